This is an optimization exercise on Yosys and OpenROAD, whose aim is small area, a short achievable clock period and few clock cycles, not a production implementation.
RTL that was checked went through simulation tests only; none was proved equivalent to the original.
The runs stand in the order in which they began. Some may have run side by side, so a run need not build on the results above it, and the first need not be the original design.
Not every run is shown, and edits may drop behaviour that the tests do not exercise.
Only the layout flow was run in runs 1 to 4, 6 to 14, 18, 19, 24 and 30 to 32; the RTL was not checked for function there.
Power is estimated from default activity; no workload was simulated.

**design/flow/design.v**
```verilog
package mfh_pkg;
	localparam int VAL_W = 18;    
	localparam int DEG_W = 9;
	localparam int CFG_W = 16;
	localparam int XW  = 34;
	localparam int YAW = 34;
	localparam int YBW = 27;
	localparam int SW  = 24;      
	localparam logic [CFG_W-1:0] TIMEOUT_RESET = 16'd50;
	localparam logic [7:0] CH_S     = 8'h53;
	localparam logic [7:0] CH_PLUS  = 8'h2B;
	localparam logic [7:0] CH_MINUS = 8'h2D;
	localparam logic [1:0] PH_BLANK = 2'd0;
	localparam logic [1:0] PH_SIGN  = 2'd1;
	localparam logic [1:0] PH_DIGIT = 2'd2;
	localparam logic [1:0] PH_STOP  = 2'd3;
	localparam logic [1:0] RUN_XZ      = 2'd0;
	localparam logic [1:0] RUN_HEADING = 2'd1;
	localparam logic [1:0] RUN_YZ      = 2'd2;
	localparam logic signed [SW-1:0] ATAN0 = 24'sd2949120;
	function automatic logic [SW-1:0] atan_entry(input logic [3:0] i);
		logic [SW-1:0] v;
		case (i)
			4'd0:  v = 24'd2949120;
			4'd1:  v = 24'd1740967;
			4'd2:  v = 24'd919879;
			4'd3:  v = 24'd466945;
			4'd4:  v = 24'd234379;
			4'd5:  v = 24'd117304;
			4'd6:  v = 24'd58666;
			4'd7:  v = 24'd29335;
			4'd8:  v = 24'd14668;
			4'd9:  v = 24'd7334;
			4'd10: v = 24'd3667;
			4'd11: v = 24'd1833;
			4'd12: v = 24'd917;
			4'd13: v = 24'd458;
			4'd14: v = 24'd229;
			default: v = 24'd115;
		endcase
		atan_entry = v;
	endfunction
endpackage
module mfh_cordic_step #(
	parameter int YW  = 34,
	parameter int SH0 = 1
) (
	input  logic [2:0]                    j,
	input  logic [mfh_pkg::XW-1:0]        x,
	input  logic signed [YW-1:0]          y,
	input  logic signed [mfh_pkg::SW-1:0] s,
	output logic [mfh_pkg::XW-1:0]        x_n,
	output logic signed [YW-1:0]          y_n,
	output logic signed [mfh_pkg::SW-1:0] s_n
);
	logic                          up;
	logic signed [YW-1:0]          ysh0, ysh;
	logic [mfh_pkg::XW-1:0]        xsh0, xsh;
	logic [mfh_pkg::SW-1:0]        t;
	logic signed [mfh_pkg::XW-1:0] ysh_x;
	assign up   = !y[YW-1];
	assign ysh0 = y >>> SH0;
	assign xsh0 = x >> SH0;
	assign ysh  = ysh0 >>> j;
	assign xsh  = xsh0 >> j;
	assign t    = mfh_pkg::atan_entry(4'(SH0) + 4'(j));
	assign ysh_x = ysh;
	assign x_n = up ? x + ysh_x : x - ysh_x;
	assign y_n = up ? y - YW'(xsh) : y + YW'(xsh);
	assign s_n = up ? s + t : s - t;
endmodule
module magnetometer_frame_heading (
	input  logic                                 clk,
	input  logic                                 arst_n,
	input  logic                                 in_valid,
	output logic                                 in_stall,
	input  logic                                 command,
	input  logic [7:0]                           rx_byte,
	output logic                                 out_valid,
	input  logic                                 out_stall,
	output logic                                 send_request,
	output logic                                 frame_done,
	output logic                                 frame_ok,
	output logic [mfh_pkg::DEG_W-1:0]            heading_deg,
	output logic [mfh_pkg::DEG_W-1:0]            tilt_xz_deg,
	output logic [mfh_pkg::DEG_W-1:0]            tilt_yz_deg,
	output logic signed [mfh_pkg::VAL_W-1:0]     field_x,
	output logic signed [mfh_pkg::VAL_W-1:0]     field_y,
	output logic signed [mfh_pkg::VAL_W-1:0]     field_z,
	input  logic                                 cfg_we,
	input  logic                                 cfg_index,
	input  logic [mfh_pkg::CFG_W-1:0]            cfg_data
);
	localparam int XW  = mfh_pkg::XW;
	localparam int YAW = mfh_pkg::YAW;
	localparam int YBW = mfh_pkg::YBW;
	localparam int SW  = mfh_pkg::SW;
	localparam int VW  = mfh_pkg::VAL_W;
	localparam int DW  = mfh_pkg::DEG_W;
	logic [15:0]          timeout_q;
	logic                 link_q;
	logic                 in_stall_q;
	logic [4:0]           pos_q;
	logic                 start_q;
	logic [15:0]          silence_q;
	logic                 armed_q;
	logic [1:0]           ph_q;
	logic                 mn_q;
	logic signed [VW-1:0] vx_q, vz_q, vy_q;
	logic [1:0]           ld_q;       
	logic                 jc_q;       
	logic                 a_v_q, a_spec_q, a_ex_q;
	logic [1:0]           a_t_q;
	logic [2:0]           a_code_q, a_j_q;
	logic [XW-1:0]        a_x_q;
	logic signed [YAW-1:0] a_y_q;
	logic signed [SW-1:0] a_s_q;
	logic                 b_v_q, b_spec_q, b_ex_q;
	logic [1:0]           b_t_q;
	logic [2:0]           b_code_q, b_j_q;
	logic [XW-1:0]        b_x_q;
	logic signed [YBW-1:0] b_y_q;
	logic signed [SW-1:0] b_s_q;
	logic                 o_valid_q, o_fill_q;
	logic                 o_send_q, o_done_q, o_ok_q;
	logic [DW-1:0]        o_head_q, o_xz_q, o_yz_q;
	logic signed [VW-1:0] o_x_q, o_y_q, o_z_q;
	logic        in_acc, acc_byte, acc_tick, close, close_now;
	logic [15:0] tick_inc, limit;
	logic        tick_fire, drop, fire_res;
	assign in_acc    = in_valid && !in_stall_q;
	assign acc_byte  = in_acc && !command;
	assign acc_tick  = in_acc && command;
	assign close     = (pos_q == 5'd27);
	assign close_now = acc_byte && close;
	assign tick_inc  = (silence_q == 16'hFFFF) ? silence_q : silence_q + 16'd1;
	assign limit     = (timeout_q == 16'd0) ? 16'd1 : timeout_q;
	assign tick_fire = armed_q && (tick_inc >= limit);
	assign drop      = acc_tick && tick_fire;
	assign fire_res  = drop && link_q;
	logic                 win_x, win_z, win_y, win, first;
	logic                 blank, digit, sgn;
	logic [1:0]           ph_cur, ph_nxt;
	logic                 mn_cur, mn_nxt, take_digit;
	logic signed [VW-1:0] v_sel, v_cur, v_nxt, v_dig, dv;
	assign win_x = (pos_q >= 5'd4)  && (pos_q <= 5'd8);
	assign win_z = (pos_q >= 5'd12) && (pos_q <= 5'd16);
	assign win_y = (pos_q >= 5'd20) && (pos_q <= 5'd24);
	assign win   = win_x || win_z || win_y;
	assign first = (pos_q == 5'd4) || (pos_q == 5'd12) || (pos_q == 5'd20);
	assign blank = (rx_byte == 8'h20) || (rx_byte >= 8'h09 && rx_byte <= 8'h0D);
	assign digit = (rx_byte >= 8'h30) && (rx_byte <= 8'h39);
	assign sgn   = (rx_byte == mfh_pkg::CH_PLUS) || (rx_byte == mfh_pkg::CH_MINUS);
	always_comb begin
		v_sel  = win_x ? vx_q : (win_z ? vz_q : vy_q);
		ph_cur = first ? mfh_pkg::PH_BLANK : ph_q;
		mn_cur = first ? 1'b0 : mn_q;
		v_cur  = first ? '0 : v_sel;
		ph_nxt = ph_cur;
		mn_nxt = mn_cur;
		take_digit = 1'b0;
		case (ph_cur)
			mfh_pkg::PH_BLANK: begin
				if (blank) begin
					ph_nxt = mfh_pkg::PH_BLANK;
				end else if (sgn) begin
					ph_nxt = mfh_pkg::PH_SIGN;
					mn_nxt = (rx_byte == mfh_pkg::CH_MINUS);
				end else if (digit) begin
					ph_nxt = mfh_pkg::PH_DIGIT;
					take_digit = 1'b1;
				end else begin
					ph_nxt = mfh_pkg::PH_STOP;
				end
			end
			mfh_pkg::PH_SIGN, mfh_pkg::PH_DIGIT: begin
				if (digit) begin
					ph_nxt = mfh_pkg::PH_DIGIT;
					take_digit = 1'b1;
				end else begin
					ph_nxt = mfh_pkg::PH_STOP;
				end
			end
			default: begin
			end
		endcase
		dv    = {{(VW-4){1'b0}}, rx_byte[3:0]};
		v_dig = (v_cur <<< 3) + (v_cur <<< 1) + (mn_cur ? -dv : dv);
		v_nxt = take_digit ? v_dig : v_cur;
	end
	logic signed [VW-1:0] y_op, x_op;
	logic                 xneg, yneg, xzero, yzero, eqmag, ld_ex, ld_s;
	logic [VW-2:0]        ax, ay;
	logic [VW-1:0]        x1;
	logic signed [VW-1:0] y1;
	logic [2:0]           ld_code;
	logic                 ld_ready, a_free, a_load, a_iter, a_xfer, spec_new;
	logic                 b_free, b_wb;
	logic [XW-1:0]        a_x_n;
	logic signed [YAW-1:0] a_y_n;
	logic signed [SW-1:0] a_s_n;
	always_comb begin
		y_op  = (ld_q == mfh_pkg::RUN_YZ) ? vy_q : vx_q;
		x_op  = (ld_q == mfh_pkg::RUN_HEADING) ? vy_q : vz_q;
		xneg  = x_op[VW-1];
		yneg  = y_op[VW-1];
		ax    = xneg ? (VW-1)'(-x_op) : x_op[VW-2:0];
		ay    = yneg ? (VW-1)'(-y_op) : y_op[VW-2:0];
		xzero = (x_op == '0);
		yzero = (y_op == '0);
		eqmag = (ax == ay);
		ld_ex = xzero || yzero || eqmag;
		ld_s  = xneg ^ yneg;
		if (yzero) begin
			ld_code = xneg ? 3'd4 : 3'd0;
		end else if (xzero) begin
			ld_code = yneg ? 3'd6 : 3'd2;
		end else if (eqmag) begin
			ld_code = xneg ? (yneg ? 3'd5 : 3'd3) : (yneg ? 3'd7 : 3'd1);
		end else begin
			ld_code = xneg ? 3'd4 : 3'd0;
		end
		x1 = VW'(ax) + VW'(ay);
		y1 = ld_s ? $signed(VW'(ax) - VW'(ay)) : $signed(VW'(ay) - VW'(ax));
	end
	assign ld_ready = (ld_q != 2'd3) && (jc_q || (start_q &&
		((ld_q == mfh_pkg::RUN_XZ) ? (pos_q >= 5'd17) : (pos_q >= 5'd25))));
	assign b_wb     = b_v_q && (b_j_q == 3'd7) && !b_spec_q;
	assign b_free   = !b_v_q || b_wb;
	assign a_xfer   = a_v_q && (a_j_q == 3'd7) && b_free;
	assign a_iter   = a_v_q && ((a_j_q != 3'd7) || b_free);
	assign a_free   = !a_v_q || a_xfer;
	assign a_load   = ld_ready && a_free;
	assign spec_new = !jc_q && !close_now;
	mfh_cordic_step #(.YW(YAW), .SH0(1)) u_step_a (
		.j   (a_j_q),
		.x   (a_x_q),
		.y   (a_y_q),
		.s   (a_s_q),
		.x_n (a_x_n),
		.y_n (a_y_n),
		.s_n (a_s_n)
	);
	logic [XW-1:0]         b_x_n;
	logic signed [YBW-1:0] b_y_n;
	logic signed [SW-1:0]  b_s_n;
	logic signed [9:0]     k_off, v_deg;
	logic signed [7:0]     s_hi;
	logic                  s_frac;
	logic [DW-1:0]         deg;
	mfh_cordic_step #(.YW(YBW), .SH0(9)) u_step_b (
		.j   (b_j_q),
		.x   (b_x_q),
		.y   (b_y_q),
		.s   (b_s_q),
		.x_n (b_x_n),
		.y_n (b_y_n),
		.s_n (b_s_n)
	);
	always_comb begin
		case (b_code_q)
			3'd0:    k_off = 10'sd0;
			3'd1:    k_off = -10'sd45;
			3'd2:    k_off = -10'sd90;
			3'd3:    k_off = -10'sd135;
			3'd4:    k_off = -10'sd180;
			3'd5:    k_off = -10'sd225;
			3'd6:    k_off = -10'sd270;
			default: k_off = -10'sd315;
		endcase
		k_off  = k_off + ((b_t_q == mfh_pkg::RUN_HEADING) ? 10'sd270 : 10'sd180);
		s_hi   = b_s_q[SW-1:16];
		s_frac = |b_s_q[15:0];
		v_deg  = b_ex_q ? k_off : k_off - 10'(s_hi) - 10'(s_frac);
		if (v_deg < 0) begin
			deg = DW'(v_deg + 10'sd360);
		end else if (v_deg >= 10'sd360) begin
			deg = DW'(v_deg - 10'sd360);
		end else begin
			deg = DW'(v_deg);
		end
	end
	logic [4:0]  pos_d;
	logic [1:0]  ld_d, ld_inc;
	logic        jc_d, o_fill_d, o_valid_d, maybe_fire, stall_d;
	always_comb begin
		pos_d = pos_q;
		if (acc_byte) begin
			pos_d = close ? 5'd0 : pos_q + 5'd1;
		end else if (drop) begin
			pos_d = 5'd0;
		end
		ld_inc = ld_q + (a_load ? 2'd1 : 2'd0);
		ld_d   = ld_inc;
		jc_d   = jc_q;
		if (close_now) begin
			if (ld_inc == 2'd3) begin
				ld_d = 2'd0;
				jc_d = 1'b0;
			end else begin
				jc_d = start_q;
			end
		end else if (jc_q) begin
			if (ld_inc == 2'd3) begin
				ld_d = 2'd0;
				jc_d = 1'b0;
			end
		end else if (drop) begin
			ld_d = 2'd0;
		end
		o_fill_d  = o_fill_q;
		o_valid_d = o_valid_q && out_stall;
		if (close_now) begin
			o_fill_d  = start_q;
			o_valid_d = !start_q;
		end else if (fire_res) begin
			o_valid_d = 1'b1;
		end else if (b_wb && b_t_q == mfh_pkg::RUN_YZ) begin
			o_fill_d  = 1'b0;
			o_valid_d = 1'b1;
		end
		maybe_fire = ({1'b0, silence_q} + 17'd2) >= {1'b0, limit};
		stall_d = ((o_fill_d || o_valid_d) && ((pos_d == 5'd27) || maybe_fire))
			|| (jc_d && (((ld_d != mfh_pkg::RUN_YZ) && (pos_d == 5'd4)) || (pos_d == 5'd12)));
	end
	always_ff @(posedge clk or negedge arst_n) begin
		if (!arst_n) begin
			timeout_q  <= mfh_pkg::TIMEOUT_RESET;
			link_q     <= 1'b1;
			in_stall_q <= 1'b0;
			pos_q      <= '0;
			start_q    <= 1'b0;
			silence_q  <= '0;
			armed_q    <= 1'b1;
			ld_q       <= '0;
			jc_q       <= 1'b0;
			a_v_q      <= 1'b0;
			b_v_q      <= 1'b0;
			o_valid_q  <= 1'b0;
			o_fill_q   <= 1'b0;
		end else begin
			if (cfg_we) begin
				if (cfg_index) begin
					link_q <= cfg_data[0];
				end else begin
					timeout_q <= cfg_data;
				end
			end
			in_stall_q <= stall_d;
			pos_q      <= pos_d;
			ld_q       <= ld_d;
			jc_q       <= jc_d;
			o_fill_q   <= o_fill_d;
			o_valid_q  <= o_valid_d;
			if (acc_byte) begin
				silence_q <= '0;
				armed_q   <= 1'b1;
				if (close) begin
					start_q <= 1'b0;
				end else if (pos_q == 5'd0) begin
					start_q <= (rx_byte == mfh_pkg::CH_S);
				end
			end else if (acc_tick && armed_q) begin
				if (tick_fire) begin
					start_q   <= 1'b0;
					silence_q <= '0;
					armed_q   <= link_q;
				end else begin
					silence_q <= tick_inc;
				end
			end
			if (a_load) begin
				a_v_q <= !(drop && spec_new);
			end else if (a_xfer) begin
				a_v_q <= 1'b0;
			end else if (drop && a_spec_q) begin
				a_v_q <= 1'b0;
			end
			if (a_xfer) begin
				b_v_q <= !(drop && a_spec_q);
			end else if (b_wb) begin
				b_v_q <= 1'b0;
			end else if (drop && b_spec_q) begin
				b_v_q <= 1'b0;
			end
		end
	end
	always_ff @(posedge clk) begin
		if (acc_byte && win) begin
			ph_q <= ph_nxt;
			mn_q <= mn_nxt;
			if (win_x) vx_q <= v_nxt;
			if (win_z) vz_q <= v_nxt;
			if (win_y) vy_q <= v_nxt;
		end
		if (a_load) begin
			a_spec_q <= spec_new;
			a_t_q    <= ld_q;
			a_code_q <= ld_code;
			a_ex_q   <= ld_ex;
			a_j_q    <= 3'd0;
			a_x_q    <= {x1, 16'd0};
			a_y_q    <= {y1, 16'd0};
			a_s_q    <= ld_s ? -mfh_pkg::ATAN0 : mfh_pkg::ATAN0;
		end else begin
			if (close_now) begin
				a_spec_q <= 1'b0;
			end
			if (a_iter) begin
				a_j_q <= a_j_q + 3'd1;
				a_x_q <= a_x_n;
				a_y_q <= a_y_n;
				a_s_q <= a_s_n;
			end
		end
		if (a_xfer) begin
			b_spec_q <= a_spec_q && !close_now;
			b_t_q    <= a_t_q;
			b_code_q <= a_code_q;
			b_ex_q   <= a_ex_q;
			b_j_q    <= 3'd0;
			b_x_q    <= a_x_n;
			b_y_q    <= a_y_n[YBW-1:0];
			b_s_q    <= a_s_n;
		end else begin
			if (close_now) begin
				b_spec_q <= 1'b0;
			end
			if (b_v_q && b_j_q != 3'd7) begin
				b_j_q <= b_j_q + 3'd1;
				b_x_q <= b_x_n;
				b_y_q <= b_y_n;
				b_s_q <= b_s_n;
			end
		end
		if (close_now) begin
			o_send_q <= link_q;
			o_done_q <= 1'b1;
			o_ok_q   <= start_q;
			o_head_q <= '0;
			o_xz_q   <= '0;
			o_yz_q   <= '0;
			o_x_q    <= start_q ? vx_q : '0;
			o_y_q    <= start_q ? vy_q : '0;
			o_z_q    <= start_q ? vz_q : '0;
		end else if (fire_res) begin
			o_send_q <= 1'b1;
			o_done_q <= 1'b0;
			o_ok_q   <= 1'b0;
			o_head_q <= '0;
			o_xz_q   <= '0;
			o_yz_q   <= '0;
			o_x_q    <= '0;
			o_y_q    <= '0;
			o_z_q    <= '0;
		end else if (b_wb) begin
			case (b_t_q)
				mfh_pkg::RUN_XZ:      o_xz_q   <= deg;
				mfh_pkg::RUN_HEADING: o_head_q <= deg;
				default:              o_yz_q   <= deg;
			endcase
		end
	end
	assign in_stall     = in_stall_q;
	assign out_valid    = o_valid_q;
	assign send_request = o_send_q;
	assign frame_done   = o_done_q;
	assign frame_ok     = o_ok_q;
	assign heading_deg  = o_head_q;
	assign tilt_xz_deg  = o_xz_q;
	assign tilt_yz_deg  = o_yz_q;
	assign field_x      = o_x_q;
	assign field_y      = o_y_q;
	assign field_z      = o_z_q;
endmodule
```
**design/flow/run.sh**
```bash
#!/bin/bash
# synth_recipe.tcl (not shown) runs the flow's synth.tcl, then flattens the netlist and writes it again
# the make line also repeats each setting of config.mk as NAME=value (left out here)
make -C /OpenROAD-flow-scripts/flow DESIGN_CONFIG=/design/flow/config.mk WORK_HOME=/design/flow/orfs CLKGATE_MAP_FILE= SYNTH_SCRIPT=/design/flow/synth_recipe.tcl finish
```
**design/flow/config.mk**
```make
export PLATFORM = sky130hd
export DESIGN_NAME = magnetometer_frame_heading
export DESIGN_NICKNAME = magnetometer_frame_heading
export VERILOG_FILES = /design/flow/design.v
export SDC_FILE = /design/flow/constraint.sdc
export NUM_CORES = 4
export LEC_CHECK = 0
export CAP_MARGIN = 20
export CORE_MARGIN = 2
export CORE_UTILIZATION = 40
export SLEW_MARGIN = 20
```
**design/flow/constraint.sdc**
```tcl
create_clock -name core_clock -period 7.5 [get_ports {clk}]
set_input_delay 1.5000 -clock core_clock [delete_from_list [all_inputs] [get_ports {clk}]]
set_output_delay 1.5000 -clock core_clock [all_outputs]
set_load 0.01 [all_outputs]
```
==> results of run 1 <==
-- metal layers --
metal	routed length (um)	share of wire, %
met2	54200	46
met5	0	0
met1	54200	46
met3	5910	5.0
met4	4460	3.8
-- worst min path at each step --
stage,endpoint,slack [ns],depth (start not counted)
after floorplan,b_code_q[0]$_DFFE_PP_,0.40,0
after global placement,o_done_q$_SDFFE_PP1P_,0.43,2
after detailed placement,o_done_q$_SDFFE_PP1P_,0.45,2
after CTS,o_done_q$_SDFFE_PP1P_,0.45,2
after global routing,o_done_q$_SDFFE_PP1P_,0.46,2
final,o_done_q$_SDFFE_PP1P_,0.45,2
-- flip-flops by register name, summed over array words and instances, names as in the netlist, 16 cells and up --
signal	cells
a_x_q	34
a_y_q	34
b_x_q	34
b_y_q	27
a_s_q	24
b_s_q	24
o_x_q	18
o_y_q	18
o_z_q	18
vx_q	18
vy_q	18
vz_q	18
silence_q	16
timeout_q	16
-- logic make-up after synthesis --
| group | Yosys count | synth area share [%] |
|---|---|---|
| flops | 386 | 27.2 |
| simple gates | 1443 | 17.6 |
| mux | 317 | 10.1 |
| fa+ha+maj | 358 | 11.9 |
| xor+xnor | 408 | 9.09 |
| buf+inv | 403 | 4.41 |
| compound gates | 1237 | 19.7 |
-- worst max-delay path: cells and delay by family (launching register included) --
family,cells,cell delay [ns]
flops,1,0.68
fa+ha+maj,4,1.64
compound gates,10,2.47
xor+xnor,2,0.26
buf+inv,4,0.43
simple gates,8,0.99
-- layout by cell type, fill, tap and decap left out, types with 14 or more instances in the layout --
| cell | Yosys | layout |
|---|---|---|
| o31ai_1 | 33 | 33 |
| inv_1 | 168 | 167 |
| nor4_1 | 19 | 18 |
| a31oi_1 | 64 | 64 |
| nor2_1 | 429 | 429 |
| o22ai_1 | 39 | 38 |
| nand3_1 | 77 | 76 |
| mux4_2 | 52 | 52 |
| a21oi_1 | 387 | 387 |
| dfxtp_1 | 66 | 60 |
| mux2_2 | 50 | 50 |
| mux2i_1 | 206 | 206 |
| or3_1 | 27 | 26 |
| o21a_1 | 45 | 45 |
| a211oi_1 | 70 | 70 |
| edfxtp_1 | 272 | 272 |
| xnor2_1 | 237 | 237 |
| nor3_1 | 125 | 124 |
| o21bai_1 | 40 | 40 |
| xor2_1 | 171 | 171 |
| nand2b_1 | 54 | 54 |
| o211ai_1 | 15 | 15 |
| a21o_1 | 89 | 89 |
| or2_2 | 24 | 23 |
| a21boi_0 | 15 | 15 |
| nor2b_1 | 43 | 43 |
| nand4_1 | 28 | 28 |
| dfrtp_1 | 43 | 43 |
| and2_1 | 94 | 94 |
| clkdlybuf4s50_1 | 0 | 115 |
| o21ai_0 | 277 | 275 |
| ha_1 | 331 | 331 |
| nand2_1 | 398 | 396 |
| nor4b_1 | 19 | 19 |
| and3_1 | 45 | 45 |
| buf_4 | 8 | 50 |
| and4_1 | 14 | 14 |
| clkbuf_16 | 0 | 50 |
| fa_1 | 26 | 26 |
-- metrics by stage --
step,hold slack [ns],utilization (%),setup slack (ns),instances
final,0.447,44.1,0.788,5867
after global routing,0.462,44.1,0.176,5867
after CTS,0.452,44.1,0.847,5867
after detailed placement,0.448,42.4,0.892,5777
after global placement,0.433,42.4,0.834,5777
after floorplan,0.400,-,0.823,4552
-- final cells by class --
type | count | area [sq um] | area share (%)
clock inverters | 23 | 339 | 0.784
clock buffers | 67 | 1410 | 3.26
multi-input cells | 3763 | 27000 | 62.4
flip-flops and latches | 386 | 10700 | 24.8
inverters | 174 | 654 | 1.51
repair buffers | 167 | 1550 | 3.59
well taps | 1287 | 1610 | 3.72
==> flow_summary.json, run 1 <==
{
  "floorplan.initialDensity_pct": 40.1,
  "synthFlopType": "edfxtp_1",
  "final-setup-viol-count": 0,
  "r2r_slack_ns": 0.79,
  "finalHoldViolCount": 0,
  "hold_path.class": "register to register",
  "coreArea_sq_mm": 0.0980,
  "vias": 34100,
  "period_share_pct": 89.5,
  "rows": 115,
  "drt-initial-drc-count": 2769,
  "grt_max_degree": 67,
  "critPathMaxStageDelay_ns": 0.82,
  "cp.arrival_ns": 7.12,
  "ctsHoldBuffers": 0,
  "synthToLayoutAreaGrowth_pct": 9.97,
  "worst_path_max_delay_cell": "ha_1",
  "cts-resized-gates": 0,
  "grt_pass1_vias": 32800,
  "worst_pin_slew_ns": 1.04,
  "clk_pin_slew_worst_paths_ns": 0.06,
  "worstPathRequired_ns": 7.90,
  "synthCells": 4552,
  "antenna_found_initial": 1,
  "crit_fanout": 36,
  "htreeDepth": 2,
  "dieArea_sq_mm": 0.101,
  "crit_end": "b_s_q[23]$_DFFE_PP_",
  "r2r-end": "b_s_q[23]$_DFFE_PP_",
  "cts_tree": "done",
  "die_w_um": 318,
  "setup_tns_ns": 0,
  "seq_area_frac_synth_pct": 27.2,
  "track_usage_pct": 22.9,
  "fin_worst_skew_ns": 0.0366,
  "met1_usage_pct": 31.3,
  "period_needed_ns": 6.71,
  "max_cap_viol_count": 0,
  "ant_nets": 0,
  "totalWireLength_um": 119000,
  "clock_latency_ns": 0.64,
  "synth_top_area_share_pct": 20.8,
  "synth.distinct_cells": 111,
  "yosys.area.top_type": "edfxtp_1",
  "synthesis.area_sq_mm": 0.0393,
  "via_per_inst": 5.81,
  "async_flop_share_pct": 12.4,
  "criticalPathCategory": "register to register",
  "ys_warn_count": 3,
  "wl_per_cell_um": 20.2,
  "crit_path_start": "a_j_q[1]$_SDFFE_PP0P_",
  "drc": 0,
  "cts_made_buffers": 48,
  "fmax_mhz": 149,
  "final_nets": 4928,
  "root_buffer": "clkbuf_16",
  "syn-mean-instance-area_sq_um": 8.64,
  "gp_congestion": 0.937,
  "port-buffer-count": 116,
  "grt_util_met2_pct": 37.4,
  "drive_gt1_share_pct": 7.18,
  "dp_hpwl_um": 90400,
  "synth_edf_count": 272,
  "clock_path_buffers": 3,
  "final-max-slew-violation-count": 0,
  "drt_pre_antenna_iters": 5,
  "top_usage_layer": "met2",
  "final_area_sq_mm": 0.0433,
  "synth_most_common_cell": "nor2_1",
  "use_met3_pct": 2.52,
  "ys_ff_latch": 386,
  "crit_path_end_kind": "register",
  "postCtsSetupBuffers": 0,
  "diodes": 0,
  "r2r_start": "a_j_q[1]$_SDFFE_PP0P_",
  "grt_pass1_wl_um": 187000,
  "grt_overflow": 0,
  "synth_nets": 4940,
  "fillers": 9603,
  "die-height_um": 318,
  "clock-sinks": 386,
  "synth.area.top_cells": "edfxtp_1 21%, ha_1 11%, xnor2_1 5.3%, mux2i_1 5.2%, a21oi_1 4.9%",
  "cp-start-kind": "register",
  "slew_headroom_pct": 30.7,
  "r2r_cells": 28,
  "io_pins": 117,
  "rsz0062_at_grt": "false",
  "status": "complete, no violations",
  "ys_top_cells_by_count": "429 x nor2_1, 398 x nand2_1, 387 x a21oi_1",
  "place_area_sq_mm": 0.0415,
  "hold_path_startpoint": "o_done_q$_SDFFE_PP1P_"
}
Power of run 1 is left out: the tool's default activity adds up to more than one toggle a clock period on the data nets, which glitch-free logic cannot reach.
==> inputs of run 2 (changes only) <==
--- a/design/flow/design.v
+++ b/design/flow/design.v
@@ -20,23 +20,28 @@
 	localparam logic signed [SW-1:0] ATAN0 = 24'sd2949120;
-	function automatic logic [SW-1:0] atan_entry(input logic [3:0] i);
+	function automatic logic [SW-1:0] atan_a(input logic [2:0] j);
 		logic [SW-1:0] v;
-		case (i)
-			4'd0:  v = 24'd2949120;
-			4'd1:  v = 24'd1740967;
-			4'd2:  v = 24'd919879;
-			4'd3:  v = 24'd466945;
-			4'd4:  v = 24'd234379;
-			4'd5:  v = 24'd117304;
-			4'd6:  v = 24'd58666;
-			4'd7:  v = 24'd29335;
-			4'd8:  v = 24'd14668;
-			4'd9:  v = 24'd7334;
-			4'd10: v = 24'd3667;
-			4'd11: v = 24'd1833;
-			4'd12: v = 24'd917;
-			4'd13: v = 24'd458;
-			4'd14: v = 24'd229;
+		case (j)
+			3'd0:    v = 24'd1740967;
+			3'd1:    v = 24'd919879;
+			3'd2:    v = 24'd466945;
+			3'd3:    v = 24'd234379;
+			3'd4:    v = 24'd117304;
+			3'd5:    v = 24'd58666;
+			3'd6:    v = 24'd29335;
+			default: v = 24'd14668;
+		endcase
+		atan_a = v;
+	endfunction
+	function automatic logic [SW-1:0] atan_b(input logic [2:0] j);
+		logic [SW-1:0] v;
+		case (j)
+			3'd0:    v = 24'd7334;
+			3'd1:    v = 24'd3667;
+			3'd2:    v = 24'd1833;
+			3'd3:    v = 24'd917;
+			3'd4:    v = 24'd458;
+			3'd5:    v = 24'd229;
 			default: v = 24'd115;
 		endcase
-		atan_entry = v;
+		atan_b = v;
 	endfunction
@@ -65,3 +70,3 @@
 	assign xsh  = xsh0 >> j;
-	assign t    = mfh_pkg::atan_entry(4'(SH0) + 4'(j));
+	assign t    = (SH0 == 1) ? mfh_pkg::atan_a(j) : mfh_pkg::atan_b(j);
 	assign ysh_x = ysh;
--- a/design/flow/config.mk
+++ b/design/flow/config.mk
@@ -10,2 +10,3 @@
 export CORE_UTILIZATION = 40
+export SETUP_SLACK_MARGIN = 4.5
 export SLEW_MARGIN = 20
==> run 2 against run 1 <==
Sequential share of layout area is 4.9 points lower. Global-route usage is 2.4 points higher. Fmax is 29% higher. Cell count is 6.1% higher. First-iteration DRC count is 7.0% higher. Synthesized area is 3.5% lower. Still clean.
==> flow_summary.json, run 2 <==
{
  "status": "complete, no violations",
  "grt_pass1_wl_um": 198000,
  "rsz0062_at_grt": "true",
  "grt_max_degree": 101,
  "fillers": 7819,
  "leakagePower_nw": 21.4,
  "clk_pin_slew_worst_paths_ns": 0.06,
  "die-height_um": 312,
  "port-buffer-count": 116,
  "synth_nets": 4753,
  "totalWireLength_um": 135000,
  "stdcell_count": 6226,
  "setup_tns_ns": 0,
  "mostFrequentLayoutCell": "buf_4",
  "track_usage_pct": 25.3,
  "cts_made_buffers": 49,
  "clock-sinks": 386,
  "r2r-end": "b_x_q[32]$_DFFE_PP_",
  "clock_path_buffers": 3,
  "via_per_inst": 5.88,
  "cp.arrival_ns": 5.57,
  "wl_per_cell_um": 21.7,
  "async_flop_share_pct": 12.4,
  "coreArea_sq_mm": 0.0946,
  "io_pins": 117,
  "drive_gt1_share_pct": 35.4,
  "r2r_slack_ns": 2.29,
  "worst_pin_slew_ns": 0.955,
  "clock_latency_ns": 0.64,
  "synthToLayoutAreaGrowth_pct": 42.4,
  "ant_nets": 0,
  "finalHoldViolCount": 0,
  "synthesis.area_sq_mm": 0.0380,
  "synth_edf_count": 272,
  "syn-mean-instance-area_sq_um": 8.69,
  "dieArea_sq_mm": 0.0974,
  "cts_tree": "done",
  "rows": 113,
  "synth.distinct_cells": 115,
  "fin_worst_skew_ns": 0.0487,
  "criticalPathCategory": "register to register",
  "dp_hpwl_um": 85400,
  "cp-start-kind": "register",
  "synth.area.top_cells": "edfxtp_1 22%, ha_1 11%, a21oi_1 5.1%, xnor2_1 5.1%, mux2i_1 4.4%",
  "peakVddDrop_uv": 944,
  "htreeDepth": 2,
  "grt_pass1_vias": 35200,
  "gp_congestion": 0.934,
  "synthCells": 4371,
  "max_cap_viol_count": 0,
  "vias": 36600,
  "final_nets": 5303,
  "synth_most_common_cell": "nor2_1",
  "antenna_found_initial": 0,
  "final-max-slew-violation-count": 0,
  "power.density_mw_per_mm2": 232,
  "yosys.area.top_type": "edfxtp_1",
  "diodes": 0,
  "period_share_pct": 69.5,
  "synthFlopType": "edfxtp_1",
  "drc": 0,
  "ctsHoldBuffers": 0,
  "ys_top_cells_by_count": "419 x nor2_1, 395 x nand2_1, 389 x a21oi_1",
  "ys_warn_count": 3,
  "post-place-ws_ns": 1.58,
  "final-setup-viol-count": 0,
  "root_buffer": "clkbuf_16",
  "seq_area_frac_synth_pct": 28.2,
  "drt-initial-drc-count": 2964,
  "layout_common_cells": "374 x buf_4, 338 x nand2_1, 337 x nor2_1",
  "r2r_start": "a_j_q[0]$_SDFFE_PP0P_",
  "crit_fanout": 6,
  "die_w_um": 312,
  "crit_path_end_kind": "register",
  "r2r_cells": 19,
  "slew_headroom_pct": 36.1,
  "ys_ff_latch": 386,
  "hold_path_startpoint": "a_code_q[2]$_DFFE_PP_",
  "fmax_mhz": 192,
  "whs_path_depth": 0,
  "grt_overflow": 0,
  "worstPathRequired_ns": 7.85,
  "holdPathEnd": "b_code_q[2]$_DFFE_PP_",
  "period_needed_ns": 5.21,
  "floorplan.initialDensity_pct": 40.1,
  "reg.largest.list": "a_x_q: 34 flops, a_y_q: 34 flops, b_x_q: 34 flops",
  "drt_pre_antenna_iters": 6,
  "hold_path.class": "register to register",
  "power_mw": 12.5,
  "dp_cells": 5577,
  "synth_top_area_share_pct": 21.5,
  "fin_ws_ns": 2.29
}
==> run 2: cell count changes after synthesis, sizes merged, moves of 9 or more <==
cell and change:
nor4b -17, a21o -12, clkbuf -14, and3 -17, a211oi -10, mux2i -36
and2 -9, and4 -9, xnor2 -15, nor3 +15
==> run 2: routing by layer <==
layer / wire [um] / up-vias / track usage [%]
li1: - / 17100 / -
met2: 65600 / 1317 / 42.8
met3: 8530 / 309 / 3.17
met4: 4970 / 0 / 8.25
met5: 0 / - / 0
met1: 56000 / 17900 / 33.4
==> run 2: power by group <==
group,switching [mW],internal [mW]
clock,1.03,1.43
combinational,3.94,3.62
sequential,0.109,2.42
==> run 2: worst max-delay path, cell delays in order, from the launching register on <==
cell       delay [ns]
dfxtp_4          0.41
buf_8            0.15
mux4_2           0.60
nor3_1           0.43
nor2_2           0.16
nor4_4           0.40
nand2_1          0.15
nor2_4           0.16
a41oi_2          0.13
xor2_1           0.19
ha_1             0.38
nand3_4          0.12
nor4_4           0.36
a32oi_2          0.12
a41oi_2          0.30
o2111ai_4        0.19
a21oi_2          0.21
o21ai_2          0.08
xnor2_2          0.17
o211a_1          0.21
==> run 2: what timing repair did <==
| item | in CTS | in global routing |
|---|---|---|
| endpoints found under the setup margin | 690 | 499 |
| resized for setup | 718 | 596 |
| pin swaps | 281 | 370 |
| gates cloned | 28 | 10 |
| endpoints found under the hold margin | 0 | 0 |
| setup buffers | 327 | 193 |
==> run 2: logic make-up (layout without fill, tap and decap cells) <==
group	after synthesis	after routing	share of synthesized area [%]
flops	386	386	28.2
simple gates	1390	1400	17.2
fa+ha+maj	352	352	12.1
mux	280	280	9.64
buf+inv	381	955	4.20
compound gates	1189	1195	19.6
xor+xnor	393	393	9.12
==> run 2: final cells by class <==
type                       count  area (sq um)  area share, %
timing repair inverter         3          26.3         0.0486
sequential                   386         10700           19.9
timing repair buffer         687          6880           12.7
inverter                     174           741           1.37
clock buffer                  64          1290           2.39
tap                         1265          1580           2.93
clock inverter                27           349          0.646
multi-input combinational   3620         32500           60.0
==> run 2: worst max-delay path by stage <==
stage	startpoint	endpoint	slack, ns	depth (start not counted)
after floorplan	rx_byte[2]	vx_q[16]$_DFFE_PP_	2.70	16
after detailed placement	a_j_q[0]$_SDFFE_PP0P_	a_y_q[33]$_DFFE_PP_	1.58	19
after global placement	a_j_q[0]$_SDFFE_PP0P_	a_y_q[33]$_DFFE_PP_	1.63	19
final	a_j_q[0]$_SDFFE_PP0P_	b_x_q[32]$_DFFE_PP_	2.29	19
after CTS	a_j_q[0]$_SDFFE_PP0P_	a_y_q[33]$_DFFE_PP_	2.39	21
after global routing	b_j_q[0]$_SDFFE_PP0P_	b_x_q[30]$_DFFE_PP_	2.17	23
==> run 2: metrics by stage <==
stage          util [%]  hold slack (ns)  cell area (sq um)
2_1_floorplan         -            0.400              39900
3_3_place_gp       43.9            0.405              41600
3_5_place_dp       43.9            0.405              41600
4_1_cts            52.2            0.418              49400
5_1_grt            57.2            0.423              54100
6_report           57.2            0.416              54100
==> inputs of run 3 (changes only) <==
--- a/design/flow/config.mk
+++ b/design/flow/config.mk
@@ -10,3 +10,3 @@
 export CORE_UTILIZATION = 40
-export SETUP_SLACK_MARGIN = 4.5
+export SETUP_SLACK_MARGIN = 3
 export SLEW_MARGIN = 20
==> run 3 against run 2 <==
Worst setup slack improved by 0.021 ns. Sequential share of layout area is 2.2 points higher. Sequential cell count is the same. Largest power group unchanged. Highest routed layer unchanged.
==> flow_summary.json, run 3 <==
{
  "status": "complete, no violations",
  "worstPathRequired_ns": 7.85,
  "drive_gt1_share_pct": 24.8,
  "track_usage_pct": 24.1,
  "hold_path.class": "register to register",
  "r2r_cells": 23,
  "clock_path_buffers": 3,
  "htreeDepth": 2,
  "io_pins": 117,
  "fmax_mhz": 193,
  "power.density_mw_per_mm2": 217,
  "crit_fanout": 7,
  "rsz0062_at_grt": "true",
  "synth_top_area_share_pct": 21.5,
  "clkPwrFrac_pct": 24.5,
  "power.switching_mw": 4.28,
  "clock_latency_ns": 0.63,
  "dieArea_sq_mm": 0.0974,
  "finalHoldViolCount": 0,
  "crit_end": "a_y_q[33]$_DFFE_PP_",
  "r2r_slack_ns": 2.31,
  "final_nets": 5081,
  "cp-start-kind": "register",
  "rows": 113,
  "synth-xor-area-share_pct": 9.12,
  "fin_worst_skew_ns": 0.0310,
  "final-setup-viol-count": 0,
  "leakagePower_nw": 19.6,
  "synth_most_common_cell": "nor2_1",
  "r2r-end": "a_y_q[33]$_DFFE_PP_",
  "syn-mean-instance-area_sq_um": 8.69,
  "die_w_um": 312,
  "die-height_um": 312,
  "swShare_pct": 40.6,
  "dp_hpwl_um": 84900,
  "cts_made_buffers": 49,
  "reg.largest.list": "a_x_q: 34 flops, a_y_q: 34 flops, b_x_q: 34 flops",
  "grt_max_degree": 95,
  "vias": 35200,
  "p_seq_share_pct": 23.8,
  "cp.arrival_ns": 5.54,
  "max_cap_viol_count": 0,
  "port-buffer-count": 116,
  "layout_common_cells": "381 x nor2_1, 367 x nand2_1, 314 x a21oi_1",
  "synthFlopType": "edfxtp_1",
  "seq_area_frac_synth_pct": 28.2,
  "final-max-slew-violation-count": 0,
  "period_needed_ns": 5.19,
  "synthToLayoutAreaGrowth_pct": 28.2,
  "synth_compound_area_share_pct": 19.6,
  "antenna_found_initial": 3,
  "ys_warn_count": 3,
  "clk_pin_slew_worst_paths_ns": 0.06,
  "slew_headroom_pct": 12.6,
  "power_mw": 10.5,
  "async_flop_share_pct": 12.4,
  "synth_edf_count": 272,
  "gp_congestion": 0.955,
  "peakVddDrop_uv": 557,
  "grt_pass1_vias": 33700,
  "period_share_pct": 69.2,
  "r2r_start": "a_j_q[0]$_SDFFE_PP0P_",
  "synth.area.mux_share_pct": 9.64,
  "ant_nets": 0,
  "synthesis.area_sq_mm": 0.0380,
  "wl_per_cell_um": 20.8,
  "totalWireLength_um": 125000,
  "ys_ff_latch": 386,
  "cts_tree": "done",
  "clock-sinks": 386,
  "crit_path_start": "a_j_q[0]$_SDFFE_PP0P_",
  "crit_path_end_kind": "register",
  "synth_nets": 4753,
  "synthCells": 4371,
  "mostFrequentLayoutCell": "nor2_1",
  "drc": 0,
  "drt-initial-drc-count": 3384,
  "root_buffer": "clkbuf_16",
  "synth-simple-area-share_pct": 17.2,
  "floorplan.initialDensity_pct": 40.1,
  "via_per_inst": 5.86,
  "criticalPathCategory": "register to register",
  "synth_comb_area_leader": "compound AO/OA/AOI/OAI gates",
  "grt_overflow": 0,
  "grt_pass1_wl_um": 190000,
  "ys_top_cells_by_count": "419 x nor2_1, 395 x nand2_1, 389 x a21oi_1",
  "yosys.area.top_type": "edfxtp_1",
  "synthAdderAreaFrac_pct": 12.1,
  "drt_pre_antenna_iters": 6,
  "coreArea_sq_mm": 0.0946,
  "p_int_mw": 6.26,
  "synth.distinct_cells": 115,
  "setup_tns_ns": 0,
  "combPwrFrac_pct": 51.7,
  "synth.area.top_cells": "edfxtp_1 22%, ha_1 11%, a21oi_1 5.1%, xnor2_1 5.1%, mux2i_1 4.4%",
  "worst_pin_slew_ns": 1.31
}
[run 3: cell counts after synthesis]
Identical to the previous run, type by type.
[run 3: worst min-delay path by stage]
stage / end / cells past startpoint / from
floorplan: b_code_q[0]$_DFFE_PP_ / 0 / a_code_q[0]$_SDFFCE_PP0P_
global placement: b_code_q[0]$_DFFE_PP_ / 0 / a_code_q[0]$_SDFFCE_PP0P_
detailed placement: b_t_q[1]$_DFFE_PP_ / 0 / a_t_q[1]$_DFFE_PP_
CTS: b_t_q[1]$_DFFE_PP_ / 0 / a_t_q[1]$_DFFE_PP_
global route: b_code_q[1]$_DFFE_PP_ / 0 / a_code_q[1]$_SDFFCE_PP0P_
finish: b_t_q[1]$_DFFE_PP_ / 0 / a_t_q[1]$_DFFE_PP_
[run 3: timing repair]
| item | CTS | global route |
|---|---|---|
| endpoints found under the setup margin | 359 | 196 |
| resized for setup | 441 | 335 |
| hold buffers | 0 | 0 |
| setup buffers | 201 | 115 |
| gates cloned | 10 | 3 |
| pin swaps | 185 | 199 |
[run 3: power groups by stage]
stage / combinational (mW) / sequential, mW / clock [mW]
after floorplan: 3.02 / 2.51 / 0
after global placement: 4.04 / 2.58 / 0
after detailed placement: 4.06 / 2.58 / 0
after CTS: 4.84 / 2.51 / 2.63
after global routing: 5.86 / 2.52 / 2.70
final: 5.45 / 2.51 / 2.59
[run 3: logic make-up after synthesis]
| family | count (synthesis) |
|---|---|
| AND/OR/NAND/NOR | 1390 |
| AO/OA/AOI/OAI | 1189 |
| XOR/XNOR | 393 |
| flip-flops | 386 |
| buffers and inverters | 381 |
| adder cells (fa/ha/maj) | 352 |
| multiplexers | 280 |
[run 3: area by class of cell]
class | instances | area [sq um]
antenna | 4 | 10.0
clock buffer | 54 | 1250
clock inverter | 37 | 467
fill | 8530 | 45900
inverter | 174 | 691
multi-input combinational | 3610 | 29500
sequential | 386 | 10700
tap | 1265 | 1580
timing repair buffer | 478 | 4470
[run 3: metal layers]
metal / track usage, % / wire, um / vias up
li1: - / - / 16600
met1: 33.3 / 54900 / 17000
met2: 39.0 / 57100 / 1341
met3: 3.11 / 8380 / 285
met4: 8.21 / 4550 / 0
met5: 0 / 0 / -
[run 3: per-stage QoR]
| stage | hold slack (ns) | setup WS [ns] | utilization (%) | std cells | instance area, sq um |
|---|---|---|---|---|---|
| after floorplan | 0.400 | 2.69 | - | 4371 | 38600 |
| after global placement | 0.402 | 1.41 | 42.8 | 5584 | 40500 |
| after detailed placement | 0.405 | 1.32 | 42.8 | 5584 | 40500 |
| after CTS | 0.416 | 2.47 | 48.8 | 5886 | 46200 |
| after global routing | 0.432 | 2.19 | 51.5 | 6006 | 48700 |
| final | 0.416 | 2.31 | 51.5 | 6008 | 48700 |
[run 3: worst max-delay path, stage by stage (launching register included)]
cell and delay, ns:
dfxtp_4 0.43, buf_6 0.13, buf_4 0.10, mux4_2 0.58
nor3_2 0.20, a21oi_1 0.10, nor4_4 0.40, o21ai_2 0.17
nor2_4 0.15, buf_4 0.12, a31oi_1 0.08, xnor2_1 0.18
ha_1 0.36, a21oi_1 0.17, o21ai_1 0.10, a21oi_2 0.17
o21bai_1 0.09, a21o_1 0.20, o41ai_4 0.33, buf_4 0.20
o221ai_4 0.13, o41ai_2 0.26, xor2_1 0.18, o22ai_1 0.09
==> inputs of run 4 (changes only) <==
--- a/design/flow/design.v
+++ b/design/flow/design.v
@@ -60,8 +60,13 @@
 );
-	logic                          up;
-	logic signed [YW-1:0]          ysh0, ysh;
-	logic [mfh_pkg::XW-1:0]        xsh0, xsh;
-	logic [mfh_pkg::SW-1:0]        t;
-	logic signed [mfh_pkg::XW-1:0] ysh_x;
-	assign up   = !y[YW-1];
+	localparam int XW = mfh_pkg::XW;
+	localparam int SW = mfh_pkg::SW;
+	logic                 neg;
+	logic signed [YW-1:0] ysh0, ysh;
+	logic [XW-1:0]        xsh0, xsh;
+	logic [SW-1:0]        t;
+	logic signed [XW-1:0] ysh_x;
+	logic [XW:0]          x_sum;
+	logic [YW:0]          y_sum;
+	logic [SW:0]          s_sum;
+	assign neg  = y[YW-1];
 	assign ysh0 = y >>> SH0;
@@ -72,5 +77,8 @@
 	assign ysh_x = ysh;
-	assign x_n = up ? x + ysh_x : x - ysh_x;
-	assign y_n = up ? y - YW'(xsh) : y + YW'(xsh);
-	assign s_n = up ? s + t : s - t;
+	assign x_sum = {x, 1'b1} + {ysh_x ^ {XW{neg}}, neg};
+	assign y_sum = {y, 1'b1} + {xsh[YW-1:0] ^ {YW{!neg}}, !neg};
+	assign s_sum = {s, 1'b1} + {t ^ {SW{neg}}, neg};
+	assign x_n = x_sum[XW:1];
+	assign y_n = y_sum[YW:1];
+	assign s_n = s_sum[SW:1];
 endmodule
@@ -140,3 +148,3 @@
 	assign close_now = acc_byte && close;
-	assign tick_inc  = (silence_q == 16'hFFFF) ? silence_q : silence_q + 16'd1;
+	assign tick_inc  = silence_q + 16'd1;
 	assign limit     = (timeout_q == 16'd0) ? 16'd1 : timeout_q;
@@ -197,4 +205,3 @@
 	logic                 xneg, yneg, xzero, yzero, eqmag, ld_ex, ld_s;
-	logic [VW-2:0]        ax, ay;
-	logic [VW-1:0]        x1;
+	logic [VW-1:0]        x1, cx, cy;
 	logic signed [VW-1:0] y1;
@@ -211,9 +218,11 @@
 		yneg  = y_op[VW-1];
-		ax    = xneg ? (VW-1)'(-x_op) : x_op[VW-2:0];
-		ay    = yneg ? (VW-1)'(-y_op) : y_op[VW-2:0];
 		xzero = (x_op == '0);
 		yzero = (y_op == '0);
-		eqmag = (ax == ay);
-		ld_ex = xzero || yzero || eqmag;
 		ld_s  = xneg ^ yneg;
+		cx    = {{(VW-2){1'b0}}, xneg && yneg, ld_s};
+		cy    = {{(VW-2){1'b0}}, xneg && !yneg, !ld_s};
+		x1    = (x_op ^ {VW{xneg}}) + (y_op ^ {VW{yneg}}) + cx;
+		y1    = (y_op ^ {VW{xneg}}) + (x_op ^ {VW{!yneg}}) + cy;
+		eqmag = (y1 == '0);
+		ld_ex = xzero || yzero || eqmag;
 		if (yzero) begin
@@ -227,4 +236,2 @@
 		end
-		x1 = VW'(ax) + VW'(ay);
-		y1 = ld_s ? $signed(VW'(ax) - VW'(ay)) : $signed(VW'(ay) - VW'(ax));
 	end
--- a/design/flow/config.mk
+++ b/design/flow/config.mk
@@ -10,3 +10,3 @@
 export CORE_UTILIZATION = 40
-export SETUP_SLACK_MARGIN = 3
+export SETUP_SLACK_MARGIN = 1.5
 export SLEW_MARGIN = 20
==> run 4 against run 3 <==
First-iteration DRC count shrank 37%. Critical endpoint is now vz_q[16]$_DFFE_PP_. Clock skew grew 0.016 ns. Worst hold slack gained 0.0071 ns. Clock-buffer cell count is the same. Still clean on timing, DRC and antenna. Largest cell class unchanged. Final area shrank 21%.
==> flow_summary.json, run 4 <==
{
  "period_needed_ns": 5.67,
  "whs_path_depth": 0,
  "synthAdderAreaFrac_pct": 12.9,
  "synthCells": 3707,
  "floorplan.initialDensity_pct": 40.5,
  "grt_pass1_wl_um": 153000,
  "die_w_um": 298,
  "final-max-slew-violation-count": 0,
  "synthFlopType": "edfxtp_1",
  "drive_gt1_share_pct": 7.04,
  "seq_area_frac_synth_pct": 30.9,
  "async_flop_share_pct": 12.4,
  "drt_pre_antenna_iters": 6,
  "clk_pin_slew_worst_paths_ns": 0.06,
  "crit_path_end_kind": "register",
  "ys_top_cells_by_count": "318 x ha_1, 294 x nand2_1, 293 x nor2_1",
  "final-setup-viol-count": 0,
  "root_buffer": "clkbuf_16",
  "fin_worst_skew_ns": 0.0473,
  "ys_warn_count": 3,
  "place_area_sq_mm": 0.0369,
  "cts_made_buffers": 48,
  "track_usage_pct": 21.4,
  "syn-mean-instance-area_sq_um": 9.33,
  "drc": 0,
  "cp-start-kind": "primary input",
  "crit_fanout": 8,
  "hold_path_startpoint": "a_code_q[1]$_SDFFCE_PP0P_",
  "htreeDepth": 2,
  "path_buf_inv": 1,
  "rsz0062_at_grt": "true",
  "dp_hpwl_um": 73500,
  "synth.distinct_cells": 94,
  "port-buffer-count": 116,
  "wl_per_cell_um": 19.7,
  "totalWireLength_um": 97100,
  "synthesis.area_sq_mm": 0.0346,
  "crit_path_start": "rx_byte[2]",
  "die-height_um": 298,
  "slew_headroom_pct": 36.6,
  "coreArea_sq_mm": 0.0854,
  "synth-simple-area-share_pct": 14.3,
  "critPathMaxStageDelay_ns": 0.57,
  "crit_path_frequent_cell": "o21ai_0",
  "rows": 107,
  "status": "complete, no violations",
  "mostFrequentLayoutCell": "ha_1",
  "worst_path_max_delay_cell": "clkdlybuf4s50_1",
  "synth.area.top_cells": "edfxtp_1 24%, ha_1 12%, xnor2_1 7.3%, mux2i_1 5.4%, xor2_1 4.4%",
  "clock-sinks": 386,
  "layout_common_cells": "318 x ha_1, 293 x nor2_1, 291 x nand2_1",
  "holdPathEnd": "b_code_q[1]$_DFFE_PP_",
  "synthToLayoutAreaGrowth_pct": 11.8,
  "r2r_cells": 19,
  "io_pins": 117,
  "final_nets": 4114,
  "synth_top_area_share_pct": 23.6,
  "finalHoldViolCount": 0,
  "crit_chain": "clkdlybuf4s50_1, nor3_1, ha_1, nand2_1, o21ai_0, fa_1, fa_1, a21o_1, a21oi_1, o21bai_1, a21oi_1, o21bai_1, a21o_1, a211oi_1, o21ai_0, a31oi_1, xor2_1, o21ai_0",
  "synth.area.mux_share_pct": 10.2,
  "worstPathRequired_ns": 7.84,
  "dp_cells": 4834,
  "antenna_found_initial": 0,
  "via_per_inst": 5.60,
  "clock_latency_ns": 0.65,
  "gp_congestion": 0.893,
  "fmax_mhz": 176,
  "stdcell_count": 4925,
  "r2r-end": "a_ex_q$_DFFE_PP_",
  "drt-initial-drc-count": 2125,
  "r2r_start": "ld_q[0]$_DFF_PN0_",
  "yosys.area.top_type": "edfxtp_1",
  "clock_path_buffers": 3,
  "cp.arrival_ns": 6.01,
  "synth-xor-area-share_pct": 11.7,
  "worst_pin_slew_ns": 0.951,
  "ant_nets": 0,
  "hold_path.class": "register to register",
  "synth_most_common_cell": "ha_1",
  "synth_edf_count": 272,
  "setup_tns_ns": 0,
  "r2r_slack_ns": 1.86,
  "grt_pass1_vias": 26800,
  "synth_comb_area_leader": "compound AO/OA/AOI/OAI gates",
  "ys_ff_latch": 386,
  "dieArea_sq_mm": 0.0888,
  "max_cap_viol_count": 0,
  "reg.largest.list": "a_x_q: 34 flops, a_y_q: 34 flops, b_x_q: 34 flops",
  "grt_max_degree": 71,
  "synth_nets": 4079,
  "grt_overflow": 0,
  "period_share_pct": 75.6,
  "cpLargestDelayFamily": "compound AO/OA/AOI/OAI gates",
  "criticalPathCategory": "primary input to register",
  "vias": 27600,
  "cts_tree": "done",
  "final_area_sq_mm": 0.0387,
  "synth_compound_area_share_pct": 16.7
}
==> run 4: cells by family (layout without fill, tap and decap cells) <==
group                    Yosys count  after routing
adder cells (fa/ha/maj)          342            342
multiplexers                     269            269
flip-flops                       386            386
buffers and inverters            299            372
other                              0              1
XOR/XNOR                         464            464
AO/OA/AOI/OAI                    910            910
AND/OR/NAND/NOR                 1037           1037
==> run 4: worst reg2reg max path, stage by stage (launching register included) <==
cell       delay, ns
dfrtp_1         0.42
nand2b_1        0.13
buf_4           0.32
mux2i_4         0.30
buf_4           0.49
xnor2_1         0.18
fa_1            0.51
ha_1            0.16
inv_1           0.05
fa_1            0.39
nor2b_1         0.13
o21a_1          0.13
o21ai_0         0.19
a2111oi_2       0.49
o21ai_0         0.22
a21oi_2         0.22
nor4_1          0.06
a311o_1         0.35
and4bb_2        0.27
or3_1           0.36
==> run 4: how the worst max path moves through the flow <==
stage | end | slack (ns) | cells after the start
final | vz_q[16]$_DFFE_PP_ | 1.83 | 18
after global routing | a_ex_q$_DFFE_PP_ | 1.47 | 17
after CTS | a_ex_q$_DFFE_PP_ | 1.51 | 21
after detailed placement | vz_q[16]$_DFFE_PP_ | 1.22 | 18
after global placement | vx_q[16]$_DFFE_PP_ | 1.27 | 18
after floorplan | a_ex_q$_DFFE_PP_ | 1.93 | 21
==> run 4: cell type report <==
type	instances	area (sq um)
fill	8331	46700
multi-input combinational	3022	22900
sequential	386	10700
timing repair buffer	161	1530
tap	1144	1430
clock buffer	54	1240
inverter	123	462
clock inverter	34	428
antenna	1	2.50
==> run 4: layer usage <==
metal,global-route usage [%],vias to the layer above,share of wire (%)
met5,0,-,0
met4,6.89,0,3.2
met3,2.25,136,4.2
met2,36.6,593,48
met1,28.3,13300,45
li1,-,13600,-
==> run 4: repair_timing <==
item                       in CTS  in global routing
setup buffers                   0                  1
resized for setup               1                 12
hold buffers                    0                  0
setup endpoints to repair       2                 10
pin swaps                       0                  1
cloned                          0                  1
==> run 4: through the flow <==
stage | hold WS [ns] | utilization (%) | setup slack (ns)
global route | 0.438 | 45.3 | 1.47
floorplan | 0.400 | - | 1.93
detailed placement | 0.411 | 43.2 | 1.22
global placement | 0.405 | 43.2 | 1.27
finish | 0.423 | 45.3 | 1.83
CTS | 0.426 | 45.2 | 1.51
Power of run 4 is left out: the tool's default activity adds up to more than one toggle a clock period on the data nets, which glitch-free logic cannot reach.
==> inputs of run 5 (changes only) <==
--- a/design/flow/design.v
+++ b/design/flow/design.v
@@ -103,3 +103,3 @@
 	input  logic                                 cfg_we,
-	input  logic                                 cfg_index,
+	input  logic [0:0]                           cfg_index,
 	input  logic [mfh_pkg::CFG_W-1:0]            cfg_data
@@ -354,3 +354,3 @@
 			if (cfg_we) begin
-				if (cfg_index) begin
+				if (cfg_index[0]) begin
 					link_q <= cfg_data[0];
--- a/design/flow/config.mk
+++ b/design/flow/config.mk
@@ -10,3 +10,3 @@
 export CORE_UTILIZATION = 40
-export SETUP_SLACK_MARGIN = 1.5
+export SETUP_SLACK_MARGIN = 2.5
 export SLEW_MARGIN = 20
==> run 5 against run 4 <==
Clock skew grew 0.0067 ns. Synthesized area unchanged. Worst hold slack got worse by 0.0062 ns. Via count increased by 1.6%. Critical path type is now register to register. Critical endpoint is now a_ex_q$_DFFE_PP_. Largest cell class unchanged. Highest routed layer is now met5.
==> flow_summary.json, run 5 <==
{
  "status": "complete, no violations",
  "synth.area.top_cells": "edfxtp_1 24%, ha_1 12%, xnor2_1 7.3%, mux2i_1 5.4%, xor2_1 4.4%",
  "ant_nets": 0,
  "cts_made_buffers": 47,
  "ys_warn_count": 3,
  "track_usage_pct": 21.6,
  "critPathMaxStageDelay_ns": 0.53,
  "via_per_inst": 5.60,
  "r2r_slack_ns": 2.69,
  "cp.arrival_ns": 5.17,
  "hold_path.class": "register to register",
  "syn-mean-instance-area_sq_um": 9.33,
  "grt_overflow": 0,
  "drt-initial-drc-count": 2091,
  "final_area_sq_mm": 0.0398,
  "drc": 0,
  "die_w_um": 298,
  "final-setup-viol-count": 0,
  "worst_path_max_delay_cell": "fa_1",
  "criticalPathCategory": "register to register",
  "place_area_sq_mm": 0.0369,
  "dieArea_sq_mm": 0.0888,
  "synth_edf_count": 272,
  "finalHoldViolCount": 0,
  "synth.distinct_cells": 94,
  "r2r-end": "a_ex_q$_DFFE_PP_",
  "ys_top_cells_by_count": "318 x ha_1, 294 x nand2_1, 293 x nor2_1",
  "clk_pin_slew_worst_paths_ns": 0.06,
  "crit_chain": "nand2b_4, buf_12, mux2i_4, buf_12, inv_1, ha_2, fa_1, ha_1, inv_1, fa_2, nor2b_1, o21a_1, o21ai_4, a2111oi_4, o21ai_1, a21oi_1, nor4_1, a311o_1, and4bb_2, or3_1",
  "synth_most_common_cell": "ha_1",
  "worst_pin_slew_ns": 0.889,
  "ctsHoldBuffers": 0,
  "clock-sinks": 386,
  "grt_pass1_wl_um": 154000,
  "fin_worst_skew_ns": 0.0539,
  "worstPathRequired_ns": 7.86,
  "totalWireLength_um": 99900,
  "synth_top_area_share_pct": 23.6,
  "reg.largest.list": "a_x_q: 34 flops, a_y_q: 34 flops, b_x_q: 34 flops",
  "fmax_mhz": 208,
  "wl_per_cell_um": 20.0,
  "max_cap_viol_count": 0,
  "cts_tree": "done",
  "layout_common_cells": "311 x ha_1, 290 x nor2_1, 289 x xnor2_1, 289 x nand2_1, 272 x edfxtp_1",
  "grt_pass1_vias": 27000,
  "r2r_cells": 20,
  "synth_nets": 4079,
  "holdPathEnd": "b_t_q[1]$_DFFE_PP_",
  "rows": 107,
  "final_nets": 4189,
  "gp_congestion": 0.879,
  "r2r_start": "ld_q[0]$_DFF_PN0_",
  "dp_hpwl_um": 73000,
  "setup_tns_ns": 0,
  "whs_path_depth": 0,
  "grt_max_degree": 85,
  "coreArea_sq_mm": 0.0854,
  "die-height_um": 298,
  "cp-start-kind": "register",
  "final-max-slew-violation-count": 0,
  "port-buffer-count": 116,
  "drt_pre_antenna_iters": 6,
  "rsz0062_at_grt": "true",
  "async_flop_share_pct": 12.4,
  "yosys.area.top_type": "edfxtp_1",
  "synthFlopType": "edfxtp_1",
  "hold_path_startpoint": "a_t_q[1]$_DFFE_PP_",
  "seq_area_frac_synth_pct": 30.9,
  "crit_path_end_kind": "register",
  "drive_gt1_share_pct": 10.6,
  "synthCells": 3707,
  "crit_path_start": "ld_q[0]$_DFF_PN0_",
  "root_buffer": "clkbuf_16",
  "htreeDepth": 2,
  "clock_latency_ns": 0.61,
  "io_pins": 117,
  "slew_headroom_pct": 40.6,
  "antenna_found_initial": 2,
  "mostFrequentLayoutCell": "ha_1",
  "clock_path_buffers": 3,
  "period_needed_ns": 4.81,
  "crit_fanout": 10,
  "synthesis.area_sq_mm": 0.0346,
  "synthToLayoutAreaGrowth_pct": 15.0,
  "period_share_pct": 64.2,
  "ys_ff_latch": 386,
  "floorplan.initialDensity_pct": 40.5,
  "vias": 28000
}
[run 5: cell counts after synthesis]
Identical to the previous run, type by type.
[run 5: worst max path at each step]
stage / to / slack, ns / cells past startpoint
2_1_floorplan: a_ex_q$_DFFE_PP_ / 2.43 / 21
3_3_place_gp: vx_q[16]$_DFFE_PP_ / 1.48 / 17
3_5_place_dp: vy_q[16]$_DFFE_PP_ / 1.43 / 17
4_1_cts: a_ex_q$_DFFE_PP_ / 2.47 / 21
5_1_grt: a_ex_q$_DFFE_PP_ / 2.38 / 22
6_report: a_ex_q$_DFFE_PP_ / 2.69 / 20
[run 5: layout make-up]
cell class	instances	area (sq um)
fillers	8249	45600
multi-input cells	3023	23200
flip-flops and latches	386	10700
repair buffers	236	2330
well taps	1144	1430
clock buffers	65	1340
inverters	123	479
clock inverters	23	240
diodes	2	5.00
[run 5: routing by layer]
metal / share of wire [%] / vias up / track usage (%)
li1: - / 13800 / -
met1: 45 / 13400 / 28.9
met2: 47 / 682 / 35.5
met3: 4.6 / 180 / 2.83
met4: 3.8 / 2 / 8.46
met5: 0.0090 / - / 0
[run 5: worst max-delay path, delay by kind of cell (launching register included)]
kind,cells,cell delay [ns]
adder cells (fa/ha/maj),4,1.25
AO/OA/AOI/OAI,6,1.29
AND/OR/NAND/NOR,5,0.92
multiplexers,1,0.27
flip-flops,1,0.42
buffers and inverters,4,0.42
[run 5: what timing repair did]
item | 4_1_cts | 5_1_grt
gates cloned | 3 | 3
endpoints found under the setup margin | 78 | 57
setup buffers | 28 | 47
pin swaps | 10 | 27
resized for setup | 57 | 82
[run 5: metrics by stage]
stage / hold slack (ns) / cells / setup WS, ns / util (%)
floorplan: 0.400 / 3707 / 2.43 / -
global placement: 0.407 / 4831 / 1.48 / 43.2
detailed placement: 0.409 / 4831 / 1.43 / 43.2
CTS: 0.419 / 4950 / 2.47 / 45.7
global route: 0.437 / 5001 / 2.38 / 46.6
finish: 0.416 / 5002 / 2.69 / 46.6
[run 5: kinds of logic after synthesis]
family                   synth area share (%)
AO/OA/AOI/OAI                            16.7
XOR/XNOR                                 11.7
adder cells (fa/ha/maj)                  12.9
buffers and inverters                    3.29
flip-flops                               30.9
multiplexers                             10.2
AND/OR/NAND/NOR                          14.3
Testbench counts for the RTL of run 5, summed over its fixed seeds: cycles 7,288.
Power of run 5 is left out for the same reason.
==> inputs of run 6 (changes only) <==
--- a/design/flow/design.v
+++ b/design/flow/design.v
@@ -116,2 +116,3 @@
 	logic [4:0]           pos_q;
+	logic                 win_x_q, win_z_q, win_y_q, first_q;
 	logic                 start_q;
@@ -124,2 +125,3 @@
 	logic                 jc_q;       
+	logic                 ld_hd_q, ld_yz_q;   
 	logic                 a_v_q, a_spec_q, a_ex_q;
@@ -157,8 +159,10 @@
 	logic                 mn_cur, mn_nxt, take_digit;
-	logic signed [VW-1:0] v_sel, v_cur, v_nxt, v_dig, dv;
-	assign win_x = (pos_q >= 5'd4)  && (pos_q <= 5'd8);
-	assign win_z = (pos_q >= 5'd12) && (pos_q <= 5'd16);
-	assign win_y = (pos_q >= 5'd20) && (pos_q <= 5'd24);
+	logic signed [VW-1:0] v_sel, v_cur, v_nxt, v_dig, v10;
+	logic [VW-5:0]        v10_p, v10_m;
+	logic [5:0]           lo;
+	assign win_x = win_x_q;
+	assign win_z = win_z_q;
+	assign win_y = win_y_q;
 	assign win   = win_x || win_z || win_y;
-	assign first = (pos_q == 5'd4) || (pos_q == 5'd12) || (pos_q == 5'd20);
+	assign first = first_q;
 	assign blank = (rx_byte == 8'h20) || (rx_byte >= 8'h09 && rx_byte <= 8'h0D);
@@ -199,4 +203,9 @@
 		endcase
-		dv    = {{(VW-4){1'b0}}, rx_byte[3:0]};
-		v_dig = (v_cur <<< 3) + (v_cur <<< 1) + (mn_cur ? -dv : dv);
+		v10   = (v_cur <<< 3) + (v_cur <<< 1);
+		v10_p = v10[VW-1:4] + 14'd1;
+		v10_m = v10[VW-1:4] - 14'd1;
+		lo    = {2'b00, v10[3:0]} + (mn_cur ? -{2'b00, rx_byte[3:0]} : {2'b00, rx_byte[3:0]});
+		v_dig = {({(VW-4){!lo[5] &&  lo[4]}} & v10_p)
+			| ({(VW-4){lo[5]}} & v10_m)
+			| ({(VW-4){!lo[4]}} & v10[VW-1:4]), lo[3:0]};
 		v_nxt = take_digit ? v_dig : v_cur;
@@ -214,4 +223,4 @@
 	always_comb begin
-		y_op  = (ld_q == mfh_pkg::RUN_YZ) ? vy_q : vx_q;
-		x_op  = (ld_q == mfh_pkg::RUN_HEADING) ? vy_q : vz_q;
+		y_op  = ld_yz_q ? vy_q : vx_q;
+		x_op  = ld_hd_q ? vy_q : vz_q;
 		xneg  = x_op[VW-1];
@@ -225,3 +234,3 @@
 		y1    = (y_op ^ {VW{xneg}}) + (x_op ^ {VW{!yneg}}) + cy;
-		eqmag = (y1 == '0);
+		eqmag = (x_op == y_op) || ((x_op ^ y_op) == ((x_op | y_op) << 1));
 		ld_ex = xzero || yzero || eqmag;
@@ -343,2 +352,6 @@
 			pos_q      <= '0;
+			win_x_q    <= 1'b0;
+			win_z_q    <= 1'b0;
+			win_y_q    <= 1'b0;
+			first_q    <= 1'b0;
 			start_q    <= 1'b0;
@@ -347,2 +360,4 @@
 			ld_q       <= '0;
+			ld_hd_q    <= 1'b0;
+			ld_yz_q    <= 1'b0;
 			jc_q       <= 1'b0;
@@ -362,3 +377,9 @@
 			pos_q      <= pos_d;
+			win_x_q    <= (pos_d >= 5'd4)  && (pos_d <= 5'd8);
+			win_z_q    <= (pos_d >= 5'd12) && (pos_d <= 5'd16);
+			win_y_q    <= (pos_d >= 5'd20) && (pos_d <= 5'd24);
+			first_q    <= (pos_d == 5'd4) || (pos_d == 5'd12) || (pos_d == 5'd20);
 			ld_q       <= ld_d;
+			ld_hd_q    <= (ld_d == mfh_pkg::RUN_HEADING);
+			ld_yz_q    <= (ld_d == mfh_pkg::RUN_YZ);
 			jc_q       <= jc_d;
--- a/design/flow/config.mk
+++ b/design/flow/config.mk
@@ -10,3 +10,3 @@
 export CORE_UTILIZATION = 40
-export SETUP_SLACK_MARGIN = 2.5
+export SETUP_SLACK_MARGIN = 3.5
 export SLEW_MARGIN = 20
==> run 6 against run 5 <==
Fmax is 12% higher. Register-to-register slack better by 0.53 ns. Clock skew is 0.015 ns lower. Die area is 2.6% higher. Synthesized cell count is 4.6% higher. Largest cell class unchanged. Sequential share of layout area is 3.6 points lower. Worst setup slack better by 0.53 ns. Worst hold slack better by 0.00057 ns. Clock-buffer cell count is 6 lower. Cell count is 9.8% higher. Critical path type unchanged. Global-route usage is 2.7 points higher. Routed wire length is 16% higher.
==> flow_summary.json, run 6 <==
{
  "status": "complete, no violations",
  "io_pins": 117,
  "antenna_found_initial": 0,
  "synth.area.top_cells": "edfxtp_1 23%, ha_1 12%, xnor2_1 6.4%, xor2_1 5.2%, mux2i_1 5.0%",
  "ctsHoldBuffers": 0,
  "synth_nets": 4256,
  "worst_path_max_delay_cell": "edfxtp_1",
  "synth_edf_count": 272,
  "synth_top_area_share_pct": 23.0,
  "place_area_sq_mm": 0.0382,
  "p_int_mw": 7.70,
  "r2r_start": "b_code_q[2]$_DFFE_PP_",
  "die-height_um": 302,
  "synth.distinct_cells": 81,
  "criticalPathCategory": "register to register",
  "period_needed_ns": 4.28,
  "grt_overflow": 0,
  "root_buffer": "clkbuf_16",
  "fin_worst_hold_slack_ns": 0.417,
  "final_area_sq_mm": 0.0466,
  "crit_cells": 21,
  "grt_pass1_vias": 30500,
  "rsz0062_at_grt": "true",
  "setup_tns_ns": 0,
  "grt_max_degree": 76,
  "ys_warn_count": 3,
  "cts_made_buffers": 49,
  "holdPathEnd": "b_code_q[1]$_DFFE_PP_",
  "wl_per_cell_um": 21.1,
  "htreeDepth": 2,
  "period_share_pct": 57.1,
  "async_flop_share_pct": 13.8,
  "power.switching_mw": 5.96,
  "ys_top_cells_by_count": "337 x nand2_1, 336 x ha_1, 315 x a21oi_1",
  "worstPathRequired_ns": 8.03,
  "fin_worst_skew_ns": 0.0391,
  "r2r_slack_ns": 3.22,
  "ant_nets": 0,
  "synth_most_common_cell": "nand2_1",
  "crit_chain": "nor2b_4, o21bai_4, ha_4, a21bo_4, a21oi_4, o21ai_2, a21oi_2, nor2_1, xor2_1, ha_1, inv_2, ha_4, nand2b_4, or3_1, o211ai_1, buf_4, xnor2_4, buf_6, and3_4, a211o_1, o31ai_1",
  "clkPwrFrac_pct": 18.6,
  "clock_latency_ns": 0.64,
  "layout_common_cells": "325 x nand2_1, 302 x buf_4, 289 x ha_1",
  "synthCells": 3879,
  "seq_area_frac_synth_pct": 30.6,
  "synthToLayoutAreaGrowth_pct": 31.3,
  "vias": 31700,
  "cp.arrival_ns": 4.81,
  "synthFlopType": "edfxtp_1",
  "power.density_mw_per_mm2": 293,
  "clock_path_buffers": 3,
  "slew_headroom_pct": 26.2,
  "swShare_pct": 43.6,
  "die_w_um": 302,
  "leakagePower_nw": 18.7,
  "via_per_inst": 5.77,
  "mostFrequentLayoutCell": "nand2_1",
  "track_usage_pct": 24.3,
  "totalWireLength_um": 116000,
  "crit_path_frequent_cell": "ha_4",
  "hold_path.class": "register to register",
  "drive_gt1_share_pct": 26.0,
  "path_buf_inv": 3,
  "critPathMaxStageDelay_ns": 0.45,
  "fmax_mhz": 234,
  "drt-initial-drc-count": 2463,
  "cts_tree": "done",
  "crit_fanout": 8,
  "grt_pass1_wl_um": 175000,
  "cpLargestDelayFamily": "compound AO/OA/AOI/OAI gates",
  "floorplan.initialDensity_pct": 40.3,
  "ys_ff_latch": 392,
  "r2r-end": "o_head_q[6]$_SDFFE_PP0P_",
  "whs_path_depth": 0,
  "combPwrFrac_pct": 61.2,
  "hold_path_startpoint": "a_code_q[1]$_SDFFCE_PP0P_",
  "drc": 0,
  "finalHoldViolCount": 0,
  "dp_hpwl_um": 77400,
  "crit_path_end_kind": "register",
  "reg.largest.list": "a_x_q: 34 flops, a_y_q: 34 flops, b_x_q: 34 flops",
  "rows": 109,
  "diodes": 0,
  "gp_congestion": 0.931,
  "p_seq_share_pct": 20.3,
  "final-setup-viol-count": 0,
  "cp-start-kind": "register",
  "dieArea_sq_mm": 0.0911,
  "syn-mean-instance-area_sq_um": 9.15,
  "fillers": 7853,
  "synthesis.area_sq_mm": 0.0355,
  "yosys.area.top_type": "edfxtp_1",
  "max_cap_viol_count": 0,
  "final-max-slew-violation-count": 0,
  "coreArea_sq_mm": 0.0881,
  "final_nets": 4664,
  "peakVddDrop_uv": 235,
  "clk_pin_slew_worst_paths_ns": 0.06,
  "drt_pre_antenna_iters": 8,
  "r2r_cells": 21,
  "port-buffer-count": 116,
  "worst_pin_slew_ns": 1.11,
  "clock-sinks": 392
}
run 6: cell count changes in the layout (fill, tap and decap cells not counted), moves of 36 or more:
cell     previous run  this run
a21oi_2             7        65
buf_4              96       302
buf_6               7        62
mux2i_1           184       143
nand2_1           289       325
o21ai_0           200       145
xnor2_1           289       230
run 6: final cells by class:
cell class | count | area [sq um] | area share [%]
clock inverters | 33 | 349 | 0.749
repair inverters | 1 | 7.51 | 0.0161
repair buffers | 524 | 5070 | 10.9
multi-input cells | 3184 | 26900 | 57.7
flip-flops and latches | 392 | 10900 | 23.3
well taps | 1165 | 1460 | 3.13
clock buffers | 59 | 1350 | 2.90
inverters | 135 | 579 | 1.24
run 6: worst max-delay path by stage:
stage	start	to
after CTS	b_code_q[2]$_DFFE_PP_	o_head_q[6]$_SDFFE_PP0P_
after floorplan	ld_hd_q$_DFF_PN0_	a_y_q[31]$_DFFE_PP_
after global routing	b_code_q[2]$_DFFE_PP_	o_head_q[6]$_SDFFE_PP0P_
after global placement	rx_byte[1]	vx_q[12]$_DFFE_PP_
final	b_code_q[2]$_DFFE_PP_	o_head_q[6]$_SDFFE_PP0P_
after detailed placement	rx_byte[1]	vx_q[12]$_DFFE_PP_
run 6: repair_timing:
action	in CTS	in global routing
resized for setup	420	366
cloned	16	1
setup buffers	247	107
endpoints found under the setup margin	450	290
pin swaps	206	244
run 6: cells by family (layout without fill, tap and decap cells):
| logic type | after synthesis | after routing | synth area share [%] |
|---|---|---|---|
| buffers and inverters | 308 | 752 | 3.30 |
| multiplexers | 264 | 266 | 9.93 |
| flip-flops | 392 | 392 | 30.6 |
| adder cells (fa/ha/maj) | 347 | 347 | 12.4 |
| AND/OR/NAND/NOR | 1114 | 1117 | 14.9 |
| XOR/XNOR | 472 | 472 | 11.6 |
| AO/OA/AOI/OAI | 982 | 982 | 17.2 |
run 6: stage by stage:
stage | util (%) | worst slack (ns) | power, mW | instances
after floorplan | - | 3.19 | 7.17 | 3879
after global placement | 43.4 | 1.94 | 8.73 | 5030
after detailed placement | 43.4 | 1.95 | 8.75 | 5030
after CTS | 50.0 | 3.21 | 12.6 | 5385
after global routing | 52.9 | 3.03 | 14.4 | 5493
final | 52.9 | 3.22 | 13.7 | 5493
run 6: worst register-to-register path, stage by stage (launching register included):
cell and delay, ns:
edfxtp_1 0.45, nor2b_4 0.17, o21bai_4 0.18, ha_4 0.27, a21bo_4 0.23, a21oi_4 0.15
o21ai_2 0.08, a21oi_2 0.17, nor2_1 0.07, xor2_1 0.15, ha_1 0.30, inv_2 0.05
ha_4 0.15, nand2b_4 0.13, or3_1 0.31, o211ai_1 0.18, buf_4 0.19, xnor2_4 0.11
buf_6 0.17, and3_4 0.16, a211o_1 0.28, o31ai_1 0.24
run 6: per-layer routing:
layer	track usage, %	routed length (um)	up-vias
met5	0	0	-
met4	11.9	6500	0
met3	3.02	5650	297
met2	40.5	54700	975
met1	31.2	49000	15400
li1	-	-	15000
run 6: power groups by stage:
| stage | sequential, mW | clock, mW | combinational [mW] |
|---|---|---|---|
| floorplan | 2.71 | 0 | 4.45 |
| global placement | 2.85 | 0 | 5.89 |
| detailed placement | 2.85 | 0 | 5.89 |
| CTS | 2.76 | 2.59 | 7.30 |
| global route | 2.79 | 2.66 | 8.91 |
| finish | 2.77 | 2.54 | 8.36 |
==> inputs of run 7 (changes only) <==
--- a/design/flow/config.mk
+++ b/design/flow/config.mk
@@ -10,3 +10,3 @@
 export CORE_UTILIZATION = 40
-export SETUP_SLACK_MARGIN = 3.5
+export SETUP_SLACK_MARGIN = 4.5
 export SLEW_MARGIN = 20
==> run 7 against run 6 <==
Sequential power is essentially flat. Sequential share of layout area fell by 2.2 points. Clock skew up 0.011 ns. Final area increased by 11%. Still clean. Worst setup slack worse by 0.11 ns. Clock-buffer cell count is 6 higher. Utilization rose by 5.6 points. Global-route usage rose by 1.6 points. Clock power is 5% higher. Worst hold slack got worse by 0.0080 ns. Sequential cell count stayed put. Fmax shrank 2.5%.
==> flow_summary.json, run 7 <==
{
  "fin_worst_hold_slack_ns": 0.409,
  "async_flop_share_pct": 13.8,
  "rows": 109,
  "worst_pin_slew_ns": 1.04,
  "crit_end": "o_head_q[6]$_SDFFE_PP0P_",
  "grt_util_met2_pct": 43.6,
  "combPwrFrac_pct": 65.3,
  "drt-initial-drc-count": 2695,
  "synthFlopType": "edfxtp_1",
  "fin_worst_skew_ns": 0.0504,
  "seqCellArea_sq_mm": 0.0109,
  "layout_common_cells": "388 x buf_4, 297 x nand2_1, 274 x ha_1",
  "period_share_pct": 58.5,
  "track_usage_pct": 26.0,
  "hold_path.class": "register to register",
  "synthesis.area_sq_mm": 0.0355,
  "io_pins": 117,
  "crit_fanout": 5,
  "gp_congestion": 0.927,
  "synth_most_common_cell": "nand2_1",
  "crit_path_end_kind": "register",
  "top_usage_layer": "met2",
  "synth.area.top_cells": "edfxtp_1 23%, ha_1 12%, xnor2_1 6.4%, xor2_1 5.2%, mux2i_1 5.0%",
  "power.density_mw_per_mm2": 306,
  "root_buffer": "clkbuf_16",
  "cts_tree": "done",
  "power.switching_mw": 6.79,
  "clock_latency_ns": 0.64,
  "drt_pre_antenna_iters": 5,
  "grt_max_degree": 61,
  "multi_input_area_sq_mm": 0.0291,
  "power_mw": 15.7,
  "floorplan.initialDensity_pct": 40.3,
  "grt_pass1_vias": 32000,
  "r2r_cells": 21,
  "clock-sinks": 392,
  "seq_area_frac_synth_pct": 30.6,
  "p_int_mw": 8.96,
  "setup_tns_ns": 0,
  "reg.largest.list": "a_x_q: 34 flops, a_y_q: 34 flops, b_x_q: 34 flops",
  "htreeDepth": 2,
  "ant_nets": 0,
  "r2r_slack_ns": 3.11,
  "drc": 0,
  "synthCells": 3879,
  "max_cap_viol_count": 0,
  "yosys.area.top_type": "edfxtp_1",
  "drive_gt1_share_pct": 36.3,
  "cp.arrival_ns": 4.92,
  "synth_top_area_share_pct": 23.0,
  "clk_pin_slew_worst_paths_ns": 0.06,
  "die_w_um": 302,
  "wl_per_cell_um": 22.3,
  "swShare_pct": 43.1,
  "synth_nets": 4256,
  "coreArea_sq_mm": 0.0881,
  "final_nets": 4889,
  "final-max-slew-violation-count": 0,
  "met1_usage_pct": 33.9,
  "r2r_start": "b_code_q[2]$_DFFE_PP_",
  "syn-mean-instance-area_sq_um": 9.15,
  "ys_warn_count": 3,
  "rsz0062_at_grt": "true",
  "post-place-ws_ns": 1.93,
  "r2r-end": "o_head_q[6]$_SDFFE_PP0P_",
  "clock_path_buffers": 3,
  "synth.distinct_cells": 81,
  "cp-start-kind": "register",
  "die-height_um": 302,
  "slew_headroom_pct": 30.4,
  "cts_made_buffers": 50,
  "fillers": 7150,
  "synth_edf_count": 272,
  "finalHoldViolCount": 0,
  "grt_overflow": 0,
  "fin_ws_ns": 3.11,
  "period_needed_ns": 4.39,
  "use_met3_pct": 2.74,
  "status": "complete, no violations",
  "vias": 33500,
  "synthToLayoutAreaGrowth_pct": 45.2,
  "grt_pass1_wl_um": 186000,
  "crit_path_start": "b_code_q[2]$_DFFE_PP_",
  "worstPathRequired_ns": 8.03,
  "ys_ff_latch": 392,
  "dp_hpwl_um": 76900,
  "dieArea_sq_mm": 0.0911,
  "final-setup-viol-count": 0,
  "leakagePower_nw": 21.1,
  "peakVddDrop_uv": 449,
  "final_util_pct": 58.5,
  "totalWireLength_um": 128000,
  "clkPwrFrac_pct": 16.9,
  "antenna_found_initial": 1,
  "criticalPathCategory": "register to register",
  "port-buffer-count": 116,
  "mostFrequentLayoutCell": "buf_4",
  "p_seq_share_pct": 17.7,
  "via_per_inst": 5.85,
  "fmax_mhz": 228,
  "ys_top_cells_by_count": "337 x nand2_1, 336 x ha_1, 315 x a21oi_1"
}
## run 7: cell types whose count changed in the layout (fill, tap and decap cells not counted), moves of 29 or more
cell             delta
buf_6              +91
clkdlybuf4s50_1    -90
dlygate4sd2_1      +88
buf_4              +86
a21oi_1            -61
o21ai_0            -60
a21oi_2            +48
o21ai_2            +29
## run 7: per-stage QoR
| stage | instance area (sq um) | std cells |
|---|---|---|
| after CTS | 48100 | 5550 |
| after floorplan | 37100 | 3879 |
| final | 51500 | 5719 |
| after global placement | 38900 | 5031 |
| after detailed placement | 38900 | 5031 |
| after global routing | 51500 | 5719 |
## run 7: area by class of cell
cell class | instances | area share (%)
diodes | 1 | 0.00486
clock buffers | 65 | 2.78
clock inverters | 28 | 0.728
inverters | 135 | 1.21
multi-input cells | 3185 | 56.5
flip-flops and latches | 392 | 21.1
well taps | 1165 | 2.83
repair buffers | 732 | 14.3
repair inverters | 16 | 0.580
## run 7: repair_timing
item	CTS	global route
hold buffers	0	0
resized for setup	882	423
gates cloned	33	8
pin swaps	379	309
setup buffers	393	160
setup endpoints to repair	645	439
## run 7: worst max-delay path: stages, from the launching register on
cell      delay (ns)
edfxtp_1        0.47
nor2b_4         0.17
o21bai_4        0.17
ha_4            0.27
a21bo_4         0.23
a21oi_4         0.15
o21ai_2         0.07
a21oi_2         0.18
nor2_2          0.06
xor2_1          0.14
ha_1            0.29
inv_2           0.04
ha_4            0.14
nand2b_4        0.13
or3_1           0.37
o211ai_1        0.17
buf_4           0.19
buf_12          0.11
xor2_4          0.20
nand4_1         0.13
a211o_1         0.37
o31ai_1         0.25
## run 7: kinds of logic (layout without fill, tap and decap cells)
logic type	after synthesis	in the layout	synth area share (%)
compound gates	982	982	17.2
mux	264	264	9.93
other cells	0	1	0
xor+xnor	472	472	11.6
buf+inv	308	976	3.30
simple gates	1114	1120	14.9
fa+ha+maj	347	347	12.4
flops	392	392	30.6
## run 7: metal layers
layer  vias to the layer above  wire length, um
li1                      15500                -
met1                     16400            52500
met2                      1207            61200
met3                       337             6850
met4                         0             6960
met5                         -                0
## run 7: worst min-delay path by stage
stage               slack [ns]                 startpoint                     to  depth (start not counted)
floorplan                 0.40  a_code_q[0]$_SDFFCE_PP0P_  b_code_q[0]$_DFFE_PP_                          0
global placement          0.40         a_t_q[1]$_DFFE_PP_     b_t_q[1]$_DFFE_PP_                          0
detailed placement        0.40           a_ex_q$_DFFE_PP_       b_ex_q$_DFFE_PP_                          0
CTS                       0.41           a_ex_q$_DFFE_PP_       b_ex_q$_DFFE_PP_                          0
global route              0.42           a_ex_q$_DFFE_PP_       b_ex_q$_DFFE_PP_                          0
finish                    0.41           a_ex_q$_DFFE_PP_       b_ex_q$_DFFE_PP_                          0
## run 7: power by group through the flow
stage               Clock, mW  Sequential, mW  Combinational, mW
finish                   2.67            2.79               10.3
detailed placement          0            2.86               6.01
CTS                      2.70            2.78               8.55
global route             2.78            2.81               10.8
global placement            0            2.86               5.99
floorplan                   0            2.72               4.65
==> inputs of run 8 (changes only) <==
--- a/design/flow/config.mk
+++ b/design/flow/config.mk
@@ -10,3 +10,3 @@
 export CORE_UTILIZATION = 40
-export SETUP_SLACK_MARGIN = 4.5
+export SETUP_SLACK_MARGIN = 3.0
 export SLEW_MARGIN = 20
==> run 8 against run 7 <==
Global-route usage shrank 3.4 points. Fmax shrank 1.1%. First-iteration DRC count shrank 22%. Utilization shrank 11 points. Worst hold slack gained 0.013 ns. Clock skew shrank 0.021 ns. Critical path depth shrank 1. Critical path type unchanged. Largest cell class unchanged.
==> flow_summary.json, run 8 <==
{
  "power.density_mw_per_mm2": 281,
  "period_share_pct": 59.2,
  "drt-initial-drc-count": 2097,
  "gp_congestion": 0.907,
  "worst_pin_slew_ns": 1.12,
  "synth_compound_area_share_pct": 17.2,
  "reg.largest.list": "a_x_q: 34 flops, a_y_q: 34 flops, b_x_q: 34 flops",
  "synth.distinct_cells": 81,
  "die-height_um": 302,
  "fmax_mhz": 225,
  "via_per_inst": 5.69,
  "hold_path.class": "register to register",
  "diodes": 0,
  "die_w_um": 302,
  "max_cap_viol_count": 0,
  "drc": 0,
  "synth-simple-area-share_pct": 14.9,
  "synthAdderAreaFrac_pct": 12.4,
  "power_mw": 11.7,
  "criticalPathCategory": "register to register",
  "ys_warn_count": 3,
  "place_area_sq_mm": 0.0379,
  "mostFrequentLayoutCell": "nand2_1",
  "synth_nets": 4256,
  "stdcell_count": 5226,
  "fin_worst_hold_slack_ns": 0.422,
  "fin_ws_ns": 3.06,
  "drt_pre_antenna_iters": 8,
  "cts_tree": "done",
  "track_usage_pct": 22.6,
  "slew_headroom_pct": 25.4,
  "clk_pin_slew_worst_paths_ns": 0.06,
  "synthToLayoutAreaGrowth_pct": 16.8,
  "critPathMaxStageDelay_ns": 0.50,
  "grt_max_degree": 68,
  "rsz0062_at_grt": "true",
  "drive_gt1_share_pct": 12.5,
  "dp_hpwl_um": 77000,
  "dieArea_sq_mm": 0.0911,
  "worstPathRequired_ns": 8.04,
  "ant_nets": 0,
  "synth_most_common_cell": "nand2_1",
  "synthFlopType": "edfxtp_1",
  "post-place-ws_ns": 1.94,
  "synthCells": 3879,
  "peakVddDrop_uv": 239,
  "cp-start-kind": "register",
  "status": "complete, no violations",
  "period_needed_ns": 4.44,
  "synth.area.top_cells": "edfxtp_1 23%, ha_1 12%, xnor2_1 6.4%, xor2_1 5.2%, mux2i_1 5.0%",
  "floorplan.initialDensity_pct": 40.3,
  "yosys.area.top_type": "edfxtp_1",
  "final-max-slew-violation-count": 0,
  "cp.arrival_ns": 4.98,
  "synth.area.mux_share_pct": 9.93,
  "synth_edf_count": 272,
  "setup_tns_ns": 0,
  "fillers": 8460,
  "finalHoldViolCount": 0,
  "root_buffer": "clkbuf_16",
  "async_flop_share_pct": 13.8,
  "totalWireLength_um": 105000,
  "synth-xor-area-share_pct": 11.6,
  "clock_latency_ns": 0.63,
  "final-setup-viol-count": 0,
  "synthesis.area_sq_mm": 0.0355,
  "crit_fanout": 5,
  "vias": 29700,
  "port-buffer-count": 116,
  "final_nets": 4398,
  "leakagePower_nw": 16.8,
  "seq_area_frac_synth_pct": 30.6,
  "ys_top_cells_by_count": "337 x nand2_1, 336 x ha_1, 315 x a21oi_1",
  "clock-sinks": 392,
  "layout_common_cells": "335 x nand2_1, 326 x ha_1, 291 x a21oi_1",
  "cts_made_buffers": 49,
  "dp_cells": 5032,
  "antenna_found_initial": 0,
  "ys_ff_latch": 392,
  "htreeDepth": 2,
  "ctsHoldBuffers": 0,
  "io_pins": 117,
  "synth_top_area_share_pct": 23.0,
  "grt_pass1_vias": 28700,
  "crit_chain": "nor2b_4, o21bai_1, ha_1, buf_4, nand2b_4, a21oi_2, o21a_1, or2_4, ha_4, inv_2, ha_4, a21boi_1, o21a_1, o21a_2, o211ai_1, buf_4, xor2_4, nand4_1, a211o_1, o31ai_1",
  "final_area_sq_mm": 0.0415,
  "synth_comb_area_leader": "compound AO/OA/AOI/OAI gates",
  "final_util_pct": 47.1,
  "grt_overflow": 0,
  "seqCellArea_sq_mm": 0.0109,
  "rows": 109,
  "crit_path_end_kind": "register",
  "grt_pass1_wl_um": 163000,
  "fin_worst_skew_ns": 0.0292,
  "clock_path_buffers": 3,
  "coreArea_sq_mm": 0.0881,
  "syn-mean-instance-area_sq_um": 9.15,
  "worst_path_max_delay_cell": "edfxtp_1",
  "wl_per_cell_um": 20.2,
  "multi_input_area_sq_mm": 0.0244
}
run 8: cell counts after synthesis:
Identical to the previous run, type by type.
run 8: power by group:
group,switching (mW),internal (mW),leakage (nW)
combinational,3.86,2.64,12.3
clock,1.03,1.39,0.780
sequential,0.198,2.56,3.70
total,5.09,6.58,16.8
run 8: logic make-up (layout without fill, tap and decap cells):
group,count (synthesis),in the layout
simple gates,1114,1114
buf+inv,308,489
xor+xnor,472,473
mux,264,264
compound gates,982,982
flops,392,392
fa+ha+maj,347,347
run 8: repair_timing:
item                                    CTS  global route
setup buffers                            50            49
pin swaps                                18            53
gates resized for setup                 100           158
cloned                                    3             1
endpoints found under the setup margin  322           194
run 8: worst paths after layout:
path | from | slack, ns | end | cells after the start
setup / recovery | b_code_q[1]$_DFFE_PP_ | 3.06 | o_xz_q[6]$_SDFFE_PP0P_ | 20
hold / removal | a_t_q[0]$_DFFE_PP_ | 0.42 | b_t_q[0]$_DFFE_PP_ | 0
setup reg to reg | b_code_q[1]$_DFFE_PP_ | 3.06 | o_xz_q[6]$_SDFFE_PP0P_ | 20
hold reg to reg | a_t_q[0]$_DFFE_PP_ | 0.42 | b_t_q[0]$_DFFE_PP_ | 0
max in group asynchronous | arst_n | 5.94 | win_z_q$_DFF_PN0_ | 2
min in group asynchronous | arst_n | 1.01 | silence_q[9]$_DFFE_PN0P_ | 2
run 8: area by class of cell:
| cell class | instances | share of cell area (%) |
|---|---|---|
| sequential | 392 | 26.2 |
| clock buffer | 66 | 3.21 |
| inverter | 135 | 1.29 |
| multi-input combinational | 3180 | 59.0 |
| timing repair buffer | 262 | 6.17 |
| clock inverter | 25 | 0.625 |
| tap | 1165 | 3.51 |
| timing repair inverter | 1 | 0.0121 |
run 8: per-layer routing:
| metal | wire, um | track usage, % |
|---|---|---|
| met5 | 0 | 0 |
| met4 | 4610 | 8.95 |
| met3 | 4360 | 2.41 |
| met2 | 49300 | 37.8 |
| met1 | 47200 | 30.0 |
run 8: critical path: cells and delay by family (launching register included):
kind                       cells  cell delay [ns]
xor gates and xnor gates       1             0.25
AOI/OAI and AO/OA              9             1.79
DFF                            1             0.50
adders and majority gates      3             0.77
and+or+nand+nor                4             0.59
buffers and inverters          3             0.44
==> inputs of run 9 (changes only) <==
--- a/design/flow/config.mk
+++ b/design/flow/config.mk
@@ -10,3 +10,3 @@
 export CORE_UTILIZATION = 40
-export SETUP_SLACK_MARGIN = 3.0
+export SETUP_SLACK_MARGIN = 2.5
 export SLEW_MARGIN = 20
==> run 9 against run 8 <==
Still clean on timing, DRC and antenna. Synthesized cell count is the same. Utilization shrank 1.5 points. Global-route usage shrank 0.49 points. Critical path depth shrank 2. Register-to-register slack lost 0.38 ns. Sequential share of layout area grew 0.83 points. Synthesized area is the same. Total power shrank 3.3%. Combinational power shrank 8.8%. Largest cell class unchanged. Largest power group unchanged. Highest routed layer unchanged.
==> flow_summary.json, run 9 <==
{
  "grt_max_degree": 67,
  "final-setup-viol-count": 0,
  "ys_warn_count": 3,
  "mostFrequentLayoutCell": "nand2_1",
  "r2r-end": "vz_q[17]$_DFFE_PP_",
  "ys_top_cells_by_count": "337 x nand2_1, 336 x ha_1, 315 x a21oi_1",
  "synthFlopType": "edfxtp_1",
  "fillers": 8587,
  "multi_input_area_sq_mm": 0.0237,
  "status": "complete, no violations",
  "syn-mean-instance-area_sq_um": 9.15,
  "r2r_start": "win_z_q$_DFF_PN0_",
  "yosys.area.top_type": "edfxtp_1",
  "cp.arrival_ns": 5.15,
  "synth_nets": 4256,
  "layout_common_cells": "336 x nand2_1, 334 x ha_1, 313 x a21oi_1",
  "synthesis.area_sq_mm": 0.0355,
  "crit_path_frequent_cell": "nor2_1",
  "path_buf_inv": 1,
  "seqCellArea_sq_mm": 0.0109,
  "period_share_pct": 64.2,
  "fin_worst_skew_ns": 0.0480,
  "htreeDepth": 2,
  "drt-initial-drc-count": 2165,
  "drive_gt1_share_pct": 8.17,
  "fmax_mhz": 208,
  "die_w_um": 302,
  "clk_pin_slew_worst_paths_ns": 0.06,
  "synth.area.top_cells": "edfxtp_1 23%, ha_1 12%, xnor2_1 6.4%, xor2_1 5.2%, mux2i_1 5.0%",
  "final_util_pct": 45.6,
  "async_flop_share_pct": 13.8,
  "synth_most_common_cell": "nand2_1",
  "totalWireLength_um": 102000,
  "cpLargestDelayFamily": "compound AO/OA/AOI/OAI gates",
  "setup_tns_ns": 0,
  "vias": 29300,
  "via_per_inst": 5.67,
  "ctsHoldBuffers": 0,
  "synth_edf_count": 272,
  "antenna_found_initial": 1,
  "root_buffer": "clkbuf_16",
  "period_needed_ns": 4.82,
  "die-height_um": 302,
  "critPathMaxStageDelay_ns": 0.60,
  "reg.largest.list": "a_x_q: 34 flops, a_y_q: 34 flops, b_x_q: 34 flops",
  "power_mw": 11.3,
  "synthCells": 3879,
  "coreArea_sq_mm": 0.0881,
  "clock-sinks": 392,
  "worstPathRequired_ns": 7.84,
  "gp_congestion": 0.944,
  "grt_pass1_wl_um": 161000,
  "seq_area_frac_synth_pct": 30.6,
  "track_usage_pct": 22.1,
  "slew_headroom_pct": 28.4,
  "floorplan.initialDensity_pct": 40.3,
  "rows": 109,
  "peakVddDrop_uv": 195,
  "dieArea_sq_mm": 0.0911,
  "worst_path_max_delay_cell": "dfrtp_2",
  "ys_ff_latch": 392,
  "hold_path_startpoint": "a_t_q[1]$_DFFE_PP_",
  "drt_pre_antenna_iters": 6,
  "grt_pass1_vias": 28400,
  "worst_pin_slew_ns": 1.07,
  "drc": 0,
  "whs_path_depth": 0,
  "leakagePower_nw": 16.3,
  "power.density_mw_per_mm2": 281,
  "ant_nets": 0,
  "port-buffer-count": 116,
  "r2r_cells": 18,
  "criticalPathCategory": "register to register",
  "max_cap_viol_count": 0,
  "clock_latency_ns": 0.63,
  "cts_made_buffers": 50,
  "finalHoldViolCount": 0,
  "diodes": 0,
  "cts_tree": "done",
  "crit_chain": "mux2i_1, nor2_1, a21oi_1, nor2_1, ha_1, fa_1, a21o_1, a21oi_2, o21bai_1, a211o_1, a221oi_1, o21ai_0, nor4_2, buf_4, nand4_1, xnor2_1, nor2_1, o41a_1",
  "synthToLayoutAreaGrowth_pct": 13.1,
  "crit_fanout": 11,
  "clock_path_buffers": 3,
  "dp_hpwl_um": 76600,
  "holdPathEnd": "b_t_q[1]$_DFFE_PP_",
  "cp-start-kind": "register",
  "synth.distinct_cells": 81,
  "hold_path.class": "register to register",
  "final-max-slew-violation-count": 0,
  "final_nets": 4327,
  "r2r_slack_ns": 2.68,
  "wl_per_cell_um": 19.8,
  "io_pins": 117,
  "grt_overflow": 0,
  "rsz0062_at_grt": "true",
  "synth_top_area_share_pct": 23.0,
  "crit_path_end_kind": "register"
}
[run 9: per-stage QoR]
stage / instances / hold slack, ns / instance area (sq um) / setup slack (ns)
global placement: 5034 / 0.404 / 37900 / 1.66
CTS: 5133 / 0.418 / 39800 / 2.48
global route: 5157 / 0.424 / 40200 / 2.40
floorplan: 3879 / 0.400 / 35500 / 2.46
detailed placement: 5034 / 0.405 / 37900 / 1.63
finish: 5157 / 0.417 / 40200 / 2.68
[run 9: power breakdown]
part	internal, mW	switching, mW
clock	1.52	1.05
sequential	2.55	0.230
combinational	2.31	3.62
total	6.39	4.90
[run 9: cell families (layout without fill, tap and decap cells)]
kind of cell / after synthesis / count (layout) / synth area share, %
XOR/XNOR: 472 / 472 / 11.6
adder cells (fa/ha/maj): 347 / 347 / 12.4
AND/OR/NAND/NOR: 1114 / 1114 / 14.9
AO/OA/AOI/OAI: 982 / 982 / 17.2
buffers and inverters: 308 / 421 / 3.30
multiplexers: 264 / 264 / 9.93
flip-flops: 392 / 392 / 30.6
[run 9: per-layer routing]
| layer | share of wire, % | GRT usage [%] | vias up |
|---|---|---|---|
| li1 | - | - | 14300 |
| met1 | 45 | 29.7 | 14100 |
| met2 | 48 | 37.5 | 637 |
| met3 | 3.7 | 2.10 | 159 |
| met4 | 3.4 | 7.17 | 0 |
| met5 | 0 | 0 | - |
[run 9: worst reg2reg max path: stages (launching register included)]
cell	delay, ns
dfrtp_2	0.60
mux2i_1	0.24
nor2_1	0.06
a21oi_1	0.13
nor2_1	0.10
ha_1	0.25
fa_1	0.42
a21o_1	0.19
a21oi_2	0.23
o21bai_1	0.09
a211o_1	0.32
a221oi_1	0.44
o21ai_0	0.27
nor4_2	0.30
buf_4	0.19
nand4_1	0.11
xnor2_1	0.16
nor2_1	0.05
o41a_1	0.38
[run 9: cell type report]
type / count / share of cell area [%]
Clock inverter: 34 / 1.04
Clock buffer: 60 / 3.31
Inverter: 135 / 1.30
Timing Repair Buffer: 192 / 4.60
Multi-Input combinational cell: 3179 / 59.1
Sequential cell: 392 / 27.1
Tap cell: 1165 / 3.63
[run 9: repair_timing]
action                                  4_1_cts  5_1_grt
endpoints found under the hold margin         0        0
pin swaps                                     1        7
endpoints found under the setup margin      110      147
setup buffers                                 5       24
gates resized for setup                      24       49
[run 9: worst max-delay path by stage]
stage               depth (start not counted)  slack (ns)          startpoint                     end
floorplan                                  24        2.46   ld_hd_q$_DFF_PN0_     a_y_q[33]$_DFFE_PP_
global placement                           17        1.66          rx_byte[0]      vy_q[16]$_DFFE_PP_
detailed placement                         17        1.63          rx_byte[0]      vy_q[16]$_DFFE_PP_
CTS                                        19        2.48   ld_yz_q$_DFF_PN0_     a_x_q[33]$_DFFE_PP_
global route                               22        2.40  b_t_q[1]$_DFFE_PP_  o_yz_q[8]$_SDFFE_PP0P_
finish                                     18        2.68   win_z_q$_DFF_PN0_      vz_q[17]$_DFFE_PP_
==> inputs of run 10 (changes only) <==
--- a/design/flow/design.v
+++ b/design/flow/design.v
@@ -463,6 +463,6 @@
 				b_j_q <= b_j_q + 3'd1;
-				b_x_q <= b_x_n;
-				b_y_q <= b_y_n;
 				b_s_q <= b_s_n;
 			end
+			b_x_q <= b_x_n;
+			b_y_q <= b_y_n;
 		end
--- a/design/flow/config.mk
+++ b/design/flow/config.mk
@@ -10,3 +10,3 @@
 export CORE_UTILIZATION = 40
-export SETUP_SLACK_MARGIN = 2.5
+export SETUP_SLACK_MARGIN = 3.0
 export SLEW_MARGIN = 20
==> run 10 against run 9 <==
Non-clock buffer count rose by 42. First-iteration DRC count shrank 2.5%. Fmax increased by 9.3%. Synthesized cell count increased by 1.4%. Critical path type unchanged. Clock skew shrank 0.032 ns. Via count increased by 1.9%. Highest routed layer unchanged. Worst setup slack better by 0.41 ns. Synthesized area shrank 0.80%. Still clean on timing, DRC and antenna.
==> flow_summary.json, run 10 <==
{
  "cts_tree": "done",
  "crit_chain": "buf_4, buf_4, xnor2_2, ha_1, o21a_1, o31a_1, or3_4, nand2_1, ha_1, inv_1, ha_4, o21a_1, o41ai_4, mux2i_1, a21oi_2, xnor2_2, buf_4, o21ai_0, xnor2_1, buf_4, a211oi_1",
  "status": "complete, no violations",
  "ys_top_cells_by_count": "336 x ha_1, 330 x nand2_1, 321 x nor2_1",
  "synthToLayoutAreaGrowth_pct": 16.4,
  "slew_headroom_pct": 29.2,
  "grt_max_degree": 102,
  "floorplan.initialDensity_pct": 40.5,
  "clock_path_buffers": 3,
  "crit_path_frequent_cell": "buf_4",
  "crit_fanout": 5,
  "yosys.area.top_type": "edfxtp_1",
  "worstPathRequired_ns": 8.03,
  "mostFrequentLayoutCell": "nand2_1",
  "fillers": 8253,
  "totalWireLength_um": 104000,
  "synthFlopType": "edfxtp_1",
  "final_nets": 4419,
  "cp-start-kind": "register",
  "gp_congestion": 0.893,
  "critPathMaxStageDelay_ns": 0.45,
  "r2r_slack_ns": 3.09,
  "coreArea_sq_mm": 0.0870,
  "antenna_found_initial": 0,
  "clock_latency_ns": 0.62,
  "grt_overflow": 0,
  "hold_path.class": "register to register",
  "ys_warn_count": 3,
  "ys_ff_latch": 392,
  "fmax_mhz": 227,
  "synth_edf_count": 211,
  "drt_pre_antenna_iters": 6,
  "fin_worst_hold_slack_ns": 0.423,
  "period_needed_ns": 4.41,
  "cts_made_buffers": 49,
  "ant_nets": 0,
  "synthCells": 3935,
  "via_per_inst": 5.69,
  "port-buffer-count": 116,
  "grt_pass1_vias": 28300,
  "root_buffer": "clkbuf_16",
  "setup_tns_ns": 0,
  "diodes": 0,
  "rows": 108,
  "dp_hpwl_um": 75500,
  "ctsHoldBuffers": 0,
  "seq_area_frac_synth_pct": 29.1,
  "die_w_um": 301,
  "cp.arrival_ns": 4.93,
  "use_met3_pct": 2.64,
  "synth_most_common_cell": "ha_1",
  "synthesis.area_sq_mm": 0.0352,
  "layout_common_cells": "325 x nand2_1, 324 x ha_1, 315 x nor2_1",
  "met1_usage_pct": 31.7,
  "track_usage_pct": 22.2,
  "htreeDepth": 2,
  "grt_util_met2_pct": 35.3,
  "synth_top_area_share_pct": 18.0,
  "finalHoldViolCount": 0,
  "final-setup-viol-count": 0,
  "io_pins": 117,
  "synth_nets": 4312,
  "worst_path_max_delay_cell": "edfxtp_1",
  "wl_per_cell_um": 19.9,
  "drc": 0,
  "grt_pass1_wl_um": 161000,
  "final-max-slew-violation-count": 0,
  "drive_gt1_share_pct": 11.7,
  "syn-mean-instance-area_sq_um": 8.95,
  "drt-initial-drc-count": 2111,
  "fin_worst_skew_ns": 0.0159,
  "crit_path_end_kind": "register",
  "vias": 29800,
  "reg.largest.list": "a_x_q: 34 flops, a_y_q: 34 flops, b_x_q: 34 flops",
  "dieArea_sq_mm": 0.0904,
  "clk_pin_slew_worst_paths_ns": 0.06,
  "top_usage_layer": "met2",
  "worst_pin_slew_ns": 1.06,
  "clock-sinks": 392,
  "die-height_um": 301,
  "rsz0062_at_grt": "true",
  "async_flop_share_pct": 13.8,
  "max_cap_viol_count": 0,
  "synth.distinct_cells": 86,
  "criticalPathCategory": "register to register",
  "period_share_pct": 58.8,
  "synth.area.top_cells": "edfxtp_1 18%, ha_1 12%, dfxtp_1 7.2%, xnor2_1 6.5%, xor2_1 5.6%"
}
run 10: final cells by class:
| class | instances | area, sq um | share of cell area (%) |
|---|---|---|---|
| Tap cell | 1155 | 1450 | 3.53 |
| Timing Repair inverter | 1 | 7.51 | 0.0183 |
| Inverter | 122 | 477 | 1.16 |
| Timing Repair Buffer | 234 | 2330 | 5.68 |
| Clock buffer | 60 | 1290 | 3.14 |
| Sequential cell | 392 | 10300 | 25.1 |
| Clock inverter | 32 | 339 | 0.828 |
| Multi-Input combinational cell | 3242 | 24800 | 60.6 |
run 10: worst max-delay path: cells and delay by family, from the launching register on:
family          cells  cell delay, ns
flops               1            0.45
mux                 1            0.28
fa+ha+maj           3            0.79
compound gates      7            1.01
simple gates        2            0.43
xor+xnor            3            0.53
buf+inv             5            0.80
run 10: per-layer routing:
layer / routed length (um) / vias up
met4: 2980 / 0
li1: - / 14600
met5: 0 / -
met1: 49300 / 14300
met2: 47400 / 735
met3: 4800 / 165
run 10: metrics by stage:
step                      util, %  worst slack (ns)  std cells  cell area [sq um]
after global routing         47.1              2.87       5238              41000
after CTS                    45.9              2.92       5201              39900
after floorplan                 -              2.97       3935              35300
after detailed placement     43.1              1.82       5058              37500
after global placement       43.1              1.87       5058              37500
final                        47.1              3.09       5238              41000
run 10: what timing repair did:
item / CTS / global route
cloned: 6 / 2
setup buffers: 45 / 35
setup endpoints to repair: 292 / 221
pin swaps: 15 / 50
resized for setup: 81 / 157
run 10: kinds of logic after synthesis:
logic type | synth area share (%)
compound gates | 18.0
flops | 29.1
fa+ha+maj | 12.5
mux | 9.76
xor+xnor | 12.1
simple gates | 15.2
buf+inv | 3.29
run 10: worst paths after layout:
| path | startpoint | endpoint | cells past startpoint |
|---|---|---|---|
| worst max-delay path | b_code_q[0]$_DFFE_PP_ | o_xz_q[3]$_SDFFE_PP0P_ | 21 |
| worst min-delay path | a_t_q[1]$_DFFE_PP_ | b_t_q[1]$_DFFE_PP_ | 0 |
| worst max register to register | b_code_q[0]$_DFFE_PP_ | o_xz_q[3]$_SDFFE_PP0P_ | 21 |
| worst min register to register | a_t_q[1]$_DFFE_PP_ | b_t_q[1]$_DFFE_PP_ | 0 |
| max in group asynchronous | arst_n | win_z_q$_DFF_PN0_ | 2 |
| min in group asynchronous | arst_n | timeout_q[2]$_DFFE_PN0P_ | 2 |
Power of run 10 is left out: the tool's default activity adds up to more than one toggle a clock period on the data nets, which glitch-free logic cannot reach.
==> inputs of run 11 (changes only) <==
--- a/design/flow/config.mk
+++ b/design/flow/config.mk
@@ -7,2 +7,3 @@
 export LEC_CHECK = 0
+export ABC_AREA = 1
 export CAP_MARGIN = 20
==> run 11 against run 10 <==
Utilization down 1.9 points. Clock skew increased by 0.031 ns. Cell count grew 25%. Sequential cell count unchanged. Highest routed layer unchanged. Still clean. Routed wire length is 10% higher. Largest cell class unchanged.
==> flow_summary.json, run 11 <==
{
  "status": "complete, no violations",
  "worstPathRequired_ns": 7.93,
  "floorplan.initialDensity_pct": 40.2,
  "cts_made_buffers": 48,
  "grt_pass1_wl_um": 181000,
  "crit_path_end_kind": "register",
  "coreArea_sq_mm": 0.0912,
  "synthFlopType": "edfxtp_1",
  "ys_warn_count": 3,
  "grt_overflow": 0,
  "die_w_um": 307,
  "synthToLayoutAreaGrowth_pct": 12.3,
  "fin_worst_skew_ns": 0.0466,
  "gp_congestion": 0.931,
  "die-height_um": 307,
  "critPathMaxStageDelay_ns": 0.41,
  "synth_edf_count": 211,
  "async_flop_share_pct": 13.8,
  "worst_pin_slew_ns": 1.04,
  "vias": 35300,
  "root_buffer": "clkbuf_16",
  "cpLargestDelayFamily": "simple AND/OR/NAND/NOR gates",
  "drc": 0,
  "hold_path.class": "register to register",
  "synth_most_common_cell": "nand2_1",
  "synthesis.area_sq_mm": 0.0367,
  "seqCellArea_sq_mm": 0.0103,
  "wl_per_cell_um": 17.6,
  "mostFrequentLayoutCell": "nand2_1",
  "clock_path_buffers": 3,
  "synth_nets": 5626,
  "drt-initial-drc-count": 2915,
  "track_usage_pct": 23.8,
  "final-setup-viol-count": 0,
  "via_per_inst": 5.40,
  "io_pins": 117,
  "port-buffer-count": 116,
  "setup_tns_ns": 0,
  "final-max-slew-violation-count": 0,
  "cp.arrival_ns": 4.70,
  "synth.distinct_cells": 77,
  "rsz0062_at_grt": "true",
  "dp_hpwl_um": 88500,
  "worst_path_max_delay_cell": "a31oi_1",
  "cts_tree": "done",
  "ys_top_cells_by_count": "1214 x nand2_1, 572 x inv_1, 530 x o21ai_0",
  "max_cap_viol_count": 0,
  "clk_pin_slew_worst_paths_ns": 0.06,
  "crit_fanout": 60,
  "slew_headroom_pct": 30.9,
  "synthCells": 5249,
  "synth.area.top_cells": "edfxtp_1 17%, nand2_1 12%, ha_1 11%, o21ai_0 7.2%, dfxtp_1 6.9%",
  "htreeDepth": 2,
  "finalHoldViolCount": 0,
  "cp-start-kind": "register",
  "ant_nets": 0,
  "drt_pre_antenna_iters": 8,
  "path_buf_inv": 2,
  "grt_max_degree": 77,
  "syn-mean-instance-area_sq_um": 6.99,
  "synth_top_area_share_pct": 17.3,
  "seq_area_frac_synth_pct": 27.9,
  "period_needed_ns": 4.27,
  "fmax_mhz": 234,
  "layout_common_cells": "1205 x nand2_1, 568 x inv_1, 518 x o21ai_0",
  "multi_input_area_sq_mm": 0.0239,
  "drive_gt1_share_pct": 6.12,
  "clock_latency_ns": 0.63,
  "yosys.area.top_type": "edfxtp_1",
  "rows": 111,
  "ys_ff_latch": 392,
  "crit_chain": "clkbuf_8, inv_4, nand2_1, o21ai_0, o21ai_0, mux2i_1, xor2_1, ha_1, nand2_1, nor4_2, nand4_1, a31oi_1, nand2_1, nor2_1, nand3_1, xor2_1, o21ai_0",
  "fillers": 9414,
  "antenna_found_initial": 2,
  "totalWireLength_um": 115000,
  "reg.largest.list": "a_x_q: 34 flops, a_y_q: 34 flops, b_x_q: 34 flops",
  "period_share_pct": 56.9,
  "clock-sinks": 392,
  "grt_pass1_vias": 33200,
  "dieArea_sq_mm": 0.0941,
  "criticalPathCategory": "register to register",
  "final_nets": 5685
}
[run 11: what timing repair did]
action                                  CTS  global route
resized for setup                        21            75
hold buffers                              0             0
gates cloned                              2             1
pin swaps                                 1            10
setup buffers                             3            24
endpoints found under the setup margin  207           199
[run 11: through the flow]
step / instance area [sq um] / cells / util (%) / setup slack, ns / hold WS [ns]
after global placement: 38900 / 6414 / 42.7 / 2.11 / 0.405
after floorplan: 36700 / 5249 / - / 3.00 / 0.400
final: 41200 / 6533 / 45.1 / 3.23 / 0.419
after CTS: 40700 / 6507 / 44.6 / 2.93 / 0.421
after global routing: 41200 / 6532 / 45.1 / 2.98 / 0.431
after detailed placement: 38900 / 6414 / 42.7 / 2.09 / 0.405
[run 11: worst reg2reg max path: stages, from the launching register on]
cell	delay (ns)
dfxtp_2	0.31
clkbuf_8	0.33
inv_4	0.22
nand2_1	0.13
o21ai_0	0.14
o21ai_0	0.36
mux2i_1	0.15
xor2_1	0.16
ha_1	0.38
nand2_1	0.14
nor4_2	0.32
nand4_1	0.28
a31oi_1	0.41
nand2_1	0.20
nor2_1	0.20
nand3_1	0.12
xor2_1	0.13
o21ai_0	0.08
[run 11: area by class of cell]
cell class | instances | share of cell area [%]
antenna | 1 | 0.00607
clock buffer | 63 | 3.27
clock inverter | 25 | 0.686
inverter | 587 | 5.38
multi-input combinational | 4101 | 58.0
sequential | 392 | 24.9
tap | 1186 | 3.60
timing repair buffer | 178 | 4.18
[run 11: layer usage]
metal  wire (um)  global-route usage (%)  vias up
met4        2970                    6.13        0
met3        6480                    2.35      158
met1       54200                    33.8    16400
li1            -                       -    17800
met2       51600                    38.7      948
met5           0                       0        -
[run 11: worst paths after layout]
path | endpoint | slack [ns] | start | cells past startpoint
worst min-delay path | b_code_q[0]$_DFFE_PP_ | 0.42 | a_code_q[0]$_SDFFCE_PP0P_ | 0
worst max-delay path | b_x_q[32]$_DFF_P_ | 3.23 | b_j_q[0]$_SDFFE_PP0P_ | 17
worst min register to register | b_code_q[0]$_DFFE_PP_ | 0.42 | a_code_q[0]$_SDFFCE_PP0P_ | 0
min in group asynchronous | timeout_q[0]$_DFFE_PN0P_ | 1.05 | arst_n | 2
max in group asynchronous | ld_hd_q$_DFF_PN0_ | 5.91 | arst_n | 2
worst max register to register | b_x_q[32]$_DFF_P_ | 3.23 | b_j_q[0]$_SDFFE_PP0P_ | 17
[run 11: kinds of logic (layout without fill, tap and decap cells)]
group | count (synthesis) | after routing | share of synthesized area, %
AND/OR/NAND/NOR | 2206 | 2208 | 25.4
AO/OA/AOI/OAI | 1176 | 1176 | 17.6
buffers and inverters | 758 | 853 | 7.96
flip-flops | 392 | 392 | 27.9
adder cells (fa/ha/maj) | 346 | 346 | 12.0
XOR/XNOR | 342 | 342 | 8.29
multiplexers | 29 | 29 | 0.795
other | 0 | 1 | 0
Power of run 11 is left out for the same reason.
==> inputs of run 12 (changes only) <==
--- a/design/flow/design.v
+++ b/design/flow/design.v
@@ -267,5 +267,6 @@
 	logic signed [SW-1:0]  b_s_n;
-	logic signed [9:0]     k_off, v_deg;
+	logic signed [10:0]    k_off, k_p, k_m, s_inv, sh11;
+	logic [11:0]           v_sum, p_sum, m_sum;
 	logic signed [7:0]     s_hi;
-	logic                  s_frac;
+	logic                  s_frac, c_in;
 	logic [DW-1:0]         deg;
@@ -281,22 +282,30 @@
 	always_comb begin
+		logic signed [10:0] kb;
 		case (b_code_q)
-			3'd0:    k_off = 10'sd0;
-			3'd1:    k_off = -10'sd45;
-			3'd2:    k_off = -10'sd90;
-			3'd3:    k_off = -10'sd135;
-			3'd4:    k_off = -10'sd180;
-			3'd5:    k_off = -10'sd225;
-			3'd6:    k_off = -10'sd270;
-			default: k_off = -10'sd315;
+			3'd0:    kb = 11'sd0;
+			3'd1:    kb = -11'sd45;
+			3'd2:    kb = -11'sd90;
+			3'd3:    kb = -11'sd135;
+			3'd4:    kb = -11'sd180;
+			3'd5:    kb = -11'sd225;
+			3'd6:    kb = -11'sd270;
+			default: kb = -11'sd315;
 		endcase
-		k_off  = k_off + ((b_t_q == mfh_pkg::RUN_HEADING) ? 10'sd270 : 10'sd180);
+		k_off  = kb + ((b_t_q == mfh_pkg::RUN_HEADING) ? 11'sd270 : 11'sd180);
+		k_p    = k_off + 11'sd360;
+		k_m    = k_off - 11'sd360;
 		s_hi   = b_s_q[SW-1:16];
 		s_frac = |b_s_q[15:0];
-		v_deg  = b_ex_q ? k_off : k_off - 10'(s_hi) - 10'(s_frac);
-		if (v_deg < 0) begin
-			deg = DW'(v_deg + 10'sd360);
-		end else if (v_deg >= 10'sd360) begin
-			deg = DW'(v_deg - 10'sd360);
+		sh11   = s_hi;
+		s_inv  = b_ex_q ? 11'h7FF : ~sh11;
+		c_in   = b_ex_q || !s_frac;
+		v_sum  = {k_off, 1'b1} + {s_inv, c_in};
+		p_sum  = {k_p, 1'b1} + {s_inv, c_in};
+		m_sum  = {k_m, 1'b1} + {s_inv, c_in};
+		if (v_sum[11]) begin
+			deg = p_sum[DW:1];
+		end else if (!m_sum[11]) begin
+			deg = m_sum[DW:1];
 		end else begin
-			deg = DW'(v_deg);
+			deg = v_sum[DW:1];
 		end
--- a/design/flow/config.mk
+++ b/design/flow/config.mk
@@ -7,3 +7,2 @@
 export LEC_CHECK = 0
-export ABC_AREA = 1
 export CAP_MARGIN = 20
==> run 12 against run 11 <==
Largest cell class unchanged. Critical path depth decreased by 1. Cell count down 19%. Global-route usage shrank 1.3 points. Non-clock buffer count grew 94. Utilization is 1.9 points higher. Critical endpoint is now a_x_q[28]$_DFFE_PP_. Register-to-register slack got worse by 0.11 ns. Routed wire length fell by 7.4%.
==> flow_summary.json, run 12 <==
{
  "fin_worst_skew_ns": 0.0428,
  "ys_top_cells_by_count": "367 x nand2_1, 341 x ha_1, 328 x a21oi_1",
  "reg.largest.list": "a_x_q: 34 flops, a_y_q: 34 flops, b_x_q: 34 flops",
  "cts_made_buffers": 45,
  "wl_per_cell_um": 20.2,
  "post-place-ws_ns": 1.92,
  "drt_pre_antenna_iters": 5,
  "crit_chain": "buf_4, buf_4, mux2i_2, mux4_2, xnor2_1, ha_1, a21o_1, a21oi_2, o21a_1, nor3_1, o41a_1, a21oi_4, nor3_1, o41ai_2, xor2_1, o22ai_1",
  "async_flop_share_pct": 13.8,
  "clock_latency_ns": 0.61,
  "fin_ws_ns": 3.12,
  "ctsHoldBuffers": 0,
  "synth.distinct_cells": 96,
  "mostFrequentLayoutCell": "nand2_1",
  "layout_common_cells": "364 x nand2_1, 324 x ha_1, 305 x a21oi_1, 305 x xnor2_1, 289 x nor2_1",
  "crit_path_start": "a_j_q[1]$_SDFFE_PP0P_",
  "dp_hpwl_um": 77500,
  "r2r_cells": 16,
  "rsz0062_at_grt": "true",
  "final-setup-viol-count": 0,
  "synth_top_area_share_pct": 17.9,
  "worst_pin_slew_ns": 1.11,
  "critPathMaxStageDelay_ns": 0.54,
  "synthToLayoutAreaGrowth_pct": 17.1,
  "fmax_mhz": 228,
  "crit_fanout": 6,
  "r2r_slack_ns": 3.12,
  "synthesis.area_sq_mm": 0.0354,
  "grt_pass1_wl_um": 164000,
  "drt-initial-drc-count": 2619,
  "final_area_sq_mm": 0.0414,
  "r2r-end": "a_x_q[28]$_DFFE_PP_",
  "stdcell_count": 5294,
  "cp.arrival_ns": 4.67,
  "yosys.area.top_type": "edfxtp_1",
  "ant_nets": 0,
  "cp-start-kind": "register",
  "antenna_found_initial": 2,
  "die-height_um": 301,
  "place_area_sq_mm": 0.0377,
  "r2r_start": "a_j_q[1]$_SDFFE_PP0P_",
  "syn-mean-instance-area_sq_um": 8.96,
  "grt_pass1_vias": 28600,
  "max_cap_viol_count": 0,
  "root_buffer": "clkbuf_16",
  "ys_ff_latch": 392,
  "multi_input_area_sq_mm": 0.0251,
  "diodes": 0,
  "rows": 109,
  "seqCellArea_sq_mm": 0.0103,
  "period_needed_ns": 4.38,
  "status": "complete, no violations",
  "slew_headroom_pct": 26.2,
  "floorplan.initialDensity_pct": 40.2,
  "gp_congestion": 0.940,
  "dp_cells": 5089,
  "die_w_um": 301,
  "worst_path_max_delay_cell": "mux4_2",
  "period_share_pct": 58.4,
  "final-max-slew-violation-count": 0,
  "grt_overflow": 0,
  "hold_path.class": "register to register",
  "track_usage_pct": 22.5,
  "worstPathRequired_ns": 7.79,
  "clock_path_buffers": 3,
  "setup_tns_ns": 0,
  "totalWireLength_um": 107000,
  "via_per_inst": 5.71,
  "vias": 30200,
  "synth_nets": 4333,
  "synthCells": 3952,
  "drc": 0,
  "coreArea_sq_mm": 0.0881,
  "drive_gt1_share_pct": 13.1,
  "finalHoldViolCount": 0,
  "synth_edf_count": 211,
  "grt_max_degree": 78,
  "clk_pin_slew_worst_paths_ns": 0.06,
  "seq_area_frac_synth_pct": 28.9,
  "htreeDepth": 2,
  "fillers": 8453,
  "dieArea_sq_mm": 0.0909,
  "synth_most_common_cell": "nand2_1",
  "cts_tree": "done",
  "ys_warn_count": 3,
  "clock-sinks": 392,
  "crit_path_end_kind": "register",
  "crit_end": "a_x_q[28]$_DFFE_PP_",
  "synth.area.top_cells": "edfxtp_1 18%, ha_1 12%, xnor2_1 7.8%, dfxtp_1 7.2%, mux2i_1 5.0%",
  "synthFlopType": "edfxtp_1",
  "port-buffer-count": 116,
  "final_nets": 4473,
  "criticalPathCategory": "register to register",
  "io_pins": 117
}
run 12: critical path, delay by kind of cell, from the launching register on:
kind,cells,cell delay [ns]
compound gates,7,1.74
mux,2,0.70
xor+xnor,2,0.41
flops,1,0.37
buf+inv,2,0.32
fa+ha+maj,1,0.30
simple gates,2,0.20
run 12: cells by family (layout without fill, tap and decap cells):
kind of cell | count (synthesis) | after routing | synth area share, %
compound gates | 1000 | 1000 | 17.9
xor+xnor | 504 | 504 | 12.5
fa+ha+maj | 351 | 351 | 12.6
buf+inv | 291 | 467 | 3.19
flops | 392 | 392 | 28.9
mux | 250 | 251 | 9.28
simple gates | 1164 | 1164 | 15.7
run 12: per-layer routing:
metal | track usage, % | up-vias | wire length, um
met2 | 36.4 | 861 | 49000
met5 | 0 | - | 0
li1 | - | 14700 | -
met1 | 32.0 | 14500 | 49600
met4 | 6.02 | 0 | 2790
met3 | 2.28 | 161 | 5340
run 12: layout make-up:
type	count	area share [%]
inverters	111	1.04
clock buffers	55	2.96
well taps	1165	3.52
repair buffers	272	6.31
clock inverters	29	0.875
multi-input cells	3270	60.5
flip-flops and latches	392	24.8
run 12: worst min-delay path by stage:
stage,from,endpoint,cells after the start
after CTS,a_t_q[0]$_DFFE_PP_,b_t_q[0]$_DFFE_PP_,0
after floorplan,a_code_q[0]$_SDFFCE_PP0P_,b_code_q[0]$_DFFE_PP_,0
after global placement,a_code_q[1]$_SDFFCE_PP0P_,b_code_q[1]$_DFFE_PP_,0
final,a_t_q[0]$_DFFE_PP_,b_t_q[0]$_DFFE_PP_,0
after detailed placement,a_t_q[0]$_DFFE_PP_,b_t_q[0]$_DFFE_PP_,0
after global routing,a_t_q[0]$_DFFE_PP_,b_t_q[0]$_DFFE_PP_,0
run 12: timing repair:
item	CTS	global route
setup endpoints to repair	235	193
pin swaps	16	66
resized for setup	88	173
setup buffers	53	63
gates cloned	1	4
run 12: per-stage QoR:
stage | util (%) | hold WS [ns]
after floorplan | - | 0.400
after global placement | 42.7 | 0.403
after detailed placement | 42.7 | 0.410
after CTS | 45.5 | 0.424
after global routing | 47.0 | 0.426
final | 47.0 | 0.422
Power of run 12 is not shown: the default activity estimate is doubtful for this run.
==> inputs of run 13 (changes only) <==
--- a/design/flow/design.v
+++ b/design/flow/design.v
@@ -52,3 +52,3 @@
 ) (
-	input  logic [2:0]                    j,
+	input  logic [7:0]                    jh,    
 	input  logic [mfh_pkg::XW-1:0]        x,
@@ -67,2 +67,3 @@
 	logic signed [XW-1:0] ysh_x;
+	logic signed [YW-1:0] ysk;
 	logic [XW:0]          x_sum;
@@ -73,5 +74,13 @@
 	assign xsh0 = x >> SH0;
-	assign ysh  = ysh0 >>> j;
-	assign xsh  = xsh0 >> j;
-	assign t    = (SH0 == 1) ? mfh_pkg::atan_a(j) : mfh_pkg::atan_b(j);
+	always_comb begin
+		ysh = '0;
+		xsh = '0;
+		t   = '0;
+		for (int k = 0; k < 8; k++) begin
+			ysk = ysh0 >>> k;
+			ysh = ysh | ({YW{jh[k]}} & ysk);
+			xsh = xsh | ({XW{jh[k]}} & (xsh0 >> k));
+			t   = t | ({SW{jh[k]}} & ((SH0 == 1) ? mfh_pkg::atan_a(3'(k)) : mfh_pkg::atan_b(3'(k))));
+		end
+	end
 	assign ysh_x = ysh;
@@ -128,3 +137,4 @@
 	logic [1:0]           a_t_q;
-	logic [2:0]           a_code_q, a_j_q;
+	logic [2:0]           a_code_q;
+	logic [7:0]           a_j_q;
 	logic [XW-1:0]        a_x_q;
@@ -134,3 +144,4 @@
 	logic [1:0]           b_t_q;
-	logic [2:0]           b_code_q, b_j_q;
+	logic [2:0]           b_code_q;
+	logic [7:0]           b_j_q;
 	logic [XW-1:0]        b_x_q;
@@ -248,6 +259,6 @@
 		((ld_q == mfh_pkg::RUN_XZ) ? (pos_q >= 5'd17) : (pos_q >= 5'd25))));
-	assign b_wb     = b_v_q && (b_j_q == 3'd7) && !b_spec_q;
+	assign b_wb     = b_v_q && b_j_q[7] && !b_spec_q;
 	assign b_free   = !b_v_q || b_wb;
-	assign a_xfer   = a_v_q && (a_j_q == 3'd7) && b_free;
-	assign a_iter   = a_v_q && ((a_j_q != 3'd7) || b_free);
+	assign a_xfer   = a_v_q && a_j_q[7] && b_free;
+	assign a_iter   = a_v_q && (!a_j_q[7] || b_free);
 	assign a_free   = !a_v_q || a_xfer;
@@ -256,3 +267,3 @@
 	mfh_cordic_step #(.YW(YAW), .SH0(1)) u_step_a (
-		.j   (a_j_q),
+		.jh  (a_j_q),
 		.x   (a_x_q),
@@ -273,3 +284,3 @@
 	mfh_cordic_step #(.YW(YBW), .SH0(9)) u_step_b (
-		.j   (b_j_q),
+		.jh  (b_j_q),
 		.x   (b_x_q),
@@ -442,3 +453,3 @@
 			a_ex_q   <= ld_ex;
-			a_j_q    <= 3'd0;
+			a_j_q    <= 8'd1;
 			a_x_q    <= {x1, 16'd0};
@@ -451,3 +462,3 @@
 			if (a_iter) begin
-				a_j_q <= a_j_q + 3'd1;
+				a_j_q <= {a_j_q[6:0], 1'b0};
 				a_x_q <= a_x_n;
@@ -462,3 +473,3 @@
 			b_ex_q   <= a_ex_q;
-			b_j_q    <= 3'd0;
+			b_j_q    <= 8'd1;
 			b_x_q    <= a_x_n;
@@ -470,4 +481,4 @@
 			end
-			if (b_v_q && b_j_q != 3'd7) begin
-				b_j_q <= b_j_q + 3'd1;
+			if (b_v_q && !b_j_q[7]) begin
+				b_j_q <= {b_j_q[6:0], 1'b0};
 				b_s_q <= b_s_n;
==> run 13 against run 12 <==
Still clean. First-iteration DRC count grew 54%. Non-clock buffer count shrank 30. Worst setup slack gained 0.011 ns. Global-route usage grew 0.74 points. Clock skew grew 0.0045 ns. Synthesized cell count grew 11%. Clock-buffer cell count grew 10. Final area grew 1.7%. Utilization shrank 1.0 points. Sequential share of layout area grew 0.095 points. Cell count grew 5.6%.
==> flow_summary.json, run 13 <==
{
  "status": "complete, no violations",
  "floorplan.initialDensity_pct": 40.4,
  "met1_usage_pct": 33.9,
  "dp_hpwl_um": 82200,
  "grt_max_degree": 80,
  "ys_warn_count": 3,
  "mostFrequentLayoutCell": "a22oi_1",
  "synth.area.top_cells": "edfxtp_1 17%, ha_1 12%, xnor2_1 7.9%, dfxtp_1 7.4%, a22oi_1 7.1%",
  "fmax_mhz": 229,
  "ys_ff_latch": 402,
  "seqCellArea_sq_mm": 0.0105,
  "totalWireLength_um": 116000,
  "die-height_um": 308,
  "fin_worst_skew_ns": 0.0472,
  "synth_edf_count": 211,
  "grt_overflow": 0,
  "drt-initial-drc-count": 4045,
  "ys_top_cells_by_count": "349 x a22oi_1, 349 x ha_1, 349 x nand2_1",
  "grt_pass1_vias": 31000,
  "root_buffer": "clkbuf_16",
  "rsz0062_at_grt": "true",
  "via_per_inst": 6.04,
  "async_flop_share_pct": 13.4,
  "finalHoldViolCount": 0,
  "synth_top_area_share_pct": 17.1,
  "drc": 0,
  "peakVddDrop_uv": 327,
  "crit_path_frequent_cell": "o21ai_2",
  "grt_util_met2_pct": 35.6,
  "cp.arrival_ns": 4.87,
  "worst_pin_slew_ns": 1.03,
  "multi_input_area_sq_mm": 0.0256,
  "synthFlopType": "edfxtp_1",
  "reg.largest.list": "a_x_q: 34 flops, a_y_q: 34 flops, b_x_q: 34 flops",
  "die_w_um": 308,
  "criticalPathCategory": "register to register",
  "clock-sinks": 402,
  "vias": 33800,
  "crit_fanout": 6,
  "drt_pre_antenna_iters": 12,
  "coreArea_sq_mm": 0.0917,
  "port-buffer-count": 116,
  "final-max-slew-violation-count": 0,
  "slew_headroom_pct": 31.1,
  "clk_pin_slew_worst_paths_ns": 0.06,
  "wl_per_cell_um": 20.7,
  "final-setup-viol-count": 0,
  "path_buf_inv": 4,
  "worstPathRequired_ns": 8.00,
  "dieArea_sq_mm": 0.0950,
  "hold_path.class": "register to register",
  "io_pins": 117,
  "use_met3_pct": 3.32,
  "htreeDepth": 2,
  "rows": 111,
  "critPathMaxStageDelay_ns": 0.54,
  "grt_pass1_wl_um": 178000,
  "top_usage_layer": "met2",
  "max_cap_viol_count": 0,
  "cts_made_buffers": 51,
  "layout_common_cells": "349 x a22oi_1, 343 x nand2_1, 343 x ha_1",
  "leakagePower_nw": 17.0,
  "synthToLayoutAreaGrowth_pct": 13.9,
  "final_area_sq_mm": 0.0422,
  "yosys.area.top_type": "edfxtp_1",
  "antenna_found_initial": 1,
  "period_share_pct": 58.3,
  "fin_worst_hold_slack_ns": 0.418,
  "crit_chain": "buf_6, a21boi_1, ha_1, buf_6, nand2_1, nand2_2, o31a_1, nor2_4, nand2_2, xnor2_1, ha_1, a21oi_2, buf_4, o21ai_2, o21ai_2, o21ai_2, xor2_4, mux2i_1, mux2i_2, buf_4, nand2_1, a21oi_1",
  "ctsHoldBuffers": 0,
  "cts_tree": "done",
  "synthesis.area_sq_mm": 0.0370,
  "cpLargestDelayFamily": "compound AO/OA/AOI/OAI gates",
  "final_nets": 4753,
  "synthCells": 4387,
  "track_usage_pct": 23.3,
  "gp_congestion": 0.926,
  "place_area_sq_mm": 0.0389,
  "drive_gt1_share_pct": 9.26,
  "worst_path_max_delay_cell": "edfxtp_1",
  "fillers": 8951,
  "synth.distinct_cells": 108,
  "power_mw": 15.7,
  "ant_nets": 0,
  "cp-start-kind": "register",
  "clock_latency_ns": 0.64,
  "power.density_mw_per_mm2": 371,
  "period_needed_ns": 4.37,
  "clock_path_buffers": 3,
  "seq_area_frac_synth_pct": 28.2,
  "setup_tns_ns": 0,
  "synth_nets": 4776,
  "crit_path_end_kind": "register",
  "syn-mean-instance-area_sq_um": 8.44
}
## run 13: cell count changes after synthesis, moves of 16 or more
cell	previous run	this run
buf_1	36	98
o21ai_0	187	213
mux4_2	61	0
nand4_1	37	117
nand2_1	367	349
xor2_1	186	144
nor2b_1	63	44
xnor2_1	317	333
clkbuf_1	132	188
a21o_1	127	110
mux2i_1	177	89
nor2_1	298	317
a22oi_1	1	349
## run 13: per-stage QoR
stage               util (%)  worst slack [ns]  cells
floorplan                  -              3.01   4387
global placement        42.4              2.42   5419
detailed placement      42.4              2.33   5419
CTS                     44.8              3.00   5536
global route            46.0              2.90   5592
finish                  46.0              3.13   5593
## run 13: path summary, 6_finish.rpt
check,start,endpoint,slack (ns),cells after the start
max in group asynchronous,arst_n,silence_q[3]$_DFFE_PN0P_,5.92,2
setup reg to reg,b_code_q[1]$_DFFE_PP_,o_yz_q[8]$_SDFFE_PP0P_,3.13,22
setup / recovery,b_code_q[1]$_DFFE_PP_,o_yz_q[8]$_SDFFE_PP0P_,3.13,22
hold / removal,a_t_q[0]$_DFFE_PP_,b_t_q[0]$_DFFE_PP_,0.42,0
min in group asynchronous,arst_n,timeout_q[6]$_DFFE_PN0P_,1.02,2
hold reg to reg,a_t_q[0]$_DFFE_PP_,b_t_q[0]$_DFFE_PP_,0.42,0
## run 13: cell type report
cell class / count / share of cell area, %
Multi-Input combinational cell: 3551 / 60.7
Sequential cell: 402 / 24.9
Timing Repair Buffer: 242 / 5.61
Tap cell: 1186 / 3.52
Clock buffer: 65 / 3.20
Clock inverter: 30 / 1.06
Inverter: 116 / 1.04
Antenna cell: 1 / 0.00594
## run 13: layer usage
metal	vias to the layer above	wire length, um
li1	16200	-
met1	16000	52400
met2	1314	51200
met3	193	8840
met4	0	3280
met5	-	0
## run 13: logic make-up after synthesis
kind of cell	after synthesis	share of synthesized area, %
buf+inv	435	4.56
mux	99	2.71
simple gates	1251	16.5
compound gates	1362	24.3
fa+ha+maj	359	12.3
flops	402	28.2
xor+xnor	479	11.4
## run 13: report_power, final
| part | switching (mW) | internal (mW) |
|---|---|---|
| logic | 5.48 | 3.68 |
| clock network | 1.06 | 1.60 |
| registers | 0.768 | 3.07 |
| total | 7.31 | 8.34 |
## run 13: repair_timing
action                     in CTS  in global routing
pin swaps                       3                 43
resized for setup              49                146
gates cloned                    2                  1
hold endpoints to repair        0                  0
setup buffers                  20                 54
setup endpoints to repair     133                163
==> inputs of run 14 (changes only) <==
--- a/design/flow/design.v
+++ b/design/flow/design.v
@@ -52,3 +52,3 @@
 ) (
-	input  logic [7:0]                    jh,    
+	input  logic [2:0]                    j,
 	input  logic [mfh_pkg::XW-1:0]        x,
@@ -67,3 +67,2 @@
 	logic signed [XW-1:0] ysh_x;
-	logic signed [YW-1:0] ysk;
 	logic [XW:0]          x_sum;
@@ -74,13 +73,5 @@
 	assign xsh0 = x >> SH0;
-	always_comb begin
-		ysh = '0;
-		xsh = '0;
-		t   = '0;
-		for (int k = 0; k < 8; k++) begin
-			ysk = ysh0 >>> k;
-			ysh = ysh | ({YW{jh[k]}} & ysk);
-			xsh = xsh | ({XW{jh[k]}} & (xsh0 >> k));
-			t   = t | ({SW{jh[k]}} & ((SH0 == 1) ? mfh_pkg::atan_a(3'(k)) : mfh_pkg::atan_b(3'(k))));
-		end
-	end
+	assign ysh  = ysh0 >>> j;
+	assign xsh  = xsh0 >> j;
+	assign t    = (SH0 == 1) ? mfh_pkg::atan_a(j) : mfh_pkg::atan_b(j);
 	assign ysh_x = ysh;
@@ -137,4 +128,3 @@
 	logic [1:0]           a_t_q;
-	logic [2:0]           a_code_q;
-	logic [7:0]           a_j_q;
+	logic [2:0]           a_code_q, a_j_q;
 	logic [XW-1:0]        a_x_q;
@@ -144,4 +134,3 @@
 	logic [1:0]           b_t_q;
-	logic [2:0]           b_code_q;
-	logic [7:0]           b_j_q;
+	logic [2:0]           b_code_q, b_j_q;
 	logic [XW-1:0]        b_x_q;
@@ -259,6 +248,6 @@
 		((ld_q == mfh_pkg::RUN_XZ) ? (pos_q >= 5'd17) : (pos_q >= 5'd25))));
-	assign b_wb     = b_v_q && b_j_q[7] && !b_spec_q;
+	assign b_wb     = b_v_q && (b_j_q == 3'd7) && !b_spec_q;
 	assign b_free   = !b_v_q || b_wb;
-	assign a_xfer   = a_v_q && a_j_q[7] && b_free;
-	assign a_iter   = a_v_q && (!a_j_q[7] || b_free);
+	assign a_xfer   = a_v_q && (a_j_q == 3'd7) && b_free;
+	assign a_iter   = a_v_q && ((a_j_q != 3'd7) || b_free);
 	assign a_free   = !a_v_q || a_xfer;
@@ -267,3 +256,3 @@
 	mfh_cordic_step #(.YW(YAW), .SH0(1)) u_step_a (
-		.jh  (a_j_q),
+		.j   (a_j_q),
 		.x   (a_x_q),
@@ -284,3 +273,3 @@
 	mfh_cordic_step #(.YW(YBW), .SH0(9)) u_step_b (
-		.jh  (b_j_q),
+		.j   (b_j_q),
 		.x   (b_x_q),
@@ -453,3 +442,3 @@
 			a_ex_q   <= ld_ex;
-			a_j_q    <= 8'd1;
+			a_j_q    <= 3'd0;
 			a_x_q    <= {x1, 16'd0};
@@ -462,3 +451,3 @@
 			if (a_iter) begin
-				a_j_q <= {a_j_q[6:0], 1'b0};
+				a_j_q <= a_j_q + 3'd1;
 				a_x_q <= a_x_n;
@@ -473,3 +462,3 @@
 			b_ex_q   <= a_ex_q;
-			b_j_q    <= 8'd1;
+			b_j_q    <= 3'd0;
 			b_x_q    <= a_x_n;
@@ -481,4 +470,4 @@
 			end
-			if (b_v_q && !b_j_q[7]) begin
-				b_j_q <= {b_j_q[6:0], 1'b0};
+			if (b_v_q && b_j_q != 3'd7) begin
+				b_j_q <= b_j_q + 3'd1;
 				b_s_q <= b_s_n;
--- a/design/flow/config.mk
+++ b/design/flow/config.mk
@@ -7,5 +7,6 @@
 export LEC_CHECK = 0
+export ABC_AREA = 1
 export CAP_MARGIN = 20
 export CORE_MARGIN = 2
-export CORE_UTILIZATION = 40
+export CORE_UTILIZATION = 60
 export SETUP_SLACK_MARGIN = 3.0
==> run 14 against run 13 <==
Non-clock buffer count fell by 62. Final area is 3.6% lower. Clock skew shrank 0.024 ns. Utilization increased by 21 points. Worst setup slack better by 0.018 ns. Sequential share of layout area increased by 0.37 points. Die area fell by 34%. Still clean. Sequential cell count down 10. Fmax grew 0.41%.
==> flow_summary.json, run 14 <==
{
  "status": "complete, no violations",
  "ys_ff_latch": 392,
  "yosys.area.top_type": "edfxtp_1",
  "synthesis.area_sq_mm": 0.0366,
  "track_usage_pct": 34.8,
  "syn-mean-instance-area_sq_um": 7.07,
  "antenna_found_initial": 6,
  "io_pins": 117,
  "fillers": 5408,
  "dieArea_sq_mm": 0.0630,
  "period_needed_ns": 4.35,
  "synth_nets": 5564,
  "cts_tree": "done",
  "drt-initial-drc-count": 3605,
  "htreeDepth": 2,
  "final-setup-viol-count": 0,
  "synth_edf_count": 211,
  "totalWireLength_um": 114000,
  "cts_made_buffers": 48,
  "setup_tns_ns": 0,
  "dp_hpwl_um": 85500,
  "synth_most_common_cell": "nand2_1",
  "coreArea_sq_mm": 0.0604,
  "die_w_um": 251,
  "grt_pass1_vias": 33000,
  "root_buffer": "clkbuf_16",
  "cp-start-kind": "register",
  "via_per_inst": 5.90,
  "synth.distinct_cells": 78,
  "ys_top_cells_by_count": "1153 x nand2_1, 541 x inv_1, 484 x o21ai_0",
  "finalHoldViolCount": 0,
  "synthFlopType": "edfxtp_1",
  "drt_pre_antenna_iters": 8,
  "wl_per_cell_um": 18.7,
  "synthCells": 5183,
  "cp.arrival_ns": 4.86,
  "port-buffer-count": 116,
  "worstPathRequired_ns": 8.01,
  "clock-sinks": 392,
  "max_cap_viol_count": 0,
  "seq_area_frac_synth_pct": 28.0,
  "r2r_cells": 27,
  "drive_gt1_share_pct": 6.41,
  "synth_top_area_share_pct": 17.3,
  "grt_overflow": 0,
  "clk_pin_slew_worst_paths_ns": 0.06,
  "synthToLayoutAreaGrowth_pct": 10.9,
  "final-max-slew-violation-count": 0,
  "synth.area.top_cells": "edfxtp_1 17%, nand2_1 12%, ha_1 12%, dfxtp_1 6.9%, o21ai_0 6.6%",
  "dp_cells": 5946,
  "fin_worst_skew_ns": 0.0236,
  "clock_path_buffers": 3,
  "gp_congestion": 0.976,
  "criticalPathCategory": "register to register",
  "async_flop_share_pct": 13.8,
  "grt_pass1_wl_um": 177000,
  "reg.largest.list": "a_x_q: 34 flops, a_y_q: 34 flops, b_x_q: 34 flops",
  "grt_max_degree": 64,
  "fmax_mhz": 230,
  "ant_nets": 0,
  "rows": 90,
  "crit_path_end_kind": "register",
  "ys_warn_count": 3,
  "mostFrequentLayoutCell": "nand2_1",
  "drc": 0,
  "period_share_pct": 58.0,
  "floorplan.initialDensity_pct": 60.7,
  "whs_path_depth": 0,
  "rsz0062_at_grt": "true",
  "final_nets": 5626,
  "die-height_um": 251,
  "stdcell_count": 6069,
  "slew_headroom_pct": 32.3,
  "vias": 35800,
  "hold_path.class": "register to register",
  "worst_pin_slew_ns": 1.02,
  "clock_latency_ns": 0.62,
  "layout_common_cells": "1147 x nand2_1, 532 x inv_1, 475 x o21ai_0",
  "crit_fanout": 6
}
[run 14: per-layer routing]
metal  up-vias  GRT usage (%)  routed length, um
li1      17700              -                  -
met1     16600           48.0              49800
met2      1301           56.3              51600
met3       220           4.96               8340
met4         2           11.6               3950
met5         -              0                 11
[run 14: cells by family (layout without fill, tap and decap cells)]
kind of cell / count (synthesis) / in the layout / share of synthesized area, %
XOR/XNOR: 357 / 357 / 8.64
buffers and inverters: 731 / 832 / 7.64
other: 0 / 2 / 0
adder cells (fa/ha/maj): 350 / 350 / 12.1
AO/OA/AOI/OAI: 1169 / 1170 / 17.7
multiplexers: 33 / 33 / 0.905
AND/OR/NAND/NOR: 2151 / 2151 / 25.0
flip-flops: 392 / 392 / 28.0
[run 14: final cells by class]
type                            count  area (sq um)  share of cell area [%]
Sequential cell                   392         10200                    25.2
Multi-Input combinational cell   4061         23900                    58.8
Timing Repair Buffer              180          1840                    4.52
Antenna cell                        2          5.00                  0.0123
Inverter                          562          2140                    5.28
Tap cell                          782           978                    2.41
Clock inverter                     28           210                   0.517
Clock buffer                       62          1330                    3.28
[run 14: worst paths after layout]
check	startpoint	end	slack (ns)
worst max-delay path	b_code_q[0]$_DFFE_PP_	o_xz_q[8]$_SDFFE_PP0P_	3.15
worst min-delay path	a_ex_q$_DFFE_PP_	b_ex_q$_DFFE_PP_	0.42
worst max register to register	b_code_q[0]$_DFFE_PP_	o_xz_q[8]$_SDFFE_PP0P_	3.15
worst min register to register	a_ex_q$_DFFE_PP_	b_ex_q$_DFFE_PP_	0.42
max in group asynchronous	arst_n	ld_hd_q$_DFF_PN0_	5.90
min in group asynchronous	arst_n	timeout_q[10]$_DFFE_PN0P_	1.02
[run 14: repair_timing]
action / CTS / global route
pin swaps: 1 / 8
setup buffers: 5 / 20
hold buffers: 0 / 0
resized for setup: 23 / 75
cloned: 1 / 4
endpoints found under the setup margin: 221 / 288
[run 14: metrics by stage]
| step | hold slack, ns | utilization, % | instance area (sq um) | setup slack, ns |
|---|---|---|---|---|
| CTS | 0.420 | 66.4 | 40100 | 2.87 |
| global route | 0.431 | 67.3 | 40600 | 2.89 |
| floorplan | 0.400 | - | 36600 | 3.02 |
| finish | 0.418 | 67.3 | 40600 | 3.15 |
| detailed placement | 0.406 | 63.6 | 38400 | 1.92 |
| global placement | 0.401 | 63.6 | 38400 | 2.11 |
[run 14: worst max-delay path, stage by stage, from the launching register on]
cell,delay (ns)
edfxtp_1,0.49
nand2_2,0.15
nand2_1,0.05
o21ai_0,0.10
inv_1,0.09
ha_2,0.40
nand2_1,0.11
o21ai_4,0.18
nand2_2,0.10
nand2_1,0.09
nand2_2,0.09
xnor2_4,0.21
inv_2,0.10
o21ai_0,0.11
xor2_1,0.22
inv_1,0.07
ha_1,0.30
nand2_1,0.07
inv_1,0.07
a221o_1,0.36
a31oi_4,0.22
nand3_4,0.14
nand2_4,0.15
nand2_2,0.06
nand3_2,0.11
nand3_1,0.09
nand2_1,0.09
inv_1,0.03
Power of run 14 is left out: the tool's default activity adds up to more than one toggle a clock period on the data nets, which glitch-free logic cannot reach.
==> inputs of run 15 (changes only) <==
--- a/design/flow/design.v
+++ b/design/flow/design.v
@@ -125,2 +125,3 @@
 	logic                 jc_q;       
+	logic                 adone_q;    
 	logic                 ld_hd_q, ld_yz_q;   
@@ -217,4 +218,4 @@
 	logic [2:0]           ld_code;
-	logic                 ld_ready, a_free, a_load, a_iter, a_xfer, spec_new;
-	logic                 b_free, b_wb;
+	logic                 ld_ready, a_free, a_load, a_xfer, spec_new;
+	logic                 b_done, b_wb, flush, kill, all_done;
 	logic [XW-1:0]        a_x_n;
@@ -248,6 +249,7 @@
 		((ld_q == mfh_pkg::RUN_XZ) ? (pos_q >= 5'd17) : (pos_q >= 5'd25))));
-	assign b_wb     = b_v_q && (b_j_q == 3'd7) && !b_spec_q;
-	assign b_free   = !b_v_q || b_wb;
-	assign a_xfer   = a_v_q && (a_j_q == 3'd7) && b_free;
-	assign a_iter   = a_v_q && ((a_j_q != 3'd7) || b_free);
+	assign b_done   = b_v_q && (b_j_q == 3'd7);
+	assign flush    = b_done && b_spec_q && o_valid_q;
+	assign b_wb     = b_done && !flush;
+	assign kill     = drop || flush;
+	assign a_xfer   = a_v_q && (a_j_q == 3'd7);
 	assign a_free   = !a_v_q || a_xfer;
@@ -337,5 +339,6 @@
 			end
-		end else if (drop) begin
+		end else if (kill) begin
 			ld_d = 2'd0;
 		end
+		all_done  = adone_q || (b_wb && b_t_q == mfh_pkg::RUN_YZ);
 		o_fill_d  = o_fill_q;
@@ -343,7 +346,7 @@
 		if (close_now) begin
-			o_fill_d  = start_q;
-			o_valid_d = !start_q;
+			o_fill_d  = start_q && !all_done;
+			o_valid_d = !start_q || all_done;
 		end else if (fire_res) begin
 			o_valid_d = 1'b1;
-		end else if (b_wb && b_t_q == mfh_pkg::RUN_YZ) begin
+		end else if (b_wb && b_t_q == mfh_pkg::RUN_YZ && !b_spec_q) begin
 			o_fill_d  = 1'b0;
@@ -376,2 +379,3 @@
 			o_fill_q   <= 1'b0;
+			adone_q    <= 1'b0;
 		end else begin
@@ -396,2 +400,7 @@
 			o_valid_q  <= o_valid_d;
+			if (close_now || kill) begin
+				adone_q <= 1'b0;
+			end else if (b_wb && b_t_q == mfh_pkg::RUN_YZ && b_spec_q) begin
+				adone_q <= 1'b1;
+			end
 			if (acc_byte) begin
@@ -414,6 +423,6 @@
 			if (a_load) begin
-				a_v_q <= !(drop && spec_new);
+				a_v_q <= !(kill && spec_new);
 			end else if (a_xfer) begin
 				a_v_q <= 1'b0;
-			end else if (drop && a_spec_q) begin
+			end else if (kill && a_spec_q) begin
 				a_v_q <= 1'b0;
@@ -421,6 +430,6 @@
 			if (a_xfer) begin
-				b_v_q <= !(drop && a_spec_q);
-			end else if (b_wb) begin
+				b_v_q <= !(kill && a_spec_q);
+			end else if (b_done) begin
 				b_v_q <= 1'b0;
-			end else if (drop && b_spec_q) begin
+			end else if (kill && b_spec_q) begin
 				b_v_q <= 1'b0;
@@ -450,8 +459,6 @@
 			end
-			if (a_iter) begin
-				a_j_q <= a_j_q + 3'd1;
-				a_x_q <= a_x_n;
-				a_y_q <= a_y_n;
-				a_s_q <= a_s_n;
-			end
+			a_j_q <= a_j_q + 3'd1;
+			a_x_q <= a_x_n;
+			a_y_q <= a_y_n;
+			a_s_q <= a_s_n;
 		end
@@ -470,8 +477,6 @@
 			end
-			if (b_v_q && b_j_q != 3'd7) begin
-				b_j_q <= b_j_q + 3'd1;
-				b_s_q <= b_s_n;
-			end
+			b_j_q <= b_j_q + 3'd1;
 			b_x_q <= b_x_n;
 			b_y_q <= b_y_n;
+			b_s_q <= b_s_n;
 		end
@@ -481,5 +486,2 @@
 			o_ok_q   <= start_q;
-			o_head_q <= '0;
-			o_xz_q   <= '0;
-			o_yz_q   <= '0;
 			o_x_q    <= start_q ? vx_q : '0;
@@ -491,5 +493,2 @@
 			o_ok_q   <= 1'b0;
-			o_head_q <= '0;
-			o_xz_q   <= '0;
-			o_yz_q   <= '0;
 			o_x_q    <= '0;
@@ -497,2 +496,7 @@
 			o_z_q    <= '0;
+		end
+		if ((close_now && !start_q) || fire_res) begin
+			o_head_q <= '0;
+			o_xz_q   <= '0;
+			o_yz_q   <= '0;
 		end else if (b_wb) begin
--- a/design/flow/config.mk
+++ b/design/flow/config.mk
@@ -7,6 +7,5 @@
 export LEC_CHECK = 0
-export ABC_AREA = 1
 export CAP_MARGIN = 20
 export CORE_MARGIN = 2
-export CORE_UTILIZATION = 60
+export CORE_UTILIZATION = 40
 export SETUP_SLACK_MARGIN = 3.0
==> run 15 against run 14 <==
Still clean. Fmax decreased by 1.5%. Routed wire length decreased by 12%. Critical path depth decreased by 9. Die area increased by 38%. Largest cell class unchanged.
==> flow_summary.json, run 15 <==
{
  "synth_edf_count": 127,
  "period_needed_ns": 4.42,
  "crit_path_start": "rx_byte[0]",
  "layout_common_cells": "347 x nand2_1, 328 x ha_1, 315 x nor2_1",
  "synthCells": 3912,
  "htreeDepth": 2,
  "worst_path_max_delay_cell": "clkdlybuf4s50_1",
  "drive_gt1_share_pct": 11.9,
  "ant_nets": 0,
  "reg.largest.list": "a_x_q: 34 flops, a_y_q: 34 flops, b_x_q: 34 flops",
  "grt_pass1_vias": 27700,
  "wl_per_cell_um": 19.1,
  "drt_pre_antenna_iters": 6,
  "grt_max_degree": 78,
  "syn-mean-instance-area_sq_um": 8.68,
  "fmax_mhz": 226,
  "totalWireLength_um": 99600,
  "final-setup-viol-count": 0,
  "clock_latency_ns": 0.63,
  "r2r_start": "win_z_q$_DFF_PN0_",
  "final_nets": 4416,
  "synthFlopType": "dfxtp_1",
  "cp.arrival_ns": 4.78,
  "coreArea_sq_mm": 0.0838,
  "crit_fanout": 12,
  "cts_made_buffers": 50,
  "floorplan.initialDensity_pct": 40.5,
  "cts_tree": "done",
  "via_per_inst": 5.57,
  "synth_most_common_cell": "nand2_1",
  "diodes": 0,
  "setup_tns_ns": 0,
  "period_share_pct": 58.9,
  "root_buffer": "clkbuf_16",
  "cp-start-kind": "primary input",
  "ys_ff_latch": 393,
  "crit_chain": "clkdlybuf4s50_1, inv_1, ha_2, nand2_1, o21ai_0, ha_1, fa_1, a21oi_2, nor3_1, a21oi_1, nor3_1, o21ai_1, buf_6, buf_4, nand3_1, o21ai_0, a21oi_1, o21ai_0",
  "die-height_um": 295,
  "clk_pin_slew_worst_paths_ns": 0.06,
  "vias": 29000,
  "r2r-end": "vy_q[17]$_DFFE_PP_",
  "io_pins": 117,
  "seq_area_frac_synth_pct": 27.7,
  "worst_pin_slew_ns": 1.19,
  "synth_nets": 4293,
  "hold_path.class": "register to register",
  "whs_path_depth": 0,
  "fillers": 8103,
  "hold_path_startpoint": "a_code_q[2]$_DFFE_PP_",
  "r2r_slack_ns": 3.12,
  "critPathMaxStageDelay_ns": 0.50,
  "slew_headroom_pct": 18.5,
  "synth.area.top_cells": "ha_1 13%, dfxtp_1 12%, edfxtp_1 11%, xnor2_1 7.5%, mux2i_1 5.7%",
  "mostFrequentLayoutCell": "nand2_1",
  "status": "complete, no violations",
  "clock-sinks": 393,
  "die_w_um": 295,
  "synth_top_area_share_pct": 12.6,
  "drc": 0,
  "track_usage_pct": 22.0,
  "final-max-slew-violation-count": 0,
  "r2r_cells": 16,
  "grt_overflow": 0,
  "synthToLayoutAreaGrowth_pct": 17.5,
  "fin_worst_skew_ns": 0.0492,
  "port-buffer-count": 116,
  "max_cap_viol_count": 0,
  "ys_top_cells_by_count": "349 x nand2_1, 341 x ha_1, 328 x nor2_1",
  "crit_path_end_kind": "register",
  "async_flop_share_pct": 14.0,
  "criticalPathCategory": "primary input to register",
  "worstPathRequired_ns": 7.86,
  "ys_warn_count": 3,
  "gp_congestion": 0.904,
  "rows": 106,
  "antenna_found_initial": 0,
  "holdPathEnd": "b_code_q[2]$_DFFE_PP_",
  "dieArea_sq_mm": 0.0873,
  "crit_path_frequent_cell": "o21ai_0",
  "rsz0062_at_grt": "true",
  "finalHoldViolCount": 0,
  "yosys.area.top_type": "ha_1",
  "drt-initial-drc-count": 2103,
  "synth.distinct_cells": 96,
  "dp_hpwl_um": 72400,
  "grt_pass1_wl_um": 154000,
  "clock_path_buffers": 3,
  "synthesis.area_sq_mm": 0.0340
}
-- run 15: timing repair --
action / 4_1_cts / 5_1_grt
hold buffers: 0 / 0
gates resized for setup: 96 / 146
setup buffers: 30 / 56
cloned: 6 / 4
endpoints found under the hold margin: 0 / 0
endpoints found under the setup margin: 201 / 167
pin swaps: 13 / 54
-- run 15: worst max path at each step --
| stage | slack, ns | end |
|---|---|---|
| global route | 2.92 | o_xz_q[5]$_SDFFE_PP0P_ |
| CTS | 2.92 | b_s_q[22]$_DFF_P_ |
| floorplan | 2.93 | a_y_q[32]$_DFF_P_ |
| detailed placement | 2.13 | vx_q[6]$_DFFE_PP_ |
| finish | 3.08 | vx_q[5]$_DFFE_PP_ |
| global placement | 2.16 | vx_q[6]$_DFFE_PP_ |
-- run 15: kinds of logic (layout without fill, tap and decap cells) --
group,count (synthesis),in the layout,share of synthesized area [%]
buf+inv,298,461,3.35
xor+xnor,507,507,13.1
flops,393,393,27.7
compound gates,946,947,17.1
mux,260,260,9.52
fa+ha+maj,351,351,13.1
simple gates,1157,1157,16.1
-- run 15: critical path: cells and delay by family --
family | cells | cell delay [ns]
buf+inv | 4 | 0.88
compound gates | 7 | 1.19
fa+ha+maj | 3 | 0.94
simple gates | 4 | 0.26
-- run 15: stage by stage --
step                      setup slack, ns  std cells  instance area [sq um]  hold slack (ns)  util (%)
after global placement               2.16       5021                  36200            0.400      43.2
final                                3.08       5210                  39900            0.425      47.6
after detailed placement             2.13       5021                  36200            0.406      43.2
after global routing                 2.92       5210                  39900            0.428      47.6
after CTS                            2.92       5150                  38800            0.416      46.2
after floorplan                      2.93       3912                  34100            0.400         -
-- run 15: area by class of cell --
| class | instances | area [sq um] | share of cell area [%] |
|---|---|---|---|
| well taps | 1134 | 1420 | 3.55 |
| clock inverters | 21 | 255 | 0.639 |
| multi-input cells | 3222 | 24300 | 60.9 |
| inverters | 122 | 479 | 1.20 |
| flip-flops and latches | 393 | 9460 | 23.7 |
| clock buffers | 72 | 1430 | 3.59 |
| repair inverters | 1 | 5.00 | 0.0125 |
| repair buffers | 245 | 2560 | 6.40 |
-- run 15: layer usage --
metal / GRT usage [%] / part of all wire [%]
met5: 0 / 0.050
met4: 5.16 / 2.1
met3: 3.11 / 5.1
met2: 35.4 / 45
met1: 31.1 / 47
Testbench counts for the RTL of run 15, summed over its fixed seeds: cycles 7,288.
Power of run 15 is not shown: the default activity estimate is doubtful for this run.
==> inputs of run 16 (changes only) <==
--- a/design/flow/config.mk
+++ b/design/flow/config.mk
@@ -7,5 +7,6 @@
 export LEC_CHECK = 0
+export ABC_AREA = 1
 export CAP_MARGIN = 20
 export CORE_MARGIN = 2
-export CORE_UTILIZATION = 40
+export CORE_UTILIZATION = 45
 export SETUP_SLACK_MARGIN = 3.0
==> run 16 against run 15 <==
Cell count up 21%. Still clean on timing, DRC and antenna. Highest routed layer is now met4. Routed wire length up 9.2%. Die area down 6.5%. Critical endpoint is now b_y_q[22]$_DFF_P_. Global-route usage up 4.0 points. Sequential share of layout area about the same. Fmax up 4.9%.
==> flow_summary.json, run 16 <==
{
  "multi_input_area_sq_mm": 0.0237,
  "setup_tns_ns": 0,
  "layout_common_cells": "1149 x nand2_1, 531 x inv_1, 450 x o21ai_0",
  "die_w_um": 286,
  "die-height_um": 286,
  "final-max-slew-violation-count": 0,
  "fmax_mhz": 237,
  "place_area_sq_mm": 0.0378,
  "period_needed_ns": 4.21,
  "synthFlopType": "dfxtp_1",
  "crit_fanout": 23,
  "ys_ff_latch": 393,
  "slew_headroom_pct": 31.3,
  "dieArea_sq_mm": 0.0816,
  "via_per_inst": 5.39,
  "crit_path_frequent_cell": "nand2_1",
  "synthCells": 5178,
  "grt_max_degree": 83,
  "dp_hpwl_um": 84900,
  "ys_warn_count": 3,
  "status": "complete, no violations",
  "criticalPathCategory": "register to register",
  "grt_overflow": 0,
  "final-setup-viol-count": 0,
  "cp-start-kind": "register",
  "ys_top_cells_by_count": "1158 x nand2_1, 535 x inv_1, 457 x o21ai_0",
  "clock_path_buffers": 3,
  "floorplan.initialDensity_pct": 45.3,
  "async_flop_share_pct": 14.0,
  "cts_made_buffers": 48,
  "port-buffer-count": 116,
  "mostFrequentLayoutCell": "nand2_1",
  "cts_tree": "done",
  "crit_chain": "clkinvlp_4, buf_4, nand2_1, nand2_1, o21ai_0, o21ai_0, xor2_1, ha_1, a21oi_1, nand2_1, nand2_1, nand2_1, a21oi_2, o21ai_2, nand2_1, nand2_1, a21oi_1, o21ai_1, or2_2, nand3_1, nand2_1",
  "drt_pre_antenna_iters": 6,
  "totalWireLength_um": 109000,
  "synthesis.area_sq_mm": 0.0357,
  "syn-mean-instance-area_sq_um": 6.89,
  "clk_pin_slew_worst_paths_ns": 0.06,
  "fillers": 8063,
  "yosys.area.top_type": "nand2_1",
  "synth_nets": 5559,
  "worst_path_max_delay_cell": "xor2_1",
  "seq_area_frac_synth_pct": 26.4,
  "crit_path_end_kind": "register",
  "dp_cells": 6212,
  "rows": 103,
  "gp_congestion": 0.967,
  "max_cap_viol_count": 0,
  "seqCellArea_sq_mm": 0.00944,
  "htreeDepth": 2,
  "synth_most_common_cell": "nand2_1",
  "fin_worst_hold_slack_ns": 0.436,
  "worst_pin_slew_ns": 1.03,
  "diodes": 0,
  "grt_pass1_vias": 31700,
  "synthToLayoutAreaGrowth_pct": 11.5,
  "final_nets": 5609,
  "io_pins": 117,
  "synth_edf_count": 127,
  "antenna_found_initial": 0,
  "worstPathRequired_ns": 7.99,
  "clock-sinks": 393,
  "final_area_sq_mm": 0.0398,
  "coreArea_sq_mm": 0.0787,
  "synth.area.top_cells": "nand2_1 12%, ha_1 12%, dfxtp_1 12%, edfxtp_1 11%, xor2_1 6.8%",
  "period_share_pct": 56.2,
  "clock_latency_ns": 0.61,
  "root_buffer": "clkbuf_16",
  "finalHoldViolCount": 0,
  "reg.largest.list": "a_x_q: 34 flops, a_y_q: 34 flops, b_x_q: 34 flops",
  "cp.arrival_ns": 4.70,
  "critPathMaxStageDelay_ns": 0.45,
  "ctsHoldBuffers": 0,
  "fin_worst_skew_ns": 0.0238,
  "hold_path.class": "register to register",
  "vias": 34000,
  "wl_per_cell_um": 17.2,
  "stdcell_count": 6316,
  "grt_pass1_wl_um": 172000,
  "rsz0062_at_grt": "true",
  "drt-initial-drc-count": 2532,
  "synth.distinct_cells": 77,
  "drive_gt1_share_pct": 6.21,
  "drc": 0,
  "track_usage_pct": 26.0,
  "synth_top_area_share_pct": 12.2,
  "ant_nets": 0
}
-- run 16: metal layers --
layer	global-route usage (%)	wire length, um	up-vias
li1	-	-	17500
met1	35.6	51200	15600
met2	42.8	49400	780
met3	2.66	4600	176
met4	8.77	3610	0
met5	0	0	-
-- run 16: worst paths after layout --
kind	cells after the start	slack, ns	start	to
worst min-delay path	0	0.44	a_t_q[0]$_DFFE_PP_	b_t_q[0]$_DFFE_PP_
worst max register to register	21	3.29	b_j_q[0]$_SDFF_PP0_	b_y_q[22]$_DFF_P_
worst max-delay path	21	3.29	b_j_q[0]$_SDFF_PP0_	b_y_q[22]$_DFF_P_
min in group asynchronous	2	1.05	arst_n	timeout_q[9]$_DFFE_PN0P_
max in group asynchronous	2	5.85	arst_n	ld_hd_q$_DFF_PN0_
worst min register to register	0	0.44	a_t_q[0]$_DFFE_PP_	b_t_q[0]$_DFFE_PP_
-- run 16: metrics by stage --
stage          setup slack, ns  util [%]
6_report                  3.29      50.5
5_1_grt                   2.98      50.5
4_1_cts                   2.97      50.1
3_5_place_dp              2.53      48.0
3_3_place_gp              2.55      48.0
2_1_floorplan             3.07         -
-- run 16: cell type report --
class / count / area share [%]
clock buffer: 62 / 3.28
sequential: 393 / 23.7
tap: 1050 / 3.30
timing repair buffer: 169 / 4.19
inverter: 560 / 5.31
multi-input combinational: 4056 / 59.5
clock inverter: 26 / 0.751
-- run 16: cells by family (layout without fill, tap and decap cells) --
kind of cell / after synthesis / after routing / synth area share [%]
AOI/OAI and AO/OA: 1130 / 1130 / 17.4
xor gates and xnor gates: 353 / 353 / 8.76
adders and majority gates: 350 / 350 / 12.5
buffers and inverters: 729 / 817 / 7.80
DFF: 393 / 393 / 26.4
muxes: 24 / 24 / 0.673
and+or+nand+nor: 2199 / 2199 / 26.5
-- run 16: critical path, delay by kind of cell (launching register included) --
kind	cells	cell delay, ns
buffers and inverters	2	0.57
AO/OA/AOI/OAI	7	1.39
AND/OR/NAND/NOR	10	0.96
XOR/XNOR	1	0.45
flip-flops	1	0.35
adder cells (fa/ha/maj)	1	0.38
-- run 16: timing repair --
item	4_1_cts	5_1_grt
gates cloned	0	1
pin swaps	0	9
endpoints found under the setup margin	27	168
gates resized for setup	6	67
setup buffers	2	13
Power of run 16 is not shown: default switching activity piles up to over one toggle a cycle in this logic, so the estimate is an artifact.
==> inputs of run 17 (changes only) <==
--- a/design/flow/config.mk
+++ b/design/flow/config.mk
@@ -11,3 +11,3 @@
 export CORE_UTILIZATION = 45
-export SETUP_SLACK_MARGIN = 3.0
+export SETUP_SLACK_MARGIN = 3.5
 export SLEW_MARGIN = 20
==> run 17 against run 16 <==
Still clean. Sequential share of layout area is 0.88 points lower. Global-route usage is 0.28 points higher. Synthesized area stayed put. Routed wire length is 3.5% higher. Via count is 1.1% higher. Critical path type unchanged. Critical endpoint is now o_head_q[3]$_SDFFE_PP0P_.
==> flow_summary.json, run 17 <==
{
  "status": "complete, no violations",
  "die_w_um": 286,
  "seq_area_frac_synth_pct": 26.4,
  "synthCells": 5178,
  "clock-sinks": 393,
  "hold_path.class": "register to register",
  "synth.area.top_cells": "nand2_1 12%, ha_1 12%, dfxtp_1 12%, edfxtp_1 11%, xor2_1 6.8%",
  "fin_worst_skew_ns": 0.0320,
  "critPathMaxStageDelay_ns": 0.47,
  "dieArea_sq_mm": 0.0816,
  "synth_most_common_cell": "nand2_1",
  "grt_pass1_vias": 31800,
  "dp_hpwl_um": 84800,
  "wl_per_cell_um": 17.7,
  "syn-mean-instance-area_sq_um": 6.89,
  "synth_nets": 5559,
  "clk_pin_slew_worst_paths_ns": 0.06,
  "stdcell_count": 6380,
  "grt_pass1_wl_um": 173000,
  "yosys.area.top_type": "nand2_1",
  "io_pins": 117,
  "criticalPathCategory": "register to register",
  "gp_congestion": 0.961,
  "final-max-slew-violation-count": 0,
  "clock_path_buffers": 3,
  "synthesis.area_sq_mm": 0.0357,
  "mostFrequentLayoutCell": "nand2_1",
  "final_nets": 5671,
  "worst_pin_slew_ns": 1.05,
  "cts_tree": "done",
  "finalHoldViolCount": 0,
  "synth_top_area_share_pct": 12.2,
  "fin_ws_ns": 3.50,
  "ys_ff_latch": 393,
  "drive_gt1_share_pct": 9.74,
  "antenna_found_initial": 1,
  "vias": 34400,
  "grt_max_degree": 83,
  "track_usage_pct": 26.3,
  "cp.arrival_ns": 4.50,
  "worst_path_max_delay_cell": "edfxtp_1",
  "synthFlopType": "dfxtp_1",
  "die-height_um": 286,
  "period_share_pct": 53.4,
  "synthToLayoutAreaGrowth_pct": 15.9,
  "crit_fanout": 8,
  "async_flop_share_pct": 14.0,
  "period_needed_ns": 4.00,
  "synth.distinct_cells": 77,
  "grt_overflow": 0,
  "cp-start-kind": "register",
  "port-buffer-count": 116,
  "ant_nets": 0,
  "fmax_mhz": 250,
  "htreeDepth": 2,
  "setup_tns_ns": 0,
  "synth_edf_count": 127,
  "drc": 0,
  "fillers": 7865,
  "coreArea_sq_mm": 0.0787,
  "totalWireLength_um": 113000,
  "root_buffer": "clkbuf_16",
  "max_cap_viol_count": 0,
  "diodes": 0,
  "rsz0062_at_grt": "true",
  "layout_common_cells": "1138 x nand2_1, 522 x inv_1, 422 x nor2_1",
  "crit_path_end_kind": "register",
  "post-place-ws_ns": 1.75,
  "final-setup-viol-count": 0,
  "via_per_inst": 5.39,
  "ys_warn_count": 3,
  "ys_top_cells_by_count": "1158 x nand2_1, 535 x inv_1, 457 x o21ai_0",
  "drt_pre_antenna_iters": 5,
  "rows": 103,
  "floorplan.initialDensity_pct": 45.3,
  "clock_latency_ns": 0.62,
  "drt-initial-drc-count": 2488,
  "worstPathRequired_ns": 8.00,
  "reg.largest.list": "a_x_q: 34 flops, a_y_q: 34 flops, b_x_q: 34 flops",
  "cts_made_buffers": 48,
  "slew_headroom_pct": 29.8,
  "dp_cells": 6210
}
run 17: final cells by class:
cell class | instances | area, sq um | share of cell area [%]
Clock inverter | 33 | 404 | 0.977
Tap cell | 1050 | 1310 | 3.18
Timing Repair Buffer | 231 | 2460 | 5.95
Sequential cell | 393 | 9450 | 22.8
Clock buffer | 57 | 1320 | 3.18
Multi-Input combinational cell | 4056 | 24300 | 58.8
Inverter | 560 | 2120 | 5.14
run 17: final timing paths:
path / from / to / slack (ns) / cells past startpoint
setup / recovery: b_code_q[0]$_DFFE_PP_ / o_head_q[3]$_SDFFE_PP0P_ / 3.50 / 25
hold / removal: a_code_q[1]$_SDFFCE_PP0P_ / b_code_q[1]$_DFFE_PP_ / 0.42 / 0
setup reg to reg: b_code_q[0]$_DFFE_PP_ / o_head_q[3]$_SDFFE_PP0P_ / 3.50 / 25
hold reg to reg: a_code_q[1]$_SDFFCE_PP0P_ / b_code_q[1]$_DFFE_PP_ / 0.42 / 0
max in group asynchronous: arst_n / win_x_q$_DFF_PN0_ / 5.88 / 2
min in group asynchronous: arst_n / silence_q[9]$_DFFE_PN0P_ / 1.03 / 2
run 17: what timing repair did:
action                     in CTS  in global routing
gates resized for setup        95                192
hold buffers                    0                  0
setup endpoints to repair     202                219
gates cloned                    2                  9
pin swaps                      31                 55
setup buffers                  38                 31
run 17: logic make-up (layout without fill, tap and decap cells):
logic type	Yosys count	in the layout	share of synthesized area [%]
compound gates	1130	1130	17.4
xor+xnor	353	353	8.76
fa+ha+maj	350	350	12.5
buf+inv	729	881	7.80
flops	393	393	26.4
mux	24	24	0.673
simple gates	2199	2199	26.5
run 17: per-layer routing:
metal,wire [um],track usage [%],vias to the layer above
met2,52000,43.8,878
li1,-,-,17600
met3,5440,2.87,178
met4,3780,8.65,0
met1,51400,35.5,15700
met5,0,0,-
run 17: metrics by stage:
step,area (sq um),utilization (%),hold WS [ns]
after floorplan,35700,-,0.400
after global placement,37800,48.0,0.406
after detailed placement,37800,48.0,0.410
after CTS,40200,51.1,0.424
after global routing,41400,52.5,0.443
final,41400,52.5,0.420
run 17: critical path, delay by kind of cell, from the launching register on:
kind / cells / cell delay [ns]
AOI/OAI and AO/OA: 6 / 1.10
adders and majority gates: 3 / 0.69
buffers and inverters: 7 / 0.66
DFF: 1 / 0.47
and+or+nand+nor: 9 / 0.96
Power of run 17 is left out for the same reason.
==> inputs of run 18 (changes only) <==
--- a/design/flow/design.v
+++ b/design/flow/design.v
@@ -112,3 +112,3 @@
 	localparam int DW  = mfh_pkg::DEG_W;
-	logic [15:0]          timeout_q;
+	logic [15:0]          limit_q;    
 	logic                 link_q;
@@ -152,3 +152,3 @@
 	assign tick_inc  = silence_q + 16'd1;
-	assign limit     = (timeout_q == 16'd0) ? 16'd1 : timeout_q;
+	assign limit     = limit_q;
 	assign tick_fire = armed_q && (tick_inc >= limit);
@@ -360,3 +360,3 @@
 		if (!arst_n) begin
-			timeout_q  <= mfh_pkg::TIMEOUT_RESET;
+			limit_q    <= mfh_pkg::TIMEOUT_RESET;
 			link_q     <= 1'b1;
@@ -385,3 +385,3 @@
 				end else begin
-					timeout_q <= cfg_data;
+					limit_q <= (cfg_data == 16'd0) ? 16'd1 : cfg_data;
 				end
==> run 18 against run 17 <==
Synthesized cell count shrank 1.1%. Final area increased by 0.76%. Critical endpoint is now o_xz_q[3]$_SDFFE_PP0P_. Critical path type unchanged. Via count is 0.28% higher. Still clean on timing, DRC and antenna. Worst setup slack worse by 0.026 ns. Fmax decreased by 0.64%. First-iteration DRC count up 3.5%.
==> flow_summary.json, run 18 <==
{
  "synth.area.mux_share_pct": 0.648,
  "r2r_cells": 27,
  "ys_top_cells_by_count": "1117 x nand2_1, 546 x inv_1, 491 x o21ai_0",
  "crit_cells": 27,
  "met1Wirelength_um": 54100,
  "vias": 34500,
  "port-buffer-count": 116,
  "cp-start-kind": "register",
  "ys_warn_count": 3,
  "drive_gt1_share_pct": 10.6,
  "status": "complete, no violations",
  "io_pins": 117,
  "final_util_pct": 53.1,
  "worst_pin_slew_ns": 1.01,
  "drc": 0,
  "wl_per_cell_um": 17.9,
  "max_cap_viol_count": 0,
  "synth_top_area_share_pct": 12.0,
  "crit_path_end_kind": "register",
  "synth_most_common_cell": "nand2_1",
  "rows": 103,
  "htreeDepth": 2,
  "yosys.area.top_type": "ha_1",
  "synth_nets": 5502,
  "dp_hpwl_um": 84900,
  "final_nets": 5653,
  "dieArea_sq_mm": 0.0812,
  "ys_ff_latch": 393,
  "final-max-slew-violation-count": 0,
  "synth-xor-area-share_pct": 9.39,
  "coreArea_sq_mm": 0.0785,
  "grt_pass1_wl_um": 174000,
  "final-setup-viol-count": 0,
  "crit_path_frequent_cell": "inv_2",
  "rsz0062_at_grt": "true",
  "drt_pre_antenna_iters": 6,
  "ant_nets": 0,
  "totalWireLength_um": 114000,
  "synthesis.area_sq_mm": 0.0355,
  "worstPathRequired_ns": 8.01,
  "hold_path.class": "register to register",
  "synth.distinct_cells": 72,
  "layout_common_cells": "1092 x nand2_1, 527 x inv_1, 444 x o21ai_0",
  "antenna_found_initial": 3,
  "crit_fanout": 7,
  "path_buf_inv": 6,
  "ctsHoldBuffers": 0,
  "die_w_um": 285,
  "die-height_um": 285,
  "period_share_pct": 53.7,
  "synth_edf_count": 127,
  "synthAdderAreaFrac_pct": 12.5,
  "fin_worst_skew_ns": 0.0224,
  "via_per_inst": 5.42,
  "whs_path_depth": 0,
  "finalHoldViolCount": 0,
  "clock_latency_ns": 0.62,
  "async_flop_share_pct": 14.0,
  "root_buffer": "clkbuf_16",
  "fmax_mhz": 248,
  "critPathMaxStageDelay_ns": 0.45,
  "setup_tns_ns": 0,
  "criticalPathCategory": "register to register",
  "top_layer_used": "met4",
  "syn-mean-instance-area_sq_um": 6.93,
  "cts_tree": "done",
  "track_usage_pct": 26.5,
  "synthFlopType": "dfxtp_1",
  "cts_made_buffers": 49,
  "clk_pin_slew_worst_paths_ns": 0.06,
  "mostFrequentLayoutCell": "nand2_1",
  "synth_comb_area_leader": "simple AND/OR/NAND/NOR gates",
  "clock-sinks": 393,
  "grt_max_degree": 83,
  "period_needed_ns": 4.03,
  "worst_path_max_delay_cell": "edfxtp_1",
  "fin_worst_hold_slack_ns": 0.416,
  "diodes": 0,
  "synthCells": 5121,
  "grt_pass1_vias": 32100,
  "slew_headroom_pct": 32.4,
  "synth_compound_area_share_pct": 17.9,
  "synth-simple-area-share_pct": 25.1,
  "synth.area.top_cells": "ha_1 12%, dfxtp_1 12%, nand2_1 12%, edfxtp_1 11%, xor2_1 7.0%",
  "grt_overflow": 0,
  "gp_congestion": 0.941,
  "floorplan.initialDensity_pct": 45.2,
  "clock_path_buffers": 3,
  "routed-wl-met3_um": 6110,
  "seq_area_frac_synth_pct": 26.5,
  "drt-initial-drc-count": 2575,
  "synthToLayoutAreaGrowth_pct": 17.4,
  "cp.arrival_ns": 4.54,
  "wl_met2_um": 50600,
  "cpLargestDelayFamily": "compound AO/OA/AOI/OAI gates",
  "reg.largest.list": "a_x_q: 34 flops, a_y_q: 34 flops, b_x_q: 34 flops"
}
[run 18: cell type report]
| cell class | count | area [sq um] |
|---|---|---|
| clock buffer | 66 | 1350 |
| clock inverter | 25 | 292 |
| fill | 7807 | 36800 |
| inverter | 567 | 2190 |
| multi-input combinational | 3996 | 24400 |
| sequential | 393 | 9460 |
| tap | 1050 | 1310 |
| timing repair buffer | 262 | 2650 |
| timing repair inverter | 3 | 33.8 |
[run 18: cell families (layout without fill, tap and decap cells)]
logic type / Yosys count / count (layout)
xor gates and xnor gates: 375 / 375
adders and majority gates: 350 / 350
and+or+nand+nor: 2097 / 2097
buffers and inverters: 732 / 923
AOI/OAI and AO/OA: 1151 / 1151
DFF: 393 / 393
muxes: 23 / 23
[run 18: timing repair]
| item | in CTS | in global routing |
|---|---|---|
| pin swaps | 22 | 72 |
| setup buffers | 37 | 72 |
| gates resized for setup | 125 | 233 |
| setup endpoints to repair | 248 | 211 |
| gates cloned | 2 | 9 |
[run 18: worst paths after layout]
| path | slack (ns) | to | from |
|---|---|---|---|
| worst max-delay path | 3.47 | o_xz_q[3]$_SDFFE_PP0P_ | b_code_q[0]$_DFFE_PP_ |
| worst min-delay path | 0.42 | b_code_q[1]$_DFFE_PP_ | a_code_q[1]$_SDFFCE_PP0P_ |
| worst max register to register | 3.47 | o_xz_q[3]$_SDFFE_PP0P_ | b_code_q[0]$_DFFE_PP_ |
| worst min register to register | 0.42 | b_code_q[1]$_DFFE_PP_ | a_code_q[1]$_SDFFCE_PP0P_ |
| max in group asynchronous | 5.93 | ld_hd_q$_DFF_PN0_ | arst_n |
| min in group asynchronous | 1.03 | adone_q$_DFFE_PN0P_ | arst_n |
[run 18: metal layers]
layer	vias to the layer above	GRT usage, %
met5	-	0
met4	0	7.18
met3	166	2.88
met2	912	42.0
met1	15900	38.1
li1	17500	-
[run 18: worst reg2reg max path: cells and delay by family, from the launching register on]
kind                     cells  cell delay [ns]
flip-flops                   1             0.45
adder cells (fa/ha/maj)      3             0.62
AND/OR/NAND/NOR             10             0.84
AO/OA/AOI/OAI                6             1.29
buffers and inverters        6             0.42
XOR/XNOR                     2             0.30
[run 18: per-stage QoR]
stage / setup slack (ns) / cells / area (sq um)
2_1_floorplan: 3.45 / 5121 / 35500
3_3_place_gp: 2.02 / 6151 / 37600
3_5_place_dp: 1.98 / 6151 / 37600
4_1_cts: 3.49 / 6281 / 40100
5_1_grt: 3.23 / 6362 / 41700
6_report: 3.47 / 6362 / 41700
Power of run 18 is left out for the same reason.
==> inputs of run 19 (changes only) <==
--- a/design/flow/config.mk
+++ b/design/flow/config.mk
@@ -11,3 +11,3 @@
 export CORE_UTILIZATION = 45
-export SETUP_SLACK_MARGIN = 3.5
+export SETUP_SLACK_MARGIN = 4.0
 export SLEW_MARGIN = 20
==> run 19 against run 18 <==
Critical path depth is 5 lower. Routed wire length rose by 19%. Cell count increased by 6.3%. Sequential share of layout area shrank 4.1 points. Synthesized area unchanged. Die area stayed put. Largest cell class unchanged. Non-clock buffer count increased by 392. Still clean on timing, DRC and antenna. Final area up 22%. Highest routed layer is now met5. Global-route usage increased by 2.7 points. First-iteration DRC count rose by 32%.
==> flow_summary.json, run 19 <==
{
  "final-setup-viol-count": 0,
  "port-buffer-count": 116,
  "synthesis.area_sq_mm": 0.0355,
  "synthCells": 5121,
  "ys_warn_count": 3,
  "ys_ff_latch": 393,
  "drt_pre_antenna_iters": 6,
  "worst_path_max_delay_cell": "ha_2",
  "worstPathRequired_ns": 7.98,
  "synth.area.top_cells": "ha_1 12%, dfxtp_1 12%, nand2_1 12%, edfxtp_1 11%, xor2_1 7.0%",
  "via_per_inst": 5.74,
  "wl_per_cell_um": 20.1,
  "hold_path.class": "register to register",
  "track_usage_pct": 29.2,
  "clock-sinks": 393,
  "synth_nets": 5502,
  "coreArea_sq_mm": 0.0785,
  "io_pins": 117,
  "dp_hpwl_um": 84400,
  "crit_path_end_kind": "register",
  "clock_latency_ns": 0.64,
  "r2r_slack_ns": 3.45,
  "rows": 103,
  "synth_top_area_share_pct": 12.0,
  "yosys.area.top_type": "ha_1",
  "cp-start-kind": "register",
  "crit_path_frequent_cell": "nand3_1",
  "floorplan.initialDensity_pct": 45.2,
  "r2r_start": "a_j_q[0]$_SDFF_PP0_",
  "r2r-end": "a_x_q[24]$_DFF_P_",
  "crit_chain": "buf_6, buf_12, buf_12, buf_16, inv_12, buf_6, nand2_1, nand3_1, nand3_1, o21ai_0, xor2_1, ha_2, a21oi_1, o21ai_0, a21oi_2, inv_1, a21boi_2, o21ai_2, a21o_1, or2_1, nand3_1, o21ai_1",
  "dieArea_sq_mm": 0.0812,
  "drive_gt1_share_pct": 30.9,
  "ys_top_cells_by_count": "1117 x nand2_1, 546 x inv_1, 491 x o21ai_0",
  "final_nets": 6055,
  "vias": 38800,
  "synth_edf_count": 127,
  "final-max-slew-violation-count": 0,
  "ant_nets": 0,
  "cp.arrival_ns": 4.53,
  "crit_fanout": 5,
  "seq_area_frac_synth_pct": 26.5,
  "path_buf_inv": 7,
  "r2r_cells": 22,
  "fin_worst_skew_ns": 0.0201,
  "async_flop_share_pct": 14.0,
  "slew_headroom_pct": 23.9,
  "max_cap_viol_count": 0,
  "critPathMaxStageDelay_ns": 0.38,
  "htreeDepth": 2,
  "grt_overflow": 0,
  "period_share_pct": 54.1,
  "fmax_mhz": 247,
  "rsz0062_at_grt": "true",
  "die-height_um": 285,
  "root_buffer": "clkbuf_16",
  "antenna_found_initial": 2,
  "cpLargestDelayFamily": "compound AO/OA/AOI/OAI gates",
  "synthToLayoutAreaGrowth_pct": 43.2,
  "setup_tns_ns": 0,
  "status": "complete, no violations",
  "grt_pass1_vias": 34900,
  "syn-mean-instance-area_sq_um": 6.93,
  "totalWireLength_um": 136000,
  "criticalPathCategory": "register to register",
  "clock_path_buffers": 3,
  "reg.largest.list": "a_x_q: 34 flops, a_y_q: 34 flops, b_x_q: 34 flops",
  "drt-initial-drc-count": 3391,
  "fillers": 6465,
  "worst_pin_slew_ns": 1.14,
  "crit_end": "a_x_q[24]$_DFF_P_",
  "synth_most_common_cell": "nand2_1",
  "drc": 0,
  "clk_pin_slew_worst_paths_ns": 0.06,
  "layout_common_cells": "913 x nand2_1, 456 x inv_1, 378 x buf_4",
  "mostFrequentLayoutCell": "nand2_1",
  "finalHoldViolCount": 0,
  "cts_tree": "done",
  "die_w_um": 285,
  "period_needed_ns": 4.05,
  "grt_max_degree": 82,
  "gp_congestion": 0.963,
  "crit_path_start": "a_j_q[0]$_SDFF_PP0_",
  "synthFlopType": "dfxtp_1",
  "cts_made_buffers": 49,
  "synth.distinct_cells": 72,
  "crit_cells": 22,
  "grt_pass1_wl_um": 191000
}
-- run 19: cell count changes in the layout (fill, tap and decap cells not counted), moves of 84 or more --
cell | before | now
o21ai_2 | 32 | 155
nand2_2 | 40 | 158
buf_4 | 110 | 378
a21oi_1 | 354 | 270
nand2_1 | 1092 | 913
o21ai_0 | 444 | 232
-- run 19: worst register-to-register path: cells and delay by family, from the launching register on --
kind	cells	cell delay (ns)
adders and majority gates	1	0.38
DFF	1	0.36
xor gates and xnor gates	1	0.24
AOI/OAI and AO/OA	8	1.38
buffers and inverters	7	0.91
and+or+nand+nor	5	0.64
-- run 19: worst min path at each step --
stage | from | to | depth (start not counted)
after global routing | a_code_q[1]$_SDFFCE_PP0P_ | b_code_q[1]$_DFFE_PP_ | 0
after detailed placement | a_code_q[0]$_SDFFCE_PP0P_ | b_code_q[0]$_DFFE_PP_ | 0
after global placement | a_code_q[2]$_DFFE_PP_ | b_code_q[2]$_DFFE_PP_ | 0
final | a_code_q[1]$_SDFFCE_PP0P_ | b_code_q[1]$_DFFE_PP_ | 0
after floorplan | a_code_q[0]$_SDFFCE_PP0P_ | b_code_q[0]$_DFFE_PP_ | 0
after CTS | a_code_q[0]$_SDFFCE_PP0P_ | b_code_q[0]$_DFFE_PP_ | 0
-- run 19: cell families (layout without fill, tap and decap cells) --
family,after synthesis,in the layout,share of synthesized area [%]
and+or+nand+nor,2097,2103,25.1
buffers and inverters,732,1317,7.88
xor gates and xnor gates,375,375,9.39
adders and majority gates,350,350,12.5
DFF,393,393,26.5
muxes,23,23,0.648
other,0,1,0
AOI/OAI and AO/OA,1151,1151,17.9
-- run 19: layout make-up --
class                           count  area (sq um)  share of cell area, %
Multi-Input combinational cell   4002         29300                   57.7
Antenna cell                        1          2.50                0.00492
Clock buffer                       68          1380                   2.71
Sequential cell                   393          9450                   18.6
Clock inverter                     21           256                  0.504
Timing Repair inverter              7           125                  0.246
Tap cell                         1050          1310                   2.58
Timing Repair Buffer              654          6690                   13.1
Inverter                          567          2310                   4.54
-- run 19: per-stage QoR --
stage / utilization [%] / setup WS (ns) / instances / hold slack [ns] / area (sq um)
floorplan: - / 3.74 / 5121 / 0.400 / 36000
global placement: 48.3 / 2.27 / 6149 / 0.403 / 37900
detailed placement: 48.3 / 2.28 / 6149 / 0.405 / 37900
CTS: 56.7 / 3.53 / 6507 / 0.415 / 44500
global route: 64.8 / 3.23 / 6762 / 0.423 / 50800
finish: 64.8 / 3.45 / 6763 / 0.418 / 50800
-- run 19: layer usage --
layer  global-route usage (%)  up-vias  wire length, um
met4                     9.37        4             6460
li1                         -    18400                -
met2                     47.7     1726            61600
met3                     3.18      446            10700
met5                        0        -               26
met1                     40.4    18300            57000
-- run 19: repair_timing --
item,CTS,global route
setup buffers,236,248
pin swaps,229,492
hold buffers,0,0
setup endpoints to repair,352,380
resized for setup,622,1094
cloned,33,7
Power of run 19 is left out for the same reason.
==> inputs of run 20 (changes only) <==
--- a/design/flow/design.v
+++ b/design/flow/design.v
@@ -63,4 +63,4 @@
 	logic                 neg;
-	logic signed [YW-1:0] ysh0, ysh;
-	logic [XW-1:0]        xsh0, xsh;
+	logic signed [YW-1:0] yi, ysh0, ysh;
+	logic signed [XW:0]   xi, xsh0, xsh;
 	logic [SW-1:0]        t;
@@ -71,10 +71,12 @@
 	assign neg  = y[YW-1];
-	assign ysh0 = y >>> SH0;
-	assign xsh0 = x >> SH0;
+	assign yi   = y ^ {YW{neg}};
+	assign xi   = {1'b0, x} ^ {(XW+1){!neg}};
+	assign ysh0 = yi >>> SH0;
+	assign xsh0 = xi >>> SH0;
 	assign ysh  = ysh0 >>> j;
-	assign xsh  = xsh0 >> j;
+	assign xsh  = xsh0 >>> j;
 	assign t    = (SH0 == 1) ? mfh_pkg::atan_a(j) : mfh_pkg::atan_b(j);
 	assign ysh_x = ysh;
-	assign x_sum = {x, 1'b1} + {ysh_x ^ {XW{neg}}, neg};
-	assign y_sum = {y, 1'b1} + {xsh[YW-1:0] ^ {YW{!neg}}, !neg};
+	assign x_sum = {x, 1'b1} + {ysh_x, neg};
+	assign y_sum = {y, 1'b1} + {xsh[YW-1:0], !neg};
 	assign s_sum = {s, 1'b1} + {t ^ {SW{neg}}, neg};
--- a/design/flow/config.mk
+++ b/design/flow/config.mk
@@ -11,3 +11,3 @@
 export CORE_UTILIZATION = 45
-export SETUP_SLACK_MARGIN = 4.0
+export SETUP_SLACK_MARGIN = 3.0
 export SLEW_MARGIN = 20
==> run 20 against run 19 <==
Cell count decreased by 11%. Critical path type unchanged. Synthesized cell count decreased by 4.6%. Largest cell class unchanged. Synthesized area decreased by 1.2%. Global-route usage shrank 3.9 points. Register-to-register slack got worse by 0.24 ns. Critical endpoint is now a_x_q[23]$_DFF_P_. Routed wire length fell by 22%. Via count shrank 16%. Highest routed layer unchanged. Sequential share of layout area up 5.2 points. Fmax shrank 5.6%. Worst setup slack worse by 0.24 ns. Non-clock buffer count is 473 lower.
==> flow_summary.json, run 20 <==
{
  "status": "complete, no violations",
  "worstPathRequired_ns": 8.04,
  "wl_per_cell_um": 17.5,
  "crit_path_end_kind": "register",
  "drt_pre_antenna_iters": 6,
  "grt_max_degree": 82,
  "io_pins": 117,
  "fillers": 7815,
  "clock_latency_ns": 0.62,
  "synthToLayoutAreaGrowth_pct": 13.0,
  "synth_top_area_share_pct": 12.2,
  "track_usage_pct": 25.3,
  "max_cap_viol_count": 0,
  "synth_edf_count": 127,
  "syn-mean-instance-area_sq_um": 7.18,
  "dp_cells": 5917,
  "die_w_um": 283,
  "ant_nets": 0,
  "fmax_mhz": 233,
  "ys_top_cells_by_count": "981 x nand2_1, 533 x inv_1, 451 x o21ai_0",
  "grt_pass1_vias": 30800,
  "criticalPathCategory": "register to register",
  "drt-initial-drc-count": 2235,
  "die-height_um": 283,
  "cts_made_buffers": 50,
  "crit_fanout": 60,
  "synth_nets": 5271,
  "cp.arrival_ns": 4.83,
  "fin_worst_skew_ns": 0.0182,
  "async_flop_share_pct": 14.0,
  "yosys.area.top_type": "ha_1",
  "ys_ff_latch": 393,
  "final_util_pct": 51.2,
  "mostFrequentLayoutCell": "nand2_1",
  "grt_pass1_wl_um": 165000,
  "period_needed_ns": 4.29,
  "final-max-slew-violation-count": 0,
  "via_per_inst": 5.39,
  "vias": 32600,
  "cts_tree": "done",
  "rows": 102,
  "totalWireLength_um": 106000,
  "synthFlopType": "dfxtp_1",
  "synth_most_common_cell": "nand2_1",
  "clk_pin_slew_worst_paths_ns": 0.06,
  "seq_area_frac_synth_pct": 26.9,
  "clock-sinks": 393,
  "htreeDepth": 2,
  "synth.distinct_cells": 66,
  "coreArea_sq_mm": 0.0773,
  "final_nets": 5352,
  "period_share_pct": 57.2,
  "hold_path.class": "register to register",
  "floorplan.initialDensity_pct": 45.3,
  "port-buffer-count": 116,
  "slew_headroom_pct": 30.6,
  "antenna_found_initial": 1,
  "synthesis.area_sq_mm": 0.0351,
  "final-setup-viol-count": 0,
  "dp_hpwl_um": 81300,
  "cp-start-kind": "register",
  "fin_worst_hold_slack_ns": 0.424,
  "drive_gt1_share_pct": 5.77,
  "synthCells": 4885,
  "worst_pin_slew_ns": 1.04,
  "root_buffer": "clkbuf_16",
  "setup_tns_ns": 0,
  "grt_overflow": 0,
  "gp_congestion": 0.944,
  "drc": 0,
  "finalHoldViolCount": 0,
  "rsz0062_at_grt": "true",
  "ys_warn_count": 3,
  "dieArea_sq_mm": 0.0802,
  "synth.area.top_cells": "ha_1 12%, dfxtp_1 12%, edfxtp_1 11%, nand2_1 11%, o21ai_0 6.4%",
  "clock_path_buffers": 3,
  "layout_common_cells": "977 x nand2_1, 530 x inv_1, 440 x o21ai_0",
  "stdcell_count": 6049,
  "reg.largest.list": "a_x_q: 34 flops, a_y_q: 34 flops, b_x_q: 34 flops"
}
-- run 20: cell types whose count changed after synthesis, moves of 40 or more --
cell / previous run / this run
nand2_1: 1117 / 981
mux2i_1: 23 / 145
nand3_1: 338 / 258
xnor2_1: 86 / 134
xor2_1: 284 / 237
o21ai_0: 491 / 451
-- run 20: path summary, 6_finish.rpt --
kind | to | depth (start not counted) | slack [ns] | startpoint
min in group asynchronous | limit_q[11]$_DFFE_PN0P_ | 2 | 1.00 | arst_n
setup / recovery | a_x_q[23]$_DFF_P_ | 19 | 3.21 | a_j_q[1]$_SDFF_PP0_
max in group asynchronous | ld_hd_q$_DFF_PN0_ | 2 | 5.93 | arst_n
setup reg to reg | a_x_q[23]$_DFF_P_ | 19 | 3.21 | a_j_q[1]$_SDFF_PP0_
hold reg to reg | b_t_q[1]$_DFFE_PP_ | 0 | 0.42 | a_t_q[1]$_DFFE_PP_
hold / removal | b_t_q[1]$_DFFE_PP_ | 0 | 0.42 | a_t_q[1]$_DFFE_PP_
-- run 20: per-layer routing --
layer / global-route usage [%] / up-vias / wire length, um
met3: 2.34 / 153 / 4200
met2: 43.6 / 697 / 50300
li1: - / 16700 / -
met5: 0 / - / 13
met1: 33.3 / 15100 / 47900
met4: 7.72 / 2 / 3360
-- run 20: layout make-up --
| class | instances | area [sq um] | share of cell area, % |
|---|---|---|---|
| multi-input cells | 3790 | 23100 | 58.4 |
| well taps | 1040 | 1300 | 3.29 |
| inverters | 550 | 2080 | 5.26 |
| flip-flops and latches | 393 | 9430 | 23.8 |
| clock buffers | 64 | 1470 | 3.71 |
| repair buffers | 181 | 1820 | 4.60 |
| clock inverters | 30 | 362 | 0.913 |
| diodes | 1 | 2.50 | 0.00632 |
-- run 20: cell families (layout without fill, tap and decap cells) --
| kind of cell | count (synthesis) | count (layout) | share of synthesized area [%] |
|---|---|---|---|
| and+or+nand+nor | 1843 | 1844 | 22.3 |
| AOI/OAI and AO/OA | 1073 | 1073 | 16.8 |
| buffers and inverters | 703 | 825 | 7.62 |
| DFF | 393 | 393 | 26.9 |
| xor gates and xnor gates | 372 | 372 | 9.31 |
| adders and majority gates | 355 | 355 | 12.9 |
| muxes | 146 | 146 | 4.17 |
| other | 0 | 1 | 0 |
-- run 20: worst max-delay path, stage by stage (launching register included) --
cell and delay [ns]:
dfxtp_2 0.33, clkbuf_8 0.30, nor2_1 0.28, inv_2 0.18
a221oi_1 0.42, a211oi_1 0.15, fa_1 0.53, nand3_1 0.16
o21bai_1 0.15, nand2_1 0.09, nand2_1 0.10, nand3_1 0.08
nand2_1 0.12, nand2_1 0.08, nand2_1 0.07, a21boi_0 0.45
o21ai_0 0.19, xor2_1 0.33, nand2_1 0.09, o21ai_0 0.08
-- run 20: through the flow --
stage	worst slack (ns)	cell area [sq um]
final	3.21	39600
after floorplan	2.98	35100
after detailed placement	2.39	37200
after global routing	2.95	39600
after CTS	2.92	39100
after global placement	2.46	37200
-- run 20: repair_timing --
action,4_1_cts,5_1_grt
endpoints found under the setup margin,116,190
gates cloned,0,2
gates resized for setup,11,54
hold endpoints to repair,0,0
setup buffers,4,30
hold buffers,0,0
Testbench counts for the RTL of run 20, summed over its fixed seeds: cycles 7,288.
Power of run 20 is left out for the same reason.
==> inputs of run 21 (changes only) <==
--- a/design/flow/config.mk
+++ b/design/flow/config.mk
@@ -11,3 +11,3 @@
 export CORE_UTILIZATION = 45
-export SETUP_SLACK_MARGIN = 3.0
+export SETUP_SLACK_MARGIN = 3.5
 export SLEW_MARGIN = 20
==> run 21 against run 20 <==
Final area up 4.8%. Worst hold slack worse by 0.0071 ns. Cell count up 1.1%. Fmax up 11%. Routed wire length up 3.4%.
==> flow_summary.json, run 21 <==
{
  "status": "complete, no violations",
  "dieArea_sq_mm": 0.0802,
  "clock_path_buffers": 3,
  "path_buf_inv": 2,
  "finalHoldViolCount": 0,
  "root_buffer": "clkbuf_16",
  "place_area_sq_mm": 0.0372,
  "synth.distinct_cells": 66,
  "cpLargestDelayFamily": "compound AO/OA/AOI/OAI gates",
  "htreeDepth": 2,
  "synthAdderAreaFrac_pct": 12.9,
  "drt_pre_antenna_iters": 5,
  "clock_latency_ns": 0.62,
  "syn-mean-instance-area_sq_um": 7.18,
  "period_share_pct": 51.7,
  "mostFrequentLayoutCell": "nand2_1",
  "via_per_inst": 5.40,
  "synthesis.area_sq_mm": 0.0351,
  "grt_pass1_vias": 31400,
  "ctsHoldBuffers": 0,
  "synth_comb_area_leader": "simple AND/OR/NAND/NOR gates",
  "worstPathRequired_ns": 7.93,
  "cp.arrival_ns": 4.31,
  "die-height_um": 283,
  "multi_input_area_sq_mm": 0.0243,
  "final-max-slew-violation-count": 0,
  "seq_area_frac_synth_pct": 26.9,
  "grt_pass1_wl_um": 169000,
  "slew_headroom_pct": 32.5,
  "drt-initial-drc-count": 2179,
  "rsz0062_at_grt": "true",
  "hold_path.class": "register to register",
  "dp_hpwl_um": 81900,
  "clk_pin_slew_worst_paths_ns": 0.06,
  "reg.largest.list": "a_x_q: 34 flops, a_y_q: 34 flops, b_x_q: 34 flops",
  "die_w_um": 283,
  "totalWireLength_um": 109000,
  "grt_max_degree": 84,
  "grt_overflow": 0,
  "synthCells": 4885,
  "criticalPathCategory": "register to register",
  "crit_chain": "buf_4, buf_4, xnor2_2, mux2i_1, mux2i_1, a21oi_1, ha_1, a21oi_1, o21ai_1, o21bai_2, nand2_1, nand2_1, nand3_1, nand2_2, nand2_1, nand2_1, a21boi_2, xor2_1, o21ai_0",
  "max_cap_viol_count": 0,
  "ys_warn_count": 3,
  "crit_path_end_kind": "register",
  "synth.area.top_cells": "ha_1 12%, dfxtp_1 12%, edfxtp_1 11%, nand2_1 11%, o21ai_0 6.4%",
  "cts_tree": "done",
  "fmax_mhz": 258,
  "yosys.area.top_type": "ha_1",
  "gp_congestion": 0.972,
  "synth_edf_count": 127,
  "vias": 33100,
  "cts_made_buffers": 51,
  "fillers": 7647,
  "ys_top_cells_by_count": "981 x nand2_1, 533 x inv_1, 451 x o21ai_0",
  "setup_tns_ns": 0,
  "drive_gt1_share_pct": 10.9,
  "rows": 102,
  "synth_compound_area_share_pct": 16.8,
  "final_area_sq_mm": 0.0415,
  "cp-start-kind": "register",
  "period_needed_ns": 3.88,
  "wl_per_cell_um": 17.9,
  "synth_most_common_cell": "nand2_1",
  "seqCellArea_sq_mm": 0.00945,
  "diodes": 0,
  "synth-xor-area-share_pct": 9.31,
  "coreArea_sq_mm": 0.0773,
  "synth_top_area_share_pct": 12.2,
  "layout_common_cells": "949 x nand2_1, 517 x inv_1, 407 x o21ai_0",
  "antenna_found_initial": 1,
  "crit_path_frequent_cell": "nand2_1",
  "final_nets": 5419,
  "async_flop_share_pct": 14.0,
  "io_pins": 117,
  "crit_fanout": 7,
  "worst_pin_slew_ns": 1.01,
  "synth_nets": 5271,
  "worst_path_max_delay_cell": "dfxtp_4",
  "critPathMaxStageDelay_ns": 0.44,
  "track_usage_pct": 25.9,
  "synth.area.mux_share_pct": 4.17,
  "synthFlopType": "dfxtp_1",
  "synth-simple-area-share_pct": 22.3,
  "fin_worst_skew_ns": 0.0301,
  "ant_nets": 0,
  "final-setup-viol-count": 0,
  "clock-sinks": 393,
  "floorplan.initialDensity_pct": 45.3,
  "ys_ff_latch": 393,
  "port-buffer-count": 116,
  "synthToLayoutAreaGrowth_pct": 18.4,
  "drc": 0
}
==> run 21: timing repair <==
action	4_1_cts	5_1_grt
pin swaps	7	55
setup buffers	28	60
cloned	5	10
gates resized for setup	104	284
setup endpoints to repair	263	309
==> run 21: final timing paths <==
| path | from | endpoint | slack (ns) | cells after the start |
|---|---|---|---|---|
| min in group asynchronous | arst_n | limit_q[10]$_DFFE_PN0P_ | 1.02 | 2 |
| min reg2reg | a_ex_q$_DFFE_PP_ | b_ex_q$_DFFE_PP_ | 0.42 | 0 |
| max reg2reg | a_y_q[33]$_DFF_P_ | a_x_q[19]$_DFF_P_ | 3.62 | 19 |
| max in group asynchronous | arst_n | first_q$_DFF_PN0_ | 5.93 | 2 |
| min | a_ex_q$_DFFE_PP_ | b_ex_q$_DFFE_PP_ | 0.42 | 0 |
| max | a_y_q[33]$_DFF_P_ | a_x_q[19]$_DFF_P_ | 3.62 | 19 |
==> run 21: kinds of logic after synthesis <==
group           count (synthesis)
compound gates               1073
xor+xnor                      372
fa+ha+maj                     355
buf+inv                       703
flops                         393
mux                           146
simple gates                 1843
==> run 21: stage by stage <==
step / hold slack [ns] / setup WS (ns) / cells / utilization (%)
after floorplan: 0.400 / 3.45 / 4885 / -
after global placement: 0.401 / 2.23 / 5917 / 48.1
after detailed placement: 0.405 / 2.19 / 5917 / 48.1
after CTS: 0.418 / 3.39 / 6045 / 51.4
after global routing: 0.432 / 3.40 / 6115 / 53.7
final: 0.417 / 3.62 / 6115 / 53.7
==> run 21: routing by layer <==
layer	share of wire [%]	global-route usage (%)	vias up
met3	4.1	2.57	224
met2	48	44.6	758
met5	0.012	0	-
met1	45	33.5	15300
met4	3.8	9.62	2
li1	-	-	16800
==> run 21: layout make-up <==
type,instances,area share [%]
inverters,550,5.12
clock inverters,19,0.591
clock buffers,76,3.70
repair buffers,244,6.28
multi-input cells,3793,58.4
well taps,1040,3.13
flip-flops and latches,393,22.8
Power of run 21 is left out for the same reason.
==> inputs of run 22 (changes only) <==
--- a/design/flow/config.mk
+++ b/design/flow/config.mk
@@ -10,3 +10,3 @@
 export CORE_MARGIN = 2
-export CORE_UTILIZATION = 45
+export CORE_UTILIZATION = 55
 export SETUP_SLACK_MARGIN = 3.5
==> run 22 against run 21 <==
Fmax decreased by 0.81%. Largest cell class unchanged. Still clean on timing, DRC and antenna. Sequential share of layout area increased by 0.15 points. Clock skew decreased by 0.0077 ns. Clock-buffer cell count decreased by 9. Cell count decreased by 2.8%. Synthesized area unchanged. Utilization increased by 12 points.
==> flow_summary.json, run 22 <==
{
  "crit_path_start": "ld_yz_q$_DFF_PN0_",
  "ys_top_cells_by_count": "981 x nand2_1, 533 x inv_1, 451 x o21ai_0",
  "whs_path_depth": 0,
  "async_flop_share_pct": 14.0,
  "die_w_um": 256,
  "floorplan.initialDensity_pct": 55.6,
  "layout_common_cells": "944 x nand2_1, 514 x inv_1, 407 x o21ai_0",
  "finalHoldViolCount": 0,
  "grt_overflow": 0,
  "fmax_mhz": 256,
  "grt_pass1_vias": 31300,
  "diodes": 0,
  "grt_max_degree": 92,
  "crit_path_end_kind": "register",
  "seq_area_frac_synth_pct": 26.9,
  "via_per_inst": 5.67,
  "rsz0062_at_grt": "true",
  "totalWireLength_um": 110000,
  "r2r_cells": 23,
  "wl_per_cell_um": 18.4,
  "synth_top_area_share_pct": 12.2,
  "synthFlopType": "dfxtp_1",
  "cp.arrival_ns": 4.45,
  "reg.largest.list": "a_x_q: 34 flops, a_y_q: 34 flops, b_x_q: 34 flops",
  "clock_path_buffers": 3,
  "antenna_found_initial": 0,
  "crit_chain": "o21ai_4, buf_12, buf_4, xor2_2, fa_1, inv_2, ha_4, inv_1, fa_2, nor2_2, nor2_2, o21ai_2, nand3_1, nand2_2, nand3_1, nand2_1, nand2_2, a21oi_2, nand3_1, o21ai_1, xnor2_1, nand2_1, nand2_1",
  "r2r_slack_ns": 3.59,
  "synthCells": 4885,
  "ys_warn_count": 3,
  "stdcell_count": 5943,
  "synth_nets": 5271,
  "gp_congestion": 0.962,
  "critPathMaxStageDelay_ns": 0.56,
  "r2r_start": "ld_yz_q$_DFF_PN0_",
  "drt-initial-drc-count": 2636,
  "ys_ff_latch": 393,
  "dp_hpwl_um": 79400,
  "clk_pin_slew_worst_paths_ns": 0.06,
  "hold_path.class": "register to register",
  "fillers": 5842,
  "track_usage_pct": 31.4,
  "criticalPathCategory": "register to register",
  "clock-sinks": 393,
  "root_buffer": "clkbuf_16",
  "setup_tns_ns": 0,
  "htreeDepth": 2,
  "drive_gt1_share_pct": 11.7,
  "worst_pin_slew_ns": 1.12,
  "place_area_sq_mm": 0.0370,
  "dp_cells": 5727,
  "final_nets": 5443,
  "syn-mean-instance-area_sq_um": 7.18,
  "period_share_pct": 52.1,
  "coreArea_sq_mm": 0.0631,
  "fin_worst_skew_ns": 0.0225,
  "synth.distinct_cells": 66,
  "max_cap_viol_count": 0,
  "cts_made_buffers": 49,
  "final-setup-viol-count": 0,
  "slew_headroom_pct": 25.6,
  "ant_nets": 0,
  "crit_fanout": 7,
  "vias": 33700,
  "mostFrequentLayoutCell": "nand2_1",
  "synthToLayoutAreaGrowth_pct": 17.7,
  "grt_pass1_wl_um": 167000,
  "drc": 0,
  "synth_edf_count": 127,
  "clock_latency_ns": 0.61,
  "period_needed_ns": 3.91,
  "hold_path_startpoint": "a_t_q[1]$_DFFE_PP_",
  "die-height_um": 256,
  "status": "complete, no violations",
  "rows": 92,
  "io_pins": 117,
  "worstPathRequired_ns": 8.04,
  "synthesis.area_sq_mm": 0.0351,
  "final_area_sq_mm": 0.0413,
  "yosys.area.top_type": "ha_1",
  "final-max-slew-violation-count": 0,
  "worst_path_max_delay_cell": "dfrtp_4",
  "synth.area.top_cells": "ha_1 12%, dfxtp_1 12%, edfxtp_1 11%, nand2_1 11%, o21ai_0 6.4%",
  "port-buffer-count": 116,
  "synth_most_common_cell": "nand2_1",
  "cp-start-kind": "register",
  "cts_tree": "done",
  "drt_pre_antenna_iters": 5,
  "dieArea_sq_mm": 0.0658
}
[run 22: cell counts after synthesis]
No cell type changed its count.
[run 22: stage by stage]
step                setup slack (ns)  hold slack [ns]  util [%]
floorplan                       3.45            0.400         -
global placement                2.34            0.402      58.6
detailed placement              2.32            0.406      58.6
CTS                             3.48            0.420      62.4
global route                    3.41            0.433      65.5
finish                          3.59            0.417      65.5
[run 22: worst max-delay path: cells and delay by family (launching register included)]
family | cells | cell delay, ns
adder cells (fa/ha/maj) | 3 | 0.99
AND/OR/NAND/NOR | 10 | 0.85
AO/OA/AOI/OAI | 4 | 0.73
flip-flops | 1 | 0.56
buffers and inverters | 4 | 0.45
XOR/XNOR | 2 | 0.29
[run 22: cell families after synthesis]
kind of cell,count (synthesis),synth area share [%]
AO/OA/AOI/OAI,1073,16.8
XOR/XNOR,372,9.31
adder cells (fa/ha/maj),355,12.9
buffers and inverters,703,7.62
flip-flops,393,26.9
multiplexers,146,4.17
AND/OR/NAND/NOR,1843,22.3
[run 22: final timing paths]
path,endpoint
max,a_y_q[33]$_DFF_P_
min,b_t_q[1]$_DFFE_PP_
min reg2reg,b_t_q[1]$_DFFE_PP_
max reg2reg,a_y_q[33]$_DFF_P_
max in group asynchronous,first_q$_DFF_PN0_
min in group asynchronous,limit_q[14]$_DFFE_PN0P_
[run 22: cell type report]
class	instances	area (sq um)	area share [%]
sequential	393	9460	22.9
timing repair buffer	270	2790	6.77
inverter	550	2120	5.14
clock buffer	67	1380	3.33
clock inverter	24	248	0.600
multi-input combinational	3793	24200	58.7
tap	846	1060	2.56
[run 22: what timing repair did]
| item | CTS | global route |
|---|---|---|
| hold buffers | 0 | 0 |
| pin swaps | 3 | 84 |
| setup buffers | 27 | 81 |
| setup endpoints to repair | 268 | 300 |
| gates resized for setup | 104 | 288 |
| gates cloned | 7 | 10 |
[run 22: per-layer routing]
metal | part of all wire [%] | vias up | wire (um) | global-route usage (%)
met5 | 0 | - | 0 | 0
met4 | 3.5 | 0 | 3880 | 10.2
met3 | 5.3 | 199 | 5790 | 3.05
met2 | 47 | 1002 | 51500 | 53.2
met1 | 44 | 15700 | 48400 | 41.9
li1 | - | 16800 | - | -
Power of run 22 is left out for the same reason.
==> inputs of run 23 (changes only) <==
--- a/design/flow/config.mk
+++ b/design/flow/config.mk
@@ -10,4 +10,5 @@
 export CORE_MARGIN = 2
-export CORE_UTILIZATION = 55
+export CORE_UTILIZATION = 45
 export SETUP_SLACK_MARGIN = 3.5
 export SLEW_MARGIN = 20
+export TNS_END_PERCENT = 50
==> run 23 against run 22 <==
Sequential share of layout area down 0.19 points. First-iteration DRC count shrank 22%. Die area rose by 22%. Global-route usage shrank 5.5 points. Register-to-register slack got worse by 0.06 ns. Critical endpoint is now b_x_q[22]$_DFF_P_.
==> flow_summary.json, run 23 <==
{
  "worst_pin_slew_ns": 1.13,
  "clock_latency_ns": 0.62,
  "r2r-end": "b_x_q[22]$_DFF_P_",
  "totalWireLength_um": 111000,
  "final-setup-viol-count": 0,
  "holdPathEnd": "b_code_q[0]$_DFFE_PP_",
  "path_buf_inv": 2,
  "mostFrequentLayoutCell": "nand2_1",
  "grt_pass1_vias": 31000,
  "clk_pin_slew_worst_paths_ns": 0.06,
  "period_needed_ns": 3.97,
  "worstPathRequired_ns": 7.98,
  "synthToLayoutAreaGrowth_pct": 18.7,
  "final-max-slew-violation-count": 0,
  "die-height_um": 283,
  "reg.largest.list": "a_x_q: 34 flops, a_y_q: 34 flops, b_x_q: 34 flops",
  "clock-sinks": 393,
  "cpLargestDelayFamily": "compound AO/OA/AOI/OAI gates",
  "dieArea_sq_mm": 0.0802,
  "synthCells": 4885,
  "coreArea_sq_mm": 0.0773,
  "grt_overflow": 0,
  "cts_tree": "done",
  "root_buffer": "clkbuf_16",
  "max_cap_viol_count": 0,
  "fin_ws_ns": 3.53,
  "synth_top_area_share_pct": 12.2,
  "crit_fanout": 15,
  "crit_chain": "buf_12, nor2_1, inv_2, a221oi_1, a211oi_2, ha_1, nand2_1, o21ai_1, a21oi_2, o21ai_2, a21oi_2, o21ai_1, a21oi_1, o21ai_1, nand2_1, nand2_1, nand2_1, nand3_1, nand2_1",
  "yosys.area.top_type": "ha_1",
  "status": "complete, no violations",
  "cp-start-kind": "register",
  "r2r_cells": 19,
  "gp_congestion": 0.948,
  "synth_most_common_cell": "nand2_1",
  "htreeDepth": 2,
  "io_pins": 117,
  "clock_path_buffers": 3,
  "ys_ff_latch": 393,
  "fillers": 7654,
  "synth_nets": 5271,
  "worst_path_max_delay_cell": "a221oi_1",
  "period_share_pct": 52.9,
  "seqCellArea_sq_mm": 0.00945,
  "synth.area.top_cells": "ha_1 12%, dfxtp_1 12%, edfxtp_1 11%, nand2_1 11%, o21ai_0 6.4%",
  "dp_hpwl_um": 80800,
  "diodes": 0,
  "finalHoldViolCount": 0,
  "grt_pass1_wl_um": 168000,
  "grt_max_degree": 92,
  "r2r_start": "a_j_q[1]$_SDFF_PP0_",
  "syn-mean-instance-area_sq_um": 7.18,
  "multi_input_area_sq_mm": 0.0241,
  "drive_gt1_share_pct": 11.2,
  "fin_worst_hold_slack_ns": 0.418,
  "hold_path.class": "register to register",
  "via_per_inst": 5.41,
  "async_flop_share_pct": 14.0,
  "rows": 102,
  "synth_edf_count": 127,
  "antenna_found_initial": 2,
  "cp.arrival_ns": 4.45,
  "synthesis.area_sq_mm": 0.0351,
  "post-place-ws_ns": 2.40,
  "fmax_mhz": 252,
  "ctsHoldBuffers": 0,
  "hold_path_startpoint": "a_code_q[0]$_SDFFCE_PP0P_",
  "whs_path_depth": 0,
  "rsz0062_at_grt": "true",
  "ys_warn_count": 3,
  "r2r_slack_ns": 3.53,
  "die_w_um": 283,
  "vias": 33200,
  "ant_nets": 0,
  "setup_tns_ns": 0,
  "drt-initial-drc-count": 2045,
  "track_usage_pct": 25.8,
  "final_nets": 5450,
  "drt_pre_antenna_iters": 7,
  "slew_headroom_pct": 23.9,
  "critPathMaxStageDelay_ns": 0.46,
  "synthFlopType": "dfxtp_1",
  "criticalPathCategory": "register to register",
  "synth.distinct_cells": 66,
  "crit_path_frequent_cell": "nand2_1",
  "ys_top_cells_by_count": "981 x nand2_1, 533 x inv_1, 451 x o21ai_0",
  "floorplan.initialDensity_pct": 45.3,
  "wl_per_cell_um": 18.0,
  "seq_area_frac_synth_pct": 26.9,
  "fin_worst_skew_ns": 0.0277,
  "drc": 0,
  "cts_made_buffers": 49,
  "crit_path_end_kind": "register",
  "layout_common_cells": "948 x nand2_1, 514 x inv_1, 408 x o21ai_0",
  "port-buffer-count": 116
}
==> run 23: through the flow <==
| stage | util, % | cells | area [sq um] |
|---|---|---|---|
| 2_1_floorplan | - | 4885 | 35100 |
| 3_3_place_gp | 48.1 | 5917 | 37200 |
| 3_5_place_dp | 48.1 | 5917 | 37200 |
| 4_1_cts | 51.3 | 6048 | 39700 |
| 5_1_grt | 53.8 | 6144 | 41600 |
| 6_report | 53.8 | 6144 | 41600 |
==> run 23: per-layer routing <==
| layer | GRT usage (%) | wire, um | share of wire, % | vias up |
|---|---|---|---|---|
| li1 | - | - | - | 16900 |
| met1 | 33.4 | 49100 | 44 | 15300 |
| met2 | 44.7 | 52200 | 47 | 781 |
| met3 | 2.49 | 4550 | 4.1 | 215 |
| met4 | 9.48 | 4820 | 4.4 | 2 |
| met5 | 0 | 13 | 0.012 | - |
==> run 23: cells by family (layout without fill, tap and decap cells) <==
family                   count (synthesis)  after routing  synth area share (%)
adder cells (fa/ha/maj)                355            355                  12.9
buffers and inverters                  703            918                  7.62
XOR/XNOR                               372            372                  9.31
flip-flops                             393            393                  26.9
AND/OR/NAND/NOR                       1843           1845                  22.3
AO/OA/AOI/OAI                         1073           1075                  16.8
multiplexers                           146            146                  4.17
==> run 23: worst max path at each step <==
stage                             start                  endpoint  slack, ns  depth (start not counted)
floorplan             ld_hd_q$_DFF_PN0_         a_y_q[33]$_DFF_P_       3.45                         27
global placement             rx_byte[0]         vx_q[9]$_DFFE_PP_       2.41                         14
detailed placement           rx_byte[0]         vx_q[9]$_DFFE_PP_       2.40                         14
CTS                  b_t_q[1]$_DFFE_PP_  o_head_q[3]$_SDFFE_PP0P_       3.38                         22
global route          ld_hd_q$_DFF_PN0_         a_y_q[33]$_DFF_P_       3.33                         24
finish              a_j_q[1]$_SDFF_PP0_         b_x_q[22]$_DFF_P_       3.53                         19
==> run 23: layout make-up <==
cell class | count | share of cell area [%]
sequential | 393 | 22.7
inverter | 550 | 5.12
timing repair buffer | 277 | 7.04
tap | 1040 | 3.13
clock buffer | 67 | 3.35
multi-input combinational | 3793 | 57.9
clock inverter | 24 | 0.755
==> run 23: timing repair <==
action | CTS | global route
setup endpoints to repair | 271 | 245
setup buffers | 34 | 84
resized for setup | 94 | 270
pin swaps | 6 | 69
gates cloned | 6 | 12
==> run 23: worst register-to-register path, cell delays in order (launching register included) <==
cell and delay [ns]:
dfxtp_4 0.41, buf_12 0.18, nor2_1 0.24, inv_2 0.19, a221oi_1 0.46, a211oi_2 0.11, ha_1 0.31, nand2_1 0.14
o21ai_1 0.27, a21oi_2 0.14, o21ai_2 0.21, a21oi_2 0.11, o21ai_1 0.27, a21oi_1 0.17, o21ai_1 0.25, nand2_1 0.10
nand2_1 0.07, nand2_1 0.06, nand3_1 0.10, nand2_1 0.06
Power of run 23 is left out for the same reason.
==> inputs of run 24 (changes only) <==
--- a/design/flow/design.v
+++ b/design/flow/design.v
@@ -67,5 +67,2 @@
 	logic signed [XW-1:0] ysh_x;
-	logic [XW:0]          x_sum;
-	logic [YW:0]          y_sum;
-	logic [SW:0]          s_sum;
 	assign neg  = y[YW-1];
@@ -79,8 +76,48 @@
 	assign ysh_x = ysh;
-	assign x_sum = {x, 1'b1} + {ysh_x, neg};
-	assign y_sum = {y, 1'b1} + {xsh[YW-1:0], !neg};
-	assign s_sum = {s, 1'b1} + {t ^ {SW{neg}}, neg};
-	assign x_n = x_sum[XW:1];
-	assign y_n = y_sum[YW:1];
-	assign s_n = s_sum[SW:1];
+	mfh_add #(.W(XW)) u_add_x (.a(x), .b(ysh_x), .cin(neg), .sum(x_n));
+	mfh_add #(.W(YW)) u_add_y (.a(y), .b(xsh[YW-1:0]), .cin(!neg), .sum(y_n));
+	mfh_add #(.W(SW)) u_add_s (.a(s), .b(t ^ {SW{neg}}), .cin(neg), .sum(s_n));
+endmodule
+module mfh_add #(
+	parameter int W = 34
+) (
+	input  logic [W-1:0] a,
+	input  logic [W-1:0] b,
+	input  logic         cin,
+	output logic [W-1:0] sum
+);
+	localparam int L = $clog2(W);
+	logic [W-1:0] p, g0;
+	logic [W-1:0] gs [0:L+1];
+	logic [W-1:0] ps [0:L+1];
+	always_comb begin
+		p  = a ^ b;
+		g0 = a & b;
+		g0[0] = (a[0] & b[0]) | (p[0] & cin);
+		gs[0] = g0;
+		ps[0] = p;
+		for (int i = 1; i < W; i += 2) begin
+			gs[0][i] = g0[i] | (p[i] & g0[i-1]);
+			ps[0][i] = p[i] & p[i-1];
+		end
+		for (int l = 1; l <= L; l++) begin
+			gs[l] = gs[l-1];
+			ps[l] = ps[l-1];
+			for (int i = 1; i < W; i += 2) begin
+				if (i - (1 << l) >= 0) begin
+					gs[l][i] = gs[l-1][i] | (ps[l-1][i] & gs[l-1][i - (1 << l)]);
+					ps[l][i] = ps[l-1][i] & ps[l-1][i - (1 << l)];
+				end
+			end
+		end
+		gs[L+1] = gs[L];
+		ps[L+1] = ps[L];
+		for (int i = 2; i < W; i += 2) begin
+			gs[L+1][i] = g0[i] | (p[i] & gs[L][i-1]);
+		end
+		sum[0] = p[0] ^ cin;
+		for (int i = 1; i < W; i++) begin
+			sum[i] = p[i] ^ gs[L+1][i-1];
+		end
+	end
 endmodule
--- a/design/flow/config.mk
+++ b/design/flow/config.mk
@@ -13,2 +13 @@
 export SLEW_MARGIN = 20
-export TNS_END_PERCENT = 50
==> run 24 against run 23 <==
Synthesized area is 4.3% lower. Sequential cell count did not move. Fmax down 9.5%. Clock-buffer cell count down 3. Global-route usage shrank 1.0 points. Worst hold slack worse by 0.0016 ns. Critical path depth up 6. Utilization up 1.8 points.
==> flow_summary.json, run 24 <==
{
  "drc": 0,
  "grt_pass1_wl_um": 153000,
  "criticalPathCategory": "register to register",
  "synthToLayoutAreaGrowth_pct": 23.0,
  "final_nets": 5078,
  "grt_overflow": 0,
  "cts_tree": "done",
  "root_buffer": "clkbuf_16",
  "gp_congestion": 0.951,
  "yosys.area.top_type": "dfxtp_1",
  "drt_pre_antenna_iters": 5,
  "whs_path_depth": 0,
  "crit_path_start": "a_y_q[33]$_DFF_P_",
  "dp_hpwl_um": 70500,
  "slew_headroom_pct": 28.5,
  "clk_pin_slew_worst_paths_ns": 0.06,
  "syn-mean-instance-area_sq_um": 7.65,
  "critPathMaxStageDelay_ns": 0.51,
  "wl_per_cell_um": 17.4,
  "ant_nets": 0,
  "crit_path_frequent_cell": "fa_2",
  "r2r_start": "a_y_q[33]$_DFF_P_",
  "synth.area.top_cells": "dfxtp_1 13%, ha_1 13%, edfxtp_1 11%, nand2_1 9.2%, inv_1 7.1%",
  "io_pins": 117,
  "vias": 29600,
  "clock-sinks": 393,
  "floorplan.initialDensity_pct": 45.2,
  "crit_path_end_kind": "register",
  "final-max-slew-violation-count": 0,
  "ys_warn_count": 12,
  "r2r_cells": 25,
  "r2r_slack_ns": 3.11,
  "synth.distinct_cells": 62,
  "max_cap_viol_count": 0,
  "drt-initial-drc-count": 2052,
  "clock_path_buffers": 3,
  "synthFlopType": "dfxtp_1",
  "die_w_um": 277,
  "fillers": 6796,
  "ctsHoldBuffers": 0,
  "worst_path_max_delay_cell": "fa_2",
  "drive_gt1_share_pct": 15.5,
  "clock_latency_ns": 0.63,
  "async_flop_share_pct": 14.0,
  "die-height_um": 277,
  "synthesis.area_sq_mm": 0.0336,
  "antenna_found_initial": 0,
  "dieArea_sq_mm": 0.0768,
  "period_share_pct": 58.5,
  "worstPathRequired_ns": 8.02,
  "layout_common_cells": "784 x nand2_1, 597 x inv_1, 333 x o21ai_0",
  "synth_edf_count": 127,
  "via_per_inst": 5.26,
  "diodes": 0,
  "rows": 100,
  "crit_end": "a_y_q[32]$_DFF_P_",
  "hold_path.class": "register to register",
  "synthCells": 4387,
  "synth_most_common_cell": "nand2_1",
  "period_needed_ns": 4.39,
  "reg.largest.list": "a_x_q: 34 flops, a_y_q: 34 flops, b_x_q: 34 flops",
  "cts_made_buffers": 51,
  "synth_nets": 4846,
  "totalWireLength_um": 98100,
  "synth_top_area_share_pct": 12.6,
  "mostFrequentLayoutCell": "nand2_1",
  "fmax_mhz": 228,
  "crit_fanout": 6,
  "grt_max_degree": 86,
  "port-buffer-count": 116,
  "status": "complete, no violations",
  "cp-start-kind": "register",
  "rsz0062_at_grt": "true",
  "ys_ff_latch": 393,
  "final-setup-viol-count": 0,
  "ys_top_cells_by_count": "821 x nand2_1, 634 x inv_1, 457 x o21ai_0",
  "setup_tns_ns": 0,
  "coreArea_sq_mm": 0.0742,
  "seq_area_frac_synth_pct": 28.1,
  "r2r-end": "a_y_q[32]$_DFF_P_",
  "track_usage_pct": 24.8,
  "worst_pin_slew_ns": 1.07,
  "htreeDepth": 2,
  "grt_pass1_vias": 28400,
  "finalHoldViolCount": 0,
  "cp.arrival_ns": 4.90,
  "fin_worst_skew_ns": 0.0179
}
[run 24: repair_timing]
| item | CTS | global route |
|---|---|---|
| resized for setup | 304 | 275 |
| gates cloned | 12 | 3 |
| hold endpoints to repair | 0 | 0 |
| setup buffers | 121 | 47 |
| endpoints found under the setup margin | 257 | 239 |
| pin swaps | 98 | 127 |
[run 24: worst min-delay path by stage]
stage | startpoint | end | slack, ns
global route | a_t_q[1]$_DFFE_PP_ | b_t_q[1]$_DFFE_PP_ | 0.44
CTS | a_ex_q$_DFFE_PP_ | b_ex_q$_DFFE_PP_ | 0.42
finish | a_ex_q$_DFFE_PP_ | b_ex_q$_DFFE_PP_ | 0.42
detailed placement | a_ex_q$_DFFE_PP_ | b_ex_q$_DFFE_PP_ | 0.41
global placement | a_t_q[1]$_DFFE_PP_ | b_t_q[1]$_DFFE_PP_ | 0.41
floorplan | a_code_q[0]$_SDFFCE_PP0P_ | b_code_q[0]$_DFFE_PP_ | 0.40
[run 24: critical path: cells and delay by family (launching register included)]
| family | cells | cell delay (ns) |
|---|---|---|
| AOI/OAI and AO/OA | 8 | 1.28 |
| buffers and inverters | 5 | 0.53 |
| and+or+nand+nor | 8 | 0.76 |
| DFF | 1 | 0.38 |
| xor gates and xnor gates | 1 | 0.14 |
| adders and majority gates | 3 | 1.21 |
[run 24: logic make-up (layout without fill, tap and decap cells)]
kind of cell / count (synthesis) / count (layout) / share of synthesized area (%)
AOI/OAI and AO/OA: 879 / 879 / 14.3
muxes: 108 / 108 / 3.22
xor gates and xnor gates: 375 / 375 / 9.92
buffers and inverters: 805 / 1078 / 9.12
adders and majority gates: 428 / 428 / 18.0
DFF: 393 / 393 / 28.1
and+or+nand+nor: 1399 / 1399 / 17.4
[run 24: cell type report]
class	count	area [sq um]	share of cell area [%]
multi-input cells	3189	23000	55.8
flip-flops and latches	393	9450	22.9
repair buffers	329	3390	8.22
clock buffers	64	1390	3.36
clock inverters	30	279	0.676
repair inverters	4	30.0	0.0728
inverters	651	2510	6.09
well taps	969	1210	2.94
[run 24: stage by stage]
stage	std cells	setup WS [ns]	instance area, sq um	utilization, %	hold WS (ns)
after floorplan	4387	3.26	33800	-	0.400
after global placement	5352	2.12	35700	48.2	0.408
after detailed placement	5352	2.13	35700	48.2	0.405
after CTS	5579	3.05	39800	53.6	0.417
after global routing	5629	2.89	41300	55.6	0.439
final	5629	3.11	41300	55.6	0.416
[run 24: layer usage]
metal  up-vias  GRT usage, %  share of wire (%)
li1      14900             -                  -
met1     13800          32.6                 44
met2       741          42.2                 48
met3       194          2.46                4.3
met4         0          9.17                3.8
met5         -             0                  0
Power of run 24 is left out for the same reason.
==> inputs of run 25 (changes only) <==
--- a/design/flow/design.v
+++ b/design/flow/design.v
@@ -67,2 +67,5 @@
 	logic signed [XW-1:0] ysh_x;
+	logic [XW:0]          x_sum;
+	logic [YW:0]          y_sum;
+	logic [SW:0]          s_sum;
 	assign neg  = y[YW-1];
@@ -76,48 +79,8 @@
 	assign ysh_x = ysh;
-	mfh_add #(.W(XW)) u_add_x (.a(x), .b(ysh_x), .cin(neg), .sum(x_n));
-	mfh_add #(.W(YW)) u_add_y (.a(y), .b(xsh[YW-1:0]), .cin(!neg), .sum(y_n));
-	mfh_add #(.W(SW)) u_add_s (.a(s), .b(t ^ {SW{neg}}), .cin(neg), .sum(s_n));
-endmodule
-module mfh_add #(
-	parameter int W = 34
-) (
-	input  logic [W-1:0] a,
-	input  logic [W-1:0] b,
-	input  logic         cin,
-	output logic [W-1:0] sum
-);
-	localparam int L = $clog2(W);
-	logic [W-1:0] p, g0;
-	logic [W-1:0] gs [0:L+1];
-	logic [W-1:0] ps [0:L+1];
-	always_comb begin
-		p  = a ^ b;
-		g0 = a & b;
-		g0[0] = (a[0] & b[0]) | (p[0] & cin);
-		gs[0] = g0;
-		ps[0] = p;
-		for (int i = 1; i < W; i += 2) begin
-			gs[0][i] = g0[i] | (p[i] & g0[i-1]);
-			ps[0][i] = p[i] & p[i-1];
-		end
-		for (int l = 1; l <= L; l++) begin
-			gs[l] = gs[l-1];
-			ps[l] = ps[l-1];
-			for (int i = 1; i < W; i += 2) begin
-				if (i - (1 << l) >= 0) begin
-					gs[l][i] = gs[l-1][i] | (ps[l-1][i] & gs[l-1][i - (1 << l)]);
-					ps[l][i] = ps[l-1][i] & ps[l-1][i - (1 << l)];
-				end
-			end
-		end
-		gs[L+1] = gs[L];
-		ps[L+1] = ps[L];
-		for (int i = 2; i < W; i += 2) begin
-			gs[L+1][i] = g0[i] | (p[i] & gs[L][i-1]);
-		end
-		sum[0] = p[0] ^ cin;
-		for (int i = 1; i < W; i++) begin
-			sum[i] = p[i] ^ gs[L+1][i-1];
-		end
-	end
+	assign x_sum = {x, 1'b1} + {ysh_x, neg};
+	assign y_sum = {y, 1'b1} + {xsh[YW-1:0], !neg};
+	assign s_sum = {s, 1'b1} + {t ^ {SW{neg}}, neg};
+	assign x_n = x_sum[XW:1];
+	assign y_n = y_sum[YW:1];
+	assign s_n = s_sum[SW:1];
 endmodule
--- a/design/flow/config.mk
+++ b/design/flow/config.mk
@@ -11,3 +11,3 @@
 export CORE_UTILIZATION = 45
-export SETUP_SLACK_MARGIN = 3.5
+export SETUP_SLACK_MARGIN = 3.75
 export SLEW_MARGIN = 20
==> run 25 against run 24 <==
Final area increased by 8.0%. Worst hold slack got worse by 0.00099 ns. Routed wire length rose by 18%. Synthesized area is 4.5% higher. Sequential cell count is the same. Sequential share of layout area down 1.7 points. Non-clock buffer count is 52 higher. Cell count is 11% higher. Global-route usage grew 1.7 points. First-iteration DRC count grew 16%. Worst setup slack better by 0.56 ns. Still clean. Clock skew down 0.0016 ns.
==> flow_summary.json, run 25 <==
{
  "status": "complete, no violations",
  "ant_nets": 0,
  "clock_latency_ns": 0.64,
  "worst_path_max_delay_cell": "dfrtp_2",
  "drive_gt1_share_pct": 18.6,
  "die_w_um": 283,
  "cts_tree": "done",
  "ys_top_cells_by_count": "981 x nand2_1, 533 x inv_1, 451 x o21ai_0",
  "crit_path_end_kind": "register",
  "fin_worst_skew_ns": 0.0163,
  "synthAdderAreaFrac_pct": 12.9,
  "floorplan.initialDensity_pct": 45.3,
  "clk_pin_slew_worst_paths_ns": 0.06,
  "fillers": 7263,
  "async_flop_share_pct": 14.0,
  "mostFrequentLayoutCell": "nand2_1",
  "cpLargestDelayFamily": "adder cells",
  "synth.distinct_cells": 66,
  "ys_warn_count": 3,
  "synth_most_common_cell": "nand2_1",
  "synth-simple-area-share_pct": 22.3,
  "seq_area_frac_synth_pct": 26.9,
  "io_pins": 117,
  "period_share_pct": 51.1,
  "drc": 0,
  "totalWireLength_um": 116000,
  "path_buf_inv": 5,
  "die-height_um": 283,
  "worstPathRequired_ns": 8.08,
  "dieArea_sq_mm": 0.0802,
  "synthesis.area_sq_mm": 0.0351,
  "rsz0062_at_grt": "true",
  "synth_nets": 5271,
  "cts_made_buffers": 51,
  "final-setup-viol-count": 0,
  "root_buffer": "clkbuf_16",
  "cp-start-kind": "register",
  "setup_tns_ns": 0,
  "synth_comb_area_leader": "simple AND/OR/NAND/NOR gates",
  "max_cap_viol_count": 0,
  "final-max-slew-violation-count": 0,
  "finalHoldViolCount": 0,
  "diodes": 0,
  "port-buffer-count": 116,
  "antenna_found_initial": 1,
  "synth-xor-area-share_pct": 9.31,
  "coreArea_sq_mm": 0.0773,
  "grt_overflow": 0,
  "synthToLayoutAreaGrowth_pct": 27.1,
  "crit_path_frequent_cell": "nand2_2",
  "multi_input_area_sq_mm": 0.0259,
  "synth_top_area_share_pct": 12.2,
  "critPathMaxStageDelay_ns": 0.51,
  "drt_pre_antenna_iters": 6,
  "synthFlopType": "dfxtp_1",
  "synth_compound_area_share_pct": 16.8,
  "synth_edf_count": 127,
  "synth.area.top_cells": "ha_1 12%, dfxtp_1 12%, edfxtp_1 11%, nand2_1 11%, o21ai_0 6.4%",
  "vias": 34300,
  "fmax_mhz": 261,
  "clock-sinks": 393,
  "clock_path_buffers": 3,
  "dp_hpwl_um": 80400,
  "grt_max_degree": 92,
  "period_needed_ns": 3.83,
  "cp.arrival_ns": 4.41,
  "rows": 102,
  "criticalPathCategory": "register to register",
  "reg.largest.list": "a_x_q: 34 flops, a_y_q: 34 flops, b_x_q: 34 flops",
  "hold_path.class": "register to register",
  "yosys.area.top_type": "ha_1",
  "synth.area.mux_share_pct": 4.17,
  "grt_pass1_vias": 31900,
  "ys_ff_latch": 393,
  "grt_pass1_wl_um": 172000,
  "layout_common_cells": "897 x nand2_1, 490 x inv_1, 349 x nor2_1",
  "slew_headroom_pct": 31.2,
  "via_per_inst": 5.49,
  "htreeDepth": 2,
  "crit_fanout": 5,
  "final_nets": 5562,
  "syn-mean-instance-area_sq_um": 7.18,
  "wl_per_cell_um": 18.5,
  "track_usage_pct": 26.5,
  "synthCells": 4885,
  "gp_congestion": 0.943,
  "worst_pin_slew_ns": 1.03,
  "seqCellArea_sq_mm": 0.00946,
  "drt-initial-drc-count": 2379
}
-- run 25: cell families (layout without fill, tap and decap cells) --
| group | count (synthesis) | in the layout |
|---|---|---|
| buf+inv | 703 | 1030 |
| compound gates | 1073 | 1076 |
| simple gates | 1843 | 1846 |
| mux | 146 | 146 |
| flops | 393 | 393 |
| xor+xnor | 372 | 372 |
| fa+ha+maj | 355 | 355 |
-- run 25: stage by stage --
step	area, sq um	cells	hold WS (ns)	setup WS (ns)	util, %
3_5_place_dp	37300	5915	0.406	2.24	48.2
5_1_grt	44600	6258	0.420	3.40	57.6
6_report	44600	6258	0.415	3.67	57.6
4_1_cts	41000	6099	0.418	3.68	53.1
2_1_floorplan	35300	4885	0.400	3.67	-
3_3_place_gp	37300	5915	0.402	2.29	48.2
-- run 25: final cells by class --
| type | instances | area share [%] |
|---|---|---|
| Tap cell | 1040 | 2.92 |
| Clock buffer | 68 | 3.17 |
| Timing Repair Buffer | 381 | 8.89 |
| Multi-Input combinational cell | 3795 | 58.2 |
| Timing Repair inverter | 4 | 0.0842 |
| Sequential cell | 393 | 21.2 |
| Inverter | 550 | 4.90 |
| Clock inverter | 27 | 0.657 |
-- run 25: timing repair --
action                                  in CTS  in global routing
setup buffers                               73                146
pin swaps                                   42                179
resized for setup                          269                517
gates cloned                                16                 12
hold buffers                                 0                  0
endpoints found under the setup margin     310                261
-- run 25: worst paths after layout --
| check | start | end | slack [ns] | depth (start not counted) |
|---|---|---|---|---|
| max | ld_yz_q$_DFF_PN0_ | a_y_q[33]$_DFF_P_ | 3.67 | 25 |
| min | a_code_q[2]$_DFFE_PP_ | b_code_q[2]$_DFFE_PP_ | 0.42 | 0 |
| max reg2reg | ld_yz_q$_DFF_PN0_ | a_y_q[33]$_DFF_P_ | 3.67 | 25 |
| min reg2reg | a_code_q[2]$_DFFE_PP_ | b_code_q[2]$_DFFE_PP_ | 0.42 | 0 |
| max in group asynchronous | arst_n | win_x_q$_DFF_PN0_ | 5.93 | 2 |
| min in group asynchronous | arst_n | silence_q[15]$_DFFE_PN0P_ | 1.02 | 2 |
-- run 25: routing by layer --
metal  vias up  part of all wire (%)  GRT usage [%]
li1      17100                     -              -
met1     16000                    43           34.0
met2       949                    48           45.6
met3       270                   4.7           3.05
met4         0                   4.4           10.2
met5         -                     0              0
Testbench counts for the RTL of run 25, summed over its fixed seeds: cycles 7,288.
Power of run 25 is left out for the same reason.
==> inputs of run 26 (changes only) <==
--- a/design/flow/config.mk
+++ b/design/flow/config.mk
@@ -11,3 +11,3 @@
 export CORE_UTILIZATION = 45
-export SETUP_SLACK_MARGIN = 3.75
+export SETUP_SLACK_MARGIN = 3.25
 export SLEW_MARGIN = 20
==> run 26 against run 25 <==
Still clean on timing, DRC and antenna. Clock skew up 0.019 ns. Synthesized cell count did not move. Cell count down 3.1%. Final area fell by 10%. Largest cell class unchanged. Highest routed layer unchanged.
==> flow_summary.json, run 26 <==
{
  "status": "complete, no violations",
  "worst_pin_slew_ns": 1.08,
  "clock_path_buffers": 3,
  "track_usage_pct": 25.4,
  "cpLargestDelayFamily": "simple AND/OR/NAND/NOR gates",
  "slew_headroom_pct": 27.8,
  "rows": 102,
  "mostFrequentLayoutCell": "nand2_1",
  "reg.largest.list": "a_x_q: 34 flops, a_y_q: 34 flops, b_x_q: 34 flops",
  "ys_warn_count": 3,
  "clock-sinks": 393,
  "synth_edf_count": 127,
  "yosys.area.top_type": "ha_1",
  "port-buffer-count": 116,
  "layout_common_cells": "973 x nand2_1, 524 x inv_1, 425 x o21ai_0",
  "r2r_start": "a_y_q[33]$_DFF_P_",
  "cp.arrival_ns": 4.63,
  "crit_path_start": "a_y_q[33]$_DFF_P_",
  "io_pins": 117,
  "clock_latency_ns": 0.63,
  "synthesis.area_sq_mm": 0.0351,
  "grt_pass1_vias": 31200,
  "ant_nets": 0,
  "synthToLayoutAreaGrowth_pct": 14.1,
  "crit_path_frequent_cell": "nand2_1",
  "cp-start-kind": "register",
  "syn-mean-instance-area_sq_um": 7.18,
  "ctsHoldBuffers": 0,
  "cts_made_buffers": 51,
  "synth.distinct_cells": 66,
  "async_flop_share_pct": 14.0,
  "rsz0062_at_grt": "true",
  "drt-initial-drc-count": 2215,
  "drc": 0,
  "period_share_pct": 54.9,
  "ys_ff_latch": 393,
  "root_buffer": "clkbuf_16",
  "worst_path_max_delay_cell": "dfxtp_4",
  "synthCells": 4885,
  "synth_most_common_cell": "nand2_1",
  "coreArea_sq_mm": 0.0773,
  "totalWireLength_um": 106000,
  "fillers": 7763,
  "fmax_mhz": 243,
  "clk_pin_slew_worst_paths_ns": 0.06,
  "via_per_inst": 5.39,
  "cts_tree": "done",
  "htreeDepth": 2,
  "period_needed_ns": 4.11,
  "ys_top_cells_by_count": "981 x nand2_1, 533 x inv_1, 451 x o21ai_0",
  "final_nets": 5379,
  "dp_hpwl_um": 80500,
  "final-setup-viol-count": 0,
  "path_buf_inv": 2,
  "max_cap_viol_count": 0,
  "crit_cells": 27,
  "synth_top_area_share_pct": 12.2,
  "criticalPathCategory": "register to register",
  "grt_overflow": 0,
  "gp_congestion": 0.920,
  "wl_per_cell_um": 17.5,
  "synth_nets": 5271,
  "finalHoldViolCount": 0,
  "synthFlopType": "dfxtp_1",
  "setup_tns_ns": 0,
  "r2r_slack_ns": 3.39,
  "grt_pass1_wl_um": 166000,
  "fin_worst_skew_ns": 0.0349,
  "seq_area_frac_synth_pct": 26.9,
  "diodes": 0,
  "critPathMaxStageDelay_ns": 0.49,
  "crit_path_end_kind": "register",
  "die-height_um": 283,
  "hold_path.class": "register to register",
  "drt_pre_antenna_iters": 7,
  "antenna_found_initial": 2,
  "grt_max_degree": 92,
  "final-max-slew-violation-count": 0,
  "synth.area.top_cells": "ha_1 12%, dfxtp_1 12%, edfxtp_1 11%, nand2_1 11%, o21ai_0 6.4%",
  "vias": 32700,
  "post-place-ws_ns": 1.94,
  "fin_ws_ns": 3.39,
  "dieArea_sq_mm": 0.0802,
  "r2r-end": "b_y_q[25]$_DFF_P_",
  "crit_fanout": 8,
  "r2r_cells": 27,
  "die_w_um": 283,
  "crit_end": "b_y_q[25]$_DFF_P_",
  "worstPathRequired_ns": 8.01,
  "floorplan.initialDensity_pct": 45.3,
  "drive_gt1_share_pct": 7.32
}
run 26: cell counts after synthesis:
No cell type changed its count.
run 26: cell families after synthesis:
kind of cell / after synthesis / share of synthesized area (%)
buffers and inverters: 703 / 7.62
DFF: 393 / 26.9
AOI/OAI and AO/OA: 1073 / 16.8
and+or+nand+nor: 1843 / 22.3
muxes: 146 / 4.17
adders and majority gates: 355 / 12.9
xor gates and xnor gates: 372 / 9.31
run 26: worst min-delay path by stage:
stage                                         start                    end  slack [ns]  depth (start not counted)
after floorplan           a_code_q[0]$_SDFFCE_PP0P_  b_code_q[0]$_DFFE_PP_        0.40                          0
final                            a_t_q[0]$_DFFE_PP_     b_t_q[0]$_DFFE_PP_        0.41                          0
after global routing          a_code_q[2]$_DFFE_PP_  b_code_q[2]$_DFFE_PP_        0.42                          0
after detailed placement      a_code_q[2]$_DFFE_PP_  b_code_q[2]$_DFFE_PP_        0.41                          0
after CTS                        a_t_q[0]$_DFFE_PP_     b_t_q[0]$_DFFE_PP_        0.41                          0
after global placement           a_t_q[0]$_DFFE_PP_     b_t_q[0]$_DFFE_PP_        0.40                          0
run 26: metrics by stage:
step / instance area, sq um / hold slack [ns] / std cells / utilization [%]
2_1_floorplan: 35100 / 0.400 / 4885 / -
3_3_place_gp: 37200 / 0.400 / 5917 / 48.1
3_5_place_dp: 37200 / 0.405 / 5917 / 48.1
4_1_cts: 39100 / 0.413 / 6020 / 50.6
5_1_grt: 40000 / 0.422 / 6067 / 51.7
6_report: 40000 / 0.406 / 6067 / 51.7
run 26: cell type report:
cell class,instances,area [sq um],share of cell area [%]
sequential,393,9450,23.6
inverter,550,2090,5.22
multi-input combinational,3791,23400,58.6
clock inverter,21,249,0.622
clock buffer,66,1350,3.38
timing repair buffer,206,2140,5.34
tap,1040,1300,3.25
run 26: timing repair:
action / 4_1_cts / 5_1_grt
pin swaps: 0 / 10
setup buffers: 14 / 40
resized for setup: 41 / 136
setup endpoints to repair: 230 / 230
cloned: 2 / 7
run 26: routing by layer:
| layer | up-vias | part of all wire, % | global-route usage (%) |
|---|---|---|---|
| li1 | 16700 | - | - |
| met1 | 15100 | 45 | 33.1 |
| met2 | 745 | 47 | 43.7 |
| met3 | 196 | 3.6 | 2.19 |
| met4 | 0 | 3.8 | 9.17 |
| met5 | - | 0 | 0 |
Power of run 26 is left out for the same reason.
==> inputs of run 27 (changes only) <==
--- a/design/flow/config.mk
+++ b/design/flow/config.mk
@@ -8,6 +8,6 @@
 export ABC_AREA = 1
-export CAP_MARGIN = 20
+export CAP_MARGIN = 5
 export CORE_MARGIN = 2
 export CORE_UTILIZATION = 45
-export SETUP_SLACK_MARGIN = 3.25
-export SLEW_MARGIN = 20
+export SETUP_SLACK_MARGIN = 3.5
+export SLEW_MARGIN = 5
==> run 27 against run 26 <==
Utilization grew 2.0 points. Synthesized cell count is the same. Largest cell class unchanged. Via count up 1.0%.
==> flow_summary.json, run 27 <==
{
  "clock_latency_ns": 0.62,
  "r2r_cells": 19,
  "dp_cells": 5917,
  "period_share_pct": 51.7,
  "drt_pre_antenna_iters": 5,
  "status": "complete, no violations",
  "synthToLayoutAreaGrowth_pct": 18.4,
  "r2r_start": "a_y_q[33]$_DFF_P_",
  "rows": 102,
  "crit_chain": "buf_4, buf_4, xnor2_2, mux2i_1, mux2i_1, a21oi_1, ha_1, a21oi_1, o21ai_1, o21bai_2, nand2_1, nand2_1, nand3_1, nand2_2, nand2_1, nand2_1, a21boi_2, xor2_1, o21ai_0",
  "final-setup-viol-count": 0,
  "synthesis.area_sq_mm": 0.0351,
  "io_pins": 117,
  "cts_tree": "done",
  "setup_tns_ns": 0,
  "hold_path.class": "register to register",
  "syn-mean-instance-area_sq_um": 7.18,
  "worst_pin_slew_ns": 1.01,
  "antenna_found_initial": 1,
  "drt-initial-drc-count": 2179,
  "synth.area.top_cells": "ha_1 12%, dfxtp_1 12%, edfxtp_1 11%, nand2_1 11%, o21ai_0 6.4%",
  "crit_path_end_kind": "register",
  "cpLargestDelayFamily": "compound AO/OA/AOI/OAI gates",
  "floorplan.initialDensity_pct": 45.3,
  "grt_max_degree": 84,
  "grt_util_met2_pct": 44.6,
  "totalWireLength_um": 109000,
  "grt_pass1_wl_um": 169000,
  "ys_top_cells_by_count": "981 x nand2_1, 533 x inv_1, 451 x o21ai_0",
  "final_util_pct": 53.7,
  "ys_warn_count": 3,
  "via_per_inst": 5.40,
  "htreeDepth": 2,
  "die-height_um": 283,
  "crit_path_start": "a_y_q[33]$_DFF_P_",
  "ant_nets": 0,
  "gp_congestion": 0.972,
  "grt_pass1_vias": 31400,
  "grt_overflow": 0,
  "cp-start-kind": "register",
  "rsz0062_at_grt": "true",
  "fillers": 7647,
  "port-buffer-count": 116,
  "crit_cells": 19,
  "diodes": 0,
  "fin_worst_skew_ns": 0.0301,
  "yosys.area.top_type": "ha_1",
  "final_nets": 5419,
  "top_usage_layer": "met2",
  "coreArea_sq_mm": 0.0773,
  "drive_gt1_share_pct": 10.9,
  "fmax_mhz": 258,
  "period_needed_ns": 3.88,
  "finalHoldViolCount": 0,
  "met1_usage_pct": 33.5,
  "ctsHoldBuffers": 0,
  "track_usage_pct": 25.9,
  "cp.arrival_ns": 4.31,
  "synthFlopType": "dfxtp_1",
  "use_met3_pct": 2.57,
  "die_w_um": 283,
  "max_cap_viol_count": 0,
  "wl_per_cell_um": 17.9,
  "root_buffer": "clkbuf_16",
  "dieArea_sq_mm": 0.0802,
  "clk_pin_slew_worst_paths_ns": 0.06,
  "vias": 33100,
  "synth_most_common_cell": "nand2_1",
  "synth.distinct_cells": 66,
  "criticalPathCategory": "register to register",
  "clock_path_buffers": 3,
  "clock-sinks": 393,
  "path_buf_inv": 2,
  "worstPathRequired_ns": 7.93,
  "hold_path_startpoint": "a_ex_q$_DFFE_PP_",
  "seq_area_frac_synth_pct": 26.9,
  "stdcell_count": 6115,
  "mostFrequentLayoutCell": "nand2_1",
  "reg.largest.list": "a_x_q: 34 flops, a_y_q: 34 flops, b_x_q: 34 flops",
  "drc": 0,
  "synth_top_area_share_pct": 12.2,
  "whs_path_depth": 0,
  "cts_made_buffers": 51,
  "final-max-slew-violation-count": 0,
  "crit_path_frequent_cell": "nand2_1",
  "synth_nets": 5271,
  "synthCells": 4885,
  "dp_hpwl_um": 81900,
  "worst_path_max_delay_cell": "dfxtp_4",
  "synth_edf_count": 127,
  "slew_headroom_pct": 32.5,
  "layout_common_cells": "949 x nand2_1, 517 x inv_1, 407 x o21ai_0",
  "async_flop_share_pct": 14.0,
  "critPathMaxStageDelay_ns": 0.44,
  "ys_ff_latch": 393,
  "place_area_sq_mm": 0.0372,
  "final_area_sq_mm": 0.0415,
  "crit_fanout": 7
}
[run 27: layout make-up]
type / instances / area (sq um) / share of cell area (%)
multi-input combinational: 3793 / 24300 / 58.4
sequential: 393 / 9450 / 22.8
timing repair buffer: 244 / 2610 / 6.28
inverter: 550 / 2130 / 5.12
clock buffer: 76 / 1540 / 3.70
tap: 1040 / 1300 / 3.13
clock inverter: 19 / 245 / 0.591
[run 27: worst paths after layout]
| path | to | slack, ns |
|---|---|---|
| min in group asynchronous | limit_q[10]$_DFFE_PN0P_ | 1.02 |
| worst max-delay path | a_x_q[19]$_DFF_P_ | 3.62 |
| worst max register to register | a_x_q[19]$_DFF_P_ | 3.62 |
| worst min-delay path | b_ex_q$_DFFE_PP_ | 0.42 |
| max in group asynchronous | first_q$_DFF_PN0_ | 5.93 |
| worst min register to register | b_ex_q$_DFFE_PP_ | 0.42 |
[run 27: worst register-to-register path, cell delays in order (launching register included)]
cell and delay, ns:
dfxtp_4 0.44, buf_4 0.21, buf_4 0.17, xnor2_2 0.12
mux2i_1 0.14, mux2i_1 0.23, a21oi_1 0.12, ha_1 0.32
a21oi_1 0.22, o21ai_1 0.13, o21bai_2 0.24, nand2_1 0.08
nand2_1 0.10, nand3_1 0.11, nand2_2 0.10, nand2_1 0.08
nand2_1 0.08, a21boi_2 0.24, xor2_1 0.42, o21ai_0 0.15
[run 27: through the flow]
stage / hold slack (ns) / setup WS (ns)
floorplan: 0.400 / 3.45
global placement: 0.401 / 2.23
detailed placement: 0.405 / 2.19
CTS: 0.418 / 3.39
global route: 0.432 / 3.40
finish: 0.417 / 3.62
[run 27: logic make-up after synthesis]
logic type                 count (synthesis)  share of synthesized area (%)
AOI/OAI and AO/OA                       1073                           16.8
xor gates and xnor gates                 372                           9.31
adders and majority gates                355                           12.9
buffers and inverters                    703                           7.62
DFF                                      393                           26.9
muxes                                    146                           4.17
and+or+nand+nor                         1843                           22.3
[run 27: what timing repair did]
action,CTS,global route
pin swaps,7,55
setup endpoints to repair,263,309
cloned,5,10
setup buffers,28,60
gates resized for setup,104,284
[run 27: per-layer routing]
metal | wire length (um) | share of wire [%] | up-vias
met5 | 13 | 0.012 | -
met4 | 4210 | 3.8 | 2
met3 | 4450 | 4.1 | 224
met2 | 52000 | 48 | 758
met1 | 48700 | 45 | 15300
li1 | - | - | 16800
Power of run 27 is left out for the same reason.
==> inputs of run 28 (changes only) <==
--- a/design/flow/config.mk
+++ b/design/flow/config.mk
@@ -8,6 +8,7 @@
 export ABC_AREA = 1
-export CAP_MARGIN = 5
+export CAP_MARGIN = 20
 export CORE_MARGIN = 2
 export CORE_UTILIZATION = 45
+export PLACE_DENSITY = 0.7
 export SETUP_SLACK_MARGIN = 3.5
-export SLEW_MARGIN = 5
+export SLEW_MARGIN = 20
==> run 28 against run 27 <==
Utilization up 0.52 points. First-iteration DRC count up 25%. Register-to-register slack worse by 0.07 ns. Critical path depth down 2. Largest cell class unchanged. Clock skew down 0.0071 ns. Clock-buffer cell count down 19. Routed wire length up 0.27%. Worst hold slack better by 0.0010 ns. Sequential share of layout area down 0.21 points. Final area up 0.96%.
==> flow_summary.json, run 28 <==
{
  "synth_top_area_share_pct": 12.2,
  "cp-start-kind": "register",
  "slew_headroom_pct": 37.1,
  "final-max-slew-violation-count": 0,
  "mostFrequentLayoutCell": "nand2_1",
  "multi_input_area_sq_mm": 0.0243,
  "ys_ff_latch": 393,
  "worstPathRequired_ns": 8.05,
  "crit_fanout": 16,
  "die_w_um": 283,
  "clk_pin_slew_worst_paths_ns": 0.06,
  "port-buffer-count": 116,
  "track_usage_pct": 25.5,
  "grt_pass1_wl_um": 167000,
  "cp.arrival_ns": 4.50,
  "synthesis.area_sq_mm": 0.0351,
  "synthFlopType": "dfxtp_1",
  "hold_path.class": "register to register",
  "dp_hpwl_um": 80000,
  "htreeDepth": 2,
  "seqCellArea_sq_mm": 0.00945,
  "drive_gt1_share_pct": 11.9,
  "period_share_pct": 52.7,
  "root_buffer": "clkbuf_16",
  "worst_pin_slew_ns": 0.944,
  "yosys.area.top_type": "ha_1",
  "rsz0062_at_grt": "true",
  "via_per_inst": 5.51,
  "dieArea_sq_mm": 0.0802,
  "max_cap_viol_count": 0,
  "finalHoldViolCount": 0,
  "drt-initial-drc-count": 2720,
  "clock_path_buffers": 3,
  "cts_made_buffers": 49,
  "synthToLayoutAreaGrowth_pct": 19.6,
  "async_flop_share_pct": 14.0,
  "whs_path_depth": 0,
  "syn-mean-instance-area_sq_um": 7.18,
  "drt_pre_antenna_iters": 6,
  "ctsHoldBuffers": 0,
  "fin_worst_skew_ns": 0.0230,
  "ant_nets": 0,
  "status": "complete, no violations",
  "wl_per_cell_um": 17.9,
  "synthCells": 4885,
  "grt_overflow": 0,
  "layout_common_cells": "945 x nand2_1, 510 x inv_1, 393 x o21ai_0",
  "synth_most_common_cell": "nand2_1",
  "grt_max_degree": 89,
  "antenna_found_initial": 1,
  "crit_path_end_kind": "register",
  "fillers": 7279,
  "vias": 33900,
  "clock-sinks": 393,
  "synth_nets": 5271,
  "ys_top_cells_by_count": "981 x nand2_1, 533 x inv_1, 451 x o21ai_0",
  "gp_congestion": 0.978,
  "synth.distinct_cells": 66,
  "reg.largest.list": "a_x_q: 34 flops, a_y_q: 34 flops, b_x_q: 34 flops",
  "diodes": 0,
  "ys_warn_count": 3,
  "final_nets": 5450,
  "totalWireLength_um": 110000,
  "criticalPathCategory": "register to register",
  "drc": 0,
  "seq_area_frac_synth_pct": 26.9,
  "r2r_cells": 17,
  "coreArea_sq_mm": 0.0773,
  "io_pins": 117,
  "setup_tns_ns": 0,
  "period_needed_ns": 3.95,
  "cts_tree": "done",
  "synth_edf_count": 127,
  "die-height_um": 283,
  "synth.area.top_cells": "ha_1 12%, dfxtp_1 12%, edfxtp_1 11%, nand2_1 11%, o21ai_0 6.4%",
  "fmax_mhz": 253,
  "rows": 102,
  "grt_pass1_vias": 31600,
  "final-setup-viol-count": 0,
  "clock_latency_ns": 0.61,
  "floorplan.initialDensity_pct": 45.3
}
## run 28: cells by family (layout without fill, tap and decap cells)
logic type	after synthesis	in the layout	share of synthesized area [%]
AOI/OAI and AO/OA	1073	1073	16.8
xor gates and xnor gates	372	372	9.31
adders and majority gates	355	355	12.9
buffers and inverters	703	920	7.62
DFF	393	393	26.9
muxes	146	146	4.17
and+or+nand+nor	1843	1846	22.3
## run 28: path summary, 6_finish.rpt
check / startpoint / end / slack, ns
min in group asynchronous: arst_n / limit_q[8]$_DFFE_PN0P_ / 1.05
worst min register to register: a_code_q[0]$_SDFFCE_PP0P_ / b_code_q[0]$_DFFE_PP_ / 0.42
max in group asynchronous: arst_n / ld_hd_q$_DFF_PN0_ / 5.89
worst max-delay path: a_y_q[33]$_DFF_P_ / b_y_q[24]$_DFF_P_ / 3.55
worst max register to register: a_y_q[33]$_DFF_P_ / b_y_q[24]$_DFF_P_ / 3.55
worst min-delay path: a_code_q[0]$_SDFFCE_PP0P_ / b_code_q[0]$_DFFE_PP_ / 0.42
## run 28: per-stage QoR
step / area (sq um) / worst slack, ns / utilization, % / instances / hold slack, ns
2_1_floorplan: 35100 / 3.45 / - / 4885 / 0.400
3_3_place_gp: 37200 / 2.18 / 48.1 / 5915 / 0.403
3_5_place_dp: 37200 / 2.12 / 48.1 / 5915 / 0.405
4_1_cts: 39800 / 3.49 / 51.4 / 6039 / 0.419
5_1_grt: 41900 / 3.33 / 54.2 / 6145 / 0.435
6_report: 41900 / 3.55 / 54.2 / 6145 / 0.418
## run 28: final cells by class
cell class              instances  area share [%]
repair buffers                277            6.84
clock buffers                  57            3.09
well taps                    1040            3.10
inverters                     550            5.08
clock inverters                35            1.28
flip-flops and latches        393            22.5
repair inverters                1          0.0179
multi-input cells            3792            58.0
## run 28: metal layers
| layer | GRT usage [%] | vias up | share of wire [%] |
|---|---|---|---|
| met2 | 43.0 | 1101 | 46 |
| met4 | 9.42 | 0 | 4.2 |
| li1 | - | 16800 | - |
| met1 | 33.9 | 15700 | 44 |
| met5 | 0 | - | 0 |
| met3 | 2.26 | 247 | 5.6 |
## run 28: worst max-delay path: stages, from the launching register on
cell and delay, ns:
dfxtp_4 0.48, buf_16 0.21, buf_4 0.14, xor2_1 0.32
mux2i_1 0.18, mux2i_1 0.26, o21ai_0 0.17, ha_1 0.38
nand2_1 0.12, nor2_1 0.23, nand2_1 0.16, nor4b_4 0.34
a21oi_2 0.13, o21ai_2 0.21, a21o_1 0.15, or2_2 0.12
nand3_1 0.17, nand2_1 0.12
## run 28: repair_timing
item,4_1_cts,5_1_grt
gates resized for setup,103,319
gates cloned,6,11
setup endpoints to repair,307,243
setup buffers,26,95
pin swaps,4,85
Power of run 28 is left out for the same reason.
==> inputs of run 29 (changes only) <==
--- a/design/flow/config.mk
+++ b/design/flow/config.mk
@@ -11,3 +11,3 @@
 export CORE_UTILIZATION = 45
-export PLACE_DENSITY = 0.7
+export GPL_ROUTABILITY_DRIVEN = 0
 export SETUP_SLACK_MARGIN = 3.5
==> run 29 against run 28 <==
Still clean. Sequential cell count stayed put. Via count is 1.7% lower. Sequential share of layout area is 0.32 points higher. Cell count is 0.54% lower. Critical path depth is 1 higher.
==> flow_summary.json, run 29 <==
{
  "root_buffer": "clkbuf_16",
  "synthAdderAreaFrac_pct": 12.9,
  "synth.area.mux_share_pct": 4.17,
  "ys_ff_latch": 393,
  "grt_max_degree": 92,
  "syn-mean-instance-area_sq_um": 7.18,
  "die_w_um": 283,
  "synthToLayoutAreaGrowth_pct": 17.8,
  "synthCells": 4885,
  "final-setup-viol-count": 0,
  "io_pins": 117,
  "antenna_found_initial": 1,
  "cp-start-kind": "register",
  "synthFlopType": "dfxtp_1",
  "clock_path_buffers": 3,
  "die-height_um": 283,
  "whs_path_depth": 0,
  "crit_end": "a_x_q[19]$_DFF_P_",
  "mostFrequentLayoutCell": "nand2_1",
  "reg.largest.list": "a_x_q: 34 flops, a_y_q: 34 flops, b_x_q: 34 flops",
  "rsz0062_at_grt": "true",
  "r2r_start": "a_y_q[33]$_DFF_P_",
  "drive_gt1_share_pct": 10.6,
  "port-buffer-count": 116,
  "grt_pass1_vias": 31100,
  "track_usage_pct": 25.6,
  "htreeDepth": 2,
  "r2r_cells": 18,
  "totalWireLength_um": 109000,
  "clock-sinks": 393,
  "synth.distinct_cells": 66,
  "r2r-end": "a_x_q[19]$_DFF_P_",
  "fin_worst_skew_ns": 0.0203,
  "synth_nets": 5271,
  "synth-simple-area-share_pct": 22.3,
  "crit_fanout": 9,
  "crit_path_end_kind": "register",
  "synth-xor-area-share_pct": 9.31,
  "drt-initial-drc-count": 2379,
  "period_needed_ns": 3.91,
  "fmax_mhz": 256,
  "synth_top_area_share_pct": 12.2,
  "final-max-slew-violation-count": 0,
  "coreArea_sq_mm": 0.0773,
  "floorplan.initialDensity_pct": 45.3,
  "wl_per_cell_um": 17.8,
  "clk_pin_slew_worst_paths_ns": 0.06,
  "worstPathRequired_ns": 7.95,
  "cts_made_buffers": 50,
  "hold_path.class": "register to register",
  "yosys.area.top_type": "ha_1",
  "diodes": 0,
  "setup_tns_ns": 0,
  "grt_pass1_wl_um": 167000,
  "ys_top_cells_by_count": "981 x nand2_1, 533 x inv_1, 451 x o21ai_0",
  "cts_tree": "done",
  "synth_edf_count": 127,
  "final_nets": 5416,
  "clock_latency_ns": 0.62,
  "seq_area_frac_synth_pct": 26.9,
  "synth_compound_area_share_pct": 16.8,
  "rows": 102,
  "crit_path_start": "a_y_q[33]$_DFF_P_",
  "via_per_inst": 5.45,
  "slew_headroom_pct": 25.4,
  "synth_comb_area_leader": "simple AND/OR/NAND/NOR gates",
  "synth_most_common_cell": "nand2_1",
  "criticalPathCategory": "register to register",
  "drc": 0,
  "finalHoldViolCount": 0,
  "vias": 33300,
  "dieArea_sq_mm": 0.0802,
  "hold_path_startpoint": "a_code_q[0]$_SDFFCE_PP0P_",
  "async_flop_share_pct": 14.0,
  "r2r_slack_ns": 3.59,
  "grt_overflow": 0,
  "period_share_pct": 52.1,
  "synthesis.area_sq_mm": 0.0351,
  "cp.arrival_ns": 4.35,
  "status": "complete, no violations",
  "dp_hpwl_um": 80300,
  "ant_nets": 0,
  "max_cap_viol_count": 0,
  "layout_common_cells": "953 x nand2_1, 515 x inv_1, 409 x o21ai_0",
  "ys_warn_count": 3,
  "ctsHoldBuffers": 0,
  "synth.area.top_cells": "ha_1 12%, dfxtp_1 12%, edfxtp_1 11%, nand2_1 11%, o21ai_0 6.4%",
  "drt_pre_antenna_iters": 6,
  "worst_pin_slew_ns": 1.12
}
-- run 29: cell counts after synthesis --
No cell type changed its count.
-- run 29: stage by stage --
step | util [%] | hold slack (ns) | cells | instance area (sq um) | setup slack (ns)
floorplan | - | 0.400 | 4885 | 35100 | 3.45
global placement | 48.1 | 0.402 | 5917 | 37200 | 2.26
detailed placement | 48.1 | 0.406 | 5917 | 37200 | 2.21
CTS | 51.4 | 0.420 | 6043 | 39800 | 3.39
global route | 53.4 | 0.439 | 6112 | 41300 | 3.38
finish | 53.4 | 0.419 | 6112 | 41300 | 3.59
-- run 29: cell type report --
| type | instances | area [sq um] |
|---|---|---|
| Tap cell | 1040 | 1300 |
| Multi-Input combinational cell | 3793 | 24100 |
| Sequential cell | 393 | 9450 |
| Clock buffer | 68 | 1470 |
| Clock inverter | 26 | 274 |
| Fill cell | 7559 | 36000 |
| Timing Repair Buffer | 242 | 2610 |
| Inverter | 550 | 2120 |
-- run 29: how the worst min path moves through the flow --
| stage | to | slack (ns) |
|---|---|---|
| floorplan | b_code_q[0]$_DFFE_PP_ | 0.40 |
| global placement | b_t_q[0]$_DFFE_PP_ | 0.40 |
| detailed placement | b_code_q[0]$_DFFE_PP_ | 0.41 |
| CTS | b_code_q[0]$_DFFE_PP_ | 0.42 |
| global route | b_code_q[2]$_DFFE_PP_ | 0.44 |
| finish | b_code_q[0]$_DFFE_PP_ | 0.42 |
-- run 29: routing by layer --
metal | track usage (%) | share of wire, % | vias to the layer above
met4 | 8.80 | 3.9 | 0
li1 | - | - | 16800
met5 | 0 | 0 | -
met2 | 44.2 | 47 | 869
met1 | 33.2 | 44 | 15400
met3 | 2.58 | 5.0 | 198
-- run 29: critical path: stages (launching register included) --
cell,delay [ns]
dfxtp_4,0.41
buf_12,0.18
xnor2_1,0.31
mux2i_1,0.16
mux2i_1,0.22
a21oi_1,0.12
ha_1,0.37
a21oi_1,0.28
o21ai_2,0.09
o21bai_2,0.22
nand2_1,0.07
nand2_1,0.12
nand3_1,0.11
nand2_2,0.09
nand2_1,0.07
nand2_1,0.09
a21boi_2,0.22
xor2_1,0.47
o21ai_0,0.14
-- run 29: what timing repair did --
item | in CTS | in global routing
resized for setup | 107 | 258
setup endpoints to repair | 278 | 305
pin swaps | 5 | 60
cloned | 4 | 9
setup buffers | 28 | 60
hold endpoints to repair | 0 | 0
-- run 29: logic make-up after synthesis --
logic type	count (synthesis)
mux	146
compound gates	1073
simple gates	1843
fa+ha+maj	355
xor+xnor	372
flops	393
buf+inv	703
Power of run 29 is left out for the same reason.
==> inputs of run 30 (changes only) <==
--- a/design/flow/design.v
+++ b/design/flow/design.v
@@ -65,3 +65,3 @@
 	logic signed [XW:0]   xi, xsh0, xsh;
-	logic [SW-1:0]        t;
+	logic [SW-1:0]        t, ts;
 	logic signed [XW-1:0] ysh_x;
@@ -81,3 +81,4 @@
 	assign y_sum = {y, 1'b1} + {xsh[YW-1:0], !neg};
-	assign s_sum = {s, 1'b1} + {t ^ {SW{neg}}, neg};
+	assign ts    = neg ? -t : t;     
+	assign s_sum = {s, 1'b0} + {ts, 1'b0};
 	assign x_n = x_sum[XW:1];
--- a/design/flow/config.mk
+++ b/design/flow/config.mk
@@ -11,3 +11,2 @@
 export CORE_UTILIZATION = 45
-export GPL_ROUTABILITY_DRIVEN = 0
 export SETUP_SLACK_MARGIN = 3.5
==> run 30 against run 29 <==
Still clean. Cell count did not move. Utilization up 1.4 points. Worst setup slack worse by 0.42 ns. First-iteration DRC count increased by 6.3%.
==> flow_summary.json, run 30 <==
{
  "status": "complete, no violations",
  "clock_path_buffers": 3,
  "period_needed_ns": 4.33,
  "wl_per_cell_um": 17.8,
  "via_per_inst": 5.39,
  "synthToLayoutAreaGrowth_pct": 21.1,
  "slew_headroom_pct": 33.4,
  "worstPathRequired_ns": 8.00,
  "period_share_pct": 57.7,
  "ctsHoldBuffers": 0,
  "crit_path_start": "a_j_q[0]$_SDFF_PP0_",
  "syn-mean-instance-area_sq_um": 7.23,
  "crit_path_end_kind": "register",
  "drive_gt1_share_pct": 14.2,
  "totalWireLength_um": 109000,
  "synth_top_area_share_pct": 12.4,
  "fmax_mhz": 231,
  "floorplan.initialDensity_pct": 45.3,
  "ys_top_cells_by_count": "954 x nand2_1, 527 x inv_1, 439 x o21ai_0",
  "r2r_slack_ns": 3.17,
  "grt_max_degree": 95,
  "drc": 0,
  "dp_hpwl_um": 79900,
  "synth_edf_count": 127,
  "clock-sinks": 393,
  "setup_tns_ns": 0,
  "worst_pin_slew_ns": 1.00,
  "drt-initial-drc-count": 2529,
  "port-buffer-count": 116,
  "ys_ff_latch": 393,
  "gp_congestion": 0.917,
  "die_w_um": 282,
  "yosys.area.top_type": "ha_1",
  "r2r_start": "a_j_q[0]$_SDFF_PP0_",
  "grt_pass1_wl_um": 168000,
  "rows": 102,
  "holdPathEnd": "b_t_q[1]$_DFFE_PP_",
  "htreeDepth": 2,
  "clk_pin_slew_worst_paths_ns": 0.06,
  "final-max-slew-violation-count": 0,
  "worst_path_max_delay_cell": "dfxtp_4",
  "cts_tree": "done",
  "synth_nets": 5217,
  "vias": 32900,
  "ant_nets": 0,
  "antenna_found_initial": 1,
  "grt_pass1_vias": 31500,
  "max_cap_viol_count": 0,
  "criticalPathCategory": "register to register",
  "fin_worst_skew_ns": 0.0204,
  "layout_common_cells": "900 x nand2_1, 498 x inv_1, 382 x o21ai_0",
  "synth_most_common_cell": "nand2_1",
  "cts_made_buffers": 50,
  "cp.arrival_ns": 4.82,
  "finalHoldViolCount": 0,
  "final-setup-viol-count": 0,
  "grt_overflow": 0,
  "rsz0062_at_grt": "true",
  "synthesis.area_sq_mm": 0.0349,
  "r2r_cells": 33,
  "clock_latency_ns": 0.62,
  "coreArea_sq_mm": 0.0771,
  "whs_path_depth": 0,
  "mostFrequentLayoutCell": "nand2_1",
  "hold_path_startpoint": "a_t_q[1]$_DFFE_PP_",
  "track_usage_pct": 26.3,
  "root_buffer": "clkbuf_16",
  "seq_area_frac_synth_pct": 27.0,
  "synth.area.top_cells": "ha_1 12%, dfxtp_1 12%, edfxtp_1 11%, nand2_1 10%, o21ai_0 6.3%",
  "ys_warn_count": 3,
  "die-height_um": 282,
  "reg.largest.list": "a_x_q: 34 flops, a_y_q: 34 flops, b_x_q: 34 flops",
  "hold_path.class": "register to register",
  "crit_fanout": 4,
  "final_nets": 5422,
  "synth.distinct_cells": 68,
  "synthCells": 4825,
  "r2r-end": "b_s_q[23]$_DFF_P_",
  "synthFlopType": "dfxtp_1",
  "cp-start-kind": "register",
  "async_flop_share_pct": 14.0,
  "dieArea_sq_mm": 0.0798,
  "crit_path_frequent_cell": "nand2_2",
  "drt_pre_antenna_iters": 6,
  "io_pins": 117,
  "critPathMaxStageDelay_ns": 0.35
}
==> run 30: changes by cell type after synthesis, sizes merged, moves of 12 or more <==
cell,before,now
or2,32,45
o21ai,518,504
nand2,995,974
nand3,267,255
nor2,386,398
==> run 30: what timing repair did <==
item	in CTS	in global routing
pin swaps	37	102
cloned	9	6
endpoints found under the setup margin	257	223
hold endpoints to repair	0	0
setup buffers	62	78
resized for setup	136	329
==> run 30: worst max-delay path, delay by kind of cell (launching register included) <==
kind | cells | cell delay (ns)
xor+xnor | 1 | 0.18
flops | 1 | 0.35
compound gates | 4 | 0.46
fa+ha+maj | 3 | 0.64
buf+inv | 4 | 0.39
simple gates | 21 | 2.19
==> run 30: logic make-up (layout without fill, tap and decap cells) <==
group	after synthesis	in the layout	share of synthesized area [%]
simple gates	1812	1812	22.1
compound gates	1046	1047	16.4
buf+inv	698	943	7.59
flops	393	393	27.0
xor+xnor	379	379	9.66
fa+ha+maj	361	361	13.3
mux	136	136	3.90
other cells	0	1	0
==> run 30: layer usage <==
layer / GRT usage [%] / vias up / share of wire, %
met4: 9.01 / 2 / 3.5
met2: 45.2 / 821 / 47
met1: 34.3 / 15300 / 45
li1: - / 16600 / -
met3: 2.67 / 189 / 4.5
met5: 0 / - / 0.018
==> run 30: metrics by stage <==
step | util [%] | instance area (sq um) | cells | setup slack [ns] | hold slack (ns)
2_1_floorplan | - | 35200 | 4825 | 3.20 | 0.400
3_3_place_gp | 48.3 | 37200 | 5862 | 2.03 | 0.401
3_5_place_dp | 48.3 | 37200 | 5863 | 1.88 | 0.405
4_1_cts | 52.2 | 40200 | 6027 | 3.37 | 0.416
5_1_grt | 54.8 | 42200 | 6111 | 2.91 | 0.436
6_report | 54.8 | 42200 | 6112 | 3.17 | 0.417
==> run 30: how the worst max path moves through the flow <==
stage / to / slack (ns) / depth (start not counted)
finish: b_s_q[23]$_DFF_P_ / 3.17 / 33
detailed placement: b_s_q[23]$_DFF_P_ / 1.88 / 33
floorplan: b_s_q[22]$_DFF_P_ / 3.20 / 33
CTS: b_s_q[23]$_DFF_P_ / 3.37 / 34
global route: b_s_q[23]$_DFF_P_ / 2.91 / 33
global placement: b_s_q[22]$_DFF_P_ / 2.03 / 31
==> run 30: cell type report <==
| class | instances | area [sq um] |
|---|---|---|
| antenna | 1 | 2.50 |
| clock buffer | 61 | 1390 |
| clock inverter | 32 | 365 |
| fill | 7397 | 34800 |
| inverter | 550 | 2140 |
| multi-input combinational | 3735 | 24500 |
| sequential | 393 | 9450 |
| tap | 1040 | 1300 |
| timing repair buffer | 298 | 3050 |
| timing repair inverter | 2 | 16.3 |
Power of run 30 is left out for the same reason.
==> inputs of run 31 (changes only) <==
--- a/design/flow/design.v
+++ b/design/flow/design.v
@@ -65,3 +65,3 @@
 	logic signed [XW:0]   xi, xsh0, xsh;
-	logic [SW-1:0]        t, ts;
+	logic [SW-1:0]        t;
 	logic signed [XW-1:0] ysh_x;
@@ -81,4 +81,3 @@
 	assign y_sum = {y, 1'b1} + {xsh[YW-1:0], !neg};
-	assign ts    = neg ? -t : t;     
-	assign s_sum = {s, 1'b0} + {ts, 1'b0};
+	assign s_sum = {s, 1'b1} + {t ^ {SW{neg}}, neg};
 	assign x_n = x_sum[XW:1];
@@ -358,5 +357,42 @@
 		maybe_fire = ({1'b0, silence_q} + 17'd2) >= {1'b0, limit};
-		stall_d = ((o_fill_d || o_valid_d) && ((pos_d == 5'd27) || maybe_fire))
-			|| (jc_d && (((ld_d != mfh_pkg::RUN_YZ) && (pos_d == 5'd4)) || (pos_d == 5'd12)));
 	end
+	function automatic logic stall_after(input logic take_byte, input logic take_tick);
+		logic [4:0] p;
+		logic [1:0] ld_n;
+		logic       cl, dr, jc_n, busy;
+		cl = take_byte && close;
+		dr = take_tick && tick_fire;
+		p  = pos_q;
+		if (take_byte) begin
+			p = close ? 5'd0 : pos_q + 5'd1;
+		end else if (dr) begin
+			p = 5'd0;
+		end
+		ld_n = ld_inc;
+		jc_n = jc_q;
+		if (cl) begin
+			if (ld_inc == 2'd3) begin
+				ld_n = 2'd0;
+				jc_n = 1'b0;
+			end else begin
+				jc_n = start_q;
+			end
+		end else if (jc_q) begin
+			if (ld_inc == 2'd3) begin
+				ld_n = 2'd0;
+				jc_n = 1'b0;
+			end
+		end else if (dr || flush) begin
+			ld_n = 2'd0;
+		end
+		busy = o_fill_q || o_valid_q || cl || (dr && link_q)
+			|| (b_wb && b_t_q == mfh_pkg::RUN_YZ && !b_spec_q);
+		stall_after = (busy && ((p == 5'd27) || maybe_fire))
+			|| (jc_n && (((ld_n != mfh_pkg::RUN_YZ) && (p == 5'd4)) || (p == 5'd12)));
+	endfunction
+	logic stall_none, stall_byte, stall_tick;
+	assign stall_none = stall_after(1'b0, 1'b0);
+	assign stall_byte = stall_after(1'b1, 1'b0);
+	assign stall_tick = stall_after(1'b0, 1'b1);
+	assign stall_d    = !in_acc ? stall_none : (command ? stall_tick : stall_byte);
 	always_ff @(posedge clk or negedge arst_n) begin
==> run 31 against run 30 <==
Fmax grew 10%. Synthesized cell count grew 0.21%. Non-clock buffer count shrank 16. Critical path depth shrank 5. Worst hold slack lost 0.00053 ns. First-iteration DRC count shrank 15%. Routed wire length grew 3.0%. Worst setup slack gained 0.40 ns. Sequential share of layout area grew 0.18 points. Clock-buffer cell count grew 2. Global-route usage grew 0.075 points.
==> flow_summary.json, run 31 <==
{
  "period_share_pct": 52.3,
  "ys_ff_latch": 393,
  "htreeDepth": 2,
  "syn-mean-instance-area_sq_um": 7.28,
  "fillers": 7521,
  "synth.distinct_cells": 79,
  "gp_congestion": 0.921,
  "die_w_um": 284,
  "final-setup-viol-count": 0,
  "synthesis.area_sq_mm": 0.0352,
  "coreArea_sq_mm": 0.0775,
  "fmax_mhz": 255,
  "drt-initial-drc-count": 2157,
  "crit_fanout": 7,
  "status": "complete, no violations",
  "cts_made_buffers": 50,
  "worst_path_max_delay_cell": "edfxtp_1",
  "stdcell_count": 6093,
  "seq_area_frac_synth_pct": 26.7,
  "track_usage_pct": 26.4,
  "synthFlopType": "dfxtp_1",
  "ctsHoldBuffers": 0,
  "wl_per_cell_um": 18.4,
  "reg.largest.list": "a_x_q: 34 flops, a_y_q: 34 flops, b_x_q: 34 flops",
  "worstPathRequired_ns": 8.00,
  "async_flop_share_pct": 14.0,
  "drive_gt1_share_pct": 12.4,
  "ant_nets": 0,
  "final_nets": 5407,
  "grt_pass1_wl_um": 171000,
  "max_cap_viol_count": 0,
  "dieArea_sq_mm": 0.0805,
  "port-buffer-count": 116,
  "fin_worst_skew_ns": 0.0305,
  "drt_pre_antenna_iters": 5,
  "io_pins": 117,
  "cp.arrival_ns": 4.42,
  "synth_most_common_cell": "nand2_1",
  "mostFrequentLayoutCell": "nand2_1",
  "clock-sinks": 393,
  "clock_path_buffers": 3,
  "period_needed_ns": 3.92,
  "synth_top_area_share_pct": 12.3,
  "grt_pass1_vias": 31500,
  "grt_overflow": 0,
  "dp_hpwl_um": 82900,
  "criticalPathCategory": "register to register",
  "worst_pin_slew_ns": 0.968,
  "floorplan.initialDensity_pct": 45.5,
  "crit_path_frequent_cell": "nand2_1",
  "root_buffer": "clkbuf_16",
  "hold_path.class": "register to register",
  "path_buf_inv": 4,
  "drc": 0,
  "synthToLayoutAreaGrowth_pct": 19.0,
  "totalWireLength_um": 112000,
  "clock_latency_ns": 0.62,
  "slew_headroom_pct": 35.5,
  "synth_nets": 5225,
  "layout_common_cells": "907 x nand2_1, 481 x inv_1, 414 x o21ai_0",
  "cts_tree": "done",
  "setup_tns_ns": 0,
  "clk_pin_slew_worst_paths_ns": 0.06,
  "antenna_found_initial": 1,
  "via_per_inst": 5.43,
  "cpLargestDelayFamily": "simple AND/OR/NAND/NOR gates",
  "crit_path_end_kind": "register",
  "ys_warn_count": 3,
  "yosys.area.top_type": "ha_1",
  "die-height_um": 284,
  "grt_max_degree": 91,
  "final-max-slew-violation-count": 0,
  "dp_cells": 5873,
  "rows": 102,
  "cp-start-kind": "register",
  "ys_top_cells_by_count": "947 x nand2_1, 500 x inv_1, 449 x o21ai_0",
  "synth.area.top_cells": "ha_1 12%, dfxtp_1 12%, edfxtp_1 11%, nand2_1 10%, o21ai_0 6.4%",
  "rsz0062_at_grt": "true",
  "synthCells": 4835,
  "vias": 33100,
  "synth_edf_count": 127,
  "finalHoldViolCount": 0,
  "critPathMaxStageDelay_ns": 0.55
}
==> run 31: cells by family (layout without fill, tap and decap cells) <==
kind of cell	count (synthesis)	after routing	share of synthesized area, %
adder cells (fa/ha/maj)	359	359	13.0
multiplexers	149	149	4.24
buffers and inverters	677	893	7.34
XOR/XNOR	376	376	9.52
flip-flops	393	393	26.7
AND/OR/NAND/NOR	1814	1815	22.4
other	0	1	0
AO/OA/AOI/OAI	1067	1067	16.8
==> run 31: repair_timing <==
item	in CTS	in global routing
gates resized for setup	94	299
pin swaps	9	103
setup buffers	46	70
setup endpoints to repair	254	231
cloned	4	12
==> run 31: worst paths after layout <==
check                                       from                  endpoint  slack [ns]  cells after the start
min                           a_t_q[1]$_DFFE_PP_        b_t_q[1]$_DFFE_PP_        0.42                      0
max reg2reg                b_code_q[0]$_DFFE_PP_  o_head_q[5]$_SDFFE_PP0P_        3.58                     28
min reg2reg                   a_t_q[1]$_DFFE_PP_        b_t_q[1]$_DFFE_PP_        0.42                      0
min in group asynchronous                 arst_n   limit_q[15]$_DFFE_PN0P_        1.02                      2
max in group asynchronous                 arst_n         ld_yz_q$_DFF_PN0_        5.92                      2
max                        b_code_q[0]$_DFFE_PP_  o_head_q[5]$_SDFFE_PP0P_        3.58                     28
==> run 31: stage by stage <==
step	util, %	hold slack [ns]	area [sq um]	worst slack (ns)
global placement	48.3	0.405	37400	2.53
finish	54.1	0.416	41900	3.58
global route	54.1	0.431	41900	3.30
CTS	51.5	0.418	39900	3.49
detailed placement	48.3	0.405	37400	2.40
floorplan	-	0.400	35200	3.41
==> run 31: final cells by class <==
cell class / instances / area (sq um) / share of cell area [%]
Multi-Input combinational cell: 3766 / 24500 / 58.5
Sequential cell: 393 / 9450 / 22.6
Timing Repair Buffer: 282 / 3030 / 7.23
Inverter: 523 / 2010 / 4.81
Clock buffer: 63 / 1330 / 3.17
Tap cell: 1040 / 1300 / 3.11
Clock inverter: 24 / 250 / 0.597
Timing Repair inverter: 1 / 8.76 / 0.0209
Antenna cell: 1 / 2.50 / 0.00597
==> run 31: per-layer routing <==
layer / global-route usage [%] / routed length [um] / vias up / part of all wire (%)
met5: 0 / 0 / - / 0
met4: 9.40 / 3900 / 0 / 3.5
met3: 3.24 / 5250 / 214 / 4.7
met2: 43.9 / 52600 / 801 / 47
met1: 35.0 / 50400 / 15300 / 45
li1: - / - / 16700 / -
==> run 31: worst reg2reg max path, delay by kind of cell, from the launching register on <==
family | cells | cell delay [ns]
xor gates and xnor gates | 1 | 0.14
DFF | 1 | 0.55
adders and majority gates | 3 | 0.67
AOI/OAI and AO/OA | 3 | 0.47
buffers and inverters | 4 | 0.23
and+or+nand+nor | 17 | 1.73
Power of run 31 is left out for the same reason.
==> inputs of run 32 (changes only) <==
--- a/design/flow/config.mk
+++ b/design/flow/config.mk
@@ -11,3 +11,3 @@
 export CORE_UTILIZATION = 45
-export SETUP_SLACK_MARGIN = 3.5
+export SETUP_SLACK_MARGIN = 3.65
 export SLEW_MARGIN = 20
==> run 32 against run 31 <==
Fmax is 0.43% higher. Still clean. Critical path depth is 5 lower. Synthesized area stayed put. Clock skew hardly changed.
==> flow_summary.json, run 32 <==
{
  "diodes": 0,
  "fin_ws_ns": 3.59,
  "drc": 0,
  "clock_path_buffers": 3,
  "dieArea_sq_mm": 0.0805,
  "cts_tree": "done",
  "r2r_cells": 23,
  "mostFrequentLayoutCell": "nand2_1",
  "totalWireLength_um": 117000,
  "yosys.area.top_type": "ha_1",
  "fillers": 7266,
  "final_area_sq_mm": 0.0435,
  "cpLargestDelayFamily": "compound AO/OA/AOI/OAI gates",
  "floorplan.initialDensity_pct": 45.5,
  "worst_path_max_delay_cell": "edfxtp_1",
  "synth_top_area_share_pct": 12.3,
  "root_buffer": "clkbuf_16",
  "synth.distinct_cells": 79,
  "drt_pre_antenna_iters": 6,
  "synth.area.top_cells": "ha_1 12%, dfxtp_1 12%, edfxtp_1 11%, nand2_1 10%, o21ai_0 6.4%",
  "synthFlopType": "dfxtp_1",
  "ys_ff_latch": 393,
  "cp-start-kind": "register",
  "coreArea_sq_mm": 0.0775,
  "track_usage_pct": 26.9,
  "worstPathRequired_ns": 8.00,
  "max_cap_viol_count": 0,
  "cp.arrival_ns": 4.41,
  "ant_nets": 0,
  "synth_most_common_cell": "nand2_1",
  "criticalPathCategory": "register to register",
  "finalHoldViolCount": 0,
  "syn-mean-instance-area_sq_um": 7.28,
  "layout_common_cells": "876 x nand2_1, 464 x inv_1, 375 x o21ai_0",
  "final_nets": 5459,
  "fin_worst_skew_ns": 0.0307,
  "vias": 33700,
  "drive_gt1_share_pct": 16.8,
  "cts_made_buffers": 49,
  "synthesis.area_sq_mm": 0.0352,
  "place_area_sq_mm": 0.0374,
  "antenna_found_initial": 2,
  "path_buf_inv": 6,
  "hold_path_startpoint": "a_code_q[2]$_DFFE_PP_",
  "htreeDepth": 2,
  "async_flop_share_pct": 14.0,
  "seqCellArea_sq_mm": 0.00946,
  "worst_pin_slew_ns": 1.04,
  "synth_edf_count": 127,
  "wl_per_cell_um": 19.0,
  "rows": 102,
  "ys_warn_count": 3,
  "ys_top_cells_by_count": "947 x nand2_1, 500 x inv_1, 449 x o21ai_0",
  "clock_latency_ns": 0.63,
  "clock-sinks": 393,
  "period_share_pct": 52.1,
  "grt_overflow": 0,
  "multi_input_area_sq_mm": 0.0255,
  "gp_congestion": 0.936,
  "final-setup-viol-count": 0,
  "whs_path_depth": 0,
  "r2r-end": "o_head_q[4]$_SDFFE_PP0P_",
  "fin_worst_hold_slack_ns": 0.416,
  "status": "complete, no violations",
  "die_w_um": 284,
  "io_pins": 117,
  "synth_nets": 5225,
  "synthCells": 4835,
  "port-buffer-count": 116,
  "crit_path_end_kind": "register",
  "dp_hpwl_um": 83700,
  "slew_headroom_pct": 30.8,
  "crit_fanout": 6,
  "setup_tns_ns": 0,
  "grt_max_degree": 90,
  "rsz0062_at_grt": "true",
  "hold_path.class": "register to register",
  "reg.largest.list": "a_x_q: 34 flops, a_y_q: 34 flops, b_x_q: 34 flops",
  "fmax_mhz": 256,
  "grt_pass1_wl_um": 174000,
  "crit_chain": "buf_6, buf_4, a21oi_1, ha_1, a21oi_2, o21bai_2, inv_2, nand3_2, nand2_4, inv_1, nand2_1, xor2_1, ha_1, a21oi_2, o21ai_2, a21oi_4, inv_4, nand3_4, nand3_4, nand3_4, nand3_2, nand2_1, inv_1",
  "period_needed_ns": 3.91,
  "clk_pin_slew_worst_paths_ns": 0.06,
  "drt-initial-drc-count": 2370,
  "seq_area_frac_synth_pct": 26.7,
  "holdPathEnd": "b_code_q[2]$_DFFE_PP_",
  "critPathMaxStageDelay_ns": 0.55,
  "synthToLayoutAreaGrowth_pct": 23.4,
  "die-height_um": 284,
  "final-max-slew-violation-count": 0,
  "r2r_start": "b_code_q[0]$_DFFE_PP_",
  "post-place-ws_ns": 2.32,
  "crit_path_frequent_cell": "nand3_4",
  "via_per_inst": 5.49,
  "r2r_slack_ns": 3.59,
  "grt_pass1_vias": 31400
}
==> run 32: timing repair <==
item | in CTS | in global routing
hold buffers | 0 | 0
setup buffers | 65 | 106
gates cloned | 11 | 9
setup endpoints to repair | 275 | 246
resized for setup | 189 | 454
pin swaps | 50 | 154
==> run 32: worst reg2reg max path, cell delays in order (launching register included) <==
cell and delay [ns]:
edfxtp_1 0.55, buf_6 0.20, buf_4 0.14, a21oi_1 0.16
ha_1 0.32, a21oi_2 0.26, o21bai_2 0.10, inv_2 0.08
nand3_2 0.16, nand2_4 0.15, inv_1 0.06, nand2_1 0.07
xor2_1 0.15, ha_1 0.28, a21oi_2 0.16, o21ai_2 0.08
a21oi_4 0.21, inv_4 0.09, nand3_4 0.15, nand3_4 0.10
nand3_4 0.09, nand3_2 0.09, nand2_1 0.11, inv_1 0.04
==> run 32: layer usage <==
metal  global-route usage (%)  wire, um
met5                        0        13
met4                     8.48      3640
met3                     2.74      5560
met2                     46.1     55700
met1                     35.5     51600
==> run 32: worst max-delay path by stage <==
| stage | slack [ns] | end | start | depth (start not counted) |
|---|---|---|---|---|
| floorplan | 3.62 | a_y_q[33]$_DFF_P_ | ld_hd_q$_DFF_PN0_ | 27 |
| global placement | 2.32 | vy_q[7]$_DFFE_PP_ | rx_byte[0] | 18 |
| detailed placement | 2.32 | vz_q[7]$_DFFE_PP_ | rx_byte[0] | 18 |
| CTS | 3.60 | a_y_q[33]$_DFF_P_ | ld_yz_q$_DFF_PN0_ | 25 |
| global route | 3.42 | o_head_q[5]$_SDFFE_PP0P_ | b_code_q[0]$_DFFE_PP_ | 23 |
| finish | 3.59 | o_head_q[4]$_SDFFE_PP0P_ | b_code_q[0]$_DFFE_PP_ | 23 |
==> run 32: area by class of cell <==
type | instances | share of cell area, %
Timing Repair Buffer | 335 | 8.21
Tap cell | 1040 | 2.99
Clock buffer | 59 | 3.02
Inverter | 523 | 4.69
Clock inverter | 33 | 0.717
Multi-Input combinational cell | 3766 | 58.6
Sequential cell | 393 | 21.8
Timing Repair inverter | 1 | 0.0202
==> run 32: cell families (layout without fill, tap and decap cells) <==
| logic type | count (synthesis) | after routing | share of synthesized area [%] |
|---|---|---|---|
| mux | 149 | 149 | 4.24 |
| flops | 393 | 393 | 26.7 |
| buf+inv | 677 | 951 | 7.34 |
| xor+xnor | 376 | 376 | 9.52 |
| compound gates | 1067 | 1067 | 16.8 |
| fa+ha+maj | 359 | 359 | 13.0 |
| simple gates | 1814 | 1815 | 22.4 |
==> run 32: per-stage QoR <==
| step | std cells | utilization [%] |
|---|---|---|
| 2_1_floorplan | 4835 | - |
| 3_3_place_gp | 5867 | 48.2 |
| 3_5_place_dp | 5867 | 48.2 |
| 4_1_cts | 6035 | 52.4 |
| 5_1_grt | 6150 | 56.1 |
| 6_report | 6150 | 56.1 |
Power of run 32 is left out for the same reason.
==> inputs of run 33 (changes only) <==
--- a/design/flow/design.v
+++ b/design/flow/design.v
@@ -357,42 +357,5 @@
 		maybe_fire = ({1'b0, silence_q} + 17'd2) >= {1'b0, limit};
+		stall_d = ((o_fill_d || o_valid_d) && ((pos_d == 5'd27) || maybe_fire))
+			|| (jc_d && (((ld_d != mfh_pkg::RUN_YZ) && (pos_d == 5'd4)) || (pos_d == 5'd12)));
 	end
-	function automatic logic stall_after(input logic take_byte, input logic take_tick);
-		logic [4:0] p;
-		logic [1:0] ld_n;
-		logic       cl, dr, jc_n, busy;
-		cl = take_byte && close;
-		dr = take_tick && tick_fire;
-		p  = pos_q;
-		if (take_byte) begin
-			p = close ? 5'd0 : pos_q + 5'd1;
-		end else if (dr) begin
-			p = 5'd0;
-		end
-		ld_n = ld_inc;
-		jc_n = jc_q;
-		if (cl) begin
-			if (ld_inc == 2'd3) begin
-				ld_n = 2'd0;
-				jc_n = 1'b0;
-			end else begin
-				jc_n = start_q;
-			end
-		end else if (jc_q) begin
-			if (ld_inc == 2'd3) begin
-				ld_n = 2'd0;
-				jc_n = 1'b0;
-			end
-		end else if (dr || flush) begin
-			ld_n = 2'd0;
-		end
-		busy = o_fill_q || o_valid_q || cl || (dr && link_q)
-			|| (b_wb && b_t_q == mfh_pkg::RUN_YZ && !b_spec_q);
-		stall_after = (busy && ((p == 5'd27) || maybe_fire))
-			|| (jc_n && (((ld_n != mfh_pkg::RUN_YZ) && (p == 5'd4)) || (p == 5'd12)));
-	endfunction
-	logic stall_none, stall_byte, stall_tick;
-	assign stall_none = stall_after(1'b0, 1'b0);
-	assign stall_byte = stall_after(1'b1, 1'b0);
-	assign stall_tick = stall_after(1'b0, 1'b1);
-	assign stall_d    = !in_acc ? stall_none : (command ? stall_tick : stall_byte);
 	always_ff @(posedge clk or negedge arst_n) begin
--- a/design/flow/config.mk
+++ b/design/flow/config.mk
@@ -10,4 +10,4 @@
 export CORE_MARGIN = 2
-export CORE_UTILIZATION = 45
-export SETUP_SLACK_MARGIN = 3.65
+export CORE_UTILIZATION = 35
+export SETUP_SLACK_MARGIN = 3.5
 export SLEW_MARGIN = 20
==> run 33 against run 32 <==
Still clean on timing, DRC and antenna. Sequential cell count did not move. Via count down 0.64%. Worst hold slack better by 0.0036 ns. Critical path depth is 5 lower. Fmax shrank 1.1%. Cell count increased by 4.3%. Utilization shrank 14 points. Sequential share of layout area is 0.75 points higher. Clock-buffer cell count up 10. Routed wire length fell by 2.7%. Worst setup slack lost 0.045 ns.
==> flow_summary.json, run 33 <==
{
  "synth_nets": 5271,
  "synth-xor-area-share_pct": 9.31,
  "reg.largest.list": "a_x_q: 34 flops, a_y_q: 34 flops, b_x_q: 34 flops",
  "synth_edf_count": 127,
  "die_w_um": 321,
  "floorplan.initialDensity_pct": 35.2,
  "coreArea_sq_mm": 0.0997,
  "synthToLayoutAreaGrowth_pct": 19.8,
  "whs_path_depth": 0,
  "drc": 0,
  "ctsHoldBuffers": 0,
  "r2r_cells": 24,
  "grt_pass1_vias": 31400,
  "diodes": 0,
  "max_cap_viol_count": 0,
  "hold_path.class": "register to register",
  "final_nets": 5456,
  "async_flop_share_pct": 14.0,
  "port-buffer-count": 116,
  "seq_area_frac_synth_pct": 26.9,
  "rsz0062_at_grt": "true",
  "finalHoldViolCount": 0,
  "synth.distinct_cells": 66,
  "synth.area.mux_share_pct": 4.17,
  "cts_made_buffers": 52,
  "yosys.area.top_type": "ha_1",
  "clk_pin_slew_worst_paths_ns": 0.06,
  "drt-initial-drc-count": 2467,
  "drt_pre_antenna_iters": 6,
  "synth_top_area_share_pct": 12.2,
  "vias": 33500,
  "worst_pin_slew_ns": 1.11,
  "antenna_found_initial": 1,
  "synthAdderAreaFrac_pct": 12.9,
  "final-setup-viol-count": 0,
  "clock-sinks": 393,
  "cp.arrival_ns": 4.31,
  "die-height_um": 321,
  "clock_latency_ns": 0.64,
  "synth.area.top_cells": "ha_1 12%, dfxtp_1 12%, edfxtp_1 11%, nand2_1 11%, o21ai_0 6.4%",
  "dieArea_sq_mm": 0.103,
  "synth_most_common_cell": "nand2_1",
  "synth-simple-area-share_pct": 22.3,
  "ys_warn_count": 3,
  "synthCells": 4885,
  "slew_headroom_pct": 26.2,
  "ant_nets": 0,
  "totalWireLength_um": 113000,
  "layout_common_cells": "948 x nand2_1, 511 x inv_1, 400 x o21ai_0",
  "htreeDepth": 2,
  "drive_gt1_share_pct": 11.4,
  "synthesis.area_sq_mm": 0.0351,
  "grt_overflow": 0,
  "ys_ff_latch": 393,
  "crit_path_end_kind": "register",
  "worstPathRequired_ns": 7.86,
  "synthFlopType": "dfxtp_1",
  "setup_tns_ns": 0,
  "gp_congestion": 0.951,
  "root_buffer": "clkbuf_16",
  "via_per_inst": 5.23,
  "cts_tree": "done",
  "mostFrequentLayoutCell": "nand2_1",
  "fin_worst_skew_ns": 0.0349,
  "synth_comb_area_leader": "simple AND/OR/NAND/NOR gates",
  "track_usage_pct": 20.9,
  "status": "complete, no violations",
  "wl_per_cell_um": 17.7,
  "cp-start-kind": "primary input",
  "rows": 116,
  "dp_hpwl_um": 85200,
  "io_pins": 117,
  "synth_compound_area_share_pct": 16.8,
  "crit_fanout": 9,
  "final-max-slew-violation-count": 0,
  "syn-mean-instance-area_sq_um": 7.18,
  "ys_top_cells_by_count": "981 x nand2_1, 533 x inv_1, 451 x o21ai_0",
  "period_needed_ns": 3.95,
  "criticalPathCategory": "primary input to register",
  "grt_max_degree": 89,
  "grt_pass1_wl_um": 173000,
  "fmax_mhz": 253,
  "clock_path_buffers": 3,
  "period_share_pct": 52.7
}
-- run 33: path summary, 6_finish.rpt --
| kind | start | endpoint | slack [ns] |
|---|---|---|---|
| worst max-delay path | rx_byte[1] | vy_q[11]$_DFFE_PP_ | 3.55 |
| worst min-delay path | a_code_q[1]$_SDFFCE_PP0P_ | b_code_q[1]$_DFFE_PP_ | 0.42 |
| worst max register to register | ld_hd_q$_DFF_PN0_ | a_y_q[23]$_DFF_P_ | 3.59 |
| worst min register to register | a_code_q[1]$_SDFFCE_PP0P_ | b_code_q[1]$_DFFE_PP_ | 0.42 |
| max in group asynchronous | arst_n | ld_hd_q$_DFF_PN0_ | 5.90 |
| min in group asynchronous | arst_n | limit_q[8]$_DFFE_PN0P_ | 1.02 |
-- run 33: worst max-delay path, cell delays in order --
cell	delay [ns]
clkdlybuf4s50_1	0.51
inv_1	0.09
ha_2	0.21
nor2_2	0.12
xor2_1	0.09
buf_4	0.15
fa_1	0.40
nand2_1	0.07
inv_1	0.06
o21ai_2	0.16
xor2_2	0.16
buf_6	0.15
inv_2	0.09
a21oi_1	0.14
o21ai_0	0.09
nand2_1	0.07
nand3_1	0.08
o21a_1	0.16
-- run 33: what timing repair did --
action                     in CTS  in global routing
pin swaps                      18                 79
setup endpoints to repair     309                246
gates cloned                    3                 11
setup buffers                  33                 89
gates resized for setup       114                264
-- run 33: metrics by stage --
stage          utilization, %  area, sq um  std cells  hold WS, ns  setup slack, ns
6_report                 42.1        42000       6412        0.420             3.55
5_1_grt                  42.1        42000       6412        0.431             3.40
4_1_cts                  40.2        40100       6312        0.419             3.44
3_5_place_dp             37.7        37500       6178        0.406             2.29
3_3_place_gp             37.7        37500       6178        0.403             2.36
2_1_floorplan               -        35100       4885        0.400             3.45
-- run 33: final cells by class --
type / count / area [sq um]
fill: 10100 / 57700
multi-input combinational: 3793 / 24200
sequential: 393 / 9450
timing repair buffer: 280 / 2810
inverter: 550 / 2130
tap: 1298 / 1620
clock buffer: 69 / 1470
clock inverter: 29 / 349
-- run 33: routing by layer --
metal  vias to the layer above  GRT usage (%)  part of all wire [%]
li1                      16900              -                     -
met1                     15700           28.2                    46
met2                       817           35.2                    46
met3                       172           2.52                   5.3
met4                         0           5.88                   3.0
met5                         -              0                     0
-- run 33: kinds of logic after synthesis --
family                     Yosys count
AOI/OAI and AO/OA                 1073
xor gates and xnor gates           372
adders and majority gates          355
buffers and inverters              703
DFF                                393
muxes                              146
and+or+nand+nor                   1843
Testbench counts for the RTL of run 33, summed over its fixed seeds: cycles 7,288.
Power of run 33 is left out for the same reason.
==> inputs of run 34 (changes only) <==
--- a/design/flow/config.mk
+++ b/design/flow/config.mk
@@ -10,3 +10,4 @@
 export CORE_MARGIN = 2
-export CORE_UTILIZATION = 35
+export CORE_UTILIZATION = 45
+export GPL_TIMING_DRIVEN = 0
 export SETUP_SLACK_MARGIN = 3.5
==> run 34 against run 33 <==
Routed wire length up 7.6%. Critical path depth grew 7. Clock skew fell by 0.0014 ns. Utilization rose by 14 points. Sequential share of layout area decreased by 0.58 points. Final area increased by 2.5%. Sequential cell count unchanged. Global-route usage increased by 8.0 points. Non-clock buffer count up 140. Synthesized cell count unchanged. Fmax down 0.24%. Worst hold slack improved by 0.0037 ns.
==> flow_summary.json, run 34 <==
{
  "status": "complete, no violations",
  "clock_latency_ns": 0.62,
  "reg.largest.list": "a_x_q: 34 flops, a_y_q: 34 flops, b_x_q: 34 flops",
  "fin_worst_hold_slack_ns": 0.423,
  "synthCells": 4885,
  "antenna_found_initial": 1,
  "finalHoldViolCount": 0,
  "clk_pin_slew_worst_paths_ns": 0.06,
  "rsz0062_at_grt": "true",
  "max_cap_viol_count": 0,
  "period_share_pct": 52.8,
  "synth_top_area_share_pct": 12.2,
  "yosys.area.top_type": "ha_1",
  "grt_pass1_wl_um": 184000,
  "grt_overflow": 0,
  "htreeDepth": 2,
  "diodes": 0,
  "vias": 34600,
  "ys_warn_count": 3,
  "io_pins": 117,
  "floorplan.initialDensity_pct": 45.3,
  "syn-mean-instance-area_sq_um": 7.18,
  "criticalPathCategory": "register to register",
  "layout_common_cells": "939 x nand2_1, 508 x inv_1, 376 x o21ai_0",
  "crit_fanout": 10,
  "synthFlopType": "dfxtp_1",
  "wl_per_cell_um": 19.4,
  "final-setup-viol-count": 0,
  "cp.arrival_ns": 4.46,
  "root_buffer": "clkbuf_16",
  "period_needed_ns": 3.96,
  "rows": 102,
  "drc": 0,
  "synthesis.area_sq_mm": 0.0351,
  "cts_tree": "done",
  "seq_area_frac_synth_pct": 26.9,
  "grt_pass1_vias": 33100,
  "ys_top_cells_by_count": "981 x nand2_1, 533 x inv_1, 451 x o21ai_0",
  "fin_worst_skew_ns": 0.0335,
  "dp_hpwl_um": 95200,
  "grt_max_degree": 31,
  "worstPathRequired_ns": 8.00,
  "fmax_mhz": 253,
  "drt-initial-drc-count": 2431,
  "die-height_um": 283,
  "clock-sinks": 393,
  "cp-start-kind": "register",
  "drive_gt1_share_pct": 15.3,
  "totalWireLength_um": 122000,
  "gp_congestion": 0.962,
  "synthToLayoutAreaGrowth_pct": 22.8,
  "ys_ff_latch": 393,
  "clock_path_buffers": 3,
  "coreArea_sq_mm": 0.0773,
  "synth_edf_count": 127,
  "worst_pin_slew_ns": 1.29,
  "slew_headroom_pct": 14.0,
  "mostFrequentLayoutCell": "nand2_1",
  "setup_tns_ns": 0,
  "hold_path.class": "register to register",
  "cts_made_buffers": 49,
  "synth_nets": 5271,
  "async_flop_share_pct": 14.0,
  "final_area_sq_mm": 0.0431,
  "drt_pre_antenna_iters": 5,
  "dieArea_sq_mm": 0.0802,
  "final_util_pct": 55.7,
  "final-max-slew-violation-count": 0,
  "crit_path_end_kind": "register",
  "via_per_inst": 5.51,
  "synth.area.top_cells": "ha_1 12%, dfxtp_1 12%, edfxtp_1 11%, nand2_1 11%, o21ai_0 6.4%",
  "synth_most_common_cell": "nand2_1",
  "track_usage_pct": 28.9,
  "place_area_sq_mm": 0.0376,
  "die_w_um": 283,
  "synth.distinct_cells": 66,
  "ant_nets": 0,
  "final_nets": 5592,
  "port-buffer-count": 116
}
==> run 34: changes by cell type in the layout (fill, tap and decap cells not counted), sizes merged, moves of 2 or more <==
cell and delta:
clkbuf +74, clkinvlp -2, inv +4, clkinv -2
buf +59, bufinv +2, clkdlybuf4s50 -2
==> run 34: path summary, 6_finish.rpt <==
kind | start | end | slack, ns | cells after the start
max in group asynchronous | arst_n | win_z_q$_DFF_PN0_ | 6.20 | 2
worst min-delay path | a_t_q[0]$_DFFE_PP_ | b_t_q[0]$_DFFE_PP_ | 0.42 | 0
worst max-delay path | a_y_q[33]$_DFF_P_ | a_y_q[31]$_DFF_P_ | 3.54 | 25
worst max register to register | a_y_q[33]$_DFF_P_ | a_y_q[31]$_DFF_P_ | 3.54 | 25
worst min register to register | a_t_q[0]$_DFFE_PP_ | b_t_q[0]$_DFFE_PP_ | 0.42 | 0
min in group asynchronous | arst_n | limit_q[11]$_DFFE_PN0P_ | 0.80 | 1
==> run 34: per-stage QoR <==
stage / worst slack (ns) / instances
after floorplan: 3.45 / 4885
after global placement: 1.78 / 6041
after detailed placement: 1.78 / 6045
after CTS: 3.46 / 6197
after global routing: 3.32 / 6285
final: 3.54 / 6285
==> run 34: area by class of cell <==
type / count / area, sq um
Clock buffer: 59 / 1280
Inverter: 550 / 2090
Multi-Input combinational cell: 3792 / 25000
Buffer: 153 / 1150
Sequential cell: 393 / 9440
Fill cell: 7537 / 34300
Tap cell: 1040 / 1300
Clock inverter: 31 / 449
Timing Repair Buffer: 267 / 2370
==> run 34: cell families after synthesis <==
family,synth area share (%)
flops,26.9
mux,4.17
compound gates,16.8
xor+xnor,9.31
fa+ha+maj,12.9
buf+inv,7.62
simple gates,22.3
==> run 34: routing by layer <==
metal	up-vias	GRT usage, %	part of all wire, %
li1	17100	-	-
met2	1046	49.4	47
met3	301	3.08	5.0
met1	16200	37.1	43
met4	0	12.4	5.0
met5	-	0	0
==> run 34: worst max-delay path, cell delays in order, from the launching register on <==
cell	delay (ns)
dfxtp_4	0.38
buf_12	0.16
buf_12	0.14
buf_12	0.16
xor2_2	0.18
o21ai_1	0.24
o211ai_1	0.15
o21ai_2	0.13
inv_2	0.08
fa_2	0.39
nand3b_1	0.18
nand2_2	0.08
nand2_2	0.06
nand2_2	0.07
nand3_2	0.07
nand2_2	0.08
nand2_2	0.07
nand2_4	0.07
nand2_2	0.05
o211ai_1	0.20
nand3_1	0.23
and2_4	0.22
o21ai_4	0.19
a21oi_2	0.07
o21ai_1	0.10
nand2_1	0.06
==> run 34: what timing repair did <==
item / in CTS / in global routing
hold buffers: 0 / 0
hold endpoints to repair: 0 / 0
resized for setup: 320 / 411
pin swaps: 45 / 115
setup buffers: 60 / 85
cloned: 2 / 3
setup endpoints to repair: 305 / 254
Power of run 34 is left out for the same reason.
==> inputs of run 35 (changes only) <==
--- a/design/flow/config.mk
+++ b/design/flow/config.mk
@@ -11,3 +11,3 @@
 export CORE_UTILIZATION = 45
-export GPL_TIMING_DRIVEN = 0
+export CTS_BUF_LIST = sky130_fd_sc_hd__clkbuf_8
 export SETUP_SLACK_MARGIN = 3.5
==> run 35 against run 34 <==
Clock-buffer cell count increased by 35. Synthesized cell count unchanged. Sequential cell count unchanged. First-iteration DRC count decreased by 9.8%. Die area unchanged. Clock skew increased by 0.0040 ns. Global-route usage decreased by 2.9 points. Non-clock buffer count decreased by 186. Critical path depth decreased by 16. Routed wire length decreased by 10%. Final area decreased by 4.5%. Critical endpoint is now o_y_q[14]$_SDFFCE_PN0P_.
==> flow_summary.json, run 35 <==
{
  "status": "complete, no violations",
  "grt_pass1_vias": 31600,
  "antenna_found_initial": 2,
  "rsz0062_at_grt": "true",
  "wl_per_cell_um": 17.9,
  "clock_path_buffers": 3,
  "ant_nets": 0,
  "synthAdderAreaFrac_pct": 12.9,
  "layout_common_cells": "952 x nand2_1, 544 x inv_1, 408 x o21ai_0",
  "ys_top_cells_by_count": "981 x nand2_1, 533 x inv_1, 451 x o21ai_0",
  "cp-start-kind": "primary input",
  "floorplan.initialDensity_pct": 45.3,
  "root_buffer": "clkbuf_8",
  "synth_top_area_share_pct": 12.2,
  "ctsHoldBuffers": 0,
  "drc": 0,
  "synth.area.mux_share_pct": 4.17,
  "period_needed_ns": 3.89,
  "slew_headroom_pct": 32.0,
  "period_share_pct": 51.9,
  "synth-xor-area-share_pct": 9.31,
  "clock_latency_ns": 0.70,
  "htreeDepth": 3,
  "gp_congestion": 0.972,
  "crit_fanout": 54,
  "finalHoldViolCount": 0,
  "cp.arrival_ns": 4.42,
  "die-height_um": 283,
  "cpLargestDelayFamily": "simple AND/OR/NAND/NOR gates",
  "fin_worst_hold_slack_ns": 0.414,
  "path_buf_inv": 4,
  "fillers": 7698,
  "worst_pin_slew_ns": 1.02,
  "multi_input_area_sq_mm": 0.0242,
  "totalWireLength_um": 110000,
  "coreArea_sq_mm": 0.0773,
  "mostFrequentLayoutCell": "nand2_1",
  "max_cap_viol_count": 0,
  "seqCellArea_sq_mm": 0.00945,
  "final_util_pct": 53.2,
  "dp_cells": 5917,
  "grt_max_degree": 84,
  "cts_made_buffers": 78,
  "via_per_inst": 5.41,
  "fin_worst_skew_ns": 0.0375,
  "synth-simple-area-share_pct": 22.3,
  "critPathMaxStageDelay_ns": 0.59,
  "synthFlopType": "dfxtp_1",
  "drt_pre_antenna_iters": 5,
  "dieArea_sq_mm": 0.0802,
  "synthToLayoutAreaGrowth_pct": 17.3,
  "crit_path_frequent_cell": "nor2_1",
  "synth_edf_count": 127,
  "criticalPathCategory": "primary input to register",
  "stdcell_count": 6157,
  "io_pins": 117,
  "grt_pass1_wl_um": 170000,
  "syn-mean-instance-area_sq_um": 7.18,
  "track_usage_pct": 26.1,
  "synth.distinct_cells": 66,
  "seq_area_frac_synth_pct": 26.9,
  "ys_ff_latch": 393,
  "vias": 33300,
  "synth.area.top_cells": "ha_1 12%, dfxtp_1 12%, edfxtp_1 11%, nand2_1 11%, o21ai_0 6.4%",
  "async_flop_share_pct": 14.0,
  "reg.largest.list": "a_x_q: 34 flops, a_y_q: 34 flops, b_x_q: 34 flops",
  "clk_pin_slew_worst_paths_ns": 0.06,
  "final-setup-viol-count": 0,
  "dp_hpwl_um": 81900,
  "yosys.area.top_type": "ha_1",
  "synth_most_common_cell": "nand2_1",
  "hold_path.class": "register to register",
  "final-max-slew-violation-count": 0,
  "die_w_um": 283,
  "synth_nets": 5271,
  "synthCells": 4885,
  "port-buffer-count": 116,
  "grt_overflow": 0,
  "crit_path_end_kind": "register",
  "final_nets": 5439,
  "worst_path_max_delay_cell": "nor2_1",
  "cts_tree": "done",
  "crit_chain": "clkdlybuf4s50_1, inv_1, nor2_1, nand2_1, inv_1, nand2_2, nor2_1, inv_4, nor2_1",
  "fmax_mhz": 257,
  "clock-sinks": 393,
  "synthesis.area_sq_mm": 0.0351,
  "synth_comb_area_leader": "simple AND/OR/NAND/NOR gates",
  "drive_gt1_share_pct": 10.7,
  "synth_compound_area_share_pct": 16.8,
  "setup_tns_ns": 0,
  "drt-initial-drc-count": 2192,
  "rows": 102,
  "ys_warn_count": 3,
  "worstPathRequired_ns": 8.02
}
## run 35: cell type report
type / count / share of cell area (%)
Antenna cell: 1 / 0.00609
Clock buffer: 94 / 3.15
Clock inverter: 49 / 0.709
Inverter: 550 / 5.16
Multi-Input combinational cell: 3796 / 58.7
Sequential cell: 393 / 23.0
Tap cell: 1040 / 3.16
Timing Repair Buffer: 234 / 6.09
## run 35: final timing paths
| kind | to | depth (start not counted) | from | slack [ns] |
|---|---|---|---|---|
| min in group asynchronous | limit_q[12]$_DFFE_PN0P_ | 2 | arst_n | 0.93 |
| setup reg to reg | o_yz_q[5]$_SDFFE_PP0P_ | 27 | b_code_q[0]$_DFFE_PP_ | 3.66 |
| hold reg to reg | b_code_q[2]$_DFFE_PP_ | 0 | a_code_q[2]$_DFFE_PP_ | 0.41 |
| hold / removal | b_code_q[2]$_DFFE_PP_ | 0 | a_code_q[2]$_DFFE_PP_ | 0.41 |
| max in group asynchronous | ld_yz_q$_DFF_PN0_ | 2 | arst_n | 6.00 |
| setup / recovery | o_y_q[14]$_SDFFCE_PN0P_ | 9 | in_valid | 3.61 |
## run 35: per-stage QoR
step | cell area [sq um] | setup WS, ns
2_1_floorplan | 35100 | 3.45
3_3_place_gp | 37200 | 2.23
3_5_place_dp | 37200 | 2.19
4_1_cts | 39500 | 3.45
5_1_grt | 41100 | 3.35
6_report | 41100 | 3.61
## run 35: kinds of logic after synthesis
group                      after synthesis
adders and majority gates              355
muxes                                  146
and+or+nand+nor                       1843
xor gates and xnor gates               372
AOI/OAI and AO/OA                     1073
buffers and inverters                  703
DFF                                    393
## run 35: repair_timing
item | 4_1_cts | 5_1_grt
setup buffers | 22 | 58
cloned | 4 | 12
resized for setup | 95 | 251
endpoints found under the setup margin | 261 | 302
hold endpoints to repair | 0 | 0
pin swaps | 4 | 49
## run 35: per-layer routing
layer / track usage, % / share of wire, % / vias to the layer above / wire, um
met5: 0 / 0.012 / - / 13
met2: 44.5 / 47 / 856 / 51800
met3: 3.20 / 4.6 / 258 / 5070
met1: 33.3 / 44 / 15300 / 48300
met4: 10.7 / 4.3 / 2 / 4750
li1: - / - / 16900 / -
Power of run 35 is left out for the same reason.
==> inputs of run 36 (changes only) <==
--- a/design/flow/config.mk
+++ b/design/flow/config.mk
@@ -11,3 +11,3 @@
 export CORE_UTILIZATION = 45
-export CTS_BUF_LIST = sky130_fd_sc_hd__clkbuf_8
+export CTS_BUF_LIST = sky130_fd_sc_hd__clkbuf_4 sky130_fd_sc_hd__clkbuf_8
 export SETUP_SLACK_MARGIN = 3.5
==> run 36 against run 35 <==
Sequential cell count unchanged. First-iteration DRC count up 2.5%. Critical path depth up 16. Clock skew down 0.0044 ns. Routed wire length down 0.22%. Via count about the same. Critical path type is now register to register.
==> flow_summary.json, run 36 <==
{
  "status": "complete, no violations",
  "period_share_pct": 51.2,
  "yosys.area.top_type": "ha_1",
  "reg.largest.list": "a_x_q: 34 flops, a_y_q: 34 flops, b_x_q: 34 flops",
  "synth.distinct_cells": 66,
  "critPathMaxStageDelay_ns": 0.51,
  "cp-start-kind": "register",
  "drt-initial-drc-count": 2246,
  "coreArea_sq_mm": 0.0773,
  "crit_path_frequent_cell": "nand2_1",
  "worst_path_max_delay_cell": "edfxtp_1",
  "gp_congestion": 0.972,
  "synthToLayoutAreaGrowth_pct": 17.8,
  "worst_pin_slew_ns": 1.03,
  "cts_made_buffers": 78,
  "holdPathEnd": "b_code_q[2]$_DFFE_PP_",
  "synth_nets": 5271,
  "clk_pin_slew_worst_paths_ns": 0.06,
  "root_buffer": "clkbuf_8",
  "ys_warn_count": 3,
  "fillers": 7674,
  "synth_top_area_share_pct": 12.2,
  "synthesis.area_sq_mm": 0.0351,
  "dieArea_sq_mm": 0.0802,
  "rows": 102,
  "mostFrequentLayoutCell": "nand2_1",
  "synthCells": 4885,
  "r2r_slack_ns": 3.66,
  "fmax_mhz": 260,
  "rsz0062_at_grt": "true",
  "grt_max_degree": 84,
  "r2r_start": "b_code_q[0]$_DFFE_PP_",
  "htreeDepth": 3,
  "seq_area_frac_synth_pct": 26.9,
  "seqCellArea_sq_mm": 0.00945,
  "io_pins": 117,
  "hold_path_startpoint": "a_code_q[2]$_DFFE_PP_",
  "die-height_um": 283,
  "dp_hpwl_um": 81900,
  "drive_gt1_share_pct": 11.4,
  "synth.area.top_cells": "ha_1 12%, dfxtp_1 12%, edfxtp_1 11%, nand2_1 11%, o21ai_0 6.4%",
  "hold_path.class": "register to register",
  "final_nets": 5445,
  "antenna_found_initial": 3,
  "clock-sinks": 393,
  "cp.arrival_ns": 4.46,
  "period_needed_ns": 3.84,
  "totalWireLength_um": 110000,
  "drc": 0,
  "ctsHoldBuffers": 0,
  "fin_worst_skew_ns": 0.0331,
  "clock_path_buffers": 3,
  "synth_most_common_cell": "nand2_1",
  "r2r-end": "o_yz_q[5]$_SDFFE_PP0P_",
  "setup_tns_ns": 0,
  "whs_path_depth": 0,
  "track_usage_pct": 26.1,
  "ant_nets": 0,
  "die_w_um": 283,
  "finalHoldViolCount": 0,
  "criticalPathCategory": "register to register",
  "final-max-slew-violation-count": 0,
  "max_cap_viol_count": 0,
  "drt_pre_antenna_iters": 7,
  "multi_input_area_sq_mm": 0.0241,
  "async_flop_share_pct": 14.0,
  "wl_per_cell_um": 17.8,
  "grt_pass1_wl_um": 170000,
  "grt_overflow": 0,
  "crit_fanout": 8,
  "clock_latency_ns": 0.70,
  "worstPathRequired_ns": 8.12,
  "synthFlopType": "dfxtp_1",
  "grt_pass1_vias": 31600,
  "cpLargestDelayFamily": "simple AND/OR/NAND/NOR gates",
  "synth_edf_count": 127,
  "ys_top_cells_by_count": "981 x nand2_1, 533 x inv_1, 451 x o21ai_0",
  "syn-mean-instance-area_sq_um": 7.18,
  "port-buffer-count": 116,
  "layout_common_cells": "954 x nand2_1, 515 x inv_1, 404 x o21ai_0",
  "crit_path_end_kind": "register",
  "final-setup-viol-count": 0,
  "floorplan.initialDensity_pct": 45.3,
  "r2r_cells": 25,
  "cts_tree": "done",
  "ys_ff_latch": 393,
  "fin_worst_hold_slack_ns": 0.416,
  "path_buf_inv": 2,
  "via_per_inst": 5.41,
  "slew_headroom_pct": 31.4,
  "vias": 33300
}
## run 36: cell families (layout without fill, tap and decap cells)
| logic type | count (synthesis) | after routing | synth area share [%] |
|---|---|---|---|
| xor gates and xnor gates | 372 | 372 | 9.31 |
| adders and majority gates | 355 | 355 | 12.9 |
| DFF | 393 | 393 | 26.9 |
| muxes | 146 | 146 | 4.17 |
| and+or+nand+nor | 1843 | 1847 | 22.3 |
| other | 0 | 1 | 0 |
| buffers and inverters | 703 | 935 | 7.62 |
| AOI/OAI and AO/OA | 1073 | 1074 | 16.8 |
## run 36: how the worst max path moves through the flow
| stage | startpoint | slack, ns | cells after the start | end |
|---|---|---|---|---|
| after floorplan | ld_hd_q$_DFF_PN0_ | 3.45 | 27 | a_y_q[33]$_DFF_P_ |
| after global placement | rx_byte[0] | 2.23 | 16 | vx_q[13]$_DFFE_PP_ |
| after detailed placement | rx_byte[0] | 2.19 | 16 | vx_q[13]$_DFFE_PP_ |
| after CTS | a_y_q[33]$_DFF_P_ | 3.45 | 25 | b_y_q[23]$_DFF_P_ |
| after global routing | silence_q[2]$_DFFE_PN0P_ | 3.39 | 20 | o_y_q[10]$_SDFFCE_PN0P_ |
| final | b_code_q[0]$_DFFE_PP_ | 3.66 | 25 | o_yz_q[5]$_SDFFE_PP0P_ |
## run 36: final cells by class
class,instances,area share [%]
multi-input cells,3794,58.5
clock inverters,24,0.479
flip-flops and latches,393,22.9
well taps,1040,3.15
diodes,1,0.00606
repair buffers,242,6.28
clock buffers,119,3.59
inverters,550,5.14
## run 36: repair_timing
| action | 4_1_cts | 5_1_grt |
|---|---|---|
| gates resized for setup | 94 | 266 |
| gates cloned | 4 | 11 |
| setup buffers | 21 | 66 |
| setup endpoints to repair | 261 | 303 |
| pin swaps | 4 | 56 |
## run 36: routing by layer
layer  global-route usage (%)  wire length, um  up-vias
met1                     33.3            48200    15400
met4                     10.9             5040        2
met5                        0               13        -
met3                     3.16             4830      261
li1                         -                -    16900
met2                     44.4            51600      809
## run 36: stage by stage
stage	setup WS [ns]	instance area, sq um	utilization, %	cells
2_1_floorplan	3.45	35100	-	4885
3_3_place_gp	2.23	37200	48.1	5917
3_5_place_dp	2.19	37200	48.1	5917
4_1_cts	3.45	39500	51.1	6085
5_1_grt	3.39	41300	53.4	6163
6_report	3.66	41300	53.4	6163
Power of run 36 is left out for the same reason.
==> inputs of run 37 (changes only) <==
--- a/design/flow/config.mk
+++ b/design/flow/config.mk
@@ -11,3 +11,3 @@
 export CORE_UTILIZATION = 45
-export CTS_BUF_LIST = sky130_fd_sc_hd__clkbuf_4 sky130_fd_sc_hd__clkbuf_8
+export CTS_BUF_LIST = sky130_fd_sc_hd__clkbuf_4
 export SETUP_SLACK_MARGIN = 3.5
==> run 37 against run 36 <==
Routed wire length grew 0.61%. Non-clock buffer count grew 10. Utilization shrank 0.099 points. Clock skew grew 0.035 ns. Via count grew 1.1%. Synthesized area is the same. Critical path type unchanged.
==> flow_summary.json, run 37 <==
{
  "status": "complete, no violations",
  "antenna_found_initial": 2,
  "fmax_mhz": 258,
  "synth-simple-area-share_pct": 22.3,
  "crit_path_end_kind": "register",
  "rows": 102,
  "grt_overflow": 0,
  "period_share_pct": 51.7,
  "drc": 0,
  "synth_edf_count": 127,
  "synthToLayoutAreaGrowth_pct": 17.6,
  "hold_path.class": "register to register",
  "drt-initial-drc-count": 2095,
  "seq_area_frac_synth_pct": 26.9,
  "setup_tns_ns": 0,
  "vias": 33700,
  "period_needed_ns": 3.88,
  "ctsHoldBuffers": 0,
  "dp_hpwl_um": 81900,
  "fin_worst_skew_ns": 0.0679,
  "synth.distinct_cells": 66,
  "ant_nets": 0,
  "ys_top_cells_by_count": "981 x nand2_1, 533 x inv_1, 451 x o21ai_0",
  "fin_ws_ns": 3.62,
  "grt_pass1_vias": 31800,
  "ys_warn_count": 3,
  "synth_comb_area_leader": "simple AND/OR/NAND/NOR gates",
  "synth_most_common_cell": "nand2_1",
  "slew_headroom_pct": 32.3,
  "port-buffer-count": 116,
  "floorplan.initialDensity_pct": 45.3,
  "totalWireLength_um": 110000,
  "synth_nets": 5271,
  "yosys.area.top_type": "ha_1",
  "synthCells": 4885,
  "wl_per_cell_um": 17.7,
  "clock-sinks": 393,
  "synth_compound_area_share_pct": 16.8,
  "final-setup-viol-count": 0,
  "syn-mean-instance-area_sq_um": 7.18,
  "synth.area.top_cells": "ha_1 12%, dfxtp_1 12%, edfxtp_1 11%, nand2_1 11%, o21ai_0 6.4%",
  "cp-start-kind": "register",
  "track_usage_pct": 26.1,
  "gp_congestion": 0.972,
  "final_util_pct": 53.3,
  "worstPathRequired_ns": 8.31,
  "rsz0062_at_grt": "true",
  "io_pins": 117,
  "synth_top_area_share_pct": 12.2,
  "clock_path_buffers": 3,
  "die-height_um": 283,
  "clock_latency_ns": 0.93,
  "multi_input_area_sq_mm": 0.0242,
  "async_flop_share_pct": 14.0,
  "grt_max_degree": 84,
  "coreArea_sq_mm": 0.0773,
  "reg.largest.list": "a_x_q: 34 flops, a_y_q: 34 flops, b_x_q: 34 flops",
  "mostFrequentLayoutCell": "nand2_1",
  "grt_pass1_wl_um": 170000,
  "root_buffer": "clkbuf_4",
  "worst_pin_slew_ns": 1.02,
  "stdcell_count": 6249,
  "cts_made_buffers": 114,
  "final_nets": 5491,
  "synth.area.mux_share_pct": 4.17,
  "crit_fanout": 6,
  "drive_gt1_share_pct": 12.3,
  "dp_cells": 5917,
  "drt_pre_antenna_iters": 6,
  "seqCellArea_sq_mm": 0.00945,
  "die_w_um": 283,
  "via_per_inst": 5.39,
  "max_cap_viol_count": 0,
  "post-place-ws_ns": 2.19,
  "cp.arrival_ns": 4.69,
  "synthFlopType": "dfxtp_1",
  "synth-xor-area-share_pct": 9.31,
  "finalHoldViolCount": 0,
  "layout_common_cells": "953 x nand2_1, 516 x inv_1, 403 x o21ai_0",
  "cts_tree": "done",
  "fillers": 7773,
  "criticalPathCategory": "register to register",
  "r2r_slack_ns": 3.62,
  "clk_pin_slew_worst_paths_ns": 0.07,
  "htreeDepth": 3,
  "ys_ff_latch": 393,
  "synthAdderAreaFrac_pct": 12.9,
  "dieArea_sq_mm": 0.0802,
  "synthesis.area_sq_mm": 0.0351,
  "final-max-slew-violation-count": 0
}
==> run 37: worst paths after layout <==
check	depth (start not counted)	end	startpoint
max in group asynchronous	2	ld_yz_q$_DFF_PN0_	arst_n
hold / removal	0	b_ex_q$_DFFE_PP_	a_ex_q$_DFFE_PP_
setup reg to reg	17	b_y_q[26]$_DFF_P_	a_y_q[33]$_DFF_P_
min in group asynchronous	2	limit_q[12]$_DFFE_PN0P_	arst_n
setup / recovery	17	b_y_q[26]$_DFF_P_	a_y_q[33]$_DFF_P_
hold reg to reg	0	b_ex_q$_DFFE_PP_	a_ex_q$_DFFE_PP_
==> run 37: area by class of cell <==
type / instances / share of cell area, %
Inverter: 550 / 5.15
Timing Repair Buffer: 252 / 6.42
Multi-Input combinational cell: 3794 / 58.7
Antenna cell: 4 / 0.0243
Clock inverter: 54 / 0.677
Clock buffer: 162 / 2.95
Sequential cell: 393 / 22.9
Tap cell: 1040 / 3.16
==> run 37: cell families (layout without fill, tap and decap cells) <==
kind of cell | Yosys count | count (layout)
buffers and inverters | 703 | 1018
XOR/XNOR | 372 | 372
AO/OA/AOI/OAI | 1073 | 1075
other | 0 | 4
multiplexers | 146 | 146
flip-flops | 393 | 393
adder cells (fa/ha/maj) | 355 | 355
AND/OR/NAND/NOR | 1843 | 1846
==> run 37: through the flow <==
step                cell area [sq um]  hold WS, ns
detailed placement              37200        0.405
global route                    41200        0.428
finish                          41200        0.405
floorplan                       35100        0.400
global placement                37200        0.401
CTS                             39300        0.406
==> run 37: what timing repair did <==
item,4_1_cts,5_1_grt
setup buffers,20,78
setup endpoints to repair,262,246
gates cloned,4,10
pin swaps,4,53
gates resized for setup,92,275
==> run 37: critical path, stage by stage (launching register included) <==
cell and delay, ns:
dfxtp_4 0.44, buf_6 0.18, xor2_2 0.18, o21ai_0 0.12, or2_2 0.29, o21ai_0 0.12
a21oi_1 0.12, ha_1 0.35, a21oi_1 0.27, o21ai_2 0.13, a21oi_2 0.21, o21ai_1 0.14
a21oi_2 0.27, buf_4 0.16, o21ai_0 0.19, or2_2 0.35, nand3_1 0.19, nand2_1 0.08
==> run 37: routing by layer <==
layer / wire length, um / global-route usage, % / share of wire (%) / up-vias
li1: - / - / - / 17100
met3: 4990 / 3.26 / 4.5 / 228
met5: 0 / 0 / 0 / -
met4: 4220 / 9.52 / 3.8 / 0
met2: 52500 / 44.9 / 48 / 851
met1: 48700 / 33.5 / 44 / 15500
Power of run 37 is left out for the same reason.
==> inputs of run 38 (changes only) <==
--- a/design/flow/config.mk
+++ b/design/flow/config.mk
@@ -11,3 +11,3 @@
 export CORE_UTILIZATION = 45
-export CTS_BUF_LIST = sky130_fd_sc_hd__clkbuf_4
+export CTS_BUF_LIST = sky130_fd_sc_hd__clkbuf_2 sky130_fd_sc_hd__clkbuf_4 sky130_fd_sc_hd__clkbuf_8
 export SETUP_SLACK_MARGIN = 3.5
==> run 38 against run 37 <==
Clock-buffer cell count fell by 43. Sequential share of layout area barely moved. Clock skew fell by 0.035 ns. Final area rose by 0.19%. Synthesized cell count did not move. Global-route usage barely moved. Utilization rose by 0.099 points. Register-to-register slack improved by 0.04 ns.
==> flow_summary.json, run 38 <==
{
  "layout_common_cells": "954 x nand2_1, 515 x inv_1, 404 x o21ai_0",
  "hold_path_startpoint": "a_code_q[2]$_DFFE_PP_",
  "grt_max_degree": 84,
  "mostFrequentLayoutCell": "nand2_1",
  "synth_edf_count": 127,
  "clock-sinks": 393,
  "critPathMaxStageDelay_ns": 0.51,
  "clock_path_buffers": 3,
  "r2r-end": "o_yz_q[5]$_SDFFE_PP0P_",
  "synth_most_common_cell": "nand2_1",
  "drt-initial-drc-count": 2246,
  "syn-mean-instance-area_sq_um": 7.18,
  "grt_overflow": 0,
  "root_buffer": "clkbuf_8",
  "synthCells": 4885,
  "via_per_inst": 5.41,
  "r2r_slack_ns": 3.66,
  "worstPathRequired_ns": 8.12,
  "worst_path_max_delay_cell": "edfxtp_1",
  "vias": 33300,
  "floorplan.initialDensity_pct": 45.3,
  "r2r_start": "b_code_q[0]$_DFFE_PP_",
  "crit_fanout": 8,
  "ant_nets": 0,
  "crit_end": "o_yz_q[5]$_SDFFE_PP0P_",
  "max_cap_viol_count": 0,
  "grt_pass1_wl_um": 170000,
  "ys_top_cells_by_count": "981 x nand2_1, 533 x inv_1, 451 x o21ai_0",
  "wl_per_cell_um": 17.8,
  "clock_latency_ns": 0.70,
  "crit_path_frequent_cell": "nand2_1",
  "coreArea_sq_mm": 0.0773,
  "criticalPathCategory": "register to register",
  "yosys.area.top_type": "ha_1",
  "synth.area.top_cells": "ha_1 12%, dfxtp_1 12%, edfxtp_1 11%, nand2_1 11%, o21ai_0 6.4%",
  "fin_worst_skew_ns": 0.0331,
  "cts_tree": "done",
  "crit_path_end_kind": "register",
  "finalHoldViolCount": 0,
  "seq_area_frac_synth_pct": 26.9,
  "worst_pin_slew_ns": 1.03,
  "gp_congestion": 0.972,
  "totalWireLength_um": 110000,
  "synthToLayoutAreaGrowth_pct": 17.8,
  "hold_path.class": "register to register",
  "track_usage_pct": 26.1,
  "status": "complete, no violations",
  "die-height_um": 283,
  "period_share_pct": 51.2,
  "clk_pin_slew_worst_paths_ns": 0.06,
  "final-setup-viol-count": 0,
  "drt_pre_antenna_iters": 7,
  "ctsHoldBuffers": 0,
  "drive_gt1_share_pct": 11.4,
  "grt_pass1_vias": 31600,
  "port-buffer-count": 116,
  "fmax_mhz": 260,
  "cts_made_buffers": 78,
  "dp_hpwl_um": 81900,
  "post-place-ws_ns": 2.19,
  "synth_nets": 5271,
  "cp.arrival_ns": 4.46,
  "async_flop_share_pct": 14.0,
  "synthFlopType": "dfxtp_1",
  "cp-start-kind": "register",
  "rows": 102,
  "io_pins": 117,
  "antenna_found_initial": 3,
  "reg.largest.list": "a_x_q: 34 flops, a_y_q: 34 flops, b_x_q: 34 flops",
  "final_nets": 5445,
  "final_util_pct": 53.4,
  "ys_warn_count": 3,
  "fin_ws_ns": 3.66,
  "htreeDepth": 3,
  "ys_ff_latch": 393,
  "period_needed_ns": 3.84,
  "final-max-slew-violation-count": 0,
  "synth_top_area_share_pct": 12.2,
  "rsz0062_at_grt": "true",
  "synth.distinct_cells": 66,
  "die_w_um": 283,
  "drc": 0,
  "slew_headroom_pct": 31.4,
  "setup_tns_ns": 0,
  "dieArea_sq_mm": 0.0802,
  "synthesis.area_sq_mm": 0.0351,
  "r2r_cells": 25,
  "crit_path_start": "b_code_q[0]$_DFFE_PP_"
}
-- run 38: cell types whose count changed in the layout (fill, tap and decap cells not counted), sizes merged --
| cell | before | now |
|---|---|---|
| clkdlybuf4s50 | 114 | 113 |
| clkinvlp | 2 | 5 |
| clkinv | 52 | 17 |
| buf | 127 | 117 |
| diode | 4 | 1 |
| nor2 | 386 | 387 |
| dlymetal6s2s | 1 | 2 |
| bufbuf | 2 | 3 |
| inv | 548 | 549 |
| o21ai | 520 | 519 |
| clkbuf | 170 | 126 |
| bufinv | 2 | 3 |
-- run 38: how the worst min path moves through the flow --
stage,to,slack (ns),cells after the start
floorplan,b_code_q[0]$_DFFE_PP_,0.40,0
global placement,b_t_q[1]$_DFFE_PP_,0.40,0
detailed placement,b_code_q[2]$_DFFE_PP_,0.40,0
CTS,b_code_q[2]$_DFFE_PP_,0.42,0
global route,b_code_q[2]$_DFFE_PP_,0.43,0
finish,b_code_q[2]$_DFFE_PP_,0.42,0
-- run 38: critical path: cells and delay by family, from the launching register on --
family / cells / cell delay (ns)
adders and majority gates: 3 / 0.69
and+or+nand+nor: 15 / 1.78
buffers and inverters: 2 / 0.14
xor gates and xnor gates: 1 / 0.13
DFF: 1 / 0.51
AOI/OAI and AO/OA: 4 / 0.53
-- run 38: what timing repair did --
item | 4_1_cts | 5_1_grt
endpoints found under the setup margin | 261 | 303
cloned | 4 | 11
resized for setup | 94 | 266
setup buffers | 21 | 66
pin swaps | 4 | 56
-- run 38: cell type report --
class | instances | area, sq um
clock buffers | 119 | 1480
diodes | 1 | 2.50
multi-input cells | 3794 | 24100
flip-flops and latches | 393 | 9450
well taps | 1040 | 1300
clock inverters | 24 | 198
repair buffers | 242 | 2590
fillers | 7674 | 36000
inverters | 550 | 2120
-- run 38: through the flow --
step | cells | hold WS (ns) | cell area [sq um]
floorplan | 4885 | 0.400 | 35100
global placement | 5917 | 0.401 | 37200
detailed placement | 5917 | 0.405 | 37200
CTS | 6085 | 0.418 | 39500
global route | 6163 | 0.431 | 41300
finish | 6163 | 0.416 | 41300
-- run 38: cells by family after synthesis --
logic type                 count (synthesis)  share of synthesized area (%)
muxes                                    146                           4.17
DFF                                      393                           26.9
adders and majority gates                355                           12.9
AOI/OAI and AO/OA                       1073                           16.8
and+or+nand+nor                         1843                           22.3
buffers and inverters                    703                           7.62
xor gates and xnor gates                 372                           9.31
-- run 38: metal layers --
metal,vias to the layer above,part of all wire [%],track usage [%]
li1,16900,-,-
met1,15400,44,33.3
met2,809,47,44.4
met3,261,4.4,3.16
met4,2,4.6,10.9
met5,-,0.012,0
Power of run 38 is left out for the same reason.
==> inputs of run 39 (changes only) <==
--- a/design/flow/config.mk
+++ b/design/flow/config.mk
@@ -11,3 +11,4 @@
 export CORE_UTILIZATION = 45
-export CTS_BUF_LIST = sky130_fd_sc_hd__clkbuf_2 sky130_fd_sc_hd__clkbuf_4 sky130_fd_sc_hd__clkbuf_8
+export CTS_BUF_LIST = sky130_fd_sc_hd__clkbuf_4 sky130_fd_sc_hd__clkbuf_8
+export CTS_CLUSTER_SIZE = 20
 export SETUP_SLACK_MARGIN = 3.5
==> run 39 against run 38 <==
First-iteration DRC count stayed put. Sequential share of layout area stayed put. Fmax stayed put. Clock-buffer cell count stayed put. Via count stayed put. Clock skew stayed put. Critical path depth stayed put. Largest cell class unchanged.
==> flow_summary.json, run 39 <==
{
  "status": "complete, no violations",
  "htreeDepth": 3,
  "wl_per_cell_um": 17.8,
  "syn-mean-instance-area_sq_um": 7.18,
  "crit_end": "o_yz_q[5]$_SDFFE_PP0P_",
  "drt_pre_antenna_iters": 7,
  "ys_top_cells_by_count": "981 x nand2_1, 533 x inv_1, 451 x o21ai_0",
  "r2r_start": "b_code_q[0]$_DFFE_PP_",
  "final-max-slew-violation-count": 0,
  "cts_made_buffers": 78,
  "fin_worst_skew_ns": 0.0331,
  "port-buffer-count": 116,
  "dieArea_sq_mm": 0.0802,
  "r2r_slack_ns": 3.66,
  "critPathMaxStageDelay_ns": 0.51,
  "crit_path_frequent_cell": "nand2_1",
  "synth.distinct_cells": 66,
  "synth_edf_count": 127,
  "drive_gt1_share_pct": 11.4,
  "worst_path_max_delay_cell": "edfxtp_1",
  "path_buf_inv": 2,
  "grt_max_degree": 84,
  "ant_nets": 0,
  "ys_ff_latch": 393,
  "die_w_um": 283,
  "r2r_cells": 25,
  "r2r-end": "o_yz_q[5]$_SDFFE_PP0P_",
  "cpLargestDelayFamily": "simple AND/OR/NAND/NOR gates",
  "max_cap_viol_count": 0,
  "criticalPathCategory": "register to register",
  "coreArea_sq_mm": 0.0773,
  "seqCellArea_sq_mm": 0.00945,
  "clock_path_buffers": 3,
  "floorplan.initialDensity_pct": 45.3,
  "drt-initial-drc-count": 2246,
  "synthCells": 4885,
  "grt_pass1_wl_um": 170000,
  "reg.largest.list": "a_x_q: 34 flops, a_y_q: 34 flops, b_x_q: 34 flops",
  "worstPathRequired_ns": 8.12,
  "synth_most_common_cell": "nand2_1",
  "dp_hpwl_um": 81900,
  "cp-start-kind": "register",
  "period_needed_ns": 3.84,
  "root_buffer": "clkbuf_8",
  "via_per_inst": 5.41,
  "whs_path_depth": 0,
  "crit_fanout": 8,
  "final-setup-viol-count": 0,
  "synth_nets": 5271,
  "grt_overflow": 0,
  "antenna_found_initial": 3,
  "period_share_pct": 51.2,
  "rsz0062_at_grt": "true",
  "cts_tree": "done",
  "hold_path.class": "register to register",
  "ys_warn_count": 3,
  "async_flop_share_pct": 14.0,
  "mostFrequentLayoutCell": "nand2_1",
  "slew_headroom_pct": 31.4,
  "crit_path_end_kind": "register",
  "fin_ws_ns": 3.66,
  "seq_area_frac_synth_pct": 26.9,
  "yosys.area.top_type": "ha_1",
  "io_pins": 117,
  "clock-sinks": 393,
  "vias": 33300,
  "setup_tns_ns": 0,
  "rows": 102,
  "fillers": 7674,
  "synth.area.top_cells": "ha_1 12%, dfxtp_1 12%, edfxtp_1 11%, nand2_1 11%, o21ai_0 6.4%",
  "layout_common_cells": "954 x nand2_1, 515 x inv_1, 404 x o21ai_0",
  "synth_top_area_share_pct": 12.2,
  "crit_path_start": "b_code_q[0]$_DFFE_PP_",
  "post-place-ws_ns": 2.19,
  "totalWireLength_um": 110000,
  "crit_cells": 25,
  "die-height_um": 283,
  "cp.arrival_ns": 4.46,
  "clock_latency_ns": 0.70,
  "gp_congestion": 0.972,
  "final_area_sq_mm": 0.0413,
  "drc": 0,
  "finalHoldViolCount": 0,
  "clk_pin_slew_worst_paths_ns": 0.06,
  "fmax_mhz": 260,
  "place_area_sq_mm": 0.0372,
  "multi_input_area_sq_mm": 0.0241,
  "grt_pass1_vias": 31600,
  "synthToLayoutAreaGrowth_pct": 17.8,
  "track_usage_pct": 26.1,
  "final_nets": 5445,
  "fin_worst_hold_slack_ns": 0.416,
  "synthFlopType": "dfxtp_1",
  "worst_pin_slew_ns": 1.03,
  "synthesis.area_sq_mm": 0.0351,
  "ctsHoldBuffers": 0
}
==> run 39: cell counts after synthesis <==
No cell type changed its count.
==> run 39: worst min-delay path by stage <==
| stage | to | start | slack, ns |
|---|---|---|---|
| after floorplan | b_code_q[0]$_DFFE_PP_ | a_code_q[0]$_SDFFCE_PP0P_ | 0.40 |
| after global placement | b_t_q[1]$_DFFE_PP_ | a_t_q[1]$_DFFE_PP_ | 0.40 |
| after detailed placement | b_code_q[2]$_DFFE_PP_ | a_code_q[2]$_DFFE_PP_ | 0.40 |
| after CTS | b_code_q[2]$_DFFE_PP_ | a_code_q[2]$_DFFE_PP_ | 0.42 |
| after global routing | b_code_q[2]$_DFFE_PP_ | a_code_q[2]$_DFFE_PP_ | 0.43 |
| final | b_code_q[2]$_DFFE_PP_ | a_code_q[2]$_DFFE_PP_ | 0.42 |
==> run 39: per-stage QoR <==
step / utilization [%] / instances
6_report: 53.4 / 6163
5_1_grt: 53.4 / 6163
4_1_cts: 51.1 / 6085
3_5_place_dp: 48.1 / 5917
3_3_place_gp: 48.1 / 5917
2_1_floorplan: - / 4885
==> run 39: repair_timing <==
item | CTS | global route
setup endpoints to repair | 261 | 303
setup buffers | 21 | 66
gates cloned | 4 | 11
resized for setup | 94 | 266
pin swaps | 4 | 56
==> run 39: final cells by class <==
type                            count  share of cell area, %
Antenna cell                        1                0.00606
Clock buffer                      119                   3.59
Clock inverter                     24                  0.479
Inverter                          550                   5.14
Multi-Input combinational cell   3794                   58.5
Sequential cell                   393                   22.9
Tap cell                         1040                   3.15
Timing Repair Buffer              242                   6.28
==> run 39: kinds of logic after synthesis <==
logic type               count (synthesis)  share of synthesized area [%]
AO/OA/AOI/OAI                         1073                           16.8
AND/OR/NAND/NOR                       1843                           22.3
adder cells (fa/ha/maj)                355                           12.9
multiplexers                           146                           4.17
flip-flops                             393                           26.9
buffers and inverters                  703                           7.62
XOR/XNOR                               372                           9.31
==> run 39: metal layers <==
metal / up-vias / routed length (um) / GRT usage, %
met5: - / 13 / 0
met4: 2 / 5040 / 10.9
met3: 261 / 4830 / 3.16
met2: 809 / 51600 / 44.4
met1: 15400 / 48200 / 33.3
li1: 16900 / - / -
==> run 39: worst reg2reg max path, delay by kind of cell (launching register included) <==
family | cells | cell delay (ns)
adders and majority gates | 3 | 0.69
and+or+nand+nor | 15 | 1.79
AOI/OAI and AO/OA | 4 | 0.53
buffers and inverters | 2 | 0.14
DFF | 1 | 0.51
xor gates and xnor gates | 1 | 0.13
Power of run 39 is left out for the same reason.

## static timing again, ports no longer ideal
No port has a modelled driver above. Below, the same layouts with a new extraction and two added sets of constraints.
Step 1 (the two cells are an assumption about what drives the block):
set clk [get_ports {clk}]
set_driving_cell -lib_cell sky130_fd_sc_hd__clkbuf_16 $clk
set_driving_cell -lib_cell sky130_fd_sc_hd__buf_2 [delete_from_list [all_inputs] $clk]
Step 2 times the ports against the registers' clock, not the clock port: input delays grow and output delays shrink by t, the midpoint of the rising clock arrivals with the driver on.
Three values: ideal, step 1, step 2; two values: the first two.
| run | t, ns | slack for setup (ns) | hold WS [ns] | worst register clock-pin slew, ns | pins driven straight from the clock port |
|---|---|---|---|---|---|
| run 1 | 0.686 | 0.788 / 0.788 / 0.788 | 0.447 / 0.447 / 0.447 | 0.07 / 0.07 | 1 |
| run 2 | 0.691 | 2.287 / 2.287 / 2.287 | 0.416 / 0.416 / 0.416 | 0.07 / 0.07 | 1 |
| run 3 | 0.680 | 2.308 / 2.308 / 2.308 | 0.416 / 0.416 / 0.416 | 0.07 / 0.07 | 1 |
| run 4 | 0.688 | 1.832 / 1.862 / 1.188 | 0.423 / 0.423 / 0.423 | 0.07 / 0.07 | 1 |
| run 5 | 0.649 | 2.687 / 2.687 / 2.176 | 0.416 / 0.416 / 0.416 | 0.06 / 0.06 | 1 |
| run 6 | 0.684 | 3.219 / 3.219 / 2.854 | 0.417 / 0.417 / 0.417 | 0.07 / 0.07 | 1 |
| run 7 | 0.683 | 3.111 / 3.111 / 2.738 | 0.409 / 0.409 / 0.409 | 0.07 / 0.07 | 1 |
| run 8 | 0.684 | 3.063 / 3.063 / 2.632 | 0.422 / 0.422 / 0.422 | 0.07 / 0.07 | 1 |
| run 9 | 0.671 | 2.684 / 2.684 / 2.417 | 0.417 / 0.417 / 0.417 | 0.07 / 0.07 | 1 |
| run 10 | 0.677 | 3.093 / 3.093 / 2.583 | 0.423 / 0.423 / 0.423 | 0.07 / 0.07 | 1 |
| run 11 | 0.680 | 3.229 / 3.229 / 2.649 | 0.419 / 0.419 / 0.419 | 0.07 / 0.07 | 1 |
| run 12 | 0.659 | 3.120 / 3.120 / 2.654 | 0.422 / 0.422 / 0.422 | 0.07 / 0.07 | 1 |
| run 13 | 0.687 | 3.131 / 3.131 / 2.624 | 0.418 / 0.418 / 0.418 | 0.07 / 0.07 | 1 |
| run 14 | 0.673 | 3.149 / 3.149 / 2.583 | 0.418 / 0.418 / 0.418 | 0.07 / 0.07 | 1 |
| run 15 | 0.672 | 3.081 / 3.120 / 2.451 | 0.425 / 0.425 / 0.425 | 0.07 / 0.07 | 1 |
| run 16 | 0.659 | 3.286 / 3.286 / 2.681 | 0.436 / 0.436 / 0.436 | 0.06 / 0.06 | 1 |
| run 17 | 0.671 | 3.499 / 3.499 / 3.067 | 0.420 / 0.420 / 0.420 | 0.07 / 0.07 | 1 |
| run 18 | 0.671 | 3.473 / 3.473 / 3.024 | 0.416 / 0.416 / 0.416 | 0.06 / 0.06 | 1 |
| run 19 | 0.698 | 3.445 / 3.445 / 3.333 | 0.418 / 0.418 / 0.418 | 0.07 / 0.07 | 1 |
| run 20 | 0.667 | 3.207 / 3.207 / 2.641 | 0.424 / 0.424 / 0.424 | 0.06 / 0.06 | 1 |
| run 21 | 0.661 | 3.623 / 3.623 / 3.060 | 0.417 / 0.417 / 0.417 | 0.06 / 0.06 | 1 |
| run 22 | 0.663 | 3.592 / 3.592 / 3.086 | 0.417 / 0.417 / 0.417 | 0.07 / 0.07 | 1 |
| run 23 | 0.666 | 3.533 / 3.533 / 3.093 | 0.418 / 0.418 / 0.418 | 0.07 / 0.07 | 1 |
| run 24 | 0.680 | 3.115 / 3.115 / 3.012 | 0.416 / 0.416 / 0.416 | 0.06 / 0.06 | 1 |
| run 25 | 0.692 | 3.670 / 3.670 / 3.216 | 0.415 / 0.415 / 0.415 | 0.07 / 0.07 | 1 |
| run 26 | 0.674 | 3.385 / 3.385 / 2.757 | 0.406 / 0.406 / 0.406 | 0.07 / 0.07 | 1 |
| run 27 | 0.661 | 3.623 / 3.623 / 3.060 | 0.417 / 0.417 / 0.417 | 0.06 / 0.06 | 1 |
| run 28 | 0.658 | 3.551 / 3.551 / 3.053 | 0.418 / 0.418 / 0.418 | 0.06 / 0.06 | 1 |
| run 29 | 0.671 | 3.593 / 3.593 / 2.973 | 0.419 / 0.419 / 0.419 | 0.07 / 0.07 | 1 |
| run 30 | 0.674 | 3.175 / 3.175 / 3.038 | 0.417 / 0.417 / 0.417 | 0.06 / 0.06 | 1 |
| run 31 | 0.667 | 3.577 / 3.577 / 3.050 | 0.416 / 0.416 / 0.416 | 0.06 / 0.06 | 1 |
| run 32 | 0.678 | 3.594 / 3.594 / 3.098 | 0.416 / 0.416 / 0.416 | 0.07 / 0.07 | 1 |
| run 33 | 0.694 | 3.550 / 3.579 / 2.885 | 0.420 / 0.420 / 0.420 | 0.06 / 0.06 | 1 |
| run 34 | 0.665 | 3.540 / 3.540 / 3.081 | 0.423 / 0.423 / 0.423 | 0.06 / 0.06 | 1 |
| run 35 | 0.741 | 3.607 / 3.642 / 2.901 | 0.414 / 0.414 / 0.414 | 0.07 / 0.07 | 1 |
| run 36 | 0.746 | 3.660 / 3.660 / 3.011 | 0.416 / 0.416 / 0.416 | 0.07 / 0.07 | 1 |
| run 37 | 0.958 | 3.622 / 3.622 / 2.749 | 0.405 / 0.405 / 0.405 | 0.09 / 0.09 | 1 |
| run 38 | 0.746 | 3.660 / 3.660 / 3.011 | 0.416 / 0.416 / 0.416 | 0.07 / 0.07 | 1 |
| run 39 | 0.746 | 3.660 / 3.660 / 3.011 | 0.416 / 0.416 / 0.416 | 0.07 / 0.07 | 1 |
After both steps every run listed still meets setup and hold. The setup slack of run 37, which loses most, moves by 0.000 ns with the drivers and by -0.873 ns with both steps.
